Background: an optimization exercise with open tools, aiming at small area. Do not read the settings as production practice. RTL that was checked went through simulation tests only; none was proved equivalent to the original. Runs are listed by start time; runs that overlapped did not see each other's results, and the first one shown may already differ from the original design. Not every run is shown, and edits may drop behaviour that the tests do not exercise. No functional check of the RTL was part of runs 3, 6, 13, 15 to 20 and 29. The flow treats the clock pin as an ideal source, which a real chip does not have. Power is estimated from default activity; no workload was simulated.

**config.mk**
```make
export PLATFORM = sky130hd
export DESIGN_NAME = game_top
export DESIGN_NICKNAME = game_top
export VERILOG_FILES = /design/flow/design.v
export SDC_FILE = /design/flow/constraint.sdc
export NUM_CORES = 4
export LEC_CHECK = 0
export CAP_MARGIN = 20
export CORE_MARGIN = 2
export CORE_UTILIZATION = 40
export SLEW_MARGIN = 20
```
**run.sh**
```bash
#!/bin/bash
# synth_recipe.tcl (not shown) runs the flow's synth.tcl, then flattens the netlist and writes it again
# the make line also repeats each setting of config.mk as NAME=value (left out here)
make -C /OpenROAD-flow-scripts/flow DESIGN_CONFIG=/design/flow/config.mk WORK_HOME=/design/flow/orfs CLKGATE_MAP_FILE= SYNTH_SCRIPT=/design/flow/synth_recipe.tcl finish
```
**constraint.sdc**
```tcl
create_clock -name core_clock -period 6.0 [get_ports {clk25M}]
set_input_delay 1.2000 -clock core_clock [delete_from_list [all_inputs] [get_ports {clk25M}]]
set_output_delay 1.2000 -clock core_clock [all_outputs]
set_load 0.01 [all_outputs]
```
**design.v**
```verilog
`timescale 1ns/1ps
package game_pkg;
    typedef logic [9:0]  coord_t;
    typedef logic [11:0] color_t;
    typedef logic [3:0]  speed_t;
    typedef logic [3:0]  inv_idx_t;
    typedef enum logic [2:0] {
        IDLE,
        CHECK,
        MOVE,
        COLLIDE,
        SHOOT
    } phase_t;
    localparam int N_INV     = 16;
    localparam int FIELD_W   = 640;
    localparam int FIELD_H   = 480;
    localparam int INV_SIZE  = 16;
    localparam int INV_X0    = 32;
    localparam int INV_Y0    = 32;
    localparam int INV_DX    = 32;
    localparam int INV_DY    = 48;
    localparam int DROP_STEP = 8;
    localparam int INV_FLOOR = 400;
    localparam int CANNON_V    = 440;
    localparam int CANNON_W    = 16;
    localparam int CANNON_H    = 8;
    localparam int CANNON_X0   = 312;
    localparam int CANNON_STEP = 2;
    localparam int CANNON_MAX  = 624;
    localparam int LASER_LEN   = 8;
    localparam int LASER_STEP  = 4;
    localparam logic [47:0] ROW_COLOR = {12'hf80, 12'h0f0, 12'h0ff, 12'hf0f};
    localparam color_t CANNON_COLOR  = 12'hff0;
    localparam color_t LASER_COLOR   = 12'hfff;
    localparam color_t BG_COLOR      = 12'h000;
    localparam int PIXEL_LATENCY = 2;
endpackage
`timescale 1ns/1ps
module frame_sequencer (
    input  logic                clk25M,
    input  logic                reset,
    input  logic                frame_tick,
    output game_pkg::phase_t    phase,
    output game_pkg::inv_idx_t  index,
    output logic                busy
);
    logic last;
    assign last = (index == game_pkg::inv_idx_t'(game_pkg::N_INV - 1));
    assign busy = (phase != game_pkg::IDLE);
    always_ff @(posedge clk25M) begin
        if (reset) begin
            phase <= game_pkg::IDLE;
            index <= '0;
        end else begin
            case (phase)
                game_pkg::IDLE: begin
                    if (frame_tick) begin
                        phase <= game_pkg::CHECK;
                    end
                end
                game_pkg::CHECK: begin
                    index <= last ? '0 : index + 1'b1;
                    if (last) begin
                        phase <= game_pkg::MOVE;
                    end
                end
                game_pkg::MOVE: begin
                    index <= last ? '0 : index + 1'b1;
                    if (last) begin
                        phase <= game_pkg::COLLIDE;
                    end
                end
                game_pkg::COLLIDE: begin
                    index <= last ? '0 : index + 1'b1;
                    if (last) begin
                        phase <= game_pkg::SHOOT;
                    end
                end
                default: begin
                    phase <= game_pkg::IDLE;
                end
            endcase
        end
    end
endmodule
`timescale 1ns/1ps
module invader_formation (
    input  logic                      clk25M,
    input  logic                      reset,
    input  game_pkg::phase_t          phase,
    input  game_pkg::inv_idx_t        index,
    input  game_pkg::speed_t          speed,
    input  logic                      laser_active,
    input  game_pkg::coord_t          laser_h,
    input  game_pkg::coord_t          laser_v,
    output logic                      laser_hit,
    output logic [game_pkg::N_INV-1:0] alive,
    output logic [game_pkg::N_INV-1:0][9:0] inv_h,
    output logic [game_pkg::N_INV-1:0][9:0] inv_v
);
    game_pkg::coord_t cur_h;
    game_pkg::coord_t cur_v;
    logic [10:0]      right_edge;
    logic             wall_hit;
    logic             overlap;
    logic             dir_right;
    logic             wall_flag;
    logic             floor_flag;
    assign cur_h = inv_h[index];
    assign cur_v = inv_v[index];
    assign right_edge = 11'(cur_h) + 11'(game_pkg::INV_SIZE) + 11'(speed);
    assign wall_hit   = dir_right ? (right_edge > 11'(game_pkg::FIELD_W))
                                  : (cur_h < game_pkg::coord_t'(speed));
    assign overlap = (laser_h >= cur_h)
                  && (11'(laser_h) < 11'(cur_h) + 11'(game_pkg::INV_SIZE))
                  && (11'(laser_v) < 11'(cur_v) + 11'(game_pkg::INV_SIZE))
                  && (11'(cur_v) < 11'(laser_v) + 11'(game_pkg::LASER_LEN));
    assign laser_hit = (phase == game_pkg::COLLIDE) && alive[index]
                    && laser_active && overlap;
    always_ff @(posedge clk25M) begin
        if (reset) begin
            for (int i = 0; i < game_pkg::N_INV; i++) begin
                inv_h[i] <= game_pkg::coord_t'(game_pkg::INV_X0 + (i % 4) * game_pkg::INV_DX);
                inv_v[i] <= game_pkg::coord_t'(game_pkg::INV_Y0 + (i / 4) * game_pkg::INV_DY);
            end
            alive      <= '1;
            dir_right  <= 1'b1;
            wall_flag  <= 1'b0;
            floor_flag <= 1'b0;
        end else begin
            case (phase)
                game_pkg::IDLE: begin
                    wall_flag  <= 1'b0;
                    floor_flag <= 1'b0;
                end
                game_pkg::CHECK: begin
                    if (alive[index]) begin
                        if (wall_hit) begin
                            wall_flag <= 1'b1;
                        end
                        if (cur_v >= game_pkg::coord_t'(game_pkg::INV_FLOOR)) begin
                            floor_flag <= 1'b1;
                        end
                    end
                end
                game_pkg::MOVE: begin
                    if (alive[index]) begin
                        if (wall_flag) begin
                            if (!floor_flag) begin
                                inv_v[index] <= cur_v + game_pkg::coord_t'(game_pkg::DROP_STEP);
                            end
                        end else if (dir_right) begin
                            inv_h[index] <= cur_h + game_pkg::coord_t'(speed);
                        end else begin
                            inv_h[index] <= cur_h - game_pkg::coord_t'(speed);
                        end
                    end
                    if (wall_flag && index == game_pkg::inv_idx_t'(game_pkg::N_INV - 1)) begin
                        dir_right <= !dir_right;
                    end
                end
                game_pkg::COLLIDE: begin
                    if (laser_hit) begin
                        alive[index] <= 1'b0;
                    end
                end
                default: begin
                end
            endcase
        end
    end
endmodule
`timescale 1ns/1ps
module cannon_laser (
    input  logic              clk25M,
    input  logic              reset,
    input  logic              btn_left,
    input  logic              btn_right,
    input  logic              btn_fire,
    input  game_pkg::phase_t  phase,
    input  logic              laser_hit,
    output logic              laser_active,
    output game_pkg::coord_t  laser_h,
    output game_pkg::coord_t  laser_v,
    output game_pkg::coord_t  cannon_h
);
    logic shoot;
    assign shoot = (phase == game_pkg::SHOOT);
    always_ff @(posedge clk25M) begin
        if (reset) begin
            cannon_h <= game_pkg::coord_t'(game_pkg::CANNON_X0);
        end else if (shoot) begin
            if (btn_left && cannon_h >= game_pkg::coord_t'(game_pkg::CANNON_STEP)) begin
                cannon_h <= cannon_h - game_pkg::coord_t'(game_pkg::CANNON_STEP);
            end else if (btn_right && cannon_h < game_pkg::coord_t'(game_pkg::CANNON_MAX)) begin
                cannon_h <= cannon_h + game_pkg::coord_t'(game_pkg::CANNON_STEP);
            end
        end
    end
    always_ff @(posedge clk25M) begin
        if (reset) begin
            laser_active <= 1'b0;
        end else if (laser_hit) begin
            laser_active <= 1'b0;
        end else if (shoot) begin
            if (laser_active) begin
                if (laser_v < game_pkg::coord_t'(game_pkg::LASER_STEP)) begin
                    laser_active <= 1'b0;
                end
            end else if (btn_fire) begin
                laser_active <= 1'b1;
            end
        end
    end
    always_ff @(posedge clk25M) begin
        if (shoot) begin
            if (laser_active) begin
                laser_v <= laser_v - game_pkg::coord_t'(game_pkg::LASER_STEP);
            end else if (btn_fire) begin
                laser_v <= game_pkg::coord_t'(game_pkg::CANNON_V - game_pkg::LASER_LEN);
                laser_h <= cannon_h + game_pkg::coord_t'(game_pkg::CANNON_W / 2);
            end
        end
    end
endmodule
`timescale 1ns/1ps
module pixel_renderer (
    input  logic                       clk25M,
    input  logic                       reset,
    input  logic                       scan_en,
    input  game_pkg::coord_t           scan_h,
    input  game_pkg::coord_t           scan_v,
    input  logic [game_pkg::N_INV-1:0] alive,
    input  logic [game_pkg::N_INV-1:0][9:0] inv_h,
    input  logic [game_pkg::N_INV-1:0][9:0] inv_v,
    input  game_pkg::coord_t           cannon_h,
    input  logic                       laser_active,
    input  game_pkg::coord_t           laser_h,
    input  game_pkg::coord_t           laser_v,
    output logic                       pixel_en,
    output game_pkg::color_t           pixel_color
);
    logic [game_pkg::N_INV-1:0]       inv_hit;
    game_pkg::inv_idx_t               inv_sel;
    logic                             laser_hit;
    logic                             cannon_hit;
    logic                             laser_q;
    logic                             cannon_q;
    logic                             inv_q;
    logic [1:0]                       row_q;
    logic [game_pkg::PIXEL_LATENCY-1:0] en_pipe;
    always_comb begin
        for (int i = 0; i < game_pkg::N_INV; i++) begin
            inv_hit[i] = alive[i]
                      && (scan_h >= inv_h[i])
                      && (11'(scan_h) < 11'(inv_h[i]) + 11'(game_pkg::INV_SIZE))
                      && (scan_v >= inv_v[i])
                      && (11'(scan_v) < 11'(inv_v[i]) + 11'(game_pkg::INV_SIZE));
        end
    end
    always_comb begin
        inv_sel = '0;
        for (int i = game_pkg::N_INV - 1; i >= 0; i--) begin
            if (inv_hit[i]) begin
                inv_sel = game_pkg::inv_idx_t'(i);
            end
        end
    end
    assign laser_hit = laser_active && (scan_h == laser_h)
                    && (scan_v >= laser_v)
                    && (11'(scan_v) < 11'(laser_v) + 11'(game_pkg::LASER_LEN));
    assign cannon_hit = (scan_h >= cannon_h)
                     && (11'(scan_h) < 11'(cannon_h) + 11'(game_pkg::CANNON_W))
                     && (scan_v >= game_pkg::coord_t'(game_pkg::CANNON_V))
                     && (scan_v < game_pkg::coord_t'(game_pkg::CANNON_V + game_pkg::CANNON_H));
    always_ff @(posedge clk25M) begin
        laser_q  <= laser_hit;
        cannon_q <= cannon_hit;
        inv_q    <= |inv_hit;
        row_q    <= inv_sel[3:2];
    end
    always_ff @(posedge clk25M) begin
        if (laser_q) begin
            pixel_color <= game_pkg::LASER_COLOR;
        end else if (cannon_q) begin
            pixel_color <= game_pkg::CANNON_COLOR;
        end else if (inv_q) begin
            pixel_color <= game_pkg::ROW_COLOR[row_q*12 +: 12];
        end else begin
            pixel_color <= game_pkg::BG_COLOR;
        end
    end
    always_ff @(posedge clk25M) begin
        if (reset) begin
            en_pipe <= '0;
        end else begin
            en_pipe <= {en_pipe[game_pkg::PIXEL_LATENCY-2:0], scan_en};
        end
    end
    assign pixel_en = en_pipe[game_pkg::PIXEL_LATENCY-1];
endmodule
`timescale 1ns/1ps
module game_top (
    input  logic              clk25M,
    input  logic              reset,
    input  logic              frame_tick,
    input  logic              btn_left,
    input  logic              btn_right,
    input  logic              btn_fire,
    input  logic [3:0]        speed,
    input  logic              scan_en,
    input  logic [9:0]        scan_h,
    input  logic [9:0]        scan_v,
    output logic              busy,
    output logic              pixel_en,
    output logic [11:0]       pixel_color
);
    game_pkg::phase_t           phase;
    game_pkg::inv_idx_t         index;
    logic [game_pkg::N_INV-1:0] alive;
    logic [game_pkg::N_INV-1:0][9:0] inv_h;
    logic [game_pkg::N_INV-1:0][9:0] inv_v;
    game_pkg::coord_t           cannon_h;
    logic                       laser_active;
    game_pkg::coord_t           laser_h;
    game_pkg::coord_t           laser_v;
    logic                       laser_hit;
    frame_sequencer u_seq (
        .clk25M     (clk25M),
        .reset      (reset),
        .frame_tick (frame_tick),
        .phase      (phase),
        .index      (index),
        .busy       (busy)
    );
    invader_formation u_formation (
        .clk25M (clk25M),
        .reset  (reset),
        .phase  (phase),
        .index  (index),
        .speed  (speed),
        .laser_active (laser_active),
        .laser_h      (laser_h),
        .laser_v      (laser_v),
        .laser_hit    (laser_hit),
        .alive  (alive),
        .inv_h  (inv_h),
        .inv_v  (inv_v)
    );
    cannon_laser u_cannon (
        .clk25M    (clk25M),
        .reset     (reset),
        .btn_left  (btn_left),
        .btn_right (btn_right),
        .btn_fire  (btn_fire),
        .phase     (phase),
        .laser_hit    (laser_hit),
        .laser_active (laser_active),
        .laser_h      (laser_h),
        .laser_v      (laser_v),
        .cannon_h  (cannon_h)
    );
    pixel_renderer u_render (
        .clk25M      (clk25M),
        .reset       (reset),
        .scan_en     (scan_en),
        .scan_h      (scan_h),
        .scan_v      (scan_v),
        .alive       (alive),
        .inv_h       (inv_h),
        .inv_v       (inv_v),
        .cannon_h    (cannon_h),
        .laser_active (laser_active),
        .laser_h      (laser_h),
        .laser_v      (laser_v),
        .pixel_en    (pixel_en),
        .pixel_color (pixel_color)
    );
endmodule
```
==> impl_metrics.yaml, run 1 <==
sta:
  max_freq_mhz: 185
  fin_crit_ns: 5.39
  finalSetupTns_ns: 0
  final-setup-viol-count: 0
  period_share: 0.899
  clock_skew_ns: 0.0357
  final_max_slew_viols: 0
  tightest_slew_ns: 1.08
  grt_setup_unrepaired: "false"
  headroom_to_the_max_slew_limit: 0.271
  hold_viol_final: 0
power_and_ir_drop:
  seq_power_share: 0.359
  share_comb_of_total_power: 0.236
  power.internal_mw: 4.77
  clockPowerShare: 0.405
  power_leakage_nw: 15.5
  p_sw_frac: 0.343
  cellPowerDensity_nw_per_um2: 174
  p_total_mw: 7.25
  switchingPower_mw: 2.49
  power.ir.vdd_worst_uv: 184
worst_hold_path:
  worst_hold_path.num_cells: 1
  min_delay_worst_endpoint: "u_render.en_pipe[1]$_SDFF_PP0_"
  worstHoldStart: "u_render.en_pipe[0]$_SDFF_PP0_"
  hold_path_class: "flip-flop to flip-flop"
setup_path:
  startpoint_class_of_the_critical_path: "flip-flop"
  critical_path_peak_fanout: 31
  r2r_setup_slack_ns: 0.61
  timing.critical_path.arrival_ns: 5.84
  rr_endpoint: "u_formation.inv_v[12]$_SDFFE_PP0P_"
  setup.worst_path.class: "flip-flop to flip-flop"
  reg2reg_depth: 14
  r2r_start: "u_seq.index[1]$_SDFFE_PP0P_"
  critical_path.endpoint_type: "flip-flop"
  required_ns: 6.45
clock_network:
  clock_insertion_delay_worst_skew_ns: 0.63
  clkSinkCount: 384
  cts_made_buffers: 45
  ctsHtreeMaxLevel: 2
  path_clk_slew_ns: 0.06
  cts-resized-gates: 0
  max-clock-path-buffers: 3
  post_cts_hold_buffer_count: 0
  cts_root_buffer: "clkbuf_16"
  postCtsSetupRepairBufs: 0
  tritoncts: "built"
routing:
  wire_per_inst_um: 30.9
  antenna_left: 0
  remaining_drc_errors: 0
  route.final.wire_length_um: 183000
  drtPass1Iterations: 8
  drtIter0Drc: 5480
  via_per_inst: 6.54
  route.vias.total: 38800
placement:
  hpwlAfterDp_um: 145000
  dp.cells: 5844
  port_buffers: 44
  gp_congestion: 1.05
cells_and_area:
  mostFrequentLayoutCell: "ha_1"
  finish.cell_count_without_fillers: 5928
  area_growth_from_synthesis_to_layout_pct: 11.1
  drive_above_1_share: 0.0906
  num-nets-final: 5313
  final_core_util: 0.447
  layout.cells.most_common_list: "ha_1 (642), inv_1 (418), nand2_1 (370)"
  fillCellCount: 9438
yosys:
  netlist.area_leader.share: 0.215
  synth_area_leader_cell: "ha_1"
  postSynth.topFlopCell: "dfxtp_1"
  synth_seq_cells: 384
  syn_area_sq_um: 37400
  ys.warnings.count: 4
  syn_inst: 4528
  synth-seq-area-share: 0.210
  synthesis.nets: 5204
  synth_area_leaders: "ha_1 (21%), dfxtp_1 (20%), mux4_2 (5.3%), inv_1 (4.2%), xnor2_1 (4.1%)"
  synth_area_per_cell_sq_um: 8.27
  async_flop_share: 0
  post_synth_num_cell_types: 92
  synth_edf_count: 17
die:
  starting_utilization_of_the_core_area: 0.402
  area_of_the_die_sq_um: 96100
  die_h_um: 310
  boundaryPins: 45
  placeableCoreArea_sq_um: 93000
  die_width_um: 310
  placement_rows: 112
grt:
  first_global_vias: 36000
  pin_count_of_the_biggest_net_entering_global_routing: 91
  antenna_found_initial: 13
  grt_pass1_wl_um: 260000
  grt_usage: 0.374
  gr-total-overflow: 0
outcome:
  run_status: "complete, no violations"
flow_run:
  maxCapViolCount: 0
## worst max-delay path: stages, from the launching register on
cell and delay (ns):
dfxtp_4 0.67, ha_1 0.33, ha_1 0.23, fa_1 0.56, buf_4 0.21, or2_2 0.30
a21oi_1 0.30, a21o_1 0.44, buf_4 0.27, nor2_1 0.13, a21oi_1 0.67, o32ai_1 0.20
a31oi_1 0.53, buf_4 0.30, o31ai_1 0.09
## logic make-up (layout without fill, tap and decap cells)
logic type | after synthesis | in the layout | synth area share
simple gates | 1303 | 1303 | 0.167
buf+inv | 596 | 739 | 0.0640
mux | 142 | 142 | 0.0683
fa+ha+maj | 645 | 645 | 0.216
compound gates | 1267 | 1267 | 0.230
xor+xnor | 191 | 191 | 0.0449
flops | 384 | 384 | 0.210
other cells | 0 | 3 | 0
## Yosys cell counts (47+ instances only)
cell,instances
a21o_1,48
a21oi_1,228
a221oi_1,47
a31oi_1,63
clkbuf_1,119
dfxtp_1,367
ha_1,642
inv_1,419
mux4_2,88
nand2_1,370
nand3_1,236
nand4_1,64
nor2_1,265
nor2b_1,59
nor3_1,88
o21a_1,96
o21ai_0,290
o32ai_1,70
xnor2_1,175
## registers in the layout (all words and copies together) (netlist names), 2 cells and up
name                  flops
u_cannon.cannon_h         9
u_formation.inv_h       160
u_render.row_q            2
u_seq.phase               3
u_render.en_pipe          2
u_cannon.laser_h          9
u_render.pixel_color      4
u_formation.inv_v       160
u_cannon.laser_v          8
u_formation.alive        16
u_seq.index               4
## power by group through the flow
stage | Combinational (mW) | Clock [mW] | Sequential [mW]
final | 1.71 | 2.94 | 2.61
after global routing | 1.78 | 3.02 | 2.61
after CTS | 1.63 | 2.92 | 2.61
after detailed placement | 1.62 | 0 | 2.66
after global placement | 1.62 | 0 | 2.66
after floorplan | 0.864 | 0 | 2.65
## routing by layer
layer | vias to the layer above | global-route usage | share of wire
li1 | 17100 | - | -
met3 | 516 | 0.0823 | 0.11
met2 | 2424 | 0.547 | 0.41
met4 | 12 | 0.229 | 0.072
met1 | 18700 | 0.501 | 0.41
met5 | - | 0 | 0.00038
## worst max path at each step
| stage | slack (ns) | end | start |
|---|---|---|---|
| 2_1_floorplan | 0.27 | u_formation.inv_h[45]$_SDFFE_PP1P_ | u_seq.index[0]$_SDFFE_PP0P_ |
| 3_3_place_gp | 0.77 | u_formation.inv_v[28]$_SDFFE_PP0P_ | u_seq.index[1]$_SDFFE_PP0P_ |
| 3_5_place_dp | 0.77 | u_formation.inv_h[156]$_SDFFE_PP0P_ | u_seq.index[0]$_SDFFE_PP0P_ |
| 4_1_cts | 0.75 | u_formation.inv_h[156]$_SDFFE_PP0P_ | u_seq.index[0]$_SDFFE_PP0P_ |
| 5_1_grt | 0.48 | u_formation.inv_h[116]$_SDFFE_PP0P_ | u_seq.index[0]$_SDFFE_PP0P_ |
| 6_report | 0.61 | u_formation.inv_v[12]$_SDFFE_PP0P_ | u_seq.index[1]$_SDFFE_PP0P_ |
## stage by stage
| stage | area [sq um] | hold slack, ns | setup WS [ns] |
|---|---|---|---|
| floorplan | 37400 | 0.411 | 0.269 |
| global placement | 40100 | 0.419 | 0.767 |
| detailed placement | 40100 | 0.429 | 0.774 |
| CTS | 41600 | 0.445 | 0.749 |
| global route | 41600 | 0.464 | 0.483 |
| finish | 41600 | 0.437 | 0.606 |
## area by class of cell
type | instances | area [sq um] | share of cell area
flip-flops and latches | 384 | 7870 | 0.189
diodes | 3 | 7.51 | 0.000180
clock inverters | 16 | 199 | 0.00478
well taps | 1254 | 1570 | 0.0377
repair buffers | 236 | 1840 | 0.0442
inverters | 422 | 1590 | 0.0381
multi-input cells | 3548 | 27200 | 0.654
clock buffers | 65 | 1310 | 0.0315
==> inputs of run 2 (changes only) <==
==> design.v (replaced) <==
`timescale 1ns/1ps
module game_top (
    input  logic              clk25M,
    input  logic              reset,
    input  logic              frame_tick,
    input  logic              btn_left,
    input  logic              btn_right,
    input  logic              btn_fire,
    input  logic [3:0]        speed,
    input  logic              scan_en,
    input  logic [9:0]        scan_h,
    input  logic [9:0]        scan_v,
    output logic              busy,
    output logic              pixel_en,
    output logic [11:0]       pixel_color
);
    localparam logic [5:0] SEQ_IDLE  = 6'd49;
    localparam logic [5:0] SEQ_START = 6'd17;    
    logic [5:0]  seq;
    logic [9:0]  fx;         
    logic [5:0]  fk;         
    logic [15:0] alive;
    logic        dir_r;
    logic [8:0]  cp;         
    logic        la;         
    logic [8:0]  lp;         
    logic [6:0]  lm;         
    assign busy = (seq != SEQ_IDLE);
    wire accept = frame_tick && !busy;
    always_ff @(posedge clk25M) begin
        if (reset)       seq <= SEQ_IDLE;
        else if (busy)   seq <= {seq[4:0], seq[5] ^ seq[4]};
        else if (accept) seq <= SEQ_START;
    end
    logic [3:0] col_alive, row_alive;
    logic [1:0] cmax, cmin, cdir, rmax;
    logic       any_alive;
    always_comb begin
        for (int c = 0; c < 4; c++)
            col_alive[c] = alive[c] | alive[4+c] | alive[8+c] | alive[12+c];
        for (int r = 0; r < 4; r++)
            row_alive[r] = |alive[4*r +: 4];
        any_alive = |col_alive;
        cmax = col_alive[3] ? 2'd3 : col_alive[2] ? 2'd2 : col_alive[1] ? 2'd1 : 2'd0;
        cmin = col_alive[0] ? 2'd0 : col_alive[1] ? 2'd1 : col_alive[2] ? 2'd2 : 2'd3;
        rmax = row_alive[3] ? 2'd3 : row_alive[2] ? 2'd2 : row_alive[1] ? 2'd1 : 2'd0;
        cdir = dir_r ? cmax : cmin;
    end
    logic [9:0] march;
    logic       wall, floor_hit;
    assign march = dir_r ? fx + 10'(speed) : fx - 10'(speed);
    assign wall  = any_alive && march[9] && (march[8:7] == {2{!dir_r}})
                && (march[6:5] == ~cdir) && march[4] && (march[3:0] != 4'd0);
    always_comb begin
        case (rmax)
            2'd0:    floor_hit = fk >= 6'd46;
            2'd1:    floor_hit = fk >= 6'd40;
            2'd2:    floor_hit = fk >= 6'd34;
            default: floor_hit = fk >= 6'd28;
        endcase
        floor_hit = floor_hit && any_alive;
    end
    logic [9:0] fx_n;
    logic [5:0] fk_n;
    assign fx_n = wall ? fx : march;
    assign fk_n = (wall && !floor_hit) ? fk + 6'd1 : fk;
    logic [9:0] dl_h;
    logic [8:0] dl_v;        
    logic [1:0] hit_r;
    logic       hit_rv, hit;
    logic [3:0] hit_i;
    assign dl_h = {lp, 1'b0} - fx_n;
    assign dl_v = {2'b00, lm} - {2'b00, fk_n, 1'b0} - 9'd7;
    always_comb begin
        hit_rv = 1'b1;
        if      (dl_v <= 9'd4)                      hit_r = 2'd0;
        else if (dl_v >= 9'd12 && dl_v <= 9'd16)    hit_r = 2'd1;
        else if (dl_v >= 9'd24 && dl_v <= 9'd28)    hit_r = 2'd2;
        else if (dl_v >= 9'd36 && dl_v <= 9'd40)    hit_r = 2'd3;
        else begin
            hit_r  = 2'd0;
            hit_rv = 1'b0;
        end
    end
    assign hit_i = {hit_r, dl_h[6:5]};
    assign hit   = la && hit_rv && (dl_h[9:7] == 3'd0) && !dl_h[4] && alive[hit_i];
    wire la_left = la && !hit;
    always_ff @(posedge clk25M) begin
        if (reset) begin
            fx    <= 10'd32;
            fk    <= 6'd0;
            alive <= '1;
            dir_r <= 1'b1;
            cp    <= 9'd156;
            la    <= 1'b0;
        end else if (accept) begin
            fx <= fx_n;
            fk <= fk_n;
            if (wall) dir_r <= !dir_r;
            if (hit) alive[hit_i] <= 1'b0;
            if (btn_left && cp != 9'd0)
                cp <= cp - 9'd1;
            else if (btn_right && cp < 9'd312)
                cp <= cp + 9'd1;
            if (la_left) begin
                if (lm == 7'd0) la <= 1'b0;
            end else begin
                la <= btn_fire;
            end
        end
    end
    always_ff @(posedge clk25M) begin
        if (accept) begin
            if (la_left) begin
                lm <= lm - 7'd1;
            end else if (btn_fire) begin
                lm <= 7'd108;
                lp <= cp + 9'd4;
            end
        end
    end
    logic [9:0] dh;
    logic [6:0] dv;          
    logic [8:0] dc;
    logic [7:0] dlv;
    logic       in_col, in_row, inv_px, can_px, las_px;
    logic [1:0] px_r;
    assign dh = scan_h - fx;
    assign dv = scan_v[9:3] - 7'(fk + 6'd4);
    assign in_col = (dh[9:7] == 3'd0) && !dh[4];
    always_comb begin
        in_row = 1'b1;
        case (dv[6:1])
            6'd0:    px_r = 2'd0;
            6'd3:    px_r = 2'd1;
            6'd6:    px_r = 2'd2;
            6'd9:    px_r = 2'd3;
            default: begin px_r = 2'd0; in_row = 1'b0; end
        endcase
    end
    assign inv_px = in_col && in_row && alive[{px_r, dh[6:5]}];
    assign dc     = scan_h[9:1] - cp;
    assign can_px = (scan_v[9:3] == 7'd55) && (dc[8:3] == 6'd0);
    assign dlv    = scan_v[9:2] - {1'b0, lm};
    assign las_px = la && (scan_h[9:1] == lp) && !scan_h[0] && (dlv[7:1] == 7'd0);
    logic [2:0] cls, cls_q1, cls_q2;
    logic [1:0] en_q;
    always_comb begin
        if (las_px)      cls = 3'b111;
        else if (can_px) cls = 3'b110;
        else if (inv_px) begin
            case (px_r)
                2'd0:    cls = 3'b101;
                2'd1:    cls = 3'b011;
                2'd2:    cls = 3'b010;
                default: cls = 3'b100;
            endcase
        end else         cls = 3'b000;
    end
    always_ff @(posedge clk25M) begin
        cls_q1 <= cls;
        cls_q2 <= cls_q1;
    end
    always_ff @(posedge clk25M) begin
        if (reset) en_q <= 2'b00;
        else       en_q <= {en_q[0], scan_en};
    end
    assign pixel_en = en_q[1];
    assign pixel_color = {{4{cls_q2[2]}},
                          cls_q2[1] | (cls_q2[2] & !cls_q2[0]),
                          {3{cls_q2[1]}},
                          {4{cls_q2[0]}}};
endmodule
==> run 2 against run 1 <==
  * Now fails the layout checks on negative setup slack
  * Flip-flop and latch count fell by 311
  * Via count is 84% lower
  * Sequential power fell by 77%
  * Power down 70%
  * Cell count decreased by 80%
  * Synthesized cell count shrank 82%
  * Wire length fell by 90%
  * Non-clock buffer count shrank 63
  * Sequential share of layout area decreased by 0.98 points
  * Count of clock-buffer cells in the layout fell by 54
  * Die area decreased by 81%
  * Largest power group is now combinational logic
  * Highest routed layer is now met4
==> impl_metrics.yaml, run 2 <==
outcome:
  run_status: "failed layout checks"
  check_failures: "negative setup slack"
sta:
  period_share: 1.12
  layout_setup_ws_ns: -0.735
  grt_setup_unrepaired: "true"
  clock_skew_ns: 0.00822
  hold_slack_ns: 0.324
  tightest_slew_ns: 0.960
  final_max_slew_viols: 0
  final-setup-viol-count: 40
  hold_viol_final: 0
  max_freq_mhz: 148
  headroom_to_the_max_slew_limit: 0.360
  fin_crit_ns: 6.73
grt:
  grt_pass1_wl_um: 31000
  grt_usage: 0.215
  pin_count_of_the_biggest_net_entering_global_routing: 57
  first_global_vias: 6107
  gr-total-overflow: 0
  antenna_found_initial: 0
yosys:
  synth-seq-area-share: 0.238
  synth_area_per_cell_sq_um: 8.47
  synth_edf_count: 16
  syn_inst: 803
  postSynth.topFlopCell: "dfxtp_1"
  netlist.area_leader.share: 0.168
  synth_area_leader_cell: "dfxtp_1"
  syn_area_sq_um: 6800
  synthesis.nets: 911
  post_synth_most_frequent_cells: "nor2_1 (81), ha_1 (73), inv_1 (58)"
  synth_seq_cells: 73
  post-synth-top-count-cell: "nor2_1"
  ys.warnings.count: 1
  async_flop_share: 0
  synth_area_leaders: "dfxtp_1 (17%), ha_1 (13%), edfxtp_1 (7.1%), xnor2_1 (5.3%), nor2_1 (4.5%)"
  post_synth_num_cell_types: 85
flow_run:
  maxCapViolCount: 0
die:
  boundaryPins: 45
  placement_rows: 47
  area_of_the_die_sq_um: 18100
  die_h_um: 134
  starting_utilization_of_the_core_area: 0.410
  die_width_um: 134
  placeableCoreArea_sq_um: 16600
clock_network:
  cts_made_buffers: 9
  clkSinkCount: 73
  tritoncts: "built"
  path_clk_slew_ns: 0.06
  post_cts_hold_buffer_count: 0
  clock_insertion_delay_worst_skew_ns: 0.35
  max-clock-path-buffers: 2
  cts_root_buffer: "clkbuf_16"
  ctsHtreeMaxLevel: 3
power_and_ir_drop:
  power_leakage_nw: 3.74
  power.ir.vdd_worst_uv: 176
  p_total_mw: 2.16
  cellPowerDensity_nw_per_um2: 239
placement:
  port_buffers: 42
  dp.cells: 1145
  hpwlAfterDp_um: 14700
  pre_cts_slack_ns: -1.35
  gp_congestion: 0.839
setup_path:
  critical_path.slowest_cell: "or4_4"
  required_ns: 6.22
  worst_path_dominant_cell_family: "simple AND/OR/NAND/NOR gates"
  critical_path_peak_fanout: 7
  timing.critical_path.arrival_ns: 6.96
  cp.buffers_inverters: 7
  worst_path_max_stage_delay_ns: 0.49
  setup.worst_path.class: "primary input to flip-flop"
  critical_path.endpoint_type: "flip-flop"
  startpoint_class_of_the_critical_path: "primary input"
routing:
  route.vias.total: 6345
  route.final.wire_length_um: 18900
  wire_per_inst_um: 16.0
  met2_wire_length_um: 8740
  antenna_left: 0
  drtIter0Drc: 330
  remaining_drc_errors: 0
  wire_length_the_detailed_router_placed_on_met1_um: 9200
  drtPass1Iterations: 5
  top_signal_layer_used: "met4"
  route.met3.wl_um: 668
  via_per_inst: 5.37
cells_and_area:
  num_antenna_cells: 0
  regMostFlops: "alive"
  mostFrequentLayoutCell: "buf_4"
  largest_register_ff_count: 16
  fillCellCount: 1621
  area_growth_from_synthesis_to_layout_pct: 32.9
  layout.cells.most_common_list: "buf_4 (123), nor2_1 (78), ha_1 (67)"
  num-nets-final: 1064
  finish.cell_count_without_fillers: 1181
  registers_with_the_most_flip_flops: "alive x16, fx x10"
  drive_above_1_share: 0.258
worst_hold_path:
  hold_path_class: "flip-flop to flip-flop"
==> run 2: cell types whose count changed after synthesis, sizes merged, moves of 100 or more <==
cell / before / now
nand2: 370 / 32
ha: 642 / 73
clkbuf: 119 / 19
dfxtp: 367 / 57
inv: 420 / 58
xnor2: 176 / 41
nand3: 236 / 16
o21ai: 299 / 31
a21oi: 233 / 53
nor2: 265 / 82
==> run 2: layout make-up <==
class,count,area [sq um],area share
multi-input combinational,640,5210,0.576
timing repair buffer,173,1430,0.158
clock buffer,11,243,0.0269
sequential,73,1620,0.179
inverter,59,223,0.0246
clock inverter,5,38.8,0.00429
tap,220,275,0.0304
==> run 2: layer usage <==
layer | up-vias | GRT usage
li1 | 3247 | -
met1 | 2964 | 0.299
met2 | 116 | 0.351
met3 | 18 | 0.0272
met4 | 0 | 0.0573
met5 | - | 0
==> run 2: cell families (layout without fill, tap and decap cells) <==
group           Yosys count  after routing  synth area share
compound gates          206            206             0.208
flops                    73             73             0.238
fa+ha+maj                77             77             0.146
mux                      25             25            0.0480
xor+xnor                 67             67            0.0905
simple gates            265            265             0.213
buf+inv                  90            248            0.0561
==> run 2: metrics by stage <==
step | instance area [sq um] | setup TNS, ns | util
floorplan | 7020 | -23.04 | -
global placement | 8380 | -50.54 | 0.506
detailed placement | 8380 | -52.79 | 0.506
CTS | 8850 | -24.09 | 0.533
global route | 9040 | -33.49 | 0.545
finish | 9040 | -25.99 | 0.545
==> run 2: report_power, final <==
part	switching, mW	leakage [nW]	total, mW	internal, mW
clock network	0.223	0.136	0.516	0.293
registers	0.0495	0.601	0.601	0.551
logic	0.532	3.00	1.04	0.512
total	0.804	3.74	2.16	1.36
==> run 2: repair_timing <==
item                                    CTS  global route
setup buffers                            11            11
endpoints found under the setup margin   40            40
pin swaps                                29            24
resized for setup                        38            24
==> run 2: final timing paths <==
path | start | to | slack, ns | depth (start not counted)
max | speed[0] | alive[13]$_SDFFE_PP1P_ | -0.73 | 32
min | cls_q1[2]$_SDFF_PP1_ | cls_q2[2]$_DFF_P_ | 0.32 | 0
max reg2reg | dir_r$_SDFFE_PP1P_ | alive[13]$_SDFFE_PP1P_ | 0.08 | 28
min reg2reg | cls_q1[2]$_SDFF_PP1_ | cls_q2[2]$_DFF_P_ | 0.32 | 0
==> inputs of run 3 (changes only) <==
==> design.v (replaced) <==
`timescale 1ns/1ps
module game_top (
    input  logic              clk25M,
    input  logic              reset,
    input  logic              frame_tick,
    input  logic              btn_left,
    input  logic              btn_right,
    input  logic              btn_fire,
    input  logic [3:0]        speed,
    input  logic              scan_en,
    input  logic [9:0]        scan_h,
    input  logic [9:0]        scan_v,
    output logic              busy,
    output logic              pixel_en,
    output logic [11:0]       pixel_color
);
    logic [5:0] seq;
    logic       b1, b2, b3;
    assign busy = (seq != 6'b100010);
    assign b1 = (seq[3:0] == 4'b0000);
    assign b2 = !seq[5] && !seq[4] && !seq[2] && !seq[1];
    assign b3 = !seq[5] && !seq[3] && !seq[2] && !seq[0];
    always_ff @(posedge clk25M) begin
        if (reset)     seq <= 6'b100010;
        else if (busy) seq <= {seq[4:0], seq[5] ^ seq[4] ^ seq[2] ^ seq[1]};
        else           seq <= {4'b1000, !frame_tick, 1'b0};
    end
    logic [9:0]  fx;
    logic [5:0]  yq;
    logic [15:0] alive;
    logic        dir_r;
    logic [8:0]  cp;
    logic        la;
    logic [8:0]  lp;
    logic [6:0]  lm;
    function automatic logic [9:0] add10(input logic [9:0] a, input logic [9:0] b, input logic ci);
        logic c;
        c = ci;
        for (int i = 0; i < 10; i++) begin
            add10[i] = a[i] ^ b[i] ^ c;
            c = (a[i] & b[i]) | (a[i] & c) | (b[i] & c);
        end
    endfunction
    function automatic logic [8:0] add9(input logic [8:0] a, input logic [8:0] b, input logic ci);
        logic c;
        c = ci;
        for (int i = 0; i < 9; i++) begin
            add9[i] = a[i] ^ b[i] ^ c;
            c = (a[i] & b[i]) | (a[i] & c) | (b[i] & c);
        end
    endfunction
    function automatic logic [7:0] add8(input logic [7:0] a, input logic [7:0] b, input logic ci);
        logic c;
        c = ci;
        for (int i = 0; i < 8; i++) begin
            add8[i] = a[i] ^ b[i] ^ c;
            c = (a[i] & b[i]) | (a[i] & c) | (b[i] & c);
        end
    endfunction
    function automatic logic [6:0] add7(input logic [6:0] a, input logic [6:0] b, input logic ci);
        logic c;
        c = ci;
        for (int i = 0; i < 7; i++) begin
            add7[i] = a[i] ^ b[i] ^ c;
            c = (a[i] & b[i]) | (a[i] & c) | (b[i] & c);
        end
    endfunction
    logic [9:0] hq, hs;
    logic       hc;
    logic [6:0] vq, vs;
    logic       vc;
    logic [8:0] cq, cs;
    logic       cc;
    logic [7:0] lq, ls;
    always_comb begin
        if (b1) begin
            hq = dir_r ? {6'b000000, speed} : {6'b111111, ~speed};
            hc = !dir_r;
        end else if (b2) begin
            hq = ~{lp, 1'b0};
            hc = 1'b0;
        end else begin
            hq = ~scan_h;
            hc = 1'b0;
        end
    end
    assign hs = add10(fx, hq, hc);
    always_comb begin
        if (b1) begin
            vq = 7'd0;
            vc = 1'b1;
        end else if (b2) begin
            vq = ~{1'b0, lm[6:1]};
            vc = 1'b0;
        end else begin
            vq = ~scan_v[9:3];
            vc = 1'b0;
        end
    end
    assign vs = add7({1'b0, yq}, vq, vc);
    wire go_left = btn_left && (cp != 9'd0);
    always_comb begin
        if (b2) begin
            cq = 9'd4;
            cc = 1'b0;
        end else if (b3) begin
            cq = {9{go_left}};
            cc = !go_left;
        end else begin
            cq = ~scan_h[9:1];
            cc = 1'b0;
        end
    end
    assign cs = add9(cp, cq, cc);
    assign lq = b2 ? 8'hff : ~scan_v[9:2];
    assign ls = add8({1'b0, lm}, lq, 1'b0);
    logic [9:0] dh;
    logic [6:0] dv;
    logic       in_col, in_row, inv_hit;
    logic [1:0] col, row;
    assign dh = ~hs;
    assign dv = ~vs;
    assign in_col = (dh[9:7] == 3'd0) && !dh[4];
    assign col    = dh[6:5];
    wire ext = b2 && lm[0];
    always_comb begin
        in_row = 1'b1;
        case (dv)
            7'd0, 7'd1:   row = 2'd0;
            7'd6, 7'd7:   row = 2'd1;
            7'd12, 7'd13: row = 2'd2;
            7'd18, 7'd19: row = 2'd3;
            7'd127: begin row = 2'd0; in_row = ext; end
            7'd5:   begin row = 2'd1; in_row = ext; end
            7'd11:  begin row = 2'd2; in_row = ext; end
            7'd17:  begin row = 2'd3; in_row = ext; end
            default: begin row = 2'd0; in_row = 1'b0; end
        endcase
    end
    assign inv_hit = in_col && in_row && alive[{row, col}];
    logic [3:0] col_alive, row_alive;
    logic [1:0] cdir;
    logic       any_alive, wall, floor_hit;
    always_comb begin
        for (int c = 0; c < 4; c++)
            col_alive[c] = alive[c] | alive[4+c] | alive[8+c] | alive[12+c];
        for (int r = 0; r < 4; r++)
            row_alive[r] = |alive[4*r +: 4];
        any_alive = |col_alive;
        if (dir_r)
            cdir = col_alive[3] ? 2'd3 : col_alive[2] ? 2'd2 : col_alive[1] ? 2'd1 : 2'd0;
        else
            cdir = col_alive[0] ? 2'd0 : col_alive[1] ? 2'd1 : col_alive[2] ? 2'd2 : 2'd3;
        if (row_alive[3])      floor_hit = yq[5];
        else if (row_alive[2]) floor_hit = yq[5] && (yq[4:0] >= 5'd6);
        else if (row_alive[1]) floor_hit = yq[5] && (yq[4:0] >= 5'd12);
        else                   floor_hit = yq[5] && (yq[4:0] >= 5'd18);
    end
    assign wall = any_alive && hs[9] && (hs[8:7] == {2{!dir_r}})
               && (hs[6:5] == ~cdir) && hs[4] && (hs[3:0] != 4'd0);
    wire hit     = b2 && la && inv_hit;
    wire la_left = la && !hit;
    wire go_right = btn_right && (cp < 9'd312);
    always_ff @(posedge clk25M) begin
        if (reset) begin
            fx    <= 10'd32;
            yq    <= 6'd4;
            alive <= '1;
            dir_r <= 1'b1;
            cp    <= 9'd156;
            la    <= 1'b0;
        end else begin
            if (b1) begin
                if (wall) begin
                    dir_r <= !dir_r;
                    if (!floor_hit) yq <= vs[5:0];
                end else begin
                    fx <= hs;
                end
            end
            if (hit) alive[{row, col}] <= 1'b0;
            if (b2) la <= la_left ? !ls[7] : btn_fire;
            if (b3 && (go_left || go_right)) cp <= cs;
        end
    end
    always_ff @(posedge clk25M) begin
        if (b2) begin
            lm <= la_left ? ls[6:0] : 7'd108;
            if (!la_left) lp <= cs;
        end
    end
    wire can_px = (scan_v[9:3] == 7'd55) && (cs[8:3] == 6'b111111);
    wire las_px = la && (scan_h[9:1] == lp) && !scan_h[0] && (ls[7:1] == 7'h7f);
    logic [2:0] cls, cls_q1, cls_q2;
    logic [1:0] en_q;
    always_comb begin
        if (las_px)       cls = 3'b111;
        else if (can_px)  cls = 3'b110;
        else if (inv_hit) begin
            case (row)
                2'd0:    cls = 3'b101;
                2'd1:    cls = 3'b011;
                2'd2:    cls = 3'b010;
                default: cls = 3'b100;
            endcase
        end else          cls = 3'b000;
    end
    always_ff @(posedge clk25M) begin
        cls_q1 <= cls;
        cls_q2 <= cls_q1;
    end
    always_ff @(posedge clk25M) begin
        if (reset) en_q <= 2'b00;
        else       en_q <= {en_q[0], scan_en};
    end
    assign pixel_en = en_q[1];
    assign pixel_color = {{4{cls_q2[2]}},
                          cls_q2[1] | (cls_q2[2] & !cls_q2[0]),
                          {3{cls_q2[1]}},
                          {4{cls_q2[0]}}};
endmodule
==> run 3 against run 2 <==
  * Now clean on timing, DRC and antenna
  * Clock skew rose by 0.0011 ns
  * Sequential share of layout area grew 9.5 points
  * Critical path depth shrank 12
  * Largest power group unchanged
  * Non-clock buffer count down 95
  * Cell count fell by 39%
  * Via count decreased by 36%
  * Clock power shrank 6.2%
  * Utilization down 4.9 points
  * First-iteration DRC count down 29%
  * Power rose by 29%
  * Synthesized cell count is 35% lower
==> impl_metrics.yaml, run 3 <==
die:
  area_of_the_die_sq_um: 13000
  die_width_um: 114
  placeableCoreArea_sq_um: 11900
  placement_rows: 40
  starting_utilization_of_the_core_area: 0.405
  die_h_um: 114
  boundaryPins: 45
cells_and_area:
  drive_above_1_share: 0.159
  regMostFlops: "alive"
  final_area_sq_um: 5910
  num-nets-final: 644
  finish.cell_count_without_fillers: 725
  largest_register_ff_count: 16
  layout.cells.most_common_list: "nand2_1 (57), dfxtp_1 (57), inv_1 (44)"
  num_antenna_cells: 0
  registers_with_the_most_flip_flops: "alive x16, fx x10"
  area_growth_from_synthesis_to_layout_pct: 22.6
placement:
  dp.cells: 712
  port_buffers: 42
  pre_cts_slack_ns: -0.462
  gp_congestion: 0.855
  placed_cell_area_sq_um: 5550
  hpwlAfterDp_um: 9180
grt:
  antenna_found_initial: 0
  first_global_vias: 4204
  pin_count_of_the_biggest_net_entering_global_routing: 46
  grt_pass1_wl_um: 20400
  gr-total-overflow: 0
  grt_usage: 0.202
clock_network:
  cts_made_buffers: 9
  clock_insertion_delay_worst_skew_ns: 0.34
  post_cts_hold_buffer_count: 0
  path_clk_slew_ns: 0.06
  cts_root_buffer: "clkbuf_16"
  tritoncts: "built"
  ctsHtreeMaxLevel: 3
  clkSinkCount: 73
  max-clock-path-buffers: 2
setup_path:
  required_ns: 6.29
  r2r_start: "seq[4]$_SDFF_PP0_"
  critical_path_peak_fanout: 6
  setup.worst_path.class: "primary input to flip-flop"
  r2r_setup_slack_ns: 0.32
  timing.critical_path.arrival_ns: 6.07
  reg2reg_depth: 23
  rr_endpoint: "yq[3]$_SDFFE_PP0P_"
  critical_path.endpoint_type: "flip-flop"
  startpoint_class_of_the_critical_path: "primary input"
yosys:
  synthesis.nets: 588
  ys.warnings.count: 1
  postSynth.topFlopCell: "dfxtp_1"
  synth_seq_cells: 73
  netlist.area_leader.share: 0.237
  post_synth_num_cell_types: 65
  post_synth_most_frequent_cells: "nand2_1 (58), dfxtp_1 (57), inv_1 (45)"
  async_flop_share: 0
  syn_area_sq_um: 4820
  synth_area_leaders: "dfxtp_1 (24%), fa_1 (12%), edfxtp_1 (10%), nand2_1 (4.5%), inv_1 (3.5%)"
  synth_area_per_cell_sq_um: 9.28
  post-synth-top-count-cell: "nand2_1"
  synth_edf_count: 16
  syn_inst: 520
  synth_area_leader_cell: "dfxtp_1"
  synth-seq-area-share: 0.336
power_and_ir_drop:
  power_leakage_nw: 2.36
  cellPowerDensity_nw_per_um2: 473
  p_total_mw: 2.80
  power.ir.vdd_worst_uv: 222
routing:
  via_per_inst: 5.63
  drtPass1Iterations: 5
  drtIter0Drc: 235
  antenna_left: 0
  remaining_drc_errors: 0
  wire_per_inst_um: 16.8
  route.vias.total: 4079
  route.final.wire_length_um: 12200
sta:
  grt_setup_unrepaired: "false"
  layout_setup_ws_ns: 0.220
  tightest_slew_ns: 0.681
  hold_viol_final: 0
  clock_skew_ns: 0.00934
  fin_crit_ns: 5.78
  final_max_slew_viols: 0
  hold_slack_ns: 0.326
  max_freq_mhz: 173
  period_share: 0.963
  final-setup-viol-count: 0
  headroom_to_the_max_slew_limit: 0.545
worst_hold_path:
  worstHoldStart: "cls_q1[2]$_SDFF_PP1_"
  min_delay_worst_endpoint: "cls_q2[2]$_DFF_P_"
  hold_path_class: "flip-flop to flip-flop"
  worst_hold_path.num_cells: 0
flow_run:
  maxCapViolCount: 0
outcome:
  run_status: "complete, no violations"
[run 3: changes by cell type after synthesis, moves of 11 or more]
| cell | change |
|---|---|
| nand2_1 | +26 |
| nor2b_1 | -15 |
| fa_1 | +25 |
| o21ai_0 | -16 |
| inv_1 | -13 |
| nor3_1 | -18 |
| a21oi_1 | -40 |
| nor2_1 | -38 |
| ha_1 | -65 |
| xnor2_1 | -32 |
| o21a_1 | -11 |
| a31oi_1 | -11 |
[run 3: worst max path at each step]
| stage | start | end | slack (ns) |
|---|---|---|---|
| 2_1_floorplan | seq[5]$_SDFF_PP1_ | lp[0]$_DFFE_PP_ | 0.12 |
| 3_3_place_gp | speed[0] | yq[3]$_SDFFE_PP0P_ | -0.42 |
| 3_5_place_dp | speed[0] | yq[3]$_SDFFE_PP0P_ | -0.46 |
| 4_1_cts | speed[0] | yq[3]$_SDFFE_PP0P_ | 0.03 |
| 5_1_grt | scan_h[1] | yq[3]$_SDFFE_PP0P_ | 0.02 |
| 6_report | scan_h[1] | yq[3]$_SDFFE_PP0P_ | 0.22 |
[run 3: area by class of cell]
class,count,area (sq um)
Multi-Input combinational cell,368,2960
Clock inverter,1,5.00
Sequential cell,73,1620
Clock buffer,12,246
Inverter,46,175
Timing Repair Buffer,78,723
Tap cell,147,184
Fill cell,1118,6000
[run 3: kinds of logic after synthesis]
| logic type | share of synthesized area |
|---|---|
| mux | 0.0521 |
| compound gates | 0.140 |
| xor+xnor | 0.0506 |
| buf+inv | 0.0726 |
| simple gates | 0.207 |
| fa+ha+maj | 0.141 |
| flops | 0.336 |
[run 3: worst max-delay path, stage by stage]
cell             delay [ns]
clkdlybuf4s50_1        0.48
nand2_1                0.06
a31oi_2                0.22
fa_2                   0.24
fa_2                   0.22
fa_2                   0.20
inv_2                  0.04
fa_2                   0.36
fa_2                   0.38
fa_2                   0.39
fa_2                   0.38
fa_2                   0.60
nand2_2                0.06
o22ai_2                0.14
nand3_2                0.11
nor3b_2                0.18
buf_4                  0.15
o2111ai_4              0.21
mux2_4                 0.37
nor2_2                 0.07
[run 3: per-layer routing]
layer  vias up  part of all wire  global-route usage
met5         -                 0                   0
met4         0             0.038              0.0967
met3        38             0.049              0.0446
met2       134              0.48               0.334
met1      1974              0.44               0.253
li1       1933                 -                   -
[run 3: what timing repair did]
action	in CTS	in global routing
endpoints found under the setup margin	5	34
pin swaps	0	14
gates resized for setup	2	27
setup buffers	0	0
[run 3: per-stage QoR]
stage          utilization  TNS [ns]
6_report             0.497         0
5_1_grt              0.497         0
4_1_cts              0.488         0
3_5_place_dp         0.466     -9.87
3_3_place_gp         0.466     -8.32
2_1_floorplan            -         0
[run 3: where the power goes]
part,internal [mW],total [mW],switching (mW)
registers,0.610,0.681,0.0719
clock network,0.284,0.484,0.200
logic,0.715,1.63,0.917
==> inputs of run 4 (changes only) <==
==> design.v (replaced) <==
`timescale 1ns/1ps
module gt_add #(parameter int N = 8) (
    input  logic [N-1:0] a,
    input  logic [N-1:0] b,
    input  logic         ci,
    output logic [N-1:0] s
);
    logic [N:0] c;
    assign c[0] = ci;
    for (genvar i = 0; i < N; i++) begin : g_bit
        assign s[i]   = a[i] ^ b[i] ^ c[i];
        assign c[i+1] = (a[i] & b[i]) | (a[i] & c[i]) | (b[i] & c[i]);
    end
endmodule
module gt_seq (
    input  logic clk25M,
    input  logic reset,
    input  logic frame_tick,
    output logic busy,
    output logic b1,
    output logic b2,
    output logic b3
);
    logic [5:0] seq;
    assign busy = (seq != 6'b100010);
    assign b1 = (seq[3:0] == 4'b0000);
    assign b2 = !seq[5] && !seq[4] && !seq[2] && !seq[1];
    assign b3 = !seq[5] && !seq[3] && !seq[2] && !seq[0];
    always_ff @(posedge clk25M) begin
        if (reset)     seq <= 6'b100010;
        else if (busy) seq <= {seq[4:0], seq[5] ^ seq[4] ^ seq[2] ^ seq[1]};
        else           seq <= {4'b1000, !frame_tick, 1'b0};
    end
endmodule
module gt_hq (
    input  logic       b1, b2, dir_r,
    input  logic [3:0] speed,
    input  logic [8:0] lp,
    input  logic [9:0] scan_h,
    output logic [9:0] hq,
    output logic       hc
);
    always_comb begin
        if (b1) begin
            hq = dir_r ? {6'b000000, speed} : {6'b111111, ~speed};
            hc = !dir_r;
        end else if (b2) begin
            hq = ~{lp, 1'b0};
            hc = 1'b0;
        end else begin
            hq = ~scan_h;
            hc = 1'b0;
        end
    end
endmodule
module gt_vq (
    input  logic       b1, b2,
    input  logic [6:0] lm,
    input  logic [9:0] scan_v,
    output logic [6:0] vq,
    output logic       vc
);
    always_comb begin
        if (b1) begin
            vq = 7'd0;
            vc = 1'b1;
        end else if (b2) begin
            vq = ~{1'b0, lm[6:1]};
            vc = 1'b0;
        end else begin
            vq = ~scan_v[9:3];
            vc = 1'b0;
        end
    end
endmodule
module gt_cq (
    input  logic       b2, b3, go_left,
    input  logic [9:0] scan_h,
    output logic [8:0] cq,
    output logic       cc
);
    always_comb begin
        if (b2) begin
            cq = 9'd4;
            cc = 1'b0;
        end else if (b3) begin
            cq = {9{go_left}};
            cc = !go_left;
        end else begin
            cq = ~scan_h[9:1];
            cc = 1'b0;
        end
    end
endmodule
module gt_dec (
    input  logic [9:0]  hs,
    input  logic [6:0]  vs,
    input  logic        ext,
    input  logic [15:0] alive,
    output logic        inv_hit,
    output logic [1:0]  row,
    output logic [1:0]  col
);
    logic [9:0] dh;
    logic [6:0] dv;
    logic       in_col, in_row;
    assign dh = ~hs;
    assign dv = ~vs;
    assign in_col = (dh[9:7] == 3'd0) && !dh[4];
    assign col    = dh[6:5];
    always_comb begin
        in_row = 1'b1;
        case (dv)
            7'd0, 7'd1:   row = 2'd0;
            7'd6, 7'd7:   row = 2'd1;
            7'd12, 7'd13: row = 2'd2;
            7'd18, 7'd19: row = 2'd3;
            7'd127: begin row = 2'd0; in_row = ext; end
            7'd5:   begin row = 2'd1; in_row = ext; end
            7'd11:  begin row = 2'd2; in_row = ext; end
            7'd17:  begin row = 2'd3; in_row = ext; end
            default: begin row = 2'd0; in_row = 1'b0; end
        endcase
    end
    assign inv_hit = in_col && in_row && alive[{row, col}];
endmodule
module gt_wall (
    input  logic [15:0] alive,
    input  logic        dir_r,
    input  logic [9:0]  hs,
    input  logic [5:0]  yq,
    output logic        wall,
    output logic        floor_hit
);
    logic [3:0] col_alive, row_alive;
    logic [1:0] cdir;
    logic       any_alive;
    always_comb begin
        for (int c = 0; c < 4; c++)
            col_alive[c] = alive[c] | alive[4+c] | alive[8+c] | alive[12+c];
        for (int r = 0; r < 4; r++)
            row_alive[r] = |alive[4*r +: 4];
        any_alive = |col_alive;
        if (dir_r)
            cdir = col_alive[3] ? 2'd3 : col_alive[2] ? 2'd2 : col_alive[1] ? 2'd1 : 2'd0;
        else
            cdir = col_alive[0] ? 2'd0 : col_alive[1] ? 2'd1 : col_alive[2] ? 2'd2 : 2'd3;
        if (row_alive[3])      floor_hit = yq[5];
        else if (row_alive[2]) floor_hit = yq[5] && (yq[4:0] >= 5'd6);
        else if (row_alive[1]) floor_hit = yq[5] && (yq[4:0] >= 5'd12);
        else                   floor_hit = yq[5] && (yq[4:0] >= 5'd18);
    end
    assign wall = any_alive && hs[9] && (hs[8:7] == {2{!dir_r}})
               && (hs[6:5] == ~cdir) && hs[4] && (hs[3:0] != 4'd0);
endmodule
module gt_pix (
    input  logic [9:0] scan_h,
    input  logic [9:0] scan_v,
    input  logic [8:0] cs,
    input  logic [7:0] ls,
    input  logic [8:0] lp,
    input  logic       la,
    input  logic       inv_hit,
    input  logic [1:0] row,
    output logic [2:0] cls
);
    wire can_px = (scan_v[9:3] == 7'd55) && (cs[8:3] == 6'b111111);
    wire las_px = la && (scan_h[9:1] == lp) && !scan_h[0] && (ls[7:1] == 7'h7f);
    always_comb begin
        if (las_px)       cls = 3'b111;
        else if (can_px)  cls = 3'b110;
        else if (inv_hit) begin
            case (row)
                2'd0:    cls = 3'b101;
                2'd1:    cls = 3'b011;
                2'd2:    cls = 3'b010;
                default: cls = 3'b100;
            endcase
        end else          cls = 3'b000;
    end
endmodule
module game_top (
    input  logic              clk25M,
    input  logic              reset,
    input  logic              frame_tick,
    input  logic              btn_left,
    input  logic              btn_right,
    input  logic              btn_fire,
    input  logic [3:0]        speed,
    input  logic              scan_en,
    input  logic [9:0]        scan_h,
    input  logic [9:0]        scan_v,
    output logic              busy,
    output logic              pixel_en,
    output logic [11:0]       pixel_color
);
    logic        b1, b2, b3;
    logic [9:0]  fx;
    logic [5:0]  yq;
    logic [15:0] alive;
    logic        dir_r;
    logic [8:0]  cp;
    logic        la;
    logic [8:0]  lp;
    logic [6:0]  lm;
    gt_seq u_seq (.clk25M(clk25M), .reset(reset), .frame_tick(frame_tick),
                  .busy(busy), .b1(b1), .b2(b2), .b3(b3));
    logic [9:0] hq, hs;
    logic       hc;
    logic [6:0] vq, vs;
    logic       vc;
    logic [8:0] cq, cs;
    logic       cc;
    logic [7:0] ls;
    wire go_left  = btn_left && (cp != 9'd0);
    wire go_right = btn_right && (cp < 9'd312);
    gt_hq u_hq (.b1(b1), .b2(b2), .dir_r(dir_r), .speed(speed), .lp(lp), .scan_h(scan_h), .hq(hq), .hc(hc));
    gt_add #(10) u_ha (.a(fx), .b(hq), .ci(hc), .s(hs));
    gt_vq u_vq (.b1(b1), .b2(b2), .lm(lm), .scan_v(scan_v), .vq(vq), .vc(vc));
    gt_add #(7) u_va (.a({1'b0, yq}), .b(vq), .ci(vc), .s(vs));
    gt_cq u_cq (.b2(b2), .b3(b3), .go_left(go_left), .scan_h(scan_h), .cq(cq), .cc(cc));
    gt_add #(9) u_ca (.a(cp), .b(cq), .ci(cc), .s(cs));
    gt_add #(8) u_la (.a({1'b0, lm}), .b(b2 ? 8'hff : ~scan_v[9:2]), .ci(1'b0), .s(ls));
    logic       inv_hit, wall, floor_hit;
    logic [1:0] row, col;
    gt_dec u_dec (.hs(hs), .vs(vs), .ext(b2 && lm[0]), .alive(alive),
                  .inv_hit(inv_hit), .row(row), .col(col));
    gt_wall u_wall (.alive(alive), .dir_r(dir_r), .hs(hs), .yq(yq),
                    .wall(wall), .floor_hit(floor_hit));
    wire hit     = b2 && la && inv_hit;
    wire la_left = la && !hit;
    always_ff @(posedge clk25M) begin
        if (reset) begin
            fx    <= 10'd32;
            yq    <= 6'd4;
            dir_r <= 1'b1;
            cp    <= 9'd156;
            la    <= 1'b0;
        end else begin
            if (b1) begin
                if (wall) begin
                    dir_r <= !dir_r;
                    if (!floor_hit) yq <= vs[5:0];
                end else begin
                    fx <= hs;
                end
            end
            if (b2) la <= la_left ? !ls[7] : btn_fire;
            if (b3 && (go_left || go_right)) cp <= cs;
        end
    end
    always_ff @(posedge clk25M) begin
        for (int i = 0; i < 16; i++)
            alive[i] <= reset || (alive[i] && !(hit && {row, col} == 4'(i)));
    end
    always_ff @(posedge clk25M) begin
        if (b2) begin
            lm <= la_left ? ls[6:0] : 7'd108;
            if (!la_left) lp <= cs;
        end
    end
    logic [2:0] cls, cls_q1, cls_q2;
    logic [1:0] en_q;
    gt_pix u_pix (.scan_h(scan_h), .scan_v(scan_v), .cs(cs), .ls(ls), .lp(lp), .la(la),
                  .inv_hit(inv_hit), .row(row), .cls(cls));
    always_ff @(posedge clk25M) begin
        cls_q1 <= cls;
        cls_q2 <= cls_q1;
    end
    always_ff @(posedge clk25M) begin
        if (reset) en_q <= 2'b00;
        else       en_q <= {en_q[0], scan_en};
    end
    assign pixel_en = en_q[1];
    assign pixel_color = {{4{cls_q2[2]}},
                          cls_q2[1] | (cls_q2[2] & !cls_q2[0]),
                          {3{cls_q2[1]}},
                          {4{cls_q2[0]}}};
endmodule
--- a/config.mk
+++ b/config.mk
@@ -8,4 +8,5 @@
 export CAP_MARGIN = 20
 export CORE_MARGIN = 2
 export CORE_UTILIZATION = 40
+export GPL_TIMING_DRIVEN = 0
 export SLEW_MARGIN = 20
==> run 4 against run 3 <==
  * The layout now fails its checks (negative setup slack)
  * Register-to-register slack got worse by 0.41 ns
  * Clock power rose by 4.3%
  * Critical path depth rose by 4
  * Synthesized area rose by 1.7%
  * Flip-flop and latch count did not move
  * Utilization rose by 3.8 points
  * Wire length rose by 14%
  * First-iteration DRC count rose by 7.7%
==> impl_metrics.yaml, run 4 <==
yosys:
  synth_area_per_cell_sq_um: 8.80
  synthesis.nets: 625
  synth_adder_area_share: 0.136
  synth_comb_area_leader: "simple AND/OR/NAND/NOR gates"
  post_synth_num_cell_types: 64
  synth_area_leader_cell: "dfxtp_1"
  yosys-mux-area-fraction: 0.0398
  synth_area_leaders: "dfxtp_1 (23%), fa_1 (12%), edfxtp_1 (9.8%), nand2_1 (4.5%), a21oi_1 (4.1%)"
  netlist.area_leader.share: 0.232
  synth_seq_cells: 73
  async_flop_share: 0
  synth-seq-area-share: 0.330
  post_synthesis_simple_gate_area_fraction: 0.216
  post-synth-top-count-cell: "nand2_1"
  postSynth.topFlopCell: "dfxtp_1"
  synthXorXnorAreaFrac: 0.0446
  synth_compound_gate_area_share: 0.164
  synth_edf_count: 16
  post_synth_most_frequent_cells: "nand2_1 (59), dfxtp_1 (57), nor2_1 (47)"
  syn_inst: 558
  syn_area_sq_um: 4910
  ys.warnings.count: 8
routing:
  remaining_drc_errors: 0
  via_per_inst: 5.62
  route.vias.total: 4436
  wire_per_inst_um: 17.6
  drtPass1Iterations: 5
  antenna_left: 0
  route.final.wire_length_um: 13900
  drtIter0Drc: 253
clock_network:
  path_clk_slew_ns: 0.06
  clock_insertion_delay_worst_skew_ns: 0.35
  cts_made_buffers: 9
  clkSinkCount: 73
  ctsHtreeMaxLevel: 3
  cts_root_buffer: "clkbuf_16"
  max-clock-path-buffers: 2
  post_cts_hold_buffer_count: 0
  tritoncts: "built"
sta:
  grt_setup_unrepaired: "true"
  tightest_slew_ns: 1.16
  final-setup-viol-count: 11
  layout_setup_ws_ns: -0.0888
  fin_crit_ns: 6.09
  clock_skew_ns: 0.00810
  headroom_to_the_max_slew_limit: 0.221
  hold_viol_final: 0
  final_max_slew_viols: 0
  max_freq_mhz: 164
  period_share: 1.01
setup_path:
  timing.critical_path.arrival_ns: 6.36
  setup.worst_path.class: "flip-flop to flip-flop"
  cell_by_cell_listing_of_the_critical_path: "inv_2 > ha_4 > or3b_4 > clkbuf_16 > clkbuf_16 > nand3_4 > o21ai_4 > fa_2 > fa_2 > fa_2 > fa_2 > inv_2 > fa_2 > fa_2 > fa_2 > fa_2 > fa_1 > or3b_1 > o21ai_1 > nand3_1 > or4_1 > clkbuf_8 > or4_1 > a21oi_1"
  r2r_setup_slack_ns: -0.09
  r2r_start: "u_seq.seq[4]$_SDFF_PP0_"
  cp.buffers_inverters: 5
  critical_path_peak_fanout: 5
  worst_path_dominant_cell_family: "adder cells"
  reg2reg_depth: 24
  required_ns: 6.27
  cpMostUsedCell: "fa_2"
  worst_path_max_stage_delay_ns: 0.53
  startpoint_class_of_the_critical_path: "flip-flop"
  critical_path.slowest_cell: "or4_1"
  critical_path.endpoint_type: "flip-flop"
  rr_endpoint: "yq[4]$_SDFFE_PP0P_"
cells_and_area:
  final_area_sq_um: 6420
  largest_register_ff_count: 16
  regMostFlops: "alive"
  fillCellCount: 1084
  drive_above_1_share: 0.184
  area_growth_from_synthesis_to_layout_pct: 30.8
  layout.cells.most_common_list: "nand2_1 (59), dfxtp_1 (54), nor2_1 (46)"
  num-nets-final: 704
  num_antenna_cells: 0
  mostFrequentLayoutCell: "nand2_1"
  registers_with_the_most_flip_flops: "alive x16, fx x10"
die:
  starting_utilization_of_the_core_area: 0.409
  die_width_um: 115
  placement_rows: 40
  area_of_the_die_sq_um: 13200
  placeableCoreArea_sq_um: 12000
  boundaryPins: 45
  die_h_um: 115
worst_hold_path:
  worst_hold_path.num_cells: 0
  worstHoldStart: "cls_q1[0]$_SDFF_PP1_"
  min_delay_worst_endpoint: "cls_q2[0]$_DFF_P_"
  hold_path_class: "flip-flop to flip-flop"
outcome:
  run_status: "failed layout checks"
  check_failures: "negative setup slack"
power_and_ir_drop:
  cellPowerDensity_nw_per_um2: 453
  power.ir.vdd_worst_uv: 244
  power_leakage_nw: 2.48
placement:
  hpwlAfterDp_um: 10200
  pre_cts_slack_ns: -0.931
  gp_congestion: 0.879
  port_buffers: 42
  placed_cell_area_sq_um: 5600
grt:
  pin_count_of_the_biggest_net_entering_global_routing: 13
  gr-total-overflow: 0
  first_global_vias: 4423
  antenna_found_initial: 0
  grt_usage: 0.224
  grt_pass1_wl_um: 22600
flow_run:
  maxCapViolCount: 0
-- run 4: changes by cell type after synthesis, sizes merged, moves of 6 or more --
cell and change:
a21o -11, a21oi +27, and3 +6, mux2i -6, nand4 -17, nor4 +7, o21ai +9, o31ai +6
-- run 4: logic make-up after synthesis --
family | after synthesis
flip-flops | 73
AND/OR/NAND/NOR | 208
buffers and inverters | 82
XOR/XNOR | 25
AO/OA/AOI/OAI | 120
adder cells (fa/ha/maj) | 36
multiplexers | 14
-- run 4: worst register-to-register path: stages (launching register included) --
cell       delay [ns]
dfxtp_2          0.31
inv_2            0.07
ha_4             0.13
or3b_4           0.45
clkbuf_16        0.19
clkbuf_16        0.15
nand3_4          0.08
o21ai_4          0.06
fa_2             0.34
fa_2             0.35
fa_2             0.37
fa_2             0.34
inv_2            0.07
fa_2             0.21
fa_2             0.21
fa_2             0.22
fa_2             0.20
fa_1             0.44
or3b_1           0.36
o21ai_1          0.09
nand3_1          0.12
or4_1            0.53
clkbuf_8         0.17
or4_1            0.40
a21oi_1          0.16
-- run 4: power by group --
| group | switching (mW) | leakage, nW | internal [mW] |
|---|---|---|---|
| Combinational | 1.03 | 1.74 | 0.699 |
| Sequential | 0.0640 | 0.605 | 0.610 |
| Clock | 0.205 | 0.139 | 0.300 |
| Total | 1.30 | 2.48 | 1.61 |
-- run 4: metrics by stage --
step	TNS (ns)	cells	utilization	power (mW)	hold WS (ns)
2_1_floorplan	0	558	-	1.76	0.310
3_3_place_gp	-28.22	747	0.466	2.10	0.314
3_5_place_dp	-30.36	747	0.466	2.13	0.313
4_1_cts	-0.901	782	0.519	2.81	0.324
5_1_grt	-2.56	789	0.535	3.13	0.327
6_report	-0.224	789	0.535	2.91	0.321
-- run 4: area by class of cell --
cell class | count | area [sq um] | share of cell area
multi-input cells | 403 | 3220 | 0.502
flip-flops and latches | 73 | 1630 | 0.253
repair buffers | 70 | 653 | 0.102
plain buffers | 33 | 277 | 0.0431
clock inverters | 3 | 15.0 | 0.00234
inverters | 47 | 184 | 0.0286
well taps | 147 | 184 | 0.0286
clock buffers | 13 | 260 | 0.0405
-- run 4: how the worst max path moves through the flow --
stage                             from                 end  slack (ns)  depth (start not counted)
4_1_cts        u_seq.seq[4]$_SDFF_PP0_  yq[3]$_SDFFE_PP0P_       -0.16                         25
3_5_place_dp                 scan_h[0]     lp[2]$_DFFE_PP_       -0.93                         18
6_report       u_seq.seq[4]$_SDFF_PP0_  yq[4]$_SDFFE_PP0P_       -0.09                         24
3_3_place_gp                 scan_h[0]     lp[2]$_DFFE_PP_       -0.89                         18
2_1_floorplan  u_seq.seq[4]$_SDFF_PP0_  yq[4]$_SDFFE_PP0P_       0.004                         25
5_1_grt        u_seq.seq[4]$_SDFF_PP0_  yq[4]$_SDFFE_PP0P_       -0.21                         24
-- run 4: metal layers --
layer | GRT usage | vias to the layer above | share of wire
li1 | - | 2133 | -
met1 | 0.290 | 2147 | 0.44
met4 | 0.0988 | 0 | 0.029
met2 | 0.363 | 127 | 0.47
met3 | 0.0496 | 29 | 0.055
met5 | 0 | - | 0
-- run 4: repair_timing --
action | in CTS | in global routing
gates resized for setup | 43 | 29
pin swaps | 28 | 27
setup endpoints to repair | 52 | 51
setup buffers | 20 | 10
==> inputs of run 5 (changes only) <==
--- a/config.mk
+++ b/config.mk
@@ -5,6 +5,7 @@
 export SDC_FILE = /design/flow/constraint.sdc
 export NUM_CORES = 4
 export LEC_CHECK = 0
+export ABC_AREA = 1
 export CAP_MARGIN = 20
 export CORE_MARGIN = 2
 export CORE_UTILIZATION = 40
==> run 5 against run 4 <==
  * Now clean on timing, DRC and antenna
  * Sequential share of layout area increased by 2.8 points
  * Synthesized area down 5.2%
  * Flip-flop and latch count did not move
  * Critical path type is now primary input to flip-flop
  * Largest cell class unchanged
==> impl_metrics.yaml, run 5 <==
outcome:
  run_status: "complete, no violations"
sta:
  headroom_to_the_max_slew_limit: 0.575
  period_share: 0.967
  clock_skew_ns: 0.0108
  hold_viol_final: 0
  max_freq_mhz: 172
  final_max_slew_viols: 0
  tightest_slew_ns: 0.637
  final-setup-viol-count: 0
  fin_crit_ns: 5.80
die:
  area_of_the_die_sq_um: 12500
  starting_utilization_of_the_core_area: 0.409
  boundaryPins: 45
  placement_rows: 39
  die_width_um: 112
  die_h_um: 112
  placeableCoreArea_sq_um: 11400
setup_path:
  reg2reg_depth: 25
  rr_endpoint: "lp[2]$_DFFE_PP_"
  required_ns: 6.06
  critical_path.endpoint_type: "flip-flop"
  r2r_start: "u_seq.seq[5]$_SDFF_PP1_"
  r2r_setup_slack_ns: 0.26
  critical_path.slowest_cell: "fa_2"
  cell_by_cell_listing_of_the_critical_path: "clkdlybuf4s15_1 > nand3_1 > o211ai_1 > fa_2 > fa_2 > fa_2 > fa_2 > inv_1 > fa_2 > fa_2 > fa_2 > fa_2 > fa_2 > xnor2_2 > xor2_2 > nand4_1 > a21oi_2 > nand3_4 > nand2_4 > inv_2 > nor2_4 > clkbuf_16"
  critical_path_peak_fanout: 4
  worst_path_max_stage_delay_ns: 0.42
  setup.worst_path.class: "primary input to flip-flop"
  cpMostUsedCell: "fa_2"
  startpoint_class_of_the_critical_path: "primary input"
  timing.critical_path.arrival_ns: 5.86
yosys:
  synth_seq_cells: 73
  synth_area_leader_cell: "dfxtp_1"
  post_synth_num_cell_types: 47
  ys.warnings.count: 8
  syn_area_sq_um: 4650
  postSynth.topFlopCell: "dfxtp_1"
  synth_area_per_cell_sq_um: 7.82
  synthXorXnorAreaFrac: 0.0223
  syn_inst: 595
  yosys-mux-area-fraction: 0
  netlist.area_leader.share: 0.245
  synth_area_leaders: "dfxtp_1 (25%), fa_1 (12%), edfxtp_1 (10%), nand2_1 (9.8%), inv_1 (7.1%)"
  post_synth_most_frequent_cells: "nand2_1 (121), inv_1 (88), dfxtp_1 (57), nor2_1 (57), o21ai_0 (44)"
  synth_adder_area_share: 0.144
  synth_edf_count: 16
  synth_compound_gate_area_share: 0.147
  synth_comb_area_leader: "simple AND/OR/NAND/NOR gates"
  synth-seq-area-share: 0.348
  synthesis.nets: 662
  async_flop_share: 0
  post_synthesis_simple_gate_area_fraction: 0.235
  post-synth-top-count-cell: "nand2_1"
power_and_ir_drop:
  power.ir.vdd_worst_uv: 319
  cellPowerDensity_nw_per_um2: 474
  power_leakage_nw: 2.49
worst_hold_path:
  hold_path_class: "flip-flop to flip-flop"
  worstHoldStart: "cls_q1[2]$_SDFF_PP1_"
  min_delay_worst_endpoint: "cls_q2[2]$_DFF_P_"
  worst_hold_path.num_cells: 0
cells_and_area:
  registers_with_the_most_flip_flops: "alive x16, fx x10"
  num-nets-final: 722
  num_antenna_cells: 0
  fillCellCount: 1112
  regMostFlops: "alive"
  largest_register_ff_count: 16
  footprint_of_the_multi_input_gates_sq_um: 2630
  finish.cell_count_without_fillers: 803
  final_core_util: 0.507
  area.sequential_sq_um: 1620
  mostFrequentLayoutCell: "nand2_1"
  layout.cells.most_common_list: "nand2_1 (119), inv_1 (87), dfxtp_1 (56)"
  area_growth_from_synthesis_to_layout_pct: 23.9
  drive_above_1_share: 0.133
clock_network:
  ctsHtreeMaxLevel: 3
  cts_root_buffer: "clkbuf_16"
  tritoncts: "built"
  cts_made_buffers: 9
  post_cts_hold_buffer_count: 0
  clkSinkCount: 73
  max-clock-path-buffers: 2
  clock_insertion_delay_worst_skew_ns: 0.34
  path_clk_slew_ns: 0.06
routing:
  remaining_drc_errors: 0
  antenna_left: 0
  route.vias.total: 4097
  wire_per_inst_um: 14.7
  route.final.wire_length_um: 11800
  drtIter0Drc: 152
  drtPass1Iterations: 4
  via_per_inst: 5.10
placement:
  dp.cells: 780
  port_buffers: 42
  gp_congestion: 0.895
  hpwlAfterDp_um: 9160
flow_run:
  maxCapViolCount: 0
grt:
  grt_pass1_wl_um: 19500
  gr-total-overflow: 0
  first_global_vias: 4074
  grt_usage: 0.196
  pin_count_of_the_biggest_net_entering_global_routing: 17
  antenna_found_initial: 0
[run 5: final cells by class]
class / count / area share
buffer: 20 / 0.0252
sequential: 73 / 0.281
tap: 143 / 0.0310
multi-input combinational: 407 / 0.456
inverter: 94 / 0.0623
timing repair buffer: 50 / 0.0887
clock inverter: 7 / 0.0163
clock buffer: 9 / 0.0391
[run 5: worst max path at each step]
stage	start	end	slack, ns	cells past startpoint
after floorplan	u_seq.seq[4]$_SDFF_PP0_	lp[0]$_DFFE_PP_	0.11	25
after global placement	scan_h[0]	lp[0]$_DFFE_PP_	-0.98	21
after detailed placement	scan_h[0]	lp[0]$_DFFE_PP_	-1.04	21
after CTS	speed[0]	lp[1]$_DFFE_PP_	0.05	22
after global routing	u_seq.seq[5]$_SDFF_PP1_	lp[4]$_DFFE_PP_	-0.06	25
final	scan_h[0]	lp[2]$_DFFE_PP_	0.20	22
[run 5: per-stage QoR]
step / hold WS [ns] / area, sq um / total power, mW / TNS [ns] / setup slack, ns
6_report: 0.326 / 5770 / 2.73 / 0 / 0.197
2_1_floorplan: 0.310 / 4660 / 1.67 / 0 / 0.114
3_5_place_dp: 0.314 / 5260 / 2.02 / -30.49 / -1.04
3_3_place_gp: 0.312 / 5260 / 2.00 / -27.75 / -0.975
4_1_cts: 0.328 / 5640 / 2.64 / 0 / 0.0550
5_1_grt: 0.330 / 5770 / 2.98 / -0.444 / -0.0591
[run 5: metal layers]
layer / vias to the layer above / wire, um / GRT usage
li1: 2054 / - / -
met1: 1938 / 5190 / 0.239
met2: 92 / 5870 / 0.345
met3: 13 / 553 / 0.0386
met4: 0 / 195 / 0.0716
met5: - / 0 / 0
[run 5: worst max-delay path, delay by kind of cell]
kind | cells | cell delay (ns)
buffers and inverters | 4 | 0.52
AOI/OAI and AO/OA | 2 | 0.34
and+or+nand+nor | 5 | 0.59
xor gates and xnor gates | 2 | 0.38
adders and majority gates | 9 | 2.84
[run 5: kinds of logic (layout without fill, tap and decap cells)]
logic type               count (synthesis)  in the layout
AO/OA/AOI/OAI                          116            116
flip-flops                              73             73
AND/OR/NAND/NOR                        244            244
buffers and inverters                  115            180
adder cells (fa/ha/maj)                 36             36
XOR/XNOR                                11             11
[run 5: where the power goes]
part | internal [mW] | total (mW) | switching, mW
combinational | 0.539 | 1.47 | 0.927
sequential | 0.617 | 0.681 | 0.0642
clock | 0.364 | 0.586 | 0.222
total | 1.52 | 2.73 | 1.21
[run 5: what timing repair did]
item | 4_1_cts | 5_1_grt
setup endpoints to repair | 53 | 47
gates resized for setup | 12 | 29
cloned | 0 | 1
setup buffers | 4 | 3
hold endpoints to repair | 0 | 0
pin swaps | 10 | 18
==> inputs of run 6 (changes only) <==
--- a/design.v
+++ b/design.v
@@ -19,21 +19,27 @@
     output logic busy,
     output logic b1,
     output logic b2,
-    output logic b3
+    output logic b3,
+    output logic b4,
+    output logic b5
 );
     logic [5:0] seq;
-    assign busy = (seq != 6'b100010);
-    assign b1 = (seq[3:0] == 4'b0000);
-    assign b2 = !seq[5] && !seq[4] && !seq[2] && !seq[1];
-    assign b3 = !seq[5] && !seq[3] && !seq[2] && !seq[0];
-    always_ff @(posedge clk25M) begin
-        if (reset)     seq <= 6'b100010;
-        else if (busy) seq <= {seq[4:0], seq[5] ^ seq[4] ^ seq[2] ^ seq[1]};
-        else           seq <= {4'b1000, !frame_tick, 1'b0};
+    assign busy = (seq != 6'b111000);
+    assign b1 = !seq[0] && !seq[2] && !seq[3] && !seq[4];
+    assign b2 = !seq[1] && !seq[3] && !seq[4] && !seq[5];
+    assign b3 = !seq[0] && !seq[2] && !seq[4] && !seq[5];
+    assign b4 = !seq[0] && !seq[1] && !seq[3] && !seq[5];
+    assign b5 = !seq[1] && !seq[2] && !seq[3];
+    always_ff @(posedge clk25M) begin
+        if (reset)           seq <= 6'b111000;
+        else if (busy)       seq <= {seq[4:0], seq[5] ^ seq[4]};
+        else if (frame_tick) seq <= 6'b100010;
     end
 endmodule
 module gt_hq (
-    input  logic       b1, b2, dir_r,
+    input  logic       march,    
+    input  logic       madd,     
+    input  logic       b3,
     input  logic [3:0] speed,
     input  logic [8:0] lp,
     input  logic [9:0] scan_h,
@@ -41,10 +47,10 @@
     output logic       hc
 );
     always_comb begin
-        if (b1) begin
-            hq = dir_r ? {6'b000000, speed} : {6'b111111, ~speed};
-            hc = !dir_r;
-        end else if (b2) begin
+        if (march) begin
+            hq = madd ? {6'b000000, speed} : {6'b111111, ~speed};
+            hc = !madd;
+        end else if (b3) begin
             hq = ~{lp, 1'b0};
             hc = 1'b0;
         end else begin
@@ -54,17 +60,17 @@
     end
 endmodule
 module gt_vq (
-    input  logic       b1, b2,
+    input  logic       b2, b3,
     input  logic [6:0] lm,
     input  logic [9:0] scan_v,
     output logic [6:0] vq,
     output logic       vc
 );
     always_comb begin
-        if (b1) begin
+        if (b2) begin
             vq = 7'd0;
             vc = 1'b1;
-        end else if (b2) begin
+        end else if (b3) begin
             vq = ~{1'b0, lm[6:1]};
             vc = 1'b0;
         end else begin
@@ -74,16 +80,16 @@
     end
 endmodule
 module gt_cq (
-    input  logic       b2, b3, go_left,
+    input  logic       b4, b5, go_left,
     input  logic [9:0] scan_h,
     output logic [8:0] cq,
     output logic       cc
 );
     always_comb begin
-        if (b2) begin
+        if (b4) begin
             cq = 9'd4;
             cc = 1'b0;
-        end else if (b3) begin
+        end else if (b5) begin
             cq = {9{go_left}};
             cc = !go_left;
         end else begin
@@ -194,7 +200,7 @@
     output logic              pixel_en,
     output logic [11:0]       pixel_color
 );
-    logic        b1, b2, b3;
+    logic        b1, b2, b3, b4, b5;
     logic [9:0]  fx;
     logic [5:0]  yq;
     logic [15:0] alive;
@@ -204,7 +210,7 @@
     logic [8:0]  lp;
     logic [6:0]  lm;
     gt_seq u_seq (.clk25M(clk25M), .reset(reset), .frame_tick(frame_tick),
-                  .busy(busy), .b1(b1), .b2(b2), .b3(b3));
+                  .busy(busy), .b1(b1), .b2(b2), .b3(b3), .b4(b4), .b5(b5));
     logic [9:0] hq, hs;
     logic       hc;
     logic [6:0] vq, vs;
@@ -214,21 +220,26 @@
     logic [7:0] ls;
     wire go_left  = btn_left && (cp != 9'd0);
     wire go_right = btn_right && (cp < 9'd312);
-    gt_hq u_hq (.b1(b1), .b2(b2), .dir_r(dir_r), .speed(speed), .lp(lp), .scan_h(scan_h), .hq(hq), .hc(hc));
+    gt_hq u_hq (.march(b1 || b2), .madd(dir_r ^ b2), .b3(b3), .speed(speed), .lp(lp), .scan_h(scan_h), .hq(hq), .hc(hc));
     gt_add #(10) u_ha (.a(fx), .b(hq), .ci(hc), .s(hs));
-    gt_vq u_vq (.b1(b1), .b2(b2), .lm(lm), .scan_v(scan_v), .vq(vq), .vc(vc));
+    gt_vq u_vq (.b2(b2), .b3(b3), .lm(lm), .scan_v(scan_v), .vq(vq), .vc(vc));
     gt_add #(7) u_va (.a({1'b0, yq}), .b(vq), .ci(vc), .s(vs));
-    gt_cq u_cq (.b2(b2), .b3(b3), .go_left(go_left), .scan_h(scan_h), .cq(cq), .cc(cc));
+    gt_cq u_cq (.b4(b4), .b5(b5), .go_left(go_left), .scan_h(scan_h), .cq(cq), .cc(cc));
     gt_add #(9) u_ca (.a(cp), .b(cq), .ci(cc), .s(cs));
-    gt_add #(8) u_la (.a({1'b0, lm}), .b(b2 ? 8'hff : ~scan_v[9:2]), .ci(1'b0), .s(ls));
+    gt_add #(8) u_la (.a({1'b0, lm}), .b(b4 ? 8'hff : ~scan_v[9:2]), .ci(1'b0), .s(ls));
     logic       inv_hit, wall, floor_hit;
     logic [1:0] row, col;
-    gt_dec u_dec (.hs(hs), .vs(vs), .ext(b2 && lm[0]), .alive(alive),
+    gt_dec u_dec (.hs(hs), .vs(vs), .ext(b3 && lm[0]), .alive(alive),
                   .inv_hit(inv_hit), .row(row), .col(col));
     gt_wall u_wall (.alive(alive), .dir_r(dir_r), .hs(hs), .yq(yq),
                     .wall(wall), .floor_hit(floor_hit));
-    wire hit     = b2 && la && inv_hit;
-    wire la_left = la && !hit;
+    wire hit     = b3 && la && inv_hit;
+    logic wall_q, hit_q;
+    wire la_left = la && !hit_q;
+    always_ff @(posedge clk25M) begin
+        if (b1) wall_q <= wall;
+        if (b3) hit_q <= hit;
+    end
     always_ff @(posedge clk25M) begin
         if (reset) begin
             fx    <= 10'd32;
@@ -237,16 +248,13 @@
             cp    <= 9'd156;
             la    <= 1'b0;
         end else begin
-            if (b1) begin
-                if (wall) begin
-                    dir_r <= !dir_r;
-                    if (!floor_hit) yq <= vs[5:0];
-                end else begin
-                    fx <= hs;
-                end
+            if (b1 || (b2 && wall_q)) fx <= hs;
+            if (b2 && wall_q) begin
+                dir_r <= !dir_r;
+                if (!floor_hit) yq <= vs[5:0];
             end
-            if (b2) la <= la_left ? !ls[7] : btn_fire;
-            if (b3 && (go_left || go_right)) cp <= cs;
+            if (b4) la <= la_left ? !ls[7] : btn_fire;
+            if (b5 && (go_left || go_right)) cp <= cs;
         end
     end
     always_ff @(posedge clk25M) begin
@@ -254,26 +262,22 @@
             alive[i] <= reset || (alive[i] && !(hit && {row, col} == 4'(i)));
     end
     always_ff @(posedge clk25M) begin
-        if (b2) begin
+        if (b4) begin
             lm <= la_left ? ls[6:0] : 7'd108;
             if (!la_left) lp <= cs;
         end
     end
-    logic [2:0] cls, cls_q1, cls_q2;
-    logic [1:0] en_q;
+    localparam logic [2:0] NONE = 3'b001;
+    logic [2:0] cls, px_q1, px_q2;
     gt_pix u_pix (.scan_h(scan_h), .scan_v(scan_v), .cs(cs), .ls(ls), .lp(lp), .la(la),
                   .inv_hit(inv_hit), .row(row), .cls(cls));
     always_ff @(posedge clk25M) begin
-        cls_q1 <= cls;
-        cls_q2 <= cls_q1;
-    end
-    always_ff @(posedge clk25M) begin
-        if (reset) en_q <= 2'b00;
-        else       en_q <= {en_q[0], scan_en};
-    end
-    assign pixel_en = en_q[1];
-    assign pixel_color = {{4{cls_q2[2]}},
-                          cls_q2[1] | (cls_q2[2] & !cls_q2[0]),
-                          {3{cls_q2[1]}},
-                          {4{cls_q2[0]}}};
-endmodule
+        px_q1 <= (reset || !scan_en) ? NONE : cls;
+        px_q2 <= reset ? NONE : px_q1;
+    end
+    assign pixel_en = (px_q2 != NONE);
+    assign pixel_color = {{4{px_q2[2]}},
+                          px_q2[1] | (px_q2[2] & !px_q2[0]),
+                          {3{px_q2[1]}},
+                          {4{px_q2[0]}}};
+endmodule
--- a/config.mk
+++ b/config.mk
@@ -9,5 +9,6 @@
 export CAP_MARGIN = 20
 export CORE_MARGIN = 2
 export CORE_UTILIZATION = 40
+export CTS_BUF_LIST = sky130_fd_sc_hd__clkbuf_8
 export GPL_TIMING_DRIVEN = 0
 export SLEW_MARGIN = 20
==> run 6 against run 5 <==
  * Die area up 5.6%
  * Critical path depth increased by 3
  * Global-route usage increased by 0.89 points
  * Via count up 4.6%
  * Critical endpoint is now alive[14]$_DFF_P_
==> impl_metrics.yaml, run 6 <==
yosys:
  synth_seq_cells: 73
  synth_area_per_cell_sq_um: 7.83
  syn_inst: 629
  async_flop_share: 0
  synthesis.nets: 695
  synth_area_leaders: "dfxtp_1 (22%), fa_1 (12%), edfxtp_1 (11%), nand2_1 (8.4%), inv_1 (6.8%)"
  postSynth.topFlopCell: "dfxtp_1"
  synth-seq-area-share: 0.333
  synth_edf_count: 18
  post-synth-top-count-cell: "nand2_1"
  synth_area_leader_cell: "dfxtp_1"
  post_synth_num_cell_types: 45
  netlist.area_leader.share: 0.224
  post_synth_most_frequent_cells: "nand2_1 (110), inv_1 (89), nor2_1 (78)"
  syn_area_sq_um: 4920
  ys.warnings.count: 8
setup_path:
  cpMostUsedCell: "fa_2"
  worst_path_dominant_cell_family: "adder cells"
  critical_path_peak_fanout: 8
  required_ns: 6.26
  cp.buffers_inverters: 5
  critPathLaunch: "scan_h[0]"
  critical_path.endpoint_type: "flip-flop"
  r2r_setup_slack_ns: 0.29
  startpoint_class_of_the_critical_path: "primary input"
  rr_endpoint: "alive[14]$_DFF_P_"
  reg2reg_depth: 28
  critical_path.slowest_cell: "fa_2"
  setup.worst_path.class: "primary input to flip-flop"
  r2r_start: "u_seq.seq[3]$_SDFFE_PP1P_"
  worst_path_max_stage_delay_ns: 0.42
  timing.critical_path.arrival_ns: 6.07
outcome:
  run_status: "complete, no violations"
cells_and_area:
  num_antenna_cells: 0
  mostFrequentLayoutCell: "nand2_1"
  largest_register_ff_count: 16
  area.sequential_sq_um: 1640
  regMostFlops: "alive"
  area_growth_from_synthesis_to_layout_pct: 19.5
  registers_with_the_most_flip_flops: "alive x16, fx x10"
  fillCellCount: 1204
  footprint_of_the_multi_input_gates_sq_um: 2830
  layout.cells.most_common_list: "nand2_1 (110), inv_1 (89), nor2_1 (77)"
  num-nets-final: 752
  drive_above_1_share: 0.137
sta:
  fin_crit_ns: 5.80
  clock_skew_ns: 0.0103
  headroom_to_the_max_slew_limit: 0.478
  max_freq_mhz: 172
  tightest_slew_ns: 0.780
  final_max_slew_viols: 0
  final-setup-viol-count: 0
  period_share: 0.967
  hold_viol_final: 0
  finalSetupTns_ns: 0
  grt_setup_unrepaired: "false"
die:
  area_of_the_die_sq_um: 13200
  die_h_um: 115
  placeableCoreArea_sq_um: 12000
  die_width_um: 115
  starting_utilization_of_the_core_area: 0.410
  boundaryPins: 45
  placement_rows: 40
routing:
  route.met3.wl_um: 507
  drtPass1Iterations: 5
  top_signal_layer_used: "met4"
  route.final.wire_length_um: 12700
  met2_wire_length_um: 6370
  wire_per_inst_um: 15.1
  antenna_left: 0
  wire_length_the_detailed_router_placed_on_met1_um: 5610
  route.vias.total: 4286
  via_per_inst: 5.11
  remaining_drc_errors: 0
  drtIter0Drc: 197
clock_network:
  post_cts_hold_buffer_count: 0
  max-clock-path-buffers: 2
  tritoncts: "built"
  ctsHtreeMaxLevel: 3
  cts_root_buffer: "clkbuf_8"
  cts_made_buffers: 9
  path_clk_slew_ns: 0.08
  clkSinkCount: 73
  clock_insertion_delay_worst_skew_ns: 0.38
grt:
  pin_count_of_the_biggest_net_entering_global_routing: 14
  grt_usage: 0.205
  grt_pass1_wl_um: 21000
  gr-total-overflow: 0
  antenna_found_initial: 0
  first_global_vias: 4350
placement:
  port_buffers: 42
  gp_congestion: 0.923
  hpwlAfterDp_um: 9990
flow_run:
  maxCapViolCount: 0
worst_hold_path:
  worst_hold_path.num_cells: 2
  hold_path_class: "flip-flop to flip-flop"
  worstHoldStart: "px_q1[1]$_SDFF_PP0_"
  min_delay_worst_endpoint: "px_q2[1]$_SDFF_PP0_"
power_and_ir_drop:
  cellPowerDensity_nw_per_um2: 363
  p_total_mw: 2.14
  power.ir.vdd_worst_uv: 272
  power_leakage_nw: 2.61
## run 6: worst reg2reg max path: cells and delay by family (launching register included)
family	cells	cell delay, ns
AO/OA/AOI/OAI	1	0.09
XOR/XNOR	3	0.52
adder cells (fa/ha/maj)	9	3.08
buffers and inverters	5	0.47
flip-flops	1	0.33
AND/OR/NAND/NOR	10	1.07
## run 6: area by class of cell
class,instances,share of cell area
multi-input cells,437,0.481
flip-flops and latches,73,0.280
repair buffers,47,0.0806
inverters,96,0.0621
well taps,147,0.0313
clock buffers,11,0.0257
plain buffers,22,0.0255
clock inverters,5,0.0143
## run 6: how the worst max path moves through the flow
stage | to | cells after the start
detailed placement | alive[5]$_DFF_P_ | 25
global placement | alive[3]$_DFF_P_ | 25
floorplan | alive[6]$_DFF_P_ | 23
finish | alive[14]$_DFF_P_ | 25
global route | alive[0]$_DFF_P_ | 25
CTS | alive[14]$_DFF_P_ | 28
## run 6: logic make-up after synthesis
group / synth area share
and+or+nand+nor: 0.276
DFF: 0.333
xor gates and xnor gates: 0.0282
adders and majority gates: 0.133
AOI/OAI and AO/OA: 0.126
buffers and inverters: 0.103
## run 6: metrics by stage
stage	setup slack [ns]	cells	util	area, sq um	hold WS, ns
floorplan	0.0990	629	-	4920	0.388
global placement	-0.738	818	0.460	5530	0.394
detailed placement	-0.890	819	0.461	5540	0.398
CTS	0.0488	838	0.487	5850	0.410
global route	0.00533	838	0.490	5880	0.426
finish	0.195	838	0.490	5880	0.407
## run 6: what timing repair did
item                                    in CTS  in global routing
cloned                                       1                  0
pin swaps                                   16                  3
endpoints found under the setup margin      22                 21
resized for setup                           18                 10
setup buffers                                2                  1
## run 6: report_power, final
group          switching (mW)  leakage (nW)  total (mW)  internal [mW]
clock network           0.203         0.120       0.462          0.259
registers              0.0542         0.605       0.655          0.601
logic                   0.657          1.88        1.02          0.362
## run 6: per-layer routing
layer | up-vias | global-route usage
met5 | - | 0
met4 | 0 | 0.0627
met3 | 17 | 0.0496
met2 | 84 | 0.367
met1 | 2040 | 0.244
li1 | 2145 | -
==> inputs of run 7 (changes only) <==
==> design.v: back to that of run 4 <==
--- a/config.mk
+++ b/config.mk
@@ -9,6 +9,5 @@
 export CAP_MARGIN = 20
 export CORE_MARGIN = 2
 export CORE_UTILIZATION = 40
-export CTS_BUF_LIST = sky130_fd_sc_hd__clkbuf_8
-export GPL_TIMING_DRIVEN = 0
+export CTS_BUF_LIST = sky130_fd_sc_hd__clkbuf_4
 export SLEW_MARGIN = 20
==> run 7 against run 6 <==
  * Sequential share of layout area is 1.3 points higher
  * Cell area is 5.8% lower
  * Register-to-register slack better by 0.17 ns
  * Largest cell class unchanged
  * Critical endpoint is now lp[5]$_DFFE_PP_
  * Worst setup slack better by 0.046 ns
  * Flip-flop and latch count stayed put
  * Highest routed layer unchanged
  * Worst hold slack worse by 0.068 ns
  * Synthesized area is 5.5% lower
  * Power is 17% higher
  * First-iteration DRC count is 22% lower
==> impl_metrics.yaml, run 7 <==
outcome:
  run_status: "complete, no violations"
yosys:
  synth_adder_area_share: 0.144
  synth_area_leader_cell: "dfxtp_1"
  synth_edf_count: 16
  post_synth_num_cell_types: 47
  post-synth-top-count-cell: "nand2_1"
  netlist.area_leader.share: 0.245
  ys.warnings.count: 8
  synth_comb_area_leader: "simple AND/OR/NAND/NOR gates"
  post_synthesis_simple_gate_area_fraction: 0.235
  synthesis.nets: 662
  synth_area_leaders: "dfxtp_1 (25%), fa_1 (12%), edfxtp_1 (10%), nand2_1 (9.8%), inv_1 (7.1%)"
  synth_seq_cells: 73
  synth_compound_gate_area_share: 0.147
  syn_area_sq_um: 4650
  yosys-mux-area-fraction: 0
  post_synth_most_frequent_cells: "nand2_1 (121), inv_1 (88), dfxtp_1 (57), nor2_1 (57), o21ai_0 (44)"
  async_flop_share: 0
  synth-seq-area-share: 0.348
  syn_inst: 595
  postSynth.topFlopCell: "dfxtp_1"
  synth_area_per_cell_sq_um: 7.82
  synthXorXnorAreaFrac: 0.0223
routing:
  drtIter0Drc: 154
  wire_per_inst_um: 14.2
  drtPass1Iterations: 4
  antenna_left: 0
  route.final.wire_length_um: 11400
  via_per_inst: 5.01
  remaining_drc_errors: 0
  route.vias.total: 4042
power_and_ir_drop:
  clockPowerShare: 0.106
  switchingPower_mw: 1.15
  seq_power_share: 0.271
  power.internal_mw: 1.35
  cellPowerDensity_nw_per_um2: 451
  share_comb_of_total_power: 0.623
  power.ir.vdd_worst_uv: 225
  power_leakage_nw: 2.43
  p_sw_frac: 0.461
die:
  placeableCoreArea_sq_um: 11400
  die_h_um: 112
  area_of_the_die_sq_um: 12500
  placement_rows: 39
  boundaryPins: 45
  die_width_um: 112
  starting_utilization_of_the_core_area: 0.409
grt:
  grt_usage: 0.194
  first_global_vias: 4114
  gr-total-overflow: 0
  pin_count_of_the_biggest_net_entering_global_routing: 37
  antenna_found_initial: 0
  grt_pass1_wl_um: 19300
cells_and_area:
  registers_with_the_most_flip_flops: "alive x16, fx x10"
  final_area_sq_um: 5540
  drive_above_1_share: 0.121
  largest_register_ff_count: 16
  num_antenna_cells: 0
  num-nets-final: 725
  regMostFlops: "alive"
  final_core_util: 0.487
  area_growth_from_synthesis_to_layout_pct: 19.1
  layout.cells.most_common_list: "nand2_1 (121), inv_1 (88), dfxtp_1 (57)"
  mostFrequentLayoutCell: "nand2_1"
clock_network:
  post_cts_hold_buffer_count: 0
  path_clk_slew_ns: 0.11
  clock_insertion_delay_worst_skew_ns: 0.46
  ctsHtreeMaxLevel: 3
  clkSinkCount: 73
  cts_made_buffers: 9
  tritoncts: "built"
  cts_root_buffer: "clkbuf_4"
  max-clock-path-buffers: 2
setup_path:
  setup.worst_path.class: "primary input to flip-flop"
  startpoint_class_of_the_critical_path: "primary input"
  critical_path_peak_fanout: 9
  required_ns: 6.18
  critical_path.endpoint_type: "flip-flop"
  r2r_setup_slack_ns: 0.46
  critical_path.slowest_cell: "clkdlybuf4s50_1"
  cpMostUsedCell: "fa_1"
  worst_path_max_stage_delay_ns: 0.43
  cell_by_cell_listing_of_the_critical_path: "clkdlybuf4s50_1 > o211ai_1 > fa_2 > fa_1 > fa_1 > fa_1 > inv_1 > fa_1 > fa_2 > fa_1 > fa_1 > fa_2 > xnor2_2 > xor2_2 > nand4_1 > a21oi_2 > nand3_4 > nand2_4 > inv_1 > nor2_2 > buf_12"
  timing.critical_path.arrival_ns: 5.94
flow_run:
  maxCapViolCount: 0
sta:
  clock_skew_ns: 0.0166
  max_freq_mhz: 174
  grt_setup_unrepaired: "false"
  fin_crit_ns: 5.76
  period_share: 0.960
  headroom_to_the_max_slew_limit: 0.633
  final-setup-viol-count: 0
  tightest_slew_ns: 0.549
  hold_viol_final: 0
  final_max_slew_viols: 0
placement:
  placed_cell_area_sq_um: 5380
  port_buffers: 42
  hpwlAfterDp_um: 9020
  gp_congestion: 0.901
worst_hold_path:
  hold_path_class: "flip-flop to flip-flop"
[run 7: per-layer routing]
metal / global-route usage / wire, um / up-vias
met4: 0.0848 / 318 / 0
met1: 0.230 / 5090 / 1888
met2: 0.347 / 5610 / 78
li1: - / - / 2052
met5: 0 / 0 / -
met3: 0.0310 / 393 / 24
[run 7: per-stage QoR]
stage	setup TNS (ns)	hold slack [ns]	total power [mW]	setup slack, ns	cells
floorplan	0	0.310	1.67	0.114	595
global placement	-18.47	0.311	2.19	-0.481	789
detailed placement	-21.11	0.312	2.22	-0.513	789
CTS	0	0.340	2.50	0.0190	805
global route	0	0.351	2.75	0.0136	806
finish	0	0.338	2.50	0.241	806
[run 7: logic make-up after synthesis]
logic type | Yosys count
buf+inv | 115
xor+xnor | 11
simple gates | 244
compound gates | 116
flops | 73
fa+ha+maj | 36
[run 7: power by group through the flow]
stage	combinational, mW	clock, mW	sequential (mW)
final	1.56	0.265	0.676
after global routing	1.77	0.290	0.687
after CTS	1.55	0.277	0.677
after detailed placement	1.54	0	0.687
after global placement	1.51	0	0.682
after floorplan	0.996	0	0.673
[run 7: what timing repair did]
item	4_1_cts	5_1_grt
setup buffers	0	0
endpoints found under the hold margin	0	0
setup endpoints to repair	9	49
resized for setup	1	7
pin swaps	0	3
[run 7: final cells by class]
cell class,instances,area (sq um)
repair buffers,73,701
clock buffers,11,82.6
inverters,94,354
well taps,143,179
multi-input cells,407,2580
clock inverters,5,25.0
flip-flops and latches,73,1620
fillers,1154,5830
[run 7: critical path, delay by kind of cell]
family	cells	cell delay, ns
adders and majority gates	9	2.81
buffers and inverters	4	0.68
AOI/OAI and AO/OA	2	0.45
and+or+nand+nor	4	0.43
xor gates and xnor gates	2	0.36
[run 7: final timing paths]
| kind | startpoint | end | depth (start not counted) |
|---|---|---|---|
| setup / recovery | speed[0] | lp[5]$_DFFE_PP_ | 21 |
| setup reg to reg | u_seq.seq[1]$_SDFF_PP1_ | lp[5]$_DFFE_PP_ | 24 |
| hold / removal | cls_q1[2]$_SDFF_PP1_ | cls_q2[2]$_DFF_P_ | 0 |
| hold reg to reg | cls_q1[2]$_SDFF_PP1_ | cls_q2[2]$_DFF_P_ | 0 |
==> inputs of run 8 (changes only) <==
==> flow/run.sh (new file) <==
#!/bin/bash
# The standard layout, with the smallest buffer on the ports.
set -euo pipefail
bash standard.sh "BUFFER_PORTS_ARGS=-buffer_cell sky130_fd_sc_hd__buf_1" finish > standard.log 2>&1
==> standard.sh (new file) <==
#!/bin/bash
# synth_recipe.tcl (not shown) runs the flow's synth.tcl, then flattens the netlist and writes it again
# the make line also repeats each setting of config.mk as NAME=value (left out here)
make -C /OpenROAD-flow-scripts/flow DESIGN_CONFIG=/design/flow/config.mk WORK_HOME=/design/flow/orfs CLKGATE_MAP_FILE= SYNTH_SCRIPT=/design/flow/synth_recipe.tcl "${@:-finish}"
--- a/config.mk
+++ b/config.mk
@@ -9,5 +9,5 @@
 export CAP_MARGIN = 20
 export CORE_MARGIN = 2
 export CORE_UTILIZATION = 40
-export CTS_BUF_LIST = sky130_fd_sc_hd__clkbuf_4
+export CTS_BUF_LIST = sky130_fd_sc_hd__clkbuf_8
 export SLEW_MARGIN = 20
removed: run.sh
==> run 8 against run 7 <==
  * Synthesized area is the same
  * Power grew 1.2%
  * Count of clock-buffer cells in the layout shrank 2
  * Die area is the same
  * First-iteration DRC count grew 66%
  * Synthesized cell count is the same
  * Clock power grew 54%
  * Critical path type unchanged
  * Global-route usage shrank 0.43 points
  * Critical path depth grew 1
  * Register-to-register slack lost 0.14 ns
  * Worst hold slack lost 0.0051 ns
  * Non-clock buffer count shrank 8
==> impl_metrics.yaml, run 8 <==
grt:
  gr-total-overflow: 0
  grt_pass1_wl_um: 19000
  first_global_vias: 4082
  pin_count_of_the_biggest_net_entering_global_routing: 37
  antenna_found_initial: 0
  most_used_routing_layer_in_global_routing: "met2"
  global_route.usage.met3: 0.0397
  grt_usage: 0.190
  grt_util_met2: 0.333
  grt_use_met1: 0.232
cells_and_area:
  area.sequential_sq_um: 1620
  num-nets-final: 717
  regMostFlops: "alive"
  drive_above_1_share: 0.110
  mostFrequentLayoutCell: "nand2_1"
  fillCellCount: 1147
  area_growth_from_synthesis_to_layout_pct: 12.9
  footprint_of_the_multi_input_gates_sq_um: 2560
  finish.cell_count_without_fillers: 798
  final_core_util: 0.462
  num_antenna_cells: 0
  registers_with_the_most_flip_flops: "alive x16, fx x10"
  layout.cells.most_common_list: "nand2_1 (121), inv_1 (88), dfxtp_1 (57)"
  largest_register_ff_count: 16
placement:
  dp.cells: 782
  gp_congestion: 0.929
  hpwlAfterDp_um: 8910
  port_buffers: 42
  pre_cts_slack_ns: -0.214
sta:
  headroom_to_the_max_slew_limit: 0.524
  clock_skew_ns: 0.0149
  tightest_slew_ns: 0.715
  final_max_slew_viols: 0
  max_freq_mhz: 174
  layout_setup_ws_ns: 0.239
  final-setup-viol-count: 0
  hold_viol_final: 0
  fin_crit_ns: 5.76
  period_share: 0.960
die:
  die_h_um: 112
  placeableCoreArea_sq_um: 11400
  starting_utilization_of_the_core_area: 0.409
  boundaryPins: 45
  area_of_the_die_sq_um: 12500
  placement_rows: 39
  die_width_um: 112
yosys:
  post_synth_num_cell_types: 47
  synth_seq_cells: 73
  synth_area_leader_cell: "dfxtp_1"
  ys.warnings.count: 8
  synth-seq-area-share: 0.348
  synthXorXnorAreaFrac: 0.0223
  post_synth_most_frequent_cells: "nand2_1 (121), inv_1 (88), dfxtp_1 (57), nor2_1 (57), o21ai_0 (44)"
  synth_edf_count: 16
  async_flop_share: 0
  synth_comb_area_leader: "simple AND/OR/NAND/NOR gates"
  post_synthesis_simple_gate_area_fraction: 0.235
  synth_adder_area_share: 0.144
  synth_compound_gate_area_share: 0.147
  netlist.area_leader.share: 0.245
  synthesis.nets: 662
  yosys-mux-area-fraction: 0
  syn_area_sq_um: 4650
  syn_inst: 595
  synth_area_per_cell_sq_um: 7.82
  post-synth-top-count-cell: "nand2_1"
  postSynth.topFlopCell: "dfxtp_1"
  synth_area_leaders: "dfxtp_1 (25%), fa_1 (12%), edfxtp_1 (10%), nand2_1 (9.8%), inv_1 (7.1%)"
clock_network:
  postCtsSetupRepairBufs: 0
  cts_root_buffer: "clkbuf_8"
  path_clk_slew_ns: 0.08
  clock_insertion_delay_worst_skew_ns: 0.37
  tritoncts: "built"
  cts_made_buffers: 9
  ctsHtreeMaxLevel: 3
  max-clock-path-buffers: 2
  clkSinkCount: 73
worst_hold_path:
  worstHoldStart: "cls_q1[2]$_SDFF_PP1_"
  hold_path_class: "flip-flop to flip-flop"
routing:
  wire_per_inst_um: 14.2
  antenna_left: 0
  route.final.wire_length_um: 11400
  route.vias.total: 4069
  via_per_inst: 5.10
  drtPass1Iterations: 5
  remaining_drc_errors: 0
  drtIter0Drc: 256
power_and_ir_drop:
  power.internal_mw: 1.36
  cellPowerDensity_nw_per_um2: 481
  power.ir.vdd_worst_uv: 257
  share_comb_of_total_power: 0.571
  clockPowerShare: 0.161
  p_sw_frac: 0.464
  switchingPower_mw: 1.17
  p_total_mw: 2.53
  seq_power_share: 0.268
  power_leakage_nw: 2.31
setup_path:
  timing.critical_path.arrival_ns: 5.85
  critical_path_peak_fanout: 9
  critical_path.endpoint_type: "flip-flop"
  setup.worst_path.class: "primary input to flip-flop"
  critPathLaunch: "scan_h[0]"
  startpoint_class_of_the_critical_path: "primary input"
  required_ns: 6.09
  r2r_start: "u_seq.seq[1]$_SDFF_PP1_"
flow_run:
  maxCapViolCount: 0
outcome:
  run_status: "complete, no violations"
-- run 8: cell counts after synthesis --
No cell type changed its count.
-- run 8: logic make-up after synthesis --
family / count (synthesis)
AOI/OAI and AO/OA: 116
xor gates and xnor gates: 11
adders and majority gates: 36
buffers and inverters: 115
DFF: 73
and+or+nand+nor: 244
-- run 8: path summary, 6_finish.rpt --
check | to | slack, ns | cells past startpoint
setup reg to reg | lp[5]$_DFFE_PP_ | 0.32 | 24
hold / removal | cls_q2[2]$_DFF_P_ | 0.33 | 0
setup / recovery | lp[5]$_DFFE_PP_ | 0.24 | 22
hold reg to reg | cls_q2[2]$_DFF_P_ | 0.33 | 0
-- run 8: worst max-delay path, stage by stage --
cell and delay (ns):
buf_1 0.13, nand3_1 0.14, o211ai_1 0.17, fa_1 0.25, fa_1 0.21, fa_1 0.21
fa_1 0.18, inv_1 0.05, fa_1 0.42, fa_1 0.43, fa_1 0.42, fa_1 0.39
fa_1 0.42, xnor2_2 0.20, xor2_2 0.18, nand4_1 0.13, a21oi_2 0.22, nand3_4 0.11
nand2_4 0.07, inv_1 0.06, nor2_2 0.13, buf_12 0.14
-- run 8: final cells by class --
cell class                      count  share of cell area
Sequential cell                    73               0.309
Clock inverter                      7              0.0140
Clock buffer                        9              0.0236
Timing Repair Buffer               65              0.0652
Inverter                           94              0.0674
Tap cell                          143              0.0340
Multi-Input combinational cell    407               0.487
-- run 8: metrics by stage --
stage / setup TNS, ns / hold WS, ns / area (sq um)
2_1_floorplan: 0 / 0.310 / 4660
3_3_place_gp: -1.24 / 0.310 / 5050
3_5_place_dp: -4.25 / 0.314 / 5050
4_1_cts: 0 / 0.334 / 5250
5_1_grt: -0.00157 / 0.342 / 5260
6_report: 0 / 0.333 / 5260
-- run 8: routing by layer --
| metal | vias up | wire length [um] |
|---|---|---|
| li1 | 2033 | - |
| met1 | 1896 | 4860 |
| met3 | 20 | 577 |
| met5 | - | 0 |
| met4 | 0 | 221 |
| met2 | 120 | 5700 |
-- run 8: power by group through the flow --
stage                     Combinational, mW  Sequential [mW]  Clock, mW
after global placement                 1.40            0.683          0
after detailed placement               1.43            0.687          0
final                                  1.44            0.677      0.407
after CTS                              1.43            0.677      0.418
after floorplan                       0.996            0.673          0
after global routing                   1.63            0.689      0.437
-- run 8: what timing repair did --
item                       CTS  global route
gates resized for setup      0             1
setup endpoints to repair    0             9
hold buffers                 0             0
==> inputs of run 9 (changes only) <==
--- a/config.mk
+++ b/config.mk
@@ -10,4 +10,6 @@
 export CORE_MARGIN = 2
 export CORE_UTILIZATION = 40
 export CTS_BUF_LIST = sky130_fd_sc_hd__clkbuf_8
+export CTS_CLUSTER_DIAMETER = 200
+export CTS_CLUSTER_SIZE = 40
 export SLEW_MARGIN = 20
==> run 9 against run 8 <==
  * Wire length stayed put
  * Cell area stayed put
  * Fmax stayed put
  * Via count stayed put
  * Clock power hardly changed
==> impl_metrics.yaml, run 9 <==
grt:
  grt_usage: 0.190
  grt_pass1_wl_um: 19000
  first_global_vias: 4082
  gr-total-overflow: 0
  antenna_found_initial: 0
  pin_count_of_the_biggest_net_entering_global_routing: 37
clock_network:
  clkSinkCount: 73
  cts_root_buffer: "clkbuf_8"
  tritoncts: "built"
  cts_made_buffers: 9
  clock_insertion_delay_worst_skew_ns: 0.37
  max-clock-path-buffers: 2
  path_clk_slew_ns: 0.08
  ctsHtreeMaxLevel: 3
  postCtsSetupRepairBufs: 0
routing:
  wire_per_inst_um: 14.2
  route.final.wire_length_um: 11400
  route.vias.total: 4069
  drtPass1Iterations: 5
  via_per_inst: 5.10
  antenna_left: 0
  remaining_drc_errors: 0
  drtIter0Drc: 256
sta:
  layout_setup_ws_ns: 0.239
  period_share: 0.960
  max_freq_mhz: 174
  final-setup-viol-count: 0
  finalSetupTns_ns: 0
  headroom_to_the_max_slew_limit: 0.524
  tightest_slew_ns: 0.715
  fin_crit_ns: 5.76
  hold_viol_final: 0
  final_max_slew_viols: 0
  hold_slack_ns: 0.333
  clock_skew_ns: 0.0149
yosys:
  post-synth-top-count-cell: "nand2_1"
  synthXorXnorAreaFrac: 0.0223
  synth_edf_count: 16
  syn_area_sq_um: 4650
  postSynth.topFlopCell: "dfxtp_1"
  yosys-mux-area-fraction: 0
  synth_area_per_cell_sq_um: 7.82
  post_synth_num_cell_types: 47
  synth_compound_gate_area_share: 0.147
  synth_area_leaders: "dfxtp_1 (25%), fa_1 (12%), edfxtp_1 (10%), nand2_1 (9.8%), inv_1 (7.1%)"
  async_flop_share: 0
  synth_adder_area_share: 0.144
  synth_area_leader_cell: "dfxtp_1"
  syn_inst: 595
  synth_seq_cells: 73
  synth-seq-area-share: 0.348
  synth_comb_area_leader: "simple AND/OR/NAND/NOR gates"
  synthesis.nets: 662
  netlist.area_leader.share: 0.245
  post_synthesis_simple_gate_area_fraction: 0.235
  ys.warnings.count: 8
  post_synth_most_frequent_cells: "nand2_1 (121), inv_1 (88), dfxtp_1 (57), nor2_1 (57), o21ai_0 (44)"
die:
  starting_utilization_of_the_core_area: 0.409
  boundaryPins: 45
  die_h_um: 112
  area_of_the_die_sq_um: 12500
  placement_rows: 39
  die_width_um: 112
  placeableCoreArea_sq_um: 11400
setup_path:
  startpoint_class_of_the_critical_path: "primary input"
  setup.worst_path.class: "primary input to flip-flop"
  critical_path.endpoint_type: "flip-flop"
  critical_path_peak_fanout: 9
  timing.critical_path.arrival_ns: 5.85
  required_ns: 6.09
power_and_ir_drop:
  power.ir.vdd_worst_uv: 257
  cellPowerDensity_nw_per_um2: 481
  power_leakage_nw: 2.31
cells_and_area:
  mostFrequentLayoutCell: "nand2_1"
  drive_above_1_share: 0.110
  regMostFlops: "alive"
  num_antenna_cells: 0
  largest_register_ff_count: 16
  area_growth_from_synthesis_to_layout_pct: 12.9
  layout.cells.most_common_list: "nand2_1 (121), inv_1 (88), dfxtp_1 (57)"
  final_area_sq_um: 5260
  registers_with_the_most_flip_flops: "alive x16, fx x10"
  num-nets-final: 717
placement:
  placed_cell_area_sq_um: 5050
  hpwlAfterDp_um: 8910
  pre_cts_slack_ns: -0.214
  gp_congestion: 0.929
  port_buffers: 42
flow_run:
  maxCapViolCount: 0
worst_hold_path:
  hold_path_class: "flip-flop to flip-flop"
outcome:
  run_status: "complete, no violations"
[run 9: cell counts after synthesis]
No cell type changed its count.
[run 9: final timing paths]
| kind | from | endpoint | slack (ns) | cells after the start |
|---|---|---|---|---|
| setup / recovery | scan_h[0] | lp[5]$_DFFE_PP_ | 0.24 | 22 |
| hold / removal | cls_q1[2]$_SDFF_PP1_ | cls_q2[2]$_DFF_P_ | 0.33 | 0 |
| hold reg to reg | cls_q1[2]$_SDFF_PP1_ | cls_q2[2]$_DFF_P_ | 0.33 | 0 |
| setup reg to reg | u_seq.seq[1]$_SDFF_PP1_ | lp[5]$_DFFE_PP_ | 0.32 | 24 |
[run 9: kinds of logic (layout without fill, tap and decap cells)]
kind of cell | after synthesis | count (layout)
simple gates | 244 | 244
xor+xnor | 11 | 11
flops | 73 | 73
buf+inv | 115 | 175
compound gates | 116 | 116
fa+ha+maj | 36 | 36
[run 9: area by class of cell]
type	instances	area, sq um
Clock inverter	7	73.8
Timing Repair Buffer	65	343
Fill cell	1147	6110
Multi-Input combinational cell	407	2560
Clock buffer	9	124
Inverter	94	354
Sequential cell	73	1620
Tap cell	143	179
[run 9: worst max-delay path: stages]
cell and delay, ns:
buf_1 0.13, nand3_1 0.14, o211ai_1 0.17, fa_1 0.25
fa_1 0.21, fa_1 0.21, fa_1 0.18, inv_1 0.05
fa_1 0.42, fa_1 0.43, fa_1 0.42, fa_1 0.39
fa_1 0.42, xnor2_2 0.20, xor2_2 0.18, nand4_1 0.13
a21oi_2 0.22, nand3_4 0.11, nand2_4 0.07, inv_1 0.06
nor2_2 0.13, buf_12 0.14
[run 9: repair_timing]
item	4_1_cts	5_1_grt
setup endpoints to repair	0	9
resized for setup	0	1
hold endpoints to repair	0	0
hold buffers	0	0
[run 9: layer usage]
| layer | vias up | track usage | routed length [um] |
|---|---|---|---|
| met5 | - | 0 | 0 |
| met4 | 0 | 0.0650 | 221 |
| met3 | 20 | 0.0397 | 577 |
| met2 | 120 | 0.333 | 5700 |
| met1 | 1896 | 0.232 | 4860 |
| li1 | 2033 | - | - |
[run 9: stage by stage]
| stage | instances | power [mW] | utilization |
|---|---|---|---|
| 6_report | 798 | 2.53 | 0.462 |
| 5_1_grt | 798 | 2.75 | 0.462 |
| 4_1_cts | 798 | 2.53 | 0.462 |
| 3_5_place_dp | 782 | 2.11 | 0.444 |
| 3_3_place_gp | 782 | 2.08 | 0.444 |
| 2_1_floorplan | 595 | 1.67 | - |
[run 9: report_power, final]
| part | internal (mW) | switching, mW |
|---|---|---|
| logic | 0.544 | 0.899 |
| clock network | 0.196 | 0.211 |
| registers | 0.615 | 0.0617 |
==> inputs of run 10 (changes only) <==
--- a/config.mk
+++ b/config.mk
@@ -12,4 +12,5 @@
 export CTS_BUF_LIST = sky130_fd_sc_hd__clkbuf_8
 export CTS_CLUSTER_DIAMETER = 200
 export CTS_CLUSTER_SIZE = 40
+export GPL_TIMING_DRIVEN = 0
 export SLEW_MARGIN = 20
==> run 10 against run 9 <==
  * Largest cell class unchanged
  * Highest routed layer unchanged
  * Worst setup slack gained 0.090 ns
  * Cell area grew 2.4%
  * Global-route usage grew 0.63 points
  * Fmax grew 1.6%
  * Die area is the same
  * Combinational power shrank 6%
  * Cell count grew 1.5%
  * Critical path type unchanged
  * Sequential power grew 0.7%
  * Synthesized cell count is the same
  * Utilization grew 1.1 points
==> impl_metrics.yaml, run 10 <==
yosys:
  netlist.area_leader.share: 0.245
  synthesis.nets: 662
  synth_compound_gate_area_share: 0.147
  post-synth-top-count-cell: "nand2_1"
  post_synth_num_cell_types: 47
  syn_inst: 595
  ys.warnings.count: 8
  async_flop_share: 0
  yosys-mux-area-fraction: 0
  synth_edf_count: 16
  synth_area_leaders: "dfxtp_1 (25%), fa_1 (12%), edfxtp_1 (10%), nand2_1 (9.8%), inv_1 (7.1%)"
  syn_area_sq_um: 4650
  synth_area_per_cell_sq_um: 7.82
  synth_adder_area_share: 0.144
  synth_comb_area_leader: "simple AND/OR/NAND/NOR gates"
  postSynth.topFlopCell: "dfxtp_1"
  synth_seq_cells: 73
  post_synthesis_simple_gate_area_fraction: 0.235
  synth_area_leader_cell: "dfxtp_1"
  post_synth_most_frequent_cells: "nand2_1 (121), inv_1 (88), dfxtp_1 (57), nor2_1 (57), o21ai_0 (44)"
  synthXorXnorAreaFrac: 0.0223
  synth-seq-area-share: 0.348
setup_path:
  required_ns: 6.08
  critical_path_peak_fanout: 5
  cell_by_cell_listing_of_the_critical_path: "clkbuf_2 > nand3_1 > o211ai_1 > fa_2 > fa_2 > fa_1 > fa_1 > inv_1 > fa_1 > fa_1 > fa_1 > fa_1 > fa_2 > xnor2_2 > xor2_2 > nand4_1 > a21oi_2 > nand3_4 > nand2_4 > inv_1 > nor2_4"
  timing.critical_path.arrival_ns: 5.75
  setup.worst_path.class: "primary input to flip-flop"
  r2r_start: "u_seq.seq[5]$_SDFF_PP1_"
  critPathLaunch: "scan_h[0]"
  cp.depth: 21
  critical_path.slowest_cell: "fa_1"
  cpMostUsedCell: "fa_1"
  worst_path_max_stage_delay_ns: 0.43
  startpoint_class_of_the_critical_path: "primary input"
  reg2reg_depth: 24
  critical_path.endpoint_type: "flip-flop"
  worst_path_dominant_cell_family: "adder cells"
  cp.buffers_inverters: 3
sta:
  max_freq_mhz: 176
  finalSetupTns_ns: 0
  hold_slack_ns: 0.329
  headroom_to_the_max_slew_limit: 0.604
  clock_skew_ns: 0.00753
  grt_setup_unrepaired: "false"
  period_share: 0.945
  final_max_slew_viols: 0
  fin_crit_ns: 5.67
  hold_viol_final: 0
  final-setup-viol-count: 0
  tightest_slew_ns: 0.595
routing:
  wire_per_inst_um: 14.5
  route.vias.total: 4128
  via_per_inst: 5.10
  drtIter0Drc: 209
  route.final.wire_length_um: 11700
  drtPass1Iterations: 5
  antenna_left: 0
  remaining_drc_errors: 0
grt:
  pin_count_of_the_biggest_net_entering_global_routing: 17
  grt_pass1_wl_um: 19400
  first_global_vias: 4063
  grt_usage: 0.196
  antenna_found_initial: 0
  gr-total-overflow: 0
cells_and_area:
  registers_with_the_most_flip_flops: "alive x16, fx x10"
  finish.cell_count_without_fillers: 810
  regMostFlops: "alive"
  num_antenna_cells: 0
  num-nets-final: 729
  largest_register_ff_count: 16
  area_growth_from_synthesis_to_layout_pct: 15.6
  drive_above_1_share: 0.123
  layout.cells.most_common_list: "nand2_1 (121), inv_1 (89), dfxtp_1 (55)"
  mostFrequentLayoutCell: "nand2_1"
clock_network:
  path_clk_slew_ns: 0.08
  cts_root_buffer: "clkbuf_8"
  tritoncts: "built"
  cts_made_buffers: 9
  max-clock-path-buffers: 2
  clkSinkCount: 73
  clock_insertion_delay_worst_skew_ns: 0.37
  ctsHtreeMaxLevel: 3
die:
  boundaryPins: 45
  die_h_um: 112
  placeableCoreArea_sq_um: 11400
  die_width_um: 112
  starting_utilization_of_the_core_area: 0.409
  area_of_the_die_sq_um: 12500
  placement_rows: 39
flow_run:
  maxCapViolCount: 0
power_and_ir_drop:
  power_leakage_nw: 2.36
  cellPowerDensity_nw_per_um2: 457
  power.ir.vdd_worst_uv: 201
placement:
  hpwlAfterDp_um: 9100
  port_buffers: 42
  gp_congestion: 0.858
  dp.cells: 780
worst_hold_path:
  worstHoldStart: "cls_q1[1]$_SDFF_PP1_"
  hold_path_class: "flip-flop to flip-flop"
  worst_hold_path.num_cells: 0
outcome:
  run_status: "complete, no violations"
## run 10: cell counts after synthesis
Identical to the previous run, type by type.
## run 10: cell type report
class / instances / area, sq um
fill: 1141 / 5990
multi-input combinational: 408 / 2600
sequential: 73 / 1620
inverter: 94 / 354
timing repair buffer: 56 / 264
tap: 143 / 179
buffer: 20 / 156
clock buffer: 9 / 124
clock inverter: 7 / 78.8
## run 10: final timing paths
path / to / slack (ns)
max reg2reg: lp[0]$_DFFE_PP_ / 0.34
min: cls_q2[1]$_DFF_P_ / 0.33
max: lp[0]$_DFFE_PP_ / 0.33
min reg2reg: cls_q2[1]$_DFF_P_ / 0.33
## run 10: cells by family (layout without fill, tap and decap cells)
family | count (synthesis) | count (layout)
compound gates | 116 | 116
fa+ha+maj | 36 | 36
buf+inv | 115 | 186
xor+xnor | 11 | 11
flops | 73 | 73
simple gates | 244 | 245
## run 10: routing by layer
| metal | wire, um | part of all wire | GRT usage | vias to the layer above |
|---|---|---|---|---|
| met5 | 0 | 0 | 0 | - |
| met4 | 311 | 0.027 | 0.0889 | 0 |
| met3 | 527 | 0.045 | 0.0348 | 25 |
| met2 | 5790 | 0.49 | 0.337 | 112 |
| met1 | 5090 | 0.43 | 0.240 | 1928 |
| li1 | - | - | - | 2063 |
## run 10: what timing repair did
item,4_1_cts,5_1_grt
setup buffers,1,13
hold buffers,0,0
pin swaps,1,7
cloned,1,0
setup endpoints to repair,53,30
resized for setup,12,17
## run 10: through the flow
step / power [mW] / util / setup slack (ns) / area [sq um]
final: 2.46 / 0.473 / 0.329 / 5380
after global routing: 2.70 / 0.473 / 0.0295 / 5380
after CTS: 2.43 / 0.461 / 0.00268 / 5250
after detailed placement: 1.99 / 0.439 / -0.836 / 4990
after global placement: 1.97 / 0.439 / -0.800 / 4990
after floorplan: 1.67 / - / 0.114 / 4660
## run 10: worst register-to-register path, delay by kind of cell, from the launching register on
| family | cells | cell delay, ns |
|---|---|---|
| buffers and inverters | 4 | 0.41 |
| XOR/XNOR | 2 | 0.39 |
| adder cells (fa/ha/maj) | 10 | 3.09 |
| AND/OR/NAND/NOR | 6 | 0.79 |
| AO/OA/AOI/OAI | 2 | 0.34 |
| flip-flops | 1 | 0.35 |
## run 10: where the power goes
part	internal [mW]	leakage (nW)	switching, mW	total (mW)
logic	0.478	1.65	0.882	1.36
clock network	0.227	0.108	0.192	0.420
registers	0.616	0.603	0.0655	0.682
==> inputs of run 11 (changes only) <==
==> flow/run.sh (replaced) <==
#!/bin/bash
# The standard layout with two changes: the smallest buffer on the ports,
# and a clock tree without dummy loads.
set -euo pipefail
bash standard.sh \
  "BUFFER_PORTS_ARGS=-buffer_cell sky130_fd_sc_hd__buf_1" \
  "CTS_ARGS=-sink_clustering_enable -repair_clock_nets -dont_use_dummy_load -buf_list sky130_fd_sc_hd__clkbuf_8" \
  finish > standard.log 2>&1
--- a/config.mk
+++ b/config.mk
@@ -9,8 +9,4 @@
 export CAP_MARGIN = 20
 export CORE_MARGIN = 2
 export CORE_UTILIZATION = 40
-export CTS_BUF_LIST = sky130_fd_sc_hd__clkbuf_8
-export CTS_CLUSTER_DIAMETER = 200
-export CTS_CLUSTER_SIZE = 40
-export GPL_TIMING_DRIVEN = 0
 export SLEW_MARGIN = 20
==> run 11 against run 10 <==
  * Die area did not move
  * Count of clock-buffer cells in the layout did not move
  * Fmax fell by 1.1%
  * Highest routed layer unchanged
  * Largest power group unchanged
  * Sequential power fell by 0.7%
==> impl_metrics.yaml, run 11 <==
cells_and_area:
  regMostFlops: "alive"
  area_growth_from_synthesis_to_layout_pct: 11.9
  footprint_of_the_multi_input_gates_sq_um: 2560
  mostFrequentLayoutCell: "nand2_1"
  finish.cell_count_without_fillers: 794
  drive_above_1_share: 0.106
  final_area_sq_um: 5210
  num-nets-final: 720
  num_antenna_cells: 0
  largest_register_ff_count: 16
  layout.cells.most_common_list: "nand2_1 (121), inv_1 (88), dfxtp_1 (57)"
  area.sequential_sq_um: 1620
  fillCellCount: 1150
  registers_with_the_most_flip_flops: "alive x16, fx x10"
  final_core_util: 0.458
placement:
  placed_cell_area_sq_um: 5050
  hpwlAfterDp_um: 8910
  gp_congestion: 0.929
  dp.cells: 782
  port_buffers: 42
sta:
  final-setup-viol-count: 0
  tightest_slew_ns: 0.705
  hold_slack_ns: 0.323
  headroom_to_the_max_slew_limit: 0.530
  max_freq_mhz: 174
  final_max_slew_viols: 0
  fin_crit_ns: 5.73
  hold_viol_final: 0
  period_share: 0.955
  clock_skew_ns: 0.0285
power_and_ir_drop:
  power.ir.vdd_worst_uv: 235
  p_total_mw: 2.44
  cellPowerDensity_nw_per_um2: 468
  power_leakage_nw: 2.28
clock_network:
  cts_root_buffer: "clkbuf_8"
  post_cts_hold_buffer_count: 0
  max-clock-path-buffers: 2
  path_clk_slew_ns: 0.07
  clock_insertion_delay_worst_skew_ns: 0.36
  clkSinkCount: 73
  ctsHtreeMaxLevel: 3
  tritoncts: "built"
  cts_made_buffers: 9
outcome:
  run_status: "complete, no violations"
yosys:
  post-synth-top-count-cell: "nand2_1"
  ys.warnings.count: 8
  post_synth_num_cell_types: 47
  postSynth.topFlopCell: "dfxtp_1"
  synth_area_leader_cell: "dfxtp_1"
  synth_seq_cells: 73
  synth_area_leaders: "dfxtp_1 (25%), fa_1 (12%), edfxtp_1 (10%), nand2_1 (9.8%), inv_1 (7.1%)"
  netlist.area_leader.share: 0.245
  syn_area_sq_um: 4650
  synth-seq-area-share: 0.348
  synthesis.nets: 662
  synth_edf_count: 16
  async_flop_share: 0
  post_synth_most_frequent_cells: "nand2_1 (121), inv_1 (88), dfxtp_1 (57), nor2_1 (57), o21ai_0 (44)"
  synth_area_per_cell_sq_um: 7.82
  syn_inst: 595
setup_path:
  r2r_setup_slack_ns: 0.35
  reg2reg_depth: 24
  worst_path_max_stage_delay_ns: 0.43
  r2r_start: "u_seq.seq[1]$_SDFF_PP1_"
  timing.critical_path.arrival_ns: 5.80
  critical_path_peak_fanout: 9
  cell_by_cell_listing_of_the_critical_path: "buf_1 > nand3_1 > o211ai_1 > fa_2 > fa_1 > fa_1 > fa_1 > inv_1 > fa_1 > fa_1 > fa_1 > fa_1 > fa_1 > xnor2_2 > xor2_2 > nand4_1 > a21oi_2 > nand3_4 > nand2_4 > inv_1 > nor2_2 > buf_12"
  critical_path.endpoint_type: "flip-flop"
  required_ns: 6.07
  setup.worst_path.class: "primary input to flip-flop"
  cpMostUsedCell: "fa_1"
  startpoint_class_of_the_critical_path: "primary input"
  critical_path.slowest_cell: "fa_1"
  rr_endpoint: "lp[5]$_DFFE_PP_"
grt:
  gr-total-overflow: 0
  pin_count_of_the_biggest_net_entering_global_routing: 37
  first_global_vias: 4072
  grt_pass1_wl_um: 19000
  antenna_found_initial: 0
  grt_usage: 0.190
routing:
  drtPass1Iterations: 5
  remaining_drc_errors: 0
  wire_per_inst_um: 14.3
  antenna_left: 0
  drtIter0Drc: 241
  via_per_inst: 5.14
  route.final.wire_length_um: 11400
  route.vias.total: 4079
flow_run:
  maxCapViolCount: 0
worst_hold_path:
  worstHoldStart: "cls_q1[0]$_SDFF_PP1_"
  min_delay_worst_endpoint: "cls_q2[0]$_DFF_P_"
  hold_path_class: "flip-flop to flip-flop"
  worst_hold_path.num_cells: 0
die:
  die_width_um: 112
  area_of_the_die_sq_um: 12500
  placeableCoreArea_sq_um: 11400
  placement_rows: 39
  boundaryPins: 45
  starting_utilization_of_the_core_area: 0.409
  die_h_um: 112
[run 11: stage by stage]
step | TNS, ns | worst slack [ns]
2_1_floorplan | 0 | 0.114
3_3_place_gp | -1.24 | -0.127
3_5_place_dp | -4.25 | -0.214
4_1_cts | 0 | 0.135
5_1_grt | -0.00585 | -0.00300
6_report | 0 | 0.268
[run 11: where the power goes]
part | leakage, nW | internal (mW) | switching, mW | total, mW
clock network | 0.0647 | 0.134 | 0.171 | 0.305
logic | 1.61 | 0.550 | 0.903 | 1.45
registers | 0.603 | 0.616 | 0.0615 | 0.677
[run 11: layout make-up]
cell class,count,area share
well taps,143,0.0344
repair buffers,68,0.0702
clock buffers,9,0.0238
inverters,94,0.0680
flip-flops and latches,73,0.311
multi-input cells,407,0.492
[run 11: how the worst max path moves through the flow]
stage,endpoint,from,slack [ns]
2_1_floorplan,lp[0]$_DFFE_PP_,u_seq.seq[4]$_SDFF_PP0_,0.11
3_3_place_gp,lp[0]$_DFFE_PP_,scan_h[0],-0.13
3_5_place_dp,lp[0]$_DFFE_PP_,scan_h[0],-0.21
4_1_cts,lp[2]$_DFFE_PP_,scan_h[0],0.13
5_1_grt,lp[2]$_DFFE_PP_,scan_h[0],-0.003
6_report,lp[5]$_DFFE_PP_,scan_h[0],0.27
[run 11: kinds of logic (layout without fill, tap and decap cells)]
| group | after synthesis | after routing | synth area share |
|---|---|---|---|
| adders and majority gates | 36 | 36 | 0.144 |
| buffers and inverters | 115 | 171 | 0.104 |
| xor gates and xnor gates | 11 | 11 | 0.0223 |
| DFF | 73 | 73 | 0.348 |
| AOI/OAI and AO/OA | 116 | 116 | 0.147 |
| and+or+nand+nor | 244 | 244 | 0.235 |
[run 11: critical path, delay by kind of cell]
| family | cells | cell delay (ns) |
|---|---|---|
| compound gates | 2 | 0.36 |
| fa+ha+maj | 9 | 2.91 |
| buf+inv | 4 | 0.36 |
| xor+xnor | 2 | 0.39 |
| simple gates | 5 | 0.58 |
[run 11: metal layers]
layer	global-route usage	vias up	wire length, um
met5	0	-	0
met4	0.0650	0	210
met3	0.0397	19	612
met2	0.333	129	5680
met1	0.231	1899	4860
li1	-	2032	-
[run 11: timing repair]
action	in CTS	in global routing
setup buffers	0	3
setup endpoints to repair	0	10
gates resized for setup	0	2
==> inputs of run 12 (changes only) <==
--- a/config.mk
+++ b/config.mk
@@ -8,5 +8,5 @@
 export ABC_AREA = 1
 export CAP_MARGIN = 20
 export CORE_MARGIN = 2
-export CORE_UTILIZATION = 40
+export CORE_UTILIZATION = 65
 export SLEW_MARGIN = 20
==> run 12 against run 11 <==
  * Still clean on timing, DRC and antenna
  * Register-to-register slack hardly changed
  * Global-route usage is 10 points higher
  * Flip-flop and latch count stayed put
  * Via count is 1.9% higher
  * Sequential power hardly changed
  * Synthesized area stayed put
  * Power is 3.3% lower
  * Worst hold slack better by 0.0051 ns
  * Largest power group unchanged
==> impl_metrics.yaml, run 12 <==
outcome:
  run_status: "complete, no violations"
power_and_ir_drop:
  cellPowerDensity_nw_per_um2: 462
  power.ir.vdd_worst_uv: 250
  power_leakage_nw: 2.24
cells_and_area:
  final_area_sq_um: 5100
  mostFrequentLayoutCell: "nand2_1"
  layout.cells.most_common_list: "nand2_1 (121), inv_1 (88), dfxtp_1 (57)"
  regMostFlops: "alive"
  drive_above_1_share: 0.0933
  largest_register_ff_count: 16
  area.sequential_sq_um: 1620
  fillCellCount: 570
  num-nets-final: 712
  registers_with_the_most_flip_flops: "alive x16, fx x10"
  area_growth_from_synthesis_to_layout_pct: 9.57
  finish.cell_count_without_fillers: 739
  num_antenna_cells: 0
  footprint_of_the_multi_input_gates_sq_um: 2570
setup_path:
  setup.worst_path.class: "primary input to flip-flop"
  critical_path.endpoint_type: "flip-flop"
  timing.critical_path.arrival_ns: 5.75
  critical_path_peak_fanout: 9
  required_ns: 6.04
  startpoint_class_of_the_critical_path: "primary input"
yosys:
  post_synth_most_frequent_cells: "nand2_1 (121), inv_1 (88), dfxtp_1 (57), nor2_1 (57), o21ai_0 (44)"
  synth_edf_count: 16
  post-synth-top-count-cell: "nand2_1"
  synth_area_leader_cell: "dfxtp_1"
  async_flop_share: 0
  synth_area_leaders: "dfxtp_1 (25%), fa_1 (12%), edfxtp_1 (10%), nand2_1 (9.8%), inv_1 (7.1%)"
  synth-seq-area-share: 0.348
  syn_inst: 595
  ys.warnings.count: 8
  post_synth_num_cell_types: 47
  netlist.area_leader.share: 0.245
  syn_area_sq_um: 4650
  synth_seq_cells: 73
  synth_area_per_cell_sq_um: 7.82
  synthesis.nets: 662
  postSynth.topFlopCell: "dfxtp_1"
sta:
  hold_viol_final: 0
  period_share: 0.952
  grt_setup_unrepaired: "false"
  final_max_slew_viols: 0
  clock_skew_ns: 0.0165
  fin_crit_ns: 5.71
  max_freq_mhz: 175
  headroom_to_the_max_slew_limit: 0.536
  final-setup-viol-count: 0
  layout_setup_ws_ns: 0.290
  finalSetupTns_ns: 0
  tightest_slew_ns: 0.695
routing:
  route.vias.total: 4158
  wire_per_inst_um: 14.7
  route.final.wire_length_um: 10800
  via_per_inst: 5.63
  drtIter0Drc: 316
  antenna_left: 0
  remaining_drc_errors: 0
  drtPass1Iterations: 5
clock_network:
  cts_made_buffers: 9
  clkSinkCount: 73
  post_cts_hold_buffer_count: 0
  max-clock-path-buffers: 2
  clock_insertion_delay_worst_skew_ns: 0.34
  tritoncts: "built"
  ctsHtreeMaxLevel: 3
  path_clk_slew_ns: 0.06
  cts_root_buffer: "clkbuf_8"
grt:
  first_global_vias: 3978
  grt_usage: 0.291
  pin_count_of_the_biggest_net_entering_global_routing: 37
  grt_pass1_wl_um: 17600
  gr-total-overflow: 0
  antenna_found_initial: 0
placement:
  dp.cells: 725
  hpwlAfterDp_um: 8190
  port_buffers: 42
  placed_cell_area_sq_um: 4930
  pre_cts_slack_ns: -0.117
  gp_congestion: 0.970
worst_hold_path:
  hold_path_class: "flip-flop to flip-flop"
die:
  die_h_um: 88.6
  starting_utilization_of_the_core_area: 0.678
  area_of_the_die_sq_um: 7850
  die_width_um: 88.6
  placement_rows: 30
  placeableCoreArea_sq_um: 6870
  boundaryPins: 45
flow_run:
  maxCapViolCount: 0
run 12: cell counts after synthesis:
No cell type changed its count.
run 12: final timing paths:
check	from	endpoint	slack [ns]	depth (start not counted)
setup / recovery	scan_h[0]	lp[3]$_DFFE_PP_	0.29	22
hold / removal	cls_q1[1]$_SDFF_PP1_	cls_q2[1]$_DFF_P_	0.33	0
setup reg to reg	u_seq.seq[0]$_SDFF_PP0_	lp[3]$_DFFE_PP_	0.35	24
hold reg to reg	cls_q1[1]$_SDFF_PP1_	cls_q2[1]$_DFF_P_	0.33	0
run 12: cell families (layout without fill, tap and decap cells):
family | count (synthesis) | in the layout | share of synthesized area
AOI/OAI and AO/OA | 116 | 116 | 0.147
xor gates and xnor gates | 11 | 11 | 0.0223
adders and majority gates | 36 | 36 | 0.144
buffers and inverters | 115 | 162 | 0.104
DFF | 73 | 73 | 0.348
and+or+nand+nor | 244 | 245 | 0.235
run 12: final cells by class:
| type | instances | share of cell area |
|---|---|---|
| Clock buffer | 9 | 0.0243 |
| Inverter | 94 | 0.0694 |
| Multi-Input combinational cell | 408 | 0.504 |
| Sequential cell | 73 | 0.318 |
| Tap cell | 96 | 0.0236 |
| Timing Repair Buffer | 59 | 0.0608 |
run 12: metrics by stage:
step	hold slack [ns]	utilization	power (mW)
after floorplan	0.310	-	1.67
after global placement	0.310	0.717	1.97
after detailed placement	0.318	0.717	2.02
after CTS	0.331	0.735	2.31
after global routing	0.336	0.742	2.55
final	0.328	0.742	2.36
run 12: timing repair:
action	CTS	global route
endpoints found under the setup margin	0	33
gates resized for setup	0	2
setup buffers	0	4
run 12: critical path: stages:
cell      delay [ns]
buf_1           0.11
nand3_1         0.09
o211ai_1        0.13
fa_1            0.23
fa_1            0.21
fa_1            0.21
fa_1            0.18
inv_1           0.06
fa_1            0.42
fa_1            0.44
fa_1            0.42
fa_1            0.39
fa_1            0.42
xnor2_2         0.19
xor2_2          0.17
nand4_1         0.15
a21oi_2         0.21
nand3_4         0.10
nand2_4         0.07
inv_1           0.05
nor2_2          0.13
buf_12          0.14
run 12: routing by layer:
metal  wire length, um  up-vias  track usage
met2              5370      167        0.497
met5                 0        -            0
li1                  -     2027            -
met3               623       25       0.0448
met4               304        0        0.112
met1              4540     1939        0.372
run 12: where the power goes:
part           internal, mW  total [mW]  switching (mW)
clock                 0.134       0.290           0.156
combinational         0.484        1.39           0.903
sequential            0.616       0.679          0.0634
total                  1.23        2.36            1.12
==> inputs of run 13 (changes only) <==
--- a/design.v
+++ b/design.v
@@ -19,17 +19,19 @@
     output logic busy,
     output logic b1,
     output logic b2,
-    output logic b3
+    output logic b3,
+    output logic b4
 );
     logic [5:0] seq;
-    assign busy = (seq != 6'b100010);
-    assign b1 = (seq[3:0] == 4'b0000);
-    assign b2 = !seq[5] && !seq[4] && !seq[2] && !seq[1];
-    assign b3 = !seq[5] && !seq[3] && !seq[2] && !seq[0];
-    always_ff @(posedge clk25M) begin
-        if (reset)     seq <= 6'b100010;
-        else if (busy) seq <= {seq[4:0], seq[5] ^ seq[4] ^ seq[2] ^ seq[1]};
-        else           seq <= {4'b1000, !frame_tick, 1'b0};
+    assign busy = (seq != 6'b111000);
+    assign b1 = !seq[0] && !seq[2] && !seq[3] && !seq[4];
+    assign b2 = !seq[1] && !seq[3] && !seq[4] && !seq[5];
+    assign b3 = !seq[0] && !seq[2] && !seq[4] && !seq[5];
+    assign b4 = !seq[0] && !seq[1] && !seq[3] && !seq[5];
+    always_ff @(posedge clk25M) begin
+        if (reset)           seq <= 6'b111000;
+        else if (busy)       seq <= {seq[4:0], seq[5] ^ seq[4]};
+        else if (frame_tick) seq <= 6'b100010;
     end
 endmodule
 module gt_hq (
@@ -74,16 +76,16 @@
     end
 endmodule
 module gt_cq (
-    input  logic       b2, b3, go_left,
+    input  logic       b3, b4, go_left,
     input  logic [9:0] scan_h,
     output logic [8:0] cq,
     output logic       cc
 );
     always_comb begin
-        if (b2) begin
+        if (b3) begin
             cq = 9'd4;
             cc = 1'b0;
-        end else if (b3) begin
+        end else if (b4) begin
             cq = {9{go_left}};
             cc = !go_left;
         end else begin
@@ -194,7 +196,7 @@
     output logic              pixel_en,
     output logic [11:0]       pixel_color
 );
-    logic        b1, b2, b3;
+    logic        b1, b2, b3, b4;
     logic [9:0]  fx;
     logic [5:0]  yq;
     logic [15:0] alive;
@@ -204,7 +206,7 @@
     logic [8:0]  lp;
     logic [6:0]  lm;
     gt_seq u_seq (.clk25M(clk25M), .reset(reset), .frame_tick(frame_tick),
-                  .busy(busy), .b1(b1), .b2(b2), .b3(b3));
+                  .busy(busy), .b1(b1), .b2(b2), .b3(b3), .b4(b4));
     logic [9:0] hq, hs;
     logic       hc;
     logic [6:0] vq, vs;
@@ -218,9 +220,9 @@
     gt_add #(10) u_ha (.a(fx), .b(hq), .ci(hc), .s(hs));
     gt_vq u_vq (.b1(b1), .b2(b2), .lm(lm), .scan_v(scan_v), .vq(vq), .vc(vc));
     gt_add #(7) u_va (.a({1'b0, yq}), .b(vq), .ci(vc), .s(vs));
-    gt_cq u_cq (.b2(b2), .b3(b3), .go_left(go_left), .scan_h(scan_h), .cq(cq), .cc(cc));
+    gt_cq u_cq (.b3(b3), .b4(b4), .go_left(go_left), .scan_h(scan_h), .cq(cq), .cc(cc));
     gt_add #(9) u_ca (.a(cp), .b(cq), .ci(cc), .s(cs));
-    gt_add #(8) u_la (.a({1'b0, lm}), .b(b2 ? 8'hff : ~scan_v[9:2]), .ci(1'b0), .s(ls));
+    gt_add #(8) u_la (.a({1'b0, lm}), .b(b3 ? 8'hff : ~scan_v[9:2]), .ci(1'b0), .s(ls));
     logic       inv_hit, wall, floor_hit;
     logic [1:0] row, col;
     gt_dec u_dec (.hs(hs), .vs(vs), .ext(b2 && lm[0]), .alive(alive),
@@ -228,7 +230,11 @@
     gt_wall u_wall (.alive(alive), .dir_r(dir_r), .hs(hs), .yq(yq),
                     .wall(wall), .floor_hit(floor_hit));
     wire hit     = b2 && la && inv_hit;
-    wire la_left = la && !hit;
+    logic hit_q;
+    wire la_left = la && !hit_q;
+    always_ff @(posedge clk25M) begin
+        if (b2) hit_q <= hit;
+    end
     always_ff @(posedge clk25M) begin
         if (reset) begin
             fx    <= 10'd32;
@@ -245,8 +251,8 @@
                     fx <= hs;
                 end
             end
-            if (b2) la <= la_left ? !ls[7] : btn_fire;
-            if (b3 && (go_left || go_right)) cp <= cs;
+            if (b3) la <= la_left ? !ls[7] : btn_fire;
+            if (b4 && (go_left || go_right)) cp <= cs;
         end
     end
     always_ff @(posedge clk25M) begin
@@ -254,7 +260,7 @@
             alive[i] <= reset || (alive[i] && !(hit && {row, col} == 4'(i)));
     end
     always_ff @(posedge clk25M) begin
-        if (b2) begin
+        if (b3) begin
             lm <= la_left ? ls[6:0] : 7'd108;
             if (!la_left) lp <= cs;
         end
==> run 13 against run 12 <==
  * Critical endpoint is now fx[2]$_SDFFE_PP0P_
  * Global-route usage up 0.36 points
  * Worst hold slack better by 0.0043 ns
  * Worst setup slack worse by 0.10 ns
==> impl_metrics.yaml, run 13 <==
sta:
  hold_viol_final: 0
  final_max_slew_viols: 0
  final-setup-viol-count: 0
  hold_slack_ns: 0.332
  fin_crit_ns: 5.81
  max_freq_mhz: 172
  clock_skew_ns: 0.0223
  period_share: 0.968
  tightest_slew_ns: 0.967
  headroom_to_the_max_slew_limit: 0.356
routing:
  remaining_drc_errors: 0
  drtIter0Drc: 287
  route.vias.total: 4373
  antenna_left: 0
  wire_per_inst_um: 15.0
  drtPass1Iterations: 5
  via_per_inst: 5.65
  route.final.wire_length_um: 11600
cells_and_area:
  layout.cells.most_common_list: "nand2_1 (119), inv_1 (86), nor2_1 (73)"
  mostFrequentLayoutCell: "nand2_1"
  largest_register_ff_count: 16
  drive_above_1_share: 0.139
  num-nets-final: 743
  area_growth_from_synthesis_to_layout_pct: 9.21
  registers_with_the_most_flip_flops: "alive x16, fx x10"
  final_core_util: 0.741
  regMostFlops: "alive"
  num_antenna_cells: 0
clock_network:
  cts_root_buffer: "clkbuf_8"
  tritoncts: "built"
  max-clock-path-buffers: 2
  cts_made_buffers: 9
  clkSinkCount: 74
  ctsHtreeMaxLevel: 3
  clock_insertion_delay_worst_skew_ns: 0.35
  post_cts_hold_buffer_count: 0
  path_clk_slew_ns: 0.08
worst_hold_path:
  hold_path_class: "flip-flop to flip-flop"
die:
  area_of_the_die_sq_um: 8360
  placement_rows: 31
  placeableCoreArea_sq_um: 7330
  die_width_um: 91.5
  boundaryPins: 45
  starting_utilization_of_the_core_area: 0.678
  die_h_um: 91.5
yosys:
  synth_edf_count: 17
  synth_area_per_cell_sq_um: 7.88
  synth-seq-area-share: 0.332
  synth_area_leader_cell: "dfxtp_1"
  post_synth_num_cell_types: 47
  syn_inst: 631
  synth_area_leaders: "dfxtp_1 (23%), fa_1 (12%), edfxtp_1 (10%), nand2_1 (9.2%), inv_1 (6.6%)"
  post-synth-top-count-cell: "nand2_1"
  netlist.area_leader.share: 0.230
  async_flop_share: 0
  ys.warnings.count: 8
  postSynth.topFlopCell: "dfxtp_1"
  synth_seq_cells: 74
  synthesis.nets: 697
  syn_area_sq_um: 4970
  post_synth_most_frequent_cells: "nand2_1 (122), inv_1 (88), nor2_1 (73)"
power_and_ir_drop:
  power_leakage_nw: 2.44
  power.ir.vdd_worst_uv: 243
  seq_power_share: 0.352
  share_comb_of_total_power: 0.469
  p_sw_frac: 0.422
  cellPowerDensity_nw_per_um2: 312
  switchingPower_mw: 0.714
  power.internal_mw: 0.979
  clockPowerShare: 0.179
placement:
  hpwlAfterDp_um: 8820
  gp_congestion: 0.956
  port_buffers: 42
setup_path:
  worst_path_dominant_cell_family: "adder cells"
  critical_path_peak_fanout: 9
  startpoint_class_of_the_critical_path: "primary input"
  setup.worst_path.class: "primary input to flip-flop"
  worst_path_max_stage_delay_ns: 0.57
  cpMostUsedCell: "fa_2"
  cp.buffers_inverters: 4
  critical_path.endpoint_type: "flip-flop"
  required_ns: 6.29
  timing.critical_path.arrival_ns: 6.10
  critical_path.slowest_cell: "fa_1"
grt:
  grt_pass1_wl_um: 19700
  gr-total-overflow: 0
  grt_usage: 0.294
  antenna_found_initial: 0
  first_global_vias: 4347
  pin_count_of_the_biggest_net_entering_global_routing: 35
outcome:
  run_status: "complete, no violations"
flow_run:
  maxCapViolCount: 0
-- run 13: cell count changes in the layout (fill, tap and decap cells not counted), moves of 4 or more --
cell,before,now
nor2_1,55,73
nand3_2,2,15
nand3_1,28,38
o21ai_1,10,1
o21ai_0,44,36
fa_1,29,22
fa_2,0,7
nand4_1,8,15
o211ai_1,7,1
nand2_2,6,10
or2_1,4,0
or2_2,3,7
-- run 13: metrics by stage --
step	power, mW	TNS [ns]	cell area [sq um]	instances	worst slack (ns)
3_3_place_gp	1.31	-9.14	5230	763	-0.336
3_5_place_dp	1.34	-13.78	5230	763	-0.461
6_report	1.69	0	5430	774	0.189
4_1_cts	1.65	0	5380	773	0.0435
5_1_grt	1.81	-0.845	5430	774	-0.0926
2_1_floorplan	1.15	0	4970	631	0.0635
-- run 13: area by class of cell --
cell class              instances  area, sq um
multi-input cells             442         2890
fillers                       598         1900
flip-flops and latches         74         1650
inverters                      91          344
repair buffers                 59          299
clock buffers                   9          124
well taps                      99          124
-- run 13: cell families (layout without fill, tap and decap cells) --
family	Yosys count	count (layout)	synth area share
xor gates and xnor gates	12	12	0.0249
muxes	1	1	0.00201
buffers and inverters	115	159	0.0992
adders and majority gates	35	35	0.132
DFF	74	74	0.332
and+or+nand+nor	303	303	0.300
AOI/OAI and AO/OA	91	91	0.110
-- run 13: final timing paths --
kind / startpoint / end / slack [ns] / cells after the start
max: scan_h[0] / fx[2]$_SDFFE_PP0P_ / 0.19 / 25
min: cls_q1[1]$_SDFF_PP1_ / cls_q2[1]$_DFF_P_ / 0.33 / 0
max reg2reg: u_seq.seq[0]$_SDFFE_PP0P_ / fx[2]$_SDFFE_PP0P_ / 0.35 / 27
min reg2reg: cls_q1[1]$_SDFF_PP1_ / cls_q2[1]$_DFF_P_ / 0.33 / 0
-- run 13: worst register-to-register path, stage by stage (launching register included) --
cell      delay [ns]
dfxtp_1         0.34
nor2_4          0.15
nand3_4         0.10
inv_4           0.19
nand2_4         0.14
o22ai_2         0.11
a21oi_1         0.08
fa_2            0.39
inv_2           0.07
fa_2            0.22
fa_2            0.22
fa_1            0.17
inv_1           0.06
fa_2            0.37
fa_2            0.37
fa_2            0.38
fa_2            0.36
fa_1            0.58
nand2_2         0.09
a21oi_2         0.13
nand4_1         0.12
nand3b_1        0.23
nor2_4          0.19
nand2_2         0.09
buf_4           0.18
nand3_1         0.08
nand2_1         0.06
a21oi_2         0.12
-- run 13: power groups by stage --
stage	sequential (mW)	combinational (mW)	clock, mW
2_1_floorplan	0.599	0.551	0
3_3_place_gp	0.604	0.711	0
3_5_place_dp	0.606	0.734	0
4_1_cts	0.595	0.747	0.303
5_1_grt	0.600	0.888	0.322
6_report	0.595	0.794	0.303
-- run 13: what timing repair did --
action                     4_1_cts  5_1_grt
pin swaps                        1        2
gates resized for setup          4       15
setup endpoints to repair       29       35
setup buffers                    1        1
hold endpoints to repair         0        0
-- run 13: metal layers --
layer,share of wire,GRT usage,wire length [um],vias up
li1,-,-,-,2117
met1,0.41,0.372,4780,2097
met2,0.51,0.514,5950,135
met3,0.057,0.0481,663,24
met4,0.020,0.0922,227,0
met5,0,0,0,-
==> inputs of run 14 (changes only) <==
==> design.v: back to that of run 4 <==
--- a/config.mk
+++ b/config.mk
@@ -5,7 +5,7 @@
 export SDC_FILE = /design/flow/constraint.sdc
 export NUM_CORES = 4
 export LEC_CHECK = 0
-export ABC_AREA = 1
+export ABC_AREA = 0
 export CAP_MARGIN = 20
 export CORE_MARGIN = 2
 export CORE_UTILIZATION = 65
==> run 14 against run 13 <==
  * Largest power group unchanged
  * Worst setup slack lost 0.0054 ns
  * Synthesized cell count down 12%
  * Highest routed layer unchanged
  * Wire length up 2.2%
  * First-iteration DRC count rose by 13%
  * Cell count fell by 7.8%
  * Fmax about the same
  * Synthesized area down 1.3%
  * Critical endpoint is now la$_SDFFE_PP0N_
  * Sequential power rose by 13%
  * Critical path depth decreased by 5
  * Worst hold slack lost 0.0054 ns
  * Utilization grew 2.2 points
  * Flip-flop and latch count shrank 1
==> impl_metrics.yaml, run 14 <==
power_and_ir_drop:
  p_sw_frac: 0.449
  power_leakage_nw: 2.18
  share_comb_of_total_power: 0.621
  seq_power_share: 0.264
  power.ir.vdd_worst_uv: 327
  cellPowerDensity_nw_per_um2: 458
  clockPowerShare: 0.116
  power.internal_mw: 1.40
  p_total_mw: 2.55
  switchingPower_mw: 1.14
die:
  placement_rows: 31
  die_width_um: 90.9
  placeableCoreArea_sq_um: 7290
  starting_utilization_of_the_core_area: 0.673
  boundaryPins: 45
  die_h_um: 90.9
  area_of_the_die_sq_um: 8260
yosys:
  synth_area_leader_cell: "dfxtp_1"
  post_synth_num_cell_types: 64
  synth_area_per_cell_sq_um: 8.80
  synthesis.nets: 625
  postSynth.topFlopCell: "dfxtp_1"
  post_synth_most_frequent_cells: "nand2_1 (59), dfxtp_1 (57), nor2_1 (47)"
  synth-seq-area-share: 0.330
  async_flop_share: 0
  synth_area_leaders: "dfxtp_1 (23%), fa_1 (12%), edfxtp_1 (9.8%), nand2_1 (4.5%), a21oi_1 (4.1%)"
  syn_area_sq_um: 4910
  netlist.area_leader.share: 0.232
  ys.warnings.count: 8
  synth_edf_count: 16
  syn_inst: 558
  post-synth-top-count-cell: "nand2_1"
  synth_seq_cells: 73
flow_run:
  maxCapViolCount: 0
routing:
  wire_per_inst_um: 16.6
  remaining_drc_errors: 0
  route.vias.total: 4270
  drtIter0Drc: 324
  route.final.wire_length_um: 11900
  antenna_left: 0
  via_per_inst: 5.98
  drtPass1Iterations: 4
outcome:
  run_status: "complete, no violations"
clock_network:
  cts_made_buffers: 9
  clkSinkCount: 73
  tritoncts: "built"
  ctsHtreeMaxLevel: 3
  max-clock-path-buffers: 2
  path_clk_slew_ns: 0.06
  cts_root_buffer: "clkbuf_8"
  post_cts_hold_buffer_count: 0
  clock_insertion_delay_worst_skew_ns: 0.35
  postCtsSetupRepairBufs: 0
sta:
  final-setup-viol-count: 0
  clock_skew_ns: 0.0170
  period_share: 0.969
  fin_crit_ns: 5.82
  headroom_to_the_max_slew_limit: 0.542
  tightest_slew_ns: 0.685
  final_max_slew_viols: 0
  hold_viol_final: 0
  hold_slack_ns: 0.327
  max_freq_mhz: 172
cells_and_area:
  drive_above_1_share: 0.146
  num-nets-final: 684
  finish.cell_count_without_fillers: 714
  layout.cells.most_common_list: "nand2_1 (59), dfxtp_1 (56), nor2_1 (47)"
  final_core_util: 0.762
  num_antenna_cells: 0
  mostFrequentLayoutCell: "nand2_1"
  largest_register_ff_count: 16
  registers_with_the_most_flip_flops: "alive x16, fx x10"
  final_area_sq_um: 5560
  regMostFlops: "alive"
  area_growth_from_synthesis_to_layout_pct: 13.3
setup_path:
  r2r_setup_slack_ns: 0.25
  rr_endpoint: "la$_SDFFE_PP0N_"
  reg2reg_depth: 23
  critical_path.endpoint_type: "flip-flop"
  cell_by_cell_listing_of_the_critical_path: "buf_1 > xnor2_1 > o21ai_2 > fa_2 > fa_2 > fa_2 > fa_1 > inv_1 > fa_2 > fa_2 > fa_2 > fa_2 > fa_1 > buf_4 > nand3_1 > a31oi_1 > o211ai_1 > a221o_2 > or4_1 > nand3_1"
  startpoint_class_of_the_critical_path: "primary input"
  critical_path_peak_fanout: 6
  r2r_start: "u_seq.seq[4]$_SDFF_PP0_"
  setup.worst_path.class: "primary input to flip-flop"
  cpMostUsedCell: "fa_2"
  worst_path_max_stage_delay_ns: 0.54
  critical_path.slowest_cell: "or4_1"
  timing.critical_path.arrival_ns: 6.09
  required_ns: 6.27
placement:
  port_buffers: 42
  placed_cell_area_sq_um: 5380
  gp_congestion: 0.924
  dp.cells: 705
  hpwlAfterDp_um: 9200
grt:
  grt_usage: 0.307
  first_global_vias: 4179
  most_used_routing_layer_in_global_routing: "met2"
  pin_count_of_the_biggest_net_entering_global_routing: 49
  grt_pass1_wl_um: 20200
  global_route.usage.met3: 0.0551
  antenna_found_initial: 0
  gr-total-overflow: 0
  grt_use_met1: 0.401
  grt_util_met2: 0.522
worst_hold_path:
  hold_path_class: "flip-flop to flip-flop"
  worst_hold_path.num_cells: 0
  min_delay_worst_endpoint: "cls_q2[0]$_DFF_P_"
  worstHoldStart: "cls_q1[0]$_SDFF_PP1_"
==> run 14: changes by cell type after synthesis, sizes merged, moves of 10 or more <==
cell | before | now
nor4 | 4 | 18
nand3 | 55 | 23
a21oi | 30 | 40
a211oi | 0 | 10
xor2 | 7 | 17
nor2 | 79 | 47
o21ai | 39 | 18
clkbuf | 12 | 23
inv | 91 | 46
o22ai | 10 | 0
nand2 | 133 | 59
nand4 | 15 | 3
==> run 14: per-layer routing <==
| metal | wire length (um) | up-vias |
|---|---|---|
| met4 | 247 | 0 |
| met2 | 5860 | 126 |
| met5 | 0 | - |
| met3 | 617 | 21 |
| met1 | 5160 | 2048 |
| li1 | - | 2075 |
==> run 14: power groups by stage <==
stage / combinational (mW) / sequential [mW] / clock (mW)
after global placement: 1.48 / 0.678 / 0
after global routing: 1.75 / 0.682 / 0.318
final: 1.58 / 0.672 / 0.294
after CTS: 1.53 / 0.670 / 0.300
after floorplan: 1.10 / 0.665 / 0
after detailed placement: 1.52 / 0.681 / 0
==> run 14: cell type report <==
class	count	area, sq um
multi-input cells	403	3030
well taps	99	124
clock buffers	9	124
fillers	588	1730
inverters	47	179
repair buffers	83	479
flip-flops and latches	73	1620
==> run 14: per-stage QoR <==
stage          setup TNS (ns)  setup WS, ns
6_report                    0         0.184
5_1_grt              -0.00887      -0.00887
4_1_cts                     0        0.0158
3_5_place_dp            -5.21        -0.277
3_3_place_gp            -3.56        -0.190
2_1_floorplan               0       0.00384
==> run 14: how the worst max path moves through the flow <==
stage	end	slack [ns]	cells after the start	from
finish	la$_SDFFE_PP0N_	0.18	20	speed[0]
global route	yq[2]$_SDFFE_PP1P_	-0.009	23	u_seq.seq[4]$_SDFF_PP0_
CTS	yq[4]$_SDFFE_PP0P_	0.02	21	u_seq.seq[5]$_SDFF_PP1_
detailed placement	yq[4]$_SDFFE_PP0P_	-0.28	19	speed[0]
global placement	yq[4]$_SDFFE_PP0P_	-0.19	19	speed[0]
floorplan	yq[4]$_SDFFE_PP0P_	0.004	25	u_seq.seq[4]$_SDFF_PP0_
==> run 14: cell families (layout without fill, tap and decap cells) <==
logic type                 count (synthesis)  count (layout)  synth area share
and+or+nand+nor                          208             208             0.216
AOI/OAI and AO/OA                        120             120             0.164
buffers and inverters                     82             139            0.0693
DFF                                       73              73             0.330
adders and majority gates                 36              36             0.136
xor gates and xnor gates                  25              25            0.0446
muxes                                     14              14            0.0398
==> run 14: what timing repair did <==
action                                 in CTS  in global routing
setup endpoints to repair                   0                 37
endpoints found under the hold margin       0                  0
gates resized for setup                     0                 13
==> run 14: worst max-delay path: cells and delay by family <==
| kind | cells | cell delay, ns |
|---|---|---|
| AOI/OAI and AO/OA | 4 | 0.93 |
| xor gates and xnor gates | 1 | 0.13 |
| adders and majority gates | 9 | 2.82 |
| buffers and inverters | 3 | 0.27 |
| and+or+nand+nor | 3 | 0.75 |
==> inputs of run 15 (changes only) <==
--- a/design.v
+++ b/design.v
@@ -259,21 +259,17 @@
             if (!la_left) lp <= cs;
         end
     end
-    logic [2:0] cls, cls_q1, cls_q2;
-    logic [1:0] en_q;
+    localparam logic [2:0] NONE = 3'b001;
+    logic [2:0] cls, px_q1, px_q2;
     gt_pix u_pix (.scan_h(scan_h), .scan_v(scan_v), .cs(cs), .ls(ls), .lp(lp), .la(la),
                   .inv_hit(inv_hit), .row(row), .cls(cls));
     always_ff @(posedge clk25M) begin
-        cls_q1 <= cls;
-        cls_q2 <= cls_q1;
-    end
-    always_ff @(posedge clk25M) begin
-        if (reset) en_q <= 2'b00;
-        else       en_q <= {en_q[0], scan_en};
-    end
-    assign pixel_en = en_q[1];
-    assign pixel_color = {{4{cls_q2[2]}},
-                          cls_q2[1] | (cls_q2[2] & !cls_q2[0]),
-                          {3{cls_q2[1]}},
-                          {4{cls_q2[0]}}};
-endmodule
+        px_q1 <= (reset || !scan_en) ? NONE : cls;
+        px_q2 <= reset ? NONE : px_q1;
+    end
+    assign pixel_en = (px_q2 != NONE);
+    assign pixel_color = {{4{px_q2[2]}},
+                          px_q2[1] | (px_q2[2] & !px_q2[0]),
+                          {3{px_q2[1]}},
+                          {4{px_q2[0]}}};
+endmodule
--- a/config.mk
+++ b/config.mk
@@ -5,7 +5,7 @@
 export SDC_FILE = /design/flow/constraint.sdc
 export NUM_CORES = 4
 export LEC_CHECK = 0
-export ABC_AREA = 0
+export ABC_AREA = 1
 export CAP_MARGIN = 20
 export CORE_MARGIN = 2
 export CORE_UTILIZATION = 65
==> run 15 against run 14 <==
  * First-iteration DRC count decreased by 43%
  * Fmax rose by 1.9%
  * Synthesized area fell by 5.2%
  * Non-clock buffer count fell by 23
  * Combinational power is 9% lower
  * Worst setup slack gained 0.11 ns
  * Sequential power decreased by 1%
  * Critical path type unchanged
  * Global-route usage fell by 1.8 points
  * Power shrank 6.5%
  * Register-to-register slack improved by 0.18 ns
  * Count of clock-buffer cells in the layout stayed put
==> impl_metrics.yaml, run 15 <==
yosys:
  synth_area_leader_cell: "dfxtp_1"
  synth_area_per_cell_sq_um: 7.85
  ys.warnings.count: 8
  synth_compound_gate_area_share: 0.152
  synthesis.nets: 660
  synth_seq_cells: 71
  async_flop_share: 0
  post-synth-top-count-cell: "nand2_1"
  syn_inst: 593
  post_synthesis_simple_gate_area_fraction: 0.229
  postSynth.topFlopCell: "dfxtp_1"
  synthXorXnorAreaFrac: 0.0298
  syn_area_sq_um: 4650
  synth_edf_count: 16
  synth_area_leaders: "dfxtp_1 (24%), fa_1 (12%), edfxtp_1 (10%), nand2_1 (9.8%), inv_1 (7.3%)"
  post_synth_num_cell_types: 46
  synth-seq-area-share: 0.340
  netlist.area_leader.share: 0.237
  synth_adder_area_share: 0.144
  post_synth_most_frequent_cells: "nand2_1 (121), inv_1 (90), dfxtp_1 (55)"
  yosys-mux-area-fraction: 0
  synth_comb_area_leader: "simple AND/OR/NAND/NOR gates"
cells_and_area:
  mostFrequentLayoutCell: "nand2_1"
  area_growth_from_synthesis_to_layout_pct: 9.17
  finish.cell_count_without_fillers: 737
  registers_with_the_most_flip_flops: "alive x16, fx x10"
  num-nets-final: 710
  num_antenna_cells: 0
  regMostFlops: "alive"
  largest_register_ff_count: 16
  layout.cells.most_common_list: "nand2_1 (120), inv_1 (88), dfxtp_1 (55)"
  final_area_sq_um: 5080
  drive_above_1_share: 0.112
setup_path:
  cell_by_cell_listing_of_the_critical_path: "buf_1 > nand3_1 > o211ai_1 > fa_1 > fa_1 > fa_1 > fa_1 > inv_1 > fa_1 > fa_1 > fa_1 > fa_1 > fa_1 > xnor2_1 > xor2_2 > nand2_1 > a21oi_2 > nand3_4 > nand2_2 > inv_2 > nor2_1 > buf_4"
  r2r_setup_slack_ns: 0.43
  cp.depth: 22
  reg2reg_depth: 24
  critical_path.slowest_cell: "fa_1"
  startpoint_class_of_the_critical_path: "primary input"
  cp.buffers_inverters: 4
  timing.critical_path.arrival_ns: 5.74
  setup.worst_path.class: "primary input to flip-flop"
  worst_path_dominant_cell_family: "adder cells"
  worst_path_max_stage_delay_ns: 0.44
  required_ns: 6.03
  critical_path_peak_fanout: 9
  critical_path.endpoint_type: "flip-flop"
  cpMostUsedCell: "fa_1"
placement:
  gp_congestion: 0.920
  hpwlAfterDp_um: 8550
  dp.cells: 727
  placed_cell_area_sq_um: 4930
  port_buffers: 42
sta:
  finalSetupTns_ns: 0
  hold_slack_ns: 0.392
  period_share: 0.951
  max_freq_mhz: 175
  clock_skew_ns: 0.0220
  hold_viol_final: 0
  grt_setup_unrepaired: "false"
  headroom_to_the_max_slew_limit: 0.565
  fin_crit_ns: 5.71
  final_max_slew_viols: 0
  tightest_slew_ns: 0.652
  final-setup-viol-count: 0
clock_network:
  path_clk_slew_ns: 0.08
  ctsHtreeMaxLevel: 3
  postCtsSetupRepairBufs: 0
  clock_insertion_delay_worst_skew_ns: 0.34
  max-clock-path-buffers: 2
  tritoncts: "built"
  cts_root_buffer: "clkbuf_8"
  cts_made_buffers: 9
  clkSinkCount: 71
routing:
  antenna_left: 0
  route.final.wire_length_um: 10800
  route.vias.total: 4032
  drtPass1Iterations: 5
  remaining_drc_errors: 0
  wire_per_inst_um: 14.6
  drtIter0Drc: 185
  via_per_inst: 5.47
die:
  area_of_the_die_sq_um: 7850
  die_h_um: 88.6
  die_width_um: 88.6
  placeableCoreArea_sq_um: 6870
  placement_rows: 30
  starting_utilization_of_the_core_area: 0.678
  boundaryPins: 45
grt:
  pin_count_of_the_biggest_net_entering_global_routing: 39
  gr-total-overflow: 0
  antenna_found_initial: 0
  first_global_vias: 4020
  grt_pass1_wl_um: 17500
  grt_usage: 0.290
power_and_ir_drop:
  cellPowerDensity_nw_per_um2: 468
  power.ir.vdd_worst_uv: 289
  power_leakage_nw: 2.24
outcome:
  run_status: "complete, no violations"
worst_hold_path:
  worst_hold_path.num_cells: 2
  hold_path_class: "flip-flop to flip-flop"
flow_run:
  maxCapViolCount: 0
-- run 15: logic make-up after synthesis --
group,after synthesis
adder cells (fa/ha/maj),36
AND/OR/NAND/NOR,237
buffers and inverters,117
AO/OA/AOI/OAI,117
flip-flops,71
XOR/XNOR,15
-- run 15: stage by stage --
stage               utilization  worst slack [ns]  power (mW)
floorplan                     -            0.0103        1.68
global placement          0.718          0.000499        2.00
detailed placement        0.718           -0.0801        2.06
CTS                       0.736             0.289        2.35
global route              0.740            0.0240        2.58
finish                    0.740             0.291        2.38
-- run 15: layout make-up --
class,count,area (sq um)
timing repair inverter,1,7.51
tap,96,120
inverter,95,360
timing repair buffer,60,297
fill,556,1790
multi-input combinational,405,2590
sequential,71,1580
clock buffer,9,124
-- run 15: worst paths after layout --
kind / start / to
max reg2reg: u_seq.seq[2]$_SDFF_PP0_ / lp[3]$_DFFE_PP_
max: scan_h[0] / lp[3]$_DFFE_PP_
min: px_q1[2]$_SDFF_PP0_ / px_q2[2]$_SDFF_PP0_
min reg2reg: px_q1[2]$_SDFF_PP0_ / px_q2[2]$_SDFF_PP0_
-- run 15: layer usage --
layer	share of wire	wire length (um)	global-route usage	up-vias
met3	0.048	515	0.0392	22
met5	0	0	0	-
met4	0.021	227	0.106	0
met2	0.52	5600	0.525	105
li1	-	-	-	2012
met1	0.41	4420	0.350	1893
-- run 15: repair_timing --
item                       CTS  global route
setup endpoints to repair    0             6
hold buffers                 0             0
resized for setup            0             5
-- run 15: worst min-delay path, cell delays in order (launching register included) --
cell     delay (ns)
dfxtp_1        0.30
inv_1          0.04
nor2_1         0.03
-- run 15: report_power, final --
| group | internal (mW) | switching [mW] | total [mW] |
|---|---|---|---|
| Clock | 0.134 | 0.159 | 0.292 |
| Sequential | 0.603 | 0.0591 | 0.662 |
| Combinational | 0.506 | 0.920 | 1.43 |
| Total | 1.24 | 1.14 | 2.38 |
==> inputs of run 16 (changes only) <==
--- a/design.v
+++ b/design.v
@@ -42,14 +42,14 @@
 );
     always_comb begin
         if (b1) begin
-            hq = dir_r ? {6'b000000, speed} : {6'b111111, ~speed};
-            hc = !dir_r;
+            hq = dir_r ? {6'b111111, ~speed} : {6'b000000, speed};
+            hc = dir_r;
         end else if (b2) begin
-            hq = ~{lp, 1'b0};
-            hc = 1'b0;
-        end else begin
-            hq = ~scan_h;
-            hc = 1'b0;
+            hq = {lp, 1'b0};
+            hc = 1'b1;
+        end else begin
+            hq = scan_h;
+            hc = 1'b1;
         end
     end
 endmodule
@@ -62,14 +62,14 @@
 );
     always_comb begin
         if (b1) begin
-            vq = 7'd0;
+            vq = 7'h7f;
+            vc = 1'b0;
+        end else if (b2) begin
+            vq = {1'b0, lm[6:1]};
             vc = 1'b1;
-        end else if (b2) begin
-            vq = ~{1'b0, lm[6:1]};
-            vc = 1'b0;
-        end else begin
-            vq = ~scan_v[9:3];
-            vc = 1'b0;
+        end else begin
+            vq = scan_v[9:3];
+            vc = 1'b1;
         end
     end
 endmodule
@@ -81,31 +81,27 @@
 );
     always_comb begin
         if (b2) begin
-            cq = 9'd4;
+            cq = 9'h1fc;
             cc = 1'b0;
         end else if (b3) begin
-            cq = {9{go_left}};
-            cc = !go_left;
-        end else begin
-            cq = ~scan_h[9:1];
-            cc = 1'b0;
+            cq = {9{!go_left}};
+            cc = go_left;
+        end else begin
+            cq = scan_h[9:1];
+            cc = 1'b1;
         end
     end
 endmodule
 module gt_dec (
-    input  logic [9:0]  hs,
-    input  logic [6:0]  vs,
+    input  logic [9:0]  dh,
+    input  logic [6:0]  dv,
     input  logic        ext,
     input  logic [15:0] alive,
     output logic        inv_hit,
     output logic [1:0]  row,
     output logic [1:0]  col
 );
-    logic [9:0] dh;
-    logic [6:0] dv;
-    logic       in_col, in_row;
-    assign dh = ~hs;
-    assign dv = ~vs;
+    logic in_col, in_row;
     assign in_col = (dh[9:7] == 3'd0) && !dh[4];
     assign col    = dh[6:5];
     always_comb begin
@@ -127,7 +123,7 @@
 module gt_wall (
     input  logic [15:0] alive,
     input  logic        dir_r,
-    input  logic [9:0]  hs,
+    input  logic [9:0]  march,
     input  logic [5:0]  yq,
     output logic        wall,
     output logic        floor_hit
@@ -150,22 +146,22 @@
         else if (row_alive[1]) floor_hit = yq[5] && (yq[4:0] >= 5'd12);
         else                   floor_hit = yq[5] && (yq[4:0] >= 5'd18);
     end
-    assign wall = any_alive && hs[9] && (hs[8:7] == {2{!dir_r}})
-               && (hs[6:5] == ~cdir) && hs[4] && (hs[3:0] != 4'd0);
+    assign wall = any_alive && march[9] && (march[8:7] == {2{!dir_r}})
+               && (march[6:5] == ~cdir) && march[4] && (march[3:0] != 4'd0);
 endmodule
 module gt_pix (
     input  logic [9:0] scan_h,
     input  logic [9:0] scan_v,
-    input  logic [8:0] cs,
-    input  logic [7:0] ls,
-    input  logic [8:0] lp,
+    input  logic [8:0] dc,
+    input  logic [7:0] dl,
+    input  logic [8:0] nlp,
     input  logic       la,
     input  logic       inv_hit,
     input  logic [1:0] row,
     output logic [2:0] cls
 );
-    wire can_px = (scan_v[9:3] == 7'd55) && (cs[8:3] == 6'b111111);
-    wire las_px = la && (scan_h[9:1] == lp) && !scan_h[0] && (ls[7:1] == 7'h7f);
+    wire can_px = (scan_v[9:3] == 7'd55) && (dc[8:3] == 6'd0);
+    wire las_px = la && (scan_h[9:1] == ~nlp) && !scan_h[0] && (dl[7:1] == 7'd0);
     always_comb begin
         if (las_px)       cls = 3'b111;
         else if (can_px)  cls = 3'b110;
@@ -195,14 +191,14 @@
     output logic [11:0]       pixel_color
 );
     logic        b1, b2, b3;
-    logic [9:0]  fx;
-    logic [5:0]  yq;
+    logic [9:0]  nfx;
+    logic [5:0]  nyq;
     logic [15:0] alive;
     logic        dir_r;
-    logic [8:0]  cp;
+    logic [8:0]  ncp;
     logic        la;
-    logic [8:0]  lp;
-    logic [6:0]  lm;
+    logic [8:0]  nlp;
+    logic [6:0]  nlm;
     gt_seq u_seq (.clk25M(clk25M), .reset(reset), .frame_tick(frame_tick),
                   .busy(busy), .b1(b1), .b2(b2), .b3(b3));
     logic [9:0] hq, hs;
@@ -212,41 +208,41 @@
     logic [8:0] cq, cs;
     logic       cc;
     logic [7:0] ls;
-    wire go_left  = btn_left && (cp != 9'd0);
-    wire go_right = btn_right && (cp < 9'd312);
-    gt_hq u_hq (.b1(b1), .b2(b2), .dir_r(dir_r), .speed(speed), .lp(lp), .scan_h(scan_h), .hq(hq), .hc(hc));
-    gt_add #(10) u_ha (.a(fx), .b(hq), .ci(hc), .s(hs));
-    gt_vq u_vq (.b1(b1), .b2(b2), .lm(lm), .scan_v(scan_v), .vq(vq), .vc(vc));
-    gt_add #(7) u_va (.a({1'b0, yq}), .b(vq), .ci(vc), .s(vs));
+    wire go_left  = btn_left && (ncp != 9'h1ff);
+    wire go_right = btn_right && (~ncp < 9'd312);
+    gt_hq u_hq (.b1(b1), .b2(b2), .dir_r(dir_r), .speed(speed), .lp(~nlp), .scan_h(scan_h), .hq(hq), .hc(hc));
+    gt_add #(10) u_ha (.a(nfx), .b(hq), .ci(hc), .s(hs));
+    gt_vq u_vq (.b1(b1), .b2(b2), .lm(~nlm), .scan_v(scan_v), .vq(vq), .vc(vc));
+    gt_add #(7) u_va (.a({1'b1, nyq}), .b(vq), .ci(vc), .s(vs));
     gt_cq u_cq (.b2(b2), .b3(b3), .go_left(go_left), .scan_h(scan_h), .cq(cq), .cc(cc));
-    gt_add #(9) u_ca (.a(cp), .b(cq), .ci(cc), .s(cs));
-    gt_add #(8) u_la (.a({1'b0, lm}), .b(b2 ? 8'hff : ~scan_v[9:2]), .ci(1'b0), .s(ls));
+    gt_add #(9) u_ca (.a(ncp), .b(cq), .ci(cc), .s(cs));
+    gt_add #(8) u_la (.a({1'b1, nlm}), .b(b2 ? 8'h00 : scan_v[9:2]), .ci(1'b1), .s(ls));
     logic       inv_hit, wall, floor_hit;
     logic [1:0] row, col;
-    gt_dec u_dec (.hs(hs), .vs(vs), .ext(b2 && lm[0]), .alive(alive),
+    gt_dec u_dec (.dh(hs), .dv(vs), .ext(b2 && !nlm[0]), .alive(alive),
                   .inv_hit(inv_hit), .row(row), .col(col));
-    gt_wall u_wall (.alive(alive), .dir_r(dir_r), .hs(hs), .yq(yq),
+    gt_wall u_wall (.alive(alive), .dir_r(dir_r), .march(~hs), .yq(~nyq),
                     .wall(wall), .floor_hit(floor_hit));
     wire hit     = b2 && la && inv_hit;
     wire la_left = la && !hit;
     always_ff @(posedge clk25M) begin
         if (reset) begin
-            fx    <= 10'd32;
-            yq    <= 6'd4;
+            nfx   <= ~10'd32;
+            nyq   <= ~6'd4;
             dir_r <= 1'b1;
-            cp    <= 9'd156;
+            ncp   <= ~9'd156;
             la    <= 1'b0;
         end else begin
             if (b1) begin
                 if (wall) begin
                     dir_r <= !dir_r;
-                    if (!floor_hit) yq <= vs[5:0];
+                    if (!floor_hit) nyq <= vs[5:0];
                 end else begin
-                    fx <= hs;
+                    nfx <= hs;
                 end
             end
-            if (b2) la <= la_left ? !ls[7] : btn_fire;
-            if (b3 && (go_left || go_right)) cp <= cs;
+            if (b2) la <= la_left ? ls[7] : btn_fire;
+            if (b3 && (go_left || go_right)) ncp <= cs;
         end
     end
     always_ff @(posedge clk25M) begin
@@ -255,21 +251,25 @@
     end
     always_ff @(posedge clk25M) begin
         if (b2) begin
-            lm <= la_left ? ls[6:0] : 7'd108;
-            if (!la_left) lp <= cs;
-        end
-    end
-    localparam logic [2:0] NONE = 3'b001;
-    logic [2:0] cls, px_q1, px_q2;
-    gt_pix u_pix (.scan_h(scan_h), .scan_v(scan_v), .cs(cs), .ls(ls), .lp(lp), .la(la),
+            nlm <= la_left ? ls[6:0] : ~7'd108;
+            if (!la_left) nlp <= cs;
+        end
+    end
+    logic [2:0] cls, cls_q1, cls_q2;
+    logic [1:0] en_q;
+    gt_pix u_pix (.scan_h(scan_h), .scan_v(scan_v), .dc(cs), .dl(ls), .nlp(nlp), .la(la),
                   .inv_hit(inv_hit), .row(row), .cls(cls));
     always_ff @(posedge clk25M) begin
-        px_q1 <= (reset || !scan_en) ? NONE : cls;
-        px_q2 <= reset ? NONE : px_q1;
-    end
-    assign pixel_en = (px_q2 != NONE);
-    assign pixel_color = {{4{px_q2[2]}},
-                          px_q2[1] | (px_q2[2] & !px_q2[0]),
-                          {3{px_q2[1]}},
-                          {4{px_q2[0]}}};
-endmodule
+        cls_q1 <= cls;
+        cls_q2 <= cls_q1;
+    end
+    always_ff @(posedge clk25M) begin
+        if (reset) en_q <= 2'b00;
+        else       en_q <= {en_q[0], scan_en};
+    end
+    assign pixel_en = en_q[1];
+    assign pixel_color = {{4{cls_q2[2]}},
+                          cls_q2[1] | (cls_q2[2] & !cls_q2[0]),
+                          {3{cls_q2[1]}},
+                          {4{cls_q2[0]}}};
+endmodule
==> run 16 against run 15 <==
  * Still clean
  * Sequential share of layout area down 0.62 points
  * Global-route usage fell by 0.31 points
  * Via count rose by 2.4%
  * Combinational power hardly changed
  * First-iteration DRC count up 1.6%
  * Fmax is 1.7% lower
  * Count of clock-buffer cells in the layout unchanged
  * Flip-flop and latch count rose by 2
  * Register-to-register slack improved by 0.08 ns
  * Synthesized cell count up 1.5%
  * Cell count rose by 3.4%
  * Worst setup slack worse by 0.10 ns
  * Critical endpoint is now nlp[1]$_DFFE_PP_
  * Largest cell class unchanged
==> impl_metrics.yaml, run 16 <==
yosys:
  yosys-mux-area-fraction: 0
  synth_area_leaders: "dfxtp_1 (24%), fa_1 (11%), edfxtp_1 (10%), nand2_1 (8.6%), inv_1 (7.1%)"
  synthesis.nets: 668
  synth_edf_count: 16
  async_flop_share: 0
  synth_area_leader_cell: "dfxtp_1"
  post_synth_most_frequent_cells: "nand2_1 (109), inv_1 (89), nor2_1 (59)"
  post_synth_num_cell_types: 45
  syn_inst: 602
  netlist.area_leader.share: 0.241
  synth_comb_area_leader: "simple AND/OR/NAND/NOR gates"
  synth_compound_gate_area_share: 0.148
  synthXorXnorAreaFrac: 0.0370
  syn_area_sq_um: 4740
  ys.warnings.count: 8
  post_synthesis_simple_gate_area_fraction: 0.233
  synth_seq_cells: 73
  synth_adder_area_share: 0.135
  post-synth-top-count-cell: "nand2_1"
  synth_area_per_cell_sq_um: 7.87
  synth-seq-area-share: 0.342
  postSynth.topFlopCell: "dfxtp_1"
cells_and_area:
  registers_with_the_most_flip_flops: "alive x16, nfx x10"
  final_core_util: 0.745
  drive_above_1_share: 0.154
  regMostFlops: "alive"
  num_antenna_cells: 0
  area_growth_from_synthesis_to_layout_pct: 12.2
  num-nets-final: 731
  layout.cells.most_common_list: "nand2_1 (105), inv_1 (87), nor2_1 (57), dfxtp_1 (57), buf_1 (42)"
  fillCellCount: 580
  mostFrequentLayoutCell: "nand2_1"
  final_area_sq_um: 5320
  area.sequential_sq_um: 1620
  footprint_of_the_multi_input_gates_sq_um: 2690
  largest_register_ff_count: 16
setup_path:
  worst_path_max_stage_delay_ns: 0.36
  startpoint_class_of_the_critical_path: "primary input"
  worst_path_dominant_cell_family: "adder cells"
  timing.critical_path.arrival_ns: 5.83
  cpMostUsedCell: "fa_2"
  r2r_setup_slack_ns: 0.51
  setup.worst_path.class: "primary input to flip-flop"
  critical_path.slowest_cell: "fa_2"
  cp.buffers_inverters: 6
  critical_path_peak_fanout: 5
  critical_path.endpoint_type: "flip-flop"
  rr_endpoint: "nlp[1]$_DFFE_PP_"
  r2r_start: "u_seq.seq[1]$_SDFF_PP1_"
  required_ns: 6.02
  reg2reg_depth: 27
outcome:
  run_status: "complete, no violations"
die:
  die_h_um: 89.4
  placement_rows: 31
  placeableCoreArea_sq_um: 7140
  starting_utilization_of_the_core_area: 0.664
  die_width_um: 89.4
  boundaryPins: 45
  area_of_the_die_sq_um: 7990
sta:
  max_freq_mhz: 172
  hold_slack_ns: 0.316
  final_max_slew_viols: 0
  finalSetupTns_ns: 0
  clock_skew_ns: 0.0197
  headroom_to_the_max_slew_limit: 0.645
  period_share: 0.968
  final-setup-viol-count: 0
  hold_viol_final: 0
  tightest_slew_ns: 0.529
  fin_crit_ns: 5.81
power_and_ir_drop:
  cellPowerDensity_nw_per_um2: 459
  p_total_mw: 2.44
  power_leakage_nw: 2.36
  power.ir.vdd_worst_uv: 318
routing:
  route.final.wire_length_um: 10700
  drtIter0Drc: 188
  wire_per_inst_um: 14.1
  via_per_inst: 5.42
  antenna_left: 0
  remaining_drc_errors: 0
  route.vias.total: 4129
  drtPass1Iterations: 4
clock_network:
  cts_made_buffers: 9
  post_cts_hold_buffer_count: 0
  path_clk_slew_ns: 0.06
  postCtsSetupRepairBufs: 0
  tritoncts: "built"
  clkSinkCount: 73
  ctsHtreeMaxLevel: 3
  cts_root_buffer: "clkbuf_8"
  clock_insertion_delay_worst_skew_ns: 0.34
  max-clock-path-buffers: 2
placement:
  gp_congestion: 0.918
  port_buffers: 42
  hpwlAfterDp_um: 8500
  placed_cell_area_sq_um: 5140
grt:
  pin_count_of_the_biggest_net_entering_global_routing: 33
  grt_pass1_wl_um: 17500
  gr-total-overflow: 0
  antenna_found_initial: 0
  first_global_vias: 3811
  grt_usage: 0.287
worst_hold_path:
  hold_path_class: "flip-flop to flip-flop"
  worstHoldStart: "cls_q1[0]$_SDFF_PP1_"
  min_delay_worst_endpoint: "cls_q2[0]$_DFF_P_"
  worst_hold_path.num_cells: 0
flow_run:
  maxCapViolCount: 0
## run 16: changes by cell type in the layout (fill, tap and decap cells not counted), sizes merged, moves of 3 or more
cell | before | now
buf | 60 | 74
nor2 | 52 | 66
xnor2 | 6 | 14
nand2 | 127 | 122
nand4 | 6 | 9
o22ai | 10 | 7
o31ai | 0 | 3
xor2 | 9 | 6
## run 16: cell type report
class / instances / area share
sequential: 73 / 0.305
clock buffer: 9 / 0.0233
multi-input combinational: 413 / 0.507
timing repair buffer: 74 / 0.0748
tap: 99 / 0.0233
inverter: 94 / 0.0668
## run 16: stage by stage
stage / setup WS [ns] / instances
final: 0.190 / 762
after global routing: -0.0271 / 762
after CTS: 0.00653 / 762
after detailed placement: -0.430 / 752
after global placement: -0.351 / 752
after floorplan: 0.000940 / 602
## run 16: where the power goes
part	switching (mW)	internal, mW
combinational	0.883	0.568
sequential	0.0704	0.624
clock	0.159	0.134
total	1.11	1.33
## run 16: routing by layer
metal,global-route usage,vias to the layer above,routed length (um)
li1,-,2054,-
met1,0.350,1923,4320
met2,0.510,133,5580
met3,0.0517,19,605
met4,0.0950,0,203
met5,0,-,0
## run 16: how the worst max path moves through the flow
stage / slack, ns / endpoint / cells past startpoint / startpoint
2_1_floorplan: 0.0009 / nlp[0]$_DFFE_PP_ / 25 / speed[0]
3_3_place_gp: -0.35 / nlp[5]$_DFFE_PP_ / 26 / speed[0]
3_5_place_dp: -0.43 / nlp[5]$_DFFE_PP_ / 26 / speed[0]
4_1_cts: 0.007 / nlp[2]$_DFFE_PP_ / 26 / speed[0]
5_1_grt: -0.03 / nfx[4]$_SDFFE_PP1P_ / 23 / speed[0]
6_report: 0.19 / nlp[1]$_DFFE_PP_ / 26 / speed[0]
## run 16: kinds of logic after synthesis
group / count (synthesis)
flops: 73
simple gates: 241
xor+xnor: 20
compound gates: 116
buf+inv: 117
fa+ha+maj: 35
## run 16: what timing repair did
action,4_1_cts,5_1_grt
cloned,1,0
pin swaps,2,5
resized for setup,3,14
setup endpoints to repair,13,50
==> inputs of run 17 (changes only) <==
--- a/config.mk
+++ b/config.mk
@@ -5,7 +5,7 @@
 export SDC_FILE = /design/flow/constraint.sdc
 export NUM_CORES = 4
 export LEC_CHECK = 0
-export ABC_AREA = 1
+export ABC_AREA = 0
 export CAP_MARGIN = 20
 export CORE_MARGIN = 2
 export CORE_UTILIZATION = 65
==> run 17 against run 16 <==
  * Cell area shrank 0.61%
  * Sequential power shrank 3.7%
  * Combinational power shrank 12%
  * Critical path depth shrank 4
==> impl_metrics.yaml, run 17 <==
sta:
  final-setup-viol-count: 0
  fin_crit_ns: 5.84
  tightest_slew_ns: 0.647
  clock_skew_ns: 0.0223
  headroom_to_the_max_slew_limit: 0.569
  final_max_slew_viols: 0
  hold_slack_ns: 0.312
  hold_viol_final: 0
  max_freq_mhz: 171
  period_share: 0.974
routing:
  drtPass1Iterations: 5
  via_per_inst: 6.00
  route.vias.total: 3795
  drtIter0Drc: 206
  remaining_drc_errors: 0
  route.final.wire_length_um: 10900
  antenna_left: 0
  wire_per_inst_um: 17.2
outcome:
  run_status: "complete, no violations"
worst_hold_path:
  worstHoldStart: "cls_q1[2]$_SDFF_PP1_"
  hold_path_class: "flip-flop to flip-flop"
clock_network:
  post_cts_hold_buffer_count: 0
  cts_made_buffers: 9
  tritoncts: "built"
  ctsHtreeMaxLevel: 3
  clock_insertion_delay_worst_skew_ns: 0.34
  clkSinkCount: 73
  path_clk_slew_ns: 0.08
  cts_root_buffer: "clkbuf_8"
  max-clock-path-buffers: 2
setup_path:
  critical_path.endpoint_type: "flip-flop"
  timing.critical_path.arrival_ns: 6.09
  critPathLaunch: "speed[0]"
  critical_path_peak_fanout: 8
  setup.worst_path.class: "primary input to flip-flop"
  required_ns: 6.24
  startpoint_class_of_the_critical_path: "primary input"
  r2r_start: "u_seq.seq[4]$_SDFF_PP0_"
yosys:
  post_synth_most_frequent_cells: "dfxtp_1 (57), inv_1 (38), nor2_1 (36)"
  async_flop_share: 0
  ys.warnings.count: 8
  post_synth_num_cell_types: 60
  synth_area_leaders: "dfxtp_1 (24%), fa_1 (11%), edfxtp_1 (10%), o32a_1 (3.4%), inv_1 (3.0%)"
  synth_area_leader_cell: "dfxtp_1"
  post-synth-top-count-cell: "dfxtp_1"
  synth_seq_cells: 73
  syn_area_sq_um: 4770
  synth_edf_count: 16
  netlist.area_leader.share: 0.239
  postSynth.topFlopCell: "dfxtp_1"
  synthesis.nets: 560
  syn_inst: 494
  synth-seq-area-share: 0.340
  synth_area_per_cell_sq_um: 9.66
placement:
  hpwlAfterDp_um: 8220
  placed_cell_area_sq_um: 5100
  gp_congestion: 0.881
  port_buffers: 42
power_and_ir_drop:
  p_total_mw: 2.24
  cellPowerDensity_nw_per_um2: 425
  power_leakage_nw: 1.94
  power.ir.vdd_worst_uv: 292
die:
  placeableCoreArea_sq_um: 7180
  placement_rows: 31
  area_of_the_die_sq_um: 8040
  boundaryPins: 45
  starting_utilization_of_the_core_area: 0.665
  die_h_um: 89.7
  die_width_um: 89.7
grt:
  first_global_vias: 3733
  pin_count_of_the_biggest_net_entering_global_routing: 63
  grt_usage: 0.290
  grt_util_met2: 0.509
  most_used_routing_layer_in_global_routing: "met2"
  global_route.usage.met3: 0.0402
  antenna_found_initial: 0
  grt_use_met1: 0.362
  grt_pass1_wl_um: 17700
  gr-total-overflow: 0
flow_run:
  maxCapViolCount: 0
cells_and_area:
  num-nets-final: 602
  mostFrequentLayoutCell: "dfxtp_1"
  area_growth_from_synthesis_to_layout_pct: 10.8
  largest_register_ff_count: 16
  num_antenna_cells: 0
  final_area_sq_um: 5280
  regMostFlops: "alive"
  fillCellCount: 556
  drive_above_1_share: 0.131
  layout.cells.most_common_list: "dfxtp_1 (57), buf_1 (41), inv_1 (37)"
  area.sequential_sq_um: 1620
  registers_with_the_most_flip_flops: "alive x16, nfx x10"
  footprint_of_the_multi_input_gates_sq_um: 2920
## run 17: changes by cell type in the layout (fill, tap and decap cells not counted), sizes merged, moves of 9 or more
cell,previous run,this run
nand2,122,21
inv,92,38
o21ai,54,22
nor2,66,36
nand3,28,7
o32a,0,16
a211o,0,15
nor2b,0,13
a211oi,0,11
and3,0,9
## run 17: what timing repair did
| item | in CTS | in global routing |
|---|---|---|
| pin swaps | 0 | 11 |
| gates resized for setup | 3 | 11 |
| setup buffers | 0 | 1 |
| endpoints found under the setup margin | 8 | 47 |
## run 17: area by class of cell
cell class	instances	area share
timing repair buffer	68	0.0670
multi-input combinational	346	0.552
tap	99	0.0234
clock buffer	9	0.0234
inverter	38	0.0270
sequential	73	0.307
## run 17: report_power, final
part | total (mW) | switching [mW] | internal (mW)
clock | 0.296 | 0.162 | 0.134
sequential | 0.668 | 0.0623 | 0.606
combinational | 1.28 | 0.728 | 0.551
## run 17: cell families (layout without fill, tap and decap cells)
kind of cell    count (synthesis)  in the layout  share of synthesized area
xor+xnor                       29             29                     0.0572
fa+ha+maj                      35             35                      0.134
mux                            10             10                     0.0315
simple gates                  154            154                      0.177
buf+inv                        75            115                     0.0695
flops                          73             73                      0.340
compound gates                118            118                      0.191
## run 17: worst paths after layout
path / depth (start not counted) / slack [ns] / end
max: 22 / 0.16 / nfx[0]$_SDFFE_PP1P_
min: 0 / 0.31 / cls_q2[2]$_DFF_P_
max reg2reg: 24 / 0.25 / nfx[0]$_SDFFE_PP1P_
min reg2reg: 0 / 0.31 / cls_q2[2]$_DFF_P_
## run 17: critical path: stages
cell,delay (ns)
buf_1,0.08
xnor2_1,0.15
o21ai_1,0.12
fa_2,0.39
fa_2,0.37
fa_2,0.35
fa_2,0.35
inv_2,0.07
fa_1,0.16
inv_1,0.06
fa_2,0.36
fa_2,0.35
fa_1,0.37
inv_1,0.07
fa_1,0.43
nor2b_1,0.12
mux2i_1,0.10
a211oi_2,0.19
buf_4,0.17
nand3_4,0.12
and3_4,0.23
a211o_1,0.25
## run 17: routing by layer
metal,up-vias,wire (um)
li1,1848,-
met1,1816,4570
met2,106,5600
met3,25,423
met4,0,295
met5,-,0
## run 17: stage by stage
step | setup TNS (ns) | utilization | std cells | worst slack (ns)
finish | 0 | 0.736 | 633 | 0.156
global route | -0.0306 | 0.736 | 633 | -0.0122
CTS | 0 | 0.730 | 632 | 0.0254
detailed placement | -10.06 | 0.710 | 623 | -0.353
global placement | -6.09 | 0.710 | 623 | -0.251
floorplan | 0 | - | 494 | 0.00363
==> inputs of run 18 (changes only) <==
==> design.v: back to that of run 15 <==
==> flow/run.sh (replaced) <==
#!/bin/bash
# The standard layout with three changes: an area-oriented ABC script for
# the combinational logic (registers are mapped before ABC, so they are the
# standard synthesis's), the smallest buffer on the ports, and a clock tree
# without dummy loads.
set -euo pipefail
rm -rf scripts_abc
cp -r "$FLOW_HOME/scripts" scripts_abc
cp flow/abc_area.script scripts_abc/abc_area.script
bash standard.sh \
  "SCRIPTS_DIR=$PWD/scripts_abc" \
  "BUFFER_PORTS_ARGS=-buffer_cell sky130_fd_sc_hd__buf_1" \
  "CTS_ARGS=-sink_clustering_enable -repair_clock_nets -dont_use_dummy_load -buf_list sky130_fd_sc_hd__clkbuf_8" \
  finish > standard.log 2>&1
==> flow/abc_area.script (new file) <==
strash
&get -n
&st
&syn2
&dch -f
&nf -R 1000
&put
strash
&get -n
&st
&dch -f
&nf -R 1000
&put
topo
dnsize -c
--- a/config.mk
+++ b/config.mk
@@ -5,7 +5,7 @@
 export SDC_FILE = /design/flow/constraint.sdc
 export NUM_CORES = 4
 export LEC_CHECK = 0
-export ABC_AREA = 0
+export ABC_AREA = 1
 export CAP_MARGIN = 20
 export CORE_MARGIN = 2
 export CORE_UTILIZATION = 65
==> run 18 against run 17 <==
  * Sequential power decreased by 2%
  * Largest cell class unchanged
  * Critical path depth fell by 1
  * Utilization rose by 6.4 points
  * Register-to-register slack gained 0.03 ns
==> impl_metrics.yaml, run 18 <==
clock_network:
  clkSinkCount: 71
  path_clk_slew_ns: 0.07
  ctsHtreeMaxLevel: 3
  cts_root_buffer: "clkbuf_8"
  max-clock-path-buffers: 2
  clock_insertion_delay_worst_skew_ns: 0.35
  tritoncts: "built"
  cts_made_buffers: 9
placement:
  dp.cells: 625
  hpwlAfterDp_um: 7830
  gp_congestion: 0.905
  port_buffers: 42
  pre_cts_slack_ns: -0.442
  placed_cell_area_sq_um: 4790
cells_and_area:
  mostFrequentLayoutCell: "dfxtp_1"
  final_core_util: 0.801
  finish.cell_count_without_fillers: 642
  largest_register_ff_count: 16
  num_antenna_cells: 0
  fillCellCount: 430
  final_area_sq_um: 5080
  num-nets-final: 634
  drive_above_1_share: 0.165
  footprint_of_the_multi_input_gates_sq_um: 2610
  regMostFlops: "alive"
  area_growth_from_synthesis_to_layout_pct: 19.2
  registers_with_the_most_flip_flops: "alive x16, fx x10"
  area.sequential_sq_um: 1580
  layout.cells.most_common_list: "dfxtp_1 (55), nand2_1 (54), nor2_1 (44)"
yosys:
  netlist.area_leader.share: 0.258
  synth_seq_cells: 71
  synthesis.nets: 545
  synth_area_per_cell_sq_um: 8.93
  synth_area_leaders: "dfxtp_1 (26%), fa_1 (14%), edfxtp_1 (11%), nand2_1 (5.1%), nor2_1 (4.3%)"
  ys.warnings.count: 8
  post_synth_num_cell_types: 42
  postSynth.topFlopCell: "dfxtp_1"
  syn_area_sq_um: 4270
  synth_area_leader_cell: "dfxtp_1"
  async_flop_share: 0
  syn_inst: 478
  synth-seq-area-share: 0.371
  synth_edf_count: 16
  post-synth-top-count-cell: "nand2_1"
  post_synth_most_frequent_cells: "nand2_1 (58), dfxtp_1 (55), nor2_1 (49)"
die:
  die_h_um: 85.0
  area_of_the_die_sq_um: 7230
  die_width_um: 85.0
  placement_rows: 29
  boundaryPins: 45
  starting_utilization_of_the_core_area: 0.672
  placeableCoreArea_sq_um: 6350
setup_path:
  critical_path.slowest_cell: "nor2_2"
  cpMostUsedCell: "fa_2"
  cell_by_cell_listing_of_the_critical_path: "buf_1 > nand3_1 > o21ai_2 > fa_2 > fa_2 > fa_2 > fa_1 > inv_2 > fa_2 > fa_2 > fa_2 > fa_2 > fa_2 > nand2_1 > nor2_1 > o2111ai_1 > nor2_2 > buf_4 > nor2_2 > mux2i_1 > nor2_1"
  timing.critical_path.arrival_ns: 5.99
  worst_path_max_stage_delay_ns: 0.51
  startpoint_class_of_the_critical_path: "primary input"
  required_ns: 6.21
  setup.worst_path.class: "primary input to flip-flop"
  critical_path_peak_fanout: 15
  critical_path.endpoint_type: "flip-flop"
sta:
  headroom_to_the_max_slew_limit: 0.552
  clock_skew_ns: 0.0181
  final_max_slew_viols: 0
  hold_slack_ns: 0.417
  layout_setup_ws_ns: 0.227
  hold_viol_final: 0
  finalSetupTns_ns: 0
  fin_crit_ns: 5.77
  period_share: 0.962
  max_freq_mhz: 173
  final-setup-viol-count: 0
  tightest_slew_ns: 0.671
power_and_ir_drop:
  power.ir.vdd_worst_uv: 400
  cellPowerDensity_nw_per_um2: 475
  p_total_mw: 2.41
  power_leakage_nw: 1.85
grt:
  grt_pass1_wl_um: 16500
  first_global_vias: 3600
  grt_usage: 0.294
  gr-total-overflow: 0
  pin_count_of_the_biggest_net_entering_global_routing: 52
  antenna_found_initial: 0
routing:
  via_per_inst: 5.94
  antenna_left: 0
  drtIter0Drc: 212
  drtPass1Iterations: 5
  route.final.wire_length_um: 10400
  remaining_drc_errors: 0
  route.vias.total: 3813
  wire_per_inst_um: 16.2
flow_run:
  maxCapViolCount: 0
outcome:
  run_status: "complete, no violations"
worst_hold_path:
  hold_path_class: "flip-flop to flip-flop"
## run 18: cell count changes after synthesis, sizes merged, moves of 16 or more
cell    previous run  this run
inv               38         0
clkbuf            21         0
nand2             21        58
clkinv             0        48
a21o               3        23
o32a              16         0
## run 18: cell families after synthesis
| group | synth area share |
|---|---|
| muxes | 0.0164 |
| and+or+nand+nor | 0.194 |
| AOI/OAI and AO/OA | 0.171 |
| DFF | 0.371 |
| xor gates and xnor gates | 0.0349 |
| adders and majority gates | 0.157 |
| buffers and inverters | 0.0563 |
## run 18: what timing repair did
action | CTS | global route
endpoints found under the hold margin | 0 | 0
hold buffers | 0 | 0
endpoints found under the setup margin | 12 | 49
resized for setup | 3 | 29
setup buffers | 0 | 7
pin swaps | 0 | 20
cloned | 0 | 1
## run 18: area by class of cell
type,instances,area share
clock buffers,9,0.0244
inverters,48,0.0362
multi-input cells,352,0.513
flip-flops and latches,71,0.311
well taps,77,0.0189
repair buffers,85,0.0962
## run 18: worst max-delay path: cells and delay by family
kind	cells	cell delay, ns
adders and majority gates	9	2.83
and+or+nand+nor	6	1.06
AOI/OAI and AO/OA	2	0.30
buffers and inverters	3	0.29
muxes	1	0.29
## run 18: metal layers
metal / vias up / global-route usage / routed length, um
li1: 1841 / - / -
met5: - / 0 / 0
met4: 0 / 0.118 / 250
met2: 163 / 0.499 / 5200
met3: 21 / 0.0516 / 605
met1: 1788 / 0.372 / 4340
## run 18: path summary, 6_finish.rpt
path,startpoint,end,slack [ns],cells after the start
worst max-delay path,scan_h[0],fx[6]$_SDFFE_PP0P_,0.23,21
worst min-delay path,px_q1[0]$_SDFF_PP1_,px_q2[0]$_SDFF_PP1_,0.42,1
worst max register to register,u_seq.seq[2]$_SDFF_PP0_,fx[6]$_SDFFE_PP0P_,0.28,23
worst min register to register,px_q1[0]$_SDFF_PP1_,px_q2[0]$_SDFF_PP1_,0.42,1
## run 18: report_power, final
part / switching (mW) / leakage, nW / internal, mW / total [mW]
logic: 0.831 / 1.20 / 0.637 / 1.47
clock network: 0.159 / 0.0647 / 0.134 / 0.292
registers: 0.0591 / 0.586 / 0.594 / 0.654
==> inputs of run 19 (changes only) <==
==> flow/abc_area.script (replaced) <==
&get -n
&st
&dch -f
&nf -R 1000
&put
topo
dnsize -c
==> run 19 against run 18 <==
  * Clock skew down 0.0010 ns
  * Flip-flop and latch count unchanged
  * Fmax down 2.5%
  * Cell area up 5.8%
  * Worst setup slack worse by 0.15 ns
  * Largest power group unchanged
  * Synthesized cell count down 1.7%
  * Die area up 0.31%
  * Sequential share of layout area down 1.6 points
  * Cell count up 1.7%
  * Clock power up 2%
  * Global-route usage up 3.2 points
==> impl_metrics.yaml, run 19 <==
routing:
  route.final.wire_length_um: 12000
  remaining_drc_errors: 0
  met2_wire_length_um: 6160
  top_signal_layer_used: "met4"
  drtIter0Drc: 382
  antenna_left: 0
  drtPass1Iterations: 6
  route.met3.wl_um: 828
  via_per_inst: 6.25
  route.vias.total: 4081
  wire_per_inst_um: 18.4
  wire_length_the_detailed_router_placed_on_met1_um: 4510
power_and_ir_drop:
  power.ir.vdd_worst_uv: 334
  cellPowerDensity_nw_per_um2: 511
  power_leakage_nw: 1.95
cells_and_area:
  largest_register_ff_count: 16
  layout.cells.most_common_list: "buf_4 (56), dfxtp_1 (52), nand2_1 (45)"
  num_antenna_cells: 0
  regMostFlops: "alive"
  drive_above_1_share: 0.224
  num-nets-final: 645
  mostFrequentLayoutCell: "buf_4"
  registers_with_the_most_flip_flops: "alive x16, fx x10"
  finish.cell_count_without_fillers: 653
  final_area_sq_um: 5380
  area_growth_from_synthesis_to_layout_pct: 25.7
  final_core_util: 0.847
die:
  starting_utilization_of_the_core_area: 0.674
  die_h_um: 85.2
  placeableCoreArea_sq_um: 6350
  boundaryPins: 45
  area_of_the_die_sq_um: 7250
  die_width_um: 85.2
  placement_rows: 29
clock_network:
  cts_made_buffers: 9
  tritoncts: "built"
  path_clk_slew_ns: 0.07
  ctsHtreeMaxLevel: 3
  clock_insertion_delay_worst_skew_ns: 0.35
  cts_root_buffer: "clkbuf_8"
  max-clock-path-buffers: 2
  clkSinkCount: 71
yosys:
  synth-seq-area-share: 0.369
  syn_area_sq_um: 4280
  synth_seq_cells: 71
  synthesis.nets: 537
  synth_edf_count: 16
  ys.warnings.count: 8
  post_synth_num_cell_types: 46
  post_synth_most_frequent_cells: "dfxtp_1 (55), nand2_1 (48), clkinv_1 (41), nor2_1 (41), fa_1 (29)"
  post-synth-top-count-cell: "dfxtp_1"
  synth_area_leader_cell: "dfxtp_1"
  synth_area_leaders: "dfxtp_1 (26%), fa_1 (14%), edfxtp_1 (11%), nand2_1 (4.2%), clkinv_1 (3.6%)"
  postSynth.topFlopCell: "dfxtp_1"
  synth_area_per_cell_sq_um: 9.11
  syn_inst: 470
  async_flop_share: 0
  netlist.area_leader.share: 0.257
setup_path:
  timing.critical_path.arrival_ns: 6.13
  setup.worst_path.class: "flip-flop to flip-flop"
  critical_path_peak_fanout: 5
  critical_path.endpoint_type: "flip-flop"
  required_ns: 6.21
  startpoint_class_of_the_critical_path: "flip-flop"
grt:
  grt_usage: 0.326
  antenna_found_initial: 0
  grt_pass1_wl_um: 18500
  pin_count_of_the_biggest_net_entering_global_routing: 40
  first_global_vias: 3896
  gr-total-overflow: 0
sta:
  final_max_slew_viols: 0
  finalSetupTns_ns: 0
  final-setup-viol-count: 0
  period_share: 0.987
  fin_crit_ns: 5.92
  tightest_slew_ns: 0.994
  headroom_to_the_max_slew_limit: 0.337
  hold_slack_ns: 0.439
  grt_setup_unrepaired: "true"
  max_freq_mhz: 169
  clock_skew_ns: 0.0171
  hold_viol_final: 0
placement:
  gp_congestion: 0.936
  port_buffers: 42
  hpwlAfterDp_um: 8190
  placed_cell_area_sq_um: 4920
  dp.cells: 627
flow_run:
  maxCapViolCount: 0
worst_hold_path:
  hold_path_class: "flip-flop to flip-flop"
outcome:
  run_status: "complete, no violations"
run 19: through the flow:
| step | power, mW | worst slack [ns] |
|---|---|---|
| after floorplan | 1.67 | 0.0205 |
| after global placement | 2.13 | -0.441 |
| after detailed placement | 2.18 | -0.561 |
| after CTS | 2.50 | 0.0218 |
| after global routing | 2.93 | -0.105 |
| final | 2.75 | 0.0756 |
run 19: cell families (layout without fill, tap and decap cells):
group           after synthesis  after routing  synth area share
compound gates              111            112             0.167
flops                        71             71             0.369
xor+xnor                     18             18            0.0368
buf+inv                      49            153            0.0500
fa+ha+maj                    36             36             0.156
simple gates                178            179             0.204
mux                           7              7            0.0167
run 19: timing repair:
item	CTS	global route
pin swaps	5	23
hold buffers	0	0
setup buffers	1	13
cloned	2	1
gates resized for setup	7	41
endpoints found under the setup margin	45	50
run 19: routing by layer:
metal | vias to the layer above | track usage
met5 | - | 0
met2 | 198 | 0.575
met1 | 1948 | 0.387
met3 | 59 | 0.0642
li1 | 1876 | -
met4 | 0 | 0.137
run 19: critical path: stages, from the launching register on:
cell and delay [ns]:
dfxtp_2 0.33, inv_2 0.08, ha_4 0.12, or3b_4 0.41
and2_4 0.19, a211oi_4 0.21, fa_2 0.25, fa_2 0.20
clkinv_2 0.06, fa_2 0.35, fa_2 0.36, fa_2 0.35
fa_2 0.39, xnor2_4 0.17, or3b_4 0.43, nand3b_1 0.21
nand2_2 0.14, nor3_4 0.06, inv_2 0.10, nor3_2 0.04
or3_1 0.37, o311a_1 0.17, and3_4 0.18, nor2b_4 0.18
mux2_4 0.32, nand2_2 0.07, a21oi_2 0.05
run 19: report_power, final:
group | total (mW) | internal [mW] | switching [mW]
Sequential | 0.667 | 0.599 | 0.0687
Combinational | 1.78 | 0.773 | 1.01
Clock | 0.299 | 0.134 | 0.165
run 19: path summary, 6_finish.rpt:
path / slack [ns] / cells past startpoint / endpoint / from
max: 0.08 / 26 / la$_SDFFE_PP0N_ / u_seq.seq[5]$_SDFF_PP1_
min reg2reg: 0.44 / 1 / px_q2[1]$_SDFF_PP0_ / px_q1[1]$_SDFF_PP0_
max reg2reg: 0.08 / 26 / la$_SDFFE_PP0N_ / u_seq.seq[5]$_SDFF_PP1_
min: 0.44 / 1 / px_q2[1]$_SDFF_PP0_ / px_q1[1]$_SDFF_PP0_
run 19: area by class of cell:
class / instances / area, sq um
Clock buffer: 9 / 124
Fill cell: 364 / 971
Inverter: 41 / 163
Multi-Input combinational cell: 352 / 2750
Sequential cell: 71 / 1590
Tap cell: 77 / 96.3
Timing Repair Buffer: 103 / 659
==> inputs of run 20 (changes only) <==
==> flow/abc_area.script (replaced) <==
&get -n
&st
&syn2
&dch -f
&nf -R 1000
&put
strash
&get -n
&st
&dch -f
&nf -R 1000
&put
topo
stime -c
buffer -c
upsize -c
dnsize -c
==> run 20 against run 19 <==
  * Synthesized area increased by 4.4%
  * Die area increased by 4.2%
  * Cell count decreased by 2.1%
  * Clock skew increased by 0.0093 ns
  * Count of clock-buffer cells in the layout unchanged
  * Critical path type is now primary input to flip-flop
==> impl_metrics.yaml, run 20 <==
outcome:
  run_status: "complete, no violations"
setup_path:
  r2r_setup_slack_ns: 0.35
  critical_path_peak_fanout: 10
  reg2reg_depth: 28
  critical_path.endpoint_type: "flip-flop"
  worstSetupEndpoint: "lp[6]$_DFFE_PP_"
  required_ns: 6.05
  setup.worst_path.class: "primary input to flip-flop"
  timing.critical_path.arrival_ns: 5.84
  rr_endpoint: "lp[6]$_DFFE_PP_"
  startpoint_class_of_the_critical_path: "primary input"
  critPathLaunch: "speed[0]"
  r2r_start: "u_seq.seq[5]$_SDFF_PP1_"
yosys:
  async_flop_share: 0
  synth_seq_cells: 71
  postSynth.topFlopCell: "dfxtp_1"
  synth_area_per_cell_sq_um: 8.98
  synth-seq-area-share: 0.354
  post_synth_most_frequent_cells: "nand2_1 (56), dfxtp_1 (55), inv_1 (46)"
  synth_edf_count: 16
  netlist.area_leader.share: 0.246
  post_synth_num_cell_types: 58
  syn_inst: 498
  synth_area_leaders: "dfxtp_1 (25%), fa_1 (13%), edfxtp_1 (11%), nand2_1 (4.7%), a21o_1 (3.9%)"
  post-synth-top-count-cell: "nand2_1"
  syn_area_sq_um: 4470
  ys.warnings.count: 8
  synthesis.nets: 565
  synth_area_leader_cell: "dfxtp_1"
clock_network:
  post_cts_hold_buffer_count: 0
  path_clk_slew_ns: 0.08
  cts_root_buffer: "clkbuf_8"
  clkSinkCount: 71
  ctsHtreeMaxLevel: 3
  cts_made_buffers: 9
  max-clock-path-buffers: 2
  tritoncts: "built"
  clock_insertion_delay_worst_skew_ns: 0.36
sta:
  final_max_slew_viols: 0
  fin_crit_ns: 5.78
  layout_setup_ws_ns: 0.217
  headroom_to_the_max_slew_limit: 0.266
  clock_skew_ns: 0.0264
  tightest_slew_ns: 1.10
  hold_slack_ns: 0.393
  max_freq_mhz: 173
  final-setup-viol-count: 0
  period_share: 0.964
  hold_viol_final: 0
cells_and_area:
  largest_register_ff_count: 16
  area_growth_from_synthesis_to_layout_pct: 14.1
  registers_with_the_most_flip_flops: "alive x16, fx x10"
  num_antenna_cells: 0
  regMostFlops: "alive"
  final_core_util: 0.759
  finish.cell_count_without_fillers: 639
  drive_above_1_share: 0.165
  num-nets-final: 628
  layout.cells.most_common_list: "nand2_1 (55), dfxtp_1 (55), inv_1 (46)"
routing:
  remaining_drc_errors: 0
  route.vias.total: 3775
  antenna_left: 0
  via_per_inst: 5.91
  route.final.wire_length_um: 10400
  drtPass1Iterations: 5
  drtIter0Drc: 239
  wire_per_inst_um: 16.3
die:
  boundaryPins: 45
  placeableCoreArea_sq_um: 6720
  die_h_um: 86.9
  placement_rows: 30
  area_of_the_die_sq_um: 7560
  die_width_um: 86.9
  starting_utilization_of_the_core_area: 0.665
grt:
  pin_count_of_the_biggest_net_entering_global_routing: 52
  gr-total-overflow: 0
  antenna_found_initial: 0
  first_global_vias: 3681
  grt_pass1_wl_um: 16900
  grt_usage: 0.293
power_and_ir_drop:
  share_comb_of_total_power: 0.606
  switchingPower_mw: 1.02
  clockPowerShare: 0.122
  p_sw_frac: 0.424
  power_leakage_nw: 2.00
  seq_power_share: 0.272
  cellPowerDensity_nw_per_um2: 473
  power.ir.vdd_worst_uv: 370
  power.internal_mw: 1.39
placement:
  dp.cells: 626
  port_buffers: 42
  pre_cts_slack_ns: -0.400
  hpwlAfterDp_um: 7940
  gp_congestion: 0.959
flow_run:
  maxCapViolCount: 0
worst_hold_path:
  hold_path_class: "flip-flop to flip-flop"
run 20: cell count changes after synthesis, sizes merged, moves of 4 or more:
| cell | change |
|---|---|
| a21o | +4 |
| a21oi | +5 |
| clkbuf | +17 |
| clkinv | -41 |
| inv | +48 |
| nand2 | +10 |
| nand3 | -6 |
| nor2 | +8 |
| nor4 | -5 |
| o21a | -4 |
| o21ai | -5 |
| xnor2 | -4 |
run 20: through the flow:
step	cell area [sq um]	TNS [ns]	power, mW
6_report	5100	0	2.41
3_3_place_gp	4900	-7.37	2.01
3_5_place_dp	4900	-12.61	2.05
2_1_floorplan	4490	0	1.59
5_1_grt	5100	-0.0135	2.61
4_1_cts	5030	0	2.35
run 20: layer usage:
metal | track usage | wire length [um] | vias up
met5 | 0 | 0 | -
met4 | 0.139 | 349 | 0
met3 | 0.0540 | 497 | 25
met2 | 0.508 | 5230 | 123
met1 | 0.351 | 4330 | 1808
li1 | - | - | 1819
run 20: worst max-delay path, stage by stage:
cell      delay [ns]
buf_1           0.10
xnor2_2         0.14
o21ai_2         0.20
fa_2            0.24
fa_2            0.21
fa_1            0.19
fa_1            0.17
inv_1           0.05
fa_2            0.37
fa_2            0.37
fa_1            0.42
fa_2            0.35
fa_1            0.41
xor2_1          0.16
xnor2_1         0.20
nand2_1         0.14
and4bb_1        0.33
nand4_4         0.15
nand2_4         0.10
inv_2           0.05
nor2_4          0.13
buf_12          0.14
run 20: final cells by class:
class	count	area, sq um
flip-flops and latches	71	1580
repair buffers	80	485
multi-input cells	351	2630
fillers	495	1620
well taps	80	100
inverters	48	180
clock buffers	9	124
run 20: cells by family after synthesis:
group,after synthesis,share of synthesized area
xor+xnor,17,0.0350
fa+ha+maj,36,0.149
buf+inv,76,0.0716
mux,7,0.0157
flops,71,0.354
simple gates,178,0.207
compound gates,113,0.167
run 20: how the worst min path moves through the flow:
stage,start,endpoint,cells after the start
2_1_floorplan,px_q1[0]$_SDFF_PP1_,px_q2[0]$_SDFF_PP1_,1
3_3_place_gp,px_q1[0]$_SDFF_PP1_,px_q2[0]$_SDFF_PP1_,1
3_5_place_dp,px_q1[0]$_SDFF_PP1_,px_q2[0]$_SDFF_PP1_,1
4_1_cts,px_q1[0]$_SDFF_PP1_,px_q2[0]$_SDFF_PP1_,1
5_1_grt,px_q1[0]$_SDFF_PP1_,px_q2[0]$_SDFF_PP1_,1
6_report,px_q1[0]$_SDFF_PP1_,px_q2[0]$_SDFF_PP1_,1
run 20: timing repair:
| item | 4_1_cts | 5_1_grt |
|---|---|---|
| resized for setup | 1 | 12 |
| pin swaps | 0 | 6 |
| setup buffers | 0 | 4 |
| setup endpoints to repair | 4 | 47 |
run 20: power groups by stage:
stage | clock, mW | combinational, mW | sequential (mW)
4_1_cts | 0.297 | 1.40 | 0.656
3_5_place_dp | 0 | 1.38 | 0.666
2_1_floorplan | 0 | 0.940 | 0.651
5_1_grt | 0.315 | 1.63 | 0.668
3_3_place_gp | 0 | 1.34 | 0.662
6_report | 0.294 | 1.46 | 0.657
==> inputs of run 21 (changes only) <==
--- a/design.v
+++ b/design.v
@@ -19,13 +19,15 @@
     output logic busy,
     output logic b1,
     output logic b2,
-    output logic b3
+    output logic b3,
+    output logic b4
 );
     logic [5:0] seq;
     assign busy = (seq != 6'b100010);
     assign b1 = (seq[3:0] == 4'b0000);
     assign b2 = !seq[5] && !seq[4] && !seq[2] && !seq[1];
     assign b3 = !seq[5] && !seq[3] && !seq[2] && !seq[0];
+    assign b4 = !seq[5] && !seq[4] && !seq[3] && seq[2] && seq[0];
     always_ff @(posedge clk25M) begin
         if (reset)     seq <= 6'b100010;
         else if (busy) seq <= {seq[4:0], seq[5] ^ seq[4] ^ seq[2] ^ seq[1]};
@@ -74,16 +76,16 @@
     end
 endmodule
 module gt_cq (
-    input  logic       b2, b3, go_left,
+    input  logic       b3, b4, go_left,
     input  logic [9:0] scan_h,
     output logic [8:0] cq,
     output logic       cc
 );
     always_comb begin
-        if (b2) begin
+        if (b3) begin
             cq = 9'd4;
             cc = 1'b0;
-        end else if (b3) begin
+        end else if (b4) begin
             cq = {9{go_left}};
             cc = !go_left;
         end else begin
@@ -194,7 +196,7 @@
     output logic              pixel_en,
     output logic [11:0]       pixel_color
 );
-    logic        b1, b2, b3;
+    logic        b1, b2, b3, b4;
     logic [9:0]  fx;
     logic [5:0]  yq;
     logic [15:0] alive;
@@ -204,7 +206,7 @@
     logic [8:0]  lp;
     logic [6:0]  lm;
     gt_seq u_seq (.clk25M(clk25M), .reset(reset), .frame_tick(frame_tick),
-                  .busy(busy), .b1(b1), .b2(b2), .b3(b3));
+                  .busy(busy), .b1(b1), .b2(b2), .b3(b3), .b4(b4));
     logic [9:0] hq, hs;
     logic       hc;
     logic [6:0] vq, vs;
@@ -218,9 +220,9 @@
     gt_add #(10) u_ha (.a(fx), .b(hq), .ci(hc), .s(hs));
     gt_vq u_vq (.b1(b1), .b2(b2), .lm(lm), .scan_v(scan_v), .vq(vq), .vc(vc));
     gt_add #(7) u_va (.a({1'b0, yq}), .b(vq), .ci(vc), .s(vs));
-    gt_cq u_cq (.b2(b2), .b3(b3), .go_left(go_left), .scan_h(scan_h), .cq(cq), .cc(cc));
+    gt_cq u_cq (.b3(b3), .b4(b4), .go_left(go_left), .scan_h(scan_h), .cq(cq), .cc(cc));
     gt_add #(9) u_ca (.a(cp), .b(cq), .ci(cc), .s(cs));
-    gt_add #(8) u_la (.a({1'b0, lm}), .b(b2 ? 8'hff : ~scan_v[9:2]), .ci(1'b0), .s(ls));
+    gt_add #(8) u_la (.a({1'b0, lm}), .b(b3 ? 8'hff : ~scan_v[9:2]), .ci(1'b0), .s(ls));
     logic       inv_hit, wall, floor_hit;
     logic [1:0] row, col;
     gt_dec u_dec (.hs(hs), .vs(vs), .ext(b2 && lm[0]), .alive(alive),
@@ -228,7 +230,11 @@
     gt_wall u_wall (.alive(alive), .dir_r(dir_r), .hs(hs), .yq(yq),
                     .wall(wall), .floor_hit(floor_hit));
     wire hit     = b2 && la && inv_hit;
-    wire la_left = la && !hit;
+    logic hit_q;
+    wire la_left = la && !hit_q;
+    always_ff @(posedge clk25M) begin
+        if (b2) hit_q <= hit;
+    end
     always_ff @(posedge clk25M) begin
         if (reset) begin
             fx    <= 10'd32;
@@ -245,8 +251,8 @@
                     fx <= hs;
                 end
             end
-            if (b2) la <= la_left ? !ls[7] : btn_fire;
-            if (b3 && (go_left || go_right)) cp <= cs;
+            if (b3) la <= la_left ? !ls[7] : btn_fire;
+            if (b4 && (go_left || go_right)) cp <= cs;
         end
     end
     always_ff @(posedge clk25M) begin
@@ -254,7 +260,7 @@
             alive[i] <= reset || (alive[i] && !(hit && {row, col} == 4'(i)));
     end
     always_ff @(posedge clk25M) begin
-        if (b2) begin
+        if (b3) begin
             lm <= la_left ? ls[6:0] : 7'd108;
             if (!la_left) lp <= cs;
         end
==> flow/abc_area.script (replaced) <==
&get -n
&st
&syn2
&dch -f
&nf -R 1000
&put
strash
&get -n
&st
&dch -f
&nf -R 1000
&put
topo
stime -c
upsize -c
dnsize -c
==> run 21 against run 20 <==
  * Still clean on timing, DRC and antenna
  * Combinational power is 19% lower
  * Clock power hardly changed
  * Global-route usage is 0.66 points lower
  * Non-clock buffer count is 17 lower
  * Highest routed layer unchanged
==> impl_metrics.yaml, run 21 <==
cells_and_area:
  finish.cell_count_without_fillers: 628
  fillCellCount: 482
  largest_register_ff_count: 16
  num-nets-final: 620
  num_antenna_cells: 0
  registers_with_the_most_flip_flops: "alive x16, fx x10"
  final_core_util: 0.769
  mostFrequentLayoutCell: "nand2_1"
  drive_above_1_share: 0.122
  layout.cells.most_common_list: "nand2_1 (64), dfxtp_1 (52), nor2_1 (45)"
  area_growth_from_synthesis_to_layout_pct: 12.6
  regMostFlops: "alive"
setup_path:
  worstSetupEndpoint: "yq[1]$_SDFFE_PP0P_"
  critPathLaunch: "speed[0]"
  critical_path_peak_fanout: 9
  r2r_start: "u_seq.seq[2]$_SDFF_PP0_"
  critical_path.endpoint_type: "flip-flop"
  startpoint_class_of_the_critical_path: "primary input"
  r2r_setup_slack_ns: 0.45
  rr_endpoint: "yq[1]$_SDFFE_PP0P_"
  timing.critical_path.arrival_ns: 5.97
  required_ns: 6.21
  reg2reg_depth: 23
  setup.worst_path.class: "primary input to flip-flop"
sta:
  period_share: 0.960
  finalSetupTns_ns: 0
  tightest_slew_ns: 0.844
  grt_setup_unrepaired: "true"
  final-setup-viol-count: 0
  final_max_slew_viols: 0
  max_freq_mhz: 174
  hold_viol_final: 0
  layout_setup_ws_ns: 0.240
  clock_skew_ns: 0.0177
  fin_crit_ns: 5.76
  headroom_to_the_max_slew_limit: 0.435
power_and_ir_drop:
  power.ir.vdd_worst_uv: 241
  power_leakage_nw: 1.77
  cellPowerDensity_nw_per_um2: 431
  p_total_mw: 2.13
clock_network:
  cts_root_buffer: "clkbuf_8"
  ctsHtreeMaxLevel: 3
  post_cts_hold_buffer_count: 0
  path_clk_slew_ns: 0.07
  tritoncts: "built"
  cts_made_buffers: 9
  clkSinkCount: 72
  max-clock-path-buffers: 2
  clock_insertion_delay_worst_skew_ns: 0.35
yosys:
  ys.warnings.count: 8
  synth_seq_cells: 72
  synth_edf_count: 17
  netlist.area_leader.share: 0.251
  synth_area_per_cell_sq_um: 9.01
  synthesis.nets: 554
  postSynth.topFlopCell: "dfxtp_1"
  post_synth_most_frequent_cells: "nand2_1 (65), dfxtp_1 (55), nor2_1 (46)"
  syn_area_sq_um: 4390
  async_flop_share: 0
  post_synth_num_cell_types: 51
  synth_area_leader_cell: "dfxtp_1"
  syn_inst: 487
  synth_area_leaders: "dfxtp_1 (25%), fa_1 (13%), edfxtp_1 (12%), nand2_1 (5.6%), nor2_1 (3.9%)"
  post-synth-top-count-cell: "nand2_1"
  synth-seq-area-share: 0.367
placement:
  dp.cells: 612
  port_buffers: 42
  hpwlAfterDp_um: 7410
  gp_congestion: 0.908
  pre_cts_slack_ns: -0.384
routing:
  via_per_inst: 5.89
  antenna_left: 0
  drtIter0Drc: 198
  drtPass1Iterations: 5
  remaining_drc_errors: 0
  route.vias.total: 3699
  route.final.wire_length_um: 10000
  wire_per_inst_um: 16.0
die:
  boundaryPins: 45
  placeableCoreArea_sq_um: 6420
  starting_utilization_of_the_core_area: 0.683
  placement_rows: 29
  area_of_the_die_sq_um: 7420
  die_h_um: 86.2
  die_width_um: 86.2
grt:
  gr-total-overflow: 0
  grt_usage: 0.287
  antenna_found_initial: 0
  pin_count_of_the_biggest_net_entering_global_routing: 52
  grt_pass1_wl_um: 16400
  first_global_vias: 3459
outcome:
  run_status: "complete, no violations"
worst_hold_path:
  hold_path_class: "flip-flop to flip-flop"
  worst_hold_path.num_cells: 1
flow_run:
  maxCapViolCount: 0
-- run 21: cell types whose count changed after synthesis, sizes merged, moves of 12 or more --
cell,change
o21ai,+19
a21o,-21
nand2b,+19
nand2,+12
clkbuf,-17
inv,-47
clkinv,+40
-- run 21: layout make-up --
| type | instances | area (sq um) | area share |
|---|---|---|---|
| repair buffers | 63 | 325 | 0.0659 |
| multi-input cells | 366 | 2610 | 0.528 |
| well taps | 77 | 96.3 | 0.0195 |
| flip-flops and latches | 72 | 1620 | 0.328 |
| inverters | 41 | 166 | 0.0337 |
| clock buffers | 9 | 124 | 0.0251 |
-- run 21: worst min path at each step --
stage / startpoint / endpoint / slack, ns
finish: px_q1[0]$_SDFF_PP1_ / px_q2[0]$_SDFF_PP1_ / 0.44
global route: px_q1[1]$_SDFF_PP0_ / px_q2[1]$_SDFF_PP0_ / 0.47
CTS: px_q1[0]$_SDFF_PP1_ / px_q2[0]$_SDFF_PP1_ / 0.44
detailed placement: px_q1[0]$_SDFF_PP1_ / px_q2[0]$_SDFF_PP1_ / 0.43
global placement: px_q1[0]$_SDFF_PP1_ / px_q2[0]$_SDFF_PP1_ / 0.43
floorplan: px_q1[0]$_SDFF_PP1_ / px_q2[0]$_SDFF_PP1_ / 0.39
-- run 21: critical path, stage by stage --
cell      delay, ns
buf_1          0.08
xnor2_1        0.12
o21ai_1        0.19
fa_2           0.24
fa_2           0.21
fa_2           0.20
fa_1           0.17
clkinv_1       0.08
fa_2           0.38
fa_2           0.37
fa_1           0.41
fa_1           0.39
fa_1           0.51
a211o_1        0.29
nand2_1        0.08
o211ai_1       0.12
nor3_4         0.25
nand2_2        0.10
a21oi_2        0.13
buf_6          0.16
mux2i_1        0.20
nor2_1         0.06
-- run 21: timing repair --
item / CTS / global route
pin swaps: 0 / 8
gates resized for setup: 1 / 24
endpoints found under the setup margin: 4 / 34
setup buffers: 0 / 7
-- run 21: logic make-up after synthesis --
group | share of synthesized area
xor+xnor | 0.0379
simple gates | 0.219
mux | 0.0183
compound gates | 0.154
flops | 0.367
fa+ha+maj | 0.152
buf+inv | 0.0516
-- run 21: where the power goes --
part	internal, mW	switching [mW]
registers	0.593	0.0601
clock network	0.134	0.159
logic	0.460	0.720
total	1.19	0.939
-- run 21: per-stage QoR --
stage | cell area, sq um | hold slack, ns
final | 4940 | 0.443
after global routing | 4940 | 0.473
after CTS | 4810 | 0.440
after detailed placement | 4690 | 0.429
after global placement | 4690 | 0.428
after floorplan | 4390 | 0.391
-- run 21: layer usage --
layer,wire [um],GRT usage
met4,132,0.0866
met2,4660,0.433
met1,4610,0.418
met5,0,0
met3,633,0.0587
==> inputs of run 22 (changes only) <==
==> flow/abc_area.script (replaced) <==
&get -n
&st
&syn2
&dch -f
&nf -R 1000
&put
strash
&get -n
&st
&dch -f
&nf -R 1000
&put
strash
&get -n
&st
&dch -f
&nf -R 1000
&put
topo
stime -c
buffer -c
upsize -c
dnsize -c
==> run 22 against run 21 <==
  * Largest cell class unchanged
  * Global-route usage is 0.42 points higher
  * Highest routed layer unchanged
  * Still clean on timing, DRC and antenna
  * Register-to-register slack got worse by 0.05 ns
  * Cell area increased by 1.1%
  * Critical path depth increased by 2
  * First-iteration DRC count is 18% higher
==> impl_metrics.yaml, run 22 <==
die:
  starting_utilization_of_the_core_area: 0.663
  boundaryPins: 45
  placement_rows: 30
  placeableCoreArea_sq_um: 6720
  area_of_the_die_sq_um: 7540
  die_h_um: 86.8
  die_width_um: 86.8
yosys:
  netlist.area_leader.share: 0.247
  ys.warnings.count: 8
  synth_area_per_cell_sq_um: 8.86
  synthesis.nets: 570
  post_synth_num_cell_types: 56
  synth_area_leaders: "dfxtp_1 (25%), fa_1 (13%), edfxtp_1 (11%), nand2_1 (5.3%), inv_1 (3.5%)"
  postSynth.topFlopCell: "dfxtp_1"
  post_synth_most_frequent_cells: "nand2_1 (63), dfxtp_1 (55), inv_1 (41)"
  syn_inst: 503
  synth-seq-area-share: 0.362
  async_flop_share: 0
  syn_area_sq_um: 4460
  synth_area_leader_cell: "dfxtp_1"
  post-synth-top-count-cell: "nand2_1"
  synth_edf_count: 17
  synth_seq_cells: 72
grt:
  antenna_found_initial: 0
  gr-total-overflow: 0
  grt_usage: 0.291
  first_global_vias: 3707
  grt_pass1_wl_um: 17100
  pin_count_of_the_biggest_net_entering_global_routing: 52
sta:
  tightest_slew_ns: 0.943
  clock_skew_ns: 0.0150
  period_share: 0.944
  final-setup-viol-count: 0
  hold_viol_final: 0
  final_max_slew_viols: 0
  finalSetupTns_ns: 0
  grt_setup_unrepaired: "false"
  headroom_to_the_max_slew_limit: 0.371
  max_freq_mhz: 177
  layout_setup_ws_ns: 0.338
  fin_crit_ns: 5.66
setup_path:
  cell_by_cell_listing_of_the_critical_path: "buf_1 > xnor2_1 > a21oi_1 > buf_4 > fa_2 > fa_2 > fa_2 > fa_1 > inv_1 > fa_2 > fa_2 > fa_2 > fa_2 > fa_1 > xor2_1 > xnor2_1 > nand2_1 > nor3_2 > o311ai_2 > inv_2 > and3_4 > nand2_4 > o21ai_1 > nand2b_1"
  reg2reg_depth: 25
  cpMostUsedCell: "fa_2"
  required_ns: 6.21
  setup.worst_path.class: "primary input to flip-flop"
  r2r_setup_slack_ns: 0.40
  worst_path_max_stage_delay_ns: 0.38
  critical_path.endpoint_type: "flip-flop"
  critPathLaunch: "speed[0]"
  startpoint_class_of_the_critical_path: "primary input"
  cp.buffers_inverters: 4
  critical_path_peak_fanout: 5
  critical_path.slowest_cell: "fa_1"
  worst_path_dominant_cell_family: "adder cells"
  rr_endpoint: "alive[5]$_DFF_P_"
  r2r_start: "u_seq.seq[2]$_SDFF_PP0_"
  timing.critical_path.arrival_ns: 5.87
power_and_ir_drop:
  power_leakage_nw: 2.00
  p_total_mw: 2.21
  power.ir.vdd_worst_uv: 233
  cellPowerDensity_nw_per_um2: 443
cells_and_area:
  registers_with_the_most_flip_flops: "alive x16, fx x10"
  layout.cells.most_common_list: "nand2_1 (62), dfxtp_1 (55), inv_1 (41), buf_1 (41), nor2_1 (36)"
  mostFrequentLayoutCell: "nand2_1"
  largest_register_ff_count: 16
  regMostFlops: "alive"
  num_antenna_cells: 0
  num-nets-final: 628
  fillCellCount: 507
  final_area_sq_um: 4990
  drive_above_1_share: 0.131
  final_core_util: 0.743
  area_growth_from_synthesis_to_layout_pct: 12.0
clock_network:
  tritoncts: "built"
  post_cts_hold_buffer_count: 0
  clock_insertion_delay_worst_skew_ns: 0.34
  cts_root_buffer: "clkbuf_8"
  cts_made_buffers: 9
  ctsHtreeMaxLevel: 3
  path_clk_slew_ns: 0.07
  max-clock-path-buffers: 2
  clkSinkCount: 72
worst_hold_path:
  worst_hold_path.num_cells: 1
  min_delay_worst_endpoint: "px_q2[0]$_SDFF_PP1_"
  worstHoldStart: "px_q1[0]$_SDFF_PP1_"
  hold_path_class: "flip-flop to flip-flop"
placement:
  placed_cell_area_sq_um: 4800
  gp_congestion: 0.896
  hpwlAfterDp_um: 7860
  pre_cts_slack_ns: -0.465
  port_buffers: 42
routing:
  wire_per_inst_um: 15.7
  route.final.wire_length_um: 10000
  route.vias.total: 3761
  remaining_drc_errors: 0
  antenna_left: 0
  via_per_inst: 5.89
  drtPass1Iterations: 5
  drtIter0Drc: 233
flow_run:
  maxCapViolCount: 0
outcome:
  run_status: "complete, no violations"
[run 22: kinds of logic (layout without fill, tap and decap cells)]
family | Yosys count | count (layout) | share of synthesized area
adder cells (fa/ha/maj) | 36 | 36 | 0.150
flip-flops | 72 | 72 | 0.362
multiplexers | 8 | 8 | 0.0180
AO/OA/AOI/OAI | 116 | 116 | 0.159
XOR/XNOR | 19 | 19 | 0.0390
AND/OR/NAND/NOR | 180 | 180 | 0.202
buffers and inverters | 72 | 128 | 0.0705
[run 22: power by group]
group | internal, mW | switching, mW | leakage [nW]
Sequential | 0.591 | 0.0545 | 0.597
Combinational | 0.552 | 0.722 | 1.34
Clock | 0.134 | 0.156 | 0.0647
Total | 1.28 | 0.932 | 2.00
[run 22: area by class of cell]
| class | count | area, sq um | share of cell area |
|---|---|---|---|
| Tap cell | 80 | 100 | 0.0201 |
| Timing Repair Buffer | 76 | 414 | 0.0830 |
| Clock buffer | 9 | 124 | 0.0248 |
| Sequential cell | 72 | 1610 | 0.323 |
| Multi-Input combinational cell | 359 | 2580 | 0.517 |
| Inverter | 43 | 163 | 0.0326 |
[run 22: through the flow]
step                cells  hold WS, ns
floorplan             503        0.389
global placement      628        0.394
detailed placement    628        0.397
CTS                   637        0.414
global route          639        0.434
finish                639        0.412
[run 22: how the worst max path moves through the flow]
stage	slack [ns]	to	cells after the start
6_report	0.34	alive[5]$_DFF_P_	24
5_1_grt	0.02	yq[2]$_SDFFE_PP1P_	23
4_1_cts	0.03	alive[4]$_DFF_P_	24
3_5_place_dp	-0.47	fx[8]$_SDFFE_PP0P_	20
3_3_place_gp	-0.33	fx[8]$_SDFFE_PP0P_	20
2_1_floorplan	0.21	hit_q$_DFFE_PN_	19
[run 22: per-layer routing]
metal,vias to the layer above,GRT usage,part of all wire
met3,39,0.0533,0.058
met5,-,0,0
met2,147,0.487,0.48
met1,1758,0.363,0.42
li1,1817,-,-
met4,0,0.136,0.034
[run 22: timing repair]
item	in CTS	in global routing
pin swaps	0	5
setup endpoints to repair	8	33
resized for setup	1	13
hold endpoints to repair	0	0
setup buffers	0	2
==> inputs of run 23 (changes only) <==
==> flow/abc_area.script (replaced) <==
&get -n
&st
&syn2
&dch -f
&nf -R 1000
&put
strash
&get -n
&st
&dch -f
&nf -R 1000
&put
topo
stime -c
buffer -c
upsize -c
dnsize -c
==> run 23 against run 22 <==
  * Still clean on timing, DRC and antenna
  * Wire length is 0.25% lower
  * Sequential power hardly changed
  * Cell area is 2.0% lower
  * Via count is 3.6% lower
  * Non-clock buffer count is 16 lower
  * Sequential share of layout area is 0.67 points higher
  * Global-route usage is 0.69 points lower
  * Combinational power is 9% lower
  * Worst setup slack worse by 0.034 ns
  * Critical path type unchanged
  * Largest cell class unchanged
==> impl_metrics.yaml, run 23 <==
worst_hold_path:
  hold_path_class: "flip-flop to flip-flop"
yosys:
  synth_area_leader_cell: "dfxtp_1"
  post_synth_num_cell_types: 54
  synthesis.nets: 574
  synth_edf_count: 17
  synth_area_leaders: "dfxtp_1 (25%), fa_1 (13%), edfxtp_1 (11%), nand2_1 (5.5%), nor2_1 (3.8%)"
  netlist.area_leader.share: 0.246
  postSynth.topFlopCell: "dfxtp_1"
  async_flop_share: 0
  synth-seq-area-share: 0.359
  synth_seq_cells: 72
  post_synth_most_frequent_cells: "nand2_1 (66), dfxtp_1 (55), nor2_1 (45)"
  post-synth-top-count-cell: "nand2_1"
  syn_area_sq_um: 4480
  syn_inst: 507
  synth_area_per_cell_sq_um: 8.84
  ys.warnings.count: 8
power_and_ir_drop:
  share_comb_of_total_power: 0.551
  power.ir.vdd_worst_uv: 258
  clockPowerShare: 0.141
  seq_power_share: 0.308
  switchingPower_mw: 0.914
  cellPowerDensity_nw_per_um2: 427
  p_total_mw: 2.09
  power.internal_mw: 1.17
  p_sw_frac: 0.438
  power_leakage_nw: 1.95
setup_path:
  worst_path_max_stage_delay_ns: 0.46
  cp.buffers_inverters: 3
  cell_by_cell_listing_of_the_critical_path: "buf_1 > xnor2_1 > o21ai_2 > fa_1 > fa_2 > fa_1 > fa_1 > inv_1 > fa_1 > fa_2 > fa_1 > fa_1 > fa_1 > a211o_1 > nand2_1 > o211ai_1 > nor3_2 > nand2_2 > a21oi_2 > buf_4 > mux2i_1 > nor2_1"
  setup.worst_path.class: "primary input to flip-flop"
  critical_path_peak_fanout: 9
  critical_path.slowest_cell: "fa_1"
  critical_path.endpoint_type: "flip-flop"
  worst_path_dominant_cell_family: "adder cells"
  startpoint_class_of_the_critical_path: "primary input"
  timing.critical_path.arrival_ns: 5.88
  required_ns: 6.19
  cpMostUsedCell: "fa_1"
routing:
  route.vias.total: 3624
  wire_per_inst_um: 15.9
  antenna_left: 0
  via_per_inst: 5.77
  drtPass1Iterations: 4
  drtIter0Drc: 183
  remaining_drc_errors: 0
  route.final.wire_length_um: 10000
grt:
  pin_count_of_the_biggest_net_entering_global_routing: 52
  gr-total-overflow: 0
  first_global_vias: 3543
  antenna_found_initial: 0
  grt_usage: 0.284
  grt_pass1_wl_um: 16600
die:
  placement_rows: 30
  area_of_the_die_sq_um: 7580
  boundaryPins: 45
  die_width_um: 87.1
  die_h_um: 87.1
  placeableCoreArea_sq_um: 6720
  starting_utilization_of_the_core_area: 0.667
clock_network:
  max-clock-path-buffers: 2
  clkSinkCount: 72
  tritoncts: "built"
  cts_made_buffers: 9
  clock_insertion_delay_worst_skew_ns: 0.35
  ctsHtreeMaxLevel: 3
  path_clk_slew_ns: 0.08
  cts_root_buffer: "clkbuf_8"
cells_and_area:
  drive_above_1_share: 0.104
  final_area_sq_um: 4890
  registers_with_the_most_flip_flops: "alive x16, fx x10"
  num-nets-final: 617
  area_growth_from_synthesis_to_layout_pct: 9.15
  regMostFlops: "alive"
  num_antenna_cells: 0
  finish.cell_count_without_fillers: 628
  mostFrequentLayoutCell: "nand2_1"
  largest_register_ff_count: 16
  layout.cells.most_common_list: "nand2_1 (65), dfxtp_1 (54), nor2_1 (45)"
placement:
  placed_cell_area_sq_um: 4720
  port_buffers: 42
  dp.cells: 617
  pre_cts_slack_ns: -0.188
  gp_congestion: 0.885
  hpwlAfterDp_um: 7650
sta:
  fin_crit_ns: 5.70
  final_max_slew_viols: 0
  max_freq_mhz: 176
  final-setup-viol-count: 0
  hold_slack_ns: 0.413
  tightest_slew_ns: 0.967
  hold_viol_final: 0
  headroom_to_the_max_slew_limit: 0.356
  layout_setup_ws_ns: 0.304
  period_share: 0.949
  clock_skew_ns: 0.0188
outcome:
  run_status: "complete, no violations"
flow_run:
  maxCapViolCount: 0
run 23: kinds of logic after synthesis:
family / share of synthesized area
AND/OR/NAND/NOR: 0.219
AO/OA/AOI/OAI: 0.150
flip-flops: 0.359
buffers and inverters: 0.0672
adder cells (fa/ha/maj): 0.149
XOR/XNOR: 0.0371
multiplexers: 0.0179
run 23: final timing paths:
check / startpoint / end / slack (ns) / depth (start not counted)
max: speed[0] / yq[1]$_SDFFE_PP0P_ / 0.30 / 22
min: px_q1[0]$_SDFF_PP1_ / px_q2[0]$_SDFF_PP1_ / 0.41 / 1
max reg2reg: u_seq.seq[3]$_SDFF_PP0_ / yq[1]$_SDFFE_PP0P_ / 0.43 / 23
min reg2reg: px_q1[0]$_SDFF_PP1_ / px_q2[0]$_SDFF_PP1_ / 0.41 / 1
run 23: per-layer routing:
metal	part of all wire	track usage
met5	0	0
met4	0.019	0.0952
met3	0.039	0.0445
met2	0.51	0.484
met1	0.44	0.369
run 23: layout make-up:
| class | instances | area, sq um |
|---|---|---|
| Clock buffer | 9 | 124 |
| Fill cell | 560 | 1820 |
| Inverter | 41 | 159 |
| Multi-Input combinational cell | 366 | 2600 |
| Sequential cell | 72 | 1610 |
| Tap cell | 80 | 100 |
| Timing Repair Buffer | 60 | 295 |
run 23: power groups by stage:
stage / clock [mW] / sequential, mW / combinational [mW]
global route: 0.318 / 0.651 / 1.29
finish: 0.294 / 0.643 / 1.15
floorplan: 0 / 0.641 / 0.832
detailed placement: 0 / 0.653 / 1.11
global placement: 0 / 0.650 / 1.08
CTS: 0.298 / 0.643 / 1.12
run 23: what timing repair did:
| item | in CTS | in global routing |
|---|---|---|
| setup buffers | 0 | 2 |
| setup endpoints to repair | 0 | 33 |
| gates resized for setup | 0 | 11 |
| hold buffers | 0 | 0 |
run 23: worst reg2reg max path: cells and delay by family (launching register included):
family                     cells  cell delay, ns
AOI/OAI and AO/OA              3            0.50
adders and majority gates      9            2.92
buffers and inverters          3            0.41
DFF                            1            0.35
muxes                          1            0.19
and+or+nand+nor                7            1.05
run 23: through the flow:
| step | setup TNS (ns) | util |
|---|---|---|
| after global placement | -1.63 | 0.703 |
| after detailed placement | -1.94 | 0.703 |
| final | 0 | 0.728 |
| after global routing | -0.0193 | 0.728 |
| after floorplan | 0 | - |
| after CTS | 0 | 0.722 |
==> inputs of run 24 (changes only) <==
==> flow/run.sh (replaced) <==
#!/bin/bash
# The standard layout with these changes: an area-oriented ABC script for
# the combinational logic (registers are mapped before ABC, so they are the
# standard synthesis's), the smallest buffer on the ports, and a two-level
# clock tree built by flow/clocktree.tcl in place of CTS's.
set -euo pipefail
rm -rf scripts_abc
cp -r "$FLOW_HOME/scripts" scripts_abc
cp flow/abc_area.script scripts_abc/abc_area.script
bash standard.sh \
  "SCRIPTS_DIR=$PWD/scripts_abc" \
  "BUFFER_PORTS_ARGS=-buffer_cell sky130_fd_sc_hd__buf_1" \
  "PRE_CTS_TCL=$PWD/flow/clocktree.tcl" \
  "CTS_ARGS=-clk_nets clk25M -repair_clock_nets" \
  finish > standard.log 2>&1
==> flow/clocktree.tcl (new file) <==
# Clock tree built by hand before CTS (run as PRE_CTS_TCL): a root
# buffer feeding one leaf buffer per quadrant of the registers.
set block [ord::get_db_block]
set db [ord::get_db]
set clknet [$block findNet clk25M]
set nleaf 4
set leafm [$db findMaster sky130_fd_sc_hd__clkbuf_8]
set rootm [$db findMaster sky130_fd_sc_hd__clkbuf_8]
set sinks {}
foreach it [$clknet getITerms] {
  set loc [[$it getInst] getLocation]
  lappend sinks [list $it [lindex $loc 0] [lindex $loc 1]]
}
# split by x median then y median into nleaf groups (2 or 4)
set byx [lsort -integer -index 1 $sinks]
set h [expr {[llength $byx] / 2}]
set halves [list [lrange $byx 0 [expr {$h-1}]] [lrange $byx $h end]]
set groups {}
foreach g $halves {
  if {$nleaf == 4} {
    set byy [lsort -integer -index 2 $g]
    set hh [expr {[llength $byy] / 2}]
    lappend groups [lrange $byy 0 [expr {$hh-1}]] [lrange $byy $hh end]
  } else { lappend groups $g }
}
set rootnet [odb::dbNet_create $block clk_root]
$rootnet setSigType CLOCK
set root [odb::dbInst_create $block $rootm clkbuf_root]
[$root findITerm A] connect $clknet
[$root findITerm X] connect $rootnet
set i 0; set rx 0; set ry 0
foreach g $groups {
  set net [odb::dbNet_create $block clk_leaf_$i]
  $net setSigType CLOCK
  set b [odb::dbInst_create $block $leafm clkbuf_leaf_$i]
  [$b findITerm A] connect $rootnet
  [$b findITerm X] connect $net
  set sx 0; set sy 0
  foreach s $g { set it [lindex $s 0]; $it disconnect; $it connect $net; set sx [expr {$sx+[lindex $s 1]}]; set sy [expr {$sy+[lindex $s 2]}] }
  set cx [expr {$sx/[llength $g]}]; set cy [expr {$sy/[llength $g]}]
  $b setLocation $cx $cy; $b setPlacementStatus PLACED
  set rx [expr {$rx+$cx}]; set ry [expr {$ry+$cy}]
  incr i
}
$root setLocation [expr {$rx/$i}] [expr {$ry/$i}]; $root setPlacementStatus PLACED
puts "clock tree: root + $i leaves"
set_propagated_clock [all_clocks]
==> run 24 against run 23 <==
  * Still clean
  * Die area is the same
  * Worst hold slack gained 0.0077 ns
  * Wire length shrank 0.93%
  * Largest cell class unchanged
==> impl_metrics.yaml, run 24 <==
yosys:
  post_synth_most_frequent_cells: "nand2_1 (66), dfxtp_1 (55), nor2_1 (45)"
  synth_area_leaders: "dfxtp_1 (25%), fa_1 (13%), edfxtp_1 (11%), nand2_1 (5.5%), nor2_1 (3.8%)"
  synth-seq-area-share: 0.359
  synth_edf_count: 17
  synth_area_per_cell_sq_um: 8.84
  post_synth_num_cell_types: 54
  netlist.area_leader.share: 0.246
  synth_area_leader_cell: "dfxtp_1"
  syn_area_sq_um: 4480
  postSynth.topFlopCell: "dfxtp_1"
  synth_seq_cells: 72
  async_flop_share: 0
  post-synth-top-count-cell: "nand2_1"
  syn_inst: 507
  synthesis.nets: 574
  ys.warnings.count: 8
sta:
  hold_slack_ns: 0.421
  clock_skew_ns: 0.00538
  headroom_to_the_max_slew_limit: 0.363
  final_max_slew_viols: 0
  max_freq_mhz: 176
  fin_crit_ns: 5.68
  final-setup-viol-count: 0
  hold_viol_final: 0
  grt_setup_unrepaired: "false"
  period_share: 0.947
  tightest_slew_ns: 0.955
worst_hold_path:
  hold_path_class: "flip-flop to flip-flop"
routing:
  drtIter0Drc: 138
  via_per_inst: 5.76
  drtPass1Iterations: 5
  wire_per_inst_um: 15.8
  route.vias.total: 3608
  route.final.wire_length_um: 9910
  remaining_drc_errors: 0
  antenna_left: 0
cells_and_area:
  drive_above_1_share: 0.103
  area_growth_from_synthesis_to_layout_pct: 8.43
  num_antenna_cells: 0
  largest_register_ff_count: 16
  finish.cell_count_without_fillers: 626
  registers_with_the_most_flip_flops: "alive x16, fx x10"
  layout.cells.most_common_list: "nand2_1 (65), dfxtp_1 (54), nor2_1 (45)"
  num-nets-final: 615
  final_core_util: 0.724
  mostFrequentLayoutCell: "nand2_1"
  regMostFlops: "alive"
  fillCellCount: 553
setup_path:
  critical_path.endpoint_type: "flip-flop"
  critical_path.slowest_cell: "fa_1"
  cpMostUsedCell: "fa_1"
  startpoint_class_of_the_critical_path: "primary input"
  required_ns: 6.24
  worst_path_max_stage_delay_ns: 0.53
  critical_path_peak_fanout: 9
  cell_by_cell_listing_of_the_critical_path: "buf_1 > xnor2_1 > o21ai_2 > fa_1 > fa_2 > fa_1 > fa_1 > inv_1 > fa_1 > fa_2 > fa_1 > nand2b_1 > o22ai_1 > nor3_1 > nor2_1 > a21oi_2 > nand3_4 > nor2_8 > nand2_4 > o21ai_1 > nand2b_1"
  timing.critical_path.arrival_ns: 5.92
  setup.worst_path.class: "primary input to flip-flop"
power_and_ir_drop:
  power.internal_mw: 1.12
  p_sw_frac: 0.446
  cellPowerDensity_nw_per_um2: 416
  clockPowerShare: 0.110
  share_comb_of_total_power: 0.573
  power.ir.vdd_worst_uv: 296
  power_leakage_nw: 1.93
  switchingPower_mw: 0.902
  seq_power_share: 0.317
placement:
  gp_congestion: 0.885
  port_buffers: 42
  hpwlAfterDp_um: 7650
  dp.cells: 617
grt:
  grt_usage: 0.268
  gr-total-overflow: 0
  first_global_vias: 3514
  pin_count_of_the_biggest_net_entering_global_routing: 52
  grt_pass1_wl_um: 16400
  antenna_found_initial: 0
die:
  starting_utilization_of_the_core_area: 0.667
  die_h_um: 87.1
  die_width_um: 87.1
  area_of_the_die_sq_um: 7580
  boundaryPins: 45
  placeableCoreArea_sq_um: 6720
  placement_rows: 30
flow_run:
  maxCapViolCount: 0
clock_network:
  clock_insertion_delay_worst_skew_ns: 0.34
  post_cts_hold_buffer_count: 0
  path_clk_slew_ns: 0.11
outcome:
  run_status: "complete, no violations"
[run 24: cell count changes in the layout (fill, tap and decap cells not counted), sizes merged]
cell    before  now
buf         58   60
clkbuf      11    7
[run 24: per-stage QoR]
step	total power, mW	setup WS [ns]	TNS (ns)	instance area (sq um)
floorplan	1.47	0.154	0	4490
global placement	1.73	-0.188	-1.63	4720
detailed placement	1.76	-0.188	-1.94	4720
CTS	1.99	0.164	0	4790
global route	2.19	0.00940	0	4860
finish	2.02	0.318	0	4860
[run 24: worst paths after layout]
kind	cells past startpoint	end	start	slack, ns
worst max-delay path	21	alive[2]$_DFF_P_	speed[0]	0.32
worst min-delay path	1	px_q2[0]$_SDFF_PP1_	px_q1[0]$_SDFF_PP1_	0.42
worst max register to register	28	alive[2]$_DFF_P_	u_seq.seq[4]$_SDFF_PP0_	0.42
worst min register to register	1	px_q2[0]$_SDFF_PP1_	px_q1[0]$_SDFF_PP1_	0.42
[run 24: timing repair]
item	CTS	global route
setup endpoints to repair	0	31
setup buffers	0	4
resized for setup	0	12
[run 24: kinds of logic after synthesis]
logic type      synth area share
mux                       0.0179
flops                      0.359
compound gates             0.150
xor+xnor                  0.0371
fa+ha+maj                  0.149
buf+inv                   0.0672
simple gates               0.219
[run 24: area by class of cell]
class	instances	area, sq um	share of cell area
Multi-Input combinational cell	366	2610	0.537
Tap cell	80	100	0.0206
Sequential cell	72	1610	0.332
Buffer	5	68.8	0.0142
Timing Repair Buffer	62	310	0.0638
Inverter	41	159	0.0327
[run 24: per-layer routing]
layer	part of all wire	wire length (um)	track usage
met3	0.031	305	0.0133
met4	0.031	304	0.0611
met2	0.51	5030	0.476
met1	0.43	4260	0.361
met5	0	0	0
[run 24: worst max-delay path: cells and delay by family]
family	cells	cell delay [ns]
buffers and inverters	2	0.17
xor gates and xnor gates	1	0.18
AOI/OAI and AO/OA	4	0.58
adders and majority gates	7	2.62
and+or+nand+nor	7	1.17
[run 24: power groups by stage]
stage                     logic (mW)  clock network (mW)  registers [mW]
after floorplan                0.832                   0           0.641
after global placement          1.08                   0           0.650
after detailed placement        1.11                   0           0.653
after CTS                       1.12               0.231           0.642
after global routing            1.29               0.245           0.650
final                           1.16               0.223           0.642
==> inputs of run 25 (changes only) <==
--- a/config.mk
+++ b/config.mk
@@ -8,5 +8,5 @@
 export ABC_AREA = 1
 export CAP_MARGIN = 20
 export CORE_MARGIN = 2
-export CORE_UTILIZATION = 65
+export CORE_UTILIZATION = 72
 export SLEW_MARGIN = 20
==> run 25 against run 24 <==
  * Still clean on timing, DRC and antenna
  * Clock skew increased by 0.013 ns
  * Fmax down 0.30%
  * Via count rose by 2.8%
  * Global-route usage rose by 3.4 points
  * Clock power hardly changed
  * Synthesized cell count stayed put
  * Critical path depth is 1 higher
  * Sequential share of layout area rose by 0.35 points
  * Register-to-register slack gained 0.02 ns
  * Critical endpoint is now alive[7]$_DFF_P_
  * Highest routed layer unchanged
==> impl_metrics.yaml, run 25 <==
outcome:
  run_status: "complete, no violations"
placement:
  gp_congestion: 0.902
  port_buffers: 42
  hpwlAfterDp_um: 7830
  placed_cell_area_sq_um: 4720
grt:
  pin_count_of_the_biggest_net_entering_global_routing: 52
  first_global_vias: 3711
  grt_usage: 0.302
  gr-total-overflow: 0
  antenna_found_initial: 0
  grt_pass1_wl_um: 17400
die:
  die_h_um: 82.9
  placeableCoreArea_sq_um: 5960
  die_width_um: 82.9
  placement_rows: 28
  starting_utilization_of_the_core_area: 0.753
  area_of_the_die_sq_um: 6880
  boundaryPins: 45
setup_path:
  setup.worst_path.class: "primary input to flip-flop"
  critical_path_peak_fanout: 5
  required_ns: 6.24
  critical_path.endpoint_type: "flip-flop"
  timing.critical_path.arrival_ns: 5.94
  startpoint_class_of_the_critical_path: "primary input"
cells_and_area:
  drive_above_1_share: 0.0850
  mostFrequentLayoutCell: "nand2_1"
  final_area_sq_um: 4810
  largest_register_ff_count: 16
  num-nets-final: 610
  registers_with_the_most_flip_flops: "alive x16, fx x10"
  num_antenna_cells: 0
  regMostFlops: "alive"
  layout.cells.most_common_list: "nand2_1 (65), dfxtp_1 (54), nor2_1 (45)"
  area_growth_from_synthesis_to_layout_pct: 7.28
power_and_ir_drop:
  p_sw_frac: 0.449
  p_total_mw: 2.03
  cellPowerDensity_nw_per_um2: 422
  clockPowerShare: 0.111
  share_comb_of_total_power: 0.571
  power.internal_mw: 1.12
  power.ir.vdd_worst_uv: 343
  seq_power_share: 0.318
  switchingPower_mw: 0.911
  power_leakage_nw: 1.90
yosys:
  syn_area_sq_um: 4480
  async_flop_share: 0
  post_synth_most_frequent_cells: "nand2_1 (66), dfxtp_1 (55), nor2_1 (45)"
  synth_area_per_cell_sq_um: 8.84
  postSynth.topFlopCell: "dfxtp_1"
  post-synth-top-count-cell: "nand2_1"
  synth-seq-area-share: 0.359
  netlist.area_leader.share: 0.246
  synth_area_leaders: "dfxtp_1 (25%), fa_1 (13%), edfxtp_1 (11%), nand2_1 (5.5%), nor2_1 (3.8%)"
  synth_seq_cells: 72
  syn_inst: 507
  synth_area_leader_cell: "dfxtp_1"
  ys.warnings.count: 8
  post_synth_num_cell_types: 54
  synthesis.nets: 574
  synth_edf_count: 17
routing:
  drtIter0Drc: 198
  via_per_inst: 6.02
  antenna_left: 0
  remaining_drc_errors: 0
  drtPass1Iterations: 4
  route.final.wire_length_um: 10200
  route.vias.total: 3708
  wire_per_inst_um: 16.6
worst_hold_path:
  hold_path_class: "flip-flop to flip-flop"
sta:
  fin_crit_ns: 5.70
  hold_slack_ns: 0.415
  headroom_to_the_max_slew_limit: 0.335
  period_share: 0.950
  final_max_slew_viols: 0
  clock_skew_ns: 0.0180
  tightest_slew_ns: 0.997
  max_freq_mhz: 175
  hold_viol_final: 0
  grt_setup_unrepaired: "false"
  final-setup-viol-count: 0
clock_network:
  path_clk_slew_ns: 0.11
  clock_insertion_delay_worst_skew_ns: 0.35
flow_run:
  maxCapViolCount: 0
run 25: metal layers:
| layer | wire length (um) | up-vias | track usage |
|---|---|---|---|
| li1 | - | 1776 | - |
| met5 | 0 | - | 0 |
| met3 | 548 | 22 | 0.0249 |
| met4 | 243 | 0 | 0.0596 |
| met1 | 4300 | 1783 | 0.402 |
| met2 | 5160 | 127 | 0.543 |
run 25: kinds of logic (layout without fill, tap and decap cells):
group	after synthesis	count (layout)	synth area share
simple gates	194	194	0.219
compound gates	109	109	0.150
flops	72	72	0.359
buf+inv	69	103	0.0672
fa+ha+maj	36	36	0.149
xor+xnor	19	19	0.0371
mux	8	8	0.0179
run 25: worst max-delay path, stage by stage:
cell	delay, ns
buf_1	0.09
xnor2_1	0.13
o21ai_1	0.20
fa_1	0.23
fa_1	0.20
fa_1	0.20
fa_1	0.17
inv_1	0.06
fa_1	0.43
fa_1	0.43
fa_1	0.43
fa_1	0.39
fa_1	0.38
xor2_1	0.16
xnor2_1	0.18
nand2_1	0.12
nor2_1	0.25
nand3_4	0.15
nor2_8	0.23
nand2_4	0.09
o21ai_1	0.13
nand2b_1	0.08
run 25: repair_timing:
action / 4_1_cts / 5_1_grt
gates resized for setup: 0 / 8
setup buffers: 0 / 0
setup endpoints to repair: 0 / 23
hold buffers: 0 / 0
run 25: stage by stage:
stage          cells  utilization  TNS [ns]  setup slack (ns)
5_1_grt          616        0.808         0           0.00121
2_1_floorplan    507            -         0             0.154
3_3_place_gp     611        0.793     -1.08            -0.120
3_5_place_dp     611        0.793     -3.99            -0.256
4_1_cts          616        0.805         0             0.131
6_report         616        0.808         0             0.300
run 25: final timing paths:
kind | start | endpoint | slack (ns) | cells after the start
worst min-delay path | px_q1[0]$_SDFF_PP1_ | px_q2[0]$_SDFF_PP1_ | 0.42 | 1
worst max-delay path | speed[0] | alive[7]$_DFF_P_ | 0.30 | 22
worst max register to register | u_seq.seq[3]$_SDFF_PP0_ | yq[1]$_SDFFE_PP0P_ | 0.44 | 23
worst min register to register | px_q1[0]$_SDFF_PP1_ | px_q2[0]$_SDFF_PP1_ | 0.42 | 1
run 25: final cells by class:
class	count	area, sq um
fill	430	1140
sequential	72	1610
timing repair buffer	57	288
buffer	5	68.8
tap	75	93.8
inverter	41	159
multi-input combinational	366	2590
run 25: power groups by stage:
stage,logic (mW),clock network (mW),registers [mW]
2_1_floorplan,0.832,0,0.641
3_3_place_gp,1.08,0,0.651
3_5_place_dp,1.13,0,0.654
4_1_cts,1.13,0.224,0.643
5_1_grt,1.28,0.237,0.655
6_report,1.16,0.226,0.645
==> inputs of run 26 (changes only) <==
--- a/design.v
+++ b/design.v
@@ -101,7 +101,8 @@
     input  logic [15:0] alive,
     output logic        inv_hit,
     output logic [1:0]  row,
-    output logic [1:0]  col
+    output logic [1:0]  col,
+    output logic [15:0] box       
 );
     logic [9:0] dh;
     logic [6:0] dv;
@@ -125,6 +126,9 @@
         endcase
     end
     assign inv_hit = in_col && in_row && alive[{row, col}];
+    always_comb
+        for (int i = 0; i < 16; i++)
+            box[i] = in_col && in_row && (row == 2'(i / 4)) && (col == 2'(i % 4));
 endmodule
 module gt_wall (
     input  logic [15:0] alive,
@@ -225,8 +229,9 @@
     gt_add #(8) u_la (.a({1'b0, lm}), .b(b3 ? 8'hff : ~scan_v[9:2]), .ci(1'b0), .s(ls));
     logic       inv_hit, wall, floor_hit;
     logic [1:0] row, col;
+    logic [15:0] box;
     gt_dec u_dec (.hs(hs), .vs(vs), .ext(b2 && lm[0]), .alive(alive),
-                  .inv_hit(inv_hit), .row(row), .col(col));
+                  .inv_hit(inv_hit), .row(row), .col(col), .box(box));
     gt_wall u_wall (.alive(alive), .dir_r(dir_r), .hs(hs), .yq(yq),
                     .wall(wall), .floor_hit(floor_hit));
     wire hit     = b2 && la && inv_hit;
@@ -257,7 +262,7 @@
     end
     always_ff @(posedge clk25M) begin
         for (int i = 0; i < 16; i++)
-            alive[i] <= reset || (alive[i] && !(hit && {row, col} == 4'(i)));
+            alive[i] <= reset || (alive[i] && !(b2 && la && box[i]));
     end
     always_ff @(posedge clk25M) begin
         if (b3) begin
==> flow/run.sh (replaced) <==
#!/bin/bash
# The standard layout with three changes: an area-oriented ABC script for
# the combinational logic (registers are mapped before ABC, so they are the
# standard synthesis's), the smallest buffer on the ports, and a clock tree
# without dummy loads.
set -euo pipefail
rm -rf scripts_abc
cp -r "$FLOW_HOME/scripts" scripts_abc
cp flow/abc_area.script scripts_abc/abc_area.script
bash standard.sh \
  "SCRIPTS_DIR=$PWD/scripts_abc" \
  "BUFFER_PORTS_ARGS=-buffer_cell sky130_fd_sc_hd__buf_1" \
  "CTS_ARGS=-sink_clustering_enable -repair_clock_nets -dont_use_dummy_load -buf_list sky130_fd_sc_hd__clkbuf_8" \
  finish > standard.log 2>&1
--- a/config.mk
+++ b/config.mk
@@ -8,5 +8,5 @@
 export ABC_AREA = 1
 export CAP_MARGIN = 20
 export CORE_MARGIN = 2
-export CORE_UTILIZATION = 72
+export CORE_UTILIZATION = 65
 export SLEW_MARGIN = 20
removed: flow/clocktree.tcl
==> run 26 against run 25 <==
  * Sequential power up 0.8%
  * Utilization down 8.3 points
  * Worst hold slack worse by 0.0073 ns
  * Wire length down 3.5%
  * Global-route usage down 2.1 points
  * Clock skew up 0.00064 ns
  * Highest routed layer unchanged
==> impl_metrics.yaml, run 26 <==
worst_hold_path:
  min_delay_worst_endpoint: "px_q2[0]$_SDFF_PP1_"
  worstHoldStart: "px_q1[0]$_SDFF_PP1_"
  worst_hold_path.num_cells: 1
  hold_path_class: "flip-flop to flip-flop"
sta:
  clock_skew_ns: 0.0186
  finalSetupTns_ns: 0
  final-setup-viol-count: 0
  period_share: 0.943
  layout_setup_ws_ns: 0.343
  tightest_slew_ns: 0.760
  headroom_to_the_max_slew_limit: 0.491
  hold_viol_final: 0
  hold_slack_ns: 0.408
  final_max_slew_viols: 0
  max_freq_mhz: 177
  grt_setup_unrepaired: "false"
  fin_crit_ns: 5.66
routing:
  route.vias.total: 3711
  remaining_drc_errors: 0
  antenna_left: 0
  drtIter0Drc: 216
  wire_per_inst_um: 15.7
  via_per_inst: 5.90
  drtPass1Iterations: 5
  route.final.wire_length_um: 9890
clock_network:
  cts_root_buffer: "clkbuf_8"
  path_clk_slew_ns: 0.07
  tritoncts: "built"
  ctsHtreeMaxLevel: 3
  cts_made_buffers: 9
  clkSinkCount: 72
  max-clock-path-buffers: 2
  clock_insertion_delay_worst_skew_ns: 0.35
  post_cts_hold_buffer_count: 0
yosys:
  post_synth_most_frequent_cells: "nand2_1 (82), dfxtp_1 (55), nor2_1 (41)"
  netlist.area_leader.share: 0.245
  synth_area_per_cell_sq_um: 8.89
  synth_area_leaders: "dfxtp_1 (24%), fa_1 (13%), edfxtp_1 (11%), nand2_1 (6.8%), a21oi_1 (3.7%)"
  syn_area_sq_um: 4500
  synth_seq_cells: 72
  post_synth_num_cell_types: 54
  synthesis.nets: 573
  post-synth-top-count-cell: "nand2_1"
  syn_inst: 506
  synth_edf_count: 17
  async_flop_share: 0
  synth-seq-area-share: 0.358
  postSynth.topFlopCell: "dfxtp_1"
  ys.warnings.count: 8
  synth_area_leader_cell: "dfxtp_1"
grt:
  pin_count_of_the_biggest_net_entering_global_routing: 52
  grt_usage: 0.281
  first_global_vias: 3473
  gr-total-overflow: 0
  grt_pass1_wl_um: 16500
  antenna_found_initial: 0
cells_and_area:
  fillCellCount: 518
  num-nets-final: 618
  final_core_util: 0.725
  regMostFlops: "alive"
  largest_register_ff_count: 16
  mostFrequentLayoutCell: "nand2_1"
  drive_above_1_share: 0.0984
  num_antenna_cells: 0
  layout.cells.most_common_list: "nand2_1 (82), dfxtp_1 (55), buf_1 (41)"
  registers_with_the_most_flip_flops: "alive x16, fx x10"
  area_growth_from_synthesis_to_layout_pct: 8.88
die:
  die_width_um: 87.2
  placeableCoreArea_sq_um: 6760
  placement_rows: 30
  area_of_the_die_sq_um: 7600
  die_h_um: 87.2
  boundaryPins: 45
  starting_utilization_of_the_core_area: 0.666
setup_path:
  rr_endpoint: "yq[4]$_SDFFE_PP0P_"
  r2r_setup_slack_ns: 0.43
  timing.critical_path.arrival_ns: 5.86
  cell_by_cell_listing_of_the_critical_path: "buf_1 > xnor2_1 > o21ai_0 > buf_4 > fa_1 > fa_1 > fa_1 > fa_1 > inv_1 > fa_1 > fa_1 > fa_1 > fa_1 > fa_1 > xor2_1 > xnor2_1 > nand2_1 > buf_4 > nor3_1 > buf_4 > nand2_1 > buf_4 > mux2i_1 > nor2_1"
  cpMostUsedCell: "fa_1"
  worst_path_max_stage_delay_ns: 0.40
  setup.worst_path.class: "primary input to flip-flop"
  startpoint_class_of_the_critical_path: "primary input"
  critical_path.endpoint_type: "flip-flop"
  critical_path_peak_fanout: 7
  critical_path.slowest_cell: "fa_1"
  reg2reg_depth: 24
  required_ns: 6.20
  r2r_start: "u_seq.seq[2]$_SDFF_PP0_"
power_and_ir_drop:
  cellPowerDensity_nw_per_um2: 416
  p_total_mw: 2.04
  power.ir.vdd_worst_uv: 253
  power_leakage_nw: 1.99
placement:
  gp_congestion: 0.903
  port_buffers: 42
  pre_cts_slack_ns: -0.258
  hpwlAfterDp_um: 7640
flow_run:
  maxCapViolCount: 0
outcome:
  run_status: "complete, no violations"
run 26: metrics by stage:
| stage | cells | area [sq um] |
|---|---|---|
| 2_1_floorplan | 506 | 4500 |
| 3_3_place_gp | 620 | 4760 |
| 3_5_place_dp | 620 | 4760 |
| 4_1_cts | 629 | 4890 |
| 5_1_grt | 629 | 4900 |
| 6_report | 629 | 4900 |
run 26: how the worst max path moves through the flow:
stage | start | depth (start not counted) | end
after floorplan | speed[0] | 19 | yq[2]$_SDFFE_PP1P_
after global placement | speed[0] | 21 | fx[8]$_SDFFE_PP0P_
after detailed placement | speed[0] | 21 | fx[8]$_SDFFE_PP0P_
after CTS | speed[0] | 21 | fx[8]$_SDFFE_PP0P_
after global routing | speed[0] | 21 | fx[3]$_SDFFE_PP0P_
final | speed[0] | 24 | yq[4]$_SDFFE_PP0P_
run 26: cells by family after synthesis:
kind of cell | Yosys count | synth area share
AO/OA/AOI/OAI | 104 | 0.149
multiplexers | 13 | 0.0401
AND/OR/NAND/NOR | 194 | 0.203
flip-flops | 72 | 0.358
adder cells (fa/ha/maj) | 36 | 0.149
XOR/XNOR | 17 | 0.0331
buffers and inverters | 70 | 0.0679
run 26: critical path: cells and delay by family:
family / cells / cell delay, ns
fa+ha+maj: 9 / 2.65
buf+inv: 6 / 0.77
xor+xnor: 3 / 0.46
simple gates: 4 / 0.37
compound gates: 1 / 0.23
mux: 1 / 0.16
run 26: routing by layer:
metal	track usage	vias to the layer above	routed length, um
met4	0.0811	0	113
li1	-	1791	-
met3	0.0597	12	676
met2	0.459	156	4750
met1	0.381	1752	4350
met5	0	-	0
run 26: final cells by class:
| cell class | count | area [sq um] | area share |
|---|---|---|---|
| Clock buffer | 9 | 124 | 0.0253 |
| Sequential cell | 72 | 1610 | 0.329 |
| Tap cell | 80 | 100 | 0.0204 |
| Multi-Input combinational cell | 364 | 2590 | 0.529 |
| Timing Repair Buffer | 63 | 317 | 0.0647 |
| Inverter | 41 | 155 | 0.0317 |
run 26: power by group:
part           switching [mW]  internal (mW)
clock                   0.159          0.134
combinational           0.631          0.463
sequential             0.0587          0.591
total                   0.848           1.19
run 26: timing repair:
item / 4_1_cts / 5_1_grt
setup endpoints to repair: 0 / 12
setup buffers: 0 / 0
resized for setup: 0 / 2
==> inputs of run 27 (changes only) <==
==> flow/run.sh (replaced) <==
#!/bin/bash
# The standard layout with these changes: an area-oriented ABC script for
# the combinational logic (registers are mapped before ABC, so they are the
# standard synthesis's), the smallest buffer on the ports, and a two-level
# clock tree built by flow/clocktree.tcl in place of CTS's.
set -euo pipefail
rm -rf scripts_abc
cp -r "$FLOW_HOME/scripts" scripts_abc
cp flow/abc_area.script scripts_abc/abc_area.script
bash standard.sh \
  "SCRIPTS_DIR=$PWD/scripts_abc" \
  "BUFFER_PORTS_ARGS=-buffer_cell sky130_fd_sc_hd__buf_1" \
  "PRE_CTS_TCL=$PWD/flow/clocktree.tcl" \
  "CTS_ARGS=-clk_nets clk25M -repair_clock_nets" \
  finish > standard.log 2>&1
==> flow/clocktree.tcl (new file) <==
# Clock tree built by hand before CTS (run as PRE_CTS_TCL): a root
# buffer feeding one leaf buffer per quadrant of the registers.
set block [ord::get_db_block]
set db [ord::get_db]
set clknet [$block findNet clk25M]
set nleaf 4
set leafm [$db findMaster sky130_fd_sc_hd__clkbuf_8]
set rootm [$db findMaster sky130_fd_sc_hd__clkbuf_8]
set sinks {}
foreach it [$clknet getITerms] {
  set loc [[$it getInst] getLocation]
  lappend sinks [list $it [lindex $loc 0] [lindex $loc 1]]
}
# split by x median then y median into nleaf groups (2 or 4)
set byx [lsort -integer -index 1 $sinks]
set h [expr {[llength $byx] / 2}]
set halves [list [lrange $byx 0 [expr {$h-1}]] [lrange $byx $h end]]
set groups {}
foreach g $halves {
  if {$nleaf == 4} {
    set byy [lsort -integer -index 2 $g]
    set hh [expr {[llength $byy] / 2}]
    lappend groups [lrange $byy 0 [expr {$hh-1}]] [lrange $byy $hh end]
  } else { lappend groups $g }
}
set rootnet [odb::dbNet_create $block clk_root]
$rootnet setSigType CLOCK
set root [odb::dbInst_create $block $rootm clkbuf_root]
[$root findITerm A] connect $clknet
[$root findITerm X] connect $rootnet
set i 0; set rx 0; set ry 0
foreach g $groups {
  set net [odb::dbNet_create $block clk_leaf_$i]
  $net setSigType CLOCK
  set b [odb::dbInst_create $block $leafm clkbuf_leaf_$i]
  [$b findITerm A] connect $rootnet
  [$b findITerm X] connect $net
  set sx 0; set sy 0
  foreach s $g { set it [lindex $s 0]; $it disconnect; $it connect $net; set sx [expr {$sx+[lindex $s 1]}]; set sy [expr {$sy+[lindex $s 2]}] }
  set cx [expr {$sx/[llength $g]}]; set cy [expr {$sy/[llength $g]}]
  $b setLocation $cx $cy; $b setPlacementStatus PLACED
  set rx [expr {$rx+$cx}]; set ry [expr {$ry+$cy}]
  incr i
}
$root setLocation [expr {$rx/$i}] [expr {$ry/$i}]; $root setPlacementStatus PLACED
puts "clock tree: root + $i leaves"
set_propagated_clock [all_clocks]
==> run 27 against run 26 <==
  * Largest cell class unchanged
  * Still clean
  * Critical endpoint is now alive[10]$_DFF_P_
  * Synthesized area did not move
  * Worst hold slack improved by 0.011 ns
  * Sequential share of layout area rose by 0.37 points
  * Via count fell by 0.75%
  * Global-route usage fell by 1.6 points
  * Flip-flop and latch count did not move
  * Cell area fell by 1.1%
  * Fmax barely moved
==> impl_metrics.yaml, run 27 <==
cells_and_area:
  regMostFlops: "alive"
  largest_register_ff_count: 16
  layout.cells.most_common_list: "nand2_1 (82), dfxtp_1 (55), buf_1 (41)"
  drive_above_1_share: 0.0917
  mostFrequentLayoutCell: "nand2_1"
  num-nets-final: 614
  fillCellCount: 526
  area_growth_from_synthesis_to_layout_pct: 7.65
  registers_with_the_most_flip_flops: "alive x16, fx x10"
  num_antenna_cells: 0
grt:
  antenna_found_initial: 0
  first_global_vias: 3453
  gr-total-overflow: 0
  grt_pass1_wl_um: 16300
  grt_usage: 0.265
  pin_count_of_the_biggest_net_entering_global_routing: 52
sta:
  period_share: 0.943
  hold_viol_final: 0
  fin_crit_ns: 5.66
  tightest_slew_ns: 0.759
  grt_setup_unrepaired: "false"
  finalSetupTns_ns: 0
  headroom_to_the_max_slew_limit: 0.492
  final-setup-viol-count: 0
  max_freq_mhz: 177
  final_max_slew_viols: 0
  clock_skew_ns: 0.0123
  hold_slack_ns: 0.419
flow_run:
  maxCapViolCount: 0
yosys:
  post_synthesis_simple_gate_area_fraction: 0.203
  synth_compound_gate_area_share: 0.149
  synth_adder_area_share: 0.149
  post_synth_most_frequent_cells: "nand2_1 (82), dfxtp_1 (55), nor2_1 (41)"
  async_flop_share: 0
  synth_comb_area_leader: "simple AND/OR/NAND/NOR gates"
  syn_inst: 506
  netlist.area_leader.share: 0.245
  synth-seq-area-share: 0.358
  post_synth_num_cell_types: 54
  syn_area_sq_um: 4500
  postSynth.topFlopCell: "dfxtp_1"
  synthXorXnorAreaFrac: 0.0331
  synth_area_leader_cell: "dfxtp_1"
  synthesis.nets: 573
  ys.warnings.count: 8
  yosys-mux-area-fraction: 0.0401
  synth_seq_cells: 72
  post-synth-top-count-cell: "nand2_1"
  synth_area_leaders: "dfxtp_1 (24%), fa_1 (13%), edfxtp_1 (11%), nand2_1 (6.8%), a21oi_1 (3.7%)"
  synth_area_per_cell_sq_um: 8.89
  synth_edf_count: 17
routing:
  route.final.wire_length_um: 9830
  antenna_left: 0
  wire_per_inst_um: 15.7
  drtPass1Iterations: 5
  remaining_drc_errors: 0
  via_per_inst: 5.89
  route.vias.total: 3683
  drtIter0Drc: 233
die:
  die_h_um: 87.2
  die_width_um: 87.2
  placeableCoreArea_sq_um: 6760
  boundaryPins: 45
  placement_rows: 30
  starting_utilization_of_the_core_area: 0.666
  area_of_the_die_sq_um: 7600
setup_path:
  r2r_setup_slack_ns: 0.44
  critPathLaunch: "speed[0]"
  rr_endpoint: "yq[1]$_SDFFE_PP0P_"
  reg2reg_depth: 24
  setup.worst_path.class: "primary input to flip-flop"
  startpoint_class_of_the_critical_path: "primary input"
  r2r_start: "u_seq.seq[2]$_SDFF_PP0_"
  critical_path_peak_fanout: 6
  timing.critical_path.arrival_ns: 5.90
  required_ns: 6.24
  critical_path.endpoint_type: "flip-flop"
clock_network:
  clock_insertion_delay_worst_skew_ns: 0.34
  path_clk_slew_ns: 0.11
  post_cts_hold_buffer_count: 0
power_and_ir_drop:
  power_leakage_nw: 1.96
  cellPowerDensity_nw_per_um2: 405
  power.ir.vdd_worst_uv: 290
worst_hold_path:
  hold_path_class: "flip-flop to flip-flop"
  worst_hold_path.num_cells: 1
  min_delay_worst_endpoint: "px_q2[0]$_SDFF_PP1_"
  worstHoldStart: "px_q1[0]$_SDFF_PP1_"
placement:
  hpwlAfterDp_um: 7640
  gp_congestion: 0.903
  port_buffers: 42
outcome:
  run_status: "complete, no violations"
-- run 27: cell counts after synthesis --
No cell type changed its count.
-- run 27: where the power goes --
| group | switching [mW] | internal, mW |
|---|---|---|
| clock | 0.146 | 0.0765 |
| combinational | 0.628 | 0.463 |
| sequential | 0.0584 | 0.590 |
-- run 27: worst max path at each step --
stage | endpoint | slack [ns] | cells after the start
after floorplan | yq[2]$_SDFFE_PP1P_ | 0.48 | 19
after global placement | fx[8]$_SDFFE_PP0P_ | -0.18 | 21
after detailed placement | fx[8]$_SDFFE_PP0P_ | -0.26 | 21
after CTS | fx[8]$_SDFFE_PP0P_ | 0.1 | 21
after global routing | yq[1]$_SDFFE_PP0P_ | 0.04 | 24
final | alive[10]$_DFF_P_ | 0.34 | 22
-- run 27: worst max-delay path, stage by stage --
cell,delay [ns]
buf_1,0.09
xnor2_1,0.11
o21ai_0,0.24
buf_4,0.16
fa_1,0.17
fa_1,0.19
fa_1,0.19
fa_1,0.16
inv_1,0.05
fa_1,0.38
fa_1,0.39
fa_1,0.40
fa_1,0.40
fa_1,0.38
xor2_1,0.16
xnor2_1,0.19
nand2_1,0.11
buf_4,0.15
nor3_4,0.28
and2_4,0.22
nand3_1,0.08
a21o_1,0.20
-- run 27: cell type report --
cell class                      count  area [sq um]  area share
Multi-Input combinational cell    364          2590       0.535
Sequential cell                    72          1610       0.333
Timing Repair Buffer               63           317      0.0654
Tap cell                           80           100      0.0207
Inverter                           41           155      0.0320
Buffer                              5          68.8      0.0142
-- run 27: logic make-up after synthesis --
logic type | after synthesis
XOR/XNOR | 17
multiplexers | 13
buffers and inverters | 70
flip-flops | 72
adder cells (fa/ha/maj) | 36
AND/OR/NAND/NOR | 194
AO/OA/AOI/OAI | 104
-- run 27: metrics by stage --
stage	power, mW	util	instances	area [sq um]	worst slack [ns]
floorplan	1.45	-	506	4500	0.475
global placement	1.70	0.705	620	4760	-0.176
detailed placement	1.73	0.705	620	4760	-0.258
CTS	1.95	0.715	625	4830	0.0971
global route	2.11	0.716	625	4840	0.0441
finish	1.96	0.716	625	4840	0.342
-- run 27: timing repair --
action                     CTS  global route
resized for setup            0             2
setup buffers                0             0
setup endpoints to repair    0            12
-- run 27: layer usage --
| layer | GRT usage | part of all wire |
|---|---|---|
| met5 | 0 | 0 |
| met4 | 0.0406 | 0.016 |
| met3 | 0.0152 | 0.056 |
| met2 | 0.449 | 0.48 |
| met1 | 0.387 | 0.45 |
==> inputs of run 28 (changes only) <==
--- a/config.mk
+++ b/config.mk
@@ -9,4 +9,5 @@
 export CAP_MARGIN = 20
 export CORE_MARGIN = 2
 export CORE_UTILIZATION = 65
+export GPL_TIMING_DRIVEN = 0
 export SLEW_MARGIN = 20
==> run 28 against run 27 <==
  * Synthesized cell count did not move
  * Utilization rose by 0.70 points
  * Still clean on timing, DRC and antenna
  * Critical endpoint is now yq[2]$_SDFFE_PP1P_
  * Critical path depth shrank 2
  * Worst hold slack improved by 0.021 ns
==> impl_metrics.yaml, run 28 <==
yosys:
  post-synth-top-count-cell: "nand2_1"
  post_synth_num_cell_types: 54
  synth-seq-area-share: 0.358
  synth_area_leader_cell: "dfxtp_1"
  synth_edf_count: 17
  async_flop_share: 0
  syn_inst: 506
  synth_area_per_cell_sq_um: 8.89
  synth_seq_cells: 72
  syn_area_sq_um: 4500
  synthesis.nets: 573
  ys.warnings.count: 8
  netlist.area_leader.share: 0.245
  postSynth.topFlopCell: "dfxtp_1"
  post_synth_most_frequent_cells: "nand2_1 (82), dfxtp_1 (55), nor2_1 (41)"
  synth_area_leaders: "dfxtp_1 (24%), fa_1 (13%), edfxtp_1 (11%), nand2_1 (6.8%), a21oi_1 (3.7%)"
routing:
  met2_wire_length_um: 5030
  drtPass1Iterations: 5
  antenna_left: 0
  wire_per_inst_um: 16.8
  remaining_drc_errors: 0
  route.vias.total: 3791
  route.met3.wl_um: 736
  wire_length_the_detailed_router_placed_on_met1_um: 4580
  top_signal_layer_used: "met4"
  route.final.wire_length_um: 10600
  drtIter0Drc: 235
  via_per_inst: 5.99
power_and_ir_drop:
  share_comb_of_total_power: 0.556
  clockPowerShare: 0.113
  seq_power_share: 0.332
  power_leakage_nw: 1.97
  power.ir.vdd_worst_uv: 324
  switchingPower_mw: 0.864
  power.internal_mw: 1.09
  p_total_mw: 1.96
  cellPowerDensity_nw_per_um2: 401
  p_sw_frac: 0.441
setup_path:
  startpoint_class_of_the_critical_path: "primary input"
  critical_path_peak_fanout: 7
  critical_path.endpoint_type: "flip-flop"
  required_ns: 6.24
  setup.worst_path.class: "primary input to flip-flop"
  timing.critical_path.arrival_ns: 5.93
placement:
  placed_cell_area_sq_um: 4750
  gp_congestion: 0.904
  hpwlAfterDp_um: 8270
  port_buffers: 41
  dp.cells: 627
sta:
  period_share: 0.948
  fin_crit_ns: 5.69
  final-setup-viol-count: 0
  clock_skew_ns: 0.0119
  hold_viol_final: 0
  tightest_slew_ns: 0.685
  max_freq_mhz: 176
  headroom_to_the_max_slew_limit: 0.542
  final_max_slew_viols: 0
cells_and_area:
  largest_register_ff_count: 16
  layout.cells.most_common_list: "nand2_1 (80), dfxtp_1 (54), buf_1 (41)"
  area_growth_from_synthesis_to_layout_pct: 8.71
  finish.cell_count_without_fillers: 633
  regMostFlops: "alive"
  drive_above_1_share: 0.0958
  final_area_sq_um: 4890
  num-nets-final: 622
  registers_with_the_most_flip_flops: "alive x16, fx x10"
  fillCellCount: 551
  mostFrequentLayoutCell: "nand2_1"
  num_antenna_cells: 0
die:
  die_h_um: 87.2
  boundaryPins: 45
  placeableCoreArea_sq_um: 6760
  placement_rows: 30
  area_of_the_die_sq_um: 7600
  starting_utilization_of_the_core_area: 0.666
  die_width_um: 87.2
grt:
  antenna_found_initial: 0
  gr-total-overflow: 0
  grt_pass1_wl_um: 17600
  pin_count_of_the_biggest_net_entering_global_routing: 19
  grt_usage: 0.293
  first_global_vias: 3582
worst_hold_path:
  hold_path_class: "flip-flop to flip-flop"
clock_network:
  post_cts_hold_buffer_count: 0
  path_clk_slew_ns: 0.11
  clock_insertion_delay_worst_skew_ns: 0.35
flow_run:
  maxCapViolCount: 0
outcome:
  run_status: "complete, no violations"
run 28: path summary, 6_finish.rpt:
check	from	to	slack [ns]	cells after the start
hold / removal	px_q1[0]$_SDFF_PP1_	px_q2[0]$_SDFF_PP1_	0.44	1
setup / recovery	scan_h[0]	yq[2]$_SDFFE_PP1P_	0.31	20
setup reg to reg	u_seq.seq[0]$_SDFF_PP0_	yq[2]$_SDFFE_PP1P_	0.33	22
hold reg to reg	px_q1[0]$_SDFF_PP1_	px_q2[0]$_SDFF_PP1_	0.44	1
run 28: cells by family after synthesis:
logic type,after synthesis,share of synthesized area
simple gates,194,0.203
compound gates,104,0.149
flops,72,0.358
buf+inv,70,0.0679
fa+ha+maj,36,0.149
xor+xnor,17,0.0331
mux,13,0.0401
run 28: through the flow:
| stage | util | setup slack (ns) | setup TNS (ns) | hold slack [ns] |
|---|---|---|---|---|
| after global routing | 0.724 | -0.00418 | -0.00693 | 0.469 |
| after detailed placement | 0.703 | -0.385 | -4.52 | 0.406 |
| final | 0.724 | 0.312 | 0 | 0.439 |
| after floorplan | - | 0.475 | 0 | 0.389 |
| after CTS | 0.714 | 0.00198 | 0 | 0.432 |
| after global placement | 0.703 | -0.249 | -1.78 | 0.410 |
run 28: power by group through the flow:
stage	logic [mW]	clock network, mW	registers, mW
floorplan	0.802	0	0.644
global placement	1.00	0	0.653
detailed placement	1.03	0	0.657
CTS	1.04	0.224	0.647
global route	1.22	0.236	0.660
finish	1.09	0.221	0.649
run 28: timing repair:
action / CTS / global route
pin swaps: 0 / 2
gates resized for setup: 4 / 18
setup endpoints to repair: 34 / 37
endpoints found under the hold margin: 0 / 0
setup buffers: 0 / 2
run 28: worst max-delay path, stage by stage:
cell and delay, ns:
buf_1 0.18, nand3_1 0.13, o21ai_1 0.17, fa_1 0.25, fa_1 0.20, fa_1 0.19, fa_1 0.16, inv_1 0.05
fa_1 0.38, fa_1 0.43, fa_1 0.40, fa_1 0.38, fa_1 0.52, a211o_1 0.26, a21oi_1 0.15, nand3_1 0.19
nor3_4 0.25, nand2_2 0.16, a21oi_1 0.16, o21ai_0 0.10
run 28: final cells by class:
type                       instances  area (sq um)  share of cell area
tap                               80           100              0.0205
multi-input combinational        364          2630               0.537
sequential                        72          1610               0.330
timing repair buffer              43           169              0.0346
inverter                          41           155              0.0317
buffer                            33           224              0.0458
run 28: per-layer routing:
metal,up-vias,global-route usage
met5,-,0
met4,0,0.0783
met3,30,0.0190
met2,164,0.500
met1,1796,0.408
li1,1801,-
==> inputs of run 29 (changes only) <==
--- a/design.v
+++ b/design.v
@@ -20,22 +20,26 @@
     output logic b1,
     output logic b2,
     output logic b3,
-    output logic b4
+    output logic b4,
+    output logic b5
 );
     logic [5:0] seq;
-    assign busy = (seq != 6'b100010);
-    assign b1 = (seq[3:0] == 4'b0000);
-    assign b2 = !seq[5] && !seq[4] && !seq[2] && !seq[1];
-    assign b3 = !seq[5] && !seq[3] && !seq[2] && !seq[0];
-    assign b4 = !seq[5] && !seq[4] && !seq[3] && seq[2] && seq[0];
-    always_ff @(posedge clk25M) begin
-        if (reset)     seq <= 6'b100010;
-        else if (busy) seq <= {seq[4:0], seq[5] ^ seq[4] ^ seq[2] ^ seq[1]};
-        else           seq <= {4'b1000, !frame_tick, 1'b0};
+    assign busy = (seq != 6'b111000);
+    assign b1 = !seq[0] && !seq[2] && !seq[3] && !seq[4];
+    assign b2 = !seq[1] && !seq[3] && !seq[4] && !seq[5];
+    assign b3 = !seq[0] && !seq[2] && !seq[4] && !seq[5];
+    assign b4 = !seq[0] && !seq[1] && !seq[3] && !seq[5];
+    assign b5 = !seq[1] && !seq[2] && !seq[3];
+    always_ff @(posedge clk25M) begin
+        if (reset)           seq <= 6'b111000;
+        else if (busy)       seq <= {seq[4:0], seq[5] ^ seq[4]};
+        else if (frame_tick) seq <= 6'b100010;
     end
 endmodule
 module gt_hq (
-    input  logic       b1, b2, dir_r,
+    input  logic       march,    
+    input  logic       madd,     
+    input  logic       b3,
     input  logic [3:0] speed,
     input  logic [8:0] lp,
     input  logic [9:0] scan_h,
@@ -43,10 +47,10 @@
     output logic       hc
 );
     always_comb begin
-        if (b1) begin
-            hq = dir_r ? {6'b000000, speed} : {6'b111111, ~speed};
-            hc = !dir_r;
-        end else if (b2) begin
+        if (march) begin
+            hq = madd ? {6'b000000, speed} : {6'b111111, ~speed};
+            hc = !madd;
+        end else if (b3) begin
             hq = ~{lp, 1'b0};
             hc = 1'b0;
         end else begin
@@ -56,17 +60,17 @@
     end
 endmodule
 module gt_vq (
-    input  logic       b1, b2,
+    input  logic       b2, b3,
     input  logic [6:0] lm,
     input  logic [9:0] scan_v,
     output logic [6:0] vq,
     output logic       vc
 );
     always_comb begin
-        if (b1) begin
+        if (b2) begin
             vq = 7'd0;
             vc = 1'b1;
-        end else if (b2) begin
+        end else if (b3) begin
             vq = ~{1'b0, lm[6:1]};
             vc = 1'b0;
         end else begin
@@ -76,16 +80,16 @@
     end
 endmodule
 module gt_cq (
-    input  logic       b3, b4, go_left,
+    input  logic       b4, b5, go_left,
     input  logic [9:0] scan_h,
     output logic [8:0] cq,
     output logic       cc
 );
     always_comb begin
-        if (b3) begin
+        if (b4) begin
             cq = 9'd4;
             cc = 1'b0;
-        end else if (b4) begin
+        end else if (b5) begin
             cq = {9{go_left}};
             cc = !go_left;
         end else begin
@@ -200,7 +204,7 @@
     output logic              pixel_en,
     output logic [11:0]       pixel_color
 );
-    logic        b1, b2, b3, b4;
+    logic        b1, b2, b3, b4, b5;
     logic [9:0]  fx;
     logic [5:0]  yq;
     logic [15:0] alive;
@@ -210,7 +214,7 @@
     logic [8:0]  lp;
     logic [6:0]  lm;
     gt_seq u_seq (.clk25M(clk25M), .reset(reset), .frame_tick(frame_tick),
-                  .busy(busy), .b1(b1), .b2(b2), .b3(b3), .b4(b4));
+                  .busy(busy), .b1(b1), .b2(b2), .b3(b3), .b4(b4), .b5(b5));
     logic [9:0] hq, hs;
     logic       hc;
     logic [6:0] vq, vs;
@@ -220,25 +224,26 @@
     logic [7:0] ls;
     wire go_left  = btn_left && (cp != 9'd0);
     wire go_right = btn_right && (cp < 9'd312);
-    gt_hq u_hq (.b1(b1), .b2(b2), .dir_r(dir_r), .speed(speed), .lp(lp), .scan_h(scan_h), .hq(hq), .hc(hc));
+    gt_hq u_hq (.march(b1 || b2), .madd(dir_r ^ b2), .b3(b3), .speed(speed), .lp(lp), .scan_h(scan_h), .hq(hq), .hc(hc));
     gt_add #(10) u_ha (.a(fx), .b(hq), .ci(hc), .s(hs));
-    gt_vq u_vq (.b1(b1), .b2(b2), .lm(lm), .scan_v(scan_v), .vq(vq), .vc(vc));
+    gt_vq u_vq (.b2(b2), .b3(b3), .lm(lm), .scan_v(scan_v), .vq(vq), .vc(vc));
     gt_add #(7) u_va (.a({1'b0, yq}), .b(vq), .ci(vc), .s(vs));
-    gt_cq u_cq (.b3(b3), .b4(b4), .go_left(go_left), .scan_h(scan_h), .cq(cq), .cc(cc));
+    gt_cq u_cq (.b4(b4), .b5(b5), .go_left(go_left), .scan_h(scan_h), .cq(cq), .cc(cc));
     gt_add #(9) u_ca (.a(cp), .b(cq), .ci(cc), .s(cs));
-    gt_add #(8) u_la (.a({1'b0, lm}), .b(b3 ? 8'hff : ~scan_v[9:2]), .ci(1'b0), .s(ls));
+    gt_add #(8) u_la (.a({1'b0, lm}), .b(b4 ? 8'hff : ~scan_v[9:2]), .ci(1'b0), .s(ls));
     logic       inv_hit, wall, floor_hit;
     logic [1:0] row, col;
     logic [15:0] box;
-    gt_dec u_dec (.hs(hs), .vs(vs), .ext(b2 && lm[0]), .alive(alive),
+    gt_dec u_dec (.hs(hs), .vs(vs), .ext(b3 && lm[0]), .alive(alive),
                   .inv_hit(inv_hit), .row(row), .col(col), .box(box));
     gt_wall u_wall (.alive(alive), .dir_r(dir_r), .hs(hs), .yq(yq),
                     .wall(wall), .floor_hit(floor_hit));
-    wire hit     = b2 && la && inv_hit;
-    logic hit_q;
+    wire hit     = b3 && la && inv_hit;
+    logic wall_q, hit_q;
     wire la_left = la && !hit_q;
     always_ff @(posedge clk25M) begin
-        if (b2) hit_q <= hit;
+        if (b1) wall_q <= wall;
+        if (b3) hit_q <= hit;
     end
     always_ff @(posedge clk25M) begin
         if (reset) begin
@@ -248,24 +253,21 @@
             cp    <= 9'd156;
             la    <= 1'b0;
         end else begin
-            if (b1) begin
-                if (wall) begin
-                    dir_r <= !dir_r;
-                    if (!floor_hit) yq <= vs[5:0];
-                end else begin
-                    fx <= hs;
-                end
+            if (b1 || (b2 && wall_q)) fx <= hs;
+            if (b2 && wall_q) begin
+                dir_r <= !dir_r;
+                if (!floor_hit) yq <= vs[5:0];
             end
-            if (b3) la <= la_left ? !ls[7] : btn_fire;
-            if (b4 && (go_left || go_right)) cp <= cs;
+            if (b4) la <= la_left ? !ls[7] : btn_fire;
+            if (b5 && (go_left || go_right)) cp <= cs;
         end
     end
     always_ff @(posedge clk25M) begin
         for (int i = 0; i < 16; i++)
-            alive[i] <= reset || (alive[i] && !(b2 && la && box[i]));
-    end
-    always_ff @(posedge clk25M) begin
-        if (b3) begin
+            alive[i] <= reset || (alive[i] && !(b3 && la && box[i]));
+    end
+    always_ff @(posedge clk25M) begin
+        if (b4) begin
             lm <= la_left ? ls[6:0] : 7'd108;
             if (!la_left) lp <= cs;
         end
--- a/config.mk
+++ b/config.mk
@@ -9,5 +9,4 @@
 export CAP_MARGIN = 20
 export CORE_MARGIN = 2
 export CORE_UTILIZATION = 65
-export GPL_TIMING_DRIVEN = 0
 export SLEW_MARGIN = 20
==> run 29 against run 28 <==
  * Fmax down 1.2%
  * Cell area up 0.77%
  * Still clean on timing, DRC and antenna
  * Utilization up 0.56 points
  * Sequential share of layout area up 0.36 points
  * Worst hold slack worse by 0.0065 ns
  * Largest cell class unchanged
  * Combinational power down 22%
  * Die area up 0.51%
  * Critical path depth up 6
  * Critical endpoint is now alive[10]$_DFF_P_
==> impl_metrics.yaml, run 29 <==
cells_and_area:
  regMostFlops: "alive"
  area_growth_from_synthesis_to_layout_pct: 8.97
  layout.cells.most_common_list: "nand2_1 (65), dfxtp_1 (54), buf_1 (41)"
  num_antenna_cells: 0
  final_core_util: 0.729
  drive_above_1_share: 0.115
  finish.cell_count_without_fillers: 611
  largest_register_ff_count: 16
  fillCellCount: 531
  mostFrequentLayoutCell: "nand2_1"
  registers_with_the_most_flip_flops: "alive x16, fx x10"
  num-nets-final: 599
die:
  boundaryPins: 45
  placeableCoreArea_sq_um: 6760
  placement_rows: 30
  die_h_um: 87.4
  die_width_um: 87.4
  starting_utilization_of_the_core_area: 0.669
  area_of_the_die_sq_um: 7640
sta:
  max_freq_mhz: 174
  layout_setup_ws_ns: 0.243
  final-setup-viol-count: 0
  grt_setup_unrepaired: "false"
  tightest_slew_ns: 0.815
  clock_skew_ns: 0.00441
  period_share: 0.959
  hold_viol_final: 0
  final_max_slew_viols: 0
  fin_crit_ns: 5.76
  headroom_to_the_max_slew_limit: 0.457
power_and_ir_drop:
  p_sw_frac: 0.396
  power.ir.vdd_worst_uv: 301
  power_leakage_nw: 1.92
  switchingPower_mw: 0.688
  clockPowerShare: 0.128
  seq_power_share: 0.380
  p_total_mw: 1.74
  share_comb_of_total_power: 0.492
  power.internal_mw: 1.05
  cellPowerDensity_nw_per_um2: 353
routing:
  wire_per_inst_um: 16.7
  route.vias.total: 3678
  route.final.wire_length_um: 10200
  remaining_drc_errors: 0
  via_per_inst: 6.02
  drtPass1Iterations: 8
  drtIter0Drc: 238
  antenna_left: 0
clock_network:
  path_clk_slew_ns: 0.11
  post_cts_hold_buffer_count: 0
  clock_insertion_delay_worst_skew_ns: 0.34
worst_hold_path:
  worstHoldStart: "px_q1[0]$_SDFF_PP1_"
  min_delay_worst_endpoint: "px_q2[0]$_SDFF_PP1_"
  worst_hold_path.num_cells: 1
  hold_path_class: "flip-flop to flip-flop"
setup_path:
  setup.worst_path.class: "flip-flop to flip-flop"
  startpoint_class_of_the_critical_path: "flip-flop"
  timing.critical_path.arrival_ns: 6.01
  critical_path.endpoint_type: "flip-flop"
  r2r_setup_slack_ns: 0.24
  reg2reg_depth: 26
  rr_endpoint: "alive[10]$_DFF_P_"
  critical_path_peak_fanout: 9
  required_ns: 6.25
  r2r_start: "u_seq.seq[5]$_SDFFE_PP1P_"
yosys:
  post-synth-top-count-cell: "nand2_1"
  post_synth_most_frequent_cells: "nand2_1 (66), dfxtp_1 (55), nor2_1 (37)"
  async_flop_share: 0
  synthesis.nets: 555
  postSynth.topFlopCell: "dfxtp_1"
  synth-seq-area-share: 0.363
  syn_inst: 489
  synth_edf_count: 18
  synth_seq_cells: 73
  syn_area_sq_um: 4520
  synth_area_leader_cell: "dfxtp_1"
  post_synth_num_cell_types: 61
  ys.warnings.count: 8
  synth_area_per_cell_sq_um: 9.24
  netlist.area_leader.share: 0.244
  synth_area_leaders: "dfxtp_1 (24%), fa_1 (13%), edfxtp_1 (12%), nand2_1 (5.5%), a21o_1 (4.3%)"
placement:
  pre_cts_slack_ns: -0.268
  hpwlAfterDp_um: 7890
  gp_congestion: 0.909
  dp.cells: 605
  port_buffers: 42
flow_run:
  maxCapViolCount: 0
grt:
  first_global_vias: 3544
  antenna_found_initial: 0
  grt_usage: 0.269
  gr-total-overflow: 0
  grt_pass1_wl_um: 16400
  pin_count_of_the_biggest_net_entering_global_routing: 53
outcome:
  run_status: "complete, no violations"
[run 29: cell types whose count changed after synthesis, sizes merged, moves of 3 or more]
| cell | previous run | this run |
|---|---|---|
| o21ai | 17 | 14 |
| xor2 | 7 | 15 |
| xnor2 | 10 | 4 |
| mux2i | 9 | 6 |
| nor4 | 7 | 11 |
| nor2 | 42 | 37 |
| a21o | 20 | 26 |
| inv | 40 | 36 |
| a21oi | 35 | 30 |
| o22ai | 1 | 4 |
| a31oi | 7 | 4 |
| nand2 | 83 | 66 |
| nor3 | 12 | 8 |
[run 29: what timing repair did]
item	CTS	global route
setup buffers	0	0
gates resized for setup	0	11
endpoints found under the setup margin	0	20
hold endpoints to repair	0	0
[run 29: worst max path at each step]
stage                         startpoint                  end
6_report       u_seq.seq[5]$_SDFFE_PP1P_    alive[10]$_DFF_P_
5_1_grt        u_seq.seq[1]$_SDFFE_PP0P_  px_q1[1]$_SDFF_PP0_
2_1_floorplan                   speed[0]    alive[10]$_DFF_P_
3_5_place_dp                    speed[0]     alive[6]$_DFF_P_
4_1_cts                         speed[0]    alive[10]$_DFF_P_
3_3_place_gp                    speed[0]    alive[10]$_DFF_P_
[run 29: area by class of cell]
| cell class | instances | area (sq um) | share of cell area |
|---|---|---|---|
| Tap cell | 80 | 100 | 0.0203 |
| Multi-Input combinational cell | 349 | 2610 | 0.530 |
| Sequential cell | 73 | 1640 | 0.334 |
| Buffer | 5 | 68.8 | 0.0140 |
| Inverter | 38 | 143 | 0.0290 |
| Timing Repair Buffer | 66 | 359 | 0.0729 |
[run 29: cell families after synthesis]
group / count (synthesis) / synth area share
flip-flops: 73 / 0.363
multiplexers: 10 / 0.0332
AO/OA/AOI/OAI: 112 / 0.169
buffers and inverters: 67 / 0.0664
XOR/XNOR: 19 / 0.0368
AND/OR/NAND/NOR: 173 / 0.187
adder cells (fa/ha/maj): 35 / 0.145
[run 29: metal layers]
metal / GRT usage / vias up / part of all wire
li1: - / 1762 / -
met1: 0.342 / 1766 / 0.41
met2: 0.490 / 120 / 0.51
met3: 0.0171 / 30 / 0.049
met4: 0.0797 / 0 / 0.032
met5: 0 / - / 0
[run 29: per-stage QoR]
stage | setup TNS [ns] | hold WS, ns | instance area, sq um
after floorplan | 0 | 0.389 | 4520
after detailed placement | -4.82 | 0.405 | 4790
after CTS | 0 | 0.436 | 4860
after global routing | 0 | 0.445 | 4930
after global placement | -3.57 | 0.413 | 4790
final | 0 | 0.433 | 4930
[run 29: critical path, stage by stage, from the launching register on]
cell,delay (ns)
dfxtp_1,0.35
buf_4,0.15
or4_4,0.53
buf_4,0.19
nor2_1,0.09
a211oi_1,0.07
fa_1,0.42
fa_1,0.44
fa_1,0.41
inv_1,0.08
fa_1,0.16
inv_1,0.05
fa_1,0.38
inv_1,0.09
fa_1,0.48
nor2_2,0.16
and2_4,0.19
nand4b_1,0.10
a21oi_1,0.17
inv_1,0.08
o221ai_1,0.22
a31oi_1,0.16
nor3_2,0.12
buf_4,0.15
and2_4,0.16
nand3_1,0.08
a21o_1,0.18
[run 29: power groups by stage]
stage | clock network (mW) | registers [mW] | logic, mW
2_1_floorplan | 0 | 0.653 | 0.588
3_5_place_dp | 0 | 0.666 | 0.831
3_3_place_gp | 0 | 0.664 | 0.808
6_report | 0.223 | 0.660 | 0.854
4_1_cts | 0.228 | 0.655 | 0.838
5_1_grt | 0.239 | 0.669 | 0.949
==> inputs of run 30 (changes only) <==
==> design.v: back to that of run 26 <==
--- a/config.mk
+++ b/config.mk
@@ -8,5 +8,5 @@
 export ABC_AREA = 1
 export CAP_MARGIN = 20
 export CORE_MARGIN = 2
-export CORE_UTILIZATION = 65
+export CORE_UTILIZATION = 58
 export SLEW_MARGIN = 20
==> run 30 against run 29 <==
  * Still clean on timing, DRC and antenna
  * Flip-flop and latch count fell by 1
  * Clock skew rose by 0.0030 ns
  * Worst setup slack improved by 0.14 ns
  * Synthesized area fell by 0.53%
  * Global-route usage fell by 2.1 points
  * Fmax rose by 2.5%
  * Cell area fell by 0.84%
  * Synthesized cell count rose by 3.5%
  * Die area rose by 11%
  * Sequential power fell by 2%
  * Via count fell by 0.76%
  * Largest cell class unchanged
  * Largest power group unchanged
==> impl_metrics.yaml, run 30 <==
outcome:
  run_status: "complete, no violations"
cells_and_area:
  fillCellCount: 673
  num-nets-final: 617
  area.sequential_sq_um: 1610
  finish.cell_count_without_fillers: 650
  layout.cells.most_common_list: "nand2_1 (82), dfxtp_1 (55), buf_1 (41)"
  regMostFlops: "alive"
  registers_with_the_most_flip_flops: "alive x16, fx x10"
  footprint_of_the_multi_input_gates_sq_um: 2580
  num_antenna_cells: 0
  drive_above_1_share: 0.0967
  mostFrequentLayoutCell: "nand2_1"
  largest_register_ff_count: 16
  final_core_util: 0.642
  area_growth_from_synthesis_to_layout_pct: 8.63
power_and_ir_drop:
  power.ir.vdd_worst_uv: 212
  cellPowerDensity_nw_per_um2: 400
  power_leakage_nw: 1.97
  p_total_mw: 1.95
grt:
  grt_pass1_wl_um: 17100
  pin_count_of_the_biggest_net_entering_global_routing: 52
  first_global_vias: 3534
  grt_usage: 0.248
  gr-total-overflow: 0
  antenna_found_initial: 0
sta:
  final_max_slew_viols: 0
  clock_skew_ns: 0.00745
  layout_setup_ws_ns: 0.383
  hold_viol_final: 0
  period_share: 0.936
  grt_setup_unrepaired: "false"
  max_freq_mhz: 178
  final-setup-viol-count: 0
  tightest_slew_ns: 0.747
  fin_crit_ns: 5.62
  finalSetupTns_ns: 0
  headroom_to_the_max_slew_limit: 0.500
setup_path:
  setup.worst_path.class: "primary input to flip-flop"
  critPathLaunch: "speed[0]"
  r2r_start: "u_seq.seq[2]$_SDFF_PP0_"
  startpoint_class_of_the_critical_path: "primary input"
  required_ns: 6.23
  critical_path.endpoint_type: "flip-flop"
  r2r_setup_slack_ns: 0.43
  timing.critical_path.arrival_ns: 5.84
  critical_path_peak_fanout: 7
yosys:
  async_flop_share: 0
  post-synth-top-count-cell: "nand2_1"
  post_synth_num_cell_types: 54
  synth_seq_cells: 72
  syn_inst: 506
  synth-seq-area-share: 0.358
  synthesis.nets: 573
  post_synth_most_frequent_cells: "nand2_1 (82), dfxtp_1 (55), nor2_1 (41)"
  synth_area_leaders: "dfxtp_1 (24%), fa_1 (13%), edfxtp_1 (11%), nand2_1 (6.8%), a21oi_1 (3.7%)"
  syn_area_sq_um: 4500
  synth_edf_count: 17
  synth_area_per_cell_sq_um: 8.89
  synth_area_leader_cell: "dfxtp_1"
  netlist.area_leader.share: 0.245
  postSynth.topFlopCell: "dfxtp_1"
  ys.warnings.count: 8
die:
  starting_utilization_of_the_core_area: 0.591
  area_of_the_die_sq_um: 8470
  die_width_um: 92.1
  boundaryPins: 45
  die_h_um: 92.1
  placeableCoreArea_sq_um: 7610
  placement_rows: 32
worst_hold_path:
  worstHoldStart: "px_q1[0]$_SDFF_PP1_"
  hold_path_class: "flip-flop to flip-flop"
placement:
  gp_congestion: 0.934
  port_buffers: 42
  hpwlAfterDp_um: 7660
  pre_cts_slack_ns: -0.274
  dp.cells: 645
clock_network:
  postCtsSetupRepairBufs: 0
  clock_insertion_delay_worst_skew_ns: 0.34
  path_clk_slew_ns: 0.11
routing:
  remaining_drc_errors: 0
  antenna_left: 0
  drtIter0Drc: 201
  drtPass1Iterations: 5
  route.final.wire_length_um: 9990
  route.vias.total: 3650
  via_per_inst: 5.62
  wire_per_inst_um: 15.4
flow_run:
  maxCapViolCount: 0
[run 30: cell types whose count changed after synthesis, sizes merged, moves of 5 or more]
cell   delta
a21o      -6
a21oi     +5
nand2    +17
nor2      +5
xnor2     +6
xor2      -8
[run 30: layer usage]
| layer | share of wire | track usage | routed length [um] |
|---|---|---|---|
| met1 | 0.45 | 0.354 | 4470 |
| met2 | 0.48 | 0.419 | 4760 |
| met3 | 0.058 | 0.0197 | 578 |
| met4 | 0.019 | 0.0473 | 189 |
| met5 | 0 | 0 | 0 |
[run 30: cells by family after synthesis]
| family | synth area share |
|---|---|
| DFF | 0.358 |
| buffers and inverters | 0.0679 |
| muxes | 0.0401 |
| AOI/OAI and AO/OA | 0.149 |
| adders and majority gates | 0.149 |
| and+or+nand+nor | 0.203 |
| xor gates and xnor gates | 0.0331 |
[run 30: per-stage QoR]
| step | cell area, sq um | hold WS, ns |
|---|---|---|
| after floorplan | 4500 | 0.389 |
| after global placement | 4810 | 0.393 |
| after detailed placement | 4810 | 0.399 |
| after CTS | 4880 | 0.427 |
| after global routing | 4880 | 0.440 |
| final | 4880 | 0.426 |
[run 30: final cells by class]
| type | count | area share |
|---|---|---|
| Timing Repair Buffer | 66 | 0.0694 |
| Multi-Input combinational cell | 364 | 0.529 |
| Tap cell | 102 | 0.0261 |
| Inverter | 41 | 0.0318 |
| Sequential cell | 72 | 0.330 |
| Buffer | 5 | 0.0141 |
[run 30: power breakdown]
group	internal, mW	switching, mW
combinational	0.459	0.623
sequential	0.590	0.0574
clock	0.0765	0.147
total	1.13	0.827
[run 30: what timing repair did]
item / 4_1_cts / 5_1_grt
endpoints found under the hold margin: 0 / 0
endpoints found under the setup margin: 0 / 10
resized for setup: 0 / 1
hold buffers: 0 / 0
[run 30: worst max-delay path: stages]
cell	delay [ns]
buf_1	0.08
xnor2_1	0.11
o21ai_0	0.20
buf_4	0.15
fa_1	0.18
fa_1	0.19
fa_1	0.21
fa_1	0.18
inv_1	0.05
fa_1	0.38
fa_1	0.38
fa_1	0.39
fa_1	0.38
fa_1	0.51
a211o_1	0.25
a21oi_1	0.15
nand3_1	0.11
nor3_1	0.17
buf_4	0.15
nand2_1	0.04
buf_4	0.17
mux2i_1	0.16
nor2_1	0.05
[run 30: final timing paths]
kind | depth (start not counted) | end
max reg2reg | 24 | yq[0]$_SDFFE_PP0P_
max | 23 | yq[0]$_SDFFE_PP0P_
min reg2reg | 1 | px_q2[0]$_SDFF_PP1_
min | 1 | px_q2[0]$_SDFF_PP1_
==> inputs of run 31 (changes only) <==
--- a/config.mk
+++ b/config.mk
@@ -8,5 +8,5 @@
 export ABC_AREA = 1
 export CAP_MARGIN = 20
 export CORE_MARGIN = 2
-export CORE_UTILIZATION = 58
+export CORE_UTILIZATION = 70
 export SLEW_MARGIN = 20
==> run 31 against run 30 <==
  * Combinational power about the same
  * Clock power about the same
  * Largest cell class unchanged
  * Largest power group unchanged
  * Power decreased by 0.29%
  * Utilization increased by 13 points
  * Critical endpoint is now yq[2]$_SDFFE_PP1P_
  * Sequential power about the same
  * Critical path type unchanged
  * Worst setup slack got worse by 0.072 ns
  * Register-to-register slack got worse by 0.02 ns
  * Highest routed layer unchanged
  * Still clean on timing, DRC and antenna
==> impl_metrics.yaml, run 31 <==
yosys:
  syn_inst: 506
  synth-seq-area-share: 0.358
  post-synth-top-count-cell: "nand2_1"
  synth_area_per_cell_sq_um: 8.89
  netlist.area_leader.share: 0.245
  synth_area_leaders: "dfxtp_1 (24%), fa_1 (13%), edfxtp_1 (11%), nand2_1 (6.8%), a21oi_1 (3.7%)"
  postSynth.topFlopCell: "dfxtp_1"
  synthesis.nets: 573
  syn_area_sq_um: 4500
  ys.warnings.count: 8
  post_synth_most_frequent_cells: "nand2_1 (82), dfxtp_1 (55), nor2_1 (41)"
  post_synth_num_cell_types: 54
  synth_edf_count: 17
  async_flop_share: 0
  synth_seq_cells: 72
  synth_area_leader_cell: "dfxtp_1"
worst_hold_path:
  worst_hold_path.num_cells: 1
  hold_path_class: "flip-flop to flip-flop"
grt:
  pin_count_of_the_biggest_net_entering_global_routing: 52
  grt_pass1_wl_um: 16400
  gr-total-overflow: 0
  grt_usage: 0.279
  first_global_vias: 3522
  antenna_found_initial: 0
setup_path:
  critical_path_peak_fanout: 7
  required_ns: 6.23
  reg2reg_depth: 26
  setup.worst_path.class: "primary input to flip-flop"
  timing.critical_path.arrival_ns: 5.92
  critical_path.endpoint_type: "flip-flop"
  startpoint_class_of_the_critical_path: "primary input"
routing:
  route.final.wire_length_um: 9730
  route.vias.total: 3681
  drtIter0Drc: 188
  wire_per_inst_um: 15.7
  drtPass1Iterations: 4
  remaining_drc_errors: 0
  antenna_left: 0
  via_per_inst: 5.94
cells_and_area:
  area_growth_from_synthesis_to_layout_pct: 7.21
  regMostFlops: "alive"
  largest_register_ff_count: 16
  drive_above_1_share: 0.0921
  final_area_sq_um: 4820
  layout.cells.most_common_list: "nand2_1 (82), dfxtp_1 (55), buf_1 (41)"
  final_core_util: 0.768
  registers_with_the_most_flip_flops: "alive x16, fx x10"
  num-nets-final: 612
  num_antenna_cells: 0
  fillCellCount: 462
  mostFrequentLayoutCell: "nand2_1"
sta:
  max_freq_mhz: 176
  tightest_slew_ns: 0.742
  clock_skew_ns: 0.00981
  fin_crit_ns: 5.69
  final_max_slew_viols: 0
  headroom_to_the_max_slew_limit: 0.503
  period_share: 0.948
  layout_setup_ws_ns: 0.311
  grt_setup_unrepaired: "false"
  finalSetupTns_ns: 0
  hold_viol_final: 0
  final-setup-viol-count: 0
die:
  starting_utilization_of_the_core_area: 0.716
  placement_rows: 29
  placeableCoreArea_sq_um: 6280
  die_h_um: 84.2
  area_of_the_die_sq_um: 7080
  die_width_um: 84.2
  boundaryPins: 45
placement:
  hpwlAfterDp_um: 7710
  placed_cell_area_sq_um: 4740
  pre_cts_slack_ns: -0.284
  port_buffers: 42
  gp_congestion: 0.920
clock_network:
  postCtsSetupRepairBufs: 0
  path_clk_slew_ns: 0.12
  clock_insertion_delay_worst_skew_ns: 0.34
  post_cts_hold_buffer_count: 0
power_and_ir_drop:
  power.ir.vdd_worst_uv: 384
  p_total_mw: 1.95
  cellPowerDensity_nw_per_um2: 404
  power_leakage_nw: 1.94
outcome:
  run_status: "complete, no violations"
flow_run:
  maxCapViolCount: 0
==> run 31: cell counts after synthesis <==
Identical to the previous run, type by type.
==> run 31: cells by family (layout without fill, tap and decap cells) <==
logic type | count (synthesis) | after routing | share of synthesized area
AO/OA/AOI/OAI | 104 | 104 | 0.149
XOR/XNOR | 17 | 17 | 0.0331
adder cells (fa/ha/maj) | 36 | 36 | 0.149
buffers and inverters | 70 | 107 | 0.0679
flip-flops | 72 | 72 | 0.358
multiplexers | 13 | 13 | 0.0401
AND/OR/NAND/NOR | 194 | 194 | 0.203
==> run 31: report_power, final <==
part,leakage [nW],internal [mW],total [mW],switching (mW)
logic,1.31,0.454,1.08,0.622
clock network,0.0359,0.0764,0.221,0.144
registers,0.597,0.590,0.650,0.0597
total,1.94,1.12,1.95,0.826
==> run 31: worst max-delay path, stage by stage <==
cell,delay [ns]
buf_1,0.16
nand3_1,0.13
o21ai_1,0.17
fa_1,0.23
fa_1,0.19
fa_1,0.19
fa_1,0.16
inv_1,0.05
fa_1,0.39
fa_1,0.42
fa_1,0.39
fa_1,0.38
fa_1,0.52
a211o_1,0.26
a21oi_1,0.16
nand3_1,0.11
nor3_1,0.18
buf_4,0.16
nand2_1,0.05
buf_4,0.17
a21oi_1,0.14
o21ai_0,0.09
==> run 31: final cells by class <==
type / count / area, sq um / share of cell area
buffer: 5 / 68.8 / 0.0143
inverter: 41 / 155 / 0.0322
multi-input combinational: 364 / 2590 / 0.537
sequential: 72 / 1610 / 0.334
tap: 77 / 96.3 / 0.0200
timing repair buffer: 61 / 302 / 0.0625
==> run 31: per-stage QoR <==
| step | hold slack [ns] | std cells |
|---|---|---|
| 2_1_floorplan | 0.389 | 506 |
| 3_3_place_gp | 0.416 | 615 |
| 3_5_place_dp | 0.417 | 615 |
| 4_1_cts | 0.444 | 620 |
| 5_1_grt | 0.460 | 620 |
| 6_report | 0.444 | 620 |
==> run 31: timing repair <==
action                     CTS  global route
hold endpoints to repair     0             0
resized for setup            0             4
setup endpoints to repair    0            18
==> run 31: per-layer routing <==
layer	GRT usage	routed length [um]	up-vias
li1	-	-	1780
met1	0.407	4350	1745
met2	0.452	4590	129
met3	0.0246	539	27
met4	0.0792	247	0
met5	0	0	-
==> run 31: final timing paths <==
kind	to	slack [ns]	startpoint
worst min-delay path	px_q2[0]$_SDFF_PP1_	0.44	px_q1[0]$_SDFF_PP1_
worst max register to register	alive[10]$_DFF_P_	0.41	u_seq.seq[2]$_SDFF_PP0_
worst min register to register	px_q2[0]$_SDFF_PP1_	0.44	px_q1[0]$_SDFF_PP1_
worst max-delay path	yq[2]$_SDFFE_PP1P_	0.31	scan_h[0]
==> inputs of run 32 (changes only) <==
--- a/config.mk
+++ b/config.mk
@@ -9,4 +9,5 @@
 export CAP_MARGIN = 20
 export CORE_MARGIN = 2
 export CORE_UTILIZATION = 70
+export PLACE_DENSITY = 0.75
 export SLEW_MARGIN = 20
==> run 32 against run 31 <==
  * Critical path type unchanged
  * Clock skew unchanged
  * Via count unchanged
  * Combinational power about the same
  * Wire length unchanged
  * Clock power about the same
  * Sequential share of layout area unchanged
  * Utilization unchanged
  * Sequential power about the same
==> impl_metrics.yaml, run 32 <==
outcome:
  run_status: "complete, no violations"
setup_path:
  worst_path_max_stage_delay_ns: 0.52
  timing.critical_path.arrival_ns: 5.92
  startpoint_class_of_the_critical_path: "primary input"
  cell_by_cell_listing_of_the_critical_path: "buf_1 > nand3_1 > o21ai_1 > fa_1 > fa_1 > fa_1 > fa_1 > inv_1 > fa_1 > fa_1 > fa_1 > fa_1 > fa_1 > a211o_1 > a21oi_1 > nand3_1 > nor3_1 > buf_4 > nand2_1 > buf_4 > a21oi_1 > o21ai_0"
  cpMostUsedCell: "fa_1"
  setup.worst_path.class: "primary input to flip-flop"
  required_ns: 6.23
  r2r_setup_slack_ns: 0.41
  critical_path_peak_fanout: 7
  critical_path.slowest_cell: "fa_1"
  critical_path.endpoint_type: "flip-flop"
sta:
  fin_crit_ns: 5.69
  period_share: 0.948
  finalSetupTns_ns: 0
  final_max_slew_viols: 0
  hold_viol_final: 0
  grt_setup_unrepaired: "false"
  headroom_to_the_max_slew_limit: 0.503
  tightest_slew_ns: 0.742
  max_freq_mhz: 176
  clock_skew_ns: 0.00981
  final-setup-viol-count: 0
routing:
  drtPass1Iterations: 4
  route.final.wire_length_um: 9730
  antenna_left: 0
  route.vias.total: 3681
  drtIter0Drc: 188
  remaining_drc_errors: 0
  via_per_inst: 5.94
  wire_per_inst_um: 15.7
placement:
  gp_congestion: 0.920
  placed_cell_area_sq_um: 4740
  hpwlAfterDp_um: 7710
  port_buffers: 42
flow_run:
  maxCapViolCount: 0
cells_and_area:
  num-nets-final: 612
  largest_register_ff_count: 16
  mostFrequentLayoutCell: "nand2_1"
  drive_above_1_share: 0.0921
  final_core_util: 0.768
  area_growth_from_synthesis_to_layout_pct: 7.21
  final_area_sq_um: 4820
  regMostFlops: "alive"
  num_antenna_cells: 0
  registers_with_the_most_flip_flops: "alive x16, fx x10"
  layout.cells.most_common_list: "nand2_1 (82), dfxtp_1 (55), buf_1 (41)"
grt:
  grt_usage: 0.279
  first_global_vias: 3522
  grt_pass1_wl_um: 16400
  pin_count_of_the_biggest_net_entering_global_routing: 52
  gr-total-overflow: 0
  antenna_found_initial: 0
yosys:
  post_synth_most_frequent_cells: "nand2_1 (82), dfxtp_1 (55), nor2_1 (41)"
  synth_area_leader_cell: "dfxtp_1"
  synth_area_per_cell_sq_um: 8.89
  async_flop_share: 0
  syn_inst: 506
  post-synth-top-count-cell: "nand2_1"
  synth_area_leaders: "dfxtp_1 (24%), fa_1 (13%), edfxtp_1 (11%), nand2_1 (6.8%), a21oi_1 (3.7%)"
  ys.warnings.count: 8
  netlist.area_leader.share: 0.245
  syn_area_sq_um: 4500
  postSynth.topFlopCell: "dfxtp_1"
  post_synth_num_cell_types: 54
  synthesis.nets: 573
  synth_edf_count: 17
  synth_seq_cells: 72
  synth-seq-area-share: 0.358
power_and_ir_drop:
  power_leakage_nw: 1.94
  power.ir.vdd_worst_uv: 384
  cellPowerDensity_nw_per_um2: 404
clock_network:
  path_clk_slew_ns: 0.12
  cts-resized-gates: 0
  postCtsSetupRepairBufs: 0
  post_cts_hold_buffer_count: 0
  clock_insertion_delay_worst_skew_ns: 0.34
die:
  boundaryPins: 45
  die_h_um: 84.2
  placeableCoreArea_sq_um: 6280
  placement_rows: 29
  area_of_the_die_sq_um: 7080
  starting_utilization_of_the_core_area: 0.716
  die_width_um: 84.2
worst_hold_path:
  hold_path_class: "flip-flop to flip-flop"
[run 32: cell counts after synthesis]
Identical to the previous run, type by type.
[run 32: critical path: cells and delay by family]
family                     cells  cell delay, ns
and+or+nand+nor                4            0.47
AOI/OAI and AO/OA              5            0.82
adders and majority gates      9            2.87
buffers and inverters          4            0.54
[run 32: cells by family after synthesis]
family                   after synthesis  synth area share
buffers and inverters                 70            0.0679
multiplexers                          13            0.0401
flip-flops                            72             0.358
AO/OA/AOI/OAI                        104             0.149
XOR/XNOR                              17            0.0331
adder cells (fa/ha/maj)               36             0.149
AND/OR/NAND/NOR                      194             0.203
[run 32: path summary, 6_finish.rpt]
kind | from | end | cells after the start
max reg2reg | u_seq.seq[2]$_SDFF_PP0_ | alive[10]$_DFF_P_ | 26
min | px_q1[0]$_SDFF_PP1_ | px_q2[0]$_SDFF_PP1_ | 1
min reg2reg | px_q1[0]$_SDFF_PP1_ | px_q2[0]$_SDFF_PP1_ | 1
max | scan_h[0] | yq[2]$_SDFFE_PP1P_ | 22
[run 32: cell type report]
type,instances,area (sq um)
Buffer,5,68.8
Fill cell,462,1460
Inverter,41,155
Multi-Input combinational cell,364,2590
Sequential cell,72,1610
Tap cell,77,96.3
Timing Repair Buffer,61,302
[run 32: metrics by stage]
step | hold WS, ns | power (mW) | worst slack, ns | instances
after floorplan | 0.389 | 1.45 | 0.475 | 506
after detailed placement | 0.417 | 1.72 | -0.284 | 615
after global placement | 0.416 | 1.68 | -0.148 | 615
after global routing | 0.460 | 2.09 | 0.00122 | 620
after CTS | 0.444 | 1.94 | 0.0595 | 620
final | 0.444 | 1.95 | 0.311 | 620
[run 32: report_power, final]
group / total (mW) / switching, mW / internal, mW
Clock: 0.221 / 0.144 / 0.0764
Sequential: 0.650 / 0.0597 / 0.590
Combinational: 1.08 / 0.622 / 0.454
[run 32: routing by layer]
metal / global-route usage / wire length [um] / part of all wire / vias to the layer above
li1: - / - / - / 1780
met1: 0.407 / 4350 / 0.45 / 1745
met2: 0.452 / 4590 / 0.47 / 129
met3: 0.0246 / 539 / 0.055 / 27
met4: 0.0792 / 247 / 0.025 / 0
met5: 0 / 0 / 0 / -
==> inputs of run 33 (changes only) <==
--- a/config.mk
+++ b/config.mk
@@ -9,5 +9,5 @@
 export CAP_MARGIN = 20
 export CORE_MARGIN = 2
 export CORE_UTILIZATION = 70
-export PLACE_DENSITY = 0.75
+export PLACE_DENSITY = 0.9
 export SLEW_MARGIN = 20
==> run 33 against run 32 <==
  * Cell count fell by 0.65%
  * Worst hold slack got worse by 0.013 ns
  * Critical path depth rose by 3
  * Die area did not move
  * Wire length rose by 4.2%
  * Sequential power barely moved
  * Utilization fell by 0.48 points
  * Fmax fell by 0.88%
  * Synthesized cell count did not move
  * Combinational power barely moved
  * Largest cell class unchanged
==> impl_metrics.yaml, run 33 <==
setup_path:
  rr_endpoint: "alive[6]$_DFF_P_"
  reg2reg_depth: 25
  required_ns: 6.24
  critPathLaunch: "u_seq.seq[2]$_SDFF_PP0_"
  r2r_start: "u_seq.seq[2]$_SDFF_PP0_"
  critical_path.endpoint_type: "flip-flop"
  timing.critical_path.arrival_ns: 5.98
  startpoint_class_of_the_critical_path: "flip-flop"
  r2r_setup_slack_ns: 0.26
  critical_path_peak_fanout: 12
  setup.worst_path.class: "flip-flop to flip-flop"
sta:
  layout_setup_ws_ns: 0.261
  final_max_slew_viols: 0
  headroom_to_the_max_slew_limit: 0.477
  hold_viol_final: 0
  clock_skew_ns: 0.00984
  tightest_slew_ns: 0.782
  period_share: 0.957
  max_freq_mhz: 174
  final-setup-viol-count: 0
  finalSetupTns_ns: 0
  fin_crit_ns: 5.74
cells_and_area:
  final_core_util: 0.763
  area_growth_from_synthesis_to_layout_pct: 6.54
  regMostFlops: "alive"
  mostFrequentLayoutCell: "nand2_1"
  registers_with_the_most_flip_flops: "alive x16, fx x10"
  largest_register_ff_count: 16
  drive_above_1_share: 0.0853
  num_antenna_cells: 0
  num-nets-final: 608
  finish.cell_count_without_fillers: 616
  layout.cells.most_common_list: "nand2_1 (82), dfxtp_1 (55), buf_1 (41)"
  fillCellCount: 438
yosys:
  synthXorXnorAreaFrac: 0.0331
  ys.warnings.count: 8
  synth_adder_area_share: 0.149
  syn_area_sq_um: 4500
  async_flop_share: 0
  synth_comb_area_leader: "simple AND/OR/NAND/NOR gates"
  synth_area_leaders: "dfxtp_1 (24%), fa_1 (13%), edfxtp_1 (11%), nand2_1 (6.8%), a21oi_1 (3.7%)"
  syn_inst: 506
  post_synth_num_cell_types: 54
  synth_area_per_cell_sq_um: 8.89
  synth-seq-area-share: 0.358
  post_synth_most_frequent_cells: "nand2_1 (82), dfxtp_1 (55), nor2_1 (41)"
  post-synth-top-count-cell: "nand2_1"
  synth_edf_count: 17
  synth_seq_cells: 72
  post_synthesis_simple_gate_area_fraction: 0.203
  postSynth.topFlopCell: "dfxtp_1"
  synth_area_leader_cell: "dfxtp_1"
  netlist.area_leader.share: 0.245
  synth_compound_gate_area_share: 0.149
  synthesis.nets: 573
  yosys-mux-area-fraction: 0.0401
clock_network:
  path_clk_slew_ns: 0.11
  postCtsSetupRepairBufs: 0
  post_cts_hold_buffer_count: 0
  clock_insertion_delay_worst_skew_ns: 0.34
power_and_ir_drop:
  power.ir.vdd_worst_uv: 287
  seq_power_share: 0.332
  share_comb_of_total_power: 0.556
  power.internal_mw: 1.11
  p_total_mw: 1.96
  cellPowerDensity_nw_per_um2: 409
  p_sw_frac: 0.431
  switchingPower_mw: 0.845
  power_leakage_nw: 1.92
  clockPowerShare: 0.112
die:
  die_h_um: 84.2
  die_width_um: 84.2
  placeableCoreArea_sq_um: 6280
  area_of_the_die_sq_um: 7080
  starting_utilization_of_the_core_area: 0.716
  boundaryPins: 45
  placement_rows: 29
routing:
  wire_per_inst_um: 16.5
  antenna_left: 0
  remaining_drc_errors: 0
  route.vias.total: 3766
  route.final.wire_length_um: 10100
  drtIter0Drc: 283
  drtPass1Iterations: 5
  via_per_inst: 6.11
placement:
  pre_cts_slack_ns: -0.159
  port_buffers: 42
  dp.cells: 611
  gp_congestion: 0.914
  hpwlAfterDp_um: 7790
outcome:
  run_status: "complete, no violations"
grt:
  grt_use_met1: 0.399
  grt_usage: 0.291
  pin_count_of_the_biggest_net_entering_global_routing: 52
  antenna_found_initial: 0
  most_used_routing_layer_in_global_routing: "met2"
  global_route.usage.met3: 0.0226
  gr-total-overflow: 0
  first_global_vias: 3647
  grt_pass1_wl_um: 17100
  grt_util_met2: 0.500
worst_hold_path:
  worstHoldStart: "px_q1[0]$_SDFF_PP1_"
  min_delay_worst_endpoint: "px_q2[0]$_SDFF_PP1_"
  hold_path_class: "flip-flop to flip-flop"
  worst_hold_path.num_cells: 1
flow_run:
  maxCapViolCount: 0
-- run 33: how the worst max path moves through the flow --
stage                         end  slack (ns)  cells after the start
2_1_floorplan  yq[2]$_SDFFE_PP1P_        0.48                     19
3_3_place_gp   fx[8]$_SDFFE_PP0P_       -0.05                     20
3_5_place_dp   fx[3]$_SDFFE_PP0P_       -0.16                     20
4_1_cts        fx[3]$_SDFFE_PP0P_       0.004                     21
5_1_grt         alive[10]$_DFF_P_       -0.02                     25
6_report         alive[6]$_DFF_P_        0.26                     25
-- run 33: per-layer routing --
metal,part of all wire,vias up
li1,-,1778
met1,0.41,1773
met2,0.50,185
met3,0.070,30
met4,0.027,0
met5,0,-
-- run 33: timing repair --
item                                    in CTS  in global routing
gates resized for setup                      0                  3
endpoints found under the setup margin       0                 34
hold endpoints to repair                     0                  0
-- run 33: cells by family (layout without fill, tap and decap cells) --
group           count (synthesis)  after routing
compound gates                104            104
mux                            13             13
fa+ha+maj                      36             36
buf+inv                        70            103
xor+xnor                       17             17
flops                          72             72
simple gates                  194            194
-- run 33: power by group through the flow --
stage / Combinational [mW] / Clock (mW) / Sequential [mW]
finish: 1.09 / 0.220 / 0.650
detailed placement: 1.06 / 0 / 0.661
CTS: 1.07 / 0.219 / 0.650
global placement: 1.00 / 0 / 0.654
floorplan: 0.802 / 0 / 0.644
global route: 1.21 / 0.235 / 0.661
-- run 33: layout make-up --
| cell class | count | area (sq um) | area share |
|---|---|---|---|
| Inverter | 41 | 155 | 0.0324 |
| Multi-Input combinational cell | 364 | 2590 | 0.540 |
| Sequential cell | 72 | 1610 | 0.336 |
| Tap cell | 77 | 96.3 | 0.0201 |
| Buffer | 5 | 68.8 | 0.0144 |
| Timing Repair Buffer | 57 | 272 | 0.0567 |
-- run 33: critical path, cell delays in order, from the launching register on --
cell	delay, ns
dfxtp_1	0.40
nor3_4	0.29
nand2b_2	0.25
o21ai_0	0.15
a21oi_1	0.08
fa_1	0.45
fa_1	0.43
fa_1	0.39
inv_1	0.09
fa_1	0.17
inv_1	0.05
fa_1	0.37
inv_1	0.08
fa_1	0.47
nor2_2	0.17
nand2_2	0.09
nor3_1	0.22
nand3_1	0.14
o21ai_2	0.09
a41oi_1	0.07
o21ai_1	0.11
a31oi_1	0.11
nor3_2	0.40
and2_4	0.24
nand3_1	0.09
a21o_1	0.21
-- run 33: through the flow --
| stage | hold WS, ns | instance area (sq um) |
|---|---|---|
| after floorplan | 0.389 | 4500 |
| after global placement | 0.394 | 4710 |
| after detailed placement | 0.407 | 4710 |
| after CTS | 0.436 | 4780 |
| after global routing | 0.468 | 4790 |
| final | 0.430 | 4790 |
==> inputs of run 34 (changes only) <==
--- a/config.mk
+++ b/config.mk
@@ -8,6 +8,6 @@
 export ABC_AREA = 1
 export CAP_MARGIN = 20
 export CORE_MARGIN = 2
-export CORE_UTILIZATION = 70
+export CORE_UTILIZATION = 76
 export PLACE_DENSITY = 0.9
 export SLEW_MARGIN = 20
==> run 34 against run 33 <==
  * Still clean
  * Via count rose by 2.6%
  * Synthesized cell count unchanged
  * Synthesized area unchanged
  * Critical path type unchanged
  * Critical endpoint unchanged
==> impl_metrics.yaml, run 34 <==
yosys:
  ys.warnings.count: 8
  synth_seq_cells: 72
  post_synth_most_frequent_cells: "nand2_1 (82), dfxtp_1 (55), nor2_1 (41)"
  syn_inst: 506
  synth_edf_count: 17
  post-synth-top-count-cell: "nand2_1"
  synth_area_leader_cell: "dfxtp_1"
  netlist.area_leader.share: 0.245
  async_flop_share: 0
  synth_area_leaders: "dfxtp_1 (24%), fa_1 (13%), edfxtp_1 (11%), nand2_1 (6.8%), a21oi_1 (3.7%)"
  synth-seq-area-share: 0.358
  synthesis.nets: 573
  syn_area_sq_um: 4500
  postSynth.topFlopCell: "dfxtp_1"
  synth_area_per_cell_sq_um: 8.89
  post_synth_num_cell_types: 54
die:
  die_h_um: 80.9
  placeableCoreArea_sq_um: 5820
  boundaryPins: 45
  area_of_the_die_sq_um: 6550
  starting_utilization_of_the_core_area: 0.773
  placement_rows: 28
  die_width_um: 80.9
power_and_ir_drop:
  power_leakage_nw: 1.94
  power.internal_mw: 1.13
  cellPowerDensity_nw_per_um2: 415
  p_sw_frac: 0.434
  share_comb_of_total_power: 0.562
  power.ir.vdd_worst_uv: 346
  switchingPower_mw: 0.868
  seq_power_share: 0.325
  clockPowerShare: 0.113
sta:
  hold_viol_final: 0
  period_share: 0.947
  final-setup-viol-count: 0
  headroom_to_the_max_slew_limit: 0.487
  fin_crit_ns: 5.68
  clock_skew_ns: 0.0128
  layout_setup_ws_ns: 0.316
  tightest_slew_ns: 0.766
  finalSetupTns_ns: 0
  final_max_slew_viols: 0
  hold_slack_ns: 0.423
  max_freq_mhz: 176
cells_and_area:
  final_core_util: 0.828
  fillCellCount: 360
  mostFrequentLayoutCell: "nand2_1"
  num_antenna_cells: 0
  num-nets-final: 612
  area_growth_from_synthesis_to_layout_pct: 7.10
  regMostFlops: "alive"
  drive_above_1_share: 0.0902
  layout.cells.most_common_list: "nand2_1 (82), dfxtp_1 (55), buf_1 (41)"
  largest_register_ff_count: 16
  registers_with_the_most_flip_flops: "alive x16, fx x10"
routing:
  drtPass1Iterations: 5
  remaining_drc_errors: 0
  antenna_left: 0
  route.vias.total: 3863
  via_per_inst: 6.25
  drtIter0Drc: 267
  wire_per_inst_um: 17.1
  route.final.wire_length_um: 10600
setup_path:
  critical_path_peak_fanout: 6
  critical_path.slowest_cell: "fa_1"
  worst_path_max_stage_delay_ns: 0.47
  critical_path.endpoint_type: "flip-flop"
  setup.worst_path.class: "flip-flop to flip-flop"
  timing.critical_path.arrival_ns: 5.93
  r2r_setup_slack_ns: 0.32
  required_ns: 6.24
  cpMostUsedCell: "fa_1"
  startpoint_class_of_the_critical_path: "flip-flop"
placement:
  gp_congestion: 0.928
  port_buffers: 42
  hpwlAfterDp_um: 7840
  pre_cts_slack_ns: -0.177
grt:
  antenna_found_initial: 0
  pin_count_of_the_biggest_net_entering_global_routing: 52
  gr-total-overflow: 0
  grt_pass1_wl_um: 16900
  grt_usage: 0.332
  first_global_vias: 3619
clock_network:
  clock_insertion_delay_worst_skew_ns: 0.35
  post_cts_hold_buffer_count: 0
  path_clk_slew_ns: 0.12
flow_run:
  maxCapViolCount: 0
worst_hold_path:
  hold_path_class: "flip-flop to flip-flop"
outcome:
  run_status: "complete, no violations"
## run 34: changes by cell type in the layout (fill, tap and decap cells not counted)
cell | before | now
nand2b_2 | 1 | 0
buf_4 | 15 | 19
nand2b_1 | 7 | 8
## run 34: area by class of cell
type,count,area (sq um),share of cell area
Sequential cell,72,1610,0.335
Inverter,41,155,0.0322
Multi-Input combinational cell,364,2580,0.537
Timing Repair Buffer,61,302,0.0626
Tap cell,75,93.8,0.0195
Buffer,5,68.8,0.0143
## run 34: worst paths after layout
check,start,to,depth (start not counted)
max,u_seq.seq[2]$_SDFF_PP0_,alive[6]$_DFF_P_,27
min,px_q1[0]$_SDFF_PP1_,px_q2[0]$_SDFF_PP1_,1
max reg2reg,u_seq.seq[2]$_SDFF_PP0_,alive[6]$_DFF_P_,27
min reg2reg,px_q1[0]$_SDFF_PP1_,px_q2[0]$_SDFF_PP1_,1
## run 34: cells by family after synthesis
family / Yosys count / share of synthesized area
buffers and inverters: 70 / 0.0679
AND/OR/NAND/NOR: 194 / 0.203
XOR/XNOR: 17 / 0.0331
AO/OA/AOI/OAI: 104 / 0.149
flip-flops: 72 / 0.358
multiplexers: 13 / 0.0401
adder cells (fa/ha/maj): 36 / 0.149
## run 34: worst max-delay path: cells and delay by family (launching register included)
family | cells | cell delay, ns
adders and majority gates | 6 | 2.28
and+or+nand+nor | 9 | 1.47
AOI/OAI and AO/OA | 7 | 0.80
buffers and inverters | 5 | 0.65
DFF | 1 | 0.40
## run 34: power groups by stage
stage / registers (mW) / clock network [mW] / logic (mW)
after floorplan: 0.644 / 0 / 0.802
after global placement: 0.654 / 0 / 1.02
after detailed placement: 0.659 / 0 / 1.08
after CTS: 0.648 / 0.225 / 1.09
after global routing: 0.661 / 0.241 / 1.23
final: 0.650 / 0.225 / 1.12
## run 34: layer usage
| metal | vias to the layer above | GRT usage | wire, um |
|---|---|---|---|
| met4 | 0 | 0.0864 | 339 |
| met1 | 1796 | 0.447 | 3990 |
| met5 | - | 0 | 0 |
| li1 | 1785 | - | - |
| met3 | 39 | 0.0344 | 1030 |
| met2 | 243 | 0.578 | 5230 |
## run 34: stage by stage
stage | total power, mW | std cells | cell area (sq um)
finish | 2.00 | 618 | 4820
global route | 2.13 | 618 | 4820
CTS | 1.97 | 617 | 4800
detailed placement | 1.74 | 612 | 4730
global placement | 1.68 | 612 | 4730
floorplan | 1.45 | 506 | 4500
## run 34: what timing repair did
item | in CTS | in global routing
resized for setup | 0 | 2
setup endpoints to repair | 0 | 28
setup buffers | 0 | 1
==> inputs of run 35 (changes only) <==
--- a/config.mk
+++ b/config.mk
@@ -6,8 +6,8 @@
 export NUM_CORES = 4
 export LEC_CHECK = 0
 export ABC_AREA = 1
-export CAP_MARGIN = 20
+export CAP_MARGIN = 0
 export CORE_MARGIN = 2
-export CORE_UTILIZATION = 76
+export CORE_UTILIZATION = 70
 export PLACE_DENSITY = 0.9
-export SLEW_MARGIN = 20
+export SLEW_MARGIN = 0
==> run 35 against run 34 <==
  * Still clean on timing, DRC and antenna
  * First-iteration DRC count is 6.0% higher
  * Clock power is 2% lower
  * Die area is 8.1% higher
  * Sequential share of layout area is 0.17 points higher
  * Utilization is 6.5 points lower
  * Combinational power hardly changed
  * Largest cell class unchanged
==> impl_metrics.yaml, run 35 <==
outcome:
  run_status: "complete, no violations"
routing:
  antenna_left: 0
  via_per_inst: 6.11
  remaining_drc_errors: 0
  drtIter0Drc: 283
  drtPass1Iterations: 5
  route.final.wire_length_um: 10100
  route.vias.total: 3766
  wire_per_inst_um: 16.5
clock_network:
  path_clk_slew_ns: 0.11
  clock_insertion_delay_worst_skew_ns: 0.34
  postCtsSetupRepairBufs: 0
  post_cts_hold_buffer_count: 0
cells_and_area:
  drive_above_1_share: 0.0853
  largest_register_ff_count: 16
  mostFrequentLayoutCell: "nand2_1"
  num-nets-final: 608
  num_antenna_cells: 0
  layout.cells.most_common_list: "nand2_1 (82), dfxtp_1 (55), buf_1 (41)"
  area_growth_from_synthesis_to_layout_pct: 6.54
  regMostFlops: "alive"
  registers_with_the_most_flip_flops: "alive x16, fx x10"
die:
  placement_rows: 29
  area_of_the_die_sq_um: 7080
  starting_utilization_of_the_core_area: 0.716
  placeableCoreArea_sq_um: 6280
  die_h_um: 84.2
  die_width_um: 84.2
  boundaryPins: 45
placement:
  gp_congestion: 0.914
  pre_cts_slack_ns: -0.159
  hpwlAfterDp_um: 7790
  port_buffers: 42
yosys:
  yosys-mux-area-fraction: 0.0401
  post_synth_most_frequent_cells: "nand2_1 (82), dfxtp_1 (55), nor2_1 (41)"
  netlist.area_leader.share: 0.245
  synth_edf_count: 17
  synth_compound_gate_area_share: 0.149
  synth_area_leaders: "dfxtp_1 (24%), fa_1 (13%), edfxtp_1 (11%), nand2_1 (6.8%), a21oi_1 (3.7%)"
  post-synth-top-count-cell: "nand2_1"
  synth_adder_area_share: 0.149
  synthXorXnorAreaFrac: 0.0331
  synth-seq-area-share: 0.358
  postSynth.topFlopCell: "dfxtp_1"
  syn_area_sq_um: 4500
  synth_comb_area_leader: "simple AND/OR/NAND/NOR gates"
  post_synthesis_simple_gate_area_fraction: 0.203
  post_synth_num_cell_types: 54
  synth_area_per_cell_sq_um: 8.89
  synthesis.nets: 573
  syn_inst: 506
  ys.warnings.count: 8
  synth_area_leader_cell: "dfxtp_1"
  async_flop_share: 0
  synth_seq_cells: 72
worst_hold_path:
  hold_path_class: "flip-flop to flip-flop"
setup_path:
  worst_path_dominant_cell_family: "adder cells"
  critical_path_peak_fanout: 12
  worst_path_max_stage_delay_ns: 0.47
  cpMostUsedCell: "fa_1"
  timing.critical_path.arrival_ns: 5.98
  critical_path.endpoint_type: "flip-flop"
  setup.worst_path.class: "flip-flop to flip-flop"
  cp.buffers_inverters: 3
  required_ns: 6.24
  critical_path.slowest_cell: "fa_1"
  startpoint_class_of_the_critical_path: "flip-flop"
power_and_ir_drop:
  clockPowerShare: 0.112
  power_leakage_nw: 1.92
  seq_power_share: 0.332
  power.ir.vdd_worst_uv: 287
  share_comb_of_total_power: 0.556
  cellPowerDensity_nw_per_um2: 409
  switchingPower_mw: 0.845
  power.internal_mw: 1.11
  p_sw_frac: 0.431
grt:
  grt_usage: 0.291
  antenna_found_initial: 0
  pin_count_of_the_biggest_net_entering_global_routing: 52
  gr-total-overflow: 0
  grt_pass1_wl_um: 17100
  first_global_vias: 3647
sta:
  hold_slack_ns: 0.430
  final-setup-viol-count: 0
  headroom_to_the_max_slew_limit: 0.477
  tightest_slew_ns: 0.782
  period_share: 0.957
  max_freq_mhz: 174
  clock_skew_ns: 0.00984
  fin_crit_ns: 5.74
  layout_setup_ws_ns: 0.261
  final_max_slew_viols: 0
  hold_viol_final: 0
flow_run:
  maxCapViolCount: 0
==> run 35: cell type report <==
cell class / count / area, sq um
buffer: 5 / 68.8
fill: 438 / 1490
inverter: 41 / 155
multi-input combinational: 364 / 2590
sequential: 72 / 1610
tap: 77 / 96.3
timing repair buffer: 57 / 272
==> run 35: power by group through the flow <==
stage                     Sequential [mW]  Combinational, mW  Clock (mW)
final                               0.650               1.09       0.220
after global routing                0.661               1.21       0.235
after CTS                           0.650               1.07       0.219
after detailed placement            0.661               1.06           0
after global placement              0.654               1.00           0
after floorplan                     0.644              0.802           0
==> run 35: per-stage QoR <==
stage / setup TNS (ns) / util / std cells / power, mW / instance area [sq um]
2_1_floorplan: 0 / - / 506 / 1.45 / 4500
3_3_place_gp: -0.125 / 0.751 / 611 / 1.66 / 4710
3_5_place_dp: -0.971 / 0.751 / 611 / 1.72 / 4710
4_1_cts: 0 / 0.762 / 616 / 1.94 / 4780
5_1_grt: -0.0314 / 0.763 / 616 / 2.10 / 4790
6_report: 0 / 0.763 / 616 / 1.96 / 4790
==> run 35: final timing paths <==
kind	endpoint	from	cells after the start	slack, ns
worst min register to register	px_q2[0]$_SDFF_PP1_	px_q1[0]$_SDFF_PP1_	1	0.43
worst min-delay path	px_q2[0]$_SDFF_PP1_	px_q1[0]$_SDFF_PP1_	1	0.43
worst max register to register	alive[6]$_DFF_P_	u_seq.seq[2]$_SDFF_PP0_	25	0.26
worst max-delay path	alive[6]$_DFF_P_	u_seq.seq[2]$_SDFF_PP0_	25	0.26
==> run 35: timing repair <==
action | CTS | global route
hold endpoints to repair | 0 | 0
endpoints found under the setup margin | 0 | 34
gates resized for setup | 0 | 3
==> run 35: per-layer routing <==
layer / track usage / routed length (um) / up-vias
met1: 0.399 / 4110 / 1773
met5: 0 / 0 / -
met4: 0.0880 / 278 / 0
met2: 0.500 / 5050 / 185
met3: 0.0226 / 710 / 30
li1: - / - / 1778
==> run 35: kinds of logic (layout without fill, tap and decap cells) <==
kind of cell,after synthesis,after routing
simple gates,194,194
compound gates,104,104
flops,72,72
buf+inv,70,103
fa+ha+maj,36,36
xor+xnor,17,17
mux,13,13
==> inputs of run 36 (changes only) <==
--- a/config.mk
+++ b/config.mk
@@ -6,8 +6,8 @@
 export NUM_CORES = 4
 export LEC_CHECK = 0
 export ABC_AREA = 1
-export CAP_MARGIN = 0
+export CAP_MARGIN = 20
 export CORE_MARGIN = 2
 export CORE_UTILIZATION = 70
-export PLACE_DENSITY = 0.9
-export SLEW_MARGIN = 0
+export PLACE_DENSITY = 0.95
+export SLEW_MARGIN = 20
==> run 36 against run 35 <==
  * Still clean
  * Critical path depth down 7
  * Clock skew increased by 0.0019 ns
  * Clock power increased by 2%
  * Fmax grew 0.36%
  * Power decreased by 0.91%
  * Worst setup slack gained 0.021 ns
  * Worst hold slack better by 0.0036 ns
  * Via count increased by 0.53%
  * Utilization about the same
  * Flip-flop and latch count unchanged
  * Die area did not move
  * Critical endpoint is now px_q1[0]$_SDFF_PP1_
  * Largest power group unchanged
==> impl_metrics.yaml, run 36 <==
sta:
  fin_crit_ns: 5.72
  max_freq_mhz: 175
  period_share: 0.953
  final-setup-viol-count: 0
  clock_skew_ns: 0.0117
  tightest_slew_ns: 0.813
  final_max_slew_viols: 0
  layout_setup_ws_ns: 0.281
  headroom_to_the_max_slew_limit: 0.456
  grt_setup_unrepaired: "false"
  hold_viol_final: 0
yosys:
  postSynth.topFlopCell: "dfxtp_1"
  syn_area_sq_um: 4500
  netlist.area_leader.share: 0.245
  syn_inst: 506
  synth_edf_count: 17
  synth_area_per_cell_sq_um: 8.89
  synth_seq_cells: 72
  synth_area_leader_cell: "dfxtp_1"
  async_flop_share: 0
  post-synth-top-count-cell: "nand2_1"
  synth-seq-area-share: 0.358
  post_synth_most_frequent_cells: "nand2_1 (82), dfxtp_1 (55), nor2_1 (41)"
  post_synth_num_cell_types: 54
  synthesis.nets: 573
  ys.warnings.count: 8
  synth_area_leaders: "dfxtp_1 (24%), fa_1 (13%), edfxtp_1 (11%), nand2_1 (6.8%), a21oi_1 (3.7%)"
power_and_ir_drop:
  p_total_mw: 1.94
  cellPowerDensity_nw_per_um2: 406
  power.internal_mw: 1.10
  share_comb_of_total_power: 0.549
  power_leakage_nw: 1.93
  seq_power_share: 0.335
  p_sw_frac: 0.435
  clockPowerShare: 0.115
  switchingPower_mw: 0.846
  power.ir.vdd_worst_uv: 283
placement:
  pre_cts_slack_ns: -0.130
  gp_congestion: 0.907
  hpwlAfterDp_um: 7830
  placed_cell_area_sq_um: 4700
  dp.cells: 609
  port_buffers: 42
routing:
  antenna_left: 0
  route.vias.total: 3786
  remaining_drc_errors: 0
  drtPass1Iterations: 5
  wire_per_inst_um: 16.5
  drtIter0Drc: 231
  route.final.wire_length_um: 10100
  via_per_inst: 6.17
grt:
  global_route.usage.met3: 0.0236
  grt_use_met1: 0.392
  most_used_routing_layer_in_global_routing: "met2"
  gr-total-overflow: 0
  grt_usage: 0.297
  grt_util_met2: 0.527
  pin_count_of_the_biggest_net_entering_global_routing: 52
  grt_pass1_wl_um: 17400
  first_global_vias: 3805
  antenna_found_initial: 0
setup_path:
  cell_by_cell_listing_of_the_critical_path: "buf_1 > a21oi_1 > a211oi_1 > fa_1 > fa_1 > inv_1 > fa_1 > fa_1 > fa_1 > fa_1 > fa_1 > fa_1 > xnor2_1 > xnor2_1 > a41oi_1 > nand2_1 > nor2_1 > or3_1"
  timing.critical_path.arrival_ns: 5.96
  r2r_start: "u_seq.seq[4]$_SDFF_PP0_"
  r2r_setup_slack_ns: 0.33
  required_ns: 6.24
  reg2reg_depth: 21
  startpoint_class_of_the_critical_path: "primary input"
  critical_path.slowest_cell: "fa_1"
  cpMostUsedCell: "fa_1"
  critical_path_peak_fanout: 5
  setup.worst_path.class: "primary input to flip-flop"
  critical_path.endpoint_type: "flip-flop"
  worst_path_max_stage_delay_ns: 0.41
  rr_endpoint: "px_q1[0]$_SDFF_PP1_"
die:
  starting_utilization_of_the_core_area: 0.716
  die_h_um: 84.2
  die_width_um: 84.2
  area_of_the_die_sq_um: 7080
  placeableCoreArea_sq_um: 6280
  boundaryPins: 45
  placement_rows: 29
worst_hold_path:
  min_delay_worst_endpoint: "px_q2[0]$_SDFF_PP1_"
  worstHoldStart: "px_q1[0]$_SDFF_PP1_"
  hold_path_class: "flip-flop to flip-flop"
  worst_hold_path.num_cells: 1
cells_and_area:
  layout.cells.most_common_list: "nand2_1 (81), dfxtp_1 (55), buf_1 (41)"
  finish.cell_count_without_fillers: 614
  area.sequential_sq_um: 1610
  mostFrequentLayoutCell: "nand2_1"
  footprint_of_the_multi_input_gates_sq_um: 2600
  num-nets-final: 606
  registers_with_the_most_flip_flops: "alive x16, fx x10"
  final_area_sq_um: 4790
  fillCellCount: 433
  regMostFlops: "alive"
  largest_register_ff_count: 16
  area_growth_from_synthesis_to_layout_pct: 6.51
  num_antenna_cells: 0
  drive_above_1_share: 0.0857
outcome:
  run_status: "complete, no violations"
clock_network:
  path_clk_slew_ns: 0.11
  clock_insertion_delay_worst_skew_ns: 0.35
  post_cts_hold_buffer_count: 0
  postCtsSetupRepairBufs: 0
flow_run:
  maxCapViolCount: 0
==> run 36: changes by cell type in the layout (fill, tap and decap cells not counted), sizes merged <==
cell and delta:
buf -2
==> run 36: what timing repair did <==
action	in CTS	in global routing
setup endpoints to repair	0	37
gates resized for setup	0	6
hold endpoints to repair	0	0
==> run 36: cells by family after synthesis <==
| kind of cell | Yosys count | share of synthesized area |
|---|---|---|
| flops | 72 | 0.358 |
| buf+inv | 70 | 0.0679 |
| mux | 13 | 0.0401 |
| xor+xnor | 17 | 0.0331 |
| compound gates | 104 | 0.149 |
| fa+ha+maj | 36 | 0.149 |
| simple gates | 194 | 0.203 |
==> run 36: stage by stage <==
step / hold WS [ns] / TNS [ns] / util
after floorplan: 0.389 / 0 / -
after global placement: 0.394 / -0.102 / 0.749
after detailed placement: 0.408 / -1.03 / 0.749
after CTS: 0.436 / 0 / 0.760
after global routing: 0.478 / 0 / 0.763
final: 0.434 / 0 / 0.763
==> run 36: area by class of cell <==
class,instances,share of cell area
repair buffers,55,0.0536
multi-input cells,364,0.543
flip-flops and latches,72,0.336
well taps,77,0.0201
plain buffers,5,0.0144
inverters,41,0.0324
==> run 36: worst max path at each step <==
stage	start	end	depth (start not counted)
3_5_place_dp	speed[0]	fx[2]$_SDFFE_PP0P_	20
4_1_cts	u_seq.seq[2]$_SDFF_PP0_	fx[2]$_SDFFE_PP0P_	21
2_1_floorplan	speed[0]	yq[2]$_SDFFE_PP1P_	19
6_report	btn_left	px_q1[0]$_SDFF_PP1_	18
5_1_grt	speed[0]	fx[8]$_SDFFE_PP0P_	20
3_3_place_gp	speed[0]	fx[7]$_SDFFE_PP0P_	20
==> run 36: critical path, delay by kind of cell <==
kind / cells / cell delay, ns
buf+inv: 2 / 0.16
xor+xnor: 2 / 0.52
compound gates: 3 / 0.80
simple gates: 3 / 0.48
fa+ha+maj: 8 / 2.80
==> run 36: per-layer routing <==
| layer | wire [um] | up-vias |
|---|---|---|
| met5 | 0 | - |
| met4 | 252 | 0 |
| met3 | 713 | 23 |
| met2 | 5070 | 179 |
| met1 | 4100 | 1814 |
| li1 | - | 1770 |
==> run 36: power groups by stage <==
stage / Combinational [mW] / Clock, mW / Sequential [mW]
global placement: 0.978 / 0 / 0.655
detailed placement: 1.03 / 0 / 0.660
floorplan: 0.802 / 0 / 0.644
finish: 1.07 / 0.224 / 0.651
global route: 1.19 / 0.236 / 0.661
CTS: 1.03 / 0.223 / 0.651
==> inputs of run 37 (changes only) <==
--- a/config.mk
+++ b/config.mk
@@ -8,6 +8,6 @@
 export ABC_AREA = 1
 export CAP_MARGIN = 20
 export CORE_MARGIN = 2
-export CORE_UTILIZATION = 70
-export PLACE_DENSITY = 0.95
+export CORE_UTILIZATION = 66
+export PLACE_DENSITY = 0.9
 export SLEW_MARGIN = 20
==> run 37 against run 36 <==
  * Worst hold slack gained 0.024 ns
  * Utilization down 4.8 points
  * Wire length is 1.9% lower
  * Global-route usage shrank 2.4 points
  * Via count is 1.8% lower
  * Die area increased by 5.8%
  * Cell area down 0.26%
  * Synthesized area is the same
  * Register-to-register slack better by 0.04 ns
==> impl_metrics.yaml, run 37 <==
sta:
  final-setup-viol-count: 0
  hold_viol_final: 0
  final_max_slew_viols: 0
  finalSetupTns_ns: 0
  grt_setup_unrepaired: "false"
  tightest_slew_ns: 0.786
  headroom_to_the_max_slew_limit: 0.474
  fin_crit_ns: 5.70
  max_freq_mhz: 175
  clock_skew_ns: 0.0101
  period_share: 0.950
  layout_setup_ws_ns: 0.302
placement:
  hpwlAfterDp_um: 7740
  placed_cell_area_sq_um: 4700
  port_buffers: 42
  dp.cells: 611
  gp_congestion: 0.921
  pre_cts_slack_ns: -0.208
grt:
  antenna_found_initial: 0
  first_global_vias: 3616
  pin_count_of_the_biggest_net_entering_global_routing: 52
  grt_usage: 0.273
  gr-total-overflow: 0
  grt_pass1_wl_um: 16600
routing:
  antenna_left: 0
  drtPass1Iterations: 4
  wire_per_inst_um: 16.1
  route.final.wire_length_um: 9940
  remaining_drc_errors: 0
  route.vias.total: 3718
  via_per_inst: 6.03
  drtIter0Drc: 260
cells_and_area:
  mostFrequentLayoutCell: "nand2_1"
  finish.cell_count_without_fillers: 617
  num_antenna_cells: 0
  area_growth_from_synthesis_to_layout_pct: 6.23
  num-nets-final: 606
  final_core_util: 0.715
  registers_with_the_most_flip_flops: "alive x16, fx x10"
  regMostFlops: "alive"
  drive_above_1_share: 0.0801
  layout.cells.most_common_list: "nand2_1 (82), dfxtp_1 (55), buf_1 (41)"
  final_area_sq_um: 4780
  largest_register_ff_count: 16
yosys:
  async_flop_share: 0
  netlist.area_leader.share: 0.245
  ys.warnings.count: 8
  syn_area_sq_um: 4500
  synth_seq_cells: 72
  syn_inst: 506
  synth_area_per_cell_sq_um: 8.89
  post_synth_most_frequent_cells: "nand2_1 (82), dfxtp_1 (55), nor2_1 (41)"
  post_synth_num_cell_types: 54
  post-synth-top-count-cell: "nand2_1"
  postSynth.topFlopCell: "dfxtp_1"
  synth-seq-area-share: 0.358
  synth_area_leader_cell: "dfxtp_1"
  synth_area_leaders: "dfxtp_1 (24%), fa_1 (13%), edfxtp_1 (11%), nand2_1 (6.8%), a21oi_1 (3.7%)"
  synth_edf_count: 17
  synthesis.nets: 573
clock_network:
  post_cts_hold_buffer_count: 0
  clock_insertion_delay_worst_skew_ns: 0.34
  path_clk_slew_ns: 0.11
setup_path:
  required_ns: 6.22
  r2r_start: "u_seq.seq[2]$_SDFF_PP0_"
  setup.worst_path.class: "primary input to flip-flop"
  reg2reg_depth: 21
  r2r_setup_slack_ns: 0.37
  rr_endpoint: "yq[0]$_SDFFE_PP0P_"
  startpoint_class_of_the_critical_path: "primary input"
  critical_path_peak_fanout: 7
  worstSetupEndpoint: "yq[0]$_SDFFE_PP0P_"
  critical_path.endpoint_type: "flip-flop"
  critPathLaunch: "speed[0]"
  timing.critical_path.arrival_ns: 5.92
die:
  die_width_um: 86.5
  die_h_um: 86.5
  placeableCoreArea_sq_um: 6680
  starting_utilization_of_the_core_area: 0.673
  boundaryPins: 45
  placement_rows: 30
  area_of_the_die_sq_um: 7490
outcome:
  run_status: "complete, no violations"
power_and_ir_drop:
  power.ir.vdd_worst_uv: 267
  cellPowerDensity_nw_per_um2: 402
  power_leakage_nw: 1.91
worst_hold_path:
  hold_path_class: "flip-flop to flip-flop"
flow_run:
  maxCapViolCount: 0
## run 37: worst max-delay path: stages
cell and delay, ns:
buf_1 0.08, xnor2_1 0.11, o21ai_0 0.25, fa_1 0.24, fa_1 0.18, fa_1 0.19, fa_1 0.18, inv_1 0.05
fa_1 0.38, fa_1 0.40, fa_1 0.39, fa_1 0.39, fa_1 0.52, a211o_1 0.25, a21oi_1 0.14, nand3_1 0.10
nor3_1 0.31, nand2_1 0.28, mux2i_1 0.23, nor2_1 0.06
## run 37: logic make-up (layout without fill, tap and decap cells)
kind of cell	after synthesis	after routing	share of synthesized area
buf+inv	70	101	0.0679
compound gates	104	104	0.149
simple gates	194	194	0.203
mux	13	13	0.0401
fa+ha+maj	36	36	0.149
flops	72	72	0.358
xor+xnor	17	17	0.0331
## run 37: worst min path at each step
stage / startpoint / end / slack, ns / depth (start not counted)
finish: px_q1[0]$_SDFF_PP1_ / px_q2[0]$_SDFF_PP1_ / 0.46 / 1
floorplan: px_q1[0]$_SDFF_PP1_ / px_q2[0]$_SDFF_PP1_ / 0.39 / 1
detailed placement: px_q1[0]$_SDFF_PP1_ / px_q2[0]$_SDFF_PP1_ / 0.43 / 1
global placement: px_q1[0]$_SDFF_PP1_ / px_q2[0]$_SDFF_PP1_ / 0.41 / 1
CTS: px_q1[0]$_SDFF_PP1_ / px_q2[0]$_SDFF_PP1_ / 0.45 / 1
global route: px_q1[0]$_SDFF_PP1_ / px_q2[0]$_SDFF_PP1_ / 0.46 / 1
## run 37: what timing repair did
action,4_1_cts,5_1_grt
gates resized for setup,0,2
setup buffers,0,1
endpoints found under the setup margin,0,34
## run 37: cell type report
type,count,area (sq um)
plain buffers,5,68.8
fillers,495,1900
inverters,41,155
multi-input cells,364,2580
flip-flops and latches,72,1610
well taps,80,100
repair buffers,55,256
## run 37: per-layer routing
layer	wire, um	GRT usage	vias up
met5	0	0	-
met4	162	0.0511	0
met3	636	0.0219	17
met2	5060	0.494	164
met1	4080	0.362	1778
li1	-	-	1759
## run 37: power breakdown
part	total (mW)	internal (mW)	switching [mW]	leakage, nW
logic	1.05	0.432	0.620	1.28
registers	0.649	0.591	0.0590	0.597
clock network	0.219	0.0764	0.143	0.0359
## run 37: metrics by stage
stage / hold WS [ns] / power (mW)
floorplan: 0.389 / 1.45
global placement: 0.407 / 1.64
detailed placement: 0.425 / 1.69
CTS: 0.450 / 1.91
global route: 0.462 / 2.06
finish: 0.458 / 1.92

## what the ideal ports hide
The flow's constraints put no driver on any port. The routed layouts listed below were extracted and timed again, unchanged, in two steps.
Step 1 sets driving cells, clkbuf_16 on the clock port and buf_2 on the other inputs (assumed; they add their load-dependent delay and slew).
Step 2 also shifts input and output timing later by t, the mid clock arrival at the registers, as if the neighbouring blocks saw the same clock.
Three values: no drivers, after step 1, after step 2; two values: the first two.
run	t (ns)	setup slack, ns	slew at the worst register clock pin (ns)	pins driven straight from the clock port
run 1	0.672	0.606 / 0.606 / 0.606	0.07 / 0.07	1
run 2	0.386	-0.735 / -0.727 / -1.112	0.06 / 0.06	1
run 3	0.374	0.220 / 0.230 / -0.144	0.06 / 0.06	1
run 4	0.383	-0.089 / -0.089 / -0.455	0.06 / 0.06	1
run 5	0.374	0.197 / 0.212 / -0.162	0.06 / 0.06	1
run 6	0.411	0.195 / 0.202 / -0.209	0.09 / 0.09	1
run 7	0.479	0.241 / 0.250 / -0.229	0.12 / 0.12	1
run 8	0.397	0.239 / 0.254 / -0.142	0.09 / 0.09	1
run 9	0.397	0.239 / 0.254 / -0.142	0.09 / 0.09	1
run 10	0.404	0.329 / 0.340 / -0.064	0.08 / 0.08	1
run 11	0.385	0.268 / 0.283 / -0.102	0.08 / 0.08	1
run 12	0.363	0.290 / 0.291 / -0.072	0.08 / 0.08	1
run 13	0.374	0.189 / 0.199 / -0.175	0.08 / 0.08	1
run 14	0.370	0.184 / 0.194 / -0.177	0.07 / 0.07	1
run 15	0.361	0.291 / 0.295 / -0.066	0.08 / 0.08	1
run 16	0.358	0.190 / 0.201 / -0.157	0.08 / 0.08	1
run 17	0.365	0.156 / 0.159 / -0.206	0.08 / 0.08	1
run 18	0.374	0.227 / 0.238 / -0.136	0.08 / 0.08	1
run 19	0.367	0.076 / 0.076 / -0.260	0.08 / 0.08	1
run 20	0.377	0.217 / 0.215 / -0.162	0.09 / 0.09	1
run 21	0.368	0.240 / 0.250 / -0.118	0.08 / 0.08	1
run 22	0.360	0.338 / 0.347 / -0.013	0.07 / 0.07	1
run 23	0.369	0.304 / 0.312 / -0.058	0.08 / 0.08	1
run 24	0.367	0.318 / 0.324 / -0.043	0.11 / 0.11	1
run 25	0.377	0.300 / 0.302 / -0.075	0.12 / 0.12	1
run 26	0.371	0.343 / 0.354 / -0.017	0.08 / 0.08	1
run 27	0.366	0.342 / 0.350 / -0.017	0.12 / 0.12	1
run 28	0.371	0.312 / 0.321 / -0.050	0.11 / 0.11	1
run 29	0.374	0.243 / 0.243 / -0.039	0.11 / 0.11	1
run 30	0.371	0.383 / 0.388 / 0.017	0.11 / 0.11	1
run 31	0.367	0.311 / 0.319 / -0.048	0.12 / 0.12	1
run 32	0.367	0.311 / 0.319 / -0.048	0.12 / 0.12	1
run 33	0.365	0.261 / 0.261 / -0.037	0.11 / 0.11	1
run 34	0.372	0.316 / 0.316 / -0.035	0.12 / 0.12	1
run 35	0.365	0.261 / 0.261 / -0.037	0.11 / 0.11	1
run 36	0.373	0.281 / 0.288 / -0.085	0.12 / 0.12	1
run 37	0.366	0.302 / 0.309 / -0.057	0.11 / 0.11	1
Met with ideal ports but missed after step 2: setup timing in 33 of these runs. The setup slack of run 7, which loses most, moves by +0.009 ns with the drivers and by -0.470 ns with both steps.
